This design comes from an exercise in tuning for small area, a short achievable clock period and few clock cycles on the open sky130 flow, not from production work. Function was checked by simulation only, so behaviour that the tests miss may differ from the original. Order is by start time. A run may have started before the one above it ended, and the first run may already hold edits. Some runs may be left out. An edit can pass the tests and still lose a function that they never use.

==> design/flow/design.v <==
package scrod_pkg;
    localparam int QA_LIMIT_DEF    = 255;
    localparam int QB_SCALE_DEF    = 64;
    localparam int OUT_SCALE_DEF   = 400;
    localparam int NUM_BUCKETS_DEF = 8;
    localparam int ACT_W    = 16;
    localparam int WGT_W    = 8;
    localparam int BKT_W    = 3;
    localparam int SUM_W    = 32;
    localparam int EVAL_W   = 32;
    localparam int CFG_IDX_W = 3;
    localparam int CFG_DAT_W = 32;
    localparam int QUEUE_DEPTH = 2;
    typedef struct packed {
        logic [SUM_W-1:0] sum;
        logic [BKT_W-1:0] bucket;
    } job_t;
    typedef enum logic [2:0] {
        ST_IDLE,
        ST_DIV1,
        ST_MUL,
        ST_START2,
        ST_DIV2,
        ST_PUT
    } back_state_t;
endpackage
module scrod_div #(
    parameter int NUM_W   = scrod_pkg::SUM_W,
    parameter int DIVISOR = scrod_pkg::QA_LIMIT_DEF
) (
    input  logic             clk,
    input  logic             rst_n,
    input  logic             start,
    input  logic [NUM_W-1:0] numer,
    output logic [NUM_W-1:0] quotient,
    output logic             done
);
    localparam int SH     = $clog2(DIVISOR);
    localparam int CH_W   = 16;
    localparam int STEPS  = (NUM_W + CH_W) / CH_W;
    localparam int MAG_W  = STEPS * CH_W;
    localparam int EXT_W  = NUM_W + SH + 1;
    localparam int PROD_W = NUM_W + MAG_W + SH;
    localparam int PART_W = NUM_W + CH_W;
    localparam int CNT_W  = (STEPS > 1) ? $clog2(STEPS) : 1;
    localparam logic [EXT_W-1:0] POW_EXT   = EXT_W'(1) << (NUM_W + SH);
    localparam logic [EXT_W-1:0] RECIP_EXT =
        (POW_EXT + EXT_W'(DIVISOR - 1)) / EXT_W'(DIVISOR);
    localparam logic [MAG_W-1:0] RECIP     = MAG_W'(RECIP_EXT);
    logic               busy_reg, busy_next;
    logic               done_reg, done_next;
    logic [CNT_W-1:0]   cnt_reg, cnt_next;
    logic [NUM_W-1:0]   num_reg, num_next;
    logic [MAG_W-1:0]   rcp_reg, rcp_next;
    logic [PROD_W-1:0]  acc_reg, acc_next;
    logic [PART_W-1:0]  partial;
    assign partial = PART_W'(num_reg) * PART_W'(rcp_reg[MAG_W-1 -: CH_W]);
    always_comb
    begin
        busy_next = busy_reg;
        done_next = 1'b0;
        cnt_next  = cnt_reg;
        num_next  = num_reg;
        rcp_next  = rcp_reg;
        acc_next  = acc_reg;
        if (start)
        begin
            busy_next = 1'b1;
            cnt_next  = CNT_W'(STEPS - 1);
            num_next  = numer;
            rcp_next  = RECIP;
            acc_next  = '0;
        end
        else if (busy_reg)
        begin
            acc_next = (acc_reg << CH_W) + PROD_W'(partial);
            rcp_next = rcp_reg << CH_W;
            cnt_next = cnt_reg - 1'b1;
            if (cnt_reg == '0)
            begin
                busy_next = 1'b0;
                done_next = 1'b1;
            end
        end
    end
    always_ff @(posedge clk or negedge rst_n)
    begin
        if (!rst_n)
        begin
            busy_reg <= 1'b0;
            done_reg <= 1'b0;
            cnt_reg  <= '0;
        end
        else
        begin
            busy_reg <= busy_next;
            done_reg <= done_next;
            cnt_reg  <= cnt_next;
        end
    end
    always_ff @(posedge clk)
    begin
        num_reg <= num_next;
        rcp_reg <= rcp_next;
        acc_reg <= acc_next;
    end
    assign quotient = acc_reg[NUM_W+SH +: NUM_W];
    assign done     = done_reg;
endmodule
module scrod_fifo #(
    parameter int DEPTH = scrod_pkg::QUEUE_DEPTH
) (
    input  logic            clk,
    input  logic            rst_n,
    input  logic            wr_en,
    input  scrod_pkg::job_t wr_data,
    output logic            full,
    input  logic            rd_en,
    output scrod_pkg::job_t rd_data,
    output logic            empty
);
    localparam int PTR_W = (DEPTH > 1) ? $clog2(DEPTH) : 1;
    localparam int CNT_W = $clog2(DEPTH + 1);
    localparam int JOB_W = scrod_pkg::SUM_W + scrod_pkg::BKT_W;
    logic [JOB_W-1:0] entry_reg [0:DEPTH-1];
    logic [PTR_W-1:0] wr_ptr_reg, wr_ptr_next;
    logic [PTR_W-1:0] rd_ptr_reg, rd_ptr_next;
    logic [CNT_W-1:0] count_reg, count_next;
    logic             do_wr;
    logic             do_rd;
    assign full    = (count_reg == CNT_W'(DEPTH));
    assign empty   = (count_reg == '0);
    assign do_wr   = wr_en && !full;
    assign do_rd   = rd_en && !empty;
    assign rd_data = entry_reg[rd_ptr_reg];
    always_comb
    begin
        wr_ptr_next = wr_ptr_reg;
        rd_ptr_next = rd_ptr_reg;
        count_next  = count_reg;
        if (do_wr)
            wr_ptr_next = (wr_ptr_reg == PTR_W'(DEPTH - 1)) ? '0 : wr_ptr_reg + 1'b1;
        if (do_rd)
            rd_ptr_next = (rd_ptr_reg == PTR_W'(DEPTH - 1)) ? '0 : rd_ptr_reg + 1'b1;
        if (do_wr && !do_rd)
            count_next = count_reg + 1'b1;
        else if (do_rd && !do_wr)
            count_next = count_reg - 1'b1;
    end
    always_ff @(posedge clk or negedge rst_n)
    begin
        if (!rst_n)
        begin
            wr_ptr_reg <= '0;
            rd_ptr_reg <= '0;
            count_reg  <= '0;
        end
        else
        begin
            wr_ptr_reg <= wr_ptr_next;
            rd_ptr_reg <= rd_ptr_next;
            count_reg  <= count_next;
        end
    end
    always_ff @(posedge clk)
    begin
        if (do_wr)
            entry_reg[wr_ptr_reg] <= wr_data;
    end
endmodule
module scrod_front #(
    parameter int QA_LIMIT = scrod_pkg::QA_LIMIT_DEF
) (
    input  logic                               clk,
    input  logic                               rst_n,
    input  logic                               push,
    output logic                               full,
    input  logic signed [scrod_pkg::ACT_W-1:0] activation,
    input  logic signed [scrod_pkg::WGT_W-1:0] weight,
    input  logic [scrod_pkg::BKT_W-1:0]        bucket,
    input  logic                               last,
    output logic                               q_push,
    output scrod_pkg::job_t                    q_data,
    input  logic                               q_full
);
    localparam int ACT_W = scrod_pkg::ACT_W;
    localparam int WGT_W = scrod_pkg::WGT_W;
    localparam int BKT_W = scrod_pkg::BKT_W;
    localparam int SUM_W = scrod_pkg::SUM_W;
    localparam int QA_W = $clog2(QA_LIMIT + 1);
    localparam int SQ_W = 2 * QA_W;
    logic               s1_valid_reg, s1_valid_next;
    logic [SQ_W-1:0]    s1_sq_reg;
    logic [WGT_W-1:0]   s1_wgt_reg;
    logic [BKT_W-1:0]   s1_bkt_reg;
    logic               s1_last_reg;
    logic [SUM_W-1:0]   sum_reg, sum_next;
    logic               accept;
    logic               s1_ready;
    logic               s1_fire;
    logic [QA_W-1:0]    clamped;
    logic [SQ_W-1:0]    square;
    logic [SUM_W-1:0]   product;
    logic [SUM_W-1:0]   sum_add;
    assign s1_ready = !(s1_valid_reg && s1_last_reg && q_full);
    assign full     = !s1_ready;
    assign accept   = push && s1_ready;
    assign s1_fire  = s1_valid_reg && s1_ready;
    always_comb
    begin
        if (activation[ACT_W-1])
            clamped = '0;
        else if ({1'b0, activation[ACT_W-2:0]} > ACT_W'(QA_LIMIT))
            clamped = QA_W'(QA_LIMIT);
        else
            clamped = activation[QA_W-1:0];
    end
    assign square = SQ_W'(clamped) * SQ_W'(clamped);
    assign product = SUM_W'(s1_sq_reg) * {{(SUM_W-WGT_W){s1_wgt_reg[WGT_W-1]}}, s1_wgt_reg};
    assign sum_add = sum_reg + product;
    assign q_push        = s1_fire && s1_last_reg;
    assign q_data.sum    = sum_add;
    assign q_data.bucket = s1_bkt_reg;
    always_comb
    begin
        s1_valid_next = s1_valid_reg;
        if (accept)
            s1_valid_next = 1'b1;
        else if (s1_ready)
            s1_valid_next = 1'b0;
        sum_next = sum_reg;
        if (s1_fire)
            sum_next = s1_last_reg ? '0 : sum_add;
    end
    always_ff @(posedge clk or negedge rst_n)
    begin
        if (!rst_n)
        begin
            s1_valid_reg <= 1'b0;
            sum_reg      <= '0;
        end
        else
        begin
            s1_valid_reg <= s1_valid_next;
            sum_reg      <= sum_next;
        end
    end
    always_ff @(posedge clk)
    begin
        if (accept)
        begin
            s1_sq_reg   <= square;
            s1_wgt_reg  <= weight;
            s1_bkt_reg  <= bucket;
            s1_last_reg <= last;
        end
    end
endmodule
module scrod_back #(
    parameter int QA_LIMIT    = scrod_pkg::QA_LIMIT_DEF,
    parameter int QB_SCALE    = scrod_pkg::QB_SCALE_DEF,
    parameter int OUT_SCALE   = scrod_pkg::OUT_SCALE_DEF,
    parameter int NUM_BUCKETS = scrod_pkg::NUM_BUCKETS_DEF
) (
    input  logic                                clk,
    input  logic                                rst_n,
    input  logic                                cfg_we,
    input  logic [scrod_pkg::CFG_IDX_W-1:0]     cfg_index,
    input  logic [scrod_pkg::CFG_DAT_W-1:0]     cfg_data,
    input  scrod_pkg::job_t                     q_data,
    input  logic                                q_empty,
    output logic                                q_pop,
    output logic                                empty,
    input  logic                                pop,
    output logic signed [scrod_pkg::EVAL_W-1:0] eval
);
    localparam int BKT_W = scrod_pkg::BKT_W;
    localparam int SUM_W = scrod_pkg::SUM_W;
    localparam int EVAL_W = scrod_pkg::EVAL_W;
    localparam int CFG_IDX_W = scrod_pkg::CFG_IDX_W;
    localparam int OS_W  = $clog2(OUT_SCALE + 1);
    localparam int NUM_W = SUM_W + OS_W;
    localparam int BK_W  = (NUM_BUCKETS > 1) ? $clog2(NUM_BUCKETS) : 1;
    localparam int TOT_W = SUM_W + 2;
    localparam int QAQB  = QA_LIMIT * QB_SCALE;
    localparam logic [NUM_W-1:0] POS_MAX  = NUM_W'(32'h7FFF_FFFF);
    localparam logic [NUM_W-1:0] NEG_MAX  = NUM_W'(32'h8000_0000);
    scrod_pkg::back_state_t        state_reg, state_next;
    logic [SUM_W-1:0]   bias_reg [NUM_BUCKETS];
    logic               neg_reg, neg_next;
    logic [BK_W-1:0]    bsel_reg, bsel_next;
    logic [TOT_W-1:0]   total_reg, total_next;
    logic [NUM_W-1:0]   prod_reg, prod_next;
    logic [EVAL_W-1:0]  ev_reg, ev_next;
    logic               out_valid_reg, out_valid_next;
    logic [EVAL_W-1:0]  eval_reg, eval_next;
    logic               div1_start;
    logic [SUM_W-1:0]   div1_quo;
    logic               div1_done;
    logic               div2_start;
    logic [NUM_W-1:0]   div2_quo;
    logic               div2_done;
    logic [SUM_W-1:0]   head_mag;
    logic [BK_W-1:0]    head_bsel;
    logic [TOT_W-1:0]   q_signed;
    logic [SUM_W-1:0]   bias_sel;
    logic [TOT_W-1:0]   total_calc;
    logic [SUM_W:0]     total_mag;
    logic [EVAL_W-1:0]  ev_sat;
    scrod_div #(
        .NUM_W   (SUM_W),
        .DIVISOR (QA_LIMIT)
    ) u_div_qa (
        .clk      (clk),
        .rst_n    (rst_n),
        .start    (div1_start),
        .numer    (head_mag),
        .quotient (div1_quo),
        .done     (div1_done)
    );
    scrod_div #(
        .NUM_W   (NUM_W),
        .DIVISOR (QAQB)
    ) u_div_qaqb (
        .clk      (clk),
        .rst_n    (rst_n),
        .start    (div2_start),
        .numer    (prod_reg),
        .quotient (div2_quo),
        .done     (div2_done)
    );
    assign head_mag  = q_data.sum[SUM_W-1] ? (SUM_W'(0) - q_data.sum) : q_data.sum;
    assign head_bsel = ({1'b0, q_data.bucket} >= (BKT_W+1)'(NUM_BUCKETS))
                       ? BK_W'(NUM_BUCKETS - 1) : BK_W'(q_data.bucket);
    assign q_signed   = neg_reg ? (TOT_W'(0) - TOT_W'(div1_quo))
                                : TOT_W'(div1_quo);
    assign bias_sel   = bias_reg[bsel_reg];
    assign total_calc = q_signed + {{(TOT_W-SUM_W){bias_sel[SUM_W-1]}}, bias_sel};
    assign total_mag  = total_reg[TOT_W-1] ? (SUM_W+1)'(TOT_W'(0) - total_reg)
                                           : total_reg[SUM_W:0];
    always_comb
    begin
        if (neg_reg)
            ev_sat = (div2_quo > NEG_MAX) ? EVAL_W'(32'h8000_0000)
                                          : (EVAL_W'(0) - div2_quo[EVAL_W-1:0]);
        else
            ev_sat = (div2_quo > POS_MAX) ? EVAL_W'(32'h7FFF_FFFF) : div2_quo[EVAL_W-1:0];
    end
    always_comb
    begin
        state_next     = state_reg;
        neg_next       = neg_reg;
        bsel_next      = bsel_reg;
        total_next     = total_reg;
        prod_next      = prod_reg;
        ev_next        = ev_reg;
        out_valid_next = out_valid_reg && !pop;
        eval_next      = eval_reg;
        div1_start     = 1'b0;
        div2_start     = 1'b0;
        q_pop          = 1'b0;
        unique case (state_reg)
            scrod_pkg::ST_IDLE:
            begin
                if (!q_empty)
                begin
                    q_pop      = 1'b1;
                    neg_next   = q_data.sum[SUM_W-1];
                    bsel_next  = head_bsel;
                    div1_start = 1'b1;
                    state_next = scrod_pkg::ST_DIV1;
                end
            end
            scrod_pkg::ST_DIV1:
            begin
                if (div1_done)
                begin
                    total_next = total_calc;
                    state_next = scrod_pkg::ST_MUL;
                end
            end
            scrod_pkg::ST_MUL:
            begin
                neg_next   = total_reg[TOT_W-1];
                prod_next  = NUM_W'(total_mag) * NUM_W'(OUT_SCALE);
                state_next = scrod_pkg::ST_START2;
            end
            scrod_pkg::ST_START2:
            begin
                div2_start = 1'b1;
                state_next = scrod_pkg::ST_DIV2;
            end
            scrod_pkg::ST_DIV2:
            begin
                if (div2_done)
                begin
                    ev_next    = ev_sat;
                    state_next = scrod_pkg::ST_PUT;
                end
            end
            scrod_pkg::ST_PUT:
            begin
                if (!out_valid_reg || pop)
                begin
                    out_valid_next = 1'b1;
                    eval_next      = ev_reg;
                    state_next     = scrod_pkg::ST_IDLE;
                end
            end
            default:
            begin
                state_next = scrod_pkg::ST_IDLE;
            end
        endcase
    end
    always_ff @(posedge clk or negedge rst_n)
    begin
        if (!rst_n)
        begin
            state_reg     <= scrod_pkg::ST_IDLE;
            out_valid_reg <= 1'b0;
            for (int i = 0; i < NUM_BUCKETS; i++)
                bias_reg[i] <= '0;
        end
        else
        begin
            state_reg     <= state_next;
            out_valid_reg <= out_valid_next;
            if (cfg_we && ({1'b0, cfg_index} < (CFG_IDX_W+1)'(NUM_BUCKETS)))
                bias_reg[cfg_index[BK_W-1:0]] <= cfg_data;
        end
    end
    always_ff @(posedge clk)
    begin
        neg_reg   <= neg_next;
        bsel_reg  <= bsel_next;
        total_reg <= total_next;
        prod_reg  <= prod_next;
        ev_reg    <= ev_next;
        eval_reg  <= eval_next;
    end
    assign empty = !out_valid_reg;
    assign eval  = eval_reg;
endmodule
module screlu_output_dot_product_core #(
    parameter int QA_LIMIT    = scrod_pkg::QA_LIMIT_DEF,
    parameter int QB_SCALE    = scrod_pkg::QB_SCALE_DEF,
    parameter int OUT_SCALE   = scrod_pkg::OUT_SCALE_DEF,
    parameter int NUM_BUCKETS = scrod_pkg::NUM_BUCKETS_DEF
) (
    input  logic                                clk,
    input  logic                                rst_n,
    input  logic                                push,
    output logic                                full,
    input  logic signed [scrod_pkg::ACT_W-1:0]  activation,
    input  logic signed [scrod_pkg::WGT_W-1:0]  weight,
    input  logic [scrod_pkg::BKT_W-1:0]         bucket,
    input  logic                                last,
    output logic                                empty,
    input  logic                                pop,
    output logic signed [scrod_pkg::EVAL_W-1:0] eval,
    input  logic                                cfg_we,
    input  logic [scrod_pkg::CFG_IDX_W-1:0]     cfg_index,
    input  logic [scrod_pkg::CFG_DAT_W-1:0]     cfg_data
);
    localparam int QUEUE_DEPTH = scrod_pkg::QUEUE_DEPTH;
    logic q_push;
    logic q_full;
    logic q_pop;
    logic q_empty;
    scrod_pkg::job_t q_in;
    scrod_pkg::job_t q_out;
    scrod_front #(
        .QA_LIMIT (QA_LIMIT)
    ) u_front (
        .clk        (clk),
        .rst_n      (rst_n),
        .push       (push),
        .full       (full),
        .activation (activation),
        .weight     (weight),
        .bucket     (bucket),
        .last       (last),
        .q_push     (q_push),
        .q_data     (q_in),
        .q_full     (q_full)
    );
    scrod_fifo #(
        .DEPTH (QUEUE_DEPTH)
    ) u_fifo (
        .clk     (clk),
        .rst_n   (rst_n),
        .wr_en   (q_push),
        .wr_data (q_in),
        .full    (q_full),
        .rd_en   (q_pop),
        .rd_data (q_out),
        .empty   (q_empty)
    );
    scrod_back #(
        .QA_LIMIT    (QA_LIMIT),
        .QB_SCALE    (QB_SCALE),
        .OUT_SCALE   (OUT_SCALE),
        .NUM_BUCKETS (NUM_BUCKETS)
    ) u_back (
        .clk       (clk),
        .rst_n     (rst_n),
        .cfg_we    (cfg_we),
        .cfg_index (cfg_index),
        .cfg_data  (cfg_data),
        .q_data    (q_out),
        .q_empty   (q_empty),
        .q_pop     (q_pop),
        .empty     (empty),
        .pop       (pop),
        .eval      (eval)
    );
endmodule
==> design/flow/run.sh <==
#!/bin/bash
# synth_recipe.tcl (not shown) runs the flow's synth.tcl, then flattens the netlist and writes it again
# the make line also repeats each setting of config.mk as NAME=value (left out here)
make -C /OpenROAD-flow-scripts/flow DESIGN_CONFIG=/design/flow/config.mk WORK_HOME=/design/flow/orfs CLKGATE_MAP_FILE= SYNTH_SCRIPT=/design/flow/synth_recipe.tcl finish
==> design/flow/config.mk <==
export PLATFORM = sky130hd
export DESIGN_NAME = screlu_output_dot_product_core
export DESIGN_NICKNAME = screlu_output_dot_product_core
export VERILOG_FILES = /design/flow/design.v
export SDC_FILE = /design/flow/constraint.sdc
export NUM_CORES = 4
export LEC_CHECK = 0
export CAP_MARGIN = 20
export CORE_MARGIN = 2
export CORE_UTILIZATION = 40
export SLEW_MARGIN = 20
==> design/flow/constraint.sdc <==
create_clock -name core_clock -period 8.5 [get_ports {clk}]
set_input_delay 1.7000 -clock core_clock [delete_from_list [all_inputs] [get_ports {clk}]]
set_output_delay 1.7000 -clock core_clock [all_outputs]
set_load 0.01 [all_outputs]
==> impl_metrics.yaml, run 1 <==
global_route:
  grt_pass1_vias: 40500
  grt_max_degree: 176
  antenna_found_initial: 2
  grt_pass1_wl_mm: 216
  grt_overflow: 0
  grt_use_total_pct: 18.2
timing:
  drv_slew: 0
  worst_pin_slew_ns: 1.09
  setup_viol: 0
  slew_headroom_pct: 27.1
  hold_violations: 0
  clock.fmax_mhz: 130
  post-route-period-util_pct: 90.6
  fin_crit_ns: 7.70
  skew_ns: 0.0283
  rsz0062_at_grt: "false"
  timing.setup.tns_ns: 0
cts:
  cts_tree: "built"
  htreeDepth: 3
  clock_latency_ns: 0.70
  postCtsHoldBufs: 0
  postCtsSetupRepairBufs: 0
  cts_made_buffers: 88
  cts_resized: 0
  clk_pin_slew_worst_paths_ns: 0.06
  clk_path_buf_depth: 3
  cts_root_buffer: "clkbuf_16"
  cts.sinks: 784
floorplanning:
  core_sq_um: 140000
  fp.dieW_microns: 380
  dieArea_sq_um: 144000
  fp.dieH_microns: 380
  initial_utilization_pct: 40.4
  io_pins: 102
  fp-row-count: 137
yosys:
  synth_xor_area_share_pct: 6.01
  synthAdderAreaFrac_pct: 19.5
  ys_seq_area_share_pct: 35.9
  synth_compound_area_share_pct: 12.2
  yosysWarnings: 6
  synth_edf_count: 305
  synth_comb_area_leader: "adder cells"
  muxShareOfSynthArea_pct: 8.06
  async_reset_ff_share_pct: 38.9
  synthCells: 5665
  synth_area_per_cell_sq_um: 9.96
  yosys_register_bits: 784
  synth-simple-area-share_pct: 12.8
  synth_fp_nets: 6490
  netlist_area_sq_um: 56400
  synth_cell_types: 102
  synth_top_flop_cell: "edfxtp_1"
hold_path:
  hold_path_class: "reg2reg"
critical_path:
  start_kind: "flip-flop"
  crit_top_cell: "a21oi_1"
  cp-end-kind: "flip-flop"
  slowest_stage: "edfxtp_1"
  max_stage_delay_ns: 0.59
  critPathMaxFanout: 15
  crit_required_ns: 9.07
  cp.arrival_ns: 8.27
  path_class: "reg2reg"
cells_and_area:
  n_fill_cell: 13200
  multi_input_area_sq_um: 33100
  seq_area_sq_um: 20300
  drive_above_1_share_pct: 9.36
  syn_to_final_growth_pct: 10.6
  largest_reg_flops: 256
  nNetsFinal: 6496
  layout_common_cells: "589 x inv_1, 551 x ha_1, 369 x nor2_1"
  mostFrequentLayoutCell: "inv_1"
placed_design:
  hpwl_mm: 97.0
  port_buffers: 101
  gp_congestion: 0.856
detailed_routing:
  dr.pass1.iters: 6
  routed_wl_mm: 131
  antenna_left: 0
  drtIter0Drc: 2311
  drc_errors: 0
  vias: 39900
  post_drt_wl_per_cell_microns: 17.2
  avgViaCountPerCell: 5.24
outcome:
  status: "complete, no violations"
run:
  maxCapViolations: 0
## metrics by stage
step	worst slack (ns)	util [%]	cell area [sq um]	instances	hold WS (ns)
finish	0.801	44.7	62400	7625	0.416
global route	0.280	44.7	62400	7624	0.421
CTS	0.735	44.7	62400	7623	0.418
detailed placement	0.778	42.4	59300	7457	0.405
global placement	0.894	42.4	59300	7457	0.402
floorplan	1.13	-	56400	5665	0.400
## synth_stat cells (187+ instances only)
cell type / n / area (sq um)
fa_1: 206 / 4120
edfxtp_1: 305 / 9160
mux2_2: 257 / 2890
o21ai_0: 251 / 1260
nand2_1: 330 / 1240
and2_1: 255 / 1600
ha_1: 551 / 6890
clkbuf_1: 187 / 702
nor2_1: 370 / 1390
dfrtp_1: 305 / 7630
inv_1: 590 / 2210
xnor2_1: 254 / 2220
a21oi_1: 343 / 1720
## critical path: cells and delay by family, from the launching register on
family          cells  cell delay (ns)
compound gates     15             2.99
fa+ha+maj           6             2.75
simple gates        3             0.80
flops               1             0.59
xor+xnor            2             0.36
buf+inv             2             0.10
## layout make-up
| type | instances | area share (%) |
|---|---|---|
| antenna | 2 | 0.00802 |
| clock buffer | 114 | 3.85 |
| clock inverter | 52 | 1.09 |
| inverter | 592 | 3.56 |
| multi-input combinational | 4059 | 53.0 |
| sequential | 784 | 32.5 |
| tap | 1876 | 3.76 |
| timing repair buffer | 146 | 2.19 |
## metal layers
layer | up-vias | track usage [%] | part of all wire, %
met2 | 638 | 31.9 | 49
met4 | 0 | 4.89 | 2.5
met3 | 181 | 2.23 | 3.3
met1 | 19400 | 23.6 | 45
met5 | - | 0 | 0
li1 | 19700 | - | -
## final timing paths
path,from,to,slack [ns],cells past startpoint
max in group asynchronous,rst_n,u_back.u_div_qaqb.busy_reg,5.97,2
setup / recovery,u_front.s1_wgt_reg[6],u_front.sum_reg[31],0.80,28
hold reg to reg,u_back.ev_reg[12],u_back.eval_reg[12],0.42,0
hold / removal,u_back.ev_reg[12],u_back.eval_reg[12],0.42,0
setup reg to reg,u_front.s1_wgt_reg[6],u_front.sum_reg[31],0.80,28
min in group asynchronous,rst_n,u_back.bias_reg[4][13],1.02,1
## cell families (layout without fill, tap and decap cells)
group / Yosys count / count (layout)
xor gates and xnor gates: 387 / 387
DFF: 784 / 784
and+or+nand+nor: 1433 / 1433
AOI/OAI and AO/OA: 1085 / 1085
other: 0 / 2
buffers and inverters: 822 / 904
adders and majority gates: 757 / 757
muxes: 397 / 397
Testbench counts, summed over its fixed seeds: cycles 46,205.
Power of run 1 is not shown: default switching activity piles up to over one toggle a cycle in this logic, so the estimate is an artifact.
==> run 2: changes to the inputs <==
==> design/flow/design.v (replaced) <==
package scrod_pkg;
    localparam int QA_LIMIT_DEF    = 255;
    localparam int QB_SCALE_DEF    = 64;
    localparam int OUT_SCALE_DEF   = 400;
    localparam int NUM_BUCKETS_DEF = 8;
    localparam int ACT_W     = 16;
    localparam int WGT_W     = 8;
    localparam int BKT_W     = 3;
    localparam int SUM_W     = 32;
    localparam int EVAL_W    = 32;
    localparam int CFG_IDX_W = 3;
    localparam int CFG_DAT_W = 32;
endpackage
module scrod_div255 (
    input  logic [31:0] x,
    output logic [24:0] q,    
    output logic [7:0]  r     
);
    logic       s;
    logic [7:0] r3, r2, r1, r0;
    logic [7:0] q2, q1, q0;
    function automatic logic [16:0] dstep(input logic [7:0] rin, input logic [7:0] d);
        logic [8:0] s0, s1;
        logic       c;
        s0 = {1'b0, rin} + {1'b0, d};
        s1 = {1'b0, rin} + {1'b0, d} + 9'd1;
        c  = s1[8];
        dstep = {c ? s1[7:0] : s0[7:0], rin + {7'd0, c}, c};
    endfunction
    logic [16:0] st2, st1, st0;
    assign s   = x[31];
    assign r3  = x[31:24] - {7'd0, s};
    assign st2 = dstep(r3, x[23:16]);
    assign r2  = st2[16:9];
    assign q2  = st2[8:1];
    assign st1 = dstep(r2, x[15:8]);
    assign r1  = st1[16:9];
    assign q1  = st1[8:1];
    assign st0 = dstep(r1, x[7:0]);
    assign r0  = st0[16:9];
    assign q0  = st0[8:1];
    assign q = {s, q2, q1, q0};
    assign r = r0;
endmodule
module screlu_output_dot_product_core #(
    parameter int QA_LIMIT    = scrod_pkg::QA_LIMIT_DEF,
    parameter int QB_SCALE    = scrod_pkg::QB_SCALE_DEF,
    parameter int OUT_SCALE   = scrod_pkg::OUT_SCALE_DEF,
    parameter int NUM_BUCKETS = scrod_pkg::NUM_BUCKETS_DEF
) (
    input  logic                                clk,
    input  logic                                rst_n,
    input  logic                                push,
    output logic                                full,
    input  logic signed [scrod_pkg::ACT_W-1:0]  activation,
    input  logic signed [scrod_pkg::WGT_W-1:0]  weight,
    input  logic [scrod_pkg::BKT_W-1:0]         bucket,
    input  logic                                last,
    output logic                                empty,
    input  logic                                pop,
    output logic signed [scrod_pkg::EVAL_W-1:0] eval,
    input  logic                                cfg_we,
    input  logic [scrod_pkg::CFG_IDX_W-1:0]     cfg_index,
    input  logic [scrod_pkg::CFG_DAT_W-1:0]     cfg_data
);
    localparam int NMAX = 4;
    logic       full_reg;
    logic [2:0] n_reg;           
    logic       accept;
    logic       popd;
    logic [2:0] n_next;
    assign accept = push && !full_reg;
    assign full   = full_reg;
    logic       v0_reg;
    logic [7:0] c0_reg;
    logic [7:0] w0_reg;
    logic [2:0] b0_reg;
    logic       l0_reg;
    logic [7:0] clamped;
    assign clamped = activation[15]      ? 8'd0 :
                     (|activation[14:8]) ? 8'hFF : activation[7:0];
    always_ff @(posedge clk)
    begin
        c0_reg <= clamped;
        w0_reg <= weight;
        b0_reg <= bucket;
        l0_reg <= last;
    end
    logic        v1_reg;
    logic [23:0] p1_reg;
    logic [2:0]  b1_reg;
    logic        l1_reg;
    logic [15:0] square;
    logic signed [16:0] square_s;
    logic signed [7:0]  weight_s;
    logic signed [23:0] product;
    assign square   = c0_reg * c0_reg;
    assign square_s = {1'b0, square};
    assign weight_s = w0_reg;
    assign product  = square_s * weight_s;
    always_ff @(posedge clk)
    begin
        p1_reg <= v0_reg ? product : 24'd0;
        b1_reg <= b0_reg;
        l1_reg <= l0_reg;
    end
    logic [31:0] acc_reg;        
    logic        clo_reg;        
    logic        j2_reg;         
    logic [2:0]  b2_reg;
    logic [31:0] acc_base;
    assign acc_base = clo_reg ? 32'd0 : acc_reg;
    always_ff @(posedge clk)
    begin
        acc_reg <= acc_base + {{8{p1_reg[23]}}, p1_reg};
        b2_reg  <= b1_reg;
    end
    logic [31:0] bias_reg [8];
    logic [7:0]  bval_reg;       
    always_ff @(posedge clk)
    begin
        if (cfg_we)
            bias_reg[cfg_index] <= cfg_data;
    end
    logic        bv1_reg;
    logic [32:0] t1_reg;
    logic        adv1;
    logic        adv2;
    logic [24:0] qa;
    logic [7:0]  ra;
    logic        cin_a;
    logic [31:0] bsel;
    logic [32:0] t_calc;
    scrod_div255 u_div_a (
        .x (acc_reg),
        .q (qa),
        .r (ra)
    );
    assign cin_a  = acc_reg[31] && (ra != 8'd0);
    assign bsel   = bval_reg[b2_reg] ? bias_reg[b2_reg] : 32'd0;
    assign t_calc = {{8{qa[24]}}, qa} + {bsel[31], bsel} + {32'd0, cin_a};
    always_ff @(posedge clk)
    begin
        if (adv1)
            t1_reg <= t_calc;
    end
    logic        bv2_reg;
    logic [23:0] m2_reg;
    logic [4:0]  g2_reg;
    logic [24:0] qb;
    logic [7:0]  rb;
    logic        tneg;
    logic [12:0] gv;
    logic [8:0]  gs1;
    logic [8:0]  gk9;
    logic [4:0]  g_calc;
    scrod_div255 u_div_b (
        .x ({t1_reg[32], t1_reg[32:2]}),
        .q (qb),
        .r (rb)
    );
    assign tneg = t1_reg[32];
    always_comb
    begin
        case ({tneg, t1_reg[1:0]})
            3'b000: gk9 = 9'd0;
            3'b001: gk9 = 9'd6;
            3'b010: gk9 = 9'd12;
            3'b011: gk9 = 9'd18;
            3'b100: gk9 = 9'd254;
            3'b101: gk9 = 9'd261;
            3'b110: gk9 = 9'd267;
            default: gk9 = 9'd273;
        endcase
    end
    assign gv     = 13'd25 * {5'd0, rb} + {4'd0, gk9};
    assign gs1    = {4'd0, gv[12:8]} + {1'b0, gv[7:0]} + 9'd1;
    assign g_calc = gv[12:8] + {4'd0, gs1[8]};
    always_ff @(posedge clk)
    begin
        if (adv2)
        begin
            m2_reg <= qb[23:0];
            g2_reg <= g_calc;
        end
    end
    logic        o0v_reg;
    logic        o1v_reg;
    logic [26:0] o0_reg;
    logic [26:0] o1_reg;
    logic [26:0] e_calc;
    logic        land;
    assign e_calc = {{3{m2_reg[23]}}, m2_reg} * 27'd25 + {22'd0, g2_reg};
    assign popd = pop && o0v_reg;
    assign land = bv2_reg && !o1v_reg;
    assign adv2 = !bv2_reg || !o1v_reg;
    assign adv1 = !bv1_reg || adv2;
    always_ff @(posedge clk)
    begin
        if (o1v_reg)
        begin
            if (popd)
                o0_reg <= o1_reg;
        end
        else if (o0v_reg && !popd)
        begin
            if (land)
                o1_reg <= e_calc;
        end
        else
        begin
            if (land)
                o0_reg <= e_calc;
        end
    end
    assign n_next = n_reg + {2'd0, accept && last} - {2'd0, popd};
    always_ff @(posedge clk or negedge rst_n)
    begin
        if (!rst_n)
        begin
            full_reg <= 1'b0;
            n_reg    <= 3'd0;
            v0_reg   <= 1'b0;
            v1_reg   <= 1'b0;
            clo_reg  <= 1'b1;
            j2_reg   <= 1'b0;
            bval_reg <= 8'd0;
            bv1_reg  <= 1'b0;
            bv2_reg  <= 1'b0;
            o0v_reg  <= 1'b0;
            o1v_reg  <= 1'b0;
        end
        else
        begin
            full_reg <= (n_next >= 3'(NMAX));
            n_reg    <= n_next;
            v0_reg   <= accept;
            v1_reg   <= v0_reg;
            if (v1_reg)
                clo_reg <= l1_reg;
            j2_reg   <= v1_reg && l1_reg;
            if (cfg_we)
                bval_reg[cfg_index] <= 1'b1;
            if (adv1)
                bv1_reg <= j2_reg;
            if (adv2)
                bv2_reg <= bv1_reg;
            if (o1v_reg)
            begin
                if (popd)
                    o1v_reg <= 1'b0;
            end
            else if (o0v_reg && !popd)
            begin
                if (land)
                    o1v_reg <= 1'b1;
            end
            else
                o0v_reg <= land;
        end
    end
    assign empty = !o0v_reg;
    assign eval  = {{5{o0_reg[26]}}, o0_reg};
endmodule
==> run 2 against run 1 <==
Compared with the run above:
- the layout now fails its checks (setup timing)
- synthesized cell count shrank 49%
- sequential cell count shrank 310
- synthesized area shrank 41%
- final cell count shrank 40%
- cell area shrank 32%
- global-route usage shrank 0.97 points
- first-iteration DRC count shrank 56%
- die area shrank 41%
- worst hold slack lost 0.091 ns
- register-to-register slack lost 3.7 ns
- non-clock buffer count grew 411
- via count shrank 42%
- critical path type unchanged
- largest cell class unchanged
==> impl_metrics.yaml, run 2 <==
outcome:
  status: "finished with violations"
  so_faults: "setup timing"
placed_design:
  port_buffers: 101
  gp_congestion: 0.853
  place_ws_ns: -3.16
  place_area_sq_um: 38600
  hpwl_mm: 53.6
timing:
  fin_crit_ns: 11.43
  worst_pin_slew_ns: 1.02
  hold_violations: 0
  setup_viol: 34
  drv_slew: 0
  setup_slack_ns: -2.93
  clock.fmax_mhz: 87.5
  skew_ns: 0.0563
  post-route-period-util_pct: 134
  slew_headroom_pct: 31.7
  rsz0062_at_grt: "true"
detailed_routing:
  drtIter0Drc: 1023
  post_drt_wl_per_cell_microns: 16.0
  vias: 23000
  routed_wl_mm: 72.9
  avgViaCountPerCell: 5.04
  antenna_left: 0
  dr.pass1.iters: 5
  drc_errors: 0
critical_path:
  path_class: "reg2reg"
  max_stage_delay_ns: 0.53
  start_kind: "flip-flop"
  critPathMaxFanout: 4
  slowest_stage: "fa_1"
  cp-end-kind: "flip-flop"
  crit_required_ns: 8.84
  r2r_cells: 57
  cp.arrival_ns: 11.77
  crit_top_cell: "ha_4"
yosys:
  netlist_area_sq_um: 33100
  synth_top_flop_cell: "edfxtp_1"
  synth_cell_types: 101
  yosysWarnings: 2
  synth_common_cells: "372 x edfxtp_1, 362 x inv_1, 344 x ha_1"
  synth_area_per_cell_sq_um: 11.5
  synth_edf_count: 372
  yosys.area.top_type: "edfxtp_1"
  yosys_register_bits: 474
  synthMostInstantiatedCell: "edfxtp_1"
  synthCells: 2891
  async_reset_ff_share_pct: 4.01
  ys_seq_area_share_pct: 40.2
  synth_fp_nets: 3450
  synth_top_area_share_pct: 33.7
  synth.area.top_cells: "edfxtp_1 34%, ha_1 13%, fa_1 8.9%"
global_route:
  antenna_found_initial: 2
  grt_pass1_vias: 24500
  grt_max_degree: 44
  grt_overflow: 0
  grt_use_total_pct: 17.2
  grt_pass1_wl_mm: 121
cts:
  cts_made_buffers: 53
  cts_root_buffer: "clkbuf_16"
  cts.sinks: 474
  clk_path_buf_depth: 3
  cts_tree: "built"
  clock_latency_ns: 0.64
  clk_pin_slew_worst_paths_ns: 0.06
  htreeDepth: 2
floorplanning:
  fp.dieW_microns: 292
  core_sq_um: 82100
  fp.dieH_microns: 292
  io_pins: 102
  initial_utilization_pct: 40.4
  dieArea_sq_um: 85100
  fp-row-count: 105
cells_and_area:
  multi_input_area_sq_um: 20200
  n_fill_cell: 7009
  syn_to_final_growth_pct: 28.2
  drive_above_1_share_pct: 27.9
  fin_area_sq_um: 42500
  nNetsFinal: 4011
  n_antenna_cell: 0
  layout_common_cells: "424 x buf_4, 372 x edfxtp_1, 335 x inv_1"
  mostFrequentLayoutCell: "buf_4"
  largest_reg_flops: 256
  seq_area_sq_um: 13300
hold_path:
  holdPathStages: 0
  hold_path_class: "reg2reg"
run:
  maxCapViolations: 0
## run 2: cell count changes in the layout (fill, tap and decap cells not counted), moves of 102 or more
cell,before,now
a21oi_1,343,107
inv_1,589,335
ha_1,551,298
dfxtp_1,173,71
buf_4,44,424
o21ai_0,251,52
and2_1,255,108
nor2_1,369,138
nand2_1,330,113
dfrtp_1,302,18
xnor2_1,254,108
mux2_2,257,32
## run 2: area by class of cell
type,count,area share [%]
clock buffers,64,3.22
clock inverters,34,0.790
inverters,363,3.23
multi-input cells,2003,47.5
flip-flops and latches,474,31.4
well taps,1070,3.15
repair buffers,557,10.7
## run 2: metal layers
layer | vias to the layer above | wire length [microns] | GRT usage (%)
li1 | 11300 | - | -
met2 | 330 | 36400 | 30.7
met1 | 11200 | 32400 | 22.0
met5 | - | 26 | 0
met3 | 115 | 2500 | 2.24
met4 | 4 | 1580 | 4.41
## run 2: timing repair
item                       in CTS  in global routing
setup buffers                  58                 45
hold buffers                    0                  0
gates resized for setup       117                167
pin swaps                      75                121
setup endpoints to repair      37                 44
## run 2: worst paths after layout
kind                                  from   endpoint  slack, ns
worst max-delay path            t1_reg[32]  g2_reg[4]      -2.93
worst max register to register  t1_reg[32]  g2_reg[4]      -2.93
worst min register to register   b0_reg[1]  b1_reg[1]       0.32
min in group asynchronous            rst_n    o0v_reg       1.43
max in group asynchronous            rst_n    clo_reg       6.71
worst min-delay path             b0_reg[1]  b1_reg[1]       0.32
## run 2: critical path: cells and delay by family, from the launching register on
| kind | cells | cell delay (ns) |
|---|---|---|
| compound gates | 16 | 2.43 |
| xor+xnor | 8 | 1.20 |
| fa+ha+maj | 14 | 3.95 |
| buf+inv | 8 | 0.59 |
| flops | 1 | 0.43 |
| mux | 1 | 0.31 |
| simple gates | 10 | 2.21 |
## run 2: cells by family (layout without fill, tap and decap cells)
kind of cell	count (synthesis)	count (layout)	share of synthesized area, %
AO/OA/AOI/OAI	478	478	9.57
adder cells (fa/ha/maj)	492	492	21.9
flip-flops	474	474	40.2
multiplexers	139	139	6.85
AND/OR/NAND/NOR	670	670	10.6
buffers and inverters	414	1018	4.77
XOR/XNOR	224	224	6.10
## run 2: through the flow
| stage | hold slack, ns | setup TNS (ns) | instances | util (%) |
|---|---|---|---|---|
| after floorplan | 0.310 | -26.66 | 2891 | - |
| after global placement | 0.312 | -40.23 | 4376 | 47.0 |
| after detailed placement | 0.320 | -47.44 | 4376 | 47.0 |
| after CTS | 0.317 | -28.51 | 4529 | 50.3 |
| after global routing | 0.329 | -47.87 | 4565 | 51.7 |
| final | 0.324 | -33.39 | 4565 | 51.7 |
Testbench counts for the RTL of run 2, summed over its fixed seeds: cycles 37,112.
Power of run 2 is left out for the same reason.
==> run 3: changes to the inputs <==
==> design/flow/design.v (replaced) <==
package scrod_pkg;
    localparam int QA_LIMIT_DEF    = 255;
    localparam int QB_SCALE_DEF    = 64;
    localparam int OUT_SCALE_DEF   = 400;
    localparam int NUM_BUCKETS_DEF = 8;
    localparam int ACT_W     = 16;
    localparam int WGT_W     = 8;
    localparam int BKT_W     = 3;
    localparam int SUM_W     = 32;
    localparam int EVAL_W    = 32;
    localparam int CFG_IDX_W = 3;
    localparam int CFG_DAT_W = 32;
endpackage
module scrod_div255 #(
    parameter int NB = 4
) (
    input  logic [8*NB-1:0]   x,
    output logic [8*NB-8:0]   q,    
    output logic [10:0]       p0    
);
    logic [10:0] p [NB];
    logic [2:0]  f [NB];
    assign p[NB-1] = {3'd0, x[8*NB-1 -: 8]};
    for (genvar i = NB - 2; i >= 0; i--)
    begin : g_pre
        if (NB - i <= 2)
        begin : g_two
            assign p[i] = {3'd0, x[8*NB-1 -: 8]} + {3'd0, x[8*i +: 8]};
        end
        else
        begin : g_many
            logic [10:0] cs_s [NB-i];
            logic [10:0] cs_c [NB-i];
            assign cs_s[0] = {3'd0, x[8*i +: 8]};
            assign cs_c[0] = {3'd0, x[8*(i+1) +: 8]};
            for (genvar k = 1; k < NB - i - 1; k++)
            begin : g_csa
                logic [10:0] a;
                assign a = {3'd0, x[8*(i+k+1) +: 8]};
                assign cs_s[k] = cs_s[k-1] ^ cs_c[k-1] ^ a;
                assign cs_c[k] = {(cs_s[k-1][9:0] & cs_c[k-1][9:0]) |
                                  (cs_s[k-1][9:0] & a[9:0]) |
                                  (cs_c[k-1][9:0] & a[9:0]), 1'b0};
            end
            assign p[i] = cs_s[NB-i-2] + cs_c[NB-i-2];
        end
    end
    for (genvar i = 0; i < NB; i++)
    begin : g_f
        logic [2:0] h;
        logic [7:0] l;
        logic       up;
        assign h    = p[i][10:8];
        assign l    = p[i][7:0];
        assign up   = (&l[7:3]) && (l[2:0] >= 3'd7 - h);
        assign f[i] = h + {2'd0, up};
    end
    for (genvar i = 0; i < NB - 1; i++)
    begin : g_q
        assign q[8*i +: 8] = p[i+1][7:0] + {5'd0, f[i]};
    end
    assign q[8*NB-8] = f[NB-1][0];
    assign p0 = p[0];
endmodule
module scrod_csa #(
    parameter int W = 8
) (
    input  logic [W-1:0] a,
    input  logic [W-1:0] b,
    input  logic [W-1:0] c,
    output logic [W-1:0] s,
    output logic [W-1:0] cy     
);
    logic [W-1:0] m;
    assign s  = a ^ b ^ c;
    assign m  = (a & b) | (a & c) | (b & c);
    assign cy = {m[W-2:0], 1'b0};
endmodule
module scrod_square (
    input  logic [7:0]  c,
    output logic [15:0] sq
);
    logic [15:0] row [8];
    always_comb
    begin
        for (int i = 0; i < 8; i++)
        begin
            row[i] = '0;
            row[i][2*i] = c[i];
            for (int j = i + 1; j < 8; j++)
                row[i][i+j+1] = c[i] & c[j];
        end
    end
    logic [15:0] s1, c1, s2, c2, s3, c3, s4, c4, s5, c5, s6, c6;
    scrod_csa #(.W(16)) u1 (.a(row[0]), .b(row[1]), .c(row[2]), .s(s1), .cy(c1));
    scrod_csa #(.W(16)) u2 (.a(row[3]), .b(row[4]), .c(row[5]), .s(s2), .cy(c2));
    scrod_csa #(.W(16)) u3 (.a(s1),     .b(c1),     .c(s2),     .s(s3), .cy(c3));
    scrod_csa #(.W(16)) u4 (.a(c2),     .b(row[6]), .c(row[7]), .s(s4), .cy(c4));
    scrod_csa #(.W(16)) u5 (.a(s3),     .b(c3),     .c(s4),     .s(s5), .cy(c5));
    scrod_csa #(.W(16)) u6 (.a(s5),     .b(c5),     .c(c4),     .s(s6), .cy(c6));
    assign sq = s6 + c6;
endmodule
module scrod_bmul (
    input  logic [15:0] sq,
    input  logic [7:0]  w,
    output logic [23:0] p
);
    localparam logic [23:0] KSIGN = 24'h560000;    
    logic [23:0] row [4];
    logic [23:0] fix;
    always_comb
    begin
        fix = KSIGN;
        for (int j = 0; j < 4; j++)
        begin
            logic        b_hi, b_mid, b_lo;
            logic        one, two, neg;
            logic [16:0] mag;
            logic [16:0] sel;
            b_hi  = w[2*j+1];
            b_mid = w[2*j];
            b_lo  = (j == 0) ? 1'b0 : w[2*j-1];
            one   = b_mid ^ b_lo;
            two   = (b_hi & ~b_mid & ~b_lo) | (~b_hi & b_mid & b_lo);
            neg   = b_hi & ~(b_mid & b_lo);
            mag   = ({17{one}} & {1'b0, sq}) | ({17{two}} & {sq, 1'b0});
            sel   = mag ^ {17{neg}};
            row[j] = 24'({~neg, sel} << (2 * j));
            fix[2*j] = neg;
        end
    end
    logic [23:0] s1, c1, s2, c2, s3, c3;
    scrod_csa #(.W(24)) u1 (.a(row[0]), .b(row[1]), .c(row[2]), .s(s1), .cy(c1));
    scrod_csa #(.W(24)) u2 (.a(s1),     .b(c1),     .c(row[3]), .s(s2), .cy(c2));
    scrod_csa #(.W(24)) u3 (.a(s2),     .b(c2),     .c(fix),    .s(s3), .cy(c3));
    assign p = s3 + c3;
endmodule
module screlu_output_dot_product_core #(
    parameter int QA_LIMIT    = scrod_pkg::QA_LIMIT_DEF,
    parameter int QB_SCALE    = scrod_pkg::QB_SCALE_DEF,
    parameter int OUT_SCALE   = scrod_pkg::OUT_SCALE_DEF,
    parameter int NUM_BUCKETS = scrod_pkg::NUM_BUCKETS_DEF
) (
    input  logic                                clk,
    input  logic                                rst_n,
    input  logic                                push,
    output logic                                full,
    input  logic signed [scrod_pkg::ACT_W-1:0]  activation,
    input  logic signed [scrod_pkg::WGT_W-1:0]  weight,
    input  logic [scrod_pkg::BKT_W-1:0]         bucket,
    input  logic                                last,
    output logic                                empty,
    input  logic                                pop,
    output logic signed [scrod_pkg::EVAL_W-1:0] eval,
    input  logic                                cfg_we,
    input  logic [scrod_pkg::CFG_IDX_W-1:0]     cfg_index,
    input  logic [scrod_pkg::CFG_DAT_W-1:0]     cfg_data
);
    localparam int NMAX = 5;
    logic       full_reg;
    logic [2:0] n_reg;           
    logic       accept;
    logic       popd;
    logic [2:0] n_next;
    assign accept = push && !full_reg;
    assign full   = full_reg;
    logic       v0_reg;
    logic [7:0] c0_reg;
    logic [7:0] w0_reg;
    logic [2:0] b0_reg;
    logic       l0_reg;
    logic [7:0] clamped;
    assign clamped = activation[15]      ? 8'd0 :
                     (|activation[14:8]) ? 8'hFF : activation[7:0];
    always_ff @(posedge clk)
    begin
        c0_reg <= clamped;
        w0_reg <= weight;
        b0_reg <= bucket;
        l0_reg <= last;
    end
    logic        v1_reg;
    logic [15:0] sq1_reg;
    logic [7:0]  w1_reg;
    logic [2:0]  b1_reg;
    logic        l1_reg;
    logic [15:0] sq_calc;
    scrod_square u_square (
        .c  (c0_reg),
        .sq (sq_calc)
    );
    always_ff @(posedge clk)
    begin
        sq1_reg <= sq_calc;
        w1_reg  <= w0_reg;
        b1_reg  <= b0_reg;
        l1_reg  <= l0_reg;
    end
    logic        v2_reg;
    logic [23:0] p2_reg;
    logic [2:0]  b2_reg;
    logic        l2_reg;
    logic [23:0] p_calc;
    scrod_bmul u_bmul (
        .sq (sq1_reg),
        .w  (w1_reg),
        .p  (p_calc)
    );
    always_ff @(posedge clk)
    begin
        p2_reg <= v1_reg ? p_calc : 24'd0;
        b2_reg <= b1_reg;
        l2_reg <= l1_reg;
    end
    logic [31:0] acc_reg;        
    logic        clo_reg;        
    logic        j3_reg;         
    logic [2:0]  b3_reg;
    logic [31:0] acc_base;
    assign acc_base = clo_reg ? 32'd0 : acc_reg;
    always_ff @(posedge clk)
    begin
        acc_reg <= acc_base + {{8{p2_reg[23]}}, p2_reg};
        b3_reg  <= b2_reg;
    end
    logic [31:0] bias_reg [8];
    logic [7:0]  bval_reg;       
    always_ff @(posedge clk)
    begin
        if (cfg_we)
            bias_reg[cfg_index] <= cfg_data;
    end
    logic        bv1_reg, bv2_reg, bv3_reg;
    logic        adv1, adv2, adv3;
    logic [23:0] qx1_reg;
    logic        sg1_reg;
    logic        ci1_reg;
    logic [2:0]  bk1_reg;
    logic        sa;
    logic [31:0] xa;
    logic [24:0] qa;
    logic [10:0] pa;
    logic        adj;
    assign sa = acc_reg[31];
    assign xa = {1'b0, acc_reg[30:0] ^ {31{sa}}};
    scrod_div255 #(.NB(4)) u_div_a (
        .x  (xa),
        .q  (qa),
        .p0 (pa)
    );
    assign adj = (pa == 11'd254) || (pa == 11'd509) || (pa == 11'd764) || (pa == 11'd1019);
    always_ff @(posedge clk)
    begin
        if (adv1)
        begin
            qx1_reg <= qa[23:0] ^ {24{sa}};
            sg1_reg <= sa;
            ci1_reg <= sa && !adj;
            bk1_reg <= b3_reg;
        end
    end
    logic [32:0] t2_reg;
    logic [31:0] bsel;
    assign bsel = bval_reg[bk1_reg] ? bias_reg[bk1_reg] : 32'd0;
    always_ff @(posedge clk)
    begin
        if (adv2)
            t2_reg <= {bsel[31], bsel} + {{9{sg1_reg}}, qx1_reg} + {32'd0, ci1_reg};
    end
    logic [39:0] y3_reg;
    logic [39:0] wu;
    logic [39:0] k3;
    logic [39:0] ys1, yc1, ys2, yc2;
    localparam logic [39:0] YPOS = 40'h0 - 40'd26843545600;                  
    localparam logic [39:0] YNEG = 40'h0 - 40'd26843545600 + 40'hFF00000000;
    assign wu = {9'd0, ~t2_reg[32], t2_reg[31:2]};
    always_comb
    begin
        case ({t2_reg[32], t2_reg[1:0]})
            3'b000:  k3 = YPOS + 40'd0;
            3'b001:  k3 = YPOS + 40'd6;
            3'b010:  k3 = YPOS + 40'd12;
            3'b011:  k3 = YPOS + 40'd18;
            3'b100:  k3 = YNEG + 40'd254;
            3'b101:  k3 = YNEG + 40'd261;
            3'b110:  k3 = YNEG + 40'd267;
            default: k3 = YNEG + 40'd273;
        endcase
    end
    scrod_csa #(.W(40)) u_y1 (.a(wu << 4), .b(wu << 3), .c(wu),  .s(ys1), .cy(yc1));
    scrod_csa #(.W(40)) u_y2 (.a(ys1),     .b(yc1),     .c(k3),  .s(ys2), .cy(yc2));
    always_ff @(posedge clk)
    begin
        if (adv3)
            y3_reg <= ys2 + yc2;
    end
    logic [32:0] qe;
    logic [10:0] pe_unused;
    logic [26:0] e_calc;
    scrod_div255 #(.NB(5)) u_div_b (
        .x  (y3_reg),
        .q  (qe),
        .p0 (pe_unused)
    );
    assign e_calc = qe[26:0];
    logic        o0v_reg;
    logic        o1v_reg;
    logic [26:0] o0_reg;
    logic [26:0] o1_reg;
    logic        land;
    assign popd = pop && o0v_reg;
    assign land = bv3_reg && !o1v_reg;
    assign adv3 = !bv3_reg || !o1v_reg;
    assign adv2 = !bv2_reg || adv3;
    assign adv1 = !bv1_reg || adv2;
    always_ff @(posedge clk)
    begin
        if (o1v_reg)
        begin
            if (popd)
                o0_reg <= o1_reg;
        end
        else if (o0v_reg && !popd)
        begin
            if (land)
                o1_reg <= e_calc;
        end
        else
        begin
            if (land)
                o0_reg <= e_calc;
        end
    end
    assign n_next = n_reg + {2'd0, accept && last} - {2'd0, popd};
    always_ff @(posedge clk or negedge rst_n)
    begin
        if (!rst_n)
        begin
            full_reg <= 1'b0;
            n_reg    <= 3'd0;
            v0_reg   <= 1'b0;
            v1_reg   <= 1'b0;
            v2_reg   <= 1'b0;
            clo_reg  <= 1'b1;
            j3_reg   <= 1'b0;
            bval_reg <= 8'd0;
            bv1_reg  <= 1'b0;
            bv2_reg  <= 1'b0;
            bv3_reg  <= 1'b0;
            o0v_reg  <= 1'b0;
            o1v_reg  <= 1'b0;
        end
        else
        begin
            full_reg <= (n_next >= 3'(NMAX));
            n_reg    <= n_next;
            v0_reg   <= accept;
            v1_reg   <= v0_reg;
            v2_reg   <= v1_reg;
            if (v2_reg)
                clo_reg <= l2_reg;
            j3_reg   <= v2_reg && l2_reg;
            if (cfg_we)
                bval_reg[cfg_index] <= 1'b1;
            if (adv1)
                bv1_reg <= j3_reg;
            if (adv2)
                bv2_reg <= bv1_reg;
            if (adv3)
                bv3_reg <= bv2_reg;
            if (o1v_reg)
            begin
                if (popd)
                    o1v_reg <= 1'b0;
            end
            else if (o0v_reg && !popd)
            begin
                if (land)
                    o1v_reg <= 1'b1;
            end
            else
                o0v_reg <= land;
        end
    end
    assign empty = !o0v_reg;
    assign eval  = {{5{o0_reg[26]}}, o0_reg};
endmodule
--- a/design/flow/config.mk
+++ b/design/flow/config.mk
@@ -10,2 +10,3 @@
 export CORE_UTILIZATION = 40
+export SETUP_SLACK_MARGIN = 3.0
 export SLEW_MARGIN = 20
==> run 3 against run 2 <==
Compared with the run above:
- now clean on timing, DRC and antenna
- count of clock-buffer cells in the layout increased by 11
- non-clock buffer count fell by 355
- utilization is 4.3 points lower
==> impl_metrics.yaml, run 3 <==
cts:
  cts_tree: "built"
  clk_pin_slew_worst_paths_ns: 0.06
  cts_made_buffers: 61
  clk_path_buf_depth: 3
  cts_root_buffer: "clkbuf_16"
  cts.sinks: 547
  htreeDepth: 2
  clock_latency_ns: 0.64
yosys:
  netlist_area_sq_um: 34700
  synth_top_area_share_pct: 35.7
  synth.area.top_cells: "edfxtp_1 36%, ha_1 12%, fa_1 9.2%"
  synth_area_per_cell_sq_um: 12.1
  synth_fp_nets: 3417
  synth_common_cells: "412 x edfxtp_1, 320 x ha_1, 249 x inv_1"
  ys_seq_area_share_pct: 43.8
  yosys_register_bits: 547
  synth_cell_types: 83
  synthMostInstantiatedCell: "edfxtp_1"
  synthCells: 2870
  async_reset_ff_share_pct: 4.02
  synth_edf_count: 412
  yosys.area.top_type: "edfxtp_1"
  yosysWarnings: 23
  synth_top_flop_cell: "edfxtp_1"
global_route:
  grt_max_degree: 49
  antenna_found_initial: 0
  grt_pass1_vias: 23300
  grt_use_total_pct: 16.7
  grt_overflow: 0
  grt_pass1_wl_mm: 121
detailed_routing:
  top_layer: "met4"
  routed-wl-met2_mm: 38.7
  drc_errors: 0
  drtIter0Drc: 1235
  wl_met1_mm: 31.8
  antenna_left: 0
  vias: 21900
  dr_wl_met3_mm: 2.35
  avgViaCountPerCell: 5.17
  dr.pass1.iters: 6
  routed_wl_mm: 74.5
  post_drt_wl_per_cell_microns: 17.6
floorplanning:
  fp-row-count: 107
  fp.dieH_microns: 298
  io_pins: 102
  dieArea_sq_um: 89100
  initial_utilization_pct: 40.5
  core_sq_um: 85500
  fp.dieW_microns: 298
run:
  maxCapViolations: 0
critical_path:
  critPathMaxFanout: 3
  cp.arrival_ns: 6.41
  crit_required_ns: 8.89
  path_class: "reg2reg"
  cp-end-kind: "flip-flop"
  start_kind: "flip-flop"
timing:
  hold_violations: 0
  timing.setup.tns_ns: 0
  drv_slew: 0
  worst_pin_slew_ns: 1.08
  rsz0062_at_grt: "true"
  slew_headroom_pct: 27.1
  setup_viol: 0
  fin_crit_ns: 6.02
  clock.fmax_mhz: 166
  post-route-period-util_pct: 70.8
  setup_slack_ns: 2.48
  skew_ns: 0.0315
cells_and_area:
  largest_reg_flops: 256
  post-route-util_pct: 47.4
  n_antenna_cell: 0
  syn_to_final_growth_pct: 16.9
  mostFrequentLayoutCell: "edfxtp_1"
  nNetsFinal: 3585
  drive_above_1_share_pct: 15.1
  layout_common_cells: "412 x edfxtp_1, 299 x ha_1, 236 x inv_1"
outcome:
  status: "complete, no violations"
placed_design:
  hpwl_mm: 55.3
  gp_congestion: 0.848
  port_buffers: 101
  place_ws_ns: 2.05
hold_path:
  hold_path_class: "reg2reg"
-- run 3: cell count changes after synthesis, sizes merged, moves of 20 or more --
| cell | before | now |
|---|---|---|
| a21oi | 138 | 171 |
| a22oi | 1 | 41 |
| and2 | 111 | 62 |
| clkbuf | 30 | 72 |
| dfxtp | 83 | 113 |
| edfxtp | 372 | 412 |
| ha | 344 | 320 |
| inv | 362 | 250 |
| nor2 | 161 | 127 |
| o21a | 32 | 12 |
| xnor2 | 148 | 200 |
| xor2 | 76 | 96 |
-- run 3: worst paths after layout --
| check | cells past startpoint | slack, ns | end | from |
|---|---|---|---|---|
| worst max-delay path | 24 | 2.48 | o0_reg[6] | y3_reg[2] |
| worst min-delay path | 0 | 0.32 | l1_reg | l0_reg |
| worst max register to register | 24 | 2.48 | o0_reg[6] | y3_reg[2] |
| worst min register to register | 0 | 0.32 | l1_reg | l0_reg |
| max in group asynchronous | 2 | 6.71 | clo_reg | rst_n |
| min in group asynchronous | 2 | 1.44 | o0v_reg | rst_n |
-- run 3: cells by family after synthesis --
logic type | Yosys count | synth area share, %
multiplexers | 131 | 6.27
flip-flops | 547 | 43.8
AO/OA/AOI/OAI | 536 | 10.2
buffers and inverters | 347 | 3.85
XOR/XNOR | 296 | 7.48
AND/OR/NAND/NOR | 534 | 7.74
adder cells (fa/ha/maj) | 479 | 20.7
-- run 3: area by class of cell --
class / instances / area, sq um
sequential: 547 / 15200
clock inverter: 35 / 400
inverter: 250 / 946
fill: 7513 / 45000
multi-input combinational: 1976 / 19000
timing repair buffer: 202 / 1890
clock buffer: 75 / 1630
tap: 1144 / 1430
-- run 3: critical path, cell delays in order (launching register included) --
cell and delay, ns:
edfxtp_1 0.40, fa_1 0.57, fa_1 0.44, fa_1 0.50, ha_1 0.32, a21o_1 0.18
a21o_1 0.17, a21o_1 0.16, a21o_1 0.15, a21o_1 0.16, a21oi_2 0.15, xor2_1 0.20
ha_1 0.27, nand2b_4 0.13, a21o_1 0.16, a21oi_2 0.13, nor4_2 0.07, ha_2 0.19
ha_4 0.16, xor2_1 0.15, ha_1 0.38, nor2b_4 0.18, o211ai_1 0.11, xnor2_1 0.18
mux2_4 0.27
-- run 3: routing by layer --
layer / vias up / global-route usage [%]
li1: 10600 / -
met4: 0 / 4.15
met1: 10800 / 20.5
met3: 107 / 2.05
met5: - / 0
met2: 344 / 30.8
-- run 3: through the flow --
step | cell area (sq um) | instances | hold slack, ns
finish | 40500 | 4229 | 0.323
global route | 40500 | 4229 | 0.328
CTS | 39600 | 4186 | 0.325
detailed placement | 37100 | 4043 | 0.312
global placement | 37100 | 4043 | 0.315
floorplan | 34900 | 2870 | 0.310
-- run 3: timing repair --
item / in CTS / in global routing
setup buffers: 33 / 41
pin swaps: 27 / 96
endpoints found under the setup margin: 45 / 56
hold endpoints to repair: 0 / 0
cloned: 0 / 2
resized for setup: 41 / 108
hold buffers: 0 / 0
Testbench counts for the RTL of run 3, summed over its fixed seeds: cycles 37,103.
Power of run 3 is left out for the same reason.
==> run 4: changes to the inputs <==
--- a/design/flow/design.v
+++ b/design/flow/design.v
@@ -13,52 +13,46 @@
 endpackage
-module scrod_div255 #(
-    parameter int NB = 4
-) (
-    input  logic [8*NB-1:0]   x,
-    output logic [8*NB-8:0]   q,    
-    output logic [10:0]       p0    
+module scrod_d255_pre (
+    input  logic [31:0] x,
+    output logic [7:0]  p3,
+    output logic [8:0]  p2,
+    output logic [9:0]  p1,
+    output logic [9:0]  p0
 );
-    logic [10:0] p [NB];
-    logic [2:0]  f [NB];
-    assign p[NB-1] = {3'd0, x[8*NB-1 -: 8]};
-    for (genvar i = NB - 2; i >= 0; i--)
-    begin : g_pre
-        if (NB - i <= 2)
-        begin : g_two
-            assign p[i] = {3'd0, x[8*NB-1 -: 8]} + {3'd0, x[8*i +: 8]};
-        end
-        else
-        begin : g_many
-            logic [10:0] cs_s [NB-i];
-            logic [10:0] cs_c [NB-i];
-            assign cs_s[0] = {3'd0, x[8*i +: 8]};
-            assign cs_c[0] = {3'd0, x[8*(i+1) +: 8]};
-            for (genvar k = 1; k < NB - i - 1; k++)
-            begin : g_csa
-                logic [10:0] a;
-                assign a = {3'd0, x[8*(i+k+1) +: 8]};
-                assign cs_s[k] = cs_s[k-1] ^ cs_c[k-1] ^ a;
-                assign cs_c[k] = {(cs_s[k-1][9:0] & cs_c[k-1][9:0]) |
-                                  (cs_s[k-1][9:0] & a[9:0]) |
-                                  (cs_c[k-1][9:0] & a[9:0]), 1'b0};
-            end
-            assign p[i] = cs_s[NB-i-2] + cs_c[NB-i-2];
-        end
-    end
-    for (genvar i = 0; i < NB; i++)
-    begin : g_f
-        logic [2:0] h;
-        logic [7:0] l;
-        logic       up;
-        assign h    = p[i][10:8];
-        assign l    = p[i][7:0];
-        assign up   = (&l[7:3]) && (l[2:0] >= 3'd7 - h);
-        assign f[i] = h + {2'd0, up};
-    end
-    for (genvar i = 0; i < NB - 1; i++)
-    begin : g_q
-        assign q[8*i +: 8] = p[i+1][7:0] + {5'd0, f[i]};
-    end
-    assign q[8*NB-8] = f[NB-1][0];
-    assign p0 = p[0];
+    logic [9:0] cs_s, cs_c;
+    logic [9:0] d3, d2, d1, d0;
+    assign d3 = {2'd0, x[31:24]};
+    assign d2 = {2'd0, x[23:16]};
+    assign d1 = {2'd0, x[15:8]};
+    assign d0 = {2'd0, x[7:0]};
+    assign p3 = x[31:24];
+    assign p2 = 9'(d3 + d2);
+    assign p1 = d3 + d2 + d1;
+    assign cs_s = d3 ^ d2 ^ d1;
+    assign cs_c = {(d3[8:0] & d2[8:0]) | (d3[8:0] & d1[8:0]) | (d2[8:0] & d1[8:0]), 1'b0};
+    assign p0 = cs_s + cs_c + d0;
+endmodule
+module scrod_f255 (
+    input  logic [9:0] p,
+    output logic [2:0] f
+);
+    logic [8:0] hl;
+    assign hl = {1'b0, p[7:0]} + {7'd0, p[9:8]} + 9'd1;
+    assign f  = {1'b0, p[9:8]} + {2'd0, hl[8]};
+endmodule
+module scrod_d255_post (
+    input  logic [7:0]  p3,
+    input  logic [8:0]  p2,
+    input  logic [9:0]  p1,
+    input  logic [9:0]  p0,
+    output logic [23:0] q,
+    output logic        r254     
+);
+    logic [2:0] f2, f1, f0;
+    scrod_f255 u_f2 (.p({1'b0, p2}), .f(f2));
+    scrod_f255 u_f1 (.p(p1), .f(f1));
+    scrod_f255 u_f0 (.p(p0), .f(f0));
+    assign q[23:16] = p3 + {5'd0, f2};
+    assign q[15:8]  = p2[7:0] + {5'd0, f1};
+    assign q[7:0]   = p1[7:0] + {5'd0, f0};
+    assign r254     = (p0 == 10'd254) || (p0 == 10'd509) || (p0 == 10'd764) || (p0 == 10'd1019);
 endmodule
@@ -158,3 +152,3 @@
 );
-    localparam int NMAX = 5;
+    localparam int NMAX = 6;
     logic       full_reg;
@@ -232,21 +226,21 @@
     end
-    logic        bv1_reg, bv2_reg, bv3_reg;
-    logic        adv1, adv2, adv3;
-    logic [23:0] qx1_reg;
-    logic        sg1_reg;
-    logic        ci1_reg;
-    logic [2:0]  bk1_reg;
+    logic        bv1_reg, bv2_reg, bv3_reg, bv4_reg;
+    logic        adv1, adv2, adv3, adv4;
+    logic [7:0]  a_p3_reg;
+    logic [8:0]  a_p2_reg;
+    logic [9:0]  a_p1_reg, a_p0_reg;
+    logic        a_s_reg;
+    logic [2:0]  a_bk_reg;
     logic        sa;
-    logic [31:0] xa;
-    logic [24:0] qa;
-    logic [10:0] pa;
-    logic        adj;
+    logic [7:0]  a_p3;
+    logic [8:0]  a_p2;
+    logic [9:0]  a_p1, a_p0;
     assign sa = acc_reg[31];
-    assign xa = {1'b0, acc_reg[30:0] ^ {31{sa}}};
-    scrod_div255 #(.NB(4)) u_div_a (
-        .x  (xa),
-        .q  (qa),
-        .p0 (pa)
+    scrod_d255_pre u_pre_a (
+        .x  ({1'b0, acc_reg[30:0] ^ {31{sa}}}),
+        .p3 (a_p3),
+        .p2 (a_p2),
+        .p1 (a_p1),
+        .p0 (a_p0)
     );
-    assign adj = (pa == 11'd254) || (pa == 11'd509) || (pa == 11'd764) || (pa == 11'd1019);
     always_ff @(posedge clk)
@@ -255,6 +249,8 @@
         begin
-            qx1_reg <= qa[23:0] ^ {24{sa}};
-            sg1_reg <= sa;
-            ci1_reg <= sa && !adj;
-            bk1_reg <= b3_reg;
+            a_p3_reg <= a_p3;
+            a_p2_reg <= a_p2;
+            a_p1_reg <= a_p1;
+            a_p0_reg <= a_p0;
+            a_s_reg  <= sa;
+            a_bk_reg <= b3_reg;
         end
@@ -262,4 +258,14 @@
     logic [32:0] t2_reg;
+    logic [23:0] qa;
+    logic        adj;
     logic [31:0] bsel;
-    assign bsel = bval_reg[bk1_reg] ? bias_reg[bk1_reg] : 32'd0;
+    scrod_d255_post u_post_a (
+        .p3   (a_p3_reg),
+        .p2   (a_p2_reg),
+        .p1   (a_p1_reg),
+        .p0   (a_p0_reg),
+        .q    (qa),
+        .r254 (adj)
+    );
+    assign bsel = bval_reg[a_bk_reg] ? bias_reg[a_bk_reg] : 32'd0;
     always_ff @(posedge clk)
@@ -267,40 +273,72 @@
         if (adv2)
-            t2_reg <= {bsel[31], bsel} + {{9{sg1_reg}}, qx1_reg} + {32'd0, ci1_reg};
+            t2_reg <= {bsel[31], bsel} + {{9{a_s_reg}}, qa ^ {24{a_s_reg}}}
+                    + {32'd0, a_s_reg && !adj};
+    end
+    logic [7:0]  c_p3_reg;
+    logic [8:0]  c_p2_reg;
+    logic [9:0]  c_p1_reg, c_p0_reg;
+    logic [1:0]  c_l_reg;
+    logic        c_s_reg;
+    logic [31:0] wq;
+    logic [7:0]  c_p3;
+    logic [8:0]  c_p2;
+    logic [9:0]  c_p1, c_p0;
+    assign wq = {{t2_reg[32], t2_reg[32:26]} - {7'd0, t2_reg[32]}, t2_reg[25:2]};
+    scrod_d255_pre u_pre_c (
+        .x  (wq),
+        .p3 (c_p3),
+        .p2 (c_p2),
+        .p1 (c_p1),
+        .p0 (c_p0)
+    );
+    always_ff @(posedge clk)
+    begin
+        if (adv3)
+        begin
+            c_p3_reg <= c_p3;
+            c_p2_reg <= c_p2;
+            c_p1_reg <= c_p1;
+            c_p0_reg <= c_p0;
+            c_l_reg  <= t2_reg[1:0];
+            c_s_reg  <= t2_reg[32];
+        end
     end
-    logic [39:0] y3_reg;
-    logic [39:0] wu;
-    logic [39:0] k3;
-    logic [39:0] ys1, yc1, ys2, yc2;
-    localparam logic [39:0] YPOS = 40'h0 - 40'd26843545600;                  
-    localparam logic [39:0] YNEG = 40'h0 - 40'd26843545600 + 40'hFF00000000;
-    assign wu = {9'd0, ~t2_reg[32], t2_reg[31:2]};
+    logic [23:0] m4_reg;
+    logic [6:0]  g4_reg;
+    logic        s4_reg;
+    logic [8:0]  gk;
+    logic [14:0] gv;
+    logic [8:0]  ghl;
+    logic [6:0]  g_calc;
     always_comb
     begin
-        case ({t2_reg[32], t2_reg[1:0]})
-            3'b000:  k3 = YPOS + 40'd0;
-            3'b001:  k3 = YPOS + 40'd6;
-            3'b010:  k3 = YPOS + 40'd12;
-            3'b011:  k3 = YPOS + 40'd18;
-            3'b100:  k3 = YNEG + 40'd254;
-            3'b101:  k3 = YNEG + 40'd261;
-            3'b110:  k3 = YNEG + 40'd267;
-            default: k3 = YNEG + 40'd273;
+        case ({c_s_reg, c_l_reg})
+            3'b000:  gk = 9'd0;
+            3'b001:  gk = 9'd6;
+            3'b010:  gk = 9'd12;
+            3'b011:  gk = 9'd18;
+            3'b100:  gk = 9'd254;
+            3'b101:  gk = 9'd261;
+            3'b110:  gk = 9'd267;
+            default: gk = 9'd273;
         endcase
     end
-    scrod_csa #(.W(40)) u_y1 (.a(wu << 4), .b(wu << 3), .c(wu),  .s(ys1), .cy(yc1));
-    scrod_csa #(.W(40)) u_y2 (.a(ys1),     .b(yc1),     .c(k3),  .s(ys2), .cy(yc2));
+    assign gv     = {1'b0, c_p0_reg, 4'd0} + {2'd0, c_p0_reg, 3'd0} + {5'd0, c_p0_reg}
+                  + {6'd0, gk};
+    assign ghl    = {2'd0, gv[14:8]} + {1'b0, gv[7:0]} + 9'd1;
+    assign g_calc = gv[14:8] + {6'd0, ghl[8]};
     always_ff @(posedge clk)
     begin
-        if (adv3)
-            y3_reg <= ys2 + yc2;
+        if (adv4)
+        begin
+            m4_reg <= {14'd0, c_p1_reg} + {7'd0, c_p2_reg, 8'd0} + {c_p3_reg, 16'd0};
+            g4_reg <= g_calc;
+            s4_reg <= c_s_reg;
+        end
     end
-    logic [32:0] qe;
-    logic [10:0] pe_unused;
     logic [26:0] e_calc;
-    scrod_div255 #(.NB(5)) u_div_b (
-        .x  (y3_reg),
-        .q  (qe),
-        .p0 (pe_unused)
-    );
-    assign e_calc = qe[26:0];
+    logic [26:0] m27;
+    assign m27    = {3'd0, m4_reg};
+    assign e_calc = (m27 << 4) + (m27 << 3) + m27 + {20'd0, g4_reg}
+                  - {2'd0, s4_reg, 24'd0};
     logic        o0v_reg;
@@ -311,4 +349,5 @@
     assign popd = pop && o0v_reg;
-    assign land = bv3_reg && !o1v_reg;
-    assign adv3 = !bv3_reg || !o1v_reg;
+    assign land = bv4_reg && !o1v_reg;
+    assign adv4 = !bv4_reg || !o1v_reg;
+    assign adv3 = !bv3_reg || adv4;
     assign adv2 = !bv2_reg || adv3;
@@ -349,2 +388,3 @@
             bv3_reg  <= 1'b0;
+            bv4_reg  <= 1'b0;
             o0v_reg  <= 1'b0;
@@ -370,2 +410,4 @@
                 bv3_reg <= bv2_reg;
+            if (adv4)
+                bv4_reg <= bv3_reg;
             if (o1v_reg)
--- a/design/flow/config.mk
+++ b/design/flow/config.mk
@@ -10,3 +10,3 @@
 export CORE_UTILIZATION = 40
-export SETUP_SLACK_MARGIN = 3.0
+export SETUP_SLACK_MARGIN = 4.0
 export SLEW_MARGIN = 20
==> run 4 against run 3 <==
Compared with the run above:
- still clean on timing, DRC and antenna
- cell area increased by 3.0%
- synthesized area increased by 4.0%
- via count increased by 4.3%
- final cell count increased by 4.6%
- non-clock buffer count decreased by 30
- critical path depth decreased by 3
- clock skew increased by 0.013 ns
- global-route usage decreased by 0.48 points
- wire length decreased by 1.1%
- sequential share of layout area increased by 2.1 points
- worst hold slack improved by 0.0013 ns
==> impl_metrics.yaml, run 4 <==
outcome:
  status: "complete, no violations"
detailed_routing:
  routed_wl_mm: 73.7
  dr.pass1.iters: 5
  vias: 22800
  post_drt_wl_per_cell_microns: 16.7
  drc_errors: 0
  avgViaCountPerCell: 5.16
  drtIter0Drc: 1184
  antenna_left: 0
timing:
  slew_headroom_pct: 48.3
  skew_ns: 0.0442
  clock.fmax_mhz: 213
  rsz0062_at_grt: "true"
  hold_violations: 0
  drv_slew: 0
  post-route-period-util_pct: 55.3
  timing.setup.tns_ns: 0
  worst_pin_slew_ns: 0.776
  fin_crit_ns: 4.70
  setup_viol: 0
placed_design:
  place_area_sq_um: 38500
  gp_congestion: 0.833
  hpwl_mm: 52.4
  port_buffers: 101
yosys:
  synth.area.top_cells: "edfxtp_1 38%, ha_1 11%, fa_1 6.9%"
  netlist_area_sq_um: 36000
  synth_cell_types: 81
  synthMostInstantiatedCell: "edfxtp_1"
  async_reset_ff_share_pct: 3.89
  synth_fp_nets: 3551
  ys_seq_area_share_pct: 45.8
  synthCells: 3040
  yosys.area.top_type: "edfxtp_1"
  synth_top_area_share_pct: 37.9
  synth_top_flop_cell: "edfxtp_1"
  yosys_register_bits: 591
  synth_area_per_cell_sq_um: 11.9
  synth_common_cells: "455 x edfxtp_1, 322 x inv_1, 318 x ha_1"
  synth_edf_count: 455
  yosysWarnings: 7
cts:
  cts_root_buffer: "clkbuf_16"
  clk_path_buf_depth: 3
  clock_latency_ns: 0.65
  cts_tree: "built"
  cts.sinks: 591
  clk_pin_slew_worst_paths_ns: 0.06
  htreeDepth: 3
  cts_made_buffers: 70
critical_path:
  crit_chain: "buf_6 > nor2_2 > xnor2_1 > ha_1 > ha_4 > ha_4 > inv_1 > fa_2 > nor2b_4 > o2111ai_4 > a21o_1 > and3_4 > or3_4 > ha_4 > nand4_1 > a21o_1 > o31ai_2 > ha_2 > ha_4 > nand4_1 > xnor2_1"
  critPathMaxFanout: 4
  r2r_slack_ns: 3.80
  crit_top_cell: "ha_4"
  crit_required_ns: 8.87
  path_class: "reg2reg"
  cp-startpoint: "c_s_reg"
  cp.arrival_ns: 5.07
  max_stage_delay_ns: 0.50
  cp-end-kind: "flip-flop"
  start_kind: "flip-flop"
  slowest_stage: "edfxtp_1"
  crit-reg2reg-launch: "c_s_reg"
global_route:
  grt_pass1_wl_mm: 121
  grt_pass1_vias: 23200
  grt_max_degree: 45
  grt_overflow: 0
  grt_use_total_pct: 16.2
  antenna_found_initial: 2
floorplanning:
  io_pins: 102
  fp.dieH_microns: 304
  core_sq_um: 89600
  fp.dieW_microns: 304
  fp-row-count: 110
  initial_utilization_pct: 40.2
  dieArea_sq_um: 92500
run:
  maxCapViolations: 0
cells_and_area:
  drive_above_1_share_pct: 11.9
  fin_area_sq_um: 41800
  layout_common_cells: "455 x edfxtp_1, 316 x inv_1, 304 x ha_1"
  largest_reg_flops: 256
  mostFrequentLayoutCell: "edfxtp_1"
  syn_to_final_growth_pct: 15.8
  nNetsFinal: 3699
hold_path:
  worstHoldStart: "w0_reg[6]"
  hold_path_class: "reg2reg"
run 4: cell types whose count changed after synthesis, sizes merged, moves of 23 or more:
cell    delta
nand2     +25
inv       +72
xor2      +23
edfxtp    +43
xnor2     -25
fa        -34
run 4: worst paths after layout:
path,to,cells past startpoint
setup reg to reg,g4_reg[6],21
setup / recovery,g4_reg[6],21
hold reg to reg,w1_reg[6],0
hold / removal,w1_reg[6],0
max in group asynchronous,n_reg[0],1
min in group asynchronous,bval_reg[4],1
run 4: cell type report:
cell class / instances / area [sq um]
Antenna cell: 1 / 2.50
Clock buffer: 84 / 1870
Clock inverter: 45 / 572
Fill cell: 8048 / 47800
Inverter: 325 / 1230
Multi-Input combinational cell: 2027 / 18500
Sequential cell: 591 / 16500
Tap cell: 1176 / 1470
Timing Repair Buffer: 172 / 1600
Timing Repair inverter: 1 / 5.00
run 4: routing by layer:
| layer | track usage (%) | routed length, microns | up-vias |
|---|---|---|---|
| met2 | 27.5 | 35600 | 401 |
| li1 | - | - | 11200 |
| met5 | 0 | 16 | - |
| met4 | 4.21 | 1280 | 2 |
| met1 | 21.4 | 33600 | 11100 |
| met3 | 2.72 | 3300 | 94 |
run 4: worst max-delay path: cells and delay by family (launching register included):
family / cells / cell delay, ns
compound gates: 4 / 0.62
xor+xnor: 2 / 0.29
fa+ha+maj: 7 / 1.80
buf+inv: 2 / 0.24
flops: 1 / 0.50
simple gates: 6 / 0.98
run 4: repair_timing:
action	CTS	global route
gates cloned	1	0
resized for setup	37	40
hold buffers	0	0
pin swaps	22	39
endpoints found under the setup margin	40	36
setup buffers	18	28
run 4: through the flow:
step	util (%)	instances	setup WS, ns	hold slack [ns]
after detailed placement	43.0	4244	2.97	0.312
final	46.6	4422	3.80	0.324
after floorplan	-	3040	3.95	0.310
after CTS	46.1	4392	3.75	0.326
after global routing	46.6	4422	3.63	0.330
after global placement	43.0	4244	3.11	0.310
run 4: cell families (layout without fill, tap and decap cells):
| group | count (synthesis) | count (layout) | synth area share [%] |
|---|---|---|---|
| flip-flops | 591 | 591 | 45.8 |
| buffers and inverters | 422 | 627 | 4.49 |
| AND/OR/NAND/NOR | 599 | 599 | 8.26 |
| other | 0 | 1 | 0 |
| multiplexers | 129 | 129 | 5.95 |
| AO/OA/AOI/OAI | 562 | 562 | 10.4 |
| adder cells (fa/ha/maj) | 443 | 443 | 18.0 |
| XOR/XNOR | 294 | 294 | 7.14 |
Testbench counts for the RTL of run 4, summed over its fixed seeds: cycles 37,108.
Power of run 4 is left out for the same reason.
==> run 5: changes to the inputs <==
--- a/design/flow/design.v
+++ b/design/flow/design.v
@@ -96,35 +96,45 @@
 endmodule
+module scrod_benc (
+    input  logic [7:0] w,
+    output logic [3:0] one,
+    output logic [3:0] two,
+    output logic [3:0] neg
+);
+    always_comb
+    begin
+        for (int j = 0; j < 4; j++)
+        begin
+            logic b_hi, b_mid, b_lo;
+            b_hi   = w[2*j+1];
+            b_mid  = w[2*j];
+            b_lo   = (j == 0) ? 1'b0 : w[2*j-1];
+            one[j] = b_mid ^ b_lo;
+            two[j] = (b_hi & ~b_mid & ~b_lo) | (~b_hi & b_mid & b_lo);
+            neg[j] = b_hi & ~(b_mid & b_lo);
+        end
+    end
+endmodule
 module scrod_bmul (
     input  logic [15:0] sq,
-    input  logic [7:0]  w,
+    input  logic [3:0]  one,
+    input  logic [3:0]  two,
+    input  logic [3:0]  neg,
     output logic [23:0] p
 );
-    localparam logic [23:0] KSIGN = 24'h560000;    
-    logic [23:0] row [4];
-    logic [23:0] fix;
+    logic [16:0] sel [4];
     always_comb
     begin
-        fix = KSIGN;
         for (int j = 0; j < 4; j++)
-        begin
-            logic        b_hi, b_mid, b_lo;
-            logic        one, two, neg;
-            logic [16:0] mag;
-            logic [16:0] sel;
-            b_hi  = w[2*j+1];
-            b_mid = w[2*j];
-            b_lo  = (j == 0) ? 1'b0 : w[2*j-1];
-            one   = b_mid ^ b_lo;
-            two   = (b_hi & ~b_mid & ~b_lo) | (~b_hi & b_mid & b_lo);
-            neg   = b_hi & ~(b_mid & b_lo);
-            mag   = ({17{one}} & {1'b0, sq}) | ({17{two}} & {sq, 1'b0});
-            sel   = mag ^ {17{neg}};
-            row[j] = 24'({~neg, sel} << (2 * j));
-            fix[2*j] = neg;
-        end
+            sel[j] = (({17{one[j]}} & {1'b0, sq}) | ({17{two[j]}} & {sq, 1'b0})) ^ {17{neg[j]}};
     end
+    logic [23:0] r0, r1, r2, r3, r4;
+    assign r0 = {4'd0, ~neg[0], neg[0], neg[0], sel[0]};
+    assign r1 = {3'd0, 1'b1, ~neg[1], sel[1], 1'b0, neg[0]};
+    assign r2 = {1'd0, 1'b1, ~neg[2], sel[2], 1'b0, neg[1], 2'd0};
+    assign r3 = {~neg[3], sel[3], 1'b0, neg[2], 4'd0};
+    assign r4 = {17'd0, neg[3], 6'd0};
     logic [23:0] s1, c1, s2, c2, s3, c3;
-    scrod_csa #(.W(24)) u1 (.a(row[0]), .b(row[1]), .c(row[2]), .s(s1), .cy(c1));
-    scrod_csa #(.W(24)) u2 (.a(s1),     .b(c1),     .c(row[3]), .s(s2), .cy(c2));
-    scrod_csa #(.W(24)) u3 (.a(s2),     .b(c2),     .c(fix),    .s(s3), .cy(c3));
+    scrod_csa #(.W(24)) u1 (.a(r0), .b(r1), .c(r2), .s(s1), .cy(c1));
+    scrod_csa #(.W(24)) u2 (.a(s1), .b(c1), .c(r3), .s(s2), .cy(c2));
+    scrod_csa #(.W(24)) u3 (.a(s2), .b(c2), .c(r4), .s(s3), .cy(c3));
     assign p = s3 + c3;
@@ -177,3 +187,4 @@
     logic [15:0] sq1_reg;
-    logic [7:0]  w1_reg;
+    logic [3:0]  bo1_reg, bt1_reg, bn1_reg;    
+    logic [3:0]  bo_calc, bt_calc, bn_calc;
     logic [2:0]  b1_reg;
@@ -188,3 +199,5 @@
         sq1_reg <= sq_calc;
-        w1_reg  <= w0_reg;
+        bo1_reg <= bo_calc;
+        bt1_reg <= bt_calc;
+        bn1_reg <= bn_calc;
         b1_reg  <= b0_reg;
@@ -197,6 +210,14 @@
     logic [23:0] p_calc;
+    scrod_benc u_benc (
+        .w   (w0_reg),
+        .one (bo_calc),
+        .two (bt_calc),
+        .neg (bn_calc)
+    );
     scrod_bmul u_bmul (
-        .sq (sq1_reg),
-        .w  (w1_reg),
-        .p  (p_calc)
+        .sq  (sq1_reg),
+        .one (bo1_reg),
+        .two (bt1_reg),
+        .neg (bn1_reg),
+        .p   (p_calc)
     );
@@ -279,3 +300,3 @@
     logic [9:0]  c_p1_reg, c_p0_reg;
-    logic [1:0]  c_l_reg;
+    logic [8:0]  c_gk_reg;
     logic        c_s_reg;
@@ -286,2 +307,16 @@
     assign wq = {{t2_reg[32], t2_reg[32:26]} - {7'd0, t2_reg[32]}, t2_reg[25:2]};
+    logic [8:0]  gk;
+    always_comb
+    begin
+        case ({t2_reg[32], t2_reg[1:0]})
+            3'b000:  gk = 9'd0;
+            3'b001:  gk = 9'd6;
+            3'b010:  gk = 9'd12;
+            3'b011:  gk = 9'd18;
+            3'b100:  gk = 9'd254;
+            3'b101:  gk = 9'd261;
+            3'b110:  gk = 9'd267;
+            default: gk = 9'd273;
+        endcase
+    end
     scrod_d255_pre u_pre_c (
@@ -301,3 +336,3 @@
             c_p0_reg <= c_p0;
-            c_l_reg  <= t2_reg[1:0];
+            c_gk_reg <= gk;
             c_s_reg  <= t2_reg[32];
@@ -308,3 +343,3 @@
     logic        s4_reg;
-    logic [8:0]  gk;
+    logic        gc4_reg;
     logic [14:0] gv;
@@ -312,19 +347,20 @@
     logic [6:0]  g_calc;
-    always_comb
-    begin
-        case ({c_s_reg, c_l_reg})
-            3'b000:  gk = 9'd0;
-            3'b001:  gk = 9'd6;
-            3'b010:  gk = 9'd12;
-            3'b011:  gk = 9'd18;
-            3'b100:  gk = 9'd254;
-            3'b101:  gk = 9'd261;
-            3'b110:  gk = 9'd267;
-            default: gk = 9'd273;
-        endcase
-    end
-    assign gv     = {1'b0, c_p0_reg, 4'd0} + {2'd0, c_p0_reg, 3'd0} + {5'd0, c_p0_reg}
-                  + {6'd0, gk};
+    logic [14:0] gs1, gc1, gs2, gc2;
+    scrod_csa #(.W(15)) u_g1 (
+        .a  ({1'b0, c_p0_reg, 4'd0}),
+        .b  ({2'd0, c_p0_reg, 3'd0}),
+        .c  ({5'd0, c_p0_reg}),
+        .s  (gs1),
+        .cy (gc1)
+    );
+    scrod_csa #(.W(15)) u_g2 (
+        .a  (gs1),
+        .b  (gc1),
+        .c  ({6'd0, c_gk_reg}),
+        .s  (gs2),
+        .cy (gc2)
+    );
+    assign gv     = gs2 + gc2;
     assign ghl    = {2'd0, gv[14:8]} + {1'b0, gv[7:0]} + 9'd1;
-    assign g_calc = gv[14:8] + {6'd0, ghl[8]};
+    assign g_calc = gv[14:8];      
     always_ff @(posedge clk)
@@ -335,2 +371,3 @@
             g4_reg <= g_calc;
+            gc4_reg <= ghl[8];
             s4_reg <= c_s_reg;
@@ -341,4 +378,18 @@
     assign m27    = {3'd0, m4_reg};
-    assign e_calc = (m27 << 4) + (m27 << 3) + m27 + {20'd0, g4_reg}
-                  - {2'd0, s4_reg, 24'd0};
+    logic [26:0] es1, ec1, es2, ec2;
+    scrod_csa #(.W(27)) u_e1 (
+        .a  (m27 << 4),
+        .b  (m27 << 3),
+        .c  (m27),
+        .s  (es1),
+        .cy (ec1)
+    );
+    scrod_csa #(.W(27)) u_e2 (
+        .a  (es1),
+        .b  (ec1),
+        .c  ({{3{s4_reg}}, 17'd0, g4_reg}),
+        .s  (es2),
+        .cy (ec2)
+    );
+    assign e_calc = es2 + {ec2[26:1], gc4_reg};
     logic        o0v_reg;
--- a/design/flow/config.mk
+++ b/design/flow/config.mk
@@ -10,3 +10,3 @@
 export CORE_UTILIZATION = 40
-export SETUP_SLACK_MARGIN = 4.0
+export SETUP_SLACK_MARGIN = 4.3
 export SLEW_MARGIN = 20
==> run 5 against run 4 <==
Compared with the run above:
- via count shrank 5.0%
- non-clock buffer count grew 2
- cell area shrank 1.7%
- critical path type unchanged
- wire length shrank 2.7%
- still clean on timing, DRC and antenna
- highest routed layer unchanged
- critical endpoint is now t2_reg[29]
==> impl_metrics.yaml, run 5 <==
hold_path:
  worstHoldStart: "b2_reg[2]"
  hold_path_class: "reg2reg"
  holdPathEnd: "b3_reg[2]"
  holdPathStages: 0
critical_path:
  path_class: "reg2reg"
  start_kind: "flip-flop"
  cp.arrival_ns: 4.81
  cp-end-kind: "flip-flop"
  r2r_cells: 19
  crit_required_ns: 8.86
  r2r_slack_ns: 4.05
  critPathMaxFanout: 5
  crit-reg2reg-launch: "a_p0_reg[1]"
  r2r_end: "t2_reg[29]"
floorplanning:
  fp-row-count: 108
  core_sq_um: 86900
  fp.dieW_microns: 300
  dieArea_sq_um: 90200
  io_pins: 102
  fp.dieH_microns: 300
  initial_utilization_pct: 40.4
global_route:
  grt_use_met1_pct: 21.1
  grt_pass1_wl_mm: 118
  grt_pass1_vias: 22800
  antenna_found_initial: 1
  grt_max_degree: 65
  grt_busiest_layer: "met2"
  grt_overflow: 0
  met3_usage_pct: 2.18
  met2_usage_pct: 27.7
  grt_use_total_pct: 16.1
cells_and_area:
  drive_above_1_share_pct: 14.3
  nNetsFinal: 3475
  layout_common_cells: "460 x edfxtp_1, 273 x ha_1, 249 x inv_1"
  n_antenna_cell: 0
  n_fill_cell: 7665
  largest_reg_flops: 256
  mostFrequentLayoutCell: "edfxtp_1"
  syn_to_final_growth_pct: 16.9
  post-route-util_pct: 47.2
detailed_routing:
  post_drt_wl_per_cell_microns: 17.1
  routed_wl_mm: 71.7
  drc_errors: 0
  antenna_left: 0
  vias: 21700
  avgViaCountPerCell: 5.16
  dr.pass1.iters: 5
  drtIter0Drc: 1399
yosys:
  ys_seq_area_share_pct: 47.6
  synthMostInstantiatedCell: "edfxtp_1"
  synth_edf_count: 460
  synth_common_cells: "460 x edfxtp_1, 290 x ha_1, 251 x inv_1"
  synth_cell_types: 80
  synth_top_area_share_pct: 39.3
  yosysWarnings: 7
  synth_top_flop_cell: "edfxtp_1"
  yosys.area.top_type: "edfxtp_1"
  netlist_area_sq_um: 35100
  synth.area.top_cells: "edfxtp_1 39%, ha_1 10%, fa_1 7.2%"
  synthCells: 2834
  async_reset_ff_share_pct: 3.83
  synth_area_per_cell_sq_um: 12.4
  yosys_register_bits: 600
  synth_fp_nets: 3318
timing:
  fin_crit_ns: 4.45
  worst_hold_slack_ns: 0.324
  drv_slew: 0
  setup_viol: 0
  skew_ns: 0.0429
  timing.setup.tns_ns: 0
  slew_headroom_pct: 48.3
  rsz0062_at_grt: "true"
  clock.fmax_mhz: 225
  worst_pin_slew_ns: 0.775
  post-route-period-util_pct: 52.4
  hold_violations: 0
cts:
  cts_root_buffer: "clkbuf_16"
  clk_pin_slew_worst_paths_ns: 0.06
  htreeDepth: 3
  cts_made_buffers: 70
  cts.sinks: 600
  cts_tree: "built"
  clock_latency_ns: 0.63
  clk_path_buf_depth: 3
  postCtsHoldBufs: 0
placed_design:
  port_buffers: 101
  hpwl_mm: 51.1
  gp_congestion: 0.885
outcome:
  status: "complete, no violations"
run:
  maxCapViolations: 0
[run 5: cell count changes after synthesis, sizes merged, moves of 10 or more]
| cell | before | now |
|---|---|---|
| and2 | 48 | 37 |
| ha | 318 | 290 |
| inv | 322 | 251 |
| nand2 | 151 | 107 |
| nand3 | 42 | 31 |
| nor2b | 64 | 53 |
| nor4 | 13 | 3 |
| xor2 | 119 | 147 |
[run 5: worst max path at each step]
stage | startpoint | to | slack, ns | depth (start not counted)
6_report | a_p0_reg[1] | t2_reg[29] | 4.05 | 19
5_1_grt | a_p0_reg[1] | t2_reg[29] | 3.82 | 19
4_1_cts | a_p0_reg[1] | t2_reg[29] | 4.03 | 19
3_5_place_dp | bn1_reg[0] | p2_reg[23] | 3.15 | 14
3_3_place_gp | bn1_reg[0] | p2_reg[23] | 3.19 | 14
2_1_floorplan | cfg_index[2] | bias_reg[0][0] | 3.86 | 2
[run 5: area by class of cell]
type                            count  area, sq um  share of cell area [%]
Inverter                          252          946                    2.30
Timing Repair Buffer              174         1680                    4.09
Clock buffer                       93         1950                    4.75
Clock inverter                     33          383                   0.933
Sequential cell                   600        16800                    40.9
Multi-Input combinational cell   1893        17900                    43.5
Tap cell                         1155         1450                    3.52
[run 5: kinds of logic after synthesis]
| logic type | count (synthesis) | synth area share, % |
|---|---|---|
| xor+xnor | 317 | 7.90 |
| compound gates | 520 | 9.83 |
| flops | 600 | 47.6 |
| fa+ha+maj | 416 | 17.5 |
| simple gates | 510 | 7.25 |
| buf+inv | 341 | 3.72 |
| mux | 130 | 6.16 |
[run 5: worst max-delay path: stages (launching register included)]
cell	delay (ns)
edfxtp_1	0.45
ha_1	0.32
nor2b_4	0.14
o21ai_2	0.05
nor2_1	0.12
fa_2	0.23
inv_2	0.04
fa_2	0.35
nor2b_2	0.13
nand2_1	0.08
xnor2_1	0.14
ha_2	0.38
nand2_2	0.06
o31a_1	0.31
o211a_1	0.25
o21ai_2	0.12
o21ai_2	0.08
or4b_4	0.50
nand4_1	0.09
or3b_1	0.34
[run 5: through the flow]
step                      cells  instance area (sq um)  setup slack [ns]
final                      4200                  41100              4.05
after detailed placement   4021                  37500              3.15
after global placement     4021                  37500              3.19
after global routing       4200                  41100              3.82
after CTS                  4172                  40300              4.03
after floorplan            2834                  35200              3.86
[run 5: timing repair]
action                                  4_1_cts  5_1_grt
resized for setup                            64       93
setup buffers                                25       28
pin swaps                                    20       63
endpoints found under the setup margin       40       37
[run 5: per-layer routing]
metal | part of all wire [%] | wire length [microns] | vias up
met5 | 0.015 | 11 | -
li1 | - | - | 10500
met4 | 2.0 | 1440 | 2
met3 | 3.4 | 2450 | 98
met1 | 46 | 32700 | 10700
met2 | 49 | 35200 | 364
Testbench counts for the RTL of run 5, summed over its fixed seeds: cycles 37,108.
Power of run 5 is left out for the same reason.
==> run 6: changes to the inputs <==
--- a/design/flow/design.v
+++ b/design/flow/design.v
@@ -162,3 +162,3 @@
 );
-    localparam int NMAX = 6;
+    localparam int NMAX = 5;
     logic       full_reg;
@@ -395,29 +395,14 @@
     logic        o0v_reg;
-    logic        o1v_reg;
     logic [26:0] o0_reg;
-    logic [26:0] o1_reg;
-    logic        land;
-    assign popd = pop && o0v_reg;
-    assign land = bv4_reg && !o1v_reg;
-    assign adv4 = !bv4_reg || !o1v_reg;
-    assign adv3 = !bv3_reg || adv4;
-    assign adv2 = !bv2_reg || adv3;
-    assign adv1 = !bv1_reg || adv2;
+    logic        ofree;
+    assign popd  = pop && o0v_reg;
+    assign ofree = !o0v_reg || pop;
+    assign adv4  = !bv4_reg || ofree;
+    assign adv3  = !bv3_reg || adv4;
+    assign adv2  = !bv2_reg || adv3;
+    assign adv1  = !bv1_reg || adv2;
     always_ff @(posedge clk)
     begin
-        if (o1v_reg)
-        begin
-            if (popd)
-                o0_reg <= o1_reg;
-        end
-        else if (o0v_reg && !popd)
-        begin
-            if (land)
-                o1_reg <= e_calc;
-        end
-        else
-        begin
-            if (land)
-                o0_reg <= e_calc;
-        end
+        if (ofree && bv4_reg)
+            o0_reg <= e_calc;
     end
@@ -441,3 +426,2 @@
             o0v_reg  <= 1'b0;
-            o1v_reg  <= 1'b0;
         end
@@ -463,14 +447,4 @@
                 bv4_reg <= bv3_reg;
-            if (o1v_reg)
-            begin
-                if (popd)
-                    o1v_reg <= 1'b0;
-            end
-            else if (o0v_reg && !popd)
-            begin
-                if (land)
-                    o1v_reg <= 1'b1;
-            end
-            else
-                o0v_reg <= land;
+            if (ofree)
+                o0v_reg <= bv4_reg;
         end
==> run 6 against run 5 <==
Compared with the run above:
- worst setup slack better by 0.22 ns
- register-to-register slack better by 0.22 ns
- synthesized area down 3.7%
- highest routed layer unchanged
- non-clock buffer count up 14
- largest cell class unchanged
==> impl_metrics.yaml, run 6 <==
cells_and_area:
  n_fill_cell: 7333
  n_antenna_cell: 0
  seq_area_sq_um: 15900
  layout_common_cells: "433 x edfxtp_1, 277 x ha_1, 236 x inv_1"
  syn_to_final_growth_pct: 17.3
  multi_input_area_sq_um: 17400
  drive_above_1_share_pct: 14.0
  post-route-util_pct: 47.4
  nNetsFinal: 3399
  fin_area_sq_um: 39700
  mostFrequentLayoutCell: "edfxtp_1"
  largest_reg_flops: 256
timing:
  post-route-period-util_pct: 49.8
  timing.setup.tns_ns: 0
  fin_crit_ns: 4.23
  worst_pin_slew_ns: 0.765
  slew_headroom_pct: 49.0
  setup_viol: 0
  rsz0062_at_grt: "true"
  setup_slack_ns: 4.27
  skew_ns: 0.0296
  clock.fmax_mhz: 236
  drv_slew: 0
  hold_violations: 0
floorplanning:
  fp.dieH_microns: 295
  fp-row-count: 106
  initial_utilization_pct: 40.4
  core_sq_um: 83700
  dieArea_sq_um: 86900
  io_pins: 102
  fp.dieW_microns: 295
critical_path:
  cp_num_buf_inv: 2
  max_stage_delay_ns: 0.44
  critPathMaxFanout: 3
  crit_chain: "ha_1 > nor2b_4 > o21ai_2 > nor2_2 > fa_2 > inv_2 > fa_2 > xnor2_2 > inv_1 > fa_2 > nand2b_4 > a211oi_4 > o211ai_1 > nand3_2 > a21oi_4 > o31ai_4 > a2111oi_2 > mux2_4"
  crit-reg2reg-launch: "a_p0_reg[1]"
  cp.arrival_ns: 4.60
  crit_required_ns: 8.87
  r2r_end: "t2_reg[32]"
  path_class: "reg2reg"
  crit_top_cell: "fa_2"
  r2r_slack_ns: 4.27
  critPathTopFamily: "adder cells"
  r2r_cells: 18
  slowest_stage: "fa_2"
  cp-end-kind: "flip-flop"
  start_kind: "flip-flop"
detailed_routing:
  routed_wl_mm: 70.9
  vias: 21100
  post_drt_wl_per_cell_microns: 17.3
  dr.pass1.iters: 5
  drtIter0Drc: 1171
  antenna_left: 0
  drc_errors: 0
  avgViaCountPerCell: 5.15
yosys:
  synth_compound_area_share_pct: 9.60
  yosys.area.top_type: "edfxtp_1"
  synth_cell_types: 76
  synth_common_cells: "433 x edfxtp_1, 290 x ha_1, 239 x inv_1"
  synth-simple-area-share_pct: 7.52
  ys_seq_area_share_pct: 47.0
  synth_top_flop_cell: "edfxtp_1"
  yosys_register_bits: 572
  synthCells: 2753
  muxShareOfSynthArea_pct: 5.68
  synthMostInstantiatedCell: "edfxtp_1"
  synth.area.top_cells: "edfxtp_1 38%, ha_1 11%, fa_1 7.5%"
  synth_comb_area_leader: "adder cells"
  synthAdderAreaFrac_pct: 18.2
  synth_xor_area_share_pct: 8.23
  synth_top_area_share_pct: 38.4
  synth_edf_count: 433
  synth_area_per_cell_sq_um: 12.3
  netlist_area_sq_um: 33800
  yosysWarnings: 7
  async_reset_ff_share_pct: 3.85
  synth_fp_nets: 3237
global_route:
  antenna_found_initial: 4
  grt_max_degree: 65
  grt_pass1_wl_mm: 115
  grt_use_total_pct: 16.6
  grt_overflow: 0
  grt_pass1_vias: 22000
hold_path:
  holdPathStages: 0
  worstHoldStart: "b1_reg[0]"
  hold_path_class: "reg2reg"
  holdPathEnd: "b2_reg[0]"
placed_design:
  port_buffers: 101
  place_ws_ns: 3.60
  hpwl_mm: 49.6
  gp_congestion: 0.858
  place_area_sq_um: 36200
cts:
  cts_made_buffers: 67
  clk_path_buf_depth: 3
  cts_root_buffer: "clkbuf_16"
  htreeDepth: 3
  cts_tree: "built"
  postCtsHoldBufs: 0
  clock_latency_ns: 0.63
  cts.sinks: 572
  clk_pin_slew_worst_paths_ns: 0.06
run:
  maxCapViolations: 0
outcome:
  status: "complete, no violations"
## run 6: what timing repair did
item                       in CTS  in global routing
resized for setup              82                 88
pin swaps                      45                 61
cloned                          1                  0
setup buffers                  40                 22
setup endpoints to repair      36                 30
## run 6: metal layers
metal	up-vias	share of wire [%]	global-route usage, %
li1	10200	-	-
met1	10400	45	21.9
met2	399	48	27.9
met3	97	4.6	3.02
met4	8	1.8	4.54
met5	-	0.076	0
## run 6: cell type report
type / instances / share of cell area [%]
clock buffers: 80 / 4.45
flip-flops and latches: 572 / 40.2
inverters: 240 / 2.27
multi-input cells: 1846 / 43.8
well taps: 1134 / 3.58
repair buffers: 188 / 4.48
clock inverters: 41 / 1.23
## run 6: kinds of logic after synthesis
| logic type | count (synthesis) |
|---|---|
| compound gates | 491 |
| mux | 109 |
| simple gates | 512 |
| fa+ha+maj | 416 |
| buf+inv | 335 |
| flops | 572 |
| xor+xnor | 318 |
## run 6: worst max path at each step
stage	startpoint	to	slack (ns)	depth (start not counted)
after floorplan	cfg_index[2]	bias_reg[0][0]	3.86	2
after CTS	bo1_reg[0]	p2_reg[23]	4.22	15
after global placement	bo1_reg[0]	p2_reg[23]	3.64	15
after global routing	a_p0_reg[9]	t2_reg[25]	4.05	17
final	a_p0_reg[1]	t2_reg[32]	4.27	18
after detailed placement	bo1_reg[0]	p2_reg[23]	3.60	15
## run 6: through the flow
step / hold WS, ns / instances
floorplan: 0.310 / 2753
global placement: 0.318 / 3917
detailed placement: 0.316 / 3917
CTS: 0.331 / 4079
global route: 0.338 / 4101
finish: 0.327 / 4101
Testbench counts for the RTL of run 6, summed over its fixed seeds: cycles 37,123.
Power of run 6 is left out for the same reason.
==> run 7: changes to the inputs <==
--- a/design/flow/design.v
+++ b/design/flow/design.v
@@ -180,3 +180,3 @@
     begin
-        c0_reg <= clamped;
+        c0_reg <= accept ? clamped : 8'd0;
         w0_reg <= weight;
@@ -225,3 +225,3 @@
     begin
-        p2_reg <= v1_reg ? p_calc : 24'd0;
+        p2_reg <= p_calc;
         b2_reg <= b1_reg;
@@ -290,3 +290,8 @@
     );
-    assign bsel = bval_reg[a_bk_reg] ? bias_reg[a_bk_reg] : 32'd0;
+    always_comb
+    begin
+        bsel = '0;
+        for (int i = 0; i < 8; i++)
+            bsel = bsel | (bias_reg[i] & {32{bval_reg[i] && (a_bk_reg == 3'(i))}});
+    end
     always_ff @(posedge clk)
==> run 7 against run 6 <==
Compared with the run above:
- clock skew increased by 0.010 ns
- synthesized cell count increased by 2.0%
- non-clock buffer count decreased by 31
- die area decreased by 1.6%
- count of clock-buffer cells in the layout unchanged
- fmax increased by 1.6%
- final cell count decreased by 0.90%
- synthesized area decreased by 1.6%
- wire length increased by 2.5%
- cell area decreased by 2.2%
- sequential cell count decreased by 3
- worst setup slack improved by 0.066 ns
==> impl_metrics.yaml, run 7 <==
critical_path:
  r2r_end: "gc4_reg"
  critPathCapture: "gc4_reg"
  cp.depth: 16
  crit_required_ns: 8.84
  cp.arrival_ns: 4.50
  cp_num_buf_inv: 2
  crit_chain: "fa_1 > inv_1 > fa_1 > inv_1 > ha_4 > a21oi_4 > o221a_2 > nor3b_2 > o21a_1 > o21a_1 > o21a_2 > o311ai_4 > ha_4 > a21oi_1 > a211oi_1 > or2_1"
  r2r_cells: 16
  max_stage_delay_ns: 0.55
  crit-reg2reg-launch: "c_p0_reg[0]"
  critPathTopFamily: "compound AO/OA/AOI/OAI gates"
  cp-startpoint: "c_p0_reg[0]"
  slowest_stage: "fa_1"
  path_class: "reg2reg"
  r2r_slack_ns: 4.34
  start_kind: "flip-flop"
  cp-end-kind: "flip-flop"
  critPathMaxFanout: 4
timing:
  timing.setup.tns_ns: 0
  drv_slew: 0
  hold_violations: 0
  setup_viol: 0
  fin_crit_ns: 4.16
  skew_ns: 0.0399
  post-route-period-util_pct: 49.0
  setup_slack_ns: 4.34
  slew_headroom_pct: 35.4
  worst_pin_slew_ns: 0.966
  rsz0062_at_grt: "true"
  clock.fmax_mhz: 240
cts:
  clk_pin_slew_worst_paths_ns: 0.06
  clock_latency_ns: 0.62
  cts_tree: "built"
  postCtsHoldBufs: 0
  cts.sinks: 569
  clk_path_buf_depth: 3
  cts_root_buffer: "clkbuf_16"
  cts_made_buffers: 68
  htreeDepth: 3
yosys:
  yosys.area.top_type: "edfxtp_1"
  synth_top_flop_cell: "edfxtp_1"
  yosys_register_bits: 569
  ys_seq_area_share_pct: 47.6
  synth_common_cells: "433 x edfxtp_1, 290 x ha_1, 228 x inv_1"
  synth_cell_types: 86
  async_reset_ff_share_pct: 3.87
  synth.area.top_cells: "edfxtp_1 39%, ha_1 11%, fa_1 7.6%"
  synthCells: 2809
  synth_fp_nets: 3293
  netlist_area_sq_um: 33300
  synthMostInstantiatedCell: "edfxtp_1"
  synth_top_area_share_pct: 39.1
  synth_area_per_cell_sq_um: 11.9
  yosysWarnings: 7
  synth_edf_count: 433
global_route:
  grt_pass1_wl_mm: 117
  antenna_found_initial: 2
  grt_max_degree: 46
  grt_pass1_vias: 22200
  grt_overflow: 0
  grt_use_total_pct: 17.0
placed_design:
  hpwl_mm: 51.1
  place_ws_ns: 3.86
  port_buffers: 101
  gp_congestion: 0.864
cells_and_area:
  post-route-util_pct: 47.2
  seq_area_sq_um: 15900
  syn_to_final_growth_pct: 16.6
  mostFrequentLayoutCell: "edfxtp_1"
  nNetsFinal: 3420
  n_fill_cell: 7297
  layout_common_cells: "433 x edfxtp_1, 279 x ha_1, 227 x inv_1"
  multi_input_area_sq_um: 16700
  drive_above_1_share_pct: 9.93
  largest_reg_flops: 256
floorplanning:
  initial_utilization_pct: 40.5
  fp-row-count: 105
  fp.dieH_microns: 293
  core_sq_um: 82200
  dieArea_sq_um: 85600
  io_pins: 102
  fp.dieW_microns: 293
detailed_routing:
  dr.pass1.iters: 5
  routed_wl_mm: 72.7
  avgViaCountPerCell: 5.31
  antenna_left: 0
  post_drt_wl_per_cell_microns: 17.9
  vias: 21600
  drtIter0Drc: 1236
  drc_errors: 0
hold_path:
  hold_path_class: "reg2reg"
outcome:
  status: "complete, no violations"
run:
  maxCapViolations: 0
-- run 7: cell count changes after synthesis, moves of 35 or more --
| cell | previous run | this run |
|---|---|---|
| mux2i_1 | 38 | 3 |
| a22oi_1 | 51 | 177 |
| nand4_1 | 8 | 49 |
| mux4_2 | 66 | 0 |
| nor2_1 | 133 | 93 |
-- run 7: routing by layer --
metal  part of all wire (%)  vias to the layer above  track usage [%]
met4                    1.7                        0             4.13
met3                    4.0                       96             2.66
met1                     43                    10600             21.5
met2                     51                      389             30.4
met5                      0                        -                0
li1                       -                    10500                -
-- run 7: stage by stage --
stage	hold WS (ns)	instances	area [sq um]
finish	0.326	4064	38800
global route	0.334	4064	38800
CTS	0.328	4040	38200
detailed placement	0.314	3904	35500
global placement	0.317	3904	35500
floorplan	0.310	2809	33300
-- run 7: cells by family (layout without fill, tap and decap cells) --
group                      count (synthesis)  in the layout  share of synthesized area [%]
muxes                                      6              6                          0.192
xor gates and xnor gates                 315            315                           8.29
adders and majority gates                416            416                           18.5
AOI/OAI and AO/OA                        653            653                           13.6
and+or+nand+nor                          521            521                           8.13
other                                      0              2                              0
buffers and inverters                    329            512                           3.80
DFF                                      569            569                           47.6
-- run 7: worst min-delay path by stage --
stage / start / cells after the start / endpoint / slack [ns]
after floorplan: b0_reg[0] / 0 / b1_reg[0] / 0.31
after global placement: b0_reg[0] / 0 / b1_reg[0] / 0.32
after detailed placement: b0_reg[1] / 0 / b1_reg[1] / 0.31
after CTS: b0_reg[1] / 0 / b1_reg[1] / 0.33
after global routing: l1_reg / 0 / l2_reg / 0.33
final: b1_reg[0] / 0 / b2_reg[0] / 0.33
-- run 7: what timing repair did --
item,CTS,global route
setup buffers,10,22
endpoints found under the setup margin,22,31
gates resized for setup,38,90
pin swaps,13,30
-- run 7: area by class of cell --
class,instances,share of cell area (%)
antenna,2,0.0129
clock buffer,80,4.56
clock inverter,46,1.91
inverter,229,2.23
multi-input combinational,1911,43.1
sequential,569,40.9
tap,1070,3.45
timing repair buffer,157,3.83
Testbench counts for the RTL of run 7, summed over its fixed seeds: cycles 37,123.
Power of run 7 is left out for the same reason.
==> run 8: changes to the inputs <==
--- a/design/flow/config.mk
+++ b/design/flow/config.mk
@@ -10,3 +10,3 @@
 export CORE_UTILIZATION = 40
-export SETUP_SLACK_MARGIN = 4.3
+export SETUP_SLACK_MARGIN = 4.9
 export SLEW_MARGIN = 20
==> run 8 against run 7 <==
Compared with the run above:
- sequential share of layout area is 2.0 points lower
- non-clock buffer count rose by 107
- synthesized area did not move
- critical path type unchanged
- largest cell class unchanged
==> impl_metrics.yaml, run 8 <==
outcome:
  status: "complete, no violations"
timing:
  hold_violations: 0
  post-route-period-util_pct: 49.1
  clock.fmax_mhz: 239
  timing.setup.tns_ns: 0
  slew_headroom_pct: 56.6
  skew_ns: 0.0246
  worst_pin_slew_ns: 0.650
  rsz0062_at_grt: "true"
  setup_viol: 0
  drv_slew: 0
  fin_crit_ns: 4.18
cells_and_area:
  final_cell_count_no_fill: 4164
  n_antenna_cell: 0
  largest_reg_flops: 256
  drive_above_1_share_pct: 19.1
  seq_area_sq_um: 15900
  multi_input_area_sq_um: 18100
  layout_common_cells: "433 x edfxtp_1, 242 x ha_1, 211 x inv_1"
  n_fill_cell: 7061
  mostFrequentLayoutCell: "edfxtp_1"
  syn_to_final_growth_pct: 22.7
  nNetsFinal: 3525
cts:
  postCtsHoldBufs: 0
  cts_tree: "built"
  cts_made_buffers: 66
  clock_latency_ns: 0.61
  clk_pin_slew_worst_paths_ns: 0.06
  clk_path_buf_depth: 3
  cts_root_buffer: "clkbuf_16"
  htreeDepth: 3
  cts.sinks: 569
critical_path:
  critPathMaxFanout: 3
  critPathCapture: "gc4_reg"
  path_class: "reg2reg"
  cp-end-kind: "flip-flop"
  crit-reg2reg-launch: "c_p0_reg[4]"
  r2r_cells: 15
  cp.arrival_ns: 4.63
  cp-startpoint: "c_p0_reg[4]"
  crit_required_ns: 8.96
  r2r_end: "gc4_reg"
  r2r_slack_ns: 4.32
  start_kind: "flip-flop"
floorplanning:
  io_pins: 102
  core_sq_um: 82200
  initial_utilization_pct: 40.5
  dieArea_sq_um: 85600
  fp.dieW_microns: 293
  fp.dieH_microns: 293
  fp-row-count: 105
yosys:
  synth_top_area_share_pct: 39.1
  yosys_register_bits: 569
  synth_compound_area_share_pct: 13.6
  synth-simple-area-share_pct: 8.13
  synthMostInstantiatedCell: "edfxtp_1"
  synth_xor_area_share_pct: 8.29
  muxShareOfSynthArea_pct: 0.192
  synth.area.top_cells: "edfxtp_1 39%, ha_1 11%, fa_1 7.6%"
  ys_seq_area_share_pct: 47.6
  synth_area_per_cell_sq_um: 11.9
  synth_edf_count: 433
  async_reset_ff_share_pct: 3.87
  synthAdderAreaFrac_pct: 18.5
  synthCells: 2809
  synth_comb_area_leader: "adder cells"
  synth_fp_nets: 3293
  yosys.area.top_type: "edfxtp_1"
  synth_top_flop_cell: "edfxtp_1"
  synth_cell_types: 86
  yosysWarnings: 7
  synth_common_cells: "433 x edfxtp_1, 290 x ha_1, 228 x inv_1"
  netlist_area_sq_um: 33300
detailed_routing:
  antenna_left: 0
  post_drt_wl_per_cell_microns: 18.1
  drtIter0Drc: 1295
  dr.pass1.iters: 6
  vias: 22200
  routed_wl_mm: 75.6
  drc_errors: 0
  avgViaCountPerCell: 5.34
global_route:
  grt_overflow: 0
  grt_max_degree: 46
  grt_use_total_pct: 17.4
  antenna_found_initial: 0
  grt_pass1_vias: 22800
  grt_pass1_wl_mm: 120
placed_design:
  gp_congestion: 0.860
  hpwl_mm: 50.6
  dp_cells: 3902
  port_buffers: 101
hold_path:
  hold_path_class: "reg2reg"
run:
  maxCapViolations: 0
run 8: cell counts after synthesis:
No cell type changed its count.
run 8: layout make-up:
type / count / share of cell area (%)
clock buffers: 79 / 4.29
clock inverters: 42 / 1.22
inverters: 229 / 2.12
multi-input cells: 1911 / 44.2
flip-flops and latches: 569 / 39.0
well taps: 1070 / 3.28
repair buffers: 264 / 5.95
run 8: kinds of logic (layout without fill, tap and decap cells):
logic type / after synthesis / in the layout
flops: 569 / 569
buf+inv: 329 / 614
compound gates: 653 / 653
xor+xnor: 315 / 315
simple gates: 521 / 521
fa+ha+maj: 416 / 416
mux: 6 / 6
run 8: how the worst min path moves through the flow:
stage | from | slack [ns] | to | cells past startpoint
after floorplan | b0_reg[0] | 0.31 | b1_reg[0] | 0
after global placement | l1_reg | 0.32 | l2_reg | 0
after detailed placement | l1_reg | 0.31 | l2_reg | 0
after CTS | l1_reg | 0.33 | l2_reg | 0
after global routing | l1_reg | 0.33 | l2_reg | 0
final | l1_reg | 0.33 | l2_reg | 0
run 8: timing repair:
action / in CTS / in global routing
setup buffers: 81 / 58
cloned: 0 / 1
gates resized for setup: 174 / 171
endpoints found under the setup margin: 75 / 75
pin swaps: 87 / 116
run 8: routing by layer:
metal | vias to the layer above | global-route usage [%] | share of wire, %
li1 | 10700 | - | -
met1 | 11000 | 21.9 | 42
met4 | 0 | 4.94 | 2.2
met3 | 105 | 2.56 | 4.6
met5 | - | 0 | 0
met2 | 486 | 31.0 | 51
run 8: per-stage QoR:
step           setup WS [ns]  utilization, %  instance area [sq um]  hold slack (ns)
3_5_place_dp            3.92            43.5                  35800            0.315
3_3_place_gp            3.95            43.5                  35800            0.320
5_1_grt                 4.20            49.7                  40900            0.335
6_report                4.32            49.7                  40900            0.327
4_1_cts                 4.34            48.0                  39400            0.330
2_1_floorplan           4.60               -                  33800            0.310
run 8: worst max-delay path: stages (launching register included):
cell and delay (ns):
edfxtp_1 0.45, buf_6 0.15, fa_1 0.49, fa_1 0.57
ha_4 0.22, nand3_2 0.10, nor2_1 0.05, a211o_1 0.24
o21a_1 0.19, o21a_1 0.22, o211ai_1 0.28, o311ai_4 0.18
ha_4 0.32, nand4_1 0.06, a2111oi_0 0.35, or2_1 0.16
Power of run 8 is left out for the same reason.
==> run 9: changes to the inputs <==
--- a/design/flow/design.v
+++ b/design/flow/design.v
@@ -33,27 +33,2 @@
 endmodule
-module scrod_f255 (
-    input  logic [9:0] p,
-    output logic [2:0] f
-);
-    logic [8:0] hl;
-    assign hl = {1'b0, p[7:0]} + {7'd0, p[9:8]} + 9'd1;
-    assign f  = {1'b0, p[9:8]} + {2'd0, hl[8]};
-endmodule
-module scrod_d255_post (
-    input  logic [7:0]  p3,
-    input  logic [8:0]  p2,
-    input  logic [9:0]  p1,
-    input  logic [9:0]  p0,
-    output logic [23:0] q,
-    output logic        r254     
-);
-    logic [2:0] f2, f1, f0;
-    scrod_f255 u_f2 (.p({1'b0, p2}), .f(f2));
-    scrod_f255 u_f1 (.p(p1), .f(f1));
-    scrod_f255 u_f0 (.p(p0), .f(f0));
-    assign q[23:16] = p3 + {5'd0, f2};
-    assign q[15:8]  = p2[7:0] + {5'd0, f1};
-    assign q[7:0]   = p1[7:0] + {5'd0, f0};
-    assign r254     = (p0 == 10'd254) || (p0 == 10'd509) || (p0 == 10'd764) || (p0 == 10'd1019);
-endmodule
 module scrod_csa #(
@@ -253,4 +228,4 @@
     logic        a_s_reg;
-    logic [2:0]  a_bk_reg;
-    logic        sa;
+    logic [31:0] a_bs_reg;
+    logic [31:0] bsel;
     logic [7:0]  a_p3;
@@ -258,5 +233,4 @@
     logic [9:0]  a_p1, a_p0;
-    assign sa = acc_reg[31];
     scrod_d255_pre u_pre_a (
-        .x  ({1'b0, acc_reg[30:0] ^ {31{sa}}}),
+        .x  (acc_reg),
         .p3 (a_p3),
@@ -266,2 +240,8 @@
     );
+    always_comb
+    begin
+        bsel = '0;
+        for (int i = 0; i < 8; i++)
+            bsel = bsel | (bias_reg[i] & {32{bval_reg[i] && (b3_reg == 3'(i))}});
+    end
     always_ff @(posedge clk)
@@ -274,4 +254,4 @@
             a_p0_reg <= a_p0;
-            a_s_reg  <= sa;
-            a_bk_reg <= b3_reg;
+            a_s_reg  <= acc_reg[31];
+            a_bs_reg <= bsel;
         end
@@ -279,19 +259,34 @@
     logic [32:0] t2_reg;
-    logic [23:0] qa;
-    logic        adj;
-    logic [31:0] bsel;
-    scrod_d255_post u_post_a (
-        .p3   (a_p3_reg),
-        .p2   (a_p2_reg),
-        .p1   (a_p1_reg),
-        .p0   (a_p0_reg),
-        .q    (qa),
-        .r254 (adj)
-    );
+    logic [1:0]  ff;
+    logic [32:0] tk;
+    logic [32:0] ts1, tc1, ts2, tc2, ts3, tc3;
     always_comb
     begin
-        bsel = '0;
-        for (int i = 0; i < 8; i++)
-            bsel = bsel | (bias_reg[i] & {32{bval_reg[i] && (a_bk_reg == 3'(i))}});
-    end
+        if (a_s_reg)
+            ff = 2'((a_p0_reg <= 10'd766) + (a_p0_reg <= 10'd511) + (a_p0_reg <= 10'd256));
+        else
+            ff = 2'((a_p0_reg >= 10'd255) + (a_p0_reg >= 10'd510) + (a_p0_reg >= 10'd765));
+    end
+    assign tk = a_s_reg ? {25'h1FEFEFF, 6'd0, ~ff} : {31'd0, ff};
+    scrod_csa #(.W(33)) u_t1 (
+        .a  ({a_bs_reg[31], a_bs_reg}),
+        .b  ({23'd0, a_p1_reg}),
+        .c  ({16'd0, a_p2_reg, 8'd0}),
+        .s  (ts1),
+        .cy (tc1)
+    );
+    scrod_csa #(.W(33)) u_t2 (
+        .a  (ts1),
+        .b  (tc1),
+        .c  ({9'd0, a_p3_reg, 16'd0}),
+        .s  (ts2),
+        .cy (tc2)
+    );
+    scrod_csa #(.W(33)) u_t3 (
+        .a  (ts2),
+        .b  (tc2),
+        .c  (tk),
+        .s  (ts3),
+        .cy (tc3)
+    );
     always_ff @(posedge clk)
@@ -299,4 +294,3 @@
         if (adv2)
-            t2_reg <= {bsel[31], bsel} + {{9{a_s_reg}}, qa ^ {24{a_s_reg}}}
-                    + {32'd0, a_s_reg && !adj};
+            t2_reg <= ts3 + tc3;
     end
@@ -305,5 +299,4 @@
     logic [9:0]  c_p1_reg, c_p0_reg;
-    logic [8:0]  c_gk_reg;
+    logic [11:0] c_gk_reg;
     logic        c_s_reg;
-    logic [31:0] wq;
     logic [7:0]  c_p3;
@@ -311,4 +304,3 @@
     logic [9:0]  c_p1, c_p0;
-    assign wq = {{t2_reg[32], t2_reg[32:26]} - {7'd0, t2_reg[32]}, t2_reg[25:2]};
-    logic [8:0]  gk;
+    logic [11:0] gk;
     always_comb
@@ -316,10 +308,10 @@
         case ({t2_reg[32], t2_reg[1:0]})
-            3'b000:  gk = 9'd0;
-            3'b001:  gk = 9'd6;
-            3'b010:  gk = 9'd12;
-            3'b011:  gk = 9'd18;
-            3'b100:  gk = 9'd254;
-            3'b101:  gk = 9'd261;
-            3'b110:  gk = 9'd267;
-            default: gk = 9'd273;
+            3'b000:  gk = 12'd0;
+            3'b001:  gk = 12'd6;
+            3'b010:  gk = 12'd12;
+            3'b011:  gk = 12'd18;
+            3'b100:  gk = 12'd3289;
+            3'b101:  gk = 12'd3296;
+            3'b110:  gk = 12'd3302;
+            default: gk = 12'd3308;
         endcase
@@ -327,3 +319,3 @@
     scrod_d255_pre u_pre_c (
-        .x  (wq),
+        .x  ({t2_reg[32], t2_reg[32:2]}),
         .p3 (c_p3),
@@ -345,9 +337,5 @@
     end
-    logic [23:0] m4_reg;
-    logic [6:0]  g4_reg;
-    logic        s4_reg;
-    logic        gc4_reg;
+    logic [24:0] m4_reg;
+    logic [14:0] g4_reg;         
     logic [14:0] gv;
-    logic [8:0]  ghl;
-    logic [6:0]  g_calc;
     logic [14:0] gs1, gc1, gs2, gc2;
@@ -363,3 +351,3 @@
         .b  (gc1),
-        .c  ({6'd0, c_gk_reg}),
+        .c  ({3'd0, c_gk_reg}),
         .s  (gs2),
@@ -368,4 +356,2 @@
     assign gv     = gs2 + gc2;
-    assign ghl    = {2'd0, gv[14:8]} + {1'b0, gv[7:0]} + 9'd1;
-    assign g_calc = gv[14:8];      
     always_ff @(posedge clk)
@@ -374,6 +360,5 @@
         begin
-            m4_reg <= {14'd0, c_p1_reg} + {7'd0, c_p2_reg, 8'd0} + {c_p3_reg, 16'd0};
-            g4_reg <= g_calc;
-            gc4_reg <= ghl[8];
-            s4_reg <= c_s_reg;
+            m4_reg <= {15'd0, c_p1_reg} + {8'd0, c_p2_reg, 8'd0} + {1'b0, c_p3_reg, 16'd0}
+                    + (25'd4631827 & {25{c_s_reg}});
+            g4_reg <= gv;
         end
@@ -382,3 +367,5 @@
     logic [26:0] m27;
-    assign m27    = {3'd0, m4_reg};
+    logic [8:0]  ghl;
+    assign ghl = {2'd0, g4_reg[14:8]} + {1'b0, g4_reg[7:0]} + 9'd1;
+    assign m27    = {2'd0, m4_reg};
     logic [26:0] es1, ec1, es2, ec2;
@@ -394,3 +381,3 @@
         .b  (ec1),
-        .c  ({{3{s4_reg}}, 17'd0, g4_reg}),
+        .c  ({20'd0, g4_reg[14:8]}),
         .s  (es2),
@@ -398,3 +385,3 @@
     );
-    assign e_calc = es2 + {ec2[26:1], gc4_reg};
+    assign e_calc = es2 + {ec2[26:1], ghl[8]};
     logic        o0v_reg;
--- a/design/flow/config.mk
+++ b/design/flow/config.mk
@@ -10,3 +10,3 @@
 export CORE_UTILIZATION = 40
-export SETUP_SLACK_MARGIN = 4.9
+export SETUP_SLACK_MARGIN = 4.6
 export SLEW_MARGIN = 20
==> run 9 against run 8 <==
Compared with the run above:
- sequential cell count is 34 higher
- clock skew up 0.047 ns
- utilization shrank 1.3 points
- global-route usage is 0.70 points lower
- count of clock-buffer cells in the layout increased by 13
==> impl_metrics.yaml, run 9 <==
outcome:
  status: "complete, no violations"
floorplanning:
  core_sq_um: 83800
  initial_utilization_pct: 40.5
  fp.dieW_microns: 295
  dieArea_sq_um: 87200
  fp-row-count: 106
  io_pins: 102
  fp.dieH_microns: 295
cts:
  htreeDepth: 3
  clk_pin_slew_worst_paths_ns: 0.06
  cts_made_buffers: 68
  cts_root_buffer: "clkbuf_16"
  clk_path_buf_depth: 3
  cts.sinks: 603
  postCtsHoldBufs: 0
  cts_tree: "built"
  clock_latency_ns: 0.64
cells_and_area:
  layout_common_cells: "467 x edfxtp_1, 325 x ha_1, 201 x inv_1"
  mostFrequentLayoutCell: "edfxtp_1"
  drive_above_1_share_pct: 14.9
  syn_to_final_growth_pct: 19.5
  largest_reg_flops: 256
  nNetsFinal: 3471
critical_path:
  critPathTopFamily: "compound AO/OA/AOI/OAI gates"
  cp.depth: 19
  max_stage_delay_ns: 0.38
  r2r_slack_ns: 4.05
  slowest_stage: "fa_2"
  start_kind: "flip-flop"
  cp-end-kind: "flip-flop"
  crit_required_ns: 8.84
  cp.arrival_ns: 4.79
  r2r_cells: 19
  crit_chain: "nand4_1 > nor2_2 > a31o_2 > nand2_2 > fa_2 > mux2i_1 > ha_2 > ha_4 > inv_2 > fa_2 > nor2b_2 > o31a_1 > o41a_1 > a311oi_4 > o21ai_2 > a221o_1 > a311oi_2 > o21ai_1 > xnor2_1"
  r2r_end: "t2_reg[31]"
  critPathMaxFanout: 3
  crit-reg2reg-launch: "a_p0_reg[3]"
  crit_top_cell: "fa_2"
  path_class: "reg2reg"
  cp_num_buf_inv: 1
yosys:
  synthCells: 2700
  async_reset_ff_share_pct: 3.65
  synth_fp_nets: 3265
  yosys_register_bits: 603
  netlist_area_sq_um: 34000
  synth_top_flop_cell: "edfxtp_1"
  synth_top_area_share_pct: 41.3
  ys_seq_area_share_pct: 49.7
  yosys.area.top_type: "edfxtp_1"
  synth-simple-area-share_pct: 6.74
  muxShareOfSynthArea_pct: 0.122
  synthMostInstantiatedCell: "edfxtp_1"
  synth_comb_area_leader: "adder cells"
  synth_cell_types: 76
  synth_edf_count: 467
  synth_common_cells: "467 x edfxtp_1, 356 x ha_1, 208 x inv_1"
  synth_compound_area_share_pct: 12.3
  synth_xor_area_share_pct: 6.48
  synth_area_per_cell_sq_um: 12.6
  synthAdderAreaFrac_pct: 21.4
  yosysWarnings: 7
  synth.area.top_cells: "edfxtp_1 41%, ha_1 13%, fa_1 8.3%"
detailed_routing:
  drtIter0Drc: 1318
  vias: 21400
  routed_wl_mm: 73.1
  drc_errors: 0
  post_drt_wl_per_cell_microns: 17.8
  dr.pass1.iters: 7
  avgViaCountPerCell: 5.21
  antenna_left: 0
timing:
  slew_headroom_pct: 33.7
  hold_violations: 0
  worst_pin_slew_ns: 0.994
  fin_crit_ns: 4.45
  skew_ns: 0.0715
  setup_viol: 0
  post-route-period-util_pct: 52.3
  timing.setup.tns_ns: 0
  drv_slew: 0
  rsz0062_at_grt: "true"
  clock.fmax_mhz: 225
placed_design:
  port_buffers: 101
  hpwl_mm: 49.5
  gp_congestion: 0.842
run:
  maxCapViolations: 0
hold_path:
  holdPathStages: 0
  holdPathEnd: "b2_reg[1]"
  worstHoldStart: "b1_reg[1]"
  hold_path_class: "reg2reg"
global_route:
  antenna_found_initial: 4
  grt_max_degree: 71
  grt_pass1_wl_mm: 116
  grt_overflow: 0
  grt_use_total_pct: 16.7
  grt_pass1_vias: 22000
[run 9: cell types whose count changed in the layout (fill, tap and decap cells not counted), moves of 15 or more]
cell / delta
buf_4: -36
xor2_1: -23
ha_1: +83
fa_1: +20
o21bai_1: +17
nand2_1: -15
edfxtp_1: +34
ha_4: -16
[run 9: cells by family after synthesis]
kind of cell             after synthesis
AO/OA/AOI/OAI                        612
XOR/XNOR                             251
adder cells (fa/ha/maj)              497
buffers and inverters                292
flip-flops                           603
multiplexers                           4
AND/OR/NAND/NOR                      441
[run 9: per-stage QoR]
step,instances,util [%],setup slack (ns),hold slack (ns),instance area (sq um)
floorplan,2700,-,4.26,0.310,34400
global placement,3870,43.6,3.97,0.316,36500
detailed placement,3870,43.6,3.86,0.312,36500
CTS,4071,47.5,4.08,0.325,39900
global route,4097,48.4,3.89,0.327,40600
finish,4098,48.4,4.05,0.323,40600
[run 9: worst max-delay path by stage]
stage	start	slack, ns	endpoint
6_report	a_p0_reg[3]	4.05	t2_reg[31]
5_1_grt	a_p0_reg[2]	3.89	t2_reg[31]
4_1_cts	a_p0_reg[3]	4.08	t2_reg[31]
3_5_place_dp	a_p0_reg[2]	3.86	t2_reg[31]
3_3_place_gp	bn1_reg[2]	3.97	p2_reg[23]
2_1_floorplan	a_p0_reg[3]	4.26	t2_reg[31]
[run 9: worst reg2reg max path, cell delays in order (launching register included)]
cell and delay [ns]:
edfxtp_1 0.35, nand4_1 0.13, nor2_2 0.16, a31o_2 0.21, nand2_2 0.07, fa_2 0.38
mux2i_1 0.14, ha_2 0.31, ha_4 0.17, inv_2 0.05, fa_2 0.22, nor2b_2 0.06
o31a_1 0.26, o41a_1 0.38, a311oi_4 0.29, o21ai_2 0.10, a221o_1 0.34, a311oi_2 0.32
o21ai_1 0.11, xnor2_1 0.13
[run 9: cell type report]
type	count	area (sq um)
sequential	603	16900
timing repair buffer	219	1980
multi-input combinational	1805	17000
clock inverter	32	493
clock buffer	92	1890
tap	1134	1420
inverter	209	801
fill	7410	43200
antenna	4	10.0
[run 9: what timing repair did]
action / 4_1_cts / 5_1_grt
setup buffers: 77 / 23
setup endpoints to repair: 40 / 40
pin swaps: 77 / 67
gates resized for setup: 93 / 112
[run 9: per-layer routing]
layer  up-vias  routed length (microns)  track usage [%]
met1     10500                    31500             21.0
met5         -                        0                0
met2       444                    36400             29.2
met3       125                     2960             2.71
li1      10300                        -                -
met4         0                     2260             5.65
Testbench counts for the RTL of run 9, summed over its fixed seeds: cycles 37,123.
Power of run 9 is left out for the same reason.
==> run 10: changes to the inputs <==
--- a/design/flow/config.mk
+++ b/design/flow/config.mk
@@ -9,3 +9,4 @@
 export CORE_MARGIN = 2
-export CORE_UTILIZATION = 40
+export CORE_UTILIZATION = 50
+export CTS_BUF_LIST = sky130_fd_sc_hd__clkbuf_8 sky130_fd_sc_hd__clkbuf_4
 export SETUP_SLACK_MARGIN = 4.6
==> run 10 against run 9 <==
Compared with the run above:
- sequential share of layout area rose by 0.48 points
- worst setup slack improved by 0.015 ns
- first-iteration DRC count fell by 16%
- wire length rose by 1.1%
- final cell count fell by 4.8%
- count of clock-buffer cells in the layout rose by 52
- non-clock buffer count rose by 1
- worst hold slack improved by 0.0012 ns
- global-route usage rose by 4.2 points
- synthesized area did not move
- critical path type unchanged
- largest cell class unchanged
- highest routed layer is now met5
==> impl_metrics.yaml, run 10 <==
floorplanning:
  fp-row-count: 95
  io_pins: 102
  initial_utilization_pct: 50.6
  core_sq_um: 67200
  dieArea_sq_um: 70000
  fp.dieW_microns: 265
  fp.dieH_microns: 265
cts:
  clock_latency_ns: 0.73
  cts_made_buffers: 101
  htreeDepth: 3
  clk_pin_slew_worst_paths_ns: 0.06
  cts_tree: "built"
  cts_root_buffer: "clkbuf_8"
  clk_path_buf_depth: 3
  cts.sinks: 603
  postCtsHoldBufs: 0
placed_design:
  port_buffers: 101
  place_ws_ns: 3.84
  dp_cells: 3609
  hpwl_mm: 50.8
  gp_congestion: 0.867
critical_path:
  start_kind: "flip-flop"
  crit_required_ns: 8.95
  critPathMaxFanout: 3
  cp.arrival_ns: 4.88
  cp-end-kind: "flip-flop"
  path_class: "reg2reg"
timing:
  setup_slack_ns: 4.07
  hold_violations: 0
  rsz0062_at_grt: "true"
  worst_hold_slack_ns: 0.324
  skew_ns: 0.0560
  drv_slew: 0
  fin_crit_ns: 4.43
  setup_viol: 0
  slew_headroom_pct: 35.1
  worst_pin_slew_ns: 0.974
  timing.setup.tns_ns: 0
  post-route-period-util_pct: 52.2
  clock.fmax_mhz: 226
yosys:
  ys_seq_area_share_pct: 49.7
  synth_edf_count: 467
  synthMostInstantiatedCell: "edfxtp_1"
  yosys_register_bits: 603
  netlist_area_sq_um: 34000
  async_reset_ff_share_pct: 3.65
  synth.area.top_cells: "edfxtp_1 41%, ha_1 13%, fa_1 8.3%"
  yosys.area.top_type: "edfxtp_1"
  yosysWarnings: 7
  synthCells: 2700
  synth_area_per_cell_sq_um: 12.6
  synth_common_cells: "467 x edfxtp_1, 356 x ha_1, 208 x inv_1"
  synth_fp_nets: 3265
  synth_top_flop_cell: "edfxtp_1"
  synth_top_area_share_pct: 41.3
  synth_cell_types: 76
cells_and_area:
  largest_reg_flops: 256
  n_fill_cell: 5300
  layout_common_cells: "467 x edfxtp_1, 330 x ha_1, 202 x inv_1"
  nNetsFinal: 3505
  drive_above_1_share_pct: 16.6
  syn_to_final_growth_pct: 18.2
  mostFrequentLayoutCell: "edfxtp_1"
  final_cell_count_no_fill: 3903
detailed_routing:
  routed_wl_mm: 73.9
  drtIter0Drc: 1109
  dr.pass1.iters: 5
  avgViaCountPerCell: 5.49
  post_drt_wl_per_cell_microns: 18.9
  antenna_left: 0
  vias: 21400
  drc_errors: 0
global_route:
  grt_overflow: 0
  grt_pass1_vias: 21700
  grt_max_degree: 71
  grt_use_total_pct: 20.9
  grt_pass1_wl_mm: 115
  antenna_found_initial: 6
outcome:
  status: "complete, no violations"
hold_path:
  hold_path_class: "reg2reg"
run:
  maxCapViolations: 0
-- run 10: cell count changes in the layout (fill, tap and decap cells not counted), sizes merged --
cell / previous run / this run
clkinv: 22 / 34
buf: 119 / 117
bufinv: 6 / 5
inv: 209 / 215
diode: 4 / 1
clkbuf: 92 / 147
clkinvlp: 4 / 3
-- run 10: worst max-delay path, stage by stage, from the launching register on --
cell and delay, ns:
edfxtp_1 0.36, nand4_1 0.12, nor2_2 0.16, a31o_4 0.19
nor2_4 0.04, fa_2 0.57, mux2i_2 0.08, ha_2 0.22
ha_4 0.17, inv_2 0.05, fa_2 0.20, nor2b_2 0.05
o31a_1 0.28, o41a_1 0.37, a311oi_4 0.32, o21ai_2 0.11
a221o_1 0.35, a311oi_2 0.29, o21ai_1 0.11, xnor2_1 0.13
-- run 10: layer usage --
layer / vias to the layer above / routed length (microns) / global-route usage, %
li1: 10400 / - / -
met5: - / 33 / 0
met2: 419 / 37200 / 36.9
met1: 10500 / 31400 / 26.3
met4: 6 / 2070 / 6.39
met3: 126 / 3180 / 3.46
-- run 10: cell families after synthesis --
group | share of synthesized area [%]
AO/OA/AOI/OAI | 12.3
AND/OR/NAND/NOR | 6.74
flip-flops | 49.7
multiplexers | 0.122
XOR/XNOR | 6.48
buffers and inverters | 3.31
adder cells (fa/ha/maj) | 21.4
-- run 10: stage by stage --
| step | utilization (%) | cell area (sq um) |
|---|---|---|
| 2_1_floorplan | - | 34400 |
| 3_3_place_gp | 54.0 | 36200 |
| 3_5_place_dp | 54.0 | 36200 |
| 4_1_cts | 58.4 | 39200 |
| 5_1_grt | 59.8 | 40100 |
| 6_report | 59.8 | 40100 |
-- run 10: area by class of cell --
cell class	count	area [sq um]	share of cell area, %
multi-input cells	1805	17100	42.5
flip-flops and latches	603	17000	42.2
repair buffers	220	2000	4.98
clock buffers	144	1790	4.47
well taps	873	1090	2.72
inverters	209	801	2.00
clock inverters	48	427	1.06
diodes	1	2.50	0.00624
-- run 10: path summary, 6_finish.rpt --
kind	start	endpoint	depth (start not counted)	slack (ns)
setup reg to reg	a_p0_reg[4]	t2_reg[31]	19	4.07
min in group asynchronous	rst_n	bval_reg[4]	1	0.94
hold / removal	b0_reg[0]	b1_reg[0]	0	0.32
max in group asynchronous	rst_n	clo_reg	1	7.16
setup / recovery	a_p0_reg[4]	t2_reg[31]	19	4.07
hold reg to reg	b0_reg[0]	b1_reg[0]	0	0.32
-- run 10: timing repair --
item / in CTS / in global routing
setup buffers: 60 / 41
pin swaps: 74 / 103
gates resized for setup: 84 / 120
endpoints found under the setup margin: 45 / 47
Power of run 10 is left out for the same reason.
==> run 11: changes to the inputs <==
--- a/design/flow/design.v
+++ b/design/flow/design.v
@@ -228,4 +228,3 @@
     logic        a_s_reg;
-    logic [31:0] a_bs_reg;
-    logic [31:0] bsel;
+    logic [2:0]  a_bk_reg;
     logic [7:0]  a_p3;
@@ -240,8 +239,2 @@
     );
-    always_comb
-    begin
-        bsel = '0;
-        for (int i = 0; i < 8; i++)
-            bsel = bsel | (bias_reg[i] & {32{bval_reg[i] && (b3_reg == 3'(i))}});
-    end
     always_ff @(posedge clk)
@@ -255,3 +248,3 @@
             a_s_reg  <= acc_reg[31];
-            a_bs_reg <= bsel;
+            a_bk_reg <= b3_reg;
         end
@@ -260,3 +253,4 @@
     logic [1:0]  ff;
-    logic [32:0] tk;
+    logic [1:0]  fx;
+    logic [31:0] bsel;
     logic [32:0] ts1, tc1, ts2, tc2, ts3, tc3;
@@ -269,7 +263,13 @@
     end
-    assign tk = a_s_reg ? {25'h1FEFEFF, 6'd0, ~ff} : {31'd0, ff};
+    assign fx = ff ^ {2{a_s_reg}};
+    always_comb
+    begin
+        bsel = '0;
+        for (int i = 0; i < 8; i++)
+            bsel = bsel | (bias_reg[i] & {32{bval_reg[i] && (a_bk_reg == 3'(i))}});
+    end
     scrod_csa #(.W(33)) u_t1 (
-        .a  ({a_bs_reg[31], a_bs_reg}),
-        .b  ({23'd0, a_p1_reg}),
-        .c  ({16'd0, a_p2_reg, 8'd0}),
+        .a  ({23'd0, a_p1_reg}),
+        .b  ({16'd0, a_p2_reg, 8'd0}),
+        .c  ({9'd0, a_p3_reg, 16'd0}),
         .s  (ts1),
@@ -280,3 +280,3 @@
         .b  (tc1),
-        .c  ({9'd0, a_p3_reg, 16'd0}),
+        .c  ({25'h1FEFEFF & {25{a_s_reg}}, 8'd0}),
         .s  (ts2),
@@ -286,4 +286,4 @@
         .a  (ts2),
-        .b  (tc2),
-        .c  (tk),
+        .b  ({tc2[32:1], fx[0]}),
+        .c  ({bsel[31], bsel}),
         .s  (ts3),
@@ -294,3 +294,3 @@
         if (adv2)
-            t2_reg <= ts3 + tc3;
+            t2_reg <= ts3 + {tc3[32:1], fx[1]} + {32'd0, fx[1]};
     end
--- a/design/flow/config.mk
+++ b/design/flow/config.mk
@@ -9,5 +9,4 @@
 export CORE_MARGIN = 2
-export CORE_UTILIZATION = 50
-export CTS_BUF_LIST = sky130_fd_sc_hd__clkbuf_8 sky130_fd_sc_hd__clkbuf_4
-export SETUP_SLACK_MARGIN = 4.6
+export CORE_UTILIZATION = 40
+export SETUP_SLACK_MARGIN = 4.4
 export SLEW_MARGIN = 20
==> run 11 against run 10 <==
Compared with the run above:
- critical endpoint is now t2_reg[30]
- highest routed layer is now met4
- via count grew 1.1%
- non-clock buffer count did not move
- still clean
- count of clock-buffer cells in the layout down 58
- first-iteration DRC count increased by 22%
==> impl_metrics.yaml, run 11 <==
detailed_routing:
  vias: 21700
  routed_wl_mm: 74.4
  antenna_left: 0
  drc_errors: 0
  dr.pass1.iters: 5
  avgViaCountPerCell: 5.32
  post_drt_wl_per_cell_microns: 18.3
  drtIter0Drc: 1349
floorplanning:
  fp-row-count: 106
  dieArea_sq_um: 86000
  fp.dieH_microns: 293
  fp.dieW_microns: 293
  initial_utilization_pct: 40.2
  io_pins: 102
  core_sq_um: 83300
yosys:
  synth_fp_nets: 3296
  synthCells: 2753
  ys_seq_area_share_pct: 47.8
  yosys.area.top_type: "edfxtp_1"
  async_reset_ff_share_pct: 3.83
  synth_cell_types: 83
  synth_top_area_share_pct: 39.3
  synth_area_per_cell_sq_um: 12.2
  synthMostInstantiatedCell: "edfxtp_1"
  synth_top_flop_cell: "edfxtp_1"
  synth_common_cells: "438 x edfxtp_1, 335 x ha_1, 230 x inv_1"
  synth_edf_count: 438
  yosys_register_bits: 574
  netlist_area_sq_um: 33500
  synth.area.top_cells: "edfxtp_1 39%, ha_1 13%, fa_1 8.4%"
  yosysWarnings: 7
cts:
  clk_path_buf_depth: 3
  htreeDepth: 3
  postCtsHoldBufs: 0
  cts_tree: "built"
  clk_pin_slew_worst_paths_ns: 0.06
  clock_latency_ns: 0.63
  cts_made_buffers: 68
  cts.sinks: 574
  cts_root_buffer: "clkbuf_16"
critical_path:
  slowest_stage: "fa_1"
  cp-startpoint: "a_bk_reg[1]"
  path_class: "reg2reg"
  r2r_slack_ns: 4.32
  cp-end-kind: "flip-flop"
  critPathMaxFanout: 16
  crit_required_ns: 8.88
  max_stage_delay_ns: 0.46
  cp.arrival_ns: 4.56
  crit-reg2reg-launch: "a_bk_reg[1]"
  start_kind: "flip-flop"
  crit_chain: "buf_6 > nor4b_4 > buf_4 > buf_4 > bufbuf_16 > a22oi_1 > and3_1 > fa_1 > inv_1 > ha_1 > a21o_1 > a21o_1 > a21oi_2 > nor2b_1 > o21ai_0 > a21oi_1 > nor3_1 > xnor2_1"
global_route:
  grt_overflow: 0
  grt_pass1_wl_mm: 118
  antenna_found_initial: 1
  grt_max_degree: 45
  grt_use_total_pct: 17.1
  grt_pass1_vias: 22200
cells_and_area:
  syn_to_final_growth_pct: 19.0
  largest_reg_flops: 256
  mostFrequentLayoutCell: "edfxtp_1"
  drive_above_1_share_pct: 13.7
  layout_common_cells: "438 x edfxtp_1, 306 x ha_1, 225 x inv_1"
  n_fill_cell: 7339
  seq_area_sq_um: 16000
  multi_input_area_sq_um: 17100
  nNetsFinal: 3483
outcome:
  status: "complete, no violations"
timing:
  timing.setup.tns_ns: 0
  worst_pin_slew_ns: 0.987
  hold_violations: 0
  fin_crit_ns: 4.18
  clock.fmax_mhz: 239
  skew_ns: 0.0363
  slew_headroom_pct: 34.0
  rsz0062_at_grt: "true"
  post-route-period-util_pct: 49.2
  drv_slew: 0
  setup_viol: 0
hold_path:
  hold_path_class: "reg2reg"
  worstHoldStart: "l0_reg"
run:
  maxCapViolations: 0
placed_design:
  gp_congestion: 0.871
  port_buffers: 101
  hpwl_mm: 50.2
[run 11: cell types whose count changed after synthesis, moves of 10 or more]
cell / change
a221oi_1: +14
o21bai_1: -17
clkbuf_1: +25
nand2_1: +14
a21o_1: +26
nor3_1: -10
a22oi_1: -22
a22o_1: +12
edfxtp_1: -29
ha_1: -21
inv_1: +22
nor2_1: +14
[run 11: final timing paths]
path	endpoint	depth (start not counted)
min reg2reg	l1_reg	0
max	t2_reg[30]	18
max reg2reg	t2_reg[30]	18
max in group asynchronous	clo_reg	2
min in group asynchronous	bval_reg[3]	2
min	l1_reg	0
[run 11: per-stage QoR]
step                area, sq um  hold WS [ns]  std cells  utilization (%)  setup WS (ns)
detailed placement        35700         0.315       3848             42.9           3.72
floorplan                 33600         0.310       2753                -           4.36
global placement          35700         0.321       3848             42.9           3.75
global route              39800         0.330       4071             47.8           4.17
finish                    39800         0.318       4071             47.8           4.32
CTS                       38700         0.325       4015             46.5           4.34
[run 11: routing by layer]
layer	global-route usage (%)	wire [microns]	vias up
met4	5.15	1460	0
li1	-	-	10400
met1	22.5	32800	10700
met5	0	0	-
met3	2.38	3650	94
met2	29.5	36500	471
[run 11: area by class of cell]
cell class              count  area share [%]
multi-input cells        1845            42.9
flip-flops and latches    574            40.3
repair buffers            220            5.58
clock buffers              86            4.55
well taps                1080            3.39
inverters                 231            2.21
clock inverters            34            1.05
diodes                      1         0.00628
[run 11: critical path, delay by kind of cell, from the launching register on]
kind / cells / cell delay [ns]
adder cells (fa/ha/maj): 2 / 0.80
buffers and inverters: 5 / 0.89
AND/OR/NAND/NOR: 4 / 0.77
XOR/XNOR: 1 / 0.08
AO/OA/AOI/OAI: 6 / 0.95
flip-flops: 1 / 0.43
[run 11: cell families (layout without fill, tap and decap cells)]
logic type	after synthesis	after routing	synth area share, %
simple gates	449	452	6.85
fa+ha+maj	475	475	20.9
flops	574	574	47.8
xor+xnor	255	255	6.67
buf+inv	337	571	3.85
mux	5	5	0.157
compound gates	658	658	13.8
other cells	0	1	0
[run 11: what timing repair did]
action,in CTS,in global routing
cloned,4,6
resized for setup,88,119
endpoints found under the setup margin,37,26
setup buffers,43,48
endpoints found under the hold margin,0,0
pin swaps,53,58
Testbench counts for the RTL of run 11, summed over its fixed seeds: cycles 37,123.
Power of run 11 is left out for the same reason.
==> run 12: changes to the inputs <==
--- a/design/flow/config.mk
+++ b/design/flow/config.mk
@@ -7,2 +7,3 @@
 export LEC_CHECK = 0
+export ABC_AREA = 1
 export CAP_MARGIN = 20
@@ -10,3 +11,3 @@
 export CORE_UTILIZATION = 40
-export SETUP_SLACK_MARGIN = 4.4
+export SETUP_SLACK_MARGIN = 4.7
 export SLEW_MARGIN = 20
==> run 12 against run 11 <==
Compared with the run above:
- die area increased by 7.7%
- global-route usage increased by 1.0 points
- largest cell class unchanged
- critical path type unchanged
- register-to-register slack improved by 0.52 ns
- via count increased by 21%
- clock skew increased by 0.014 ns
- synthesized cell count increased by 40%
- worst hold slack improved by 0.0069 ns
- final cell count increased by 30%
==> impl_metrics.yaml, run 12 <==
floorplanning:
  dieArea_sq_um: 92600
  io_pins: 102
  fp-row-count: 110
  core_sq_um: 89700
  fp.dieW_microns: 304
  fp.dieH_microns: 304
  initial_utilization_pct: 40.2
cts:
  cts_root_buffer: "clkbuf_16"
  postCtsHoldBufs: 0
  clk_pin_slew_worst_paths_ns: 0.07
  cts_tree: "built"
  cts.sinks: 574
  clk_path_buf_depth: 3
  htreeDepth: 3
  clock_latency_ns: 0.66
  cts_made_buffers: 67
timing:
  timing.setup.tns_ns: 0
  setup_viol: 0
  rsz0062_at_grt: "true"
  setup_slack_ns: 4.84
  hold_violations: 0
  clock.fmax_mhz: 273
  slew_headroom_pct: 32.2
  skew_ns: 0.0507
  worst_pin_slew_ns: 1.02
  fin_crit_ns: 3.66
  post-route-period-util_pct: 43.0
  drv_slew: 0
detailed_routing:
  drc_errors: 0
  dr.pass1.iters: 5
  avgViaCountPerCell: 4.98
  drtIter0Drc: 1897
  routed_wl_mm: 86.3
  antenna_left: 0
  vias: 26300
  post_drt_wl_per_cell_microns: 16.4
yosys:
  synth_top_area_share_pct: 36.5
  synth_area_per_cell_sq_um: 9.34
  netlist_area_sq_um: 36100
  synth_fp_nets: 4404
  yosys.area.top_type: "edfxtp_1"
  synth_cell_types: 46
  async_reset_ff_share_pct: 3.83
  yosys_register_bits: 574
  yosysWarnings: 7
  synth_common_cells: "920 x nand2_1, 601 x inv_1, 438 x edfxtp_1"
  ys_seq_area_share_pct: 44.3
  synthMostInstantiatedCell: "nand2_1"
  synth.area.top_cells: "edfxtp_1 36%, ha_1 12%, nand2_1 9.6%"
  synth_edf_count: 438
  synthCells: 3861
  synth_top_flop_cell: "edfxtp_1"
cells_and_area:
  post-route-util_pct: 46.6
  multi_input_area_sq_um: 18000
  fin_area_sq_um: 41800
  nNetsFinal: 4587
  mostFrequentLayoutCell: "nand2_1"
  n_antenna_cell: 0
  syn_to_final_growth_pct: 16.0
  layout_common_cells: "907 x nand2_1, 584 x inv_1, 438 x edfxtp_1"
  seq_area_sq_um: 16000
  drive_above_1_share_pct: 7.61
  n_fill_cell: 8517
  largest_reg_flops: 256
critical_path:
  cp-startpoint: "a_bk_reg[0]"
  r2r_end: "t2_reg[17]"
  crit-reg2reg-launch: "a_bk_reg[0]"
  r2r_slack_ns: 4.84
  critPathCapture: "t2_reg[17]"
  crit_chain: "inv_1 > nand2_1 > inv_1 > nand3_4 > inv_16 > nand2_1 > nand2_1 > a21oi_1 > nand4_1 > inv_1 > fa_1 > inv_1 > ha_1 > nand2_1 > inv_1 > nand2_1 > nor3_2 > nand4_1 > nand4_1 > nand2_1"
  max_stage_delay_ns: 0.48
  r2r_cells: 20
  slowest_stage: "fa_1"
  critPathMaxFanout: 16
  cp-end-kind: "flip-flop"
  start_kind: "flip-flop"
  path_class: "reg2reg"
  crit_top_cell: "nand2_1"
  cp.arrival_ns: 4.06
  crit_required_ns: 8.90
outcome:
  status: "complete, no violations"
placed_design:
  hpwl_mm: 61.4
  place_area_sq_um: 38500
  gp_congestion: 0.903
  place_ws_ns: 2.62
  port_buffers: 101
hold_path:
  hold_path_class: "reg2reg"
run:
  maxCapViolations: 0
global_route:
  grt_overflow: 0
  antenna_found_initial: 1
  grt_use_total_pct: 18.2
  grt_pass1_vias: 25500
  grt_max_degree: 42
  grt_pass1_wl_mm: 135
## run 12: changes by cell type in the layout (fill, tap and decap cells not counted), sizes merged, moves of 77 or more
cell	previous run	this run
nand2	114	921
inv	235	602
nor2	96	275
a22oi	157	0
nand3	17	163
xnor2	167	29
xor2	88	175
a21oi	138	215
## run 12: what timing repair did
action | CTS | global route
resized for setup | 33 | 120
pin swaps | 1 | 26
endpoints found under the setup margin | 152 | 129
setup buffers | 12 | 31
gates cloned | 5 | 6
## run 12: logic make-up (layout without fill, tap and decap cells)
group                      after synthesis  count (layout)  share of synthesized area, %
and+or+nand+nor                       1490            1490                          16.9
buffers and inverters                  664             901                          7.08
DFF                                    574             574                          44.3
adders and majority gates              475             475                          19.4
AOI/OAI and AO/OA                      453             453                          7.30
xor gates and xnor gates               204             204                          4.95
muxes                                    1               1                        0.0277
## run 12: cell type report
| type | instances | share of cell area, % |
|---|---|---|
| Timing Repair inverter | 6 | 0.0927 |
| Clock buffer | 80 | 4.24 |
| Tap cell | 1176 | 3.52 |
| Sequential cell | 574 | 38.3 |
| Multi-Input combinational cell | 2623 | 43.1 |
| Inverter | 606 | 5.59 |
| Timing Repair Buffer | 166 | 4.05 |
| Clock inverter | 43 | 1.12 |
## run 12: metal layers
metal / track usage, % / vias to the layer above / part of all wire (%)
li1: - / 13200 / -
met1: 24.5 / 12400 / 46
met2: 30.6 / 603 / 47
met3: 2.56 / 108 / 5.1
met4: 5.20 / 0 / 2.1
met5: 0 / - / 0
## run 12: metrics by stage
| step | instances | hold slack [ns] |
|---|---|---|
| 2_1_floorplan | 3861 | 0.310 |
| 3_3_place_gp | 5097 | 0.312 |
| 3_5_place_dp | 5097 | 0.312 |
| 4_1_cts | 5237 | 0.326 |
| 5_1_grt | 5274 | 0.333 |
| 6_report | 5274 | 0.325 |
## run 12: worst min-delay path by stage
stage                   start        end  depth (start not counted)
floorplan           b0_reg[0]  b1_reg[0]                          0
global placement    b2_reg[1]  b3_reg[1]                          0
detailed placement  b0_reg[2]  b1_reg[2]                          0
CTS                 b1_reg[1]  b2_reg[1]                          0
global route           l0_reg     l1_reg                          0
finish              b2_reg[2]  b3_reg[2]                          0
## run 12: worst max-delay path: cells and delay by family, from the launching register on
| family | cells | cell delay (ns) |
|---|---|---|
| AND/OR/NAND/NOR | 11 | 1.41 |
| adder cells (fa/ha/maj) | 2 | 0.87 |
| buffers and inverters | 6 | 0.66 |
| flip-flops | 1 | 0.44 |
| AO/OA/AOI/OAI | 1 | 0.04 |
Power of run 12 is left out for the same reason.
==> run 13: changes to the inputs <==
--- a/design/flow/design.v
+++ b/design/flow/design.v
@@ -228,3 +228,3 @@
     logic        a_s_reg;
-    logic [2:0]  a_bk_reg;
+    logic [7:0]  a_sel_reg;      
     logic [7:0]  a_p3;
@@ -248,3 +248,3 @@
             a_s_reg  <= acc_reg[31];
-            a_bk_reg <= b3_reg;
+            a_sel_reg <= bval_reg & (8'd1 << b3_reg);
         end
@@ -268,3 +268,3 @@
         for (int i = 0; i < 8; i++)
-            bsel = bsel | (bias_reg[i] & {32{bval_reg[i] && (a_bk_reg == 3'(i))}});
+            bsel = bsel | (bias_reg[i] & {32{a_sel_reg[i]}});
     end
@@ -387,2 +387,3 @@
     logic        o0v_reg;
+    logic        emp_reg;        
     logic [26:0] o0_reg;
@@ -391,6 +392,6 @@
     assign ofree = !o0v_reg || pop;
-    assign adv4  = !bv4_reg || ofree;
-    assign adv3  = !bv3_reg || adv4;
-    assign adv2  = !bv2_reg || adv3;
-    assign adv1  = !bv1_reg || adv2;
+    assign adv4  = !(bv4_reg && o0v_reg) || pop;
+    assign adv3  = !(bv3_reg && bv4_reg && o0v_reg) || pop;
+    assign adv2  = !(bv2_reg && bv3_reg && bv4_reg && o0v_reg) || pop;
+    assign adv1  = !(bv1_reg && bv2_reg && bv3_reg && bv4_reg && o0v_reg) || pop;
     always_ff @(posedge clk)
@@ -400,3 +401,27 @@
     end
-    assign n_next = n_reg + {2'd0, accept && last} - {2'd0, popd};
+    logic       n_inc, n_dec;
+    logic [2:0] n_up, n_down;
+    logic       full_next;
+    assign n_inc  = accept && last;
+    assign n_dec  = popd;
+    assign n_up   = n_reg + 3'd1;
+    assign n_down = n_reg - 3'd1;
+    always_comb
+    begin
+        if (n_inc && !n_dec)
+        begin
+            n_next    = n_up;
+            full_next = (n_reg >= 3'(NMAX - 1));
+        end
+        else if (n_dec && !n_inc)
+        begin
+            n_next    = n_down;
+            full_next = (n_reg >= 3'(NMAX + 1));
+        end
+        else
+        begin
+            n_next    = n_reg;
+            full_next = (n_reg >= 3'(NMAX));
+        end
+    end
     always_ff @(posedge clk or negedge rst_n)
@@ -418,2 +443,3 @@
             o0v_reg  <= 1'b0;
+            emp_reg  <= 1'b1;
         end
@@ -421,3 +447,3 @@
         begin
-            full_reg <= (n_next >= 3'(NMAX));
+            full_reg <= full_next;
             n_reg    <= n_next;
@@ -440,6 +466,9 @@
             if (ofree)
+            begin
                 o0v_reg <= bv4_reg;
+                emp_reg <= !bv4_reg;
+            end
         end
     end
-    assign empty = !o0v_reg;
+    assign empty = emp_reg;
     assign eval  = {{5{o0_reg[26]}}, o0_reg};
--- a/design/flow/config.mk
+++ b/design/flow/config.mk
@@ -11,3 +11,3 @@
 export CORE_UTILIZATION = 40
-export SETUP_SLACK_MARGIN = 4.7
+export SETUP_SLACK_MARGIN = 5.0
 export SLEW_MARGIN = 20
==> run 13 against run 12 <==
Compared with the run above:
- first-iteration DRC count fell by 15%
- non-clock buffer count increased by 27
- clock skew rose by 0.0015 ns
- synthesized cell count fell by 1.9%
- wire length is 0.64% higher
- cell area increased by 2.1%
- fmax fell by 0.96%
==> impl_metrics.yaml, run 13 <==
detailed_routing:
  post_drt_wl_per_cell_microns: 16.6
  routed_wl_mm: 86.9
  vias: 26200
  drc_errors: 0
  drtIter0Drc: 1612
  antenna_left: 0
  dr.pass1.iters: 5
  avgViaCountPerCell: 5.01
outcome:
  status: "complete, no violations"
floorplanning:
  io_pins: 102
  fp-row-count: 110
  initial_utilization_pct: 40.2
  fp.dieW_microns: 304
  core_sq_um: 89600
  fp.dieH_microns: 304
  dieArea_sq_um: 92500
critical_path:
  cp_num_buf_inv: 5
  cp-end-kind: "flip-flop"
  max_stage_delay_ns: 0.55
  critPathMaxFanout: 4
  path_class: "reg2reg"
  critPathTopFamily: "adder cells"
  cp.arrival_ns: 4.18
  slowest_stage: "fa_1"
  start_kind: "flip-flop"
  crit_required_ns: 8.98
  crit_chain: "clkinvlp_4 > buf_6 > buf_4 > o22ai_4 > xor2_2 > fa_1 > inv_2 > fa_1 > ha_4 > ha_4 > a21oi_4 > o21ai_2 > nand2_1 > nand4_1 > buf_4 > xor2_1"
yosys:
  yosys.area.top_type: "edfxtp_1"
  synth_common_cells: "896 x nand2_1, 567 x inv_1, 443 x edfxtp_1"
  synth_fp_nets: 4331
  synth_area_per_cell_sq_um: 9.51
  synth_top_area_share_pct: 36.9
  yosysWarnings: 7
  synth.area.top_cells: "edfxtp_1 37%, ha_1 12%, nand2_1 9.3%"
  synthMostInstantiatedCell: "nand2_1"
  synth_edf_count: 443
  synth_cell_types: 57
  synthCells: 3788
  synth_top_flop_cell: "edfxtp_1"
  async_reset_ff_share_pct: 3.97
  ys_seq_area_share_pct: 44.8
  netlist_area_sq_um: 36000
  yosys_register_bits: 580
cts:
  cts_tree: "built"
  cts_root_buffer: "clkbuf_16"
  htreeDepth: 3
  clock_latency_ns: 0.64
  cts_made_buffers: 69
  cts.sinks: 580
  postCtsHoldBufs: 0
  clk_pin_slew_worst_paths_ns: 0.06
  clk_path_buf_depth: 3
timing:
  slew_headroom_pct: 45.6
  worst_hold_slack_ns: 0.316
  rsz0062_at_grt: "true"
  post-route-period-util_pct: 43.4
  drv_slew: 0
  timing.setup.tns_ns: 0
  setup_viol: 0
  clock.fmax_mhz: 271
  hold_violations: 0
  fin_crit_ns: 3.69
  skew_ns: 0.0522
  worst_pin_slew_ns: 0.811
placed_design:
  hpwl_mm: 61.1
  gp_congestion: 0.908
  port_buffers: 101
  place_area_sq_um: 38500
cells_and_area:
  seq_area_sq_um: 16200
  nNetsFinal: 4541
  n_fill_cell: 8286
  layout_common_cells: "839 x nand2_1, 546 x inv_1, 443 x edfxtp_1"
  multi_input_area_sq_um: 18600
  syn_to_final_growth_pct: 18.5
  mostFrequentLayoutCell: "nand2_1"
  fin_area_sq_um: 42700
  drive_above_1_share_pct: 12.1
  largest_reg_flops: 256
global_route:
  grt_pass1_vias: 25400
  grt_use_total_pct: 18.3
  grt_max_degree: 47
  antenna_found_initial: 1
  grt_pass1_wl_mm: 135
  grt_overflow: 0
hold_path:
  hold_path_class: "reg2reg"
run:
  maxCapViolations: 0
==> run 13: cell count changes after synthesis, moves of 9 or more <==
cell	delta
a21oi_1	-13
a221oi_1	+43
a22o_1	-37
buf_2	-17
clkbuf_1	+19
inv_1	-34
nand2_1	-24
nand2_2	+14
nand3_1	-12
nand4_1	-11
nor2_1	-31
or2_2	-9
==> run 13: path summary, 6_finish.rpt <==
kind                          endpoint  startpoint  cells past startpoint  slack, ns
setup reg to reg            p2_reg[14]  bt1_reg[2]                     16       4.81
min in group asynchronous  bval_reg[7]       rst_n                      1       1.11
max in group asynchronous      bv1_reg       rst_n                      1       6.85
hold / removal               b2_reg[0]   b1_reg[0]                      0       0.32
setup / recovery            p2_reg[14]  bt1_reg[2]                     16       4.81
hold reg to reg              b2_reg[0]   b1_reg[0]                      0       0.32
==> run 13: final cells by class <==
cell class | count | share of cell area, %
Antenna cell | 1 | 0.00586
Sequential cell | 580 | 38.0
Timing Repair inverter | 5 | 0.0703
Tap cell | 1176 | 3.45
Clock inverter | 45 | 1.12
Inverter | 573 | 5.13
Multi-Input combinational cell | 2576 | 43.6
Clock buffer | 82 | 4.21
Timing Repair Buffer | 193 | 4.48
==> run 13: worst register-to-register path: stages, from the launching register on <==
cell,delay [ns]
dfxtp_4,0.38
clkinvlp_4,0.12
buf_6,0.14
buf_4,0.13
o22ai_4,0.19
xor2_2,0.10
fa_1,0.52
inv_2,0.04
fa_1,0.55
ha_4,0.23
ha_4,0.27
a21oi_4,0.21
o21ai_2,0.11
nand2_1,0.07
nand4_1,0.17
buf_4,0.20
xor2_1,0.13
==> run 13: cell families (layout without fill, tap and decap cells) <==
kind of cell	Yosys count	after routing	synth area share, %
simple gates	1435	1436	16.5
buf+inv	633	898	6.68
flops	580	580	44.8
fa+ha+maj	475	475	19.4
compound gates	457	457	7.46
xor+xnor	206	206	5.01
mux	2	2	0.0590
other cells	0	1	0
==> run 13: through the flow <==
| step | setup slack, ns | cells | util (%) |
|---|---|---|---|
| global placement | 2.68 | 5022 | 43.0 |
| detailed placement | 2.59 | 5022 | 43.0 |
| global route | 4.65 | 5230 | 47.6 |
| floorplan | 3.88 | 3788 | - |
| CTS | 4.81 | 5192 | 46.5 |
| finish | 4.81 | 5231 | 47.6 |
==> run 13: per-layer routing <==
layer | up-vias | global-route usage (%) | wire length (microns)
met5 | - | 0 | 13
met3 | 122 | 3.18 | 5250
met2 | 603 | 30.4 | 41000
li1 | 13100 | - | -
met1 | 12400 | 24.4 | 38800
met4 | 2 | 5.17 | 1800
==> run 13: timing repair <==
item                       4_1_cts  5_1_grt
gates resized for setup        110      181
setup buffers                   37       33
setup endpoints to repair      167      122
cloned                           6        5
pin swaps                       38       82
Testbench counts for the RTL of run 13, summed over its fixed seeds: cycles 37,123.
Power of run 13 is left out for the same reason.
==> run 14: changes to the inputs <==
--- a/design/flow/config.mk
+++ b/design/flow/config.mk
@@ -11,3 +11,3 @@
 export CORE_UTILIZATION = 40
-export SETUP_SLACK_MARGIN = 5.0
+export SETUP_SLACK_MARGIN = 4.75
 export SLEW_MARGIN = 20
==> run 14 against run 13 <==
Compared with the run above:
- critical path type unchanged
- sequential share of layout area up 0.83 points
- sequential cell count unchanged
- synthesized area unchanged
- clock skew down 0.020 ns
- critical endpoint unchanged
- count of clock-buffer cells in the layout up 5
- utilization down 1.1 points
- worst hold slack better by 0.0053 ns
- global-route usage down 0.20 points
- register-to-register slack better by 0.08 ns
- critical path depth down 2
- highest routed layer unchanged
==> impl_metrics.yaml, run 14 <==
outcome:
  status: "complete, no violations"
global_route:
  grt_overflow: 0
  grt_max_degree: 47
  grt_use_total_pct: 18.1
  grt_pass1_wl_mm: 133
  grt_pass1_vias: 25100
  antenna_found_initial: 1
critical_path:
  r2r_cells: 14
  critPathTopFamily: "adder cells"
  cp.depth: 14
  r2r_slack_ns: 4.89
  cp_num_buf_inv: 3
  crit-reg2reg-launch: "bt1_reg[1]"
  start_kind: "flip-flop"
  slowest_stage: "fa_1"
  crit_required_ns: 9.03
  max_stage_delay_ns: 0.51
  path_class: "reg2reg"
  cp.arrival_ns: 4.14
  crit_chain: "clkinvlp_4 > buf_8 > o22ai_1 > xor2_1 > fa_1 > fa_1 > ha_1 > ha_4 > nand2_1 > nor2_1 > nand4_1 > nand4_1 > buf_4 > xor2_1"
  critPathMaxFanout: 12
  cp-startpoint: "bt1_reg[1]"
  r2r_end: "p2_reg[14]"
  critPathCapture: "p2_reg[14]"
  cp-end-kind: "flip-flop"
cts:
  clk_pin_slew_worst_paths_ns: 0.06
  clk_path_buf_depth: 3
  cts_tree: "built"
  clock_latency_ns: 0.63
  cts.sinks: 580
  cts_made_buffers: 70
  postCtsHoldBufs: 0
  htreeDepth: 3
  cts_root_buffer: "clkbuf_16"
detailed_routing:
  antenna_left: 0
  vias: 25700
  post_drt_wl_per_cell_microns: 16.1
  drtIter0Drc: 1610
  dr.pass1.iters: 5
  drc_errors: 0
  routed_wl_mm: 83.6
  avgViaCountPerCell: 4.95
yosys:
  async_reset_ff_share_pct: 3.97
  yosys_register_bits: 580
  synth_top_area_share_pct: 36.9
  ys_seq_area_share_pct: 44.8
  synth_area_per_cell_sq_um: 9.51
  yosys.area.top_type: "edfxtp_1"
  synth_common_cells: "896 x nand2_1, 567 x inv_1, 443 x edfxtp_1"
  synth_fp_nets: 4331
  yosysWarnings: 7
  synth_edf_count: 443
  synth_cell_types: 57
  netlist_area_sq_um: 36000
  synth_top_flop_cell: "edfxtp_1"
  synth.area.top_cells: "edfxtp_1 37%, ha_1 12%, nand2_1 9.3%"
  synthCells: 3788
  synthMostInstantiatedCell: "nand2_1"
hold_path:
  hold_path_class: "reg2reg"
timing:
  slew_headroom_pct: 35.6
  rsz0062_at_grt: "true"
  drv_slew: 0
  post-route-period-util_pct: 42.5
  fin_crit_ns: 3.61
  worst_pin_slew_ns: 0.961
  clock.fmax_mhz: 277
  timing.setup.tns_ns: 0
  hold_violations: 0
  setup_viol: 0
  skew_ns: 0.0318
cells_and_area:
  drive_above_1_share_pct: 8.24
  n_fill_cell: 8375
  mostFrequentLayoutCell: "nand2_1"
  multi_input_area_sq_um: 18000
  nNetsFinal: 4503
  post-route-util_pct: 46.6
  syn_to_final_growth_pct: 15.8
  n_antenna_cell: 0
  layout_common_cells: "877 x nand2_1, 552 x inv_1, 443 x edfxtp_1"
  seq_area_sq_um: 16200
  final_cell_count_no_fill: 5192
  largest_reg_flops: 256
floorplanning:
  io_pins: 102
  fp.dieW_microns: 304
  fp-row-count: 110
  fp.dieH_microns: 304
  initial_utilization_pct: 40.2
  dieArea_sq_um: 92500
  core_sq_um: 89600
placed_design:
  gp_congestion: 0.911
  dp_cells: 5024
  hpwl_mm: 60.8
  port_buffers: 101
run:
  maxCapViolations: 0
## run 14: worst register-to-register path, cell delays in order (launching register included)
cell and delay, ns:
dfxtp_4 0.37, clkinvlp_4 0.14, buf_8 0.18, o22ai_1 0.21
xor2_1 0.22, fa_1 0.49, fa_1 0.51, ha_1 0.35
ha_4 0.31, nand2_1 0.07, nor2_1 0.14, nand4_1 0.10
nand4_1 0.18, buf_4 0.14, xor2_1 0.13
## run 14: cell type report
class / instances / area share [%]
Clock buffer: 87 / 4.47
Clock inverter: 41 / 1.10
Inverter: 573 / 5.24
Multi-Input combinational cell: 2575 / 43.2
Sequential cell: 580 / 38.8
Tap cell: 1176 / 3.53
Timing Repair Buffer: 155 / 3.59
Timing Repair inverter: 5 / 0.0720
## run 14: how the worst min path moves through the flow
stage,from,cells past startpoint,endpoint
3_3_place_gp,b1_reg[1],0,b2_reg[1]
3_5_place_dp,b0_reg[2],0,b1_reg[2]
5_1_grt,b0_reg[1],0,b1_reg[1]
4_1_cts,b2_reg[2],0,b3_reg[2]
6_report,b2_reg[2],0,b3_reg[2]
2_1_floorplan,b0_reg[0],0,b1_reg[0]
## run 14: cell families after synthesis
logic type | after synthesis | share of synthesized area (%)
buf+inv | 633 | 6.68
fa+ha+maj | 475 | 19.4
flops | 580 | 44.8
simple gates | 1435 | 16.5
mux | 2 | 0.0590
xor+xnor | 206 | 5.01
compound gates | 457 | 7.46
## run 14: timing repair
| item | CTS | global route |
|---|---|---|
| resized for setup | 25 | 104 |
| pin swaps | 3 | 29 |
| setup endpoints to repair | 163 | 79 |
| setup buffers | 20 | 15 |
| cloned | 5 | 0 |
## run 14: routing by layer
metal	GRT usage, %	wire [microns]	up-vias
met3	2.86	4000	113
met1	25.1	39300	12100
met5	0	13	-
met2	29.4	38600	511
li1	-	-	13000
met4	4.78	1660	2
## run 14: through the flow
stage	hold slack, ns	setup slack [ns]	area (sq um)
floorplan	0.310	3.88	36100
global placement	0.311	2.66	38500
detailed placement	0.312	2.55	38500
CTS	0.321	4.77	41100
global route	0.331	4.68	41700
finish	0.321	4.89	41700
Power of run 14 is left out for the same reason.
==> run 15: changes to the inputs <==
--- a/design/flow/design.v
+++ b/design/flow/design.v
@@ -51,21 +51,37 @@
 );
-    logic [15:0] row [8];
-    always_comb
-    begin
-        for (int i = 0; i < 8; i++)
-        begin
-            row[i] = '0;
-            row[i][2*i] = c[i];
-            for (int j = i + 1; j < 8; j++)
-                row[i][i+j+1] = c[i] & c[j];
-        end
-    end
-    logic [15:0] s1, c1, s2, c2, s3, c3, s4, c4, s5, c5, s6, c6;
-    scrod_csa #(.W(16)) u1 (.a(row[0]), .b(row[1]), .c(row[2]), .s(s1), .cy(c1));
-    scrod_csa #(.W(16)) u2 (.a(row[3]), .b(row[4]), .c(row[5]), .s(s2), .cy(c2));
-    scrod_csa #(.W(16)) u3 (.a(s1),     .b(c1),     .c(s2),     .s(s3), .cy(c3));
-    scrod_csa #(.W(16)) u4 (.a(c2),     .b(row[6]), .c(row[7]), .s(s4), .cy(c4));
-    scrod_csa #(.W(16)) u5 (.a(s3),     .b(c3),     .c(s4),     .s(s5), .cy(c5));
-    scrod_csa #(.W(16)) u6 (.a(s5),     .b(c5),     .c(c4),     .s(s6), .cy(c6));
-    assign sq = s6 + c6;
+    logic qs0, qc0, qs1, qc1, qs2, qc2, qs3, qc3, qs4, qc4, qs5, qc5, qs6, qc6, qs7, qc7, qs8, qc8, qs9, qc9, qs10, qc10, qs11, qc11, qs12, qc12, qs13, qc13, qs14, qc14;
+    logic [15:0] ra, rb;
+    assign qs0 = (c[0] & c[7]) ^ (c[1] & c[6]);
+    assign qc0 = (c[0] & c[7]) & (c[1] & c[6]);
+    assign qs1 = (c[0] & c[5]) ^ (c[1] & c[4]);
+    assign qc1 = (c[0] & c[5]) & (c[1] & c[4]);
+    assign qs2 = (c[0] & c[6]) ^ (c[1] & c[5]);
+    assign qc2 = (c[0] & c[6]) & (c[1] & c[5]);
+    assign qs3 = qs0 ^ (c[2] & c[5]) ^ (c[3] & c[4]);
+    assign qc3 = (qs0 & (c[2] & c[5])) | (qs0 & (c[3] & c[4])) | ((c[2] & c[5]) & (c[3] & c[4]));
+    assign qs4 = qc0 ^ (c[1] & c[7]) ^ (c[2] & c[6]);
+    assign qc4 = (qc0 & (c[1] & c[7])) | (qc0 & (c[2] & c[6])) | ((c[1] & c[7]) & (c[2] & c[6]));
+    assign qs5 = (c[2] & c[7]) ^ (c[3] & c[6]) ^ (c[4] & c[5]);
+    assign qc5 = ((c[2] & c[7]) & (c[3] & c[6])) | ((c[2] & c[7]) & (c[4] & c[5])) | ((c[3] & c[6]) & (c[4] & c[5]));
+    assign qs6 = (c[0] & c[3]) ^ (c[1] & c[2]);
+    assign qc6 = (c[0] & c[3]) & (c[1] & c[2]);
+    assign qs7 = (c[0] & c[4]) ^ (c[1] & c[3]);
+    assign qc7 = (c[0] & c[4]) & (c[1] & c[3]);
+    assign qs8 = qs1 ^ (c[2] & c[3]) ^ c[3];
+    assign qc8 = (qs1 & (c[2] & c[3])) | (qs1 & c[3]) | ((c[2] & c[3]) & c[3]);
+    assign qs9 = qc1 ^ qs2 ^ (c[2] & c[4]);
+    assign qc9 = (qc1 & qs2) | (qc1 & (c[2] & c[4])) | (qs2 & (c[2] & c[4]));
+    assign qs10 = qc2 ^ qs3 ^ c[4];
+    assign qc10 = (qc2 & qs3) | (qc2 & c[4]) | (qs3 & c[4]);
+    assign qs11 = qc3 ^ qs4 ^ (c[3] & c[5]);
+    assign qc11 = (qc3 & qs4) | (qc3 & (c[3] & c[5])) | (qs4 & (c[3] & c[5]));
+    assign qs12 = qc4 ^ qs5 ^ c[5];
+    assign qc12 = (qc4 & qs5) | (qc4 & c[5]) | (qs5 & c[5]);
+    assign qs13 = qc5 ^ (c[3] & c[7]) ^ (c[4] & c[6]);
+    assign qc13 = (qc5 & (c[3] & c[7])) | (qc5 & (c[4] & c[6])) | ((c[3] & c[7]) & (c[4] & c[6]));
+    assign qs14 = (c[4] & c[7]) ^ (c[5] & c[6]) ^ c[6];
+    assign qc14 = ((c[4] & c[7]) & (c[5] & c[6])) | ((c[4] & c[7]) & c[6]) | ((c[5] & c[6]) & c[6]);
+    assign ra = {1'b0, (c[6] & c[7]), qc14, qc13, qc12, qc11, qc10, qc9, qc8, qc7, qc6, qs6, (c[0] & c[2]), (c[0] & c[1]), 1'b0, c[0]};
+    assign rb = {1'b0, c[7], (c[5] & c[7]), qs14, qs13, qs12, qs11, qs10, qs9, qs8, qs7, c[2], 1'b0, c[1], 1'b0, 1'b0};
+    assign sq = ra + rb;
 endmodule
@@ -96,3 +112,4 @@
     input  logic [3:0]  neg,
-    output logic [23:0] p
+    output logic [23:0] ps,     
+    output logic [23:0] pc
 );
@@ -114,3 +131,4 @@
     scrod_csa #(.W(24)) u3 (.a(s2), .b(c2), .c(r4), .s(s3), .cy(c3));
-    assign p = s3 + c3;
+    assign ps = s3;
+    assign pc = c3;
 endmodule
@@ -180,7 +198,7 @@
     end
-    logic        v2_reg;
-    logic [23:0] p2_reg;
-    logic [2:0]  b2_reg;
-    logic        l2_reg;
-    logic [23:0] p_calc;
+    logic        vx_reg;
+    logic [23:0] psx_reg, pcx_reg;    
+    logic [2:0]  bx_reg;
+    logic        lx_reg;
+    logic [23:0] ps_calc, pc_calc;
     scrod_benc u_benc (
@@ -196,3 +214,4 @@
         .neg (bn1_reg),
-        .p   (p_calc)
+        .ps  (ps_calc),
+        .pc  (pc_calc)
     );
@@ -200,5 +219,16 @@
     begin
-        p2_reg <= p_calc;
-        b2_reg <= b1_reg;
-        l2_reg <= l1_reg;
+        psx_reg <= ps_calc;
+        pcx_reg <= pc_calc;
+        bx_reg  <= b1_reg;
+        lx_reg  <= l1_reg;
+    end
+    logic        v2_reg;
+    logic [23:0] p2_reg;
+    logic [2:0]  b2_reg;
+    logic        l2_reg;
+    always_ff @(posedge clk)
+    begin
+        p2_reg <= psx_reg + pcx_reg;
+        b2_reg <= bx_reg;
+        l2_reg <= lx_reg;
     end
@@ -228,3 +258,4 @@
     logic        a_s_reg;
-    logic [7:0]  a_sel_reg;      
+    logic [32:0] a_v_reg;
+    logic [31:0] bsel;
     logic [7:0]  a_p3;
@@ -239,2 +270,8 @@
     );
+    always_comb
+    begin
+        bsel = '0;
+        for (int i = 0; i < 8; i++)
+            bsel = bsel | (bias_reg[i] & {32{bval_reg[i] && (b3_reg == 3'(i))}});
+    end
     always_ff @(posedge clk)
@@ -248,3 +285,3 @@
             a_s_reg  <= acc_reg[31];
-            a_sel_reg <= bval_reg & (8'd1 << b3_reg);
+            a_v_reg  <= {bsel[31], bsel} + ({25'h1FEFEFF, 8'd0} & {33{acc_reg[31]}});
         end
@@ -254,4 +291,4 @@
     logic [1:0]  fx;
-    logic [31:0] bsel;
-    logic [32:0] ts1, tc1, ts2, tc2, ts3, tc3;
+    logic [32:0] ts1, tc1, ts2, tc2;
+    logic        f1, f2, f3;
     always_comb
@@ -259,13 +296,16 @@
         if (a_s_reg)
-            ff = 2'((a_p0_reg <= 10'd766) + (a_p0_reg <= 10'd511) + (a_p0_reg <= 10'd256));
+        begin
+            f1 = (a_p0_reg <= 10'd766);
+            f2 = (a_p0_reg <= 10'd511);
+            f3 = (a_p0_reg <= 10'd256);
+        end
         else
-            ff = 2'((a_p0_reg >= 10'd255) + (a_p0_reg >= 10'd510) + (a_p0_reg >= 10'd765));
+        begin
+            f1 = (a_p0_reg >= 10'd255);
+            f2 = (a_p0_reg >= 10'd510);
+            f3 = (a_p0_reg >= 10'd765);
+        end
+        ff = {f2, (f1 && !f2) || f3};
     end
     assign fx = ff ^ {2{a_s_reg}};
-    always_comb
-    begin
-        bsel = '0;
-        for (int i = 0; i < 8; i++)
-            bsel = bsel | (bias_reg[i] & {32{a_sel_reg[i]}});
-    end
     scrod_csa #(.W(33)) u_t1 (
@@ -279,4 +319,4 @@
         .a  (ts1),
-        .b  (tc1),
-        .c  ({25'h1FEFEFF & {25{a_s_reg}}, 8'd0}),
+        .b  ({tc1[32:2], fx}),        
+        .c  (a_v_reg),
         .s  (ts2),
@@ -284,9 +324,2 @@
     );
-    scrod_csa #(.W(33)) u_t3 (
-        .a  (ts2),
-        .b  ({tc2[32:1], fx[0]}),
-        .c  ({bsel[31], bsel}),
-        .s  (ts3),
-        .cy (tc3)
-    );
     always_ff @(posedge clk)
@@ -294,3 +327,3 @@
         if (adv2)
-            t2_reg <= ts3 + {tc3[32:1], fx[1]} + {32'd0, fx[1]};
+            t2_reg <= ts2 + tc2;
     end
@@ -434,2 +467,3 @@
             v1_reg   <= 1'b0;
+            vx_reg   <= 1'b0;
             v2_reg   <= 1'b0;
@@ -451,3 +485,4 @@
             v1_reg   <= v0_reg;
-            v2_reg   <= v1_reg;
+            vx_reg   <= v1_reg;
+            v2_reg   <= vx_reg;
             if (v2_reg)
--- a/design/flow/config.mk
+++ b/design/flow/config.mk
@@ -11,3 +11,3 @@
 export CORE_UTILIZATION = 40
-export SETUP_SLACK_MARGIN = 4.75
+export SETUP_SLACK_MARGIN = 4.9
 export SLEW_MARGIN = 20
==> run 15 against run 14 <==
Compared with the run above:
- still clean
- cell area is 1.0% higher
- non-clock buffer count is 29 lower
- sequential cell count is 74 higher
- synthesized area is 2.2% higher
- utilization is 0.51 points lower
- sequential share of layout area is 3.7 points higher
- worst hold slack better by 0.0033 ns
==> impl_metrics.yaml, run 15 <==
yosys:
  synth_compound_area_share_pct: 9.13
  synth.area.top_cells: "edfxtp_1 38%, ha_1 11%, dfxtp_1 8.8%"
  async_reset_ff_share_pct: 3.67
  yosys.area.top_type: "edfxtp_1"
  yosysWarnings: 4
  ys_seq_area_share_pct: 48.6
  synth_top_flop_cell: "edfxtp_1"
  synthCells: 3591
  synth_comb_area_leader: "adder cells"
  synth_xor_area_share_pct: 6.11
  synth-simple-area-share_pct: 12.5
  synth_area_per_cell_sq_um: 10.3
  synthMostInstantiatedCell: "nand2_1"
  synth_common_cells: "643 x nand2_1, 497 x inv_1, 468 x edfxtp_1"
  synth_cell_types: 57
  synth_top_area_share_pct: 38.2
  yosys_register_bits: 654
  synth_edf_count: 468
  synthAdderAreaFrac_pct: 17.8
  muxShareOfSynthArea_pct: 0.0577
  synth_fp_nets: 4109
  netlist_area_sq_um: 36800
cells_and_area:
  drive_above_1_share_pct: 5.55
  mostFrequentLayoutCell: "nand2_1"
  largest_reg_flops: 256
  syn_to_final_growth_pct: 14.4
  layout_common_cells: "641 x nand2_1, 493 x inv_1, 468 x edfxtp_1"
  nNetsFinal: 4259
  n_fill_cell: 8478
floorplanning:
  fp.dieH_microns: 307
  io_pins: 102
  initial_utilization_pct: 40.2
  fp.dieW_microns: 307
  fp-row-count: 111
  dieArea_sq_um: 94500
  core_sq_um: 91500
timing:
  worst_pin_slew_ns: 0.907
  slew_headroom_pct: 39.5
  timing.setup.tns_ns: 0
  post-route-period-util_pct: 41.0
  skew_ns: 0.0385
  drv_slew: 0
  rsz0062_at_grt: "true"
  setup_viol: 0
  clock.fmax_mhz: 287
  hold_violations: 0
  fin_crit_ns: 3.49
critical_path:
  cp.arrival_ns: 3.87
  crit_required_ns: 8.88
  crit_chain: "clkdlybuf4s50_1 > nor2_4 > inv_2 > nor2_4 > clkinvlp_4 > nor2_4 > clkinvlp_4 > nor2_4 > buf_12 > buf_4 > clkinvlp_4 > buf_12"
  crit_top_cell: "nor2_4"
  critPathMaxFanout: 17
  slowest_stage: "clkdlybuf4s50_1"
  max_stage_delay_ns: 0.46
  cp-end-kind: "flip-flop"
  start_kind: "input port"
  r2r_cells: 16
  path_class: "in2reg"
cts:
  clk_path_buf_depth: 3
  clk_pin_slew_worst_paths_ns: 0.05
  postCtsHoldBufs: 0
  clock_latency_ns: 0.65
  htreeDepth: 3
  cts_made_buffers: 74
  cts_root_buffer: "clkbuf_16"
  cts_tree: "built"
  cts.sinks: 654
placed_design:
  port_buffers: 101
  gp_congestion: 0.894
  hpwl_mm: 58.9
hold_path:
  holdPathStages: 0
  hold_path_class: "reg2reg"
global_route:
  grt_pass1_wl_mm: 130
  grt_max_degree: 72
  grt_overflow: 0
  grt_pass1_vias: 25200
  antenna_found_initial: 3
  grt_use_total_pct: 17.2
detailed_routing:
  routed_wl_mm: 80.0
  post_drt_wl_per_cell_microns: 16.0
  drc_errors: 0
  antenna_left: 0
  avgViaCountPerCell: 5.00
  vias: 24900
  drtIter0Drc: 1426
  dr.pass1.iters: 6
run:
  maxCapViolations: 0
outcome:
  status: "complete, no violations"
-- run 15: cell count changes after synthesis, moves of 25 or more --
cell,delta
inv_1,-70
a21oi_1,+28
nand2_1,-253
edfxtp_1,+25
xnor2_1,+39
dfxtp_1,+48
-- run 15: kinds of logic after synthesis --
group,count (synthesis)
buffers and inverters,558
AOI/OAI and AO/OA,559
and+or+nand+nor,1111
xor gates and xnor gates,257
muxes,2
adders and majority gates,450
DFF,654
-- run 15: critical path, delay by kind of cell --
kind / cells / cell delay, ns
buf+inv: 8 / 1.42
simple gates: 4 / 0.74
-- run 15: path summary, 6_finish.rpt --
| kind | from | slack [ns] | endpoint |
|---|---|---|---|
| setup reg to reg | a_p0_reg[6] | 5.12 | t2_reg[19] |
| hold / removal | psx_reg[0] | 0.32 | p2_reg[0] |
| min in group asynchronous | rst_n | 1.13 | bval_reg[2] |
| setup / recovery | pop | 5.01 | t2_reg[29] |
| hold reg to reg | psx_reg[0] | 0.32 | p2_reg[0] |
| max in group asynchronous | rst_n | 6.77 | o0v_reg |
-- run 15: routing by layer --
| metal | vias to the layer above | GRT usage [%] | part of all wire [%] |
|---|---|---|---|
| li1 | 12600 | - | - |
| met1 | 11800 | 21.6 | 45 |
| met2 | 481 | 30.5 | 49 |
| met3 | 127 | 2.52 | 3.6 |
| met4 | 4 | 5.23 | 2.7 |
| met5 | - | 0 | 0.034 |
-- run 15: cell type report --
| class | instances | area (sq um) | share of cell area (%) |
|---|---|---|---|
| Clock inverter | 37 | 420 | 0.997 |
| Timing Repair Buffer | 126 | 1270 | 3.03 |
| Clock buffer | 99 | 2070 | 4.91 |
| Antenna cell | 1 | 2.50 | 0.00594 |
| Sequential cell | 654 | 17900 | 42.5 |
| Tap cell | 1186 | 1480 | 3.52 |
| Multi-Input combinational cell | 2380 | 17100 | 40.5 |
| Timing Repair inverter | 6 | 38.8 | 0.0920 |
| Inverter | 499 | 1900 | 4.52 |
-- run 15: repair_timing --
item	CTS	global route
setup buffers	6	3
pin swaps	4	7
setup endpoints to repair	159	116
hold endpoints to repair	0	0
cloned	5	2
gates resized for setup	18	33
-- run 15: stage by stage --
stage | hold slack [ns] | instances | instance area, sq um | utilization, % | worst slack, ns
after floorplan | 0.310 | 3591 | 36900 | - | 3.88
after global placement | 0.310 | 4834 | 39300 | 42.9 | 2.72
after detailed placement | 0.312 | 4834 | 39300 | 42.9 | 2.69
after CTS | 0.325 | 4981 | 41900 | 45.8 | 4.90
after global routing | 0.330 | 4988 | 42100 | 46.0 | 4.85
final | 0.325 | 4988 | 42100 | 46.0 | 5.01
Testbench counts for the RTL of run 15, summed over its fixed seeds: cycles 37,149.
Power of run 15 is left out for the same reason.
==> run 16: changes to the inputs <==
--- a/design/flow/config.mk
+++ b/design/flow/config.mk
@@ -11,3 +11,3 @@
 export CORE_UTILIZATION = 40
-export SETUP_SLACK_MARGIN = 4.9
+export SETUP_SLACK_MARGIN = 5.0
 export SLEW_MARGIN = 20
==> run 16 against run 15 <==
Compared with the run above:
- global-route usage about the same
- wire length up 1.0%
- sequential cell count unchanged
- fmax up 2.8%
- sequential share of layout area down 0.14 points
- synthesized area unchanged
- register-to-register slack better by 0.09 ns
- die area unchanged
- cell area up 0.34%
- clock skew up 0.013 ns
- via count up 0.41%
==> impl_metrics.yaml, run 16 <==
yosys:
  synthCells: 3591
  synthMostInstantiatedCell: "nand2_1"
  async_reset_ff_share_pct: 3.67
  synth_fp_nets: 4109
  yosys.area.top_type: "edfxtp_1"
  synth_edf_count: 468
  yosysWarnings: 4
  synth-simple-area-share_pct: 12.5
  ys_seq_area_share_pct: 48.6
  yosys_register_bits: 654
  synthAdderAreaFrac_pct: 17.8
  synth_comb_area_leader: "adder cells"
  netlist_area_sq_um: 36800
  synth_xor_area_share_pct: 6.11
  synth_compound_area_share_pct: 9.13
  synth_area_per_cell_sq_um: 10.3
  synth.area.top_cells: "edfxtp_1 38%, ha_1 11%, dfxtp_1 8.8%"
  muxShareOfSynthArea_pct: 0.0577
  synth_top_flop_cell: "edfxtp_1"
  synth_common_cells: "643 x nand2_1, 497 x inv_1, 468 x edfxtp_1"
  synth_top_area_share_pct: 38.2
  synth_cell_types: 57
cells_and_area:
  largest_reg_flops: 256
  drive_above_1_share_pct: 6.20
  mostFrequentLayoutCell: "nand2_1"
  post-route-util_pct: 46.2
  nNetsFinal: 4266
  layout_common_cells: "638 x nand2_1, 492 x inv_1, 468 x edfxtp_1"
  syn_to_final_growth_pct: 14.8
detailed_routing:
  routed-wl-met2_mm: 39.5
  drtIter0Drc: 1476
  dr_wl_met3_mm: 3.16
  post_drt_wl_per_cell_microns: 16.2
  wl_met1_mm: 35.7
  dr.pass1.iters: 5
  top_layer: "met5"
  drc_errors: 0
  avgViaCountPerCell: 5.01
  routed_wl_mm: 80.8
  antenna_left: 0
  vias: 25000
cts:
  cts_tree: "built"
  clk_path_buf_depth: 3
  clock_latency_ns: 0.67
  cts_made_buffers: 74
  cts.sinks: 654
  htreeDepth: 3
  cts_root_buffer: "clkbuf_16"
  clk_pin_slew_worst_paths_ns: 0.05
  postCtsHoldBufs: 0
placed_design:
  hpwl_mm: 58.6
  gp_congestion: 0.886
  port_buffers: 101
hold_path:
  worstHoldStart: "l1_reg"
  hold_path_class: "reg2reg"
  holdPathStages: 0
critical_path:
  cp_num_buf_inv: 1
  crit_required_ns: 6.80
  r2r_slack_ns: 5.21
  max_stage_delay_ns: 0.53
  slowest_stage: "dfstp_2"
  crit_chain: "clkdlybuf4s50_1"
  start_kind: "flip-flop"
  cp-end-kind: "output pin"
  cp-startpoint: "emp_reg"
  critPathMaxFanout: 2
  critPathTopFamily: "flip-flops"
  critPathCapture: "empty"
  cp.arrival_ns: 1.69
  path_class: "reg2out"
  r2r_end: "t2_reg[23]"
  crit-reg2reg-launch: "a_p0_reg[6]"
  cp.depth: 1
  r2r_cells: 16
global_route:
  grt_pass1_vias: 25100
  grt_use_total_pct: 17.2
  grt_overflow: 0
  grt_max_degree: 37
  antenna_found_initial: 2
  grt_pass1_wl_mm: 130
timing:
  drv_slew: 0
  setup_viol: 0
  hold_violations: 0
  post-route-period-util_pct: 39.9
  clock.fmax_mhz: 295
  worst_pin_slew_ns: 0.898
  rsz0062_at_grt: "false"
  timing.setup.tns_ns: 0
  fin_crit_ns: 3.39
  slew_headroom_pct: 40.1
  skew_ns: 0.0511
run:
  maxCapViolations: 0
floorplanning:
  core_sq_um: 91500
  initial_utilization_pct: 40.2
  fp.dieW_microns: 307
  io_pins: 102
  fp.dieH_microns: 307
  dieArea_sq_um: 94500
  fp-row-count: 111
outcome:
  status: "complete, no violations"
-- run 16: cell types whose count changed in the layout (fill, tap and decap cells not counted), sizes merged --
cell and delta:
buf +6, clkbuf -6, clkinvlp +4, bufinv +3
clkinv -1, inv +1
-- run 16: cells by family (layout without fill, tap and decap cells) --
logic type | after synthesis | count (layout)
AND/OR/NAND/NOR | 1111 | 1112
adder cells (fa/ha/maj) | 450 | 450
flip-flops | 654 | 654
multiplexers | 2 | 2
XOR/XNOR | 257 | 257
AO/OA/AOI/OAI | 559 | 559
buffers and inverters | 558 | 774
other | 0 | 1
-- run 16: how the worst min path moves through the flow --
stage	end	slack, ns
CTS	b2_reg[2]	0.33
detailed placement	b2_reg[1]	0.31
finish	lx_reg	0.33
floorplan	b1_reg[0]	0.31
global placement	b2_reg[1]	0.31
global route	b2_reg[2]	0.33
-- run 16: per-layer routing --
metal,vias to the layer above,track usage (%)
met1,11800,21.7
met4,2,5.97
met5,-,0
met2,516,30.2
met3,129,2.46
li1,12600,-
-- run 16: per-stage QoR --
stage | instance area, sq um | instances | hold slack [ns] | setup WS, ns
final | 42300 | 4995 | 0.326 | 5.11
after detailed placement | 39300 | 4837 | 0.312 | 2.72
after global placement | 39300 | 4835 | 0.311 | 2.72
after global routing | 42300 | 4995 | 0.330 | 5.00
after floorplan | 36900 | 3591 | 0.310 | 3.88
after CTS | 42100 | 4986 | 0.326 | 5.01
-- run 16: timing repair --
item	CTS	global route
setup buffers	7	6
gates resized for setup	20	42
pin swaps	4	11
gates cloned	6	2
endpoints found under the setup margin	171	39
-- run 16: cell type report --
class                      instances  area (sq um)
sequential                       654         17900
antenna                            1          2.50
tap                             1186          1480
multi-input combinational       2380         17100
clock buffer                      92          1970
fill                            8484         49200
inverter                         499          1900
timing repair buffer             133          1350
timing repair inverter             6          38.8
clock inverter                    44           566
Power of run 16 is left out for the same reason.
==> run 17: changes to the inputs <==
==> design/flow/flow/run.sh (new file) <==
#!/bin/bash
# Layout flow: the standard flow (standard synthesis, floorplan, placement, CTS,
# routing, finish) unchanged, except that the port buffers are sky130_fd_sc_hd__buf_2
# cells instead of the flow's default choice. Every port still gets its buffer.
set -euo pipefail
export BUFFER_PORTS_ARGS="-buffer_cell sky130_fd_sc_hd__buf_2"
bash standard.sh finish > standard_flow.log 2>&1
==> design/flow/standard.sh (new file) <==
#!/bin/bash
# synth_recipe.tcl (not shown) runs the flow's synth.tcl, then flattens the netlist and writes it again
# the make line also repeats each setting of config.mk as NAME=value (left out here)
make -C /OpenROAD-flow-scripts/flow DESIGN_CONFIG=/design/flow/config.mk WORK_HOME=/design/flow/orfs CLKGATE_MAP_FILE= SYNTH_SCRIPT=/design/flow/synth_recipe.tcl "${@:-finish}"
removed: design/flow/run.sh
==> run 17 against run 16 <==
Compared with the run above:
- cell area shrank 1.8%
- worst setup slack better by 0.12 ns
- highest routed layer unchanged
- critical path type is now in2reg
- synthesized area is the same
- final cell count shrank 0.18%
==> impl_metrics.yaml, run 17 <==
yosys:
  synthCells: 3591
  yosys.area.top_type: "edfxtp_1"
  netlist_area_sq_um: 36800
  synth_area_per_cell_sq_um: 10.3
  synth_top_area_share_pct: 38.2
  ys_seq_area_share_pct: 48.6
  synth_fp_nets: 4109
  synthMostInstantiatedCell: "nand2_1"
  synth_cell_types: 57
  yosys_register_bits: 654
  yosysWarnings: 4
  synth_common_cells: "643 x nand2_1, 497 x inv_1, 468 x edfxtp_1"
  synth_edf_count: 468
  async_reset_ff_share_pct: 3.67
  synth_top_flop_cell: "edfxtp_1"
  synth.area.top_cells: "edfxtp_1 38%, ha_1 11%, dfxtp_1 8.8%"
cts:
  clk_pin_slew_worst_paths_ns: 0.06
  clock_latency_ns: 0.64
  cts_tree: "built"
  cts_root_buffer: "clkbuf_16"
  clk_path_buf_depth: 3
  cts.sinks: 654
  cts_made_buffers: 74
  htreeDepth: 3
  postCtsHoldBufs: 0
critical_path:
  crit_chain: "buf_2 > nor2_4 > inv_2 > nor2_4 > clkinvlp_4 > nor2_4 > clkinvlp_2"
  slowest_stage: "clkinvlp_2"
  start_kind: "input port"
  path_class: "in2reg"
  max_stage_delay_ns: 0.76
  cp.arrival_ns: 3.39
  r2r_slack_ns: 5.23
  cp-end-kind: "flip-flop"
  critPathMaxFanout: 22
  cp-startpoint: "pop"
  r2r_cells: 23
  crit_top_cell: "nor2_4"
  crit_required_ns: 8.61
  r2r_end: "a_v_reg[25]"
  crit-reg2reg-launch: "bval_reg[0]"
global_route:
  antenna_found_initial: 7
  grt_pass1_vias: 24800
  grt_max_degree: 72
  grt_overflow: 0
  grt_use_total_pct: 17.1
  grt_pass1_wl_mm: 129
timing:
  worst_pin_slew_ns: 0.936
  timing.setup.tns_ns: 0
  skew_ns: 0.0355
  post-route-period-util_pct: 38.5
  rsz0062_at_grt: "true"
  clock.fmax_mhz: 305
  fin_crit_ns: 3.28
  setup_viol: 0
  slew_headroom_pct: 37.5
  hold_violations: 0
  drv_slew: 0
run:
  maxCapViolations: 0
floorplanning:
  fp.dieH_microns: 307
  fp.dieW_microns: 307
  core_sq_um: 91500
  io_pins: 102
  fp-row-count: 111
  initial_utilization_pct: 40.2
  dieArea_sq_um: 94500
detailed_routing:
  routed_wl_mm: 80.0
  drtIter0Drc: 1352
  dr.pass1.iters: 5
  drc_errors: 0
  vias: 24900
  antenna_left: 0
  avgViaCountPerCell: 4.99
  post_drt_wl_per_cell_microns: 16.0
hold_path:
  holdPathStages: 0
  hold_path_class: "reg2reg"
  worstHoldStart: "b1_reg[0]"
  holdPathEnd: "bx_reg[0]"
placed_design:
  gp_congestion: 0.875
  place_area_sq_um: 38800
  hpwl_mm: 58.6
  port_buffers: 101
cells_and_area:
  syn_to_final_growth_pct: 12.8
  n_fill_cell: 8611
  n_antenna_cell: 0
  layout_common_cells: "638 x nand2_1, 492 x inv_1, 468 x edfxtp_1"
  post-route-util_pct: 45.4
  mostFrequentLayoutCell: "nand2_1"
  largest_reg_flops: 256
  nNetsFinal: 4257
  fin_area_sq_um: 41500
  drive_above_1_share_pct: 8.34
outcome:
  status: "complete, no violations"
==> run 17: cell types whose count changed in the layout (fill, tap and decap cells not counted), sizes merged <==
cell / previous run / this run
inv: 500 / 499
clkinvlp: 14 / 16
nand2: 647 / 646
bufinv: 7 / 4
buf: 32 / 125
diode: 1 / 0
clkinv: 28 / 32
clkbuf: 93 / 91
clkdlybuf4s50: 100 / 0
==> run 17: repair_timing <==
action,in CTS,in global routing
pin swaps,5,2
setup endpoints to repair,173,38
resized for setup,23,36
gates cloned,5,1
endpoints found under the hold margin,0,0
setup buffers,5,3
==> run 17: cells by family (layout without fill, tap and decap cells) <==
logic type	after synthesis	in the layout	share of synthesized area, %
muxes	2	2	0.0577
and+or+nand+nor	1111	1111	12.5
AOI/OAI and AO/OA	559	559	9.13
DFF	654	654	48.6
xor gates and xnor gates	257	257	6.11
buffers and inverters	558	767	5.81
adders and majority gates	450	450	17.8
==> run 17: worst max path at each step <==
stage,to,cells past startpoint
3_5_place_dp,t2_reg[27],9
2_1_floorplan,t2_reg[0],8
6_report,c_p1_reg[1],7
4_1_cts,a_v_reg[27],23
5_1_grt,a_v_reg[27],21
3_3_place_gp,t2_reg[29],9
==> run 17: metrics by stage <==
stage               worst slack, ns  hold WS, ns  std cells
finish                         5.22        0.322       4986
global route                   4.93        0.328       4986
CTS                            5.00        0.325       4982
detailed placement             3.07        0.312       4835
global placement               3.06        0.311       4835
floorplan                      3.88        0.310       3591
==> run 17: cell type report <==
| type | count | area [sq um] | share of cell area, % |
|---|---|---|---|
| repair inverters | 5 | 27.5 | 0.0663 |
| well taps | 1186 | 1480 | 3.57 |
| clock buffers | 90 | 1960 | 4.73 |
| inverters | 499 | 1910 | 4.59 |
| repair buffers | 126 | 756 | 1.82 |
| multi-input cells | 2379 | 17000 | 41.0 |
| clock inverters | 47 | 445 | 1.07 |
| flip-flops and latches | 654 | 17900 | 43.1 |
==> run 17: worst max-delay path: cells and delay by family <==
family        cells  cell delay [ns]
buf+inv           4             1.12
simple gates      3             0.55
==> run 17: layer usage <==
| layer | wire [microns] | part of all wire, % | GRT usage, % | vias up |
|---|---|---|---|---|
| met1 | 35100 | 44 | 21.4 | 11700 |
| met2 | 39400 | 49 | 30.3 | 485 |
| met4 | 1790 | 2.2 | 4.88 | 12 |
| met5 | 80 | 0.10 | 0 | - |
| met3 | 3650 | 4.6 | 2.82 | 143 |
| li1 | - | - | - | 12500 |
Power of run 17 is left out for the same reason.
==> run 18: changes to the inputs <==
==> design/flow/run.sh (new file) <==
#!/bin/bash
# synth_recipe.tcl (not shown) runs the flow's synth.tcl, then flattens the netlist and writes it again
# the make line also repeats each setting of config.mk as NAME=value (left out here)
make -C /OpenROAD-flow-scripts/flow DESIGN_CONFIG=/design/flow/config.mk WORK_HOME=/design/flow/orfs CLKGATE_MAP_FILE= SYNTH_SCRIPT=/design/flow/synth_recipe.tcl finish
--- a/design/flow/config.mk
+++ b/design/flow/config.mk
@@ -11,2 +11,4 @@
 export CORE_UTILIZATION = 40
+export CTS_CLUSTER_DIAMETER = 100
+export CTS_CLUSTER_SIZE = 30
 export SETUP_SLACK_MARGIN = 5.0
removed: design/flow/flow/run.sh
removed: design/flow/standard.sh
==> run 18 against run 17 <==
Compared with the run above:
- highest routed layer unchanged
- global-route usage is 0.37 points lower
- final cell count is 1.5% lower
- largest cell class unchanged
- first-iteration DRC count grew 10%
- synthesized area stayed put
- register-to-register slack lost 0.03 ns
- critical path type is now reg2out
- utilization shrank 0.84 points
==> impl_metrics.yaml, run 18 <==
timing:
  worst_pin_slew_ns: 0.899
  rsz0062_at_grt: "true"
  hold_violations: 0
  drv_slew: 0
  timing.setup.tns_ns: 0
  worst_hold_slack_ns: 0.338
  slew_headroom_pct: 39.7
  post-route-period-util_pct: 40.0
  setup_viol: 0
  clock.fmax_mhz: 294
  fin_crit_ns: 3.40
  skew_ns: 0.0574
yosys:
  netlist_area_sq_um: 36800
  synth_common_cells: "643 x nand2_1, 497 x inv_1, 468 x edfxtp_1"
  synthCells: 3591
  ys_seq_area_share_pct: 48.6
  synth.area.top_cells: "edfxtp_1 38%, ha_1 11%, dfxtp_1 8.8%"
  async_reset_ff_share_pct: 3.67
  synth_cell_types: 57
  synthMostInstantiatedCell: "nand2_1"
  yosysWarnings: 4
  synth_fp_nets: 4109
  synth_top_flop_cell: "edfxtp_1"
  synth_top_area_share_pct: 38.2
  synth_edf_count: 468
  yosys.area.top_type: "edfxtp_1"
  synth_area_per_cell_sq_um: 10.3
  yosys_register_bits: 654
global_route:
  grt_pass1_wl_mm: 128
  antenna_found_initial: 2
  grt_use_total_pct: 16.7
  grt_max_degree: 37
  grt_overflow: 0
  grt_pass1_vias: 24600
cells_and_area:
  syn_to_final_growth_pct: 10.7
  layout_common_cells: "640 x nand2_1, 492 x inv_1, 468 x edfxtp_1"
  largest_reg_flops: 256
  nNetsFinal: 4217
  drive_above_1_share_pct: 4.11
  seq_area_sq_um: 17900
  mostFrequentLayoutCell: "nand2_1"
  multi_input_area_sq_um: 17100
  post-route-util_pct: 44.5
  n_fill_cell: 8609
critical_path:
  cp_num_buf_inv: 1
  critPathTopFamily: "flip-flops"
  start_kind: "flip-flop"
  cp.arrival_ns: 1.70
  crit_required_ns: 6.80
  crit_chain: "clkdlybuf4s50_1"
  cp-end-kind: "output pin"
  path_class: "reg2out"
  max_stage_delay_ns: 0.54
  critPathMaxFanout: 2
  slowest_stage: "dfstp_2"
cts:
  cts_root_buffer: "clkbuf_16"
  clk_path_buf_depth: 3
  cts.sinks: 654
  postCtsHoldBufs: 0
  clk_pin_slew_worst_paths_ns: 0.11
  htreeDepth: 1
  cts_made_buffers: 30
  clock_latency_ns: 0.68
  cts_tree: "built"
floorplanning:
  fp.dieW_microns: 307
  core_sq_um: 91500
  initial_utilization_pct: 40.2
  fp.dieH_microns: 307
  io_pins: 102
  fp-row-count: 111
  dieArea_sq_um: 94500
placed_design:
  hpwl_mm: 58.6
  port_buffers: 101
  gp_congestion: 0.886
detailed_routing:
  antenna_left: 0
  post_drt_wl_per_cell_microns: 16.1
  routed_wl_mm: 78.9
  dr.pass1.iters: 5
  drc_errors: 0
  avgViaCountPerCell: 5.00
  drtIter0Drc: 1490
  vias: 24500
outcome:
  status: "complete, no violations"
hold_path:
  hold_path_class: "reg2reg"
run:
  maxCapViolations: 0
-- run 18: cells by family (layout without fill, tap and decap cells) --
group                      after synthesis  in the layout  synth area share [%]
AOI/OAI and AO/OA                      559            559                  9.13
xor gates and xnor gates               257            257                  6.11
adders and majority gates              450            450                  17.8
buffers and inverters                  558            689                  5.81
DFF                                    654            654                  48.6
muxes                                    2              2                0.0577
other                                    0              1                     0
and+or+nand+nor                       1111           1112                  12.5
-- run 18: stage by stage --
stage	worst slack [ns]	cells	instance area, sq um
detailed placement	2.72	4837	39300
global placement	2.72	4835	39300
global route	4.93	4910	40800
CTS	5.00	4904	40500
finish	5.10	4910	40800
floorplan	3.88	3591	36900
-- run 18: metal layers --
metal	vias up	global-route usage, %	share of wire, %
li1	12400	-	-
met1	11600	21.7	45
met2	444	29.8	49
met3	96	1.65	3.5
met4	2	4.21	2.2
met5	-	0	0.020
-- run 18: final timing paths --
path / slack (ns) / cells after the start / to / startpoint
setup / recovery: 5.10 / 1 / empty / emp_reg
hold / removal: 0.34 / 0 / b1_reg[0] / b0_reg[0]
setup reg to reg: 5.20 / 20 / a_v_reg[32] / b3_reg[1]
hold reg to reg: 0.34 / 0 / b1_reg[0] / b0_reg[0]
max in group asynchronous: 6.74 / 1 / o0v_reg / rst_n
min in group asynchronous: 1.10 / 1 / bval_reg[5] / rst_n
-- run 18: final cells by class --
class,instances,area share (%)
flip-flops and latches,654,43.9
multi-input cells,2380,41.9
inverters,499,4.71
well taps,1186,3.64
repair buffers,129,3.25
clock buffers,42,2.00
clock inverters,14,0.546
repair inverters,5,0.0737
diodes,1,0.00614
-- run 18: what timing repair did --
action / 4_1_cts / 5_1_grt
pin swaps: 4 / 8
gates cloned: 6 / 1
setup buffers: 5 / 4
endpoints found under the setup margin: 168 / 57
gates resized for setup: 19 / 37
-- run 18: worst reg2reg max path, stage by stage (launching register included) --
cell and delay (ns):
dfxtp_2 0.37, inv_1 0.07, nor2_1 0.21, nand2_1 0.08
inv_1 0.10, buf_12 0.23, nand2_1 0.09, nand4_1 0.07
a221oi_1 0.05, nand3_1 0.12, ha_1 0.17, inv_1 0.06
fa_1 0.42, inv_1 0.11, nand3_1 0.08, nand2_1 0.16
a21oi_1 0.15, o21ai_2 0.26, nand3_1 0.13, nand3_1 0.10
nand2_1 0.05
Power of run 18 is left out for the same reason.
==> run 19: changes to the inputs <==
==> design/flow/flow/run.sh (new file) <==
#!/bin/bash
# Layout flow: the standard flow (standard synthesis, floorplan, placement, CTS,
# routing, finish) run whole through standard.sh, with two changes to how the layout
# is made: the port buffers are sky130_fd_sc_hd__buf_2 cells instead of the flow's
# default choice (every port still gets its buffer), and timing repair aims for a
# setup slack margin of SETUP_MARGIN ns. The clock period and constraints are the standard flow's.
set -euo pipefail
SETUP_MARGIN=5.3
export BUFFER_PORTS_ARGS="-buffer_cell sky130_fd_sc_hd__buf_2"
bash standard.sh SETUP_SLACK_MARGIN=$SETUP_MARGIN finish > standard_flow.log 2>&1
==> design/flow/standard.sh (new file) <==
#!/bin/bash
# synth_recipe.tcl (not shown) runs the flow's synth.tcl, then flattens the netlist and writes it again
# the make line also repeats each setting of config.mk as NAME=value (left out here)
make -C /OpenROAD-flow-scripts/flow DESIGN_CONFIG=/design/flow/config.mk WORK_HOME=/design/flow/orfs CLKGATE_MAP_FILE= SYNTH_SCRIPT=/design/flow/synth_recipe.tcl "${@:-finish}"
removed: design/flow/run.sh
==> run 19 against run 18 <==
Compared with the run above:
- still clean on timing, DRC and antenna
- sequential share of layout area down 0.67 points
- first-iteration DRC count down 2.1%
- non-clock buffer count up 67
- sequential cell count unchanged
- final cell count up 1.4%
- synthesized area unchanged
- fmax up 5.6%
- critical path type is now reg2reg
- largest cell class unchanged
==> impl_metrics.yaml, run 19 <==
cts:
  cts.sinks: 654
  clk_path_buf_depth: 3
  clock_latency_ns: 0.66
  cts_root_buffer: "clkbuf_16"
  cts_made_buffers: 30
  htreeDepth: 1
  postCtsHoldBufs: 0
  cts_tree: "built"
  clk_pin_slew_worst_paths_ns: 0.12
global_route:
  grt_overflow: 0
  grt_max_degree: 37
  met3_usage_pct: 1.60
  grt_use_met1_pct: 21.5
  grt_use_total_pct: 16.9
  grt_pass1_wl_mm: 129
  antenna_found_initial: 8
  grt_busiest_layer: "met2"
  met2_usage_pct: 30.7
  grt_pass1_vias: 24800
detailed_routing:
  antenna_left: 0
  routed_wl_mm: 81.6
  post_drt_wl_per_cell_microns: 16.4
  drtIter0Drc: 1458
  dr.pass1.iters: 7
  avgViaCountPerCell: 5.03
  drc_errors: 0
  vias: 25000
critical_path:
  r2r_end: "t2_reg[23]"
  cp.arrival_ns: 3.63
  crit_required_ns: 8.91
  cp-end-kind: "flip-flop"
  critPathMaxFanout: 4
  path_class: "reg2reg"
  crit-reg2reg-launch: "a_p0_reg[6]"
  cp-startpoint: "a_p0_reg[6]"
  r2r_cells: 16
  critPathCapture: "t2_reg[23]"
  r2r_slack_ns: 5.28
  start_kind: "flip-flop"
yosys:
  synth_cell_types: 57
  yosys.area.top_type: "edfxtp_1"
  synth_edf_count: 468
  synth.area.top_cells: "edfxtp_1 38%, ha_1 11%, dfxtp_1 8.8%"
  yosys_register_bits: 654
  synth_common_cells: "643 x nand2_1, 497 x inv_1, 468 x edfxtp_1"
  synth_top_flop_cell: "edfxtp_1"
  synthCells: 3591
  synth_fp_nets: 4109
  async_reset_ff_share_pct: 3.67
  synth_area_per_cell_sq_um: 10.3
  netlist_area_sq_um: 36800
  yosysWarnings: 4
  synthMostInstantiatedCell: "nand2_1"
  ys_seq_area_share_pct: 48.6
  synth_top_area_share_pct: 38.2
timing:
  setup_viol: 0
  hold_violations: 0
  slew_headroom_pct: 38.0
  fin_crit_ns: 3.22
  timing.setup.tns_ns: 0
  rsz0062_at_grt: "true"
  post-route-period-util_pct: 37.8
  worst_pin_slew_ns: 0.925
  drv_slew: 0
  clock.fmax_mhz: 311
  skew_ns: 0.0533
floorplanning:
  dieArea_sq_um: 94500
  fp.dieH_microns: 307
  io_pins: 102
  fp-row-count: 111
  core_sq_um: 91500
  fp.dieW_microns: 307
  initial_utilization_pct: 40.2
run:
  maxCapViolations: 0
outcome:
  status: "complete, no violations"
placed_design:
  hpwl_mm: 59.0
  port_buffers: 101
  place_area_sq_um: 38800
  gp_congestion: 0.873
cells_and_area:
  fin_area_sq_um: 41500
  syn_to_final_growth_pct: 12.6
  largest_reg_flops: 256
  n_fill_cell: 8529
  mostFrequentLayoutCell: "nand2_1"
  layout_common_cells: "629 x nand2_1, 482 x inv_1, 468 x edfxtp_1"
  drive_above_1_share_pct: 11.5
  nNetsFinal: 4287
hold_path:
  hold_path_class: "reg2reg"
==> run 19: cell families after synthesis <==
| family | share of synthesized area, % |
|---|---|
| AO/OA/AOI/OAI | 9.13 |
| XOR/XNOR | 6.11 |
| multiplexers | 0.0577 |
| flip-flops | 48.6 |
| adder cells (fa/ha/maj) | 17.8 |
| buffers and inverters | 5.81 |
| AND/OR/NAND/NOR | 12.5 |
==> run 19: cell type report <==
type,count,area (sq um),area share (%)
antenna,1,2.50,0.00604
clock buffer,43,813,1.96
clock inverter,13,191,0.462
inverter,499,1930,4.64
multi-input combinational,2381,17700,42.6
sequential,654,17900,43.2
tap,1186,1480,3.58
timing repair buffer,196,1410,3.39
timing repair inverter,7,47.5,0.115
==> run 19: metrics by stage <==
stage               std cells  setup slack, ns  util [%]  hold WS [ns]
finish                   4980             5.28      45.3         0.334
global route             4980             5.04      45.3         0.338
CTS                      4929             5.28      44.2         0.334
detailed placement       4836             3.07      42.4         0.312
global placement         4836             3.06      42.4         0.310
floorplan                3591             3.88         -         0.310
==> run 19: worst min path at each step <==
stage / slack (ns) / end / cells after the start / startpoint
after global placement: 0.31 / b2_reg[1] / 0 / bx_reg[1]
after CTS: 0.33 / b3_reg[2] / 0 / b2_reg[2]
after global routing: 0.34 / b3_reg[2] / 0 / b2_reg[2]
after floorplan: 0.31 / b1_reg[0] / 0 / b0_reg[0]
final: 0.33 / b3_reg[2] / 0 / b2_reg[2]
after detailed placement: 0.31 / b3_reg[2] / 0 / b2_reg[2]
==> run 19: timing repair <==
item,in CTS,in global routing
gates resized for setup,80,136
setup buffers,29,44
cloned,8,6
pin swaps,16,48
setup endpoints to repair,205,74
==> run 19: worst max-delay path: stages (launching register included) <==
cell      delay [ns]
edfxtp_1        0.38
nand4_1         0.12
nor2_2          0.15
nand3_1         0.11
a21oi_2         0.19
nor2_1          0.08
fa_1            0.46
inv_2           0.08
ha_4            0.13
inv_2           0.04
fa_2            0.38
o21ai_4         0.20
a21boi_2        0.10
o21ai_2         0.22
a21oi_2         0.12
o211ai_1        0.17
nand2_1         0.07
==> run 19: metal layers <==
metal / share of wire (%) / up-vias
met1: 44 / 11800
met4: 2.3 / 8
met5: 0.059 / -
li1: - / 12600
met3: 3.8 / 107
met2: 50 / 508
Power of run 19 is left out for the same reason.
==> run 20: changes to the inputs <==
--- a/design/flow/flow/run.sh
+++ b/design/flow/flow/run.sh
@@ -7,3 +7,3 @@
 set -euo pipefail
-SETUP_MARGIN=5.3
+SETUP_MARGIN=5.0
 export BUFFER_PORTS_ARGS="-buffer_cell sky130_fd_sc_hd__buf_2"
--- a/design/flow/config.mk
+++ b/design/flow/config.mk
@@ -11,4 +11,4 @@
 export CORE_UTILIZATION = 40
-export CTS_CLUSTER_DIAMETER = 100
-export CTS_CLUSTER_SIZE = 30
+export CTS_CLUSTER_DIAMETER = 90
+export CTS_CLUSTER_SIZE = 25
 export SETUP_SLACK_MARGIN = 5.0
==> run 20 against run 19 <==
Compared with the run above:
- non-clock buffer count shrank 69
- die area stayed put
- via count fell by 1.7%
- still clean on timing, DRC and antenna
- worst hold slack got worse by 0.0092 ns
- utilization decreased by 1.1 points
- cell area is 2.3% lower
- register-to-register slack worse by 0.09 ns
- critical endpoint is now a_p3_reg[7]
- first-iteration DRC count is 3.8% higher
- count of clock-buffer cells in the layout up 8
- critical path depth decreased by 7
- critical path type is now in2reg
- synthesized area did not move
==> impl_metrics.yaml, run 20 <==
outcome:
  status: "complete, no violations"
yosys:
  netlist_area_sq_um: 36800
  synth_area_per_cell_sq_um: 10.3
  async_reset_ff_share_pct: 3.67
  synth_top_flop_cell: "edfxtp_1"
  yosys.area.top_type: "edfxtp_1"
  yosys_register_bits: 654
  synth_cell_types: 57
  synthCells: 3591
  ys_seq_area_share_pct: 48.6
  synth_edf_count: 468
  synth_top_area_share_pct: 38.2
  synth.area.top_cells: "edfxtp_1 38%, ha_1 11%, dfxtp_1 8.8%"
  synthMostInstantiatedCell: "nand2_1"
  synth_common_cells: "643 x nand2_1, 497 x inv_1, 468 x edfxtp_1"
  yosysWarnings: 4
  synth_fp_nets: 4109
cells_and_area:
  drive_above_1_share_pct: 7.04
  mostFrequentLayoutCell: "nand2_1"
  n_fill_cell: 8668
  layout_common_cells: "638 x nand2_1, 492 x inv_1, 468 x edfxtp_1"
  nNetsFinal: 4223
  syn_to_final_growth_pct: 9.94
  largest_reg_flops: 256
  fin_area_sq_um: 40500
detailed_routing:
  drtIter0Drc: 1514
  post_drt_wl_per_cell_microns: 16.1
  drc_errors: 0
  vias: 24600
  routed_wl_mm: 79.3
  avgViaCountPerCell: 5.01
  dr.pass1.iters: 6
  antenna_left: 0
timing:
  drv_slew: 0
  timing.setup.tns_ns: 0
  rsz0062_at_grt: "true"
  worst_hold_slack_ns: 0.325
  clock.fmax_mhz: 298
  hold_violations: 0
  setup_viol: 0
  worst_pin_slew_ns: 0.931
  skew_ns: 0.0558
  post-route-period-util_pct: 39.4
  fin_crit_ns: 3.35
  slew_headroom_pct: 37.8
cts:
  cts_made_buffers: 38
  clk_path_buf_depth: 3
  htreeDepth: 2
  cts_tree: "built"
  postCtsHoldBufs: 0
  clk_pin_slew_worst_paths_ns: 0.09
  cts_root_buffer: "clkbuf_16"
  cts.sinks: 654
  clock_latency_ns: 0.64
global_route:
  grt_max_degree: 72
  grt_overflow: 0
  grt_pass1_wl_mm: 128
  antenna_found_initial: 8
  grt_use_total_pct: 16.9
  grt_pass1_vias: 24400
critical_path:
  cp-end-kind: "flip-flop"
  cp.arrival_ns: 3.58
  crit_required_ns: 8.73
  crit-reg2reg-launch: "bval_reg[0]"
  start_kind: "input port"
  path_class: "in2reg"
  cp-startpoint: "pop"
  critPathMaxFanout: 71
hold_path:
  hold_path_class: "reg2reg"
  worstHoldStart: "bx_reg[2]"
floorplanning:
  fp.dieH_microns: 307
  io_pins: 102
  fp-row-count: 111
  initial_utilization_pct: 40.2
  core_sq_um: 91500
  fp.dieW_microns: 307
  dieArea_sq_um: 94500
placed_design:
  place_area_sq_um: 38800
  hpwl_mm: 58.6
  gp_congestion: 0.875
  port_buffers: 101
run:
  maxCapViolations: 0
-- run 20: cell types whose count changed in the layout (fill, tap and decap cells not counted), sizes merged --
cell and change:
bufinv +1, nor2 -1, clkbuf +6, clkinvlp -2
clkinv +6, buf -65, bufbuf -2, inv -1
nand2 -1
-- run 20: kinds of logic (layout without fill, tap and decap cells) --
family | after synthesis | after routing | share of synthesized area (%)
adder cells (fa/ha/maj) | 450 | 450 | 17.8
multiplexers | 2 | 2 | 0.0577
buffers and inverters | 558 | 701 | 5.81
AND/OR/NAND/NOR | 1111 | 1111 | 12.5
XOR/XNOR | 257 | 257 | 6.11
flip-flops | 654 | 654 | 48.6
AO/OA/AOI/OAI | 559 | 559 | 9.13
other | 0 | 1 | 0
-- run 20: repair_timing --
action	in CTS	in global routing
setup endpoints to repair	173	59
cloned	5	2
setup buffers	5	4
hold endpoints to repair	0	0
resized for setup	25	38
pin swaps	4	2
-- run 20: per-stage QoR --
stage	utilization (%)	std cells	setup WS, ns
6_report	44.2	4921	5.15
5_1_grt	44.2	4920	4.90
4_1_cts	44.0	4914	5.03
3_5_place_dp	42.4	4835	3.07
3_3_place_gp	42.4	4835	3.06
2_1_floorplan	-	3591	3.88
-- run 20: final cells by class --
type | instances | area (sq um) | share of cell area (%)
multi-input cells | 2379 | 17100 | 42.1
repair buffers | 127 | 763 | 1.88
diodes | 1 | 2.50 | 0.00618
inverters | 499 | 1910 | 4.72
clock buffers | 51 | 1020 | 2.52
repair inverters | 6 | 38.8 | 0.0958
flip-flops and latches | 654 | 17900 | 44.2
well taps | 1186 | 1480 | 3.66
clock inverters | 18 | 308 | 0.760
-- run 20: critical path: stages --
cell,delay [ns]
buf_2,0.12
nor2_4,0.11
inv_2,0.06
nor2_4,0.23
clkinvlp_4,0.20
nor2_4,0.27
clkinvlp_4,0.19
nor2_4,0.29
nand2_8,0.34
-- run 20: layer usage --
| metal | part of all wire [%] | vias up | global-route usage (%) |
|---|---|---|---|
| li1 | - | 12400 | - |
| met1 | 44 | 11600 | 21.4 |
| met2 | 50 | 490 | 30.4 |
| met3 | 4.2 | 110 | 2.24 |
| met4 | 2.0 | 14 | 3.86 |
| met5 | 0.12 | - | 0 |
-- run 20: worst paths after layout --
kind / end / slack, ns / depth (start not counted)
min reg2reg: b2_reg[2] / 0.32 / 0
min in group asynchronous: bval_reg[1] / 1.13 / 1
min: b2_reg[2] / 0.32 / 0
max in group asynchronous: j3_reg / 6.73 / 1
max reg2reg: a_v_reg[25] / 5.19 / 23
max: a_p3_reg[7] / 5.15 / 9
Power of run 20 is left out for the same reason.
==> run 21: changes to the inputs <==
--- a/design/flow/design.v
+++ b/design/flow/design.v
@@ -288,3 +288,4 @@
     end
-    logic [32:0] t2_reg;
+    logic [32:0] t2_reg;         
+    logic [1:0]  fx2_reg;
     logic [1:0]  ff;
@@ -319,3 +320,3 @@
         .a  (ts1),
-        .b  ({tc1[32:2], fx}),        
+        .b  (tc1),
         .c  (a_v_reg),
@@ -327,3 +328,6 @@
         if (adv2)
-            t2_reg <= ts2 + tc2;
+        begin
+            t2_reg  <= ts2 + tc2;
+            fx2_reg <= fx;
+        end
     end
@@ -338,13 +342,38 @@
     logic [11:0] gk;
+    logic [2:0]  tlo;
+    logic        tcb, tsb, tst;
+    logic [1:0]  tlt;
+    assign tlo = {1'b0, t2_reg[1:0]} + {1'b0, fx2_reg};
+    assign tcb = tlo[2];
+    assign tlt = tlo[1:0];
+    assign tsb = t2_reg[32];
+    assign tst = tsb && !((&t2_reg[32:2]) && tcb);
     always_comb
     begin
-        case ({t2_reg[32], t2_reg[1:0]})
-            3'b000:  gk = 12'd0;
-            3'b001:  gk = 12'd6;
-            3'b010:  gk = 12'd12;
-            3'b011:  gk = 12'd18;
-            3'b100:  gk = 12'd3289;
-            3'b101:  gk = 12'd3296;
-            3'b110:  gk = 12'd3302;
-            default: gk = 12'd3308;
+        case ({tsb, tst, tcb, tlt})
+            5'b00000: gk = 12'd0;
+            5'b00001: gk = 12'd6;
+            5'b00010: gk = 12'd12;
+            5'b00011: gk = 12'd18;
+            5'b00100: gk = 12'd25;
+            5'b00101: gk = 12'd31;
+            5'b00110: gk = 12'd37;
+            5'b00111: gk = 12'd43;
+            5'b10000: gk = 12'd3035;
+            5'b10001: gk = 12'd3041;
+            5'b10010: gk = 12'd3047;
+            5'b10011: gk = 12'd3053;
+            5'b10100: gk = 12'd3060;
+            5'b10101: gk = 12'd3066;
+            5'b10110: gk = 12'd3072;
+            5'b10111: gk = 12'd3078;
+            5'b11000: gk = 12'd3289;
+            5'b11001: gk = 12'd3296;
+            5'b11010: gk = 12'd3302;
+            5'b11011: gk = 12'd3308;
+            5'b11100: gk = 12'd3314;
+            5'b11101: gk = 12'd3321;
+            5'b11110: gk = 12'd3327;
+            5'b11111: gk = 12'd3333;
+            default: gk = 12'd0;
         endcase
--- a/design/flow/flow/run.sh
+++ b/design/flow/flow/run.sh
@@ -7,3 +7,3 @@
 set -euo pipefail
-SETUP_MARGIN=5.0
+SETUP_MARGIN=5.3
 export BUFFER_PORTS_ARGS="-buffer_cell sky130_fd_sc_hd__buf_2"
==> run 21 against run 20 <==
Compared with the run above:
- worst setup slack improved by 0.25 ns
- count of clock-buffer cells in the layout is the same
- fmax rose by 8.1%
- still clean
- critical endpoint is now a_v_reg[23]
- wire length up 0.18%
==> impl_metrics.yaml, run 21 <==
outcome:
  status: "complete, no violations"
yosys:
  synth.area.top_cells: "edfxtp_1 38%, ha_1 11%, dfxtp_1 8.7%"
  synthMostInstantiatedCell: "nand2_1"
  synth_cell_types: 59
  synth_xor_area_share_pct: 6.13
  yosysWarnings: 4
  synth_top_flop_cell: "edfxtp_1"
  async_reset_ff_share_pct: 3.64
  synth_compound_area_share_pct: 8.97
  synth-simple-area-share_pct: 12.7
  synth_comb_area_leader: "adder cells"
  netlist_area_sq_um: 37100
  synth_common_cells: "678 x nand2_1, 480 x inv_1, 473 x edfxtp_1"
  synth_top_area_share_pct: 38.3
  synth_fp_nets: 4130
  synthAdderAreaFrac_pct: 18.0
  yosys.area.top_type: "edfxtp_1"
  synthCells: 3604
  ys_seq_area_share_pct: 48.6
  muxShareOfSynthArea_pct: 0.0573
  synth_area_per_cell_sq_um: 10.3
  synth_edf_count: 473
  yosys_register_bits: 659
critical_path:
  path_class: "reg2reg"
  start_kind: "flip-flop"
  max_stage_delay_ns: 0.40
  r2r_slack_ns: 5.40
  crit_required_ns: 8.85
  cp-end-kind: "flip-flop"
  slowest_stage: "dfxtp_4"
  crit_chain: "inv_1 > nand2_1 > nor2_4 > buf_6 > a22o_1 > a221oi_1 > nand2_1 > ha_4 > nand2_1 > nand2_1 > a31oi_4 > nand2_2 > buf_4 > nand4_1 > nand3_1 > nand2_1 > nand2_1 > xor2_1"
  critPathMaxFanout: 17
  cp.arrival_ns: 3.46
  crit_top_cell: "nand2_1"
detailed_routing:
  avgViaCountPerCell: 4.94
  routed_wl_mm: 79.5
  antenna_left: 0
  drtIter0Drc: 1388
  drc_errors: 0
  vias: 24900
  post_drt_wl_per_cell_microns: 15.8
  dr.pass1.iters: 5
global_route:
  grt_pass1_wl_mm: 128
  antenna_found_initial: 9
  grt_pass1_vias: 24700
  grt_use_total_pct: 16.7
  grt_overflow: 0
  grt_max_degree: 49
cts:
  cts_tree: "built"
  cts_root_buffer: "clkbuf_16"
  postCtsHoldBufs: 0
  clock_latency_ns: 0.62
  clk_path_buf_depth: 3
  clk_pin_slew_worst_paths_ns: 0.09
  htreeDepth: 2
  cts_made_buffers: 38
  cts.sinks: 659
cells_and_area:
  largest_reg_flops: 256
  multi_input_area_sq_um: 17800
  nNetsFinal: 4292
  mostFrequentLayoutCell: "nand2_1"
  drive_above_1_share_pct: 10.7
  post-route-util_pct: 45.5
  layout_common_cells: "670 x nand2_1, 473 x edfxtp_1, 472 x inv_1"
  n_fill_cell: 8620
  seq_area_sq_um: 18100
  syn_to_final_growth_pct: 12.4
timing:
  post-route-period-util_pct: 36.5
  rsz0062_at_grt: "true"
  skew_ns: 0.0288
  hold_violations: 0
  setup_slack_ns: 5.40
  setup_viol: 0
  timing.setup.tns_ns: 0
  slew_headroom_pct: 39.3
  clock.fmax_mhz: 323
  fin_crit_ns: 3.10
  drv_slew: 0
  worst_pin_slew_ns: 0.909
placed_design:
  gp_congestion: 0.885
  hpwl_mm: 58.1
  port_buffers: 101
  place_ws_ns: 3.58
floorplanning:
  initial_utilization_pct: 40.4
  io_pins: 102
  fp-row-count: 111
  fp.dieW_microns: 309
  fp.dieH_microns: 309
  core_sq_um: 91800
  dieArea_sq_um: 95300
run:
  maxCapViolations: 0
hold_path:
  hold_path_class: "reg2reg"
run 21: changes by cell type after synthesis, moves of 8 or more:
| cell | change |
|---|---|
| a21oi_1 | -13 |
| inv_1 | -17 |
| nand2_1 | +35 |
| nand3_1 | -19 |
| nand4_1 | +10 |
| o21a_1 | +8 |
| xnor2_1 | -9 |
| xor2_1 | +12 |
run 21: layer usage:
metal	vias to the layer above	GRT usage [%]	wire, microns
met5	-	0	96
met4	14	4.64	2070
met3	125	2.38	3050
met2	396	29.6	38900
met1	11800	21.1	35400
li1	12600	-	-
run 21: cells by family (layout without fill, tap and decap cells):
logic type                 count (synthesis)  in the layout
muxes                                      2              2
and+or+nand+nor                         1133           1134
adders and majority gates                458            458
buffers and inverters                    540            731
other                                      0              2
DFF                                      659            659
AOI/OAI and AO/OA                        552            552
xor gates and xnor gates                 260            260
run 21: layout make-up:
class                           count  share of cell area [%]
Sequential cell                   659                    43.4
Multi-Input combinational cell   2406                    42.6
Inverter                          481                    4.37
Tap cell                         1243                    3.73
Timing Repair Buffer              177                    2.84
Clock buffer                       51                    2.45
Clock inverter                     19                   0.636
Timing Repair inverter              3                  0.0420
Antenna cell                        2                  0.0120
run 21: worst paths after layout:
check | from | end | depth (start not counted)
setup / recovery | b3_reg[1] | a_v_reg[23] | 18
hold / removal | psx_reg[1] | p2_reg[1] | 0
setup reg to reg | b3_reg[1] | a_v_reg[23] | 18
hold reg to reg | psx_reg[1] | p2_reg[1] | 0
max in group asynchronous | rst_n | n_reg[1] | 1
min in group asynchronous | rst_n | bval_reg[4] | 1
run 21: repair_timing:
item | 4_1_cts | 5_1_grt
gates resized for setup | 56 | 116
setup buffers | 16 | 40
endpoints found under the setup margin | 195 | 164
pin swaps | 10 | 37
endpoints found under the hold margin | 0 | 0
cloned | 5 | 0
run 21: through the flow:
step                      hold slack, ns  cells  area, sq um
after floorplan                    0.310   3604        37200
after global placement             0.310   4908        39200
after detailed placement           0.313   4908        39200
after CTS                          0.335   4999        40900
after global routing               0.343   5040        41700
final                              0.333   5041        41700
run 21: worst max-delay path, delay by kind of cell, from the launching register on:
kind            cells  cell delay, ns
fa+ha+maj           1            0.30
compound gates      3            0.60
xor+xnor            1            0.15
simple gates       10            0.96
buf+inv             3            0.41
flops               1            0.40
Testbench counts for the RTL of run 21, summed over its fixed seeds: cycles 37,149.
Power of run 21 is left out for the same reason.
==> run 22: changes to the inputs <==
--- a/design/flow/flow/run.sh
+++ b/design/flow/flow/run.sh
@@ -7,3 +7,3 @@
 set -euo pipefail
-SETUP_MARGIN=5.3
+SETUP_MARGIN=5.5
 export BUFFER_PORTS_ARGS="-buffer_cell sky130_fd_sc_hd__buf_2"
==> run 22 against run 21 <==
Compared with the run above:
- still clean on timing, DRC and antenna
- final cell count grew 2.0%
- synthesized cell count did not move
- die area unchanged
- wire length rose by 4.8%
- fmax shrank 1.4%
- via count up 2.5%
- sequential share of layout area down 2.2 points
- critical path type unchanged
- largest cell class is now multi-input combinational cells
==> impl_metrics.yaml, run 22 <==
outcome:
  status: "complete, no violations"
critical_path:
  cp-startpoint: "b3_reg[2]"
  cp-end-kind: "flip-flop"
  r2r_slack_ns: 5.35
  cp.arrival_ns: 3.50
  start_kind: "flip-flop"
  critPathMaxFanout: 7
  crit_required_ns: 8.86
  slowest_stage: "dfxtp_4"
  max_stage_delay_ns: 0.42
  crit_chain: "buf_6 > nor2_4 > nand2_2 > clkinvlp_4 > buf_6 > nand2_2 > nand4_1 > a221oi_2 > nand3_2 > ha_4 > nand2_2 > nand2_2 > a31oi_4 > nand2_2 > buf_6 > nand4_1 > nand3_2 > nand2_1 > nand2_1 > xor2_1"
  r2r_cells: 20
  r2r_end: "a_v_reg[23]"
  crit_top_cell: "nand2_2"
  path_class: "reg2reg"
  crit-reg2reg-launch: "b3_reg[2]"
cts:
  clk_pin_slew_worst_paths_ns: 0.09
  clock_latency_ns: 0.62
  cts.sinks: 659
  htreeDepth: 2
  cts_root_buffer: "clkbuf_16"
  postCtsHoldBufs: 0
  cts_tree: "built"
  clk_path_buf_depth: 3
  cts_made_buffers: 39
floorplanning:
  fp.dieW_microns: 309
  fp-row-count: 111
  fp.dieH_microns: 309
  initial_utilization_pct: 40.4
  io_pins: 102
  core_sq_um: 91800
  dieArea_sq_um: 95300
cells_and_area:
  seq_area_sq_um: 18100
  syn_to_final_growth_pct: 18.5
  multi_input_area_sq_um: 18900
  nNetsFinal: 4390
  largest_reg_flops: 256
  drive_above_1_share_pct: 18.5
  mostFrequentLayoutCell: "nand2_1"
  layout_common_cells: "626 x nand2_1, 473 x edfxtp_1, 449 x inv_1"
  n_fill_cell: 8290
placed_design:
  hpwl_mm: 58.1
  gp_congestion: 0.894
  place_ws_ns: 3.57
  port_buffers: 101
yosys:
  synthMostInstantiatedCell: "nand2_1"
  synthCells: 3604
  ys_seq_area_share_pct: 48.6
  synth.area.top_cells: "edfxtp_1 38%, ha_1 11%, dfxtp_1 8.7%"
  yosys_register_bits: 659
  synth_common_cells: "678 x nand2_1, 480 x inv_1, 473 x edfxtp_1"
  synth_cell_types: 59
  synth_edf_count: 473
  synth_fp_nets: 4130
  synth_top_flop_cell: "edfxtp_1"
  synth_area_per_cell_sq_um: 10.3
  synth_top_area_share_pct: 38.3
  async_reset_ff_share_pct: 3.64
  yosysWarnings: 4
  netlist_area_sq_um: 37100
  yosys.area.top_type: "edfxtp_1"
timing:
  timing.setup.tns_ns: 0
  setup_slack_ns: 5.35
  post-route-period-util_pct: 37.0
  fin_crit_ns: 3.15
  worst_hold_slack_ns: 0.332
  clock.fmax_mhz: 318
  drv_slew: 0
  hold_violations: 0
  setup_viol: 0
  rsz0062_at_grt: "true"
  slew_headroom_pct: 37.9
  worst_pin_slew_ns: 0.930
  skew_ns: 0.0277
detailed_routing:
  post_drt_wl_per_cell_microns: 16.2
  routed_wl_mm: 83.3
  drc_errors: 0
  avgViaCountPerCell: 4.96
  dr.pass1.iters: 6
  antenna_left: 0
  vias: 25500
  drtIter0Drc: 1358
global_route:
  grt_pass1_wl_mm: 131
  antenna_found_initial: 9
  grt_max_degree: 49
  grt_overflow: 0
  grt_use_total_pct: 17.1
  grt_pass1_vias: 25300
hold_path:
  holdPathStages: 0
  holdPathEnd: "b3_reg[0]"
  worstHoldStart: "b2_reg[0]"
  hold_path_class: "reg2reg"
run:
  maxCapViolations: 0
[run 22: layout make-up]
class / instances / share of cell area, %
tap: 1243 / 3.54
inverter: 481 / 4.18
antenna: 3 / 0.0171
timing repair inverter: 3 / 0.0398
clock inverter: 20 / 0.674
sequential: 659 / 41.2
clock buffer: 52 / 2.40
timing repair buffer: 273 / 4.90
multi-input combinational: 2407 / 43.1
[run 22: layer usage]
metal	share of wire, %	track usage, %	up-vias
met1	44	21.5	12100
met4	2.8	5.67	14
li1	-	-	12800
met5	0.12	0	-
met3	3.8	2.56	125
met2	49	30.1	455
[run 22: worst max-delay path by stage]
stage                        to  depth (start not counted)
floorplan            fx2_reg[0]                          8
global placement     t2_reg[28]                         10
detailed placement   t2_reg[27]                         10
CTS                 a_v_reg[31]                         15
global route        a_v_reg[29]                         21
finish              a_v_reg[23]                         20
[run 22: logic make-up (layout without fill, tap and decap cells)]
| kind of cell | Yosys count | after routing | synth area share [%] |
|---|---|---|---|
| compound gates | 552 | 552 | 8.97 |
| xor+xnor | 260 | 260 | 6.13 |
| fa+ha+maj | 458 | 458 | 18.0 |
| buf+inv | 540 | 829 | 5.54 |
| flops | 659 | 659 | 48.6 |
| mux | 2 | 2 | 0.0573 |
| other cells | 0 | 3 | 0 |
| simple gates | 1133 | 1135 | 12.7 |
[run 22: worst max-delay path: cells and delay by family (launching register included)]
kind | cells | cell delay, ns
flip-flops | 1 | 0.42
adder cells (fa/ha/maj) | 1 | 0.33
AO/OA/AOI/OAI | 2 | 0.40
AND/OR/NAND/NOR | 12 | 1.03
buffers and inverters | 4 | 0.57
XOR/XNOR | 1 | 0.14
[run 22: repair_timing]
action	in CTS	in global routing
gates cloned	7	4
setup buffers	77	70
pin swaps	49	138
gates resized for setup	181	298
endpoints found under the setup margin	231	184
[run 22: metrics by stage]
stage          instance area, sq um  utilization (%)  instances
6_report                      44000             47.9       5141
3_3_place_gp                  39200             42.7       4908
4_1_cts                       42000             45.8       5064
3_5_place_dp                  39200             42.7       4908
5_1_grt                       44000             47.9       5140
2_1_floorplan                 37300                -       3604
Power of run 22 is left out for the same reason.
==> run 23: changes to the inputs <==
--- a/design/flow/design.v
+++ b/design/flow/design.v
@@ -155,3 +155,3 @@
 );
-    localparam int NMAX = 5;
+    localparam int NMAX = 4;
     logic       full_reg;
@@ -253,3 +253,3 @@
     logic        bv1_reg, bv2_reg, bv3_reg, bv4_reg;
-    logic        adv1, adv2, adv3, adv4;
+    logic        adv2, adv3, adv4;
     logic [7:0]  a_p3_reg;
@@ -278,3 +278,2 @@
     begin
-        if (adv1)
         begin
@@ -457,3 +456,2 @@
     assign adv2  = !(bv2_reg && bv3_reg && bv4_reg && o0v_reg) || pop;
-    assign adv1  = !(bv1_reg && bv2_reg && bv3_reg && bv4_reg && o0v_reg) || pop;
     always_ff @(posedge clk)
@@ -521,4 +519,3 @@
                 bval_reg[cfg_index] <= 1'b1;
-            if (adv1)
-                bv1_reg <= j3_reg;
+            bv1_reg  <= j3_reg;
             if (adv2)
--- a/design/flow/flow/run.sh
+++ b/design/flow/flow/run.sh
@@ -7,3 +7,3 @@
 set -euo pipefail
-SETUP_MARGIN=5.5
+SETUP_MARGIN=5.3
 export BUFFER_PORTS_ARGS="-buffer_cell sky130_fd_sc_hd__buf_2"
==> run 23 against run 22 <==
Compared with the run above:
- clock skew increased by 0.021 ns
- via count decreased by 1.7%
- sequential share of layout area increased by 1.6 points
- register-to-register slack improved by 0.05 ns
- worst setup slack improved by 0.051 ns
- synthesized cell count increased by 1.1%
- fmax increased by 1.7%
- cell area decreased by 7.6%
- die area decreased by 1.6%
- global-route usage decreased by 0.095 points
- count of clock-buffer cells in the layout decreased by 1
- utilization decreased by 2.9 points
- critical path type unchanged
- critical endpoint is now o0_reg[20]
==> impl_metrics.yaml, run 23 <==
detailed_routing:
  wl_met1_mm: 35.5
  drtIter0Drc: 1623
  routed-wl-met2_mm: 39.6
  vias: 25100
  dr.pass1.iters: 7
  drc_errors: 0
  antenna_left: 0
  routed_wl_mm: 80.5
  post_drt_wl_per_cell_microns: 16.1
  avgViaCountPerCell: 5.02
  dr_wl_met3_mm: 3.15
  top_layer: "met5"
critical_path:
  start_kind: "flip-flop"
  crit_chain: "buf_4 > fa_1 > ha_1 > ha_1 > nand2_1 > nand2_1 > a31oi_1 > nand2_1 > nand2_1 > nand3_2 > nand3_1 > nand2_1 > xor2_1"
  cp.arrival_ns: 3.44
  path_class: "reg2reg"
  cp-end-kind: "flip-flop"
  critPathMaxFanout: 5
  crit_top_cell: "nand2_1"
  crit_required_ns: 8.85
  r2r_cells: 13
  slowest_stage: "fa_1"
  max_stage_delay_ns: 0.47
cells_and_area:
  mostFrequentLayoutCell: "nand2_1"
  drive_above_1_share_pct: 8.98
  nNetsFinal: 4318
  largest_reg_flops: 256
  n_fill_cell: 8538
  layout_common_cells: "670 x nand2_1, 474 x inv_1, 403 x edfxtp_1"
  seq_area_sq_um: 17400
  multi_input_area_sq_um: 17600
  syn_to_final_growth_pct: 11.2
yosys:
  yosys_register_bits: 659
  synth_common_cells: "675 x nand2_1, 479 x inv_1, 403 x edfxtp_1"
  synth_top_area_share_pct: 33.1
  async_reset_ff_share_pct: 3.64
  yosys.area.top_type: "edfxtp_1"
  netlist_area_sq_um: 36500
  yosysWarnings: 4
  synthMostInstantiatedCell: "nand2_1"
  synth_area_per_cell_sq_um: 10.0
  synthCells: 3642
  synth_top_flop_cell: "edfxtp_1"
  synth_cell_types: 52
  ys_seq_area_share_pct: 47.5
  synth_edf_count: 403
  synth.area.top_cells: "edfxtp_1 33%, dfxtp_1 13%, ha_1 11%"
  synth_fp_nets: 4169
placed_design:
  hpwl_mm: 58.9
  gp_congestion: 0.895
  port_buffers: 101
floorplanning:
  fp.dieW_microns: 306
  dieArea_sq_um: 93800
  io_pins: 102
  initial_utilization_pct: 40.5
  fp-row-count: 110
  fp.dieH_microns: 306
  core_sq_um: 90300
timing:
  rsz0062_at_grt: "true"
  hold_violations: 0
  slew_headroom_pct: 36.8
  clock.fmax_mhz: 323
  worst_pin_slew_ns: 0.946
  fin_crit_ns: 3.09
  worst_hold_slack_ns: 0.334
  timing.setup.tns_ns: 0
  post-route-period-util_pct: 36.4
  setup_viol: 0
  drv_slew: 0
  skew_ns: 0.0490
global_route:
  grt_use_total_pct: 17.0
  antenna_found_initial: 2
  grt_max_degree: 37
  grt_overflow: 0
  grt_pass1_wl_mm: 129
  grt_pass1_vias: 25000
cts:
  clock_latency_ns: 0.62
  cts.sinks: 659
  clk_path_buf_depth: 3
  cts_tree: "built"
  cts_root_buffer: "clkbuf_16"
  clk_pin_slew_worst_paths_ns: 0.09
  htreeDepth: 2
  cts_made_buffers: 38
run:
  maxCapViolations: 0
hold_path:
  holdPathStages: 0
  hold_path_class: "reg2reg"
outcome:
  status: "complete, no violations"
[run 23: kinds of logic after synthesis]
kind of cell,synth area share [%]
fa+ha+maj,18.3
xor+xnor,6.18
simple gates,12.8
mux,0.0582
buf+inv,5.64
flops,47.5
compound gates,9.57
[run 23: worst paths after layout]
| check | endpoint | slack, ns | start |
|---|---|---|---|
| setup / recovery | o0_reg[20] | 5.41 | m4_reg[5] |
| hold / removal | bx_reg[2] | 0.33 | b1_reg[2] |
| setup reg to reg | o0_reg[20] | 5.41 | m4_reg[5] |
| hold reg to reg | bx_reg[2] | 0.33 | b1_reg[2] |
| max in group asynchronous | o0v_reg | 6.87 | rst_n |
| min in group asynchronous | bval_reg[4] | 1.11 | rst_n |
[run 23: area by class of cell]
cell class	instances	area share, %
multi-input cells	2441	43.3
flip-flops and latches	659	42.7
inverters	482	4.49
well taps	1176	3.62
repair buffers	163	2.66
clock buffers	51	2.51
clock inverters	19	0.576
repair inverters	6	0.0985
diodes	1	0.00616
[run 23: stage by stage]
step / setup WS, ns / std cells / utilization [%] / cell area (sq um)
floorplan: 4.61 / 3642 / - / 36600
global placement: 3.99 / 4876 / 42.6 / 38500
detailed placement: 3.94 / 4876 / 42.6 / 38500
CTS: 5.28 / 4964 / 44.3 / 40000
global route: 5.17 / 4998 / 45.0 / 40600
finish: 5.41 / 4998 / 45.0 / 40600
[run 23: timing repair]
action	4_1_cts	5_1_grt
pin swaps	4	14
endpoints found under the hold margin	0	0
resized for setup	44	88
cloned	6	1
setup endpoints to repair	126	59
hold buffers	0	0
setup buffers	12	32
[run 23: critical path: cells and delay by family (launching register included)]
family / cells / cell delay (ns)
buffers and inverters: 1 / 0.17
AOI/OAI and AO/OA: 1 / 0.30
adders and majority gates: 3 / 1.12
DFF: 1 / 0.43
xor gates and xnor gates: 1 / 0.16
and+or+nand+nor: 7 / 0.65
[run 23: per-layer routing]
layer	GRT usage, %	vias to the layer above
li1	-	12700
met1	21.4	11800
met2	30.4	523
met3	2.03	131
met4	5.49	2
met5	0	-
Testbench counts for the RTL of run 23, summed over its fixed seeds: cycles 37,459.
Power of run 23 is left out for the same reason.
==> run 24: changes to the inputs <==
--- a/design/flow/design.v
+++ b/design/flow/design.v
@@ -155,3 +155,3 @@
 );
-    localparam int NMAX = 4;
+    localparam int NMAX = 5;
     logic       full_reg;
@@ -253,3 +253,3 @@
     logic        bv1_reg, bv2_reg, bv3_reg, bv4_reg;
-    logic        adv2, adv3, adv4;
+    logic        adv1, adv2, adv3, adv4;
     logic [7:0]  a_p3_reg;
@@ -278,2 +278,3 @@
     begin
+        if (adv1)
         begin
@@ -456,2 +457,3 @@
     assign adv2  = !(bv2_reg && bv3_reg && bv4_reg && o0v_reg) || pop;
+    assign adv1  = !(bv1_reg && bv2_reg && bv3_reg && bv4_reg && o0v_reg) || pop;
     always_ff @(posedge clk)
@@ -519,3 +521,4 @@
                 bval_reg[cfg_index] <= 1'b1;
-            bv1_reg  <= j3_reg;
+            if (adv1)
+                bv1_reg <= j3_reg;
             if (adv2)
--- a/design/flow/config.mk
+++ b/design/flow/config.mk
@@ -10,3 +10,3 @@
 export CORE_MARGIN = 2
-export CORE_UTILIZATION = 40
+export CORE_UTILIZATION = 55
 export CTS_CLUSTER_DIAMETER = 90
==> run 24 against run 23 <==
Compared with the run above:
- worst hold slack got worse by 0.0047 ns
- register-to-register slack got worse by 0.03 ns
- wire length increased by 11%
- synthesized cell count decreased by 1.0%
- via count increased by 3.6%
- global-route usage increased by 8.2 points
- fmax decreased by 0.96%
- die area decreased by 26%
==> impl_metrics.yaml, run 24 <==
hold_path:
  hold_path_class: "reg2reg"
cells_and_area:
  largest_reg_flops: 256
  mostFrequentLayoutCell: "nand2_1"
  drive_above_1_share_pct: 12.6
  nNetsFinal: 4329
  layout_common_cells: "656 x nand2_1, 473 x edfxtp_1, 466 x inv_1"
  syn_to_final_growth_pct: 12.9
  fin_area_sq_um: 41900
cts:
  cts.sinks: 659
  clk_pin_slew_worst_paths_ns: 0.10
  cts_tree: "built"
  htreeDepth: 2
  cts_root_buffer: "clkbuf_16"
  clk_path_buf_depth: 3
  cts_made_buffers: 37
  clock_latency_ns: 0.60
yosys:
  synthMostInstantiatedCell: "nand2_1"
  synth_area_per_cell_sq_um: 10.3
  synth_edf_count: 473
  synth_top_flop_cell: "edfxtp_1"
  synth_common_cells: "678 x nand2_1, 480 x inv_1, 473 x edfxtp_1"
  synthCells: 3604
  yosysWarnings: 4
  netlist_area_sq_um: 37100
  synth_fp_nets: 4130
  yosys_register_bits: 659
  synth.area.top_cells: "edfxtp_1 38%, ha_1 11%, dfxtp_1 8.7%"
  synth_top_area_share_pct: 38.3
  ys_seq_area_share_pct: 48.6
  yosys.area.top_type: "edfxtp_1"
  async_reset_ff_share_pct: 3.64
  synth_cell_types: 59
critical_path:
  critPathMaxFanout: 4
  path_class: "reg2reg"
  start_kind: "flip-flop"
  cp.arrival_ns: 3.47
  cp-end-kind: "flip-flop"
  crit_required_ns: 8.85
timing:
  drv_slew: 0
  fin_crit_ns: 3.12
  post-route-period-util_pct: 36.8
  timing.setup.tns_ns: 0
  slew_headroom_pct: 31.5
  hold_violations: 0
  skew_ns: 0.0290
  rsz0062_at_grt: "true"
  worst_pin_slew_ns: 1.03
  clock.fmax_mhz: 320
  setup_viol: 0
floorplanning:
  io_pins: 102
  core_sq_um: 67000
  initial_utilization_pct: 55.4
  fp.dieH_microns: 264
  fp.dieW_microns: 264
  fp-row-count: 95
  dieArea_sq_um: 69600
global_route:
  antenna_found_initial: 9
  grt_pass1_wl_mm: 139
  grt_use_total_pct: 25.3
  grt_overflow: 0
  grt_max_degree: 37
  grt_pass1_vias: 25800
detailed_routing:
  post_drt_wl_per_cell_microns: 18.9
  drtIter0Drc: 1975
  vias: 26000
  dr.pass1.iters: 5
  avgViaCountPerCell: 5.51
  antenna_left: 0
  drc_errors: 0
  routed_wl_mm: 89.1
placed_design:
  hpwl_mm: 65.0
  place_area_sq_um: 38700
  port_buffers: 101
  gp_congestion: 0.908
outcome:
  status: "complete, no violations"
run:
  maxCapViolations: 0
## run 24: changes by cell type after synthesis, sizes merged, moves of 4 or more
cell / previous run / this run
o21a: 6 / 14
nand2: 677 / 685
nand3: 140 / 128
dfxtp: 232 / 162
edfxtp: 403 / 473
o21ai: 138 / 117
a22o: 16 / 10
o2111ai: 1 / 5
a221oi: 49 / 44
nand3b: 6 / 2
nand4: 45 / 57
a21oi: 242 / 217
## run 24: kinds of logic (layout without fill, tap and decap cells)
family          Yosys count  in the layout  synth area share, %
fa+ha+maj               458            458                 18.0
mux                       2              2               0.0573
simple gates           1133           1134                 12.7
xor+xnor                260            260                 6.13
buf+inv                 540            765                 5.54
other cells               0              6                    0
compound gates          552            552                 8.97
flops                   659            659                 48.6
## run 24: critical path, cell delays in order, from the launching register on
cell and delay [ns]:
edfxtp_1 0.44, fa_1 0.56, inv_1 0.05, fa_1 0.49, inv_2 0.04, ha_4 0.31, nand2_1 0.10, nor2_2 0.19
a21oi_4 0.11, o21ai_4 0.24, nand4_1 0.18, o2111ai_1 0.11, nand2_1 0.07
## run 24: layout make-up
| type | instances | area, sq um |
|---|---|---|
| Tap cell | 873 | 1090 |
| Clock inverter | 13 | 199 |
| Clock buffer | 53 | 1050 |
| Fill cell | 5539 | 25100 |
| Timing Repair Buffer | 213 | 1570 |
| Sequential cell | 659 | 18100 |
| Inverter | 481 | 1830 |
| Timing Repair inverter | 5 | 30.0 |
| Multi-Input combinational cell | 2406 | 18000 |
| Antenna cell | 6 | 15.0 |
## run 24: worst paths after layout
path | slack (ns) | start | end | cells past startpoint
worst max register to register | 5.38 | m4_reg[0] | o0_reg[26] | 12
worst min-delay path | 0.33 | b2_reg[1] | b3_reg[1] | 0
worst min register to register | 0.33 | b2_reg[1] | b3_reg[1] | 0
worst max-delay path | 5.38 | m4_reg[0] | o0_reg[26] | 12
min in group asynchronous | 1.14 | rst_n | bval_reg[5] | 1
max in group asynchronous | 6.84 | rst_n | bv3_reg | 1
## run 24: repair_timing
action	4_1_cts	5_1_grt
endpoints found under the hold margin	0	0
resized for setup	107	147
pin swaps	19	75
hold buffers	0	0
setup buffers	30	59
endpoints found under the setup margin	203	158
gates cloned	8	3
## run 24: layer usage
metal | wire length (microns) | share of wire, % | vias to the layer above | global-route usage [%]
li1 | - | - | 12700 | -
met1 | 39700 | 45 | 12500 | 34.5
met2 | 42000 | 47 | 699 | 41.8
met3 | 4700 | 5.3 | 139 | 3.77
met4 | 2630 | 2.9 | 6 | 7.86
met5 | 33 | 0.037 | - | 0
## run 24: through the flow
| step | setup WS, ns | utilization [%] | hold slack [ns] | std cells |
|---|---|---|---|---|
| after floorplan | 3.80 | - | 0.310 | 3604 |
| after global placement | 2.98 | 57.8 | 0.310 | 4537 |
| after detailed placement | 2.91 | 57.8 | 0.313 | 4537 |
| after CTS | 5.31 | 60.8 | 0.332 | 4641 |
| after global routing | 5.21 | 62.5 | 0.339 | 4709 |
| final | 5.38 | 62.5 | 0.330 | 4709 |
Testbench counts for the RTL of run 24, summed over its fixed seeds: cycles 37,149.
Power of run 24 is left out for the same reason.
==> run 25: changes to the inputs <==
--- a/design/flow/design.v
+++ b/design/flow/design.v
@@ -155,3 +155,3 @@
 );
-    localparam int NMAX = 5;
+    localparam int NMAX = 4;
     logic       full_reg;
@@ -253,3 +253,3 @@
     logic        bv1_reg, bv2_reg, bv3_reg, bv4_reg;
-    logic        adv1, adv2, adv3, adv4;
+    logic        adv2, adv3, adv4;
     logic [7:0]  a_p3_reg;
@@ -278,3 +278,2 @@
     begin
-        if (adv1)
         begin
@@ -457,3 +456,2 @@
     assign adv2  = !(bv2_reg && bv3_reg && bv4_reg && o0v_reg) || pop;
-    assign adv1  = !(bv1_reg && bv2_reg && bv3_reg && bv4_reg && o0v_reg) || pop;
     always_ff @(posedge clk)
@@ -521,4 +519,3 @@
                 bval_reg[cfg_index] <= 1'b1;
-            if (adv1)
-                bv1_reg <= j3_reg;
+            bv1_reg  <= j3_reg;
             if (adv2)
--- a/design/flow/flow/run.sh
+++ b/design/flow/flow/run.sh
@@ -7,3 +7,3 @@
 set -euo pipefail
-SETUP_MARGIN=5.3
+SETUP_MARGIN=5.2
 export BUFFER_PORTS_ARGS="-buffer_cell sky130_fd_sc_hd__buf_2"
--- a/design/flow/config.mk
+++ b/design/flow/config.mk
@@ -10,3 +10,3 @@
 export CORE_MARGIN = 2
-export CORE_UTILIZATION = 55
+export CORE_UTILIZATION = 40
 export CTS_CLUSTER_DIAMETER = 90
==> run 25 against run 24 <==
Compared with the run above:
- fmax decreased by 3.4%
- highest routed layer unchanged
- first-iteration DRC count decreased by 19%
- critical path type is now in2reg
- count of clock-buffer cells in the layout fell by 2
- wire length decreased by 9.6%
- non-clock buffer count is 67 lower
- final cell count increased by 5.6%
- utilization fell by 18 points
- clock skew up 0.019 ns
- sequential share of layout area is 0.12 points lower
- still clean
- worst setup slack got worse by 0.11 ns
- critical endpoint is now c_gk_reg[4]
==> impl_metrics.yaml, run 25 <==
floorplanning:
  fp.dieH_microns: 306
  io_pins: 102
  fp-row-count: 110
  dieArea_sq_um: 93800
  initial_utilization_pct: 40.5
  fp.dieW_microns: 306
  core_sq_um: 90300
yosys:
  synth_common_cells: "675 x nand2_1, 479 x inv_1, 403 x edfxtp_1"
  synth_edf_count: 403
  yosysWarnings: 4
  synthCells: 3642
  synthMostInstantiatedCell: "nand2_1"
  ys_seq_area_share_pct: 47.5
  synth_top_flop_cell: "edfxtp_1"
  synth_top_area_share_pct: 33.1
  synth_area_per_cell_sq_um: 10.0
  synth_cell_types: 52
  async_reset_ff_share_pct: 3.64
  synth.area.top_cells: "edfxtp_1 33%, dfxtp_1 13%, ha_1 11%"
  synth_fp_nets: 4169
  yosys.area.top_type: "edfxtp_1"
  netlist_area_sq_um: 36500
  yosys_register_bits: 659
cells_and_area:
  largest_reg_flops: 256
  drive_above_1_share_pct: 7.58
  n_antenna_cell: 0
  nNetsFinal: 4297
  layout_common_cells: "672 x nand2_1, 475 x inv_1, 403 x edfxtp_1"
  syn_to_final_growth_pct: 10.5
  mostFrequentLayoutCell: "nand2_1"
  fin_area_sq_um: 40400
  n_fill_cell: 8580
global_route:
  grt_overflow: 0
  grt_max_degree: 37
  grt_pass1_wl_mm: 127
  grt_pass1_vias: 24700
  antenna_found_initial: 2
  grt_use_total_pct: 16.7
timing:
  drv_slew: 0
  rsz0062_at_grt: "true"
  slew_headroom_pct: 39.0
  timing.setup.tns_ns: 0
  worst_pin_slew_ns: 0.913
  setup_slack_ns: 5.27
  post-route-period-util_pct: 38.1
  fin_crit_ns: 3.23
  hold_violations: 0
  clock.fmax_mhz: 309
  setup_viol: 0
  skew_ns: 0.0477
outcome:
  status: "complete, no violations"
detailed_routing:
  post_drt_wl_per_cell_microns: 16.2
  avgViaCountPerCell: 5.02
  drc_errors: 0
  antenna_left: 0
  vias: 25000
  routed_wl_mm: 80.5
  dr.pass1.iters: 5
  drtIter0Drc: 1599
cts:
  cts_root_buffer: "clkbuf_16"
  clock_latency_ns: 0.63
  clk_pin_slew_worst_paths_ns: 0.10
  clk_path_buf_depth: 3
  htreeDepth: 2
  cts.sinks: 659
  cts_tree: "built"
  cts_made_buffers: 37
run:
  maxCapViolations: 0
critical_path:
  r2r_slack_ns: 5.35
  cp-end-kind: "flip-flop"
  critPathCapture: "c_gk_reg[4]"
  r2r_cells: 11
  critPathMaxFanout: 23
  path_class: "in2reg"
  start_kind: "input port"
  cp-startpoint: "pop"
  crit_required_ns: 8.68
  cp.arrival_ns: 3.42
  crit-reg2reg-launch: "a_v_reg[1]"
  r2r_end: "t2_reg[23]"
placed_design:
  port_buffers: 101
  gp_congestion: 0.900
  place_ws_ns: 3.94
  hpwl_mm: 58.4
  place_area_sq_um: 38500
hold_path:
  hold_path_class: "reg2reg"
run 25: cell count changes after synthesis, sizes merged, moves of 4 or more:
cell,before,now
o21a,14,6
o2111ai,5,1
nand4,57,45
a221oi,44,49
nand3,128,140
edfxtp,473,403
o21ai,117,138
nand2,685,677
dfxtp,162,232
a22o,10,16
nand3b,2,6
a21oi,217,242
run 25: through the flow:
| step | hold WS [ns] | util [%] | cells |
|---|---|---|---|
| after detailed placement | 0.312 | 42.6 | 4877 |
| final | 0.306 | 44.7 | 4975 |
| after global routing | 0.337 | 44.7 | 4975 |
| after CTS | 0.327 | 44.1 | 4952 |
| after floorplan | 0.310 | - | 3642 |
| after global placement | 0.311 | 42.6 | 4877 |
run 25: how the worst min path moves through the flow:
stage | endpoint | startpoint | cells after the start | slack [ns]
2_1_floorplan | b1_reg[0] | b0_reg[0] | 0 | 0.31
3_3_place_gp | bx_reg[2] | b1_reg[2] | 0 | 0.31
3_5_place_dp | p2_reg[1] | psx_reg[1] | 0 | 0.31
4_1_cts | b3_reg[1] | b2_reg[1] | 0 | 0.33
5_1_grt | b3_reg[1] | b2_reg[1] | 0 | 0.34
6_report | b3_reg[1] | b2_reg[1] | 0 | 0.31
run 25: timing repair:
item                       CTS  global route
hold buffers                 0             0
setup buffers                4            19
resized for setup           26            76
gates cloned                 3             4
pin swaps                    2             8
setup endpoints to repair  110            90
run 25: per-layer routing:
metal / track usage [%] / up-vias / wire [microns]
met5: 0 / - / 16
met4: 5.00 / 2 / 2490
met3: 1.78 / 130 / 3310
met2: 29.8 / 497 / 38800
met1: 21.4 / 11700 / 36000
li1: - / 12600 / -
run 25: logic make-up after synthesis:
kind of cell             synth area share [%]
XOR/XNOR                                 6.18
flip-flops                               47.5
AND/OR/NAND/NOR                          12.8
multiplexers                           0.0582
buffers and inverters                    5.64
AO/OA/AOI/OAI                            9.57
adder cells (fa/ha/maj)                  18.3
run 25: layout make-up:
type / count / area, sq um / share of cell area, %
multi-input combinational: 2441 / 17500 / 43.3
sequential: 659 / 17400 / 43.0
inverter: 482 / 1820 / 4.52
tap: 1176 / 1470 / 3.64
timing repair buffer: 146 / 1000 / 2.48
clock buffer: 51 / 988 / 2.45
clock inverter: 17 / 234 / 0.579
timing repair inverter: 3 / 17.5 / 0.0434
run 25: critical path: stages:
cell and delay, ns:
buf_2 0.12, nor2_4 0.11, inv_2 0.06, nor2_4 0.22
clkinvlp_4 0.35, nor2_4 0.34, clkinvlp_4 0.50
Testbench counts for the RTL of run 25, summed over its fixed seeds: cycles 37,459.
Power of run 25 is left out for the same reason.
==> run 26: changes to the inputs <==
--- a/design/flow/flow/run.sh
+++ b/design/flow/flow/run.sh
@@ -7,3 +7,3 @@
 set -euo pipefail
-SETUP_MARGIN=5.2
+SETUP_MARGIN=5.3
 export BUFFER_PORTS_ARGS="-buffer_cell sky130_fd_sc_hd__buf_2"
--- a/design/flow/config.mk
+++ b/design/flow/config.mk
@@ -11,4 +11,4 @@
 export CORE_UTILIZATION = 40
-export CTS_CLUSTER_DIAMETER = 90
-export CTS_CLUSTER_SIZE = 25
+export CTS_CLUSTER_DIAMETER = 100
+export CTS_CLUSTER_SIZE = 30
 export SETUP_SLACK_MARGIN = 5.0
==> run 26 against run 25 <==
Compared with the run above:
- still clean on timing, DRC and antenna
- final cell count barely moved
- cell area hardly changed
- global-route usage about the same
- fmax down 1.5%
- clock skew increased by 0.0052 ns
- critical path depth did not move
- via count decreased by 0.36%
- utilization is essentially flat
- worst setup slack got worse by 0.051 ns
- synthesized area unchanged
- critical path type unchanged
- highest routed layer unchanged
==> impl_metrics.yaml, run 26 <==
timing:
  slew_headroom_pct: 37.4
  clock.fmax_mhz: 304
  setup_viol: 0
  drv_slew: 0
  rsz0062_at_grt: "true"
  fin_crit_ns: 3.29
  timing.setup.tns_ns: 0
  worst_pin_slew_ns: 0.937
  post-route-period-util_pct: 38.7
  hold_violations: 0
  skew_ns: 0.0529
cells_and_area:
  largest_reg_flops: 256
  multi_input_area_sq_um: 17600
  nNetsFinal: 4303
  syn_to_final_growth_pct: 10.4
  seq_area_sq_um: 17400
  layout_common_cells: "667 x nand2_1, 473 x inv_1, 403 x edfxtp_1"
  mostFrequentLayoutCell: "nand2_1"
  drive_above_1_share_pct: 8.58
  n_fill_cell: 8579
yosys:
  yosys_register_bits: 659
  async_reset_ff_share_pct: 3.64
  synth_xor_area_share_pct: 6.18
  synth.area.top_cells: "edfxtp_1 33%, dfxtp_1 13%, ha_1 11%"
  synth_edf_count: 403
  muxShareOfSynthArea_pct: 0.0582
  synthCells: 3642
  synth_comb_area_leader: "adder cells"
  synth_compound_area_share_pct: 9.57
  yosys.area.top_type: "edfxtp_1"
  synth_top_flop_cell: "edfxtp_1"
  synth_fp_nets: 4169
  synth_common_cells: "675 x nand2_1, 479 x inv_1, 403 x edfxtp_1"
  netlist_area_sq_um: 36500
  synthMostInstantiatedCell: "nand2_1"
  synthAdderAreaFrac_pct: 18.3
  synth_area_per_cell_sq_um: 10.0
  synth_top_area_share_pct: 33.1
  synth_cell_types: 52
  synth-simple-area-share_pct: 12.8
  ys_seq_area_share_pct: 47.5
  yosysWarnings: 4
detailed_routing:
  drtIter0Drc: 1500
  routed_wl_mm: 80.0
  avgViaCountPerCell: 5.00
  post_drt_wl_per_cell_microns: 16.1
  dr.pass1.iters: 5
  vias: 24900
  drc_errors: 0
  antenna_left: 0
floorplanning:
  fp.dieH_microns: 306
  initial_utilization_pct: 40.5
  fp-row-count: 110
  core_sq_um: 90300
  io_pins: 102
  dieArea_sq_um: 93800
  fp.dieW_microns: 306
critical_path:
  max_stage_delay_ns: 0.53
  crit-reg2reg-launch: "m4_reg[5]"
  crit_top_cell: "nor2_4"
  r2r_end: "o0_reg[20]"
  start_kind: "input port"
  r2r_cells: 13
  path_class: "in2reg"
  cp-end-kind: "flip-flop"
  crit_required_ns: 8.71
  crit_chain: "buf_2 > nor2_4 > inv_2 > nor2_4 > clkinvlp_4 > nor2_4 > clkinvlp_2"
  cp.arrival_ns: 3.50
  critPathMaxFanout: 11
  slowest_stage: "clkinvlp_2"
  r2r_slack_ns: 5.38
global_route:
  grt_max_degree: 37
  grt_pass1_wl_mm: 127
  antenna_found_initial: 2
  grt_use_total_pct: 16.7
  grt_overflow: 0
  grt_pass1_vias: 24800
run:
  maxCapViolations: 0
cts:
  cts_root_buffer: "clkbuf_16"
  clk_path_buf_depth: 3
  cts.sinks: 659
  clock_latency_ns: 0.67
  htreeDepth: 1
  cts_made_buffers: 29
  cts_tree: "built"
  clk_pin_slew_worst_paths_ns: 0.11
placed_design:
  gp_congestion: 0.895
  hpwl_mm: 58.9
  port_buffers: 101
hold_path:
  hold_path_class: "reg2reg"
  worstHoldStart: "psx_reg[1]"
  holdPathEnd: "p2_reg[1]"
  holdPathStages: 0
outcome:
  status: "complete, no violations"
run 26: cell counts after synthesis:
Identical to the previous run, type by type.
run 26: worst max-delay path by stage:
stage,start,depth (start not counted),slack (ns),endpoint
after detailed placement,pop,7,3.94,c_p3_reg[2]
after global placement,pop,7,3.99,c_p3_reg[2]
after global routing,pop,7,5.08,c_p2_reg[6]
after CTS,pop,7,5.16,t2_reg[15]
after floorplan,pop,6,4.61,c_gk_reg[0]
final,pop,7,5.21,c_p2_reg[6]
run 26: routing by layer:
layer / share of wire [%] / GRT usage (%) / vias up
met5: 0.014 / 0 / -
met4: 2.8 / 4.98 / 2
met3: 3.3 / 1.53 / 111
met2: 49 / 29.9 / 481
met1: 45 / 21.3 / 11700
li1: - / - / 12600
run 26: per-stage QoR:
stage	cells	cell area [sq um]	hold slack, ns	worst slack [ns]	util, %
finish	4977	40300	0.338	5.21	44.7
global route	4976	40300	0.344	5.08	44.7
CTS	4941	39600	0.339	5.16	43.9
detailed placement	4876	38500	0.312	3.94	42.6
global placement	4876	38500	0.311	3.99	42.6
floorplan	3642	36600	0.310	4.61	-
run 26: cell families after synthesis:
logic type               count (synthesis)
AO/OA/AOI/OAI                          591
buffers and inverters                  542
flip-flops                             659
XOR/XNOR                               258
AND/OR/NAND/NOR                       1131
multiplexers                             2
adder cells (fa/ha/maj)                459
run 26: worst max-delay path, delay by kind of cell:
kind / cells / cell delay, ns
AND/OR/NAND/NOR: 3 / 0.71
buffers and inverters: 4 / 1.08
run 26: area by class of cell:
class                           instances  area share, %
Clock inverter                         11          0.412
Multi-Input combinational cell       2441           43.7
Clock buffer                           43           1.98
Timing Repair inverter                  5         0.0744
Inverter                              482           4.53
Antenna cell                            2         0.0124
Sequential cell                       659           43.1
Timing Repair Buffer                  158           2.61
Tap cell                             1176           3.65
run 26: what timing repair did:
action	4_1_cts	5_1_grt
endpoints found under the setup margin	129	132
gates cloned	3	4
setup buffers	8	30
endpoints found under the hold margin	0	0
pin swaps	2	16
hold buffers	0	0
resized for setup	44	98
Power of run 26 is left out for the same reason.
==> run 27: changes to the inputs <==
--- a/design/flow/config.mk
+++ b/design/flow/config.mk
@@ -11,4 +11,4 @@
 export CORE_UTILIZATION = 40
-export CTS_CLUSTER_DIAMETER = 100
-export CTS_CLUSTER_SIZE = 30
+export CTS_CLUSTER_DIAMETER = 95
+export CTS_CLUSTER_SIZE = 27
 export SETUP_SLACK_MARGIN = 5.0
==> run 27 against run 26 <==
Compared with the run above:
- cell area increased by 0.55%
- wire length is essentially flat
- synthesized area unchanged
==> impl_metrics.yaml, run 27 <==
yosys:
  netlist_area_sq_um: 36500
  synthCells: 3642
  yosys_register_bits: 659
  synth_top_flop_cell: "edfxtp_1"
  yosysWarnings: 4
  ys_seq_area_share_pct: 47.5
  synth_cell_types: 52
  synth_common_cells: "675 x nand2_1, 479 x inv_1, 403 x edfxtp_1"
  synth.area.top_cells: "edfxtp_1 33%, dfxtp_1 13%, ha_1 11%"
  synth_fp_nets: 4169
  yosys.area.top_type: "edfxtp_1"
  synth_edf_count: 403
  synthMostInstantiatedCell: "nand2_1"
  synth_top_area_share_pct: 33.1
  synth_area_per_cell_sq_um: 10.0
  async_reset_ff_share_pct: 3.64
floorplanning:
  dieArea_sq_um: 93800
  core_sq_um: 90300
  fp.dieW_microns: 306
  io_pins: 102
  fp-row-count: 110
  fp.dieH_microns: 306
  initial_utilization_pct: 40.5
cells_and_area:
  mostFrequentLayoutCell: "nand2_1"
  final_cell_count_no_fill: 4993
  largest_reg_flops: 256
  syn_to_final_growth_pct: 11.0
  layout_common_cells: "667 x nand2_1, 473 x inv_1, 403 x edfxtp_1"
  drive_above_1_share_pct: 8.86
  nNetsFinal: 4316
  n_fill_cell: 8569
critical_path:
  path_class: "reg2reg"
  crit_chain: "buf_4 > fa_1 > ha_1 > ha_1 > nand2_1 > nand2_1 > a31oi_1 > nand2_1 > nand2_1 > nand3_2 > nand3_1 > nand2_1 > xor2_1"
  start_kind: "flip-flop"
  cp.arrival_ns: 3.45
  max_stage_delay_ns: 0.47
  crit_required_ns: 8.85
  cp-end-kind: "flip-flop"
  critPathMaxFanout: 5
  slowest_stage: "fa_1"
  crit_top_cell: "nand2_1"
timing:
  worst_pin_slew_ns: 0.935
  slew_headroom_pct: 37.6
  fin_crit_ns: 3.11
  worst_hold_slack_ns: 0.323
  rsz0062_at_grt: "true"
  skew_ns: 0.0448
  setup_viol: 0
  post-route-period-util_pct: 36.5
  drv_slew: 0
  hold_violations: 0
  timing.setup.tns_ns: 0
  clock.fmax_mhz: 322
cts:
  cts_tree: "built"
  cts_made_buffers: 35
  htreeDepth: 2
  postCtsHoldBufs: 0
  clk_pin_slew_worst_paths_ns: 0.10
  clk_path_buf_depth: 3
  clock_latency_ns: 0.60
  cts.sinks: 659
  cts_root_buffer: "clkbuf_16"
detailed_routing:
  antenna_left: 0
  drc_errors: 0
  dr.pass1.iters: 5
  post_drt_wl_per_cell_microns: 16.0
  avgViaCountPerCell: 5.00
  routed_wl_mm: 80.0
  drtIter0Drc: 1572
  vias: 25000
placed_design:
  port_buffers: 101
  hpwl_mm: 58.9
  gp_congestion: 0.895
  dp_cells: 4876
outcome:
  status: "complete, no violations"
global_route:
  grt_max_degree: 37
  grt_pass1_vias: 24900
  grt_pass1_wl_mm: 128
  grt_overflow: 0
  antenna_found_initial: 2
  grt_use_total_pct: 16.9
hold_path:
  hold_path_class: "reg2reg"
run:
  maxCapViolations: 0
==> run 27: cell counts after synthesis <==
Identical to the previous run, type by type.
==> run 27: kinds of logic after synthesis <==
family	count (synthesis)	share of synthesized area (%)
AO/OA/AOI/OAI	591	9.57
XOR/XNOR	258	6.18
adder cells (fa/ha/maj)	459	18.3
buffers and inverters	542	5.64
flip-flops	659	47.5
multiplexers	2	0.0582
AND/OR/NAND/NOR	1131	12.8
==> run 27: layout make-up <==
type / count / area, sq um / area share, %
inverters: 482 / 1820 / 4.50
clock buffers: 46 / 917 / 2.26
clock inverters: 18 / 245 / 0.605
repair buffers: 164 / 1090 / 2.68
well taps: 1176 / 1470 / 3.63
multi-input cells: 2441 / 17600 / 43.4
repair inverters: 6 / 40.0 / 0.0987
flip-flops and latches: 659 / 17400 / 42.8
diodes: 1 / 2.50 / 0.00617
==> run 27: critical path: cells and delay by family (launching register included) <==
kind | cells | cell delay [ns]
AOI/OAI and AO/OA | 1 | 0.30
and+or+nand+nor | 7 | 0.65
adders and majority gates | 3 | 1.12
xor gates and xnor gates | 1 | 0.16
DFF | 1 | 0.44
buffers and inverters | 1 | 0.17
==> run 27: repair_timing <==
action	in CTS	in global routing
pin swaps	3	18
cloned	5	2
setup buffers	10	35
setup endpoints to repair	126	129
resized for setup	41	94
==> run 27: through the flow <==
| step | util, % | cell area [sq um] | worst slack (ns) |
|---|---|---|---|
| after floorplan | - | 36600 | 4.61 |
| after global placement | 42.6 | 38500 | 3.99 |
| after detailed placement | 42.6 | 38500 | 3.94 |
| after CTS | 44.2 | 39900 | 5.28 |
| after global routing | 44.9 | 40600 | 5.22 |
| final | 44.9 | 40600 | 5.39 |
==> run 27: final timing paths <==
check                                   end  depth (start not counted)  startpoint  slack, ns
worst max-delay path             o0_reg[20]                         13   m4_reg[5]       5.39
worst min-delay path              b3_reg[1]                          0   b2_reg[1]       0.32
worst max register to register   o0_reg[20]                         13   m4_reg[5]       5.39
worst min register to register    b3_reg[1]                          0   b2_reg[1]       0.32
max in group asynchronous           o0v_reg                          1       rst_n       6.85
min in group asynchronous       bval_reg[0]                          1       rst_n       1.13
==> run 27: per-layer routing <==
layer	global-route usage (%)	vias to the layer above	routed length, microns	share of wire [%]
met5	0	-	11	0.014
met4	4.92	2	2060	2.6
met3	1.86	112	2850	3.6
met2	30.3	459	39500	49
met1	21.4	11800	35500	44
li1	-	12600	-	-
Power of run 27 is left out for the same reason.
==> run 28: changes to the inputs <==
--- a/design/flow/config.mk
+++ b/design/flow/config.mk
@@ -7,3 +7,3 @@
 export LEC_CHECK = 0
-export ABC_AREA = 1
+export ABC_AREA = 0
 export CAP_MARGIN = 20
@@ -11,4 +11,4 @@
 export CORE_UTILIZATION = 40
-export CTS_CLUSTER_DIAMETER = 95
-export CTS_CLUSTER_SIZE = 27
+export CTS_CLUSTER_DIAMETER = 90
+export CTS_CLUSTER_SIZE = 25
 export SETUP_SLACK_MARGIN = 5.0
==> run 28 against run 27 <==
Compared with the run above:
- synthesized cell count is 22% lower
- sequential share of layout area is 0.28 points higher
- synthesized area is 5.5% lower
- critical path type unchanged
- first-iteration DRC count is 3.0% lower
- non-clock buffer count is 92 higher
- global-route usage is 0.37 points lower
- wire length is 5.9% lower
- critical endpoint is now o0_reg[24]
- clock skew is 0.0082 ns lower
- final cell count is 15% lower
- count of clock-buffer cells in the layout is 3 higher
- still clean on timing, DRC and antenna
- worst setup slack worse by 0.73 ns
==> impl_metrics.yaml, run 28 <==
outcome:
  status: "complete, no violations"
critical_path:
  cp.arrival_ns: 4.20
  cp-end-kind: "flip-flop"
  slowest_stage: "edfxtp_1"
  critPathMaxFanout: 2
  crit_required_ns: 8.86
  start_kind: "flip-flop"
  crit-reg2reg-launch: "g4_reg[9]"
  path_class: "reg2reg"
  crit_chain: "ha_1 > o21a_1 > o21ai_1 > nand2b_1 > a21oi_2 > nor2b_1 > o21ai_1 > nand2b_1 > a21oi_2 > nor2b_1 > ha_2 > fa_2 > a21o_1 > a21oi_4 > o21ai_4 > a31oi_4 > o21a_1 > nor2_4 > a211oi_4 > buf_4 > xnor2_2"
  r2r_cells: 21
  r2r_end: "o0_reg[24]"
  r2r_slack_ns: 4.66
  max_stage_delay_ns: 0.40
floorplanning:
  fp-row-count: 107
  io_pins: 102
  core_sq_um: 85400
  dieArea_sq_um: 88700
  initial_utilization_pct: 40.4
  fp.dieH_microns: 298
  fp.dieW_microns: 298
cts:
  cts_made_buffers: 38
  clk_pin_slew_worst_paths_ns: 0.09
  cts.sinks: 659
  htreeDepth: 2
  clk_path_buf_depth: 3
  postCtsHoldBufs: 0
  clock_latency_ns: 0.62
  cts_root_buffer: "clkbuf_16"
  cts_tree: "built"
cells_and_area:
  layout_common_cells: "403 x edfxtp_1, 298 x ha_1, 218 x dfxtp_1"
  syn_to_final_growth_pct: 16.8
  largest_reg_flops: 256
  mostFrequentLayoutCell: "edfxtp_1"
  fin_area_sq_um: 40300
  nNetsFinal: 3598
  drive_above_1_share_pct: 18.5
detailed_routing:
  routed_wl_mm: 75.2
  post_drt_wl_per_cell_microns: 17.7
  vias: 22100
  dr.pass1.iters: 8
  drtIter0Drc: 1525
  antenna_left: 0
  drc_errors: 0
  avgViaCountPerCell: 5.20
hold_path:
  worstHoldStart: "bx_reg[1]"
  hold_path_class: "reg2reg"
  holdPathEnd: "b2_reg[1]"
  holdPathStages: 0
placed_design:
  port_buffers: 101
  hpwl_mm: 49.5
  gp_congestion: 0.862
  place_area_sq_um: 36500
yosys:
  yosys_register_bits: 659
  synth_cell_types: 79
  async_reset_ff_share_pct: 3.64
  synth_xor_area_share_pct: 6.62
  ys_seq_area_share_pct: 50.2
  synth_compound_area_share_pct: 12.3
  synth_top_area_share_pct: 35.0
  synthAdderAreaFrac_pct: 19.4
  synth.area.top_cells: "edfxtp_1 35%, dfxtp_1 13%, ha_1 12%"
  synthCells: 2854
  synth_top_flop_cell: "edfxtp_1"
  muxShareOfSynthArea_pct: 0.217
  yosysWarnings: 4
  synth-simple-area-share_pct: 8.08
  synth_area_per_cell_sq_um: 12.1
  synthMostInstantiatedCell: "edfxtp_1"
  synth_comb_area_leader: "adder cells"
  yosys.area.top_type: "edfxtp_1"
  synth_edf_count: 403
  synth_fp_nets: 3381
  synth_common_cells: "403 x edfxtp_1, 333 x ha_1, 232 x dfxtp_1"
  netlist_area_sq_um: 34500
timing:
  slew_headroom_pct: 26.3
  timing.setup.tns_ns: 0
  setup_viol: 0
  post-route-period-util_pct: 45.2
  worst_pin_slew_ns: 1.10
  fin_crit_ns: 3.84
  clock.fmax_mhz: 260
  skew_ns: 0.0365
  drv_slew: 0
  hold_violations: 0
  rsz0062_at_grt: "true"
global_route:
  grt_use_total_pct: 16.5
  grt_pass1_wl_mm: 119
  grt_max_degree: 48
  antenna_found_initial: 8
  grt_overflow: 0
  grt_pass1_vias: 22300
run:
  maxCapViolations: 0
[run 28: metrics by stage]
step / hold slack, ns / cells / setup slack [ns] / util, %
6_report: 0.332 / 4246 / 4.66 / 47.2
5_1_grt: 0.345 / 4244 / 4.39 / 47.2
4_1_cts: 0.334 / 4198 / 4.72 / 46.0
3_5_place_dp: 0.312 / 4040 / 4.42 / 42.7
3_3_place_gp: 0.313 / 4040 / 4.45 / 42.7
2_1_floorplan: 0.310 / 2854 / 4.79 / -
[run 28: cells by family after synthesis]
| family | Yosys count |
|---|---|
| multiplexers | 7 |
| buffers and inverters | 288 |
| adder cells (fa/ha/maj) | 460 |
| XOR/XNOR | 261 |
| AO/OA/AOI/OAI | 619 |
| AND/OR/NAND/NOR | 560 |
| flip-flops | 659 |
[run 28: worst max-delay path by stage]
stage,start,to,cells past startpoint
2_1_floorplan,cfg_index[0],bias_reg[2][0],3
3_3_place_gp,g4_reg[9],o0_reg[26],21
4_1_cts,g4_reg[9],o0_reg[26],21
5_1_grt,g4_reg[9],o0_reg[26],21
3_5_place_dp,g4_reg[9],o0_reg[26],21
6_report,g4_reg[9],o0_reg[24],21
[run 28: per-layer routing]
layer  wire length [microns]  up-vias  share of wire [%]  track usage, %
li1                        -    10800                  -               -
met1                   31800    10700                 42            20.6
met2                   38600      490                 51            30.0
met3                    3580       98                4.8            2.52
met4                    1260        6                1.7            3.55
met5                      35        -              0.047               0
[run 28: cell type report]
cell class	instances	area (sq um)
inverter	209	787
timing repair buffer	256	2050
clock inverter	20	268
sequential	659	17400
antenna	2	5.00
multi-input combinational	1907	17400
fill	7595	45100
tap	1144	1430
clock buffer	49	1000
[run 28: timing repair]
| action | 4_1_cts | 5_1_grt |
|---|---|---|
| setup endpoints to repair | 69 | 70 |
| endpoints found under the hold margin | 0 | 0 |
| pin swaps | 98 | 147 |
| gates resized for setup | 139 | 148 |
| setup buffers | 82 | 46 |
| cloned | 7 | 0 |
[run 28: worst max-delay path: cells and delay by family, from the launching register on]
| kind | cells | cell delay [ns] |
|---|---|---|
| compound gates | 11 | 1.84 |
| fa+ha+maj | 3 | 0.81 |
| flops | 1 | 0.40 |
| simple gates | 5 | 0.35 |
| buf+inv | 1 | 0.16 |
| xor+xnor | 1 | 0.05 |
Power of run 28 is left out for the same reason.
==> run 29: changes to the inputs <==
--- a/design/flow/flow/run.sh
+++ b/design/flow/flow/run.sh
@@ -7,3 +7,3 @@
 set -euo pipefail
-SETUP_MARGIN=5.3
+SETUP_MARGIN=4.9
 export BUFFER_PORTS_ARGS="-buffer_cell sky130_fd_sc_hd__buf_2"
==> run 29 against run 28 <==
Compared with the run above:
- still clean
- global-route usage is 0.96 points lower
- die area stayed put
- synthesized cell count stayed put
- critical path type unchanged
- highest routed layer unchanged
==> impl_metrics.yaml, run 29 <==
yosys:
  synth_cell_types: 79
  synthMostInstantiatedCell: "edfxtp_1"
  synth_top_flop_cell: "edfxtp_1"
  yosys_register_bits: 659
  synth-simple-area-share_pct: 8.08
  synth_comb_area_leader: "adder cells"
  synth_area_per_cell_sq_um: 12.1
  async_reset_ff_share_pct: 3.64
  ys_seq_area_share_pct: 50.2
  synthCells: 2854
  synth_common_cells: "403 x edfxtp_1, 333 x ha_1, 232 x dfxtp_1"
  synth_fp_nets: 3381
  netlist_area_sq_um: 34500
  synth_edf_count: 403
  muxShareOfSynthArea_pct: 0.217
  yosys.area.top_type: "edfxtp_1"
  synth_compound_area_share_pct: 12.3
  synthAdderAreaFrac_pct: 19.4
  yosysWarnings: 4
  synth.area.top_cells: "edfxtp_1 35%, dfxtp_1 13%, ha_1 12%"
  synth_xor_area_share_pct: 6.62
  synth_top_area_share_pct: 35.0
timing:
  rsz0062_at_grt: "true"
  slew_headroom_pct: 25.6
  fin_crit_ns: 3.68
  timing.setup.tns_ns: 0
  setup_slack_ns: 4.82
  drv_slew: 0
  hold_violations: 0
  setup_viol: 0
  clock.fmax_mhz: 272
  skew_ns: 0.0320
  post-route-period-util_pct: 43.3
  worst_pin_slew_ns: 1.11
cts:
  cts_root_buffer: "clkbuf_16"
  clk_pin_slew_worst_paths_ns: 0.09
  clk_path_buf_depth: 3
  htreeDepth: 2
  cts.sinks: 659
  clock_latency_ns: 0.61
  cts_made_buffers: 38
  postCtsHoldBufs: 0
  cts_tree: "built"
detailed_routing:
  antenna_left: 0
  post_drt_wl_per_cell_microns: 17.2
  drc_errors: 0
  drtIter0Drc: 1556
  routed_wl_mm: 71.8
  avgViaCountPerCell: 5.19
  dr.pass1.iters: 6
  vias: 21600
cells_and_area:
  layout_common_cells: "403 x edfxtp_1, 324 x ha_1, 224 x dfxtp_1"
  syn_to_final_growth_pct: 11.8
  drive_above_1_share_pct: 11.1
  nNetsFinal: 3516
  mostFrequentLayoutCell: "edfxtp_1"
  largest_reg_flops: 256
  post-route-util_pct: 45.2
placed_design:
  gp_congestion: 0.835
  place_ws_ns: 4.27
  hpwl_mm: 49.2
  port_buffers: 101
global_route:
  grt_overflow: 0
  grt_max_degree: 48
  antenna_found_initial: 10
  grt_pass1_wl_mm: 113
  grt_pass1_vias: 22100
  grt_use_total_pct: 15.5
critical_path:
  critPathMaxFanout: 2
  crit_chain: "ha_1 > o21a_1 > o21ai_1 > nand2b_1 > a21oi_1 > nor2b_1 > o21ai_1 > nand2b_1 > a21oi_2 > nor2b_1 > ha_2 > fa_2 > a21o_1 > a21oi_2 > o21ai_2 > a31oi_2 > o21a_1 > nor2_2 > a211oi_2 > o2bb2ai_1 > xnor2_1"
  max_stage_delay_ns: 0.37
  start_kind: "flip-flop"
  crit_required_ns: 8.86
  path_class: "reg2reg"
  cp-end-kind: "flip-flop"
  cp.arrival_ns: 4.04
  slowest_stage: "edfxtp_1"
floorplanning:
  dieArea_sq_um: 88700
  fp-row-count: 107
  core_sq_um: 85400
  initial_utilization_pct: 40.4
  fp.dieW_microns: 298
  io_pins: 102
  fp.dieH_microns: 298
hold_path:
  hold_path_class: "reg2reg"
run:
  maxCapViolations: 0
outcome:
  status: "complete, no violations"
[run 29: worst paths after layout]
| kind | from | slack, ns | depth (start not counted) | endpoint |
|---|---|---|---|---|
| worst max-delay path | g4_reg[1] | 4.82 | 21 | o0_reg[26] |
| worst min-delay path | b0_reg[2] | 0.33 | 0 | b1_reg[2] |
| worst max register to register | g4_reg[1] | 4.82 | 21 | o0_reg[26] |
| worst min register to register | b0_reg[2] | 0.33 | 0 | b1_reg[2] |
| max in group asynchronous | rst_n | 6.90 | 1 | o0v_reg |
| min in group asynchronous | rst_n | 1.13 | 1 | bval_reg[5] |
[run 29: cell type report]
| class | count | area (sq um) |
|---|---|---|
| diodes | 2 | 5.00 |
| clock buffers | 52 | 1000 |
| clock inverters | 17 | 262 |
| fillers | 7857 | 46800 |
| inverters | 209 | 785 |
| multi-input cells | 1908 | 16500 |
| flip-flops and latches | 659 | 17400 |
| well taps | 1144 | 1430 |
| repair buffers | 173 | 1270 |
[run 29: kinds of logic (layout without fill, tap and decap cells)]
| logic type | Yosys count | in the layout |
|---|---|---|
| other cells | 0 | 2 |
| flops | 659 | 659 |
| compound gates | 619 | 619 |
| buf+inv | 288 | 451 |
| fa+ha+maj | 460 | 460 |
| xor+xnor | 261 | 261 |
| simple gates | 560 | 561 |
| mux | 7 | 7 |
[run 29: critical path, delay by kind of cell, from the launching register on]
kind            cells  cell delay, ns
flops               1            0.37
simple gates        5            0.33
compound gates     12            1.80
xor+xnor            1            0.09
fa+ha+maj           3            0.84
[run 29: metal layers]
metal / global-route usage, % / share of wire (%) / wire length, microns
met1: 19.3 / 43 / 31000
met2: 27.9 / 50 / 35700
met3: 2.44 / 4.6 / 3300
met4: 4.30 / 2.4 / 1720
met5: 0 / 0.11 / 79
[run 29: metrics by stage]
stage               hold slack [ns]  instances  cell area (sq um)
finish                        0.333       4164              38600
global route                  0.339       4164              38600
CTS                           0.334       4124              37900
detailed placement            0.312       4039              36400
global placement              0.314       4039              36400
floorplan                     0.310       2854              34600
[run 29: timing repair]
| action | CTS | global route |
|---|---|---|
| resized for setup | 39 | 60 |
| setup buffers | 15 | 31 |
| cloned | 1 | 7 |
| pin swaps | 13 | 27 |
| setup endpoints to repair | 28 | 42 |
Power of run 29 is left out for the same reason.

[what the ideal ports hide]
Ports are ideal in the flow. The routed layouts listed here were re-timed in OpenROAD. Step 1, drivers: a clkbuf_16 drives clk and a buf_2 each remaining input, both assumed. Step 2 times the ports against the registers' clock, not the clock port: input delays grow and output delays shrink by t, the midpoint of the rising clock arrivals with the driver on. Three values: ideal ports, drivers, drivers and shift; two values: the first two.
run | shift t [ns] | slack for setup (ns) | worst setup path after step 2
run 1 | 0.760 | 0.801 / 0.801 / 0.801 | register to register
run 2 | 0.675 | -2.930 / -2.930 / -2.930 | register to register
run 3 | 0.701 | 2.485 / 2.485 / 2.485 | register to register
run 4 | 0.698 | 3.798 / 3.798 / 3.798 | register to register
run 5 | 0.674 | 4.050 / 4.050 / 4.050 | register to register
run 6 | 0.686 | 4.271 / 4.271 / 4.271 | register to register
run 7 | 0.672 | 4.336 / 4.336 / 4.336 | register to register
run 8 | 0.662 | 4.324 / 4.324 / 4.324 | register to register
run 9 | 0.672 | 4.051 / 4.051 / 4.051 | register to register
run 10 | 0.769 | 4.066 / 4.066 / 4.066 | register to register
run 11 | 0.684 | 4.319 / 4.319 / 4.319 | register to register
run 12 | 0.700 | 4.842 / 4.842 / 4.246 | input to register
run 13 | 0.671 | 4.807 / 4.807 / 4.494 | input to register
run 14 | 0.679 | 4.890 / 4.890 / 4.408 | input to register
run 15 | 0.701 | 5.014 / 5.054 / 4.353 | input to register
run 16 | 0.711 | 5.108 / 5.041 / 4.440 | input to register
run 17 | 0.696 | 5.224 / 5.228 / 4.574 | input to register
run 18 | 0.718 | 5.103 / 5.036 / 4.455 | input to register
run 19 | 0.700 | 5.283 / 5.283 / 4.819 | input to register
run 20 | 0.682 | 5.150 / 5.191 / 4.512 | input to register
run 21 | 0.674 | 5.400 / 5.400 / 4.808 | input to register
run 22 | 0.675 | 5.354 / 5.354 / 4.961 | input to register
run 23 | 0.662 | 5.405 / 5.405 / 4.908 | input to register
run 24 | 0.651 | 5.375 / 5.375 / 4.890 | input to register
run 25 | 0.665 | 5.265 / 5.305 / 4.640 | input to register
run 26 | 0.709 | 5.214 / 5.258 / 4.550 | input to register
run 27 | 0.653 | 5.394 / 5.394 / 4.950 | input to register
run 28 | 0.663 | 4.661 / 4.661 / 4.661 | register to register
run 29 | 0.657 | 4.821 / 4.821 / 4.821 | register to register
The setup slack of run 16, which loses most, moves by -0.067 ns with the drivers and by -0.668 ns with both steps.
